What follows belongs to an exercise in optimizing a design on an open flow for small area, a short achievable clock period and few clock cycles per item; a production flow would make more cautious choices. RTL that was checked went through simulation tests only; none was proved equivalent to the original. Runs are listed by start time; runs that overlapped did not see each other's results, and the first one shown may already differ from the original design. Some runs may be left out. An edit can pass the tests and still lose a function that they never use. For runs 3 to 5, 7, 8, 11, 14 to 18, 20, 31 to 33 and 36, only the layout was checked, not whether the RTL still works. Power figures rest on the tool's default switching activity, not on a simulated workload.

File: design/flow/constraint.sdc
create_clock -name core_clock -period 4.0 [get_ports {clk}]
set_input_delay 0.8000 -clock core_clock [delete_from_list [all_inputs] [get_ports {clk}]]
set_output_delay 0.8000 -clock core_clock [all_outputs]
set_load 0.01 [all_outputs]
File: design/flow/run.sh
#!/bin/bash
# synth_recipe.tcl (not shown) runs the flow's synth.tcl, then flattens the netlist and writes it again
# the make line also repeats each setting of config.mk as NAME=value (left out here)
make -C /OpenROAD-flow-scripts/flow DESIGN_CONFIG=/design/flow/config.mk WORK_HOME=/design/flow/orfs CLKGATE_MAP_FILE= SYNTH_SCRIPT=/design/flow/synth_recipe.tcl finish
File: design/flow/config.mk
export PLATFORM = sky130hd
export DESIGN_NAME = wallace_mult
export DESIGN_NICKNAME = wallace_mult
export VERILOG_FILES = /design/flow/design.v
export SDC_FILE = /design/flow/constraint.sdc
export NUM_CORES = 4
export LEC_CHECK = 0
export CAP_MARGIN = 20
export CORE_MARGIN = 2
export CORE_UTILIZATION = 40
export SLEW_MARGIN = 20
File: design/flow/design.v
package wallace_pkg;
	typedef logic [16-1:0] operand_t;
	typedef logic [32-1:0] product_t;
	typedef logic [32-1:0] pp_row_t;
	typedef logic [$clog2(4 + 1)-1:0] credit_cnt_t;
endpackage
module pp_array (
	input  logic                 clk,
	input  logic                 rst_n,
	input  logic                 in_valid,
	input  wallace_pkg::operand_t a,
	input  wallace_pkg::operand_t b,
	output logic                 pp_valid,
	output wallace_pkg::pp_row_t [16-1:0] pp_rows
);
	wallace_pkg::pp_row_t [16-1:0] rows;
	always_comb begin
		for (int i = 0; i < 16; i++) begin
			rows[i] = wallace_pkg::pp_row_t'(a & {16{b[i]}}) << i;
		end
	end
	always_ff @(posedge clk or negedge rst_n) begin
		if (!rst_n) begin
			pp_valid <= 1'b0;
		end else begin
			pp_valid <= in_valid;
		end
	end
	always_ff @(posedge clk) begin
		if (in_valid) begin
			pp_rows <= rows;
		end
	end
endmodule
module csa_layer #(
	parameter int ROWS_IN = 16
) (
	input  logic                 clk,
	input  logic                 rst_n,
	input  logic                 in_valid,
	input  wallace_pkg::pp_row_t [ROWS_IN-1:0] in_rows,
	output logic                 out_valid,
	output wallace_pkg::pp_row_t [ROWS_IN/2-1:0] out_rows
);
	localparam int ROW_W = 32;
	localparam int GROUPS = ROWS_IN / 4;
	wallace_pkg::pp_row_t [ROWS_IN/2-1:0] comp_rows;
	for (genvar g = 0; g < GROUPS; g++) begin : g_group
		wallace_pkg::pp_row_t r0;
		wallace_pkg::pp_row_t r1;
		wallace_pkg::pp_row_t r2;
		wallace_pkg::pp_row_t r3;
		wallace_pkg::pp_row_t sum_row;
		wallace_pkg::pp_row_t carry_row;
		logic [ROW_W-1:0] mid_carry;
		assign r0 = in_rows[4*g];
		assign r1 = in_rows[4*g+1];
		assign r2 = in_rows[4*g+2];
		assign r3 = in_rows[4*g+3];
		assign mid_carry[0] = 1'b0;
		assign carry_row[0] = 1'b0;
		for (genvar j = 0; j < ROW_W; j++) begin : g_col
			logic fa_sum;
			assign fa_sum = r0[j] ^ r1[j] ^ r2[j];
			assign sum_row[j] = fa_sum ^ r3[j] ^ mid_carry[j];
			if (j < ROW_W - 1) begin : g_carry
				assign mid_carry[j+1] = (r0[j] & r1[j]) | (r0[j] & r2[j]) |
					(r1[j] & r2[j]);
				assign carry_row[j+1] = (fa_sum & r3[j]) | (fa_sum & mid_carry[j]) |
					(r3[j] & mid_carry[j]);
			end
		end
		assign comp_rows[2*g] = sum_row;
		assign comp_rows[2*g+1] = carry_row;
	end
	always_ff @(posedge clk or negedge rst_n) begin
		if (!rst_n) begin
			out_valid <= 1'b0;
		end else begin
			out_valid <= in_valid;
		end
	end
	always_ff @(posedge clk) begin
		if (in_valid) begin
			out_rows <= comp_rows;
		end
	end
endmodule
module final_adder (
	input  logic                  clk,
	input  logic                  rst_n,
	input  logic                  in_valid,
	input  wallace_pkg::pp_row_t  [1:0] in_rows,
	output logic                  out_valid,
	output wallace_pkg::product_t product
);
	wallace_pkg::product_t sum;
	assign sum = in_rows[0] + in_rows[1];
	always_ff @(posedge clk or negedge rst_n) begin
		if (!rst_n) begin
			out_valid <= 1'b0;
		end else begin
			out_valid <= in_valid;
		end
	end
	always_ff @(posedge clk) begin
		if (in_valid) begin
			product <= sum;
		end
	end
endmodule
module result_buffer #(
	parameter int DEPTH = 4
) (
	input  logic                  clk,
	input  logic                  rst_n,
	input  logic                  push,
	input  wallace_pkg::product_t push_data,
	input  logic                  out_credit,
	output logic                  out_valid,
	output wallace_pkg::product_t product,
	output logic                  in_credit
);
	localparam int PTR_W = (DEPTH > 1) ? $clog2(DEPTH) : 1;
	wallace_pkg::product_t mem [DEPTH];
	logic [PTR_W-1:0] wr_ptr;
	logic [PTR_W-1:0] rd_ptr;
	wallace_pkg::credit_cnt_t count;
	wallace_pkg::credit_cnt_t out_cnt;
	logic pop;
	assign pop = (count != '0) && (out_cnt != '0);
	assign out_valid = pop;
	assign in_credit = pop;
	assign product = mem[rd_ptr];
	always_ff @(posedge clk) begin
		if (push) begin
			mem[wr_ptr] <= push_data;
		end
	end
	always_ff @(posedge clk or negedge rst_n) begin
		if (!rst_n) begin
			wr_ptr <= '0;
			rd_ptr <= '0;
		end else begin
			if (push) begin
				wr_ptr <= (wr_ptr == PTR_W'(DEPTH - 1)) ? '0 : wr_ptr + 1'b1;
			end
			if (pop) begin
				rd_ptr <= (rd_ptr == PTR_W'(DEPTH - 1)) ? '0 : rd_ptr + 1'b1;
			end
		end
	end
	always_ff @(posedge clk or negedge rst_n) begin
		if (!rst_n) begin
			count <= '0;
		end else begin
			case ({push, pop})
				2'b10: count <= count + 1'b1;
				2'b01: count <= count - 1'b1;
				default: count <= count;
			endcase
		end
	end
	always_ff @(posedge clk or negedge rst_n) begin
		if (!rst_n) begin
			out_cnt <= wallace_pkg::credit_cnt_t'(2);
		end else begin
			case ({out_credit, pop})
				2'b10: out_cnt <= out_cnt + 1'b1;
				2'b01: out_cnt <= out_cnt - 1'b1;
				default: out_cnt <= out_cnt;
			endcase
		end
	end
endmodule
module wallace_mult (
	input  logic                  clk,
	input  logic                  rst_n,
	input  logic                  in_valid,
	input  wallace_pkg::operand_t a,
	input  wallace_pkg::operand_t b,
	output logic                  in_credit,
	output logic                  out_valid,
	output wallace_pkg::product_t product,
	input  logic                  out_credit
);
	localparam int ROWS = 16;
	logic pp_valid;
	wallace_pkg::pp_row_t [ROWS-1:0] pp_rows;
	logic l1_valid;
	wallace_pkg::pp_row_t [ROWS/2-1:0] l1_rows;
	logic l2_valid;
	wallace_pkg::pp_row_t [ROWS/4-1:0] l2_rows;
	logic l3_valid;
	wallace_pkg::pp_row_t [ROWS/8-1:0] l3_rows;
	logic sum_valid;
	wallace_pkg::product_t sum_product;
	pp_array u_pp_array (
		.clk      (clk),
		.rst_n    (rst_n),
		.in_valid (in_valid),
		.a        (a),
		.b        (b),
		.pp_valid (pp_valid),
		.pp_rows  (pp_rows)
	);
	csa_layer #(.ROWS_IN(ROWS)) u_csa_l1 (
		.clk       (clk),
		.rst_n     (rst_n),
		.in_valid  (pp_valid),
		.in_rows   (pp_rows),
		.out_valid (l1_valid),
		.out_rows  (l1_rows)
	);
	csa_layer #(.ROWS_IN(ROWS/2)) u_csa_l2 (
		.clk       (clk),
		.rst_n     (rst_n),
		.in_valid  (l1_valid),
		.in_rows   (l1_rows),
		.out_valid (l2_valid),
		.out_rows  (l2_rows)
	);
	csa_layer #(.ROWS_IN(ROWS/4)) u_csa_l3 (
		.clk       (clk),
		.rst_n     (rst_n),
		.in_valid  (l2_valid),
		.in_rows   (l2_rows),
		.out_valid (l3_valid),
		.out_rows  (l3_rows)
	);
	final_adder u_final_adder (
		.clk       (clk),
		.rst_n     (rst_n),
		.in_valid  (l3_valid),
		.in_rows   (l3_rows),
		.out_valid (sum_valid),
		.product   (sum_product)
	);
	result_buffer #(.DEPTH(4)) u_result_buffer (
		.clk        (clk),
		.rst_n      (rst_n),
		.push       (sum_valid),
		.push_data  (sum_product),
		.out_credit (out_credit),
		.out_valid  (out_valid),
		.product    (product),
		.in_credit  (in_credit)
	);
endmodule
==> results.ini, run 1 <==
[setup_path]
start_kind=flop
worstPathArrival_ps=2600
crit_required_ps=3200
rr_startpoint=u_csa_l3.out_rows[7]$_DFFE_PP_
cp_max_fo=35
r2r_slack_ps=1240
criticalPathCategory=flop to primary output
r2r_cells=8
end_kind=primary output
r2r_end=u_final_adder.product[29]$_DFFE_PP_

[flow_run]
max_cap_violations=0

[logic_synthesis]
synth_fp_nets=1888
synth_top_cell_area_share_pct=69.4
netlist_area_sq_mm=0.0302
avgSynthCellArea_sq_um=19.1
synth_area_leaders=edfxtp_1 69%, fa_1 13%, and2_1 5.4%
synth-seq-cells=712
synth.distinct_cells=46
synth_most_common_cell=edfxtp_1
synth_edf_count=697
syn-instance-count=1576
async_reset_ff_share_pct=2.11
synth_commonest_cells=697 x edfxtp_1, 261 x and2_1, 202 x fa_1
yosysSeqAreaShare_pct=70.6
yosys_warnings=6
yosys.area.top_type=edfxtp_1
synthFlopType=edfxtp_1

[placement]
place_area_sq_mm=0.0320
dp_hpwl_microns=34900
place.gp.congestion=0.743
dpl_worst_slack_ps=1190
numPortBuffers=69

[timing]
rsz0062_at_grt=no
postLayoutSetupSlackWorst_ps=604
tns_ps=0
finalMaxSlewViolations=0
period_share_pct=84.9
finalClockSkew_ps=23.4
setup_viol=0
hold_viol=0
period_needed_ps=3400
tightestPinTransition_ps=966
max_freq_mhz=295
slew_headroom_pct=35.4

[route]
via_per_inst=4.77
drt_first_iter_violations=826
wirelength_microns=52600
drc=0
drt-pass1-iter-count=5
ant_nets=0
vias=13000
wl_per_cell_microns=19.3

[clock_network]
cts_resized=0
clk_path_buf_depth=3
postCtsHoldBufs=0
clock_latency_ps=610
cts_sinks=712
cts_root_buf=clkbuf_16
htreeDepth=3
path_clk_slew_ps=60
post_cts.repair.setup_buffers=0
cts_tree=built
cts_buffers=76

[die]
die_h_microns=279
core_region_area_sq_mm=0.0746
die_w_microns=279
ios=70
initial_utilization_pct=40.5
rows=100
die_area_sq_mm=0.0776

[power]
p_leak_nw=12.3
power_density_mw_per_mm2=688
irDropWorstVdd_mv=0.319

[global_routing]
grt_max_degree=87
antenna_found_initial=6
grt_pass1_vias=14500
globalRouteTotalUtil_pct=14.1
grt.overflow.total=0
grt_pass1_wl_microns=83800

[run_status]
status=finished clean

[layout]
area_delta_synth_final_pct=14.7
final_util_pct=46.4
final_layout_size_suffix_gt1_share_pct=10.2
fin_nets=2004
stdcell_area_sq_mm=0.0346
n_fill_cell=6270

[worst_hold_path]
whs_path_depth=0
hp-start=u_pp_array.pp_rows[378]$_DFFE_PP_
min_to=u_csa_l1.out_rows[154]$_DFFE_PP_
hp-class=flop to flop

state kept, by name, indices dropped and copies added (netlist names):
| name | flops |
|---|---|
| u_result_buffer.wr_ptr | 2 |
| u_result_buffer.mem | 128 |
| u_result_buffer.rd_ptr | 2 |
| u_csa_l3.out_valid | 1 |
| u_pp_array.pp_valid | 1 |
| u_final_adder.out_valid | 1 |
| u_csa_l1.out_rows | 140 |
| u_csa_l1.out_valid | 1 |
| u_pp_array.pp_rows | 256 |
| u_result_buffer.out_cnt | 3 |
| u_result_buffer.count | 3 |
| u_csa_l2.out_valid | 1 |
| u_csa_l2.out_rows | 84 |
| u_csa_l3.out_rows | 57 |
| u_final_adder.product | 32 |
critical path, stage by stage (launching register included):
cell             delay [ps]
dfrtp_2                 340
buf_4                   510
mux4_2                  600
clkdlybuf4s50_1         500
layout make-up:
| type | count | area, sq um | share of cell area [%] |
|---|---|---|---|
| Tap cell | 969 | 1210 | 3.50 |
| Clock buffer | 91 | 2040 | 5.91 |
| Clock inverter | 47 | 512 | 1.48 |
| Timing Repair Buffer | 83 | 838 | 2.42 |
| Antenna cell | 1 | 2.50 | 0.00723 |
| Multi-Input combinational cell | 736 | 8360 | 24.2 |
| Inverter | 83 | 312 | 0.901 |
| Sequential cell | 712 | 21300 | 61.6 |
worst max-delay path by stage:
stage / startpoint / to / slack, ps
3_5_place_dp: u_result_buffer.rd_ptr[0]$_DFFE_PN0N_ / product[5] / 1190
3_3_place_gp: u_result_buffer.rd_ptr[0]$_DFFE_PN0N_ / product[8] / 1220
4_1_cts: u_result_buffer.rd_ptr[0]$_DFFE_PN0N_ / product[8] / 510
6_report: u_result_buffer.rd_ptr[0]$_DFFE_PN0N_ / product[8] / 600
5_1_grt: u_result_buffer.rd_ptr[0]$_DFFE_PN0N_ / product[8] / 430
2_1_floorplan: u_pp_array.pp_valid$_DFF_PN0_ / u_csa_l1.out_rows[0]$_DFFE_PP_ / 360
cells by family after synthesis:
kind of cell | share of synthesized area, %
simple gates | 6.48
buf+inv | 1.66
flops | 70.6
mux | 2.46
xor+xnor | 0.842
fa+ha+maj | 16.5
compound gates | 1.45
per-stage QoR:
stage                     total power, mW  std cells  hold WS, ps
after floorplan                      14.6       1576          400
after CTS                            24.1       2721          404
after global placement               16.7       2583          402
after detailed placement             16.9       2583          407
after global routing                 25.2       2722          419
final                                23.8       2722          405
routing by layer:
layer,part of all wire (%),track usage [%],vias up
met5,0,0,-
li1,-,-,5920
met1,46,19.5,6714
met4,2.5,5.13,0
met2,47,22.4,250
met3,4.2,2.70,89
report_power, final:
part	internal [mW]	switching (mW)
combinational	2.57	2.92
sequential	10.5	0.730
clock	4.30	2.81
placed cells by master (no fill, tap or decap), types with 16 or more instances in the layout:
cell type	instances
nand2_1	20
and2_1	261
fa_1	202
clkinv_2	18
a21oi_1	31
clkbuf_16	80
edfxtp_1	697
clkdlybuf4s50_1	68
xnor2_1	16
o21ai_0	18
ha_1	74
mux4_2	32
inv_1	83
Testbench counts, summed over its fixed seeds: cycles 5,624, items 3,200.
==> inputs of run 2 (changes only) <==
==> design/flow/design.v (replaced) <==
package wallace_pkg;
	typedef logic [16-1:0] operand_t;
	typedef logic [32-1:0] product_t;
	typedef logic [32-1:0] pp_row_t;
	typedef logic [$clog2(4 + 1)-1:0] credit_cnt_t;
endpackage
module pp_array (
	input  logic                  clk,
	input  logic                  rst_n,
	input  logic                  in_valid,
	input  wallace_pkg::operand_t a,
	input  wallace_pkg::operand_t b,
	input  logic                  move,
	output logic                  op_valid,
	output wallace_pkg::operand_t op_a,
	output wallace_pkg::operand_t op_b
);
	always_ff @(posedge clk or negedge rst_n) begin
		if (!rst_n) begin
			op_valid <= 1'b0;
		end else begin
			op_valid <= in_valid | (op_valid & ~move);
		end
	end
	always_ff @(posedge clk) begin
		if (in_valid) begin
			op_a <= a;
			op_b <= b;
		end
	end
endmodule
module csa_layer (
	input  logic [15:0] a,
	input  logic [15:0] b,
	output logic [31:0] row0,
	output logic [31:0] row1
);
	logic pp_0;
	logic pp_1;
	logic pp_2;
	logic pp_3;
	logic pp_4;
	logic pp_5;
	logic pp_6;
	logic pp_7;
	logic pp_8;
	logic pp_9;
	logic pp_10;
	logic pp_11;
	logic pp_12;
	logic pp_13;
	logic pp_14;
	logic pp_15;
	logic pp_16;
	logic pp_17;
	logic pp_18;
	logic pp_19;
	logic pp_20;
	logic pp_21;
	logic pp_22;
	logic pp_23;
	logic pp_24;
	logic pp_25;
	logic pp_26;
	logic pp_27;
	logic pp_28;
	logic pp_29;
	logic pp_30;
	logic pp_31;
	logic pp_32;
	logic pp_33;
	logic pp_34;
	logic pp_35;
	logic pp_36;
	logic pp_37;
	logic pp_38;
	logic pp_39;
	logic pp_40;
	logic pp_41;
	logic pp_42;
	logic pp_43;
	logic pp_44;
	logic pp_45;
	logic pp_46;
	logic pp_47;
	logic pp_48;
	logic pp_49;
	logic pp_50;
	logic pp_51;
	logic pp_52;
	logic pp_53;
	logic pp_54;
	logic pp_55;
	logic pp_56;
	logic pp_57;
	logic pp_58;
	logic pp_59;
	logic pp_60;
	logic pp_61;
	logic pp_62;
	logic pp_63;
	logic pp_64;
	logic pp_65;
	logic pp_66;
	logic pp_67;
	logic pp_68;
	logic pp_69;
	logic pp_70;
	logic pp_71;
	logic pp_72;
	logic pp_73;
	logic pp_74;
	logic pp_75;
	logic pp_76;
	logic pp_77;
	logic pp_78;
	logic pp_79;
	logic pp_80;
	logic pp_81;
	logic pp_82;
	logic pp_83;
	logic pp_84;
	logic pp_85;
	logic pp_86;
	logic pp_87;
	logic pp_88;
	logic pp_89;
	logic pp_90;
	logic pp_91;
	logic pp_92;
	logic pp_93;
	logic pp_94;
	logic pp_95;
	logic pp_96;
	logic pp_97;
	logic pp_98;
	logic pp_99;
	logic pp_100;
	logic pp_101;
	logic pp_102;
	logic pp_103;
	logic pp_104;
	logic pp_105;
	logic pp_106;
	logic pp_107;
	logic pp_108;
	logic pp_109;
	logic pp_110;
	logic pp_111;
	logic pp_112;
	logic pp_113;
	logic pp_114;
	logic pp_115;
	logic pp_116;
	logic pp_117;
	logic pp_118;
	logic pp_119;
	logic pp_120;
	logic pp_121;
	logic pp_122;
	logic pp_123;
	logic pp_124;
	logic pp_125;
	logic pp_126;
	logic pp_127;
	logic pp_128;
	logic pp_129;
	logic pp_130;
	logic pp_131;
	logic pp_132;
	logic pp_133;
	logic pp_134;
	logic pp_135;
	logic pp_136;
	logic pp_137;
	logic pp_138;
	logic pp_139;
	logic pp_140;
	logic pp_141;
	logic pp_142;
	logic pp_143;
	logic pp_144;
	logic pp_145;
	logic pp_146;
	logic pp_147;
	logic pp_148;
	logic pp_149;
	logic pp_150;
	logic pp_151;
	logic pp_152;
	logic pp_153;
	logic pp_154;
	logic pp_155;
	logic pp_156;
	logic pp_157;
	logic pp_158;
	logic pp_159;
	logic pp_160;
	logic pp_161;
	logic pp_162;
	logic pp_163;
	logic pp_164;
	logic pp_165;
	logic pp_166;
	logic pp_167;
	logic s1;
	logic c2;
	logic s3;
	logic c4;
	logic s5;
	logic c6;
	logic s7;
	logic c8;
	logic s9;
	logic c10;
	logic s11;
	logic c12;
	logic s13;
	logic c14;
	logic s15;
	logic c16;
	logic s17;
	logic c18;
	logic s19;
	logic c20;
	logic s21;
	logic c22;
	logic s23;
	logic c24;
	logic s25;
	logic c26;
	logic s27;
	logic c28;
	logic s29;
	logic c30;
	logic s31;
	logic c32;
	logic s33;
	logic c34;
	logic s35;
	logic c36;
	logic s37;
	logic c38;
	logic s39;
	logic c40;
	logic s41;
	logic c42;
	logic s43;
	logic c44;
	logic s45;
	logic c46;
	logic s47;
	logic c48;
	logic s49;
	logic c50;
	logic s51;
	logic c52;
	logic s53;
	logic c54;
	logic s55;
	logic c56;
	logic s57;
	logic c58;
	logic s59;
	logic c60;
	logic s61;
	logic c62;
	logic s63;
	logic c64;
	logic s65;
	logic c66;
	logic s67;
	logic c68;
	logic s69;
	logic c70;
	logic s71;
	logic c72;
	logic s73;
	logic c74;
	logic s75;
	logic c76;
	logic s77;
	logic c78;
	logic s79;
	logic c80;
	logic s81;
	logic c82;
	logic s83;
	logic c84;
	logic s85;
	logic c86;
	logic s87;
	logic c88;
	logic s89;
	logic c90;
	logic s91;
	logic c92;
	logic s93;
	logic c94;
	logic s95;
	logic c96;
	logic s97;
	logic c98;
	logic s99;
	logic c100;
	logic s101;
	logic c102;
	logic s103;
	logic c104;
	logic s105;
	logic c106;
	logic s107;
	logic c108;
	logic s109;
	logic c110;
	logic s111;
	logic c112;
	logic s113;
	logic c114;
	logic s115;
	logic c116;
	logic s117;
	logic c118;
	logic s119;
	logic c120;
	logic s121;
	logic c122;
	logic s123;
	logic c124;
	logic s125;
	logic c126;
	logic s127;
	logic c128;
	logic s129;
	logic c130;
	logic s131;
	logic c132;
	logic s133;
	logic c134;
	logic s135;
	logic c136;
	logic s137;
	logic c138;
	logic s139;
	logic c140;
	logic s141;
	logic c142;
	logic s143;
	logic c144;
	logic s145;
	logic c146;
	logic s147;
	logic c148;
	logic s149;
	logic c150;
	logic s151;
	logic c152;
	logic s153;
	logic c154;
	logic s155;
	logic c156;
	logic s157;
	logic c158;
	logic s159;
	logic c160;
	logic s161;
	logic c162;
	logic s163;
	logic c164;
	logic s165;
	logic c166;
	logic s167;
	logic c168;
	logic s169;
	logic c170;
	logic s171;
	logic c172;
	logic s173;
	logic c174;
	logic s175;
	logic c176;
	logic s177;
	logic c178;
	logic s179;
	logic c180;
	logic s181;
	logic c182;
	logic s183;
	logic c184;
	logic s185;
	logic c186;
	logic s187;
	logic c188;
	logic s189;
	logic c190;
	logic s191;
	logic c192;
	logic s193;
	logic c194;
	logic s195;
	logic c196;
	logic s197;
	logic c198;
	logic s199;
	logic c200;
	logic s201;
	logic c202;
	logic s203;
	logic c204;
	logic s205;
	logic c206;
	logic s207;
	logic c208;
	logic s209;
	logic c210;
	logic s211;
	logic c212;
	logic s213;
	logic c214;
	logic s215;
	logic c216;
	logic s217;
	logic c218;
	logic s219;
	logic c220;
	logic s221;
	logic c222;
	logic s223;
	logic c224;
	logic s225;
	logic c226;
	logic s227;
	logic c228;
	logic s229;
	logic c230;
	logic s231;
	logic c232;
	logic s233;
	logic c234;
	logic s235;
	logic c236;
	logic s237;
	logic c238;
	logic s239;
	logic c240;
	logic s241;
	logic c242;
	logic s243;
	logic c244;
	logic s245;
	logic c246;
	logic s247;
	logic c248;
	logic s249;
	logic c250;
	logic s251;
	logic c252;
	logic s253;
	logic c254;
	logic s255;
	logic c256;
	logic s257;
	logic c258;
	logic s259;
	logic c260;
	logic s261;
	logic c262;
	logic s263;
	logic c264;
	logic s265;
	logic c266;
	logic s267;
	logic c268;
	wire one_0 = b[0] ^ 1'b0;
	wire two_0 = (b[1] & ~b[0] & ~1'b0) | (~b[1] & b[0] & 1'b0);
	wire neg_0 = b[1];
	assign pp_0 = ((one_0 & a[0])) ^ neg_0;
	assign pp_1 = ((one_0 & a[1]) | (two_0 & a[0])) ^ neg_0;
	assign pp_2 = ((one_0 & a[2]) | (two_0 & a[1])) ^ neg_0;
	assign pp_3 = ((one_0 & a[3]) | (two_0 & a[2])) ^ neg_0;
	assign pp_4 = ((one_0 & a[4]) | (two_0 & a[3])) ^ neg_0;
	assign pp_5 = ((one_0 & a[5]) | (two_0 & a[4])) ^ neg_0;
	assign pp_6 = ((one_0 & a[6]) | (two_0 & a[5])) ^ neg_0;
	assign pp_7 = ((one_0 & a[7]) | (two_0 & a[6])) ^ neg_0;
	assign pp_8 = ((one_0 & a[8]) | (two_0 & a[7])) ^ neg_0;
	assign pp_9 = ((one_0 & a[9]) | (two_0 & a[8])) ^ neg_0;
	assign pp_10 = ((one_0 & a[10]) | (two_0 & a[9])) ^ neg_0;
	assign pp_11 = ((one_0 & a[11]) | (two_0 & a[10])) ^ neg_0;
	assign pp_12 = ((one_0 & a[12]) | (two_0 & a[11])) ^ neg_0;
	assign pp_13 = ((one_0 & a[13]) | (two_0 & a[12])) ^ neg_0;
	assign pp_14 = ((one_0 & a[14]) | (two_0 & a[13])) ^ neg_0;
	assign pp_15 = ((one_0 & a[15]) | (two_0 & a[14])) ^ neg_0;
	assign pp_16 = ((two_0 & a[15])) ^ neg_0;
	assign pp_17 = ~neg_0;
	assign pp_18 = neg_0;
	wire one_1 = b[2] ^ b[1];
	wire two_1 = (b[3] & ~b[2] & ~b[1]) | (~b[3] & b[2] & b[1]);
	wire neg_1 = b[3];
	assign pp_19 = ((one_1 & a[0])) ^ neg_1;
	assign pp_20 = ((one_1 & a[1]) | (two_1 & a[0])) ^ neg_1;
	assign pp_21 = ((one_1 & a[2]) | (two_1 & a[1])) ^ neg_1;
	assign pp_22 = ((one_1 & a[3]) | (two_1 & a[2])) ^ neg_1;
	assign pp_23 = ((one_1 & a[4]) | (two_1 & a[3])) ^ neg_1;
	assign pp_24 = ((one_1 & a[5]) | (two_1 & a[4])) ^ neg_1;
	assign pp_25 = ((one_1 & a[6]) | (two_1 & a[5])) ^ neg_1;
	assign pp_26 = ((one_1 & a[7]) | (two_1 & a[6])) ^ neg_1;
	assign pp_27 = ((one_1 & a[8]) | (two_1 & a[7])) ^ neg_1;
	assign pp_28 = ((one_1 & a[9]) | (two_1 & a[8])) ^ neg_1;
	assign pp_29 = ((one_1 & a[10]) | (two_1 & a[9])) ^ neg_1;
	assign pp_30 = ((one_1 & a[11]) | (two_1 & a[10])) ^ neg_1;
	assign pp_31 = ((one_1 & a[12]) | (two_1 & a[11])) ^ neg_1;
	assign pp_32 = ((one_1 & a[13]) | (two_1 & a[12])) ^ neg_1;
	assign pp_33 = ((one_1 & a[14]) | (two_1 & a[13])) ^ neg_1;
	assign pp_34 = ((one_1 & a[15]) | (two_1 & a[14])) ^ neg_1;
	assign pp_35 = ((two_1 & a[15])) ^ neg_1;
	assign pp_36 = ~neg_1;
	assign pp_37 = neg_1;
	wire one_2 = b[4] ^ b[3];
	wire two_2 = (b[5] & ~b[4] & ~b[3]) | (~b[5] & b[4] & b[3]);
	wire neg_2 = b[5];
	assign pp_38 = ((one_2 & a[0])) ^ neg_2;
	assign pp_39 = ((one_2 & a[1]) | (two_2 & a[0])) ^ neg_2;
	assign pp_40 = ((one_2 & a[2]) | (two_2 & a[1])) ^ neg_2;
	assign pp_41 = ((one_2 & a[3]) | (two_2 & a[2])) ^ neg_2;
	assign pp_42 = ((one_2 & a[4]) | (two_2 & a[3])) ^ neg_2;
	assign pp_43 = ((one_2 & a[5]) | (two_2 & a[4])) ^ neg_2;
	assign pp_44 = ((one_2 & a[6]) | (two_2 & a[5])) ^ neg_2;
	assign pp_45 = ((one_2 & a[7]) | (two_2 & a[6])) ^ neg_2;
	assign pp_46 = ((one_2 & a[8]) | (two_2 & a[7])) ^ neg_2;
	assign pp_47 = ((one_2 & a[9]) | (two_2 & a[8])) ^ neg_2;
	assign pp_48 = ((one_2 & a[10]) | (two_2 & a[9])) ^ neg_2;
	assign pp_49 = ((one_2 & a[11]) | (two_2 & a[10])) ^ neg_2;
	assign pp_50 = ((one_2 & a[12]) | (two_2 & a[11])) ^ neg_2;
	assign pp_51 = ((one_2 & a[13]) | (two_2 & a[12])) ^ neg_2;
	assign pp_52 = ((one_2 & a[14]) | (two_2 & a[13])) ^ neg_2;
	assign pp_53 = ((one_2 & a[15]) | (two_2 & a[14])) ^ neg_2;
	assign pp_54 = ((two_2 & a[15])) ^ neg_2;
	assign pp_55 = ~neg_2;
	assign pp_56 = neg_2;
	wire one_3 = b[6] ^ b[5];
	wire two_3 = (b[7] & ~b[6] & ~b[5]) | (~b[7] & b[6] & b[5]);
	wire neg_3 = b[7];
	assign pp_57 = ((one_3 & a[0])) ^ neg_3;
	assign pp_58 = ((one_3 & a[1]) | (two_3 & a[0])) ^ neg_3;
	assign pp_59 = ((one_3 & a[2]) | (two_3 & a[1])) ^ neg_3;
	assign pp_60 = ((one_3 & a[3]) | (two_3 & a[2])) ^ neg_3;
	assign pp_61 = ((one_3 & a[4]) | (two_3 & a[3])) ^ neg_3;
	assign pp_62 = ((one_3 & a[5]) | (two_3 & a[4])) ^ neg_3;
	assign pp_63 = ((one_3 & a[6]) | (two_3 & a[5])) ^ neg_3;
	assign pp_64 = ((one_3 & a[7]) | (two_3 & a[6])) ^ neg_3;
	assign pp_65 = ((one_3 & a[8]) | (two_3 & a[7])) ^ neg_3;
	assign pp_66 = ((one_3 & a[9]) | (two_3 & a[8])) ^ neg_3;
	assign pp_67 = ((one_3 & a[10]) | (two_3 & a[9])) ^ neg_3;
	assign pp_68 = ((one_3 & a[11]) | (two_3 & a[10])) ^ neg_3;
	assign pp_69 = ((one_3 & a[12]) | (two_3 & a[11])) ^ neg_3;
	assign pp_70 = ((one_3 & a[13]) | (two_3 & a[12])) ^ neg_3;
	assign pp_71 = ((one_3 & a[14]) | (two_3 & a[13])) ^ neg_3;
	assign pp_72 = ((one_3 & a[15]) | (two_3 & a[14])) ^ neg_3;
	assign pp_73 = ((two_3 & a[15])) ^ neg_3;
	assign pp_74 = ~neg_3;
	assign pp_75 = neg_3;
	wire one_4 = b[8] ^ b[7];
	wire two_4 = (b[9] & ~b[8] & ~b[7]) | (~b[9] & b[8] & b[7]);
	wire neg_4 = b[9];
	assign pp_76 = ((one_4 & a[0])) ^ neg_4;
	assign pp_77 = ((one_4 & a[1]) | (two_4 & a[0])) ^ neg_4;
	assign pp_78 = ((one_4 & a[2]) | (two_4 & a[1])) ^ neg_4;
	assign pp_79 = ((one_4 & a[3]) | (two_4 & a[2])) ^ neg_4;
	assign pp_80 = ((one_4 & a[4]) | (two_4 & a[3])) ^ neg_4;
	assign pp_81 = ((one_4 & a[5]) | (two_4 & a[4])) ^ neg_4;
	assign pp_82 = ((one_4 & a[6]) | (two_4 & a[5])) ^ neg_4;
	assign pp_83 = ((one_4 & a[7]) | (two_4 & a[6])) ^ neg_4;
	assign pp_84 = ((one_4 & a[8]) | (two_4 & a[7])) ^ neg_4;
	assign pp_85 = ((one_4 & a[9]) | (two_4 & a[8])) ^ neg_4;
	assign pp_86 = ((one_4 & a[10]) | (two_4 & a[9])) ^ neg_4;
	assign pp_87 = ((one_4 & a[11]) | (two_4 & a[10])) ^ neg_4;
	assign pp_88 = ((one_4 & a[12]) | (two_4 & a[11])) ^ neg_4;
	assign pp_89 = ((one_4 & a[13]) | (two_4 & a[12])) ^ neg_4;
	assign pp_90 = ((one_4 & a[14]) | (two_4 & a[13])) ^ neg_4;
	assign pp_91 = ((one_4 & a[15]) | (two_4 & a[14])) ^ neg_4;
	assign pp_92 = ((two_4 & a[15])) ^ neg_4;
	assign pp_93 = ~neg_4;
	assign pp_94 = neg_4;
	wire one_5 = b[10] ^ b[9];
	wire two_5 = (b[11] & ~b[10] & ~b[9]) | (~b[11] & b[10] & b[9]);
	wire neg_5 = b[11];
	assign pp_95 = ((one_5 & a[0])) ^ neg_5;
	assign pp_96 = ((one_5 & a[1]) | (two_5 & a[0])) ^ neg_5;
	assign pp_97 = ((one_5 & a[2]) | (two_5 & a[1])) ^ neg_5;
	assign pp_98 = ((one_5 & a[3]) | (two_5 & a[2])) ^ neg_5;
	assign pp_99 = ((one_5 & a[4]) | (two_5 & a[3])) ^ neg_5;
	assign pp_100 = ((one_5 & a[5]) | (two_5 & a[4])) ^ neg_5;
	assign pp_101 = ((one_5 & a[6]) | (two_5 & a[5])) ^ neg_5;
	assign pp_102 = ((one_5 & a[7]) | (two_5 & a[6])) ^ neg_5;
	assign pp_103 = ((one_5 & a[8]) | (two_5 & a[7])) ^ neg_5;
	assign pp_104 = ((one_5 & a[9]) | (two_5 & a[8])) ^ neg_5;
	assign pp_105 = ((one_5 & a[10]) | (two_5 & a[9])) ^ neg_5;
	assign pp_106 = ((one_5 & a[11]) | (two_5 & a[10])) ^ neg_5;
	assign pp_107 = ((one_5 & a[12]) | (two_5 & a[11])) ^ neg_5;
	assign pp_108 = ((one_5 & a[13]) | (two_5 & a[12])) ^ neg_5;
	assign pp_109 = ((one_5 & a[14]) | (two_5 & a[13])) ^ neg_5;
	assign pp_110 = ((one_5 & a[15]) | (two_5 & a[14])) ^ neg_5;
	assign pp_111 = ((two_5 & a[15])) ^ neg_5;
	assign pp_112 = ~neg_5;
	assign pp_113 = neg_5;
	wire one_6 = b[12] ^ b[11];
	wire two_6 = (b[13] & ~b[12] & ~b[11]) | (~b[13] & b[12] & b[11]);
	wire neg_6 = b[13];
	assign pp_114 = ((one_6 & a[0])) ^ neg_6;
	assign pp_115 = ((one_6 & a[1]) | (two_6 & a[0])) ^ neg_6;
	assign pp_116 = ((one_6 & a[2]) | (two_6 & a[1])) ^ neg_6;
	assign pp_117 = ((one_6 & a[3]) | (two_6 & a[2])) ^ neg_6;
	assign pp_118 = ((one_6 & a[4]) | (two_6 & a[3])) ^ neg_6;
	assign pp_119 = ((one_6 & a[5]) | (two_6 & a[4])) ^ neg_6;
	assign pp_120 = ((one_6 & a[6]) | (two_6 & a[5])) ^ neg_6;
	assign pp_121 = ((one_6 & a[7]) | (two_6 & a[6])) ^ neg_6;
	assign pp_122 = ((one_6 & a[8]) | (two_6 & a[7])) ^ neg_6;
	assign pp_123 = ((one_6 & a[9]) | (two_6 & a[8])) ^ neg_6;
	assign pp_124 = ((one_6 & a[10]) | (two_6 & a[9])) ^ neg_6;
	assign pp_125 = ((one_6 & a[11]) | (two_6 & a[10])) ^ neg_6;
	assign pp_126 = ((one_6 & a[12]) | (two_6 & a[11])) ^ neg_6;
	assign pp_127 = ((one_6 & a[13]) | (two_6 & a[12])) ^ neg_6;
	assign pp_128 = ((one_6 & a[14]) | (two_6 & a[13])) ^ neg_6;
	assign pp_129 = ((one_6 & a[15]) | (two_6 & a[14])) ^ neg_6;
	assign pp_130 = ((two_6 & a[15])) ^ neg_6;
	assign pp_131 = ~neg_6;
	assign pp_132 = neg_6;
	wire one_7 = b[14] ^ b[13];
	wire two_7 = (b[15] & ~b[14] & ~b[13]) | (~b[15] & b[14] & b[13]);
	wire neg_7 = b[15];
	assign pp_133 = ((one_7 & a[0])) ^ neg_7;
	assign pp_134 = ((one_7 & a[1]) | (two_7 & a[0])) ^ neg_7;
	assign pp_135 = ((one_7 & a[2]) | (two_7 & a[1])) ^ neg_7;
	assign pp_136 = ((one_7 & a[3]) | (two_7 & a[2])) ^ neg_7;
	assign pp_137 = ((one_7 & a[4]) | (two_7 & a[3])) ^ neg_7;
	assign pp_138 = ((one_7 & a[5]) | (two_7 & a[4])) ^ neg_7;
	assign pp_139 = ((one_7 & a[6]) | (two_7 & a[5])) ^ neg_7;
	assign pp_140 = ((one_7 & a[7]) | (two_7 & a[6])) ^ neg_7;
	assign pp_141 = ((one_7 & a[8]) | (two_7 & a[7])) ^ neg_7;
	assign pp_142 = ((one_7 & a[9]) | (two_7 & a[8])) ^ neg_7;
	assign pp_143 = ((one_7 & a[10]) | (two_7 & a[9])) ^ neg_7;
	assign pp_144 = ((one_7 & a[11]) | (two_7 & a[10])) ^ neg_7;
	assign pp_145 = ((one_7 & a[12]) | (two_7 & a[11])) ^ neg_7;
	assign pp_146 = ((one_7 & a[13]) | (two_7 & a[12])) ^ neg_7;
	assign pp_147 = ((one_7 & a[14]) | (two_7 & a[13])) ^ neg_7;
	assign pp_148 = ((one_7 & a[15]) | (two_7 & a[14])) ^ neg_7;
	assign pp_149 = ((two_7 & a[15])) ^ neg_7;
	assign pp_150 = ~neg_7;
	assign pp_151 = neg_7;
	assign pp_152 = a[0] & b[15];
	assign pp_153 = a[1] & b[15];
	assign pp_154 = a[2] & b[15];
	assign pp_155 = a[3] & b[15];
	assign pp_156 = a[4] & b[15];
	assign pp_157 = a[5] & b[15];
	assign pp_158 = a[6] & b[15];
	assign pp_159 = a[7] & b[15];
	assign pp_160 = a[8] & b[15];
	assign pp_161 = a[9] & b[15];
	assign pp_162 = a[10] & b[15];
	assign pp_163 = a[11] & b[15];
	assign pp_164 = a[12] & b[15];
	assign pp_165 = a[13] & b[15];
	assign pp_166 = a[14] & b[15];
	assign pp_167 = a[15] & b[15];
	assign s1 = pp_37 ^ pp_2 ^ pp_19;
	assign c2 = (pp_37 & pp_2) | (pp_37 & pp_19) | (pp_2 & pp_19);
	assign s3 = pp_3 ^ pp_20 ^ c2;
	assign c4 = (pp_3 & pp_20) | (pp_3 & c2) | (pp_20 & c2);
	assign s5 = pp_56 ^ pp_4 ^ pp_21;
	assign c6 = (pp_56 & pp_4) | (pp_56 & pp_21) | (pp_4 & pp_21);
	assign s7 = pp_38 ^ s5 ^ c4;
	assign c8 = (pp_38 & s5) | (pp_38 & c4) | (s5 & c4);
	assign s9 = pp_5 ^ pp_22 ^ pp_39;
	assign c10 = (pp_5 & pp_22) | (pp_5 & pp_39) | (pp_22 & pp_39);
	assign s11 = c6 ^ s9 ^ c8;
	assign c12 = (c6 & s9) | (c6 & c8) | (s9 & c8);
	assign s13 = pp_75 ^ pp_6 ^ pp_23;
	assign c14 = (pp_75 & pp_6) | (pp_75 & pp_23) | (pp_6 & pp_23);
	assign s15 = pp_40 ^ pp_57 ^ c10;
	assign c16 = (pp_40 & pp_57) | (pp_40 & c10) | (pp_57 & c10);
	assign s17 = s13 ^ s15 ^ c12;
	assign c18 = (s13 & s15) | (s13 & c12) | (s15 & c12);
	assign s19 = pp_7 ^ pp_24 ^ pp_41;
	assign c20 = (pp_7 & pp_24) | (pp_7 & pp_41) | (pp_24 & pp_41);
	assign s21 = pp_58 ^ c14 ^ s19;
	assign c22 = (pp_58 & c14) | (pp_58 & s19) | (c14 & s19);
	assign s23 = c16 ^ s21 ^ c18;
	assign c24 = (c16 & s21) | (c16 & c18) | (s21 & c18);
	assign s25 = pp_94 ^ pp_8 ^ pp_25;
	assign c26 = (pp_94 & pp_8) | (pp_94 & pp_25) | (pp_8 & pp_25);
	assign s27 = pp_42 ^ pp_59 ^ pp_76;
	assign c28 = (pp_42 & pp_59) | (pp_42 & pp_76) | (pp_59 & pp_76);
	assign s29 = c20 ^ s25 ^ s27;
	assign c30 = (c20 & s25) | (c20 & s27) | (s25 & s27);
	assign s31 = c22 ^ s29 ^ c24;
	assign c32 = (c22 & s29) | (c22 & c24) | (s29 & c24);
	assign s33 = pp_9 ^ pp_26 ^ pp_43;
	assign c34 = (pp_9 & pp_26) | (pp_9 & pp_43) | (pp_26 & pp_43);
	assign s35 = pp_60 ^ pp_77 ^ c26;
	assign c36 = (pp_60 & pp_77) | (pp_60 & c26) | (pp_77 & c26);
	assign s37 = c28 ^ s33 ^ c30;
	assign c38 = (c28 & s33) | (c28 & c30) | (s33 & c30);
	assign s39 = s35 ^ s37 ^ c32;
	assign c40 = (s35 & s37) | (s35 & c32) | (s37 & c32);
	assign s41 = pp_113 ^ pp_10 ^ pp_27;
	assign c42 = (pp_113 & pp_10) | (pp_113 & pp_27) | (pp_10 & pp_27);
	assign s43 = pp_44 ^ pp_61 ^ pp_78;
	assign c44 = (pp_44 & pp_61) | (pp_44 & pp_78) | (pp_61 & pp_78);
	assign s45 = pp_95 ^ c34 ^ s41;
	assign c46 = (pp_95 & c34) | (pp_95 & s41) | (c34 & s41);
	assign s47 = s43 ^ c36 ^ s45;
	assign c48 = (s43 & c36) | (s43 & s45) | (c36 & s45);
	assign s49 = c38 ^ s47 ^ c40;
	assign c50 = (c38 & s47) | (c38 & c40) | (s47 & c40);
	assign s51 = pp_11 ^ pp_28 ^ pp_45;
	assign c52 = (pp_11 & pp_28) | (pp_11 & pp_45) | (pp_28 & pp_45);
	assign s53 = pp_62 ^ pp_79 ^ pp_96;
	assign c54 = (pp_62 & pp_79) | (pp_62 & pp_96) | (pp_79 & pp_96);
	assign s55 = c42 ^ c44 ^ s51;
	assign c56 = (c42 & c44) | (c42 & s51) | (c44 & s51);
	assign s57 = s53 ^ c46 ^ s55;
	assign c58 = (s53 & c46) | (s53 & s55) | (c46 & s55);
	assign s59 = c48 ^ s57 ^ c50;
	assign c60 = (c48 & s57) | (c48 & c50) | (s57 & c50);
	assign s61 = pp_132 ^ pp_12 ^ pp_29;
	assign c62 = (pp_132 & pp_12) | (pp_132 & pp_29) | (pp_12 & pp_29);
	assign s63 = pp_46 ^ pp_63 ^ pp_80;
	assign c64 = (pp_46 & pp_63) | (pp_46 & pp_80) | (pp_63 & pp_80);
	assign s65 = pp_97 ^ pp_114 ^ c52;
	assign c66 = (pp_97 & pp_114) | (pp_97 & c52) | (pp_114 & c52);
	assign s67 = c54 ^ s61 ^ s63;
	assign c68 = (c54 & s61) | (c54 & s63) | (s61 & s63);
	assign s69 = c56 ^ s65 ^ s67;
	assign c70 = (c56 & s65) | (c56 & s67) | (s65 & s67);
	assign s71 = c58 ^ s69 ^ c60;
	assign c72 = (c58 & s69) | (c58 & c60) | (s69 & c60);
	assign s73 = pp_13 ^ pp_30 ^ pp_47;
	assign c74 = (pp_13 & pp_30) | (pp_13 & pp_47) | (pp_30 & pp_47);
	assign s75 = pp_64 ^ pp_81 ^ pp_98;
	assign c76 = (pp_64 & pp_81) | (pp_64 & pp_98) | (pp_81 & pp_98);
	assign s77 = pp_115 ^ c62 ^ c64;
	assign c78 = (pp_115 & c62) | (pp_115 & c64) | (c62 & c64);
	assign s79 = s73 ^ s75 ^ c66;
	assign c80 = (s73 & s75) | (s73 & c66) | (s75 & c66);
	assign s81 = c68 ^ s77 ^ s79;
	assign c82 = (c68 & s77) | (c68 & s79) | (s77 & s79);
	assign s83 = c70 ^ s81 ^ c72;
	assign c84 = (c70 & s81) | (c70 & c72) | (s81 & c72);
	assign s85 = pp_151 ^ pp_14 ^ pp_31;
	assign c86 = (pp_151 & pp_14) | (pp_151 & pp_31) | (pp_14 & pp_31);
	assign s87 = pp_48 ^ pp_65 ^ pp_82;
	assign c88 = (pp_48 & pp_65) | (pp_48 & pp_82) | (pp_65 & pp_82);
	assign s89 = pp_99 ^ pp_116 ^ pp_133;
	assign c90 = (pp_99 & pp_116) | (pp_99 & pp_133) | (pp_116 & pp_133);
	assign s91 = c74 ^ c76 ^ s85;
	assign c92 = (c74 & c76) | (c74 & s85) | (c76 & s85);
	assign s93 = s87 ^ s89 ^ c78;
	assign c94 = (s87 & s89) | (s87 & c78) | (s89 & c78);
	assign s95 = s91 ^ c80 ^ s93;
	assign c96 = (s91 & c80) | (s91 & s93) | (c80 & s93);
	assign s97 = c82 ^ s95 ^ c84;
	assign c98 = (c82 & s95) | (c82 & c84) | (s95 & c84);
	assign s99 = pp_15 ^ pp_32 ^ pp_49;
	assign c100 = (pp_15 & pp_32) | (pp_15 & pp_49) | (pp_32 & pp_49);
	assign s101 = pp_66 ^ pp_83 ^ pp_100;
	assign c102 = (pp_66 & pp_83) | (pp_66 & pp_100) | (pp_83 & pp_100);
	assign s103 = pp_117 ^ pp_134 ^ c86;
	assign c104 = (pp_117 & pp_134) | (pp_117 & c86) | (pp_134 & c86);
	assign s105 = c88 ^ c90 ^ s99;
	assign c106 = (c88 & c90) | (c88 & s99) | (c90 & s99);
	assign s107 = s101 ^ c92 ^ s103;
	assign c108 = (s101 & c92) | (s101 & s103) | (c92 & s103);
	assign s109 = s105 ^ c94 ^ s107;
	assign c110 = (s105 & c94) | (s105 & s107) | (c94 & s107);
	assign s111 = c96 ^ s109 ^ c98;
	assign c112 = (c96 & s109) | (c96 & c98) | (s109 & c98);
	assign s113 = pp_152 ^ pp_16 ^ pp_33;
	assign c114 = (pp_152 & pp_16) | (pp_152 & pp_33) | (pp_16 & pp_33);
	assign s115 = pp_50 ^ pp_67 ^ pp_84;
	assign c116 = (pp_50 & pp_67) | (pp_50 & pp_84) | (pp_67 & pp_84);
	assign s117 = pp_101 ^ pp_118 ^ pp_135;
	assign c118 = (pp_101 & pp_118) | (pp_101 & pp_135) | (pp_118 & pp_135);
	assign s119 = c100 ^ c102 ^ s113;
	assign c120 = (c100 & c102) | (c100 & s113) | (c102 & s113);
	assign s121 = s115 ^ s117 ^ c104;
	assign c122 = (s115 & s117) | (s115 & c104) | (s117 & c104);
	assign s123 = c106 ^ s119 ^ c108;
	assign c124 = (c106 & s119) | (c106 & c108) | (s119 & c108);
	assign s125 = s121 ^ c110 ^ s123;
	assign c126 = (s121 & c110) | (s121 & s123) | (c110 & s123);
	assign s127 = 1'b1 ^ pp_17 ^ pp_153;
	assign c128 = (1'b1 & pp_17) | (1'b1 & pp_153) | (pp_17 & pp_153);
	assign s129 = pp_34 ^ pp_51 ^ pp_68;
	assign c130 = (pp_34 & pp_51) | (pp_34 & pp_68) | (pp_51 & pp_68);
	assign s131 = pp_85 ^ pp_102 ^ pp_119;
	assign c132 = (pp_85 & pp_102) | (pp_85 & pp_119) | (pp_102 & pp_119);
	assign s133 = pp_136 ^ s127 ^ c114;
	assign c134 = (pp_136 & s127) | (pp_136 & c114) | (s127 & c114);
	assign s135 = c116 ^ c118 ^ s129;
	assign c136 = (c116 & c118) | (c116 & s129) | (c118 & s129);
	assign s137 = s131 ^ c120 ^ s133;
	assign c138 = (s131 & c120) | (s131 & s133) | (c120 & s133);
	assign s139 = s135 ^ c122 ^ s137;
	assign c140 = (s135 & c122) | (s135 & s137) | (c122 & s137);
	assign s141 = c124 ^ s139 ^ c126;
	assign c142 = (c124 & s139) | (c124 & c126) | (s139 & c126);
	assign s143 = 1'b1 ^ pp_154 ^ pp_35;
	assign c144 = (1'b1 & pp_154) | (1'b1 & pp_35) | (pp_154 & pp_35);
	assign s145 = pp_52 ^ pp_69 ^ pp_86;
	assign c146 = (pp_52 & pp_69) | (pp_52 & pp_86) | (pp_69 & pp_86);
	assign s147 = pp_103 ^ pp_120 ^ pp_137;
	assign c148 = (pp_103 & pp_120) | (pp_103 & pp_137) | (pp_120 & pp_137);
	assign s149 = c128 ^ c130 ^ c132;
	assign c150 = (c128 & c130) | (c128 & c132) | (c130 & c132);
	assign s151 = s143 ^ s145 ^ s147;
	assign c152 = (s143 & s145) | (s143 & s147) | (s145 & s147);
	assign s153 = c134 ^ c136 ^ s149;
	assign c154 = (c134 & c136) | (c134 & s149) | (c136 & s149);
	assign s155 = s151 ^ c138 ^ s153;
	assign c156 = (s151 & c138) | (s151 & s153) | (c138 & s153);
	assign s157 = c140 ^ s155 ^ c142;
	assign c158 = (c140 & s155) | (c140 & c142) | (s155 & c142);
	assign s159 = pp_36 ^ pp_155 ^ pp_53;
	assign c160 = (pp_36 & pp_155) | (pp_36 & pp_53) | (pp_155 & pp_53);
	assign s161 = pp_70 ^ pp_87 ^ pp_104;
	assign c162 = (pp_70 & pp_87) | (pp_70 & pp_104) | (pp_87 & pp_104);
	assign s163 = pp_121 ^ pp_138 ^ c144;
	assign c164 = (pp_121 & pp_138) | (pp_121 & c144) | (pp_138 & c144);
	assign s165 = c146 ^ c148 ^ s159;
	assign c166 = (c146 & c148) | (c146 & s159) | (c148 & s159);
	assign s167 = s161 ^ c150 ^ c152;
	assign c168 = (s161 & c150) | (s161 & c152) | (c150 & c152);
	assign s169 = s163 ^ s165 ^ c154;
	assign c170 = (s163 & s165) | (s163 & c154) | (s165 & c154);
	assign s171 = s167 ^ c156 ^ s169;
	assign c172 = (s167 & c156) | (s167 & s169) | (c156 & s169);
	assign s173 = 1'b1 ^ pp_156 ^ pp_54;
	assign c174 = (1'b1 & pp_156) | (1'b1 & pp_54) | (pp_156 & pp_54);
	assign s175 = pp_71 ^ pp_88 ^ pp_105;
	assign c176 = (pp_71 & pp_88) | (pp_71 & pp_105) | (pp_88 & pp_105);
	assign s177 = pp_122 ^ pp_139 ^ c160;
	assign c178 = (pp_122 & pp_139) | (pp_122 & c160) | (pp_139 & c160);
	assign s179 = c162 ^ s173 ^ s175;
	assign c180 = (c162 & s173) | (c162 & s175) | (s173 & s175);
	assign s181 = c164 ^ c166 ^ s177;
	assign c182 = (c164 & c166) | (c164 & s177) | (c166 & s177);
	assign s183 = s179 ^ c168 ^ s181;
	assign c184 = (s179 & c168) | (s179 & s181) | (c168 & s181);
	assign s185 = c170 ^ s183 ^ c172;
	assign c186 = (c170 & s183) | (c170 & c172) | (s183 & c172);
	assign s187 = pp_55 ^ pp_157 ^ pp_72;
	assign c188 = (pp_55 & pp_157) | (pp_55 & pp_72) | (pp_157 & pp_72);
	assign s189 = pp_89 ^ pp_106 ^ pp_123;
	assign c190 = (pp_89 & pp_106) | (pp_89 & pp_123) | (pp_106 & pp_123);
	assign s191 = pp_140 ^ c174 ^ c176;
	assign c192 = (pp_140 & c174) | (pp_140 & c176) | (c174 & c176);
	assign s193 = s187 ^ s189 ^ c178;
	assign c194 = (s187 & s189) | (s187 & c178) | (s189 & c178);
	assign s195 = c180 ^ s191 ^ c182;
	assign c196 = (c180 & s191) | (c180 & c182) | (s191 & c182);
	assign s197 = s193 ^ c184 ^ s195;
	assign c198 = (s193 & c184) | (s193 & s195) | (c184 & s195);
	assign s199 = 1'b1 ^ pp_158 ^ pp_73;
	assign c200 = (1'b1 & pp_158) | (1'b1 & pp_73) | (pp_158 & pp_73);
	assign s201 = pp_90 ^ pp_107 ^ pp_124;
	assign c202 = (pp_90 & pp_107) | (pp_90 & pp_124) | (pp_107 & pp_124);
	assign s203 = pp_141 ^ c188 ^ c190;
	assign c204 = (pp_141 & c188) | (pp_141 & c190) | (c188 & c190);
	assign s205 = s199 ^ s201 ^ c192;
	assign c206 = (s199 & s201) | (s199 & c192) | (s201 & c192);
	assign s207 = s203 ^ c194 ^ s205;
	assign c208 = (s203 & c194) | (s203 & s205) | (c194 & s205);
	assign s209 = c196 ^ s207 ^ c198;
	assign c210 = (c196 & s207) | (c196 & c198) | (s207 & c198);
	assign s211 = pp_74 ^ pp_159 ^ pp_91;
	assign c212 = (pp_74 & pp_159) | (pp_74 & pp_91) | (pp_159 & pp_91);
	assign s213 = pp_108 ^ pp_125 ^ pp_142;
	assign c214 = (pp_108 & pp_125) | (pp_108 & pp_142) | (pp_125 & pp_142);
	assign s215 = c200 ^ c202 ^ s211;
	assign c216 = (c200 & c202) | (c200 & s211) | (c202 & s211);
	assign s217 = s213 ^ c204 ^ s215;
	assign c218 = (s213 & c204) | (s213 & s215) | (c204 & s215);
	assign s219 = c206 ^ s217 ^ c208;
	assign c220 = (c206 & s217) | (c206 & c208) | (s217 & c208);
	assign s221 = 1'b1 ^ pp_160 ^ pp_92;
	assign c222 = (1'b1 & pp_160) | (1'b1 & pp_92) | (pp_160 & pp_92);
	assign s223 = pp_109 ^ pp_126 ^ pp_143;
	assign c224 = (pp_109 & pp_126) | (pp_109 & pp_143) | (pp_126 & pp_143);
	assign s225 = c212 ^ c214 ^ s221;
	assign c226 = (c212 & c214) | (c212 & s221) | (c214 & s221);
	assign s227 = s223 ^ c216 ^ s225;
	assign c228 = (s223 & c216) | (s223 & s225) | (c216 & s225);
	assign s229 = c218 ^ s227 ^ c220;
	assign c230 = (c218 & s227) | (c218 & c220) | (s227 & c220);
	assign s231 = pp_93 ^ pp_161 ^ pp_110;
	assign c232 = (pp_93 & pp_161) | (pp_93 & pp_110) | (pp_161 & pp_110);
	assign s233 = pp_127 ^ pp_144 ^ c222;
	assign c234 = (pp_127 & pp_144) | (pp_127 & c222) | (pp_144 & c222);
	assign s235 = c224 ^ s231 ^ c226;
	assign c236 = (c224 & s231) | (c224 & c226) | (s231 & c226);
	assign s237 = s233 ^ c228 ^ s235;
	assign c238 = (s233 & c228) | (s233 & s235) | (c228 & s235);
	assign s239 = 1'b1 ^ pp_162 ^ pp_111;
	assign c240 = (1'b1 & pp_162) | (1'b1 & pp_111) | (pp_162 & pp_111);
	assign s241 = pp_128 ^ pp_145 ^ c232;
	assign c242 = (pp_128 & pp_145) | (pp_128 & c232) | (pp_145 & c232);
	assign s243 = s239 ^ c234 ^ s241;
	assign c244 = (s239 & c234) | (s239 & s241) | (c234 & s241);
	assign s245 = c236 ^ s243 ^ c238;
	assign c246 = (c236 & s243) | (c236 & c238) | (s243 & c238);
	assign s247 = pp_112 ^ pp_163 ^ pp_129;
	assign c248 = (pp_112 & pp_163) | (pp_112 & pp_129) | (pp_163 & pp_129);
	assign s249 = pp_146 ^ c240 ^ s247;
	assign c250 = (pp_146 & c240) | (pp_146 & s247) | (c240 & s247);
	assign s251 = c242 ^ s249 ^ c244;
	assign c252 = (c242 & s249) | (c242 & c244) | (s249 & c244);
	assign s253 = 1'b1 ^ pp_164 ^ pp_130;
	assign c254 = (1'b1 & pp_164) | (1'b1 & pp_130) | (pp_164 & pp_130);
	assign s255 = pp_147 ^ c248 ^ s253;
	assign c256 = (pp_147 & c248) | (pp_147 & s253) | (c248 & s253);
	assign s257 = c250 ^ s255 ^ c252;
	assign c258 = (c250 & s255) | (c250 & c252) | (s255 & c252);
	assign s259 = pp_131 ^ pp_165 ^ pp_148;
	assign c260 = (pp_131 & pp_165) | (pp_131 & pp_148) | (pp_165 & pp_148);
	assign s261 = c254 ^ s259 ^ c256;
	assign c262 = (c254 & s259) | (c254 & c256) | (s259 & c256);
	assign s263 = 1'b1 ^ pp_166 ^ pp_149;
	assign c264 = (1'b1 & pp_166) | (1'b1 & pp_149) | (pp_166 & pp_149);
	assign s265 = c260 ^ s263 ^ c262;
	assign c266 = (c260 & s263) | (c260 & c262) | (s263 & c262);
	assign s267 = pp_150 ^ pp_167 ^ c264;
	assign c268 = (pp_150 & pp_167) | (pp_150 & c264) | (pp_167 & c264);
	assign row0 = {s267, s265, s261, s257, s251, s245, s237, s229, s219, s209, s197, s185, s171, s157, s141, s125, s111, s97, s83, s71, s59, s49, s39, s31, s23, s17, s11, s7, s3, s1, pp_1, pp_18};
	assign row1 = {c266, 1'b0, c258, 1'b0, c246, 1'b0, c230, 1'b0, c210, 1'b0, c186, 1'b0, c158, 1'b0, 1'b0, c112, 1'b0, 1'b0, 1'b0, 1'b0, 1'b0, 1'b0, 1'b0, 1'b0, 1'b0, 1'b0, 1'b0, 1'b0, 1'b0, 1'b0, 1'b0, pp_0};
endmodule
module final_adder (
	input  logic [1:0][31:0] in_rows,
	output wallace_pkg::product_t product
);
	assign product = in_rows[0] + in_rows[1];
endmodule
module result_buffer (
	input  logic                  clk,
	input  logic                  rst_n,
	input  logic                  op_valid,
	input  wallace_pkg::product_t push_data,
	input  logic                  out_credit,
	output logic                  move,
	output logic                  out_valid,
	output wallace_pkg::product_t product,
	output logic                  in_credit
);
	localparam int DEPTH = 4 - 1;
	wallace_pkg::product_t mem [DEPTH];
	logic [1:0] wr_ptr;
	logic [1:0] rd_ptr;
	logic [1:0] count;
	logic [1:0] out_cnt;
	logic pop;
	assign pop = (count != 2'd0) && (out_cnt != 2'd0);
	assign move = op_valid && !((count == 2'(DEPTH)) && !pop);
	assign out_valid = pop;
	assign in_credit = pop;
	assign product = mem[rd_ptr];
	always_ff @(posedge clk) begin
		if (move) begin
			mem[wr_ptr] <= push_data;
		end
	end
	always_ff @(posedge clk or negedge rst_n) begin
		if (!rst_n) begin
			wr_ptr <= '0;
			rd_ptr <= '0;
			count <= '0;
			out_cnt <= 2'(2);
		end else begin
			if (move) begin
				wr_ptr <= (wr_ptr == 2'(DEPTH - 1)) ? '0 : wr_ptr + 1'b1;
			end
			if (pop) begin
				rd_ptr <= (rd_ptr == 2'(DEPTH - 1)) ? '0 : rd_ptr + 1'b1;
			end
			count <= count + 2'(move) - 2'(pop);
			out_cnt <= out_cnt + 2'(out_credit) - 2'(pop);
		end
	end
endmodule
module wallace_mult (
	input  logic                  clk,
	input  logic                  rst_n,
	input  logic                  in_valid,
	input  wallace_pkg::operand_t a,
	input  wallace_pkg::operand_t b,
	output logic                  in_credit,
	output logic                  out_valid,
	output wallace_pkg::product_t product,
	input  logic                  out_credit
);
	logic op_valid;
	logic move;
	wallace_pkg::operand_t op_a;
	wallace_pkg::operand_t op_b;
	logic [1:0][31:0] rows;
	wallace_pkg::product_t sum_product;
	pp_array u_pp_array (
		.clk      (clk),
		.rst_n    (rst_n),
		.in_valid (in_valid),
		.a        (a),
		.b        (b),
		.move     (move),
		.op_valid (op_valid),
		.op_a     (op_a),
		.op_b     (op_b)
	);
	csa_layer u_csa (
		.a    (op_a),
		.b    (op_b),
		.row0 (rows[0]),
		.row1 (rows[1])
	);
	final_adder u_final_adder (
		.in_rows (rows),
		.product (sum_product)
	);
	result_buffer u_result_buffer (
		.clk        (clk),
		.rst_n      (rst_n),
		.op_valid   (op_valid),
		.push_data  (sum_product),
		.out_credit (out_credit),
		.move       (move),
		.out_valid  (out_valid),
		.product    (product),
		.in_credit  (in_credit)
	);
endmodule
==> run 2 against run 1 <==
The layout now fails its checks (setup timing). Die area shrank 54%. Critical path depth grew 28. Sequential share of layout area shrank 39 points. Synthesized area shrank 54%. Fmax shrank 53%. Cell count shrank 17%. Setup slack lost 3800 ps. Clock skew shrank 9.2 ps. Routed wire length shrank 23%. Core utilization grew 6.2 points. Cell area shrank 49%. Critical endpoint is now u_result_buffer.mem[0][24]$_DFFE_PP_.
==> results.ini, run 2 <==
[run_status]
status=failed layout checks
violations=setup timing

[layout]
top_regs=u_result_buffer.mem: 96 flops, u_pp_array.op_a: 16 flops, u_pp_array.op_b: 16 flops
top_register=u_result_buffer.mem
area_delta_synth_final_pct=28.7
final_cell_mix=259 x buf_4, 226 x nand2_1, 151 x inv_1, 128 x edfxtp_1, 127 x a21oi_1
final_layout_size_suffix_gt1_share_pct=22.4
num_antenna_cells=0
n_fill_cell=3109
final_common_cell=buf_4
largest_reg_flops=96
fin_nets=1969

[global_routing]
globalRouteTotalUtil_pct=22.8
grt.overflow.total=0
grt_pass1_vias=11800
antenna_found_initial=0
grt_pass1_wl_microns=63900
grt_max_degree=67

[route]
vias=12200
wl_per_cell_microns=18.0
drc=0
via_per_inst=5.41
drt_first_iter_violations=978
drt-pass1-iter-count=5
wirelength_microns=40400
ant_nets=0

[die]
ios=70
die_w_microns=189
initial_utilization_pct=40.8
die_area_sq_mm=0.0359
die_h_microns=189
rows=67
core_region_area_sq_mm=0.0337

[setup_path]
cpMostUsedCell=fa_2
slowest_delay_ps=540
r2r_cells=31
r2r_end=u_result_buffer.mem[0][24]$_DFFE_PP_
crit_required_ps=4250
start_kind=flop
end_kind=flop
r2r_slack_ps=-3150
rr_startpoint=u_pp_array.op_b[1]$_DFFE_PP_
worstPathArrival_ps=7410
criticalPathCategory=flop to flop
cp_max_fo=4
slowest_stage=fa_1

[logic_synthesis]
yosysSeqAreaShare_pct=29.6
syn-instance-count=1580
synth_fp_nets=1761
synth.distinct_cells=64
synth_edf_count=128
async_reset_ff_share_pct=6.57
synth_top_cell_area_share_pct=27.9
yosys_warnings=2
yosys.area.top_type=edfxtp_1
synth_area_leaders=edfxtp_1 28%, fa_1 18%, nand2_1 6.2%
synth_commonest_cells=228 x nand2_1, 158 x inv_1, 129 x a21oi_1
synth-seq-cells=137
avgSynthCellArea_sq_um=8.71
synth_most_common_cell=nand2_1
netlist_area_sq_mm=0.0138
synthFlopType=edfxtp_1

[timing]
period_needed_ps=7150
period_share_pct=179
finalMaxSlewViolations=0
postLayoutSetupSlackWorst_ps=-3150
finalClockSkew_ps=14.2
hold_viol=0
max_freq_mhz=140
rsz0062_at_grt=yes
setup_viol=69
slew_headroom_pct=34.9
tightestPinTransition_ps=976

[flow_run]
max_cap_violations=0

[clock_network]
cts_buffers=17
clk_path_buf_depth=2
path_clk_slew_ps=70
cts_root_buf=clkbuf_16
clock_latency_ps=450
cts_sinks=137
cts_tree=built
htreeDepth=4
postCtsHoldBufs=0

[worst_hold_path]
hp-start=u_result_buffer.out_cnt[1]$_DFF_PN1_
min_to=u_result_buffer.out_cnt[1]$_DFF_PN1_
hp-class=flop to flop
whs_path_depth=1

[placement]
place.gp.congestion=0.919
dpl_worst_slack_ps=-3190
numPortBuffers=69
dp_hpwl_microns=30200

[run 2: per-stage QoR]
| stage | util [%] | std cells | cell area, sq um | TNS [ps] | hold WS, ps |
|---|---|---|---|---|---|
| 6_report | 52.6 | 2249 | 17700 | -169000 | 509 |
| 5_1_grt | 52.6 | 2249 | 17700 | -185070 | 517 |
| 4_1_cts | 51.7 | 2238 | 17400 | -168030 | 513 |
| 3_5_place_dp | 48.8 | 2196 | 16500 | -173510 | 500 |
| 3_3_place_gp | 48.8 | 2196 | 16500 | -168620 | 487 |
| 2_1_floorplan | - | 1580 | 13900 | -174450 | 477 |
[run 2: routing by layer]
| layer | GRT usage, % | routed length, microns |
|---|---|---|
| met5 | 0 | 0 |
| met4 | 7.87 | 1080 |
| met3 | 4.23 | 2600 |
| met2 | 36.2 | 18400 |
| met1 | 31.5 | 18300 |
[run 2: cell families after synthesis]
kind of cell             count (synthesis)  synth area share, %
multiplexers                            35                 2.56
XOR/XNOR                                55                 3.50
flip-flops                             137                 29.6
buffers and inverters                  315                 8.79
AND/OR/NAND/NOR                        431                 14.0
adder cells (fa/ha/maj)                165                 21.4
AO/OA/AOI/OAI                          442                 20.2
[run 2: layout make-up]
class	count	area (sq um)	share of cell area, %
Tap cell	448	561	3.16
Inverter	158	593	3.35
Sequential cell	137	4070	23.0
Timing Repair Buffer	346	2860	16.2
Clock inverter	15	184	1.04
Clock buffer	17	425	2.40
Multi-Input combinational cell	1128	9010	50.9
[run 2: worst max path at each step]
stage / from / end / slack [ps]
after floorplan: u_pp_array.op_b[1]$_DFFE_PP_ / u_result_buffer.mem[0][28]$_DFFE_PP_ / -3290
after global placement: u_pp_array.op_b[2]$_DFFE_PP_ / u_result_buffer.mem[0][30]$_DFFE_PP_ / -3130
after detailed placement: u_pp_array.op_b[2]$_DFFE_PP_ / u_result_buffer.mem[2][30]$_DFFE_PP_ / -3190
after CTS: u_pp_array.op_b[2]$_DFFE_PP_ / u_result_buffer.mem[2][30]$_DFFE_PP_ / -3150
after global routing: u_pp_array.op_b[1]$_DFFE_PP_ / u_result_buffer.mem[1][26]$_DFFE_PP_ / -3460
final: u_pp_array.op_b[1]$_DFFE_PP_ / u_result_buffer.mem[0][24]$_DFFE_PP_ / -3150
[run 2: worst max-delay path: cells and delay by family, from the launching register on]
family	cells	cell delay, ps
xor+xnor	1	220
flops	1	480
compound gates	5	760
buf+inv	9	670
fa+ha+maj	13	4240
simple gates	3	580
[run 2: timing repair]
| action | CTS | global route |
|---|---|---|
| endpoints found under the setup margin | 72 | 75 |
| gates resized for setup | 57 | 45 |
| pin swaps | 26 | 20 |
| setup buffers | 13 | 12 |
Testbench counts for the RTL of run 2, summed over its fixed seeds: cycles 3,216, items 3,200.
Power of run 2 is left out: the tool's default activity adds up to more than one toggle a clock period on the data nets, which glitch-free logic cannot reach.
## Run 3: large edit since run 2, in outline
design/flow/design.v: 1038 -> 1494 lines; modules unchanged: 4
  csa_layer: edited, 905 -> 1361 lines, shown in part
==> module csa_layer, changes in run 3, first 99 of 1386 lines <==
@@ -174,2 +174,90 @@
 	logic pp_167;
+	logic pp_168;
+	logic pp_169;
+	logic pp_170;
+	logic pp_171;
+	logic pp_172;
+	logic pp_173;
+	logic pp_174;
+	logic pp_175;
+	logic pp_176;
+	logic pp_177;
+	logic pp_178;
+	logic pp_179;
+	logic pp_180;
+	logic pp_181;
+	logic pp_182;
+	logic pp_183;
+	logic pp_184;
+	logic pp_185;
+	logic pp_186;
+	logic pp_187;
+	logic pp_188;
+	logic pp_189;
+	logic pp_190;
+	logic pp_191;
+	logic pp_192;
+	logic pp_193;
+	logic pp_194;
+	logic pp_195;
+	logic pp_196;
+	logic pp_197;
+	logic pp_198;
+	logic pp_199;
+	logic pp_200;
+	logic pp_201;
+	logic pp_202;
+	logic pp_203;
+	logic pp_204;
+	logic pp_205;
+	logic pp_206;
+	logic pp_207;
+	logic pp_208;
+	logic pp_209;
+	logic pp_210;
+	logic pp_211;
+	logic pp_212;
+	logic pp_213;
+	logic pp_214;
+	logic pp_215;
+	logic pp_216;
+	logic pp_217;
+	logic pp_218;
+	logic pp_219;
+	logic pp_220;
+	logic pp_221;
+	logic pp_222;
+	logic pp_223;
+	logic pp_224;
+	logic pp_225;
+	logic pp_226;
+	logic pp_227;
+	logic pp_228;
+	logic pp_229;
+	logic pp_230;
+	logic pp_231;
+	logic pp_232;
+	logic pp_233;
+	logic pp_234;
+	logic pp_235;
+	logic pp_236;
+	logic pp_237;
+	logic pp_238;
+	logic pp_239;
+	logic pp_240;
+	logic pp_241;
+	logic pp_242;
+	logic pp_243;
+	logic pp_244;
+	logic pp_245;
+	logic pp_246;
+	logic pp_247;
+	logic pp_248;
+	logic pp_249;
+	logic pp_250;
+	logic pp_251;
+	logic pp_252;
+	logic pp_253;
+	logic pp_254;
+	logic pp_255;
 	logic s1;
@@ -442,464 +530,832 @@
 	logic c268;
-	wire one_0 = b[0] ^ 1'b0;
-	wire two_0 = (b[1] & ~b[0] & ~1'b0) | (~b[1] & b[0] & 1'b0);
-	wire neg_0 = b[1];
-	assign pp_0 = ((one_0 & a[0])) ^ neg_0;
-	assign pp_1 = ((one_0 & a[1]) | (two_0 & a[0])) ^ neg_0;
-	assign pp_2 = ((one_0 & a[2]) | (two_0 & a[1])) ^ neg_0;
==> run 3 against run 2 <==
Count of clock-buffer cells in the layout unchanged. Clock skew increased by 2.0 ps. Hold slack worse by 6.5 ps. Core utilization increased by 1.7 points. Cell area shrank 0.85%. The layout still fails its checks (setup timing). Routed wire length fell by 21%. First-iteration DRC count down 62%. Highest routed layer unchanged. Non-clock buffer count down 63.
==> results.ini, run 3 <==
[logic_synthesis]
yosys_warnings=2
synth.distinct_cells=53
synth_mux_area_share_pct=2.62
synth_xor_area_share_pct=1.81
synth_simple_gate_area_share_pct=14.8
synth_most_common_cell=inv_1
synth_top_cell_area_share_pct=30.0
synth_fp_nets=1537
avgSynthCellArea_sq_um=10.4
synth_fa_ha_area_share_pct=34.7
synthFlopType=edfxtp_1
async_reset_ff_share_pct=6.57
yosysSeqAreaShare_pct=31.1
yosys.area.top_type=fa_1
synth-compound-area-share_pct=6.89
synth_area_leaders=fa_1 30%, edfxtp_1 29%, and2_1 7.0%
synth_commonest_cells=228 x inv_1, 196 x fa_1, 170 x nand2_1
syn-instance-count=1256
netlist_area_sq_mm=0.0131
synth_comb_area_leader=adder cells
synth_edf_count=128
synth-seq-cells=137

[setup_path]
worstPathArrival_ps=5420
cp_max_fo=7
criticalPathCategory=flop to flop
r2r_cells=17
r2r_slack_ps=-1250
start_kind=flop
crit_path_start=u_pp_array.op_b[3]$_DFFE_PP_
endpoint=u_result_buffer.mem[0][23]$_DFFE_PP_
rr_startpoint=u_pp_array.op_b[3]$_DFFE_PP_
crit_family=adder cells
slowest_stage=fa_2
path_cells=and2_4, fa_2, fa_2, fa_1, inv_2, fa_2, inv_2, fa_1, fa_1, ha_4, nand4_1, buf_4, o21a_1, o221ai_4, buf_6, o21ai_4, xnor2_2
path_buf_inv=4
cp.depth=17
r2r_end=u_result_buffer.mem[0][23]$_DFFE_PP_
slowest_delay_ps=560
crit_required_ps=4170
end_kind=flop

[placement]
dp_hpwl_microns=24800
place.gp.congestion=0.859
numPortBuffers=69
dp.cells=1880

[die]
die_area_sq_mm=0.0342
die_w_microns=185
ios=70
core_region_area_sq_mm=0.0324
rows=66
die_h_microns=185
initial_utilization_pct=40.4

[global_routing]
grt.overflow.total=0
grt_pass1_wl_microns=51100
globalRouteTotalUtil_pct=19.4
grt_max_degree=66
grt_pass1_vias=9955
antenna_found_initial=0

[run_status]
status=failed layout checks
violations=setup timing

[layout]
final_layout_size_suffix_gt1_share_pct=28.9
final_common_cell=inv_1
largest_reg_flops=96
fin_nets=1784
area_delta_synth_final_pct=34.2
final_util_pct=54.2
top_register=u_result_buffer.mem
num_antenna_cells=0
final_cell_mix=201 x inv_1, 174 x buf_4, 169 x fa_1, 161 x nand2_1, 129 x and2_1
top_regs=u_result_buffer.mem: 96 flops, u_pp_array.op_a: 16 flops, u_pp_array.op_b: 16 flops
final_cell_count_no_fill=1958

[clock_network]
cts_tree=built
clk_path_buf_depth=2
path_clk_slew_ps=60
cts_root_buf=clkbuf_16
htreeDepth=4
cts_buffers=17
clock_latency_ps=440
cts_sinks=137

[route]
wl_per_cell_microns=16.4
via_per_inst=4.81
drc=0
vias=9409
wirelength_microns=32000
ant_nets=0
drt-pass1-iter-count=7
drt_first_iter_violations=369

[timing]
setup_viol=69
hold_viol=0
max_freq_mhz=191
rsz0062_at_grt=yes
tightestPinTransition_ps=989
finalClockSkew_ps=16.1
slew_headroom_pct=34.0
period_needed_ps=5250
finalMaxSlewViolations=0
postLayoutSetupSlackWorst_ps=-1250
period_share_pct=131

[flow_run]
max_cap_violations=0

[worst_hold_path]
hp-class=flop to flop
hp-start=u_result_buffer.out_cnt[1]$_DFF_PN1_

[run 3: cell types whose count changed after synthesis, moves of 20 or more]
cell	change
a21oi_1	-103
a221oi_1	-29
a22oi_1	-69
and2_1	+129
clkbuf_1	-76
fa_1	+72
ha_1	+28
inv_1	+70
maj3_1	-20
nand2_1	-58
nor2_1	-67
o21ai_0	-59
o22ai_1	-33
xor2_1	-21
[run 3: cell families (layout without fill, tap and decap cells)]
group	Yosys count	count (layout)
flops	137	137
xor+xnor	27	27
fa+ha+maj	245	245
compound gates	143	143
mux	34	34
simple gates	387	387
buf+inv	283	543
[run 3: worst min-delay path by stage]
| stage | cells after the start | slack (ps) | to |
|---|---|---|---|
| 2_1_floorplan | 1 | 480 | u_result_buffer.out_cnt[1]$_DFF_PN1_ |
| 3_3_place_gp | 1 | 490 | u_result_buffer.out_cnt[1]$_DFF_PN1_ |
| 3_5_place_dp | 1 | 490 | u_result_buffer.out_cnt[1]$_DFF_PN1_ |
| 4_1_cts | 1 | 510 | u_result_buffer.out_cnt[1]$_DFF_PN1_ |
| 5_1_grt | 1 | 530 | u_result_buffer.out_cnt[1]$_DFF_PN1_ |
| 6_report | 1 | 500 | u_result_buffer.out_cnt[1]$_DFF_PN1_ |
[run 3: what timing repair did]
item,4_1_cts,5_1_grt
gates resized for setup,103,104
hold buffers,0,0
setup buffers,21,28
pin swaps,38,52
endpoints found under the setup margin,72,75
[run 3: per-layer routing]
metal / vias to the layer above / GRT usage, % / share of wire, %
li1: 4476 / - / -
met1: 4691 / 25.6 / 45
met2: 202 / 32.9 / 49
met3: 40 / 3.15 / 3.7
met4: 0 / 6.13 / 2.1
met5: - / 0 / 0
[run 3: per-stage QoR]
step | hold WS (ps) | TNS [ps] | instance area, sq um | setup slack, ps
CTS | 509 | -69190 | 16900 | -1230
global route | 532 | -78620 | 17600 | -1360
floorplan | 477 | -43300 | 13600 | -1040
detailed placement | 494 | -70860 | 15700 | -1280
global placement | 492 | -67620 | 15700 | -1210
finish | 503 | -69040 | 17600 | -1250
[run 3: cell type report]
class / count / area [sq um]
fill: 2848 / 14800
inverter: 228 / 856
sequential: 137 / 4070
multi-input combinational: 836 / 8990
timing repair buffer: 283 / 2460
clock buffer: 17 / 425
tap: 442 / 553
clock inverter: 15 / 200
Power of run 3 is left out for the same reason.
--- run 4: outline of the changes from run 3 ---
design/flow/design.v: 1494 -> 1038 lines; modules unchanged: 4
  csa_layer: edited, 1361 -> 905 lines, shown in part
==> module csa_layer as of run 4, first 125 of 905 lines <==
module csa_layer (
	input  logic [15:0] a,
	input  logic [15:0] b,
	output logic [31:0] row0,
	output logic [31:0] row1
);
	logic pp_0;
	logic pp_1;
	logic pp_2;
	logic pp_3;
	logic pp_4;
	logic pp_5;
	logic pp_6;
	logic pp_7;
	logic pp_8;
	logic pp_9;
	logic pp_10;
	logic pp_11;
	logic pp_12;
	logic pp_13;
	logic pp_14;
	logic pp_15;
	logic pp_16;
	logic pp_17;
	logic pp_18;
	logic pp_19;
	logic pp_20;
	logic pp_21;
	logic pp_22;
	logic pp_23;
	logic pp_24;
	logic pp_25;
	logic pp_26;
	logic pp_27;
	logic pp_28;
	logic pp_29;
	logic pp_30;
	logic pp_31;
	logic pp_32;
	logic pp_33;
	logic pp_34;
	logic pp_35;
	logic pp_36;
	logic pp_37;
	logic pp_38;
	logic pp_39;
	logic pp_40;
	logic pp_41;
	logic pp_42;
	logic pp_43;
	logic pp_44;
	logic pp_45;
	logic pp_46;
	logic pp_47;
	logic pp_48;
	logic pp_49;
	logic pp_50;
	logic pp_51;
	logic pp_52;
	logic pp_53;
	logic pp_54;
	logic pp_55;
	logic pp_56;
	logic pp_57;
	logic pp_58;
	logic pp_59;
	logic pp_60;
	logic pp_61;
	logic pp_62;
	logic pp_63;
	logic pp_64;
	logic pp_65;
	logic pp_66;
	logic pp_67;
	logic pp_68;
	logic pp_69;
	logic pp_70;
	logic pp_71;
	logic pp_72;
	logic pp_73;
	logic pp_74;
	logic pp_75;
	logic pp_76;
	logic pp_77;
	logic pp_78;
	logic pp_79;
	logic pp_80;
	logic pp_81;
	logic pp_82;
	logic pp_83;
	logic pp_84;
	logic pp_85;
	logic pp_86;
	logic pp_87;
	logic pp_88;
	logic pp_89;
	logic pp_90;
	logic pp_91;
	logic pp_92;
	logic pp_93;
	logic pp_94;
	logic pp_95;
	logic pp_96;
	logic pp_97;
	logic pp_98;
	logic pp_99;
	logic pp_100;
	logic pp_101;
	logic pp_102;
	logic pp_103;
	logic pp_104;
	logic pp_105;
	logic pp_106;
	logic pp_107;
	logic pp_108;
	logic pp_109;
	logic pp_110;
	logic pp_111;
	logic pp_112;
	logic pp_113;
	logic pp_114;
	logic pp_115;
	logic pp_116;
	logic pp_117;
	logic pp_118;
==> run 4 against run 3 <==
The layout still fails its checks (setup timing). Synthesized area increased by 9.0%. Flip-flop and latch count unchanged. Clock skew decreased by 1.0 ps. Cell count increased by 27%. Critical path depth increased by 1. Routed wire length increased by 43%. Die area increased by 8.8%. Count of clock-buffer cells in the layout increased by 2. Register-to-register slack about the same. First-iteration DRC count increased to 3.2 times the previous value. Setup slack got worse by 2.9 ps. Core utilization increased by 4.0 points. Largest cell class unchanged.
==> results.ini, run 4 <==
[run_status]
status=failed layout checks
violations=setup timing

[logic_synthesis]
yosys.area.top_type=edfxtp_1
netlist_area_sq_mm=0.0143
synth_comb_area_leader=adder cells
synth_edf_count=128
synth_fp_nets=1862
yosysSeqAreaShare_pct=28.5
synth_commonest_cells=234 x nand2_1, 147 x a21oi_1, 143 x inv_1
async_reset_ff_share_pct=6.57
synth_top_cell_area_share_pct=26.9
synthFlopType=edfxtp_1
synth-seq-cells=137
synth_mux_area_share_pct=2.32
synth-compound-area-share_pct=22.0
avgSynthCellArea_sq_um=8.58
syn-instance-count=1663
synth_simple_gate_area_share_pct=12.2
synth.distinct_cells=63
yosys_warnings=2
synth_area_leaders=edfxtp_1 27%, fa_1 15%, nand2_1 6.2%
synth_most_common_cell=nand2_1
synth_xor_area_share_pct=3.93
synth_fa_ha_area_share_pct=22.9

[layout]
final_cell_mix=351 x buf_4, 225 x nand2_1, 128 x edfxtp_1, 125 x inv_1, 115 x a21oi_1
top_register=u_result_buffer.mem
num_antenna_cells=0
n_fill_cell=3041
fin_nets=2207
final_cell_count_no_fill=2482
largest_reg_flops=96
top_regs=u_result_buffer.mem: 96 flops, u_pp_array.op_a: 16 flops, u_pp_array.op_b: 16 flops
stdcell_area_sq_mm=0.0205
final_util_pct=58.2
final_common_cell=buf_4
area_delta_synth_final_pct=44.0
final_layout_size_suffix_gt1_share_pct=34.7

[clock_network]
cts_tree=built
path_clk_slew_ps=70
cts_root_buf=clkbuf_16
cts_sinks=137
clock_latency_ps=440
cts_buffers=17
clk_path_buf_depth=2
postCtsHoldBufs=0
htreeDepth=4

[setup_path]
r2r_end=u_result_buffer.mem[0][25]$_DFFE_PP_
worstPathArrival_ps=5420
criticalPathCategory=flop to flop
end_kind=flop
rr_startpoint=u_pp_array.op_b[7]$_DFFE_PP_
start_kind=flop
endpoint=u_result_buffer.mem[0][25]$_DFFE_PP_
crit_path_start=u_pp_array.op_b[7]$_DFFE_PP_
r2r_cells=18
crit_required_ps=4170
cp_max_fo=5
r2r_slack_ps=-1250

[timing]
max_freq_mhz=191
setup_viol=69
finalClockSkew_ps=15.1
postLayoutSetupSlackWorst_ps=-1250
finalMaxSlewViolations=0
holdWs_ps=505
period_needed_ps=5250
tightestPinTransition_ps=905
hold_viol=0
slew_headroom_pct=39.7
period_share_pct=131
rsz0062_at_grt=yes

[route]
ant_nets=0
drc=0
via_per_inst=5.52
drt-pass1-iter-count=5
vias=13700
drt_first_iter_violations=1181
wl_per_cell_microns=18.5
wirelength_microns=45800

[flow_run]
max_cap_violations=0

[die]
ios=70
initial_utilization_pct=40.4
die_h_microns=193
rows=69
die_area_sq_mm=0.0372
core_region_area_sq_mm=0.0353
die_w_microns=193

[placement]
place.gp.congestion=0.962
numPortBuffers=69
place_area_sq_mm=0.0181
dp.cells=2393
dp_hpwl_microns=33300

[global_routing]
grt.overflow.total=0
grt_max_degree=41
antenna_found_initial=0
grt_pass1_vias=12800
globalRouteTotalUtil_pct=23.9
grt_pass1_wl_microns=68600

[worst_hold_path]
hp-class=flop to flop

run 4: worst min-delay path by stage:
stage / from / cells after the start / endpoint / slack (ps)
floorplan: u_result_buffer.out_cnt[1]$_DFF_PN1_ / 1 / u_result_buffer.out_cnt[1]$_DFF_PN1_ / 480
global placement: u_result_buffer.out_cnt[1]$_DFF_PN1_ / 1 / u_result_buffer.out_cnt[1]$_DFF_PN1_ / 490
detailed placement: u_result_buffer.out_cnt[1]$_DFF_PN1_ / 1 / u_result_buffer.out_cnt[1]$_DFF_PN1_ / 500
CTS: u_result_buffer.out_cnt[1]$_DFF_PN1_ / 1 / u_result_buffer.out_cnt[1]$_DFF_PN1_ / 510
global route: u_result_buffer.out_cnt[1]$_DFF_PN1_ / 1 / u_result_buffer.out_cnt[1]$_DFF_PN1_ / 510
finish: u_result_buffer.out_cnt[1]$_DFF_PN1_ / 1 / u_result_buffer.out_cnt[1]$_DFF_PN1_ / 510
run 4: area by class of cell:
| type | count | area [sq um] | area share (%) |
|---|---|---|---|
| multi-input combinational | 1216 | 10400 | 50.5 |
| timing repair buffer | 488 | 4300 | 20.9 |
| sequential | 137 | 4070 | 19.8 |
| tap | 461 | 577 | 2.81 |
| inverter | 148 | 569 | 2.77 |
| clock buffer | 19 | 433 | 2.11 |
| clock inverter | 13 | 216 | 1.05 |
run 4: per-layer routing:
metal	part of all wire [%]	up-vias	global-route usage (%)	routed length [microns]
li1	-	6503	-	-
met1	43	6590	33.0	19800
met2	47	499	38.4	21600
met3	6.4	106	3.49	2910
met4	3.3	0	8.25	1510
met5	0	-	0	0
run 4: cell families (layout without fill, tap and decap cells):
logic type / count (synthesis) / in the layout
AO/OA/AOI/OAI: 502 / 502
AND/OR/NAND/NOR: 412 / 413
buffers and inverters: 311 / 668
adder cells (fa/ha/maj): 204 / 204
flip-flops: 137 / 137
XOR/XNOR: 64 / 64
multiplexers: 33 / 33
run 4: worst max-delay path, stage by stage (launching register included):
cell and delay, ps:
edfxtp_1 510, buf_6 180, xor2_4 150, and2_4 180
buf_6 130, a221oi_4 260, fa_1 510, fa_2 370
fa_1 450, fa_1 530, ha_4 220, a21o_1 180
a31o_2 220, a221o_1 340, nor3b_2 210, a221oi_2 100
a31oi_1 190, a21oi_1 70, xor2_1 170
run 4: timing repair:
action / 4_1_cts / 5_1_grt
pin swaps: 38 / 95
endpoints found under the setup margin: 72 / 72
gates resized for setup: 122 / 177
setup buffers: 12 / 43
cloned: 1 / 4
run 4: stage by stage:
stage | setup slack, ps | setup TNS (ps)
global route | -1420 | -71710
CTS | -1190 | -55020
floorplan | -1170 | -43820
finish | -1250 | -60550
detailed placement | -1350 | -65850
global placement | -1310 | -63720
Power of run 4 is left out for the same reason.
--- run 5: outline of the changes from run 4 ---
design/flow/design.v: 1038 -> 1530 lines; modules unchanged: 0
  csa_layer: edited, 905 -> 1423 lines, not shown
  result_buffer: edited, 46 -> 68 lines, not shown
  wallace_mult: edited, 50 -> 33 lines
  removed: pp_array, final_adder
==> module wallace_mult as of run 5 <==
module wallace_mult (
	input  logic                  clk,
	input  logic                  rst_n,
	input  logic                  in_valid,
	input  wallace_pkg::operand_t a,
	input  wallace_pkg::operand_t b,
	output logic                  in_credit,
	output logic                  out_valid,
	output wallace_pkg::product_t product,
	input  logic                  out_credit
);
	localparam int NS = 2;
	logic [NS-1:0] load;
	wallace_pkg::product_t sum_product;
	csa_layer u_csa (
		.clk  (clk),
		.en   (load),
		.a    (a),
		.b    (b),
		.product (sum_product)
	);
	result_buffer #(.NS(NS)) u_result_buffer (
		.clk        (clk),
		.rst_n      (rst_n),
		.in_valid   (in_valid),
		.push_data  (sum_product),
		.out_credit (out_credit),
		.load       (load),
		.out_valid  (out_valid),
		.product    (product),
		.in_credit  (in_credit)
	);
endmodule
--- a/design/flow/config.mk
+++ b/design/flow/config.mk
@@ -10,2 +10,3 @@
 export CORE_UTILIZATION = 40
+export SETUP_SLACK_MARGIN = 1.5
 export SLEW_MARGIN = 20
==> run 5 against run 4 <==
Hold slack got worse by 57 ps. Count of clock-buffer cells in the layout decreased by 1. Synthesized cell count decreased by 30%. Global-route usage decreased by 5.0 points. Core utilization decreased by 6.3 points. Cell count decreased by 28%. Flip-flop and latch count increased by 56. Non-clock buffer count decreased by 235. Clock skew increased by 0.52 ps. Now clean on timing, DRC and antenna.
==> results.ini, run 5 <==
[layout]
stdcell_area_sq_mm=0.0173
fin_nets=1495
final_layout_size_suffix_gt1_share_pct=30.7
multi_input_area_sq_mm=0.00770
regArea_sq_mm=0.00576
final_common_cell=edfxtp_1
final_cell_mix=185 x edfxtp_1, 138 x buf_4, 85 x xnor2_1, 74 x nand2_1, 74 x a22o_1
top_register=u_result_buffer.mem
top_regs=u_result_buffer.mem: 64 flops, u_csa.st1_q: 61 flops, u_csa.st2_q: 60 flops
largest_reg_flops=64
area_delta_synth_final_pct=28.8
n_fill_cell=2829
num_antenna_cells=0

[timing]
max_freq_mhz=314
hold_viol=0
tightestPinTransition_ps=848
holdWs_ps=448
finalClockSkew_ps=15.6
rsz0062_at_grt=yes
finalMaxSlewViolations=0
period_share_pct=79.7
tns_ps=0
slew_headroom_pct=43.5
setup_viol=0
period_needed_ps=3190

[worst_hold_path]
whs_path_depth=0
hp-start=u_csa.st2_q[57]$_DFFE_PP_
hp-class=flop to flop
min_to=u_result_buffer.mem[33]$_DFFE_PP_

[die]
rows=67
ios=70
core_region_area_sq_mm=0.0333
die_h_microns=187
die_area_sq_mm=0.0350
initial_utilization_pct=40.3
die_w_microns=187

[setup_path]
r2r_slack_ps=810
rr_startpoint=u_csa.st1_q[41]$_DFFE_PP_
r2r_end=u_csa.st2_q[24]$_DFFE_PP_
r2r_cells=9
cp_max_fo=5
crit_required_ps=4200
path_cells=a22o_1, a221oi_2, xnor2_1, fa_2, fa_1, inv_2, fa_1, inv_2, ha_4
slowest_stage=edfxtp_1
slowest_delay_ps=550
start_kind=flop
end_kind=flop
criticalPathCategory=flop to flop
worstPathArrival_ps=3390

[route]
vias=9772
ant_nets=0
via_per_inst=5.49
drt_first_iter_violations=888
drc=0
wl_per_cell_microns=18.6
drt-pass1-iter-count=6
wirelength_microns=33100

[logic_synthesis]
yosysSeqAreaShare_pct=42.9
synth_top_cell_area_share_pct=41.4
yosys.area.top_type=edfxtp_1
netlist_area_sq_mm=0.0134
synth-seq-cells=193
synth.distinct_cells=64
synth_commonest_cells=185 x edfxtp_1, 94 x inv_1, 90 x xnor2_1
synthFlopType=edfxtp_1
async_reset_ff_share_pct=4.15
avgSynthCellArea_sq_um=11.4
syn-instance-count=1172
synth_area_leaders=edfxtp_1 41%, fa_1 9.9%, ha_1 6.9%
synth_edf_count=185
synth_most_common_cell=edfxtp_1
synth_fp_nets=1348
yosys_warnings=2

[placement]
place.gp.congestion=0.929
dp_hpwl_microns=21500
numPortBuffers=69
place_area_sq_mm=0.0146

[power]
irDropWorstVdd_mv=0.418
p_leak_nw=6.79
power_density_mw_per_mm2=705

[clock_network]
cts_tree=built
postCtsHoldBufs=0
clock_latency_ps=450
cts_sinks=193
htreeDepth=4
cts_root_buf=clkbuf_16
path_clk_slew_ps=70
cts_buffers=17
clk_path_buf_depth=2

[global_routing]
antenna_found_initial=0
grt.overflow.total=0
globalRouteTotalUtil_pct=18.9
grt_pass1_vias=9692
grt_pass1_wl_microns=52600
grt_max_degree=61

[run_status]
status=finished clean

[flow_run]
max_cap_violations=0

==> run 5: cell types whose count changed in the layout (fill, tap and decap cells not counted), sizes merged, moves of 59 or more <==
cell,previous run,this run
a22o,0,76
xnor2,31,90
a21oi,148,30
o21ai,131,28
buf,417,187
nand2,234,77
==> run 5: cell type report <==
type,instances,area share (%)
multi-input cells,759,44.6
flip-flops and latches,193,33.4
repair buffers,253,13.2
well taps,448,3.25
clock buffers,18,2.49
inverters,95,2.07
clock inverters,14,1.01
==> run 5: how the worst max path moves through the flow <==
stage / startpoint / to / slack (ps) / depth (start not counted)
global placement: u_csa.st1_q[45]$_DFFE_PP_ / u_csa.st2_q[28]$_DFFE_PP_ / 660 / 7
finish: u_csa.st1_q[41]$_DFFE_PP_ / u_csa.st2_q[24]$_DFFE_PP_ / 810 / 9
global route: u_csa.st1_q[46]$_DFFE_PP_ / u_csa.st2_q[24]$_DFFE_PP_ / 730 / 10
floorplan: u_csa.st1_q[45]$_DFFE_PP_ / u_csa.st2_q[24]$_DFFE_PP_ / 990 / 11
CTS: u_csa.st1_q[45]$_DFFE_PP_ / u_csa.st2_q[26]$_DFFE_PP_ / 880 / 9
detailed placement: a[1] / u_csa.st1_q[36]$_DFFE_PP_ / 520 / 11
==> run 5: layer usage <==
| metal | wire, microns | track usage [%] |
|---|---|---|
| met1 | 14200 | 25.2 |
| met2 | 14500 | 29.2 |
| met3 | 2620 | 4.05 |
| met4 | 1780 | 9.74 |
| met5 | 0 | 0 |
==> run 5: repair_timing <==
item                       4_1_cts  5_1_grt
setup endpoints to repair       76      104
setup buffers                  138       22
pin swaps                       58       80
gates cloned                     1        0
gates resized for setup        100       93
==> run 5: where the power goes <==
group / switching [mW] / internal, mW / total [mW]
Sequential: 0.443 / 3.66 / 4.10
Clock: 0.798 / 0.998 / 1.80
Combinational: 3.31 / 2.96 / 6.27
Total: 4.55 / 7.61 / 12.2
==> run 5: cell families after synthesis <==
group,Yosys count,share of synthesized area (%)
mux,10,0.849
fa+ha+maj,140,16.8
xor+xnor,127,8.30
flops,193,42.9
simple gates,188,6.60
compound gates,294,17.5
buf+inv,220,7.08
==> run 5: critical path: cells and delay by family, from the launching register on <==
kind,cells,cell delay [ps]
AO/OA/AOI/OAI,2,540
XOR/XNOR,1,150
adder cells (fa/ha/maj),4,1610
buffers and inverters,2,90
flip-flops,1,550
==> run 5: per-stage QoR <==
stage	instances	setup WS, ps	utilization [%]	total power [mW]
6_report	1780	813	51.9	12.2
5_1_grt	1780	727	51.9	13.2
4_1_cts	1758	876	50.2	11.7
3_5_place_dp	1587	519	43.7	9.33
3_3_place_gp	1587	662	43.7	9.21
2_1_floorplan	1172	987	-	8.03
## Run 6: large edit since run 5, in outline
design/flow/design.v: 1530 -> 1852 lines; modules unchanged: 2
  csa_layer: edited, 1423 -> 1745 lines, shown in part
==> module csa_layer, changes in run 6, first 115 of 1899 lines <==
@@ -7,26 +7,4 @@
 );
-	logic [17:0] a3_w;
-	assign a3_w = {2'b0, a} + {1'b0, a, 1'b0};
-	logic a3_0;
-	logic a3_1;
-	logic a3_2;
-	logic a3_3;
-	logic a3_4;
-	logic a3_5;
-	logic a3_6;
-	logic a3_7;
-	logic a3_8;
-	logic a3_9;
-	logic a3_10;
-	logic a3_11;
-	logic a3_12;
-	logic a3_13;
-	logic a3_14;
-	logic a3_15;
-	logic a3_16;
-	logic a3_17;
-	logic sel1_0;
-	logic sel2_0;
-	logic sel3_0;
-	logic sel4_0;
+	logic one_0;
+	logic two_0;
 	logic pp0_0;
@@ -48,8 +26,5 @@
 	logic pp0_16;
-	logic pp0_17;
 	logic sn0;
-	logic sel1_1;
-	logic sel2_1;
-	logic sel3_1;
-	logic sel4_1;
+	logic one_1;
+	logic two_1;
 	logic pp1_0;
@@ -71,8 +46,5 @@
 	logic pp1_16;
-	logic pp1_17;
 	logic sn1;
-	logic sel1_2;
-	logic sel2_2;
-	logic sel3_2;
-	logic sel4_2;
+	logic one_2;
+	logic two_2;
 	logic pp2_0;
@@ -94,8 +66,5 @@
 	logic pp2_16;
-	logic pp2_17;
 	logic sn2;
-	logic sel1_3;
-	logic sel2_3;
-	logic sel3_3;
-	logic sel4_3;
+	logic one_3;
+	logic two_3;
 	logic pp3_0;
@@ -117,8 +86,5 @@
 	logic pp3_16;
-	logic pp3_17;
 	logic sn3;
-	logic sel1_4;
-	logic sel2_4;
-	logic sel3_4;
-	logic sel4_4;
+	logic one_4;
+	logic two_4;
 	logic pp4_0;
@@ -140,6 +106,5 @@
 	logic pp4_16;
-	logic pp4_17;
 	logic sn4;
-	logic sel1_5;
-	logic sel2_5;
+	logic one_5;
+	logic two_5;
 	logic pp5_0;
@@ -161,2 +126,59 @@
 	logic pp5_16;
+	logic sn5;
+	logic one_6;
+	logic two_6;
+	logic pp6_0;
+	logic pp6_1;
+	logic pp6_2;
+	logic pp6_3;
+	logic pp6_4;
+	logic pp6_5;
+	logic pp6_6;
+	logic pp6_7;
+	logic pp6_8;
+	logic pp6_9;
+	logic pp6_10;
+	logic pp6_11;
+	logic pp6_12;
+	logic pp6_13;
+	logic pp6_14;
+	logic pp6_15;
+	logic pp6_16;
+	logic sn6;
+	logic one_7;
+	logic two_7;
+	logic pp7_0;
+	logic pp7_1;
+	logic pp7_2;
+	logic pp7_3;
+	logic pp7_4;
+	logic pp7_5;
+	logic pp7_6;
+	logic pp7_7;
==> run 6 against run 5 <==
Cell count rose by 27%. Largest power group unchanged. Cell area rose by 20%. Non-clock buffer count fell by 16. Flip-flop and latch count rose by 39. Total power fell by 0.71%. Register-to-register slack improved by 990 ps. Combinational power fell by 18%. Routed wire length rose by 45%. Core utilization fell by 1.2 points. Critical path type is now input pin to flop. Via count rose by 31%. First-iteration DRC count rose by 56%. Die area rose by 23%.
==> results.ini, run 6 <==
[timing]
tightestPinTransition_ps=814
max_freq_mhz=394
period_needed_ps=2540
finalClockSkew_ps=24.6
finalMaxSlewViolations=0
tns_ps=0
rsz0062_at_grt=yes
slew_headroom_pct=45.7
hold_viol=0
period_share_pct=63.4
setup_viol=0

[setup_path]
start_kind=input pin
rr_startpoint=u_result_buffer.out_valid$_DFF_PN0_
end_kind=flop
r2r_end=u_result_buffer.mem[10]$_DFFE_PP_
r2r_slack_ps=1800
cp.depth=9
slowest_stage=fa_1
crit_path_start=b[8]
endpoint=u_csa.st1_q[4]$_DFFE_PP_
crit_family=compound AO/OA/AOI/OAI gates
crit_required_ps=4250
slowest_delay_ps=530
criticalPathCategory=input pin to flop
cp_max_fo=10
r2r_cells=6
worstPathArrival_ps=2790
path_buf_inv=4
cpMostUsedCell=buf_12
path_cells=buf_4, buf_12, buf_12, nor2_4, buf_2, a21oi_1, nor2_1, a221oi_1, fa_1

[die]
core_region_area_sq_mm=0.0409
rows=74
ios=70
die_h_microns=208
initial_utilization_pct=40.6
die_w_microns=208
die_area_sq_mm=0.0432

[clock_network]
clk_path_buf_depth=3
postCtsHoldBufs=0
clock_latency_ps=540
cts_root_buf=clkbuf_16
cts_buffers=26
cts_sinks=232
path_clk_slew_ps=60
htreeDepth=1
cts_tree=built

[power]
fin_total_pwr_mw=12.1
power_density_mw_per_mm2=583
p_switching_mw=4.15
seqPwrFrac_pct=39.2
swShare_pct=34.3
combPwrFrac_pct=42.4
p_leak_nw=8.20
irDropWorstVdd_mv=0.321
p_clk_share_pct=18.4
intPower_mw=7.93

[flow_run]
max_cap_violations=0

[run_status]
status=finished clean

[logic_synthesis]
synth-seq-cells=232
syn-instance-count=1627
async_reset_ff_share_pct=3.45
synth_top_cell_area_share_pct=40.5
synth_edf_count=224
yosys.area.top_type=edfxtp_1
synth_commonest_cells=224 x edfxtp_1, 144 x inv_1, 139 x a21oi_1
netlist_area_sq_mm=0.0166
avgSynthCellArea_sq_um=10.2
synthFlopType=edfxtp_1
yosys_warnings=2
synth_most_common_cell=edfxtp_1
synth.distinct_cells=62
synth_area_leaders=edfxtp_1 40%, fa_1 13%, ha_1 4.7%
synth_fp_nets=1830
yosysSeqAreaShare_pct=41.7

[global_routing]
antenna_found_initial=0
grt.overflow.total=0
globalRouteTotalUtil_pct=21.8
grt_max_degree=61
grt_pass1_vias=12400
grt_pass1_wl_microns=73800

[placement]
place.gp.congestion=0.968
numPortBuffers=69
dp_hpwl_microns=31400

[layout]
final_cell_mix=224 x edfxtp_1, 130 x a21oi_1, 126 x nand2_1, 126 x inv_1, 113 x nor2_1
final_util_pct=50.6
largest_reg_flops=100
final_layout_size_suffix_gt1_share_pct=25.7
area_delta_synth_final_pct=24.7
fin_nets=1911
final_common_cell=edfxtp_1
top_register=u_csa.st1_q
top_regs=u_csa.st1_q: 100 flops, u_result_buffer.mem: 64 flops, u_csa.st2_q: 60 flops

[route]
vias=12800
via_per_inst=5.67
drc=0
ant_nets=0
wirelength_microns=48100
drt-pass1-iter-count=6
wl_per_cell_microns=21.3
drt_first_iter_violations=1383

[worst_hold_path]
hp-class=flop to flop

run 6: cell types whose count changed in the layout (fill, tap and decap cells not counted), sizes merged, moves of 56 or more:
cell and delta:
a21oi +110, a22o -73, nand2 +56, nor2 +83
o22ai +65, xnor2 -56
run 6: worst reg2reg max path, stage by stage (launching register included):
cell and delay (ps):
dfrtp_1 460, ha_1 270, inv_1 60, ha_1 290, nor3_1 320, a21o_1 180, buf_6 280
run 6: through the flow:
step | setup WS, ps | std cells | hold slack, ps | instance area, sq um
5_1_grt | 1440 | 2259 | 429 | 20700
6_report | 1460 | 2260 | 422 | 20700
4_1_cts | 1480 | 2232 | 425 | 20200
3_3_place_gp | 140 | 2123 | 405 | 18100
2_1_floorplan | 1030 | 1627 | 400 | 17200
3_5_place_dp | 115 | 2123 | 410 | 18100
run 6: layout make-up:
cell class / count / area, sq um
repair buffers: 237 / 2710
clock buffers: 35 / 706
flip-flops and latches: 232 / 6930
fillers: 3687 / 20200
clock inverters: 12 / 95.1
diodes: 1 / 2.50
inverters: 145 / 556
multi-input cells: 1066 / 9060
well taps: 532 / 666
run 6: kinds of logic (layout without fill, tap and decap cells):
group / after synthesis / count (layout) / synth area share, %
compound gates: 455 / 455 / 17.7
simple gates: 336 / 339 / 8.82
buf+inv: 332 / 429 / 8.43
flops: 232 / 232 / 41.7
fa+ha+maj: 188 / 188 / 18.6
xor+xnor: 61 / 61 / 3.21
mux: 23 / 23 / 1.56
other cells: 0 / 1 / 0
run 6: layer usage:
metal / share of wire (%) / track usage (%) / up-vias
met5: 0 / 0 / -
met4: 3.8 / 8.34 / 0
met3: 9.4 / 4.60 / 126
met2: 44 / 33.2 / 615
met1: 43 / 30.4 / 6154
li1: - / - / 5911
run 6: power by group through the flow:
stage / logic (mW) / registers, mW / clock network (mW)
finish: 5.12 / 4.73 / 2.22
global route: 5.79 / 4.84 / 2.38
CTS: 5.05 / 4.74 / 2.28
detailed placement: 4.81 / 4.79 / 0
global placement: 4.69 / 4.75 / 0
floorplan: 3.56 / 4.62 / 0
run 6: worst min path at each step:
stage	startpoint	to	slack (ps)	cells after the start
2_1_floorplan	u_csa.st1_q[86]$_DFFE_PP_	u_csa.st2_q[0]$_DFFE_PP_	400	0
3_3_place_gp	u_csa.st1_q[86]$_DFFE_PP_	u_csa.st2_q[0]$_DFFE_PP_	400	0
3_5_place_dp	u_csa.st1_q[94]$_DFFE_PP_	u_csa.st2_q[34]$_DFFE_PP_	410	0
4_1_cts	u_csa.st1_q[94]$_DFFE_PP_	u_csa.st2_q[34]$_DFFE_PP_	420	0
5_1_grt	u_csa.st1_q[94]$_DFFE_PP_	u_csa.st2_q[34]$_DFFE_PP_	430	0
6_report	u_csa.st1_q[94]$_DFFE_PP_	u_csa.st2_q[34]$_DFFE_PP_	420	0
run 6: timing repair:
item                       in CTS  in global routing
resized for setup             259                 98
setup buffers                  44                 21
hold endpoints to repair        0                  0
setup endpoints to repair     124                 91
pin swaps                      27                 26
gates cloned                   18                  6
Testbench counts for the RTL of run 6, summed over its fixed seeds: cycles 3,224, items 3,200.
==> run 7: too many edits to list; what changed since run 6 <==
design/flow/design.v: 1852 -> 1608 lines; modules unchanged: 2
  csa_layer: edited, 1745 -> 1501 lines, shown in part
==> module csa_layer, changes in run 7, first 115 of 1580 lines <==
@@ -7,4 +7,26 @@
 );
-	logic one_0;
-	logic two_0;
+	logic [17:0] a3_w;
+	assign a3_w = {2'b0, a} + {1'b0, a, 1'b0};
+	logic a3_0;
+	logic a3_1;
+	logic a3_2;
+	logic a3_3;
+	logic a3_4;
+	logic a3_5;
+	logic a3_6;
+	logic a3_7;
+	logic a3_8;
+	logic a3_9;
+	logic a3_10;
+	logic a3_11;
+	logic a3_12;
+	logic a3_13;
+	logic a3_14;
+	logic a3_15;
+	logic a3_16;
+	logic a3_17;
+	logic sel1_0;
+	logic sel2_0;
+	logic sel3_0;
+	logic sel4_0;
 	logic pp0_0;
@@ -26,5 +48,8 @@
 	logic pp0_16;
+	logic pp0_17;
 	logic sn0;
-	logic one_1;
-	logic two_1;
+	logic sel1_1;
+	logic sel2_1;
+	logic sel3_1;
+	logic sel4_1;
 	logic pp1_0;
@@ -46,5 +71,8 @@
 	logic pp1_16;
+	logic pp1_17;
 	logic sn1;
-	logic one_2;
-	logic two_2;
+	logic sel1_2;
+	logic sel2_2;
+	logic sel3_2;
+	logic sel4_2;
 	logic pp2_0;
@@ -66,5 +94,8 @@
 	logic pp2_16;
+	logic pp2_17;
 	logic sn2;
-	logic one_3;
-	logic two_3;
+	logic sel1_3;
+	logic sel2_3;
+	logic sel3_3;
+	logic sel4_3;
 	logic pp3_0;
@@ -86,5 +117,8 @@
 	logic pp3_16;
+	logic pp3_17;
 	logic sn3;
-	logic one_4;
-	logic two_4;
+	logic sel1_4;
+	logic sel2_4;
+	logic sel3_4;
+	logic sel4_4;
 	logic pp4_0;
@@ -106,5 +140,6 @@
 	logic pp4_16;
+	logic pp4_17;
 	logic sn4;
-	logic one_5;
-	logic two_5;
+	logic sel1_5;
+	logic sel2_5;
 	logic pp5_0;
@@ -126,59 +161,2 @@
 	logic pp5_16;
-	logic sn5;
-	logic one_6;
-	logic two_6;
-	logic pp6_0;
-	logic pp6_1;
-	logic pp6_2;
-	logic pp6_3;
-	logic pp6_4;
-	logic pp6_5;
-	logic pp6_6;
-	logic pp6_7;
-	logic pp6_8;
-	logic pp6_9;
-	logic pp6_10;
-	logic pp6_11;
-	logic pp6_12;
-	logic pp6_13;
-	logic pp6_14;
-	logic pp6_15;
-	logic pp6_16;
-	logic sn6;
-	logic one_7;
-	logic two_7;
-	logic pp7_0;
-	logic pp7_1;
-	logic pp7_2;
-	logic pp7_3;
-	logic pp7_4;
-	logic pp7_5;
-	logic pp7_6;
-	logic pp7_7;
==> run 7 against run 6 <==
Core utilization up 1.2 points. Die area down 11%. Global-route usage down 1.9 points. Sequential share of layout area up 3.3 points. Critical path depth up 8. Largest cell class unchanged. Highest routed layer unchanged.
==> results.ini, run 7 <==
[global_routing]
globalRouteTotalUtil_pct=19.9
grt.overflow.total=0
grt_pass1_vias=10400
grt_max_degree=102
grt_pass1_wl_microns=60000
antenna_found_initial=0

[setup_path]
criticalPathCategory=input pin to flop
crit_family=compound AO/OA/AOI/OAI gates
path_cells=buf_8, buf_6, buf_6, inv_4, fa_2, nor2b_4, o31a_1, o41ai_2, buf_4, o21ai_2, nor4_1, o21a_2, xor2_4, a21boi_2, xnor2_2, fa_2, inv_1
slowest_delay_ps=530
path_buf_inv=6
worstPathArrival_ps=3710
slowest_stage=fa_2
rr_startpoint=u_csa.st2_q[54]$_DFFE_PP_
crit_path_start=a[1]
r2r_cells=9
end_kind=flop
r2r_slack_ps=1500
start_kind=input pin
r2r_end=u_result_buffer.mem[28]$_DFFE_PP_
cp_max_fo=4
crit_required_ps=4280

[logic_synthesis]
synth_top_cell_area_share_pct=45.7
avgSynthCellArea_sq_um=11.6
yosys_warnings=2
synthFlopType=edfxtp_1
syn-instance-count=1271
synth_commonest_cells=224 x edfxtp_1, 183 x nand2_1, 80 x xnor2_1
synth_area_leaders=edfxtp_1 46%, fa_1 8.6%, ha_1 6.4%
synth_edf_count=224
synth.distinct_cells=64
yosysSeqAreaShare_pct=47.1
yosys.area.top_type=edfxtp_1
synth_fp_nets=1445
synth_most_common_cell=edfxtp_1
synth-seq-cells=232
netlist_area_sq_mm=0.0147
async_reset_ff_share_pct=3.45

[run_status]
status=finished clean

[route]
met2WireLength_microns=17600
drt-met1-wl_microns=17000
routed.top_layer=met4
drt_first_iter_violations=1207
wirelength_microns=38300
ant_nets=0
drc=0
route.met3.wl_microns=2550
drt-pass1-iter-count=10
wl_per_cell_microns=20.1
vias=10400
via_per_inst=5.44

[timing]
max_freq_mhz=291
hold_viol=0
tns_ps=0
finalClockSkew_ps=17.8
postLayoutSetupSlackWorst_ps=565
rsz0062_at_grt=yes
tightestPinTransition_ps=621
period_needed_ps=3440
finalMaxSlewViolations=0
period_share_pct=85.9
slew_headroom_pct=58.4
setup_viol=0

[layout]
fin_nets=1594
final_common_cell=edfxtp_1
n_fill_cell=3187
largest_reg_flops=100
final_cell_count_no_fill=1905
top_register=u_csa.st1_q
area_delta_synth_final_pct=28.3
final_util_pct=51.8
final_layout_size_suffix_gt1_share_pct=31.1
final_cell_mix=224 x edfxtp_1, 150 x nand2_1, 137 x buf_4, 70 x inv_1, 62 x xnor2_1
num_antenna_cells=0
top_regs=u_csa.st1_q: 100 flops, u_result_buffer.mem: 64 flops, u_csa.st2_q: 60 flops

[die]
ios=70
die_w_microns=196
die_h_microns=196
die_area_sq_mm=0.0383
rows=70
initial_utilization_pct=40.4
core_region_area_sq_mm=0.0364

[worst_hold_path]
whs_path_depth=0
min_to=u_csa.st2_q[34]$_DFFE_PP_
hp-class=flop to flop
hp-start=u_csa.st1_q[98]$_DFFE_PP_

[power]
p_switching_mw=3.92
irDropWorstVdd_mv=0.346
swShare_pct=33.7
p_leak_nw=7.51
fin_total_pwr_mw=11.6
intPower_mw=7.70
power_density_mw_per_mm2=616
seqPwrFrac_pct=39.6
p_clk_share_pct=18.8
combPwrFrac_pct=41.5

[clock_network]
clock_latency_ps=520
cts_root_buf=clkbuf_16
cts_tree=built
path_clk_slew_ps=60
cts_sinks=232
htreeDepth=1
postCtsHoldBufs=0
cts_buffers=25
clk_path_buf_depth=3

[flow_run]
max_cap_violations=0

[placement]
dpl_worst_slack_ps=-458
numPortBuffers=69
dp_hpwl_microns=26600
place.gp.congestion=0.894
dp.cells=1800

run 7: cell count changes after synthesis, sizes merged, moves of 21 or more:
cell    delta
a21oi     -97
a221oi    -29
a222oi    +52
a22oi     -27
buf       -21
clkbuf    -46
fa        -42
inv       -70
nand2     +50
nor2      -96
o21ai     -23
o22ai     -65
xnor2     +47
xor2      +21
run 7: power groups by stage:
| stage | registers, mW | clock network, mW | logic [mW] |
|---|---|---|---|
| 2_1_floorplan | 4.52 | 0 | 3.18 |
| 3_3_place_gp | 4.63 | 0 | 4.32 |
| 3_5_place_dp | 4.66 | 0 | 4.43 |
| 4_1_cts | 4.62 | 2.26 | 4.73 |
| 5_1_grt | 4.72 | 2.35 | 5.46 |
| 6_report | 4.61 | 2.19 | 4.83 |
run 7: cell families (layout without fill, tap and decap cells):
kind of cell	after synthesis	in the layout	share of synthesized area, %
buffers and inverters	195	359	5.84
multiplexers	28	28	2.08
flip-flops	232	232	47.1
AO/OA/AOI/OAI	269	269	13.9
AND/OR/NAND/NOR	279	281	8.39
XOR/XNOR	129	129	7.73
adder cells (fa/ha/maj)	139	139	15.0
run 7: cell type report:
| class | instances | area (sq um) | share of cell area, % |
|---|---|---|---|
| clock buffer | 32 | 652 | 3.45 |
| clock inverter | 12 | 111 | 0.590 |
| inverter | 75 | 287 | 1.52 |
| multi-input combinational | 846 | 8150 | 43.2 |
| sequential | 232 | 6930 | 36.7 |
| tap | 468 | 586 | 3.10 |
| timing repair buffer | 240 | 2160 | 11.5 |
run 7: per-stage QoR:
step | instance area (sq um) | hold slack [ps]
2_1_floorplan | 15000 | 400
3_3_place_gp | 16500 | 410
3_5_place_dp | 16500 | 406
4_1_cts | 18300 | 420
5_1_grt | 18900 | 427
6_report | 18900 | 419
run 7: per-layer routing:
metal / vias up / track usage, %
met4: 0 / 7.13
met3: 74 / 3.01
met1: 5037 / 27.6
met5: - / 0
met2: 388 / 31.8
li1: 4864 / -
run 7: what timing repair did:
action                                 in CTS  in global routing
cloned                                      3                  0
endpoints found under the hold margin       0                  0
setup endpoints to repair                 104                115
setup buffers                              38                 20
gates resized for setup                   216                105
pin swaps                                  75                 59
run 7: worst max path at each step:
stage	endpoint	slack, ps	depth (start not counted)
floorplan	u_csa.st1_q[58]$_DFFE_PP_	320	14
global placement	u_csa.st1_q[68]$_DFFE_PP_	-390	17
detailed placement	u_csa.st1_q[68]$_DFFE_PP_	-460	14
CTS	u_csa.st1_q[68]$_DFFE_PP_	440	17
global route	u_csa.st1_q[52]$_DFFE_PP_	460	17
finish	u_csa.st1_q[68]$_DFFE_PP_	560	17
--- run 8: outline of the changes from run 7 ---
design/flow/design.v: 1608 -> 1568 lines; modules unchanged: 2
  csa_layer: edited, 1501 -> 1461 lines, shown in part
==> module csa_layer, changes in run 8, first 110 of 1385 lines <==
@@ -583,135 +583,128 @@
 	logic y31;
-	logic [101:0] st1_q;
-	logic pp0_2_q1;
-	logic pp1_3_q1;
-	logic pp2_0_q1;
-	logic pp2_1_q1;
-	logic pp2_2_q1;
-	logic pp2_4_q1;
-	logic pp2_5_q1;
-	logic pp3_1_q1;
-	logic pp3_2_q1;
-	logic pp4_0_q1;
-	logic pp4_12_q1;
-	logic pp4_14_q1;
-	logic pp4_15_q1;
-	logic pp4_16_q1;
-	logic s4_q1;
-	logic c4_q1;
-	logic s5_q1;
-	logic c5_q1;
-	logic s6_q1;
-	logic c6_q1;
-	logic s7_q1;
-	logic c7_q1;
-	logic s8_q1;
-	logic c8_q1;
-	logic s9_q1;
-	logic c9_q1;
-	logic s10_q1;
-	logic c10_q1;
-	logic s11_q1;
-	logic c11_q1;
-	logic s12_q1;
-	logic c12_q1;
-	logic s13_q1;
-	logic c13_q1;
-	logic s14_q1;
-	logic c14_q1;
-	logic s15_q1;
-	logic c15_q1;
-	logic s16_q1;
-	logic c16_q1;
-	logic s17_q1;
-	logic c17_q1;
-	logic s18_q1;
-	logic c18_q1;
-	logic s19_q1;
-	logic c19_q1;
-	logic s20_q1;
-	logic c20_q1;
-	logic s21_q1;
-	logic c21_q1;
-	logic s22_q1;
-	logic c22_q1;
-	logic s23_q1;
-	logic c23_q1;
-	logic s24_q1;
-	logic c24_q1;
-	logic s25_q1;
-	logic c25_q1;
-	logic s26_q1;
-	logic c26_q1;
-	logic s27_q1;
-	logic c27_q1;
-	logic s28_q1;
-	logic c28_q1;
-	logic s29_q1;
-	logic c29_q1;
-	logic s30_q1;
-	logic c30_q1;
-	logic s31_q1;
-	logic c31_q1;
-	logic s34_q1;
-	logic c34_q1;
-	logic s35_q1;
-	logic c35_q1;
-	logic s36_q1;
-	logic c36_q1;
-	logic s37_q1;
-	logic c37_q1;
-	logic s53_q1;
-	logic c53_q1;
-	logic s54_q1;
-	logic c54_q1;
-	logic s55_q1;
-	logic c55_q1;
-	logic s56_q1;
-	logic c60_q1;
-	logic c83_q1;
-	logic s84_q1;
-	logic c84_q1;
-	logic s85_q1;
-	logic p0_q1;
-	logic g3_q1;
-	logic p3_q1;
-	logic g4_q1;
-	logic p4_q1;
-	logic g5_q1;
-	logic p5_q1;
-	logic g31_q1;
-	logic p31_q1;
-	logic G0_1_q1;
-	logic P0_1_q1;
-	logic y1_q1;
-	logic [62:0] st2_q;
+	logic [62:0] st1_q;
+	logic a_0_q1;
+	logic b_2_q1;
+	logic a_1_q1;
==> run 8 against run 7 <==
Synthesized area shrank 5.0%. Sequential share of layout area fell by 2.4 points. Fmax up 16%. Clock power barely moved. Register-to-register slack lost 450 ps. Flip-flop and latch count decreased by 19. Core utilization is 2.0 points higher. Global-route usage is 1.2 points lower. Critical path type is now flop to flop.
==> results.ini, run 8 <==
[layout]
final_util_pct=53.8
multi_input_area_sq_mm=0.00779
fin_nets=1525
regArea_sq_mm=0.00636
final_layout_size_suffix_gt1_share_pct=32.0
final_common_cell=edfxtp_1
n_fill_cell=2843
area_delta_synth_final_pct=32.6
num_antenna_cells=0
top_register=u_csa.st2_q
largest_reg_flops=80
final_cell_mix=205 x edfxtp_1, 134 x buf_4, 95 x xnor2_1, 83 x inv_1, 75 x a22o_1
top_regs=u_csa.st2_q: 80 flops, u_result_buffer.mem: 64 flops, u_csa.st1_q: 61 flops

[route]
vias=9911
drc=0
via_per_inst=5.42
drt-pass1-iter-count=7
wirelength_microns=35300
ant_nets=0
drt_first_iter_violations=811
wl_per_cell_microns=19.3

[clock_network]
cts_root_buf=clkbuf_16
htreeDepth=1
postCtsHoldBufs=0
clock_latency_ps=530
cts_sinks=213
cts_buffers=24
cts_tree=built
path_clk_slew_ps=60
clk_path_buf_depth=3

[power]
p_clk_share_pct=14.3
p_leak_nw=7.31
power_density_mw_per_mm2=837
seqPwrFrac_pct=28.4
p_switching_mw=5.84
irDropWorstVdd_mv=0.506
swShare_pct=37.6
intPower_mw=9.68
combPwrFrac_pct=57.3

[die]
die_area_sq_mm=0.0365
rows=68
initial_utilization_pct=40.6
die_w_microns=191
die_h_microns=191
ios=70
core_region_area_sq_mm=0.0345

[worst_hold_path]
hp-class=flop to flop
min_to=u_result_buffer.mem[35]$_DFFE_PP_
hp-start=u_csa.st2_q[80]$_DFFE_PP_
whs_path_depth=0

[global_routing]
grt_pass1_wl_microns=53600
grt_max_degree=81
globalRouteTotalUtil_pct=18.7
grt_pass1_vias=9885
grt.overflow.total=0
antenna_found_initial=0

[logic_synthesis]
synthFlopType=edfxtp_1
synth_edf_count=205
yosys.area.top_type=edfxtp_1
avgSynthCellArea_sq_um=11.7
synth.distinct_cells=60
synth_area_leaders=edfxtp_1 44%, fa_1 8.6%, xnor2_1 6.6%
syn-instance-count=1190
yosys_warnings=2
netlist_area_sq_mm=0.0140
synth_most_common_cell=edfxtp_1
synth_fp_nets=1360
async_reset_ff_share_pct=3.76
synth_top_cell_area_share_pct=44.0
synth-seq-cells=213
synth_commonest_cells=205 x edfxtp_1, 106 x xnor2_1, 101 x inv_1
yosysSeqAreaShare_pct=45.5

[timing]
period_share_pct=73.9
finalMaxSlewViolations=0
max_freq_mhz=338
tightestPinTransition_ps=1040
hold_viol=0
slew_headroom_pct=30.7
rsz0062_at_grt=yes
finalClockSkew_ps=14.4
tns_ps=0
setup_viol=0
period_needed_ps=2950

[setup_path]
r2r_end=u_result_buffer.mem[23]$_DFFE_PP_
cp_max_fo=5
rr_startpoint=u_csa.st2_q[2]$_DFFE_PP_
start_kind=flop
worstPathArrival_ps=3230
crit_path_start=u_csa.st2_q[2]$_DFFE_PP_
r2r_cells=9
end_kind=flop
r2r_slack_ps=1050
criticalPathCategory=flop to flop
crit_required_ps=4280

[placement]
dp_hpwl_microns=22400
place.gp.congestion=0.909
numPortBuffers=69

[flow_run]
max_cap_violations=0

[run_status]
status=finished clean

-- run 8: logic make-up (layout without fill, tap and decap cells) --
family / after synthesis / count (layout) / share of synthesized area (%)
adders and majority gates: 140 / 140 / 15.6
xor gates and xnor gates: 150 / 150 / 9.45
DFF: 213 / 213 / 45.5
AOI/OAI and AO/OA: 286 / 286 / 16.2
muxes: 12 / 12 / 0.958
buffers and inverters: 228 / 411 / 7.01
and+or+nand+nor: 161 / 161 / 5.27
-- run 8: repair_timing --
action | in CTS | in global routing
pin swaps | 72 | 92
cloned | 0 | 3
resized for setup | 98 | 93
setup endpoints to repair | 153 | 78
setup buffers | 149 | 29
-- run 8: power groups by stage --
stage | registers (mW) | clock network, mW | logic [mW]
after floorplan | 4.32 | 0 | 5.40
after global placement | 4.61 | 0 | 6.66
final | 4.40 | 2.22 | 8.90
after detailed placement | 4.63 | 0 | 6.78
after CTS | 4.40 | 2.28 | 8.14
after global routing | 4.48 | 2.36 | 9.83
-- run 8: through the flow --
step                power [mW]  area (sq um)  std cells  setup WS (ps)  hold slack [ps]
floorplan                 9.73         14600       1190           1240              426
global placement          11.3         15100       1603            835              433
detailed placement        11.4         15100       1603            766              432
CTS                       14.8         17900       1796           1060              447
global route              16.7         18500       1828            907              449
finish                    15.5         18500       1828           1050              450
-- run 8: how the worst max path moves through the flow --
| stage | endpoint | cells past startpoint |
|---|---|---|
| floorplan | u_result_buffer.mem[28]$_DFFE_PP_ | 9 |
| global placement | u_csa.st1_q[38]$_DFFE_PP_ | 11 |
| detailed placement | u_csa.st1_q[36]$_DFFE_PP_ | 11 |
| CTS | u_result_buffer.mem[23]$_DFFE_PP_ | 9 |
| global route | u_result_buffer.mem[23]$_DFFE_PP_ | 9 |
| finish | u_result_buffer.mem[23]$_DFFE_PP_ | 9 |
-- run 8: final cells by class --
| class | instances | share of cell area [%] |
|---|---|---|
| inverter | 104 | 2.11 |
| tap | 455 | 3.07 |
| timing repair buffer | 263 | 14.2 |
| sequential | 213 | 34.3 |
| multi-input combinational | 749 | 42.0 |
| clock inverter | 16 | 1.01 |
| clock buffer | 28 | 3.32 |
-- run 8: routing by layer --
layer | routed length, microns | global-route usage, %
met1 | 15300 | 25.2
met2 | 15700 | 29.4
met3 | 2680 | 3.64
met4 | 1600 | 7.75
met5 | 0 | 0
-- run 8: worst max-delay path, stage by stage (launching register included) --
cell and delay (ps):
edfxtp_1 390, fa_1 540, ha_4 310, nand2_2 50, o211ai_1 270, a31oi_4 110
or3_4 440, o31ai_4 220, xor2_2 100, mux2_4 260
==> inputs of run 9 (changes only) <==
==> design/flow/design.v: back to that of run 6 <==
--- a/design/flow/config.mk
+++ b/design/flow/config.mk
@@ -7,2 +7,3 @@
 export LEC_CHECK = 0
+export ABC_CLOCK_PERIOD_IN_PS = 2400
 export CAP_MARGIN = 20
==> run 9 against run 8 <==
Cell area up 12%. Routed wire length up 36%. Fmax up 16%. Non-clock buffer count down 26. Cell count up 24%. Die area up 18%. Critical endpoint is now u_csa.st1_q[4]$_DFFE_PP_. Flip-flop and latch count up 19. Core utilization down 3.2 points. Still clean on timing, DRC and antenna. Largest cell class unchanged. Sequential share of layout area down 0.86 points. Clock skew up 10 ps.
==> results.ini, run 9 <==
[run_status]
status=finished clean

[logic_synthesis]
synth_edf_count=224
synth_commonest_cells=224 x edfxtp_1, 144 x inv_1, 139 x a21oi_1
yosys_warnings=2
synth_top_cell_area_share_pct=40.5
yosys.area.top_type=edfxtp_1
netlist_area_sq_mm=0.0166
synth_most_common_cell=edfxtp_1
synth.distinct_cells=62
synth-seq-cells=232
yosysSeqAreaShare_pct=41.7
synth_area_leaders=edfxtp_1 40%, fa_1 13%, ha_1 4.7%
synthFlopType=edfxtp_1
synth_fp_nets=1830
async_reset_ff_share_pct=3.45
syn-instance-count=1627
avgSynthCellArea_sq_um=10.2

[setup_path]
slowest_stage=fa_1
crit_family=compound AO/OA/AOI/OAI gates
worstPathArrival_ps=2790
path_cells=buf_4, buf_12, buf_12, nor2_4, buf_2, a21oi_1, nor2_1, a221oi_1, fa_1
criticalPathCategory=input pin to flop
end_kind=flop
rr_startpoint=u_result_buffer.out_valid$_DFF_PN0_
start_kind=input pin
path_buf_inv=4
crit_required_ps=4250
cp_max_fo=10
cpMostUsedCell=buf_12
crit_path_start=b[8]
slowest_delay_ps=530

[route]
drt-pass1-iter-count=6
ant_nets=0
vias=12800
via_per_inst=5.67
wirelength_microns=48100
drc=0
wl_per_cell_microns=21.3
drt_first_iter_violations=1383

[global_routing]
globalRouteTotalUtil_pct=21.8
grt.overflow.total=0
antenna_found_initial=0
grt_pass1_wl_microns=73800
grt_max_degree=61
grt_pass1_vias=12400

[layout]
final_cell_mix=224 x edfxtp_1, 130 x a21oi_1, 126 x nand2_1, 126 x inv_1, 113 x nor2_1
final_util_pct=50.6
top_register=u_csa.st1_q
final_layout_size_suffix_gt1_share_pct=25.7
fin_nets=1911
final_common_cell=edfxtp_1
top_regs=u_csa.st1_q: 100 flops, u_result_buffer.mem: 64 flops, u_csa.st2_q: 60 flops
largest_reg_flops=100
area_delta_synth_final_pct=24.7
final_cell_count_no_fill=2260

[clock_network]
path_clk_slew_ps=60
clock_latency_ps=540
htreeDepth=1
clk_path_buf_depth=3
cts_root_buf=clkbuf_16
cts_tree=built
cts_sinks=232
cts_buffers=26

[timing]
tns_ps=0
rsz0062_at_grt=yes
finalClockSkew_ps=24.6
period_needed_ps=2540
finalMaxSlewViolations=0
setup_viol=0
period_share_pct=63.4
hold_viol=0
postLayoutSetupSlackWorst_ps=1460
slew_headroom_pct=45.7
tightestPinTransition_ps=814
max_freq_mhz=394

[die]
die_w_microns=208
rows=74
die_h_microns=208
core_region_area_sq_mm=0.0409
initial_utilization_pct=40.6
ios=70
die_area_sq_mm=0.0432

[placement]
place.gp.congestion=0.968
dpl_worst_slack_ps=115
dp_hpwl_microns=31400
dp.cells=2123
numPortBuffers=69

[power]
power_density_mw_per_mm2=583
irDropWorstVdd_mv=0.321
fin_total_pwr_mw=12.1
p_leak_nw=8.20

[worst_hold_path]
hp-start=u_csa.st1_q[94]$_DFFE_PP_
hp-class=flop to flop

[flow_run]
max_cap_violations=0

## run 9: cell types whose count changed in the layout (fill, tap and decap cells not counted), moves of 19 or more
cell	previous run	this run
xnor2_1	95	32
fa_1	32	75
edfxtp_1	205	224
clkdlybuf4s50_1	63	36
a22oi_1	11	31
a22o_1	75	1
a221oi_2	53	29
buf_4	134	100
a21oi_1	26	130
o22ai_1	1	58
nand2_1	68	126
inv_1	83	126
o21ai_1	6	27
nor2_1	35	113
## run 9: area by class of cell
class	instances	area, sq um
Multi-Input combinational cell	1066	9060
Tap cell	532	666
Clock inverter	12	95.1
Sequential cell	232	6930
Fill cell	3687	20200
Antenna cell	1	2.50
Timing Repair Buffer	237	2710
Clock buffer	35	706
Inverter	145	556
## run 9: logic make-up (layout without fill, tap and decap cells)
logic type / count (synthesis) / in the layout / synth area share (%)
buf+inv: 332 / 429 / 8.43
mux: 23 / 23 / 1.56
xor+xnor: 61 / 61 / 3.21
compound gates: 455 / 455 / 17.7
flops: 232 / 232 / 41.7
other cells: 0 / 1 / 0
simple gates: 336 / 339 / 8.82
fa+ha+maj: 188 / 188 / 18.6
## run 9: layer usage
layer / share of wire, % / vias to the layer above / track usage, % / wire [microns]
li1: - / 5911 / - / -
met1: 43 / 6154 / 30.4 / 20600
met2: 44 / 615 / 33.2 / 21100
met3: 9.4 / 126 / 4.60 / 4520
met4: 3.8 / 0 / 8.34 / 1840
met5: 0 / - / 0 / 0
## run 9: where the power goes
part	total [mW]	internal, mW	switching [mW]
sequential	4.73	4.26	0.479
combinational	5.12	2.37	2.75
clock	2.22	1.30	0.920
## run 9: worst reg2reg max path, delay by kind of cell, from the launching register on
family | cells | cell delay, ps
AND/OR/NAND/NOR | 1 | 320
AO/OA/AOI/OAI | 1 | 180
buffers and inverters | 2 | 340
adder cells (fa/ha/maj) | 2 | 560
flip-flops | 1 | 460
## run 9: final timing paths
kind                                                         to  slack [ps]  cells after the start
setup / recovery                       u_csa.st1_q[4]$_DFFE_PP_        1460                      9
hold / removal                        u_csa.st2_q[34]$_DFFE_PP_         420                      0
setup reg to reg              u_result_buffer.mem[10]$_DFFE_PP_        1800                      6
hold reg to reg                       u_csa.st2_q[34]$_DFFE_PP_         420                      0
max in group asynchronous  u_result_buffer.out_cnt[1]$_DFF_PN1_        3120                      1
min in group asynchronous  u_result_buffer.out_cnt[0]$_DFF_PN0_         570                      1
## run 9: timing repair
item,4_1_cts,5_1_grt
hold buffers,0,0
resized for setup,259,98
pin swaps,27,26
cloned,18,6
setup buffers,44,21
endpoints found under the setup margin,124,91
## run 9: through the flow
step | area [sq um] | hold slack (ps)
after floorplan | 17200 | 400
after global placement | 18100 | 405
after detailed placement | 18100 | 410
after CTS | 20200 | 425
after global routing | 20700 | 429
final | 20700 | 422
Testbench counts for the RTL of run 9, summed over its fixed seeds: cycles 3,224, items 3,200.
==> inputs of run 10 (changes only) <==
--- a/design/flow/config.mk
+++ b/design/flow/config.mk
@@ -7,3 +7,2 @@
 export LEC_CHECK = 0
-export ABC_CLOCK_PERIOD_IN_PS = 2400
 export CAP_MARGIN = 20
@@ -11,3 +10,4 @@
 export CORE_UTILIZATION = 40
-export SETUP_SLACK_MARGIN = 1.5
+export SETUP_SLACK_MARGIN = 1.8
 export SLEW_MARGIN = 20
+export TNS_END_PERCENT = 100
==> run 10 against run 9 <==
Global-route usage is 1.6 points higher. Cell count is 5.0% higher. Clock power hardly changed. Still clean. Critical endpoint is now u_csa.st1_q[90]$_DFFE_PP_. Combinational power is about 10% higher. Register-to-register slack better by 70 ps. Setup slack better by 56 ps. Count of clock-buffer cells in the layout is 4 lower. Synthesized area stayed put. Via count is 7.6% higher. Hold slack worse by 3.1 ps.
==> results.ini, run 10 <==
[run_status]
status=finished clean

[global_routing]
grt_max_degree=78
grt.overflow.total=0
grt_pass1_vias=13600
antenna_found_initial=0
grt_pass1_wl_microns=79600
globalRouteTotalUtil_pct=23.4

[power]
combPwrFrac_pct=44.8
intPower_mw=8.21
p_switching_mw=4.39
fin_total_pwr_mw=12.6
power_density_mw_per_mm2=540
seqPwrFrac_pct=37.4
p_leak_nw=9.31
swShare_pct=34.8
irDropWorstVdd_mv=0.330
p_clk_share_pct=17.8

[logic_synthesis]
synth_fp_nets=1830
avgSynthCellArea_sq_um=10.2
synth-seq-cells=232
netlist_area_sq_mm=0.0166
async_reset_ff_share_pct=3.45
synth.distinct_cells=62
yosys.area.top_type=edfxtp_1
synthFlopType=edfxtp_1
yosysSeqAreaShare_pct=41.7
synth_top_cell_area_share_pct=40.5
yosys_warnings=2
syn-instance-count=1627
synth_edf_count=224
synth_area_leaders=edfxtp_1 40%, fa_1 13%, ha_1 4.7%
synth_commonest_cells=224 x edfxtp_1, 144 x inv_1, 139 x a21oi_1
synth_most_common_cell=edfxtp_1

[placement]
place.gp.congestion=0.928
dp.cells=2132
numPortBuffers=69
dp_hpwl_microns=31000

[setup_path]
crit_required_ps=4270
worstPathArrival_ps=2750
path_cells=buf_8, buf_8, buf_6, buf_6, o22ai_2, nor2_1, nor2_1, a221oi_2, ha_1, fa_1, ha_4
rr_startpoint=u_result_buffer.count[1]$_DFF_PN0_
criticalPathCategory=input pin to flop
crit_path_start=b[2]
slowest_delay_ps=580
slowest_stage=fa_1
crit_family=adder cells
start_kind=input pin
path_buf_inv=4
cp_max_fo=4
end_kind=flop

[clock_network]
cts_buffers=24
path_clk_slew_ps=60
cts_tree=built
cts_sinks=232
htreeDepth=1
clk_path_buf_depth=3
clock_latency_ps=520
cts_root_buf=clkbuf_16

[route]
drt_first_iter_violations=1223
via_per_inst=5.80
ant_nets=0
drc=0
drt-pass1-iter-count=6
wirelength_microns=52400
wl_per_cell_microns=22.1
vias=13800

[die]
core_region_area_sq_mm=0.0409
ios=70
die_w_microns=208
initial_utilization_pct=40.6
die_h_microns=208
rows=74
die_area_sq_mm=0.0432

[timing]
period_needed_ps=2480
tightestPinTransition_ps=699
finalClockSkew_ps=10.4
max_freq_mhz=403
slew_headroom_pct=53.4
finalMaxSlewViolations=0
setup_viol=0
hold_viol=0
tns_ps=0
rsz0062_at_grt=yes
period_share_pct=62.0

[layout]
final_layout_size_suffix_gt1_share_pct=40.0
fin_nets=2026
final_cell_mix=224 x edfxtp_1, 168 x buf_4, 114 x nand2_1, 107 x nor2_1, 104 x a21oi_1
area_delta_synth_final_pct=40.4
largest_reg_flops=100
final_util_pct=57.0
top_regs=u_csa.st1_q: 100 flops, u_result_buffer.mem: 64 flops, u_csa.st2_q: 60 flops
top_register=u_csa.st1_q
final_cell_count_no_fill=2373
final_common_cell=edfxtp_1
num_antenna_cells=0

[worst_hold_path]
hp-class=flop to flop
hp-start=u_csa.st1_q[101]$_DFFE_PP_

[flow_run]
max_cap_violations=0

## run 10: kinds of logic after synthesis
logic type,Yosys count,synth area share (%)
xor+xnor,61,3.21
flops,232,41.7
buf+inv,332,8.43
simple gates,336,8.82
fa+ha+maj,188,18.6
compound gates,455,17.7
mux,23,1.56
## run 10: timing repair
item / CTS / global route
pin swaps: 110 / 87
endpoints found under the setup margin: 202 / 153
hold buffers: 0 / 0
setup buffers: 123 / 33
resized for setup: 593 / 138
cloned: 37 / 4
## run 10: stage by stage
step	area, sq um	worst slack (ps)	hold slack (ps)
CTS	22400	1550	418
global route	23300	1470	422
global placement	18200	154	405
detailed placement	18200	112	406
floorplan	17400	1030	400
finish	23300	1520	419
## run 10: worst paths after layout
check | end | slack, ps | cells after the start
worst max-delay path | u_csa.st1_q[90]$_DFFE_PP_ | 1520 | 11
worst min-delay path | u_csa.st2_q[58]$_DFFE_PP_ | 420 | 0
worst max register to register | u_result_buffer.out_valid$_DFF_PN0_ | 1870 | 9
worst min register to register | u_csa.st2_q[58]$_DFFE_PP_ | 420 | 0
max in group asynchronous | u_result_buffer.out_cnt[1]$_DFF_PN1_ | 3110 | 1
min in group asynchronous | u_result_buffer.valid[0]$_DFF_PN0_ | 580 | 1
## run 10: layer usage
| layer | share of wire [%] | up-vias | global-route usage (%) |
|---|---|---|---|
| li1 | - | 6157 | - |
| met1 | 41 | 6651 | 32.0 |
| met2 | 44 | 761 | 36.2 |
| met3 | 8.5 | 204 | 3.78 |
| met4 | 5.6 | 0 | 11.3 |
| met5 | 0 | - | 0 |
## run 10: power by group through the flow
stage          logic, mW  clock network (mW)  registers (mW)
6_report            5.65                2.24            4.72
5_1_grt             6.29                2.39            4.84
4_1_cts             5.38                2.30            4.73
3_5_place_dp        4.76                   0            4.79
3_3_place_gp        4.64                   0            4.75
2_1_floorplan       3.59                   0            4.61
## run 10: cell type report
type | count | area, sq um
Timing Repair Buffer | 349 | 4240
Inverter | 145 | 571
Tap cell | 532 | 666
Multi-Input combinational cell | 1071 | 10100
Fill cell | 3349 | 17600
Sequential cell | 232 | 6930
Clock buffer | 31 | 648
Clock inverter | 13 | 143
==> inputs of run 11 (changes only) <==
--- a/design/flow/design.v
+++ b/design/flow/design.v
@@ -710,3 +710,37 @@
 	logic y31;
-	logic [101:0] st1_q;
+	logic [127:0] st1_q;
+	logic c5_q1;
+	logic s7_q1;
+	logic c7_q1;
+	logic s8_q1;
+	logic s9_q1;
+	logic s10_q1;
+	logic c10_q1;
+	logic s12_q1;
+	logic s13_q1;
+	logic s15_q1;
+	logic s16_q1;
+	logic s17_q1;
+	logic s18_q1;
+	logic s19_q1;
+	logic s20_q1;
+	logic s21_q1;
+	logic s22_q1;
+	logic s23_q1;
+	logic c23_q1;
+	logic s25_q1;
+	logic s26_q1;
+	logic c26_q1;
+	logic s27_q1;
+	logic s28_q1;
+	logic c28_q1;
+	logic s30_q1;
+	logic c30_q1;
+	logic s31_q1;
+	logic c31_q1;
+	logic s32_q1;
+	logic c32_q1;
+	logic c33_q1;
+	logic s34_q1;
+	logic s36_q1;
 	logic s37_q1;
@@ -714,2 +748,5 @@
 	logic s40_q1;
+	logic c40_q1;
+	logic c41_q1;
+	logic s42_q1;
 	logic c42_q1;
@@ -727,3 +764,2 @@
 	logic c48_q1;
-	logic s49_q1;
 	logic c49_q1;
@@ -731,3 +767,2 @@
 	logic c50_q1;
-	logic s51_q1;
 	logic c51_q1;
@@ -735,3 +770,2 @@
 	logic c52_q1;
-	logic s53_q1;
 	logic c53_q1;
@@ -739,3 +773,2 @@
 	logic c54_q1;
-	logic s55_q1;
 	logic c55_q1;
@@ -743,3 +776,2 @@
 	logic c56_q1;
-	logic s57_q1;
 	logic c57_q1;
@@ -747,3 +779,2 @@
 	logic c58_q1;
-	logic s59_q1;
 	logic c59_q1;
@@ -751,3 +782,2 @@
 	logic c60_q1;
-	logic s61_q1;
 	logic c61_q1;
@@ -755,3 +785,2 @@
 	logic c62_q1;
-	logic s63_q1;
 	logic c63_q1;
@@ -759,3 +788,2 @@
 	logic c64_q1;
-	logic s65_q1;
 	logic c65_q1;
@@ -763,3 +791,2 @@
 	logic c66_q1;
-	logic s67_q1;
 	logic c67_q1;
@@ -767,7 +794,9 @@
 	logic c68_q1;
-	logic s69_q1;
 	logic c69_q1;
 	logic s70_q1;
+	logic c70_q1;
 	logic s71_q1;
 	logic c71_q1;
+	logic s72_q1;
+	logic s73_q1;
 	logic s74_q1;
@@ -775,2 +804,4 @@
 	logic c76_q1;
+	logic c79_q1;
+	logic s80_q1;
 	logic c80_q1;
@@ -782,6 +813,3 @@
 	logic c83_q1;
-	logic s84_q1;
 	logic c84_q1;
-	logic c85_q1;
-	logic s99_q1;
 	logic c99_q1;
@@ -792,7 +820,9 @@
 	logic s102_q1;
+	logic c107_q1;
+	logic s108_q1;
 	logic c108_q1;
-	logic s109_q1;
 	logic c109_q1;
-	logic c110_q1;
 	logic s132_q1;
+	logic c132_q1;
+	logic s133_q1;
 	logic p0_q1;
@@ -800,6 +830,2 @@
 	logic p4_q1;
-	logic g5_q1;
-	logic p5_q1;
-	logic g30_q1;
-	logic p30_q1;
 	logic g31_q1;
@@ -1149,3 +1175,3 @@
 	assign c48 = (pp5_3 & pp6_1) | (pp5_3 & c6) | (pp6_1 & c6);
-	assign s49 = s8 ^ c5 ^ s7;
+	assign s49 = s8_q1 ^ c5_q1 ^ s7_q1;
 	assign c49 = (s8 & c5) | (s8 & s7) | (c5 & s7);
@@ -1153,3 +1179,3 @@
 	assign c50 = (pp6_2 & c8) | (pp6_2 & s11) | (c8 & s11);
-	assign s51 = c7 ^ s9 ^ s10;
+	assign s51 = c7_q1 ^ s9_q1 ^ s10_q1;
 	assign c51 = (c7 & s9) | (c7 & s10) | (s9 & s10);
@@ -1157,3 +1183,3 @@
 	assign c52 = (c11 & s14) | (c11 & c9) | (s14 & c9);
-	assign s53 = c10 ^ s12 ^ s13;
+	assign s53 = c10_q1 ^ s12_q1 ^ s13_q1;
 	assign c53 = (c10 & s12) | (c10 & s13) | (s12 & s13);
@@ -1161,3 +1187,3 @@
 	assign c54 = (c14 & c12) | (c14 & c13) | (c12 & c13);
-	assign s55 = s15 ^ s16 ^ s17;
+	assign s55 = s15_q1 ^ s16_q1 ^ s17_q1;
 	assign c55 = (s15 & s16) | (s15 & s17) | (s16 & s17);
@@ -1165,3 +1191,3 @@
 	assign c56 = (c15 & c16) | (c15 & c17) | (c16 & c17);
-	assign s57 = s18 ^ s19 ^ s20;
+	assign s57 = s18_q1 ^ s19_q1 ^ s20_q1;
 	assign c57 = (s18 & s19) | (s18 & s20) | (s19 & s20);
@@ -1169,3 +1195,3 @@
 	assign c58 = (c18 & c19) | (c18 & c20) | (c19 & c20);
-	assign s59 = s21 ^ s22 ^ s23;
+	assign s59 = s21_q1 ^ s22_q1 ^ s23_q1;
 	assign c59 = (s21 & s22) | (s21 & s23) | (s22 & s23);
@@ -1173,3 +1199,3 @@
 	assign c60 = (s24 & c21) | (s24 & c22) | (c21 & c22);
-	assign s61 = c23 ^ s25 ^ s26;
+	assign s61 = c23_q1 ^ s25_q1 ^ s26_q1;
 	assign c61 = (c23 & s25) | (c23 & s26) | (s25 & s26);
@@ -1177,3 +1203,3 @@
 	assign c62 = (c24 & s29) | (c24 & c25) | (s29 & c25);
-	assign s63 = c26 ^ s27 ^ s28;
+	assign s63 = c26_q1 ^ s27_q1 ^ s28_q1;
 	assign c63 = (c26 & s27) | (c26 & s28) | (s27 & s28);
@@ -1181,3 +1207,3 @@
 	assign c64 = (pp7_7 & c29) | (pp7_7 & c27) | (c29 & c27);
-	assign s65 = c28 ^ s30 ^ s31;
+	assign s65 = c28_q1 ^ s30_q1 ^ s31_q1;
 	assign c65 = (c28 & s30) | (c28 & s31) | (s30 & s31);
@@ -1185,3 +1211,3 @@
 	assign c66 = (pp6_10 & pp7_8) | (pp6_10 & s33) | (pp7_8 & s33);
-	assign s67 = c30 ^ c31 ^ s32;
+	assign s67 = c30_q1 ^ c31_q1 ^ s32_q1;
 	assign c67 = (c30 & c31) | (c30 & s32) | (c31 & s32);
@@ -1189,3 +1215,3 @@
 	assign c68 = (pp5_13 & pp6_11) | (pp5_13 & pp7_9) | (pp6_11 & pp7_9);
-	assign s69 = c33 ^ c32 ^ s34;
+	assign s69 = c33_q1 ^ c32_q1 ^ s34_q1;
 	assign c69 = (c33 & c32) | (c33 & s34) | (c32 & s34);
@@ -1219,6 +1245,6 @@
 	assign c83 = (c39 & s41) | (c39 & c38) | (s41 & c38);
-	assign s84 = c41 ^ c40 ^ s42;
+	assign s84 = c41_q1 ^ c40_q1 ^ s42_q1;
 	assign c84 = (c41 & c40) | (c41 & s42) | (c40 & s42);
 	assign s85 = c42_q1 ^ s44_q1 ^ c43_q1;
-	assign c85 = (c42 & s44) | (c42 & c43) | (s44 & c43);
+	assign c85 = (c42_q1 & s44_q1) | (c42_q1 & c43_q1) | (s44_q1 & c43_q1);
 	assign s86 = c44_q1 ^ s46_q1 ^ c45_q1;
@@ -1249,3 +1275,3 @@
 	assign c98 = (c68_q1 & s70_q1) | (c68_q1 & c69_q1) | (s70_q1 & c69_q1);
-	assign s99 = s72 ^ c70 ^ s73;
+	assign s99 = s72_q1 ^ c70_q1 ^ s73_q1;
 	assign c99 = (s72 & c70) | (s72 & s73) | (c70 & s73);
@@ -1269,6 +1295,6 @@
 	assign c108 = (pp2_1 & c78) | (pp2_1 & s79) | (c78 & s79);
-	assign s109 = c79 ^ s36 ^ s80;
+	assign s109 = c79_q1 ^ s36_q1 ^ s80_q1;
 	assign c109 = (c79 & s36) | (c79 & s80) | (s36 & s80);
 	assign s110 = s37_q1 ^ c80_q1 ^ s81_q1;
-	assign c110 = (s37 & c80) | (s37 & s81) | (c80 & s81);
+	assign c110 = (s37_q1 & c80_q1) | (s37_q1 & s81_q1) | (c80_q1 & s81_q1);
 	assign s111 = s38_q1 ^ c81_q1 ^ s82_q1;
@@ -1277,34 +1303,34 @@
 	assign c112 = (s40_q1 & c82_q1) | (s40_q1 & s83_q1) | (c82_q1 & s83_q1);
-	assign s113 = c83_q1 ^ s43_q1 ^ s84_q1;
-	assign c113 = (c83_q1 & s43_q1) | (c83_q1 & s84_q1) | (s43_q1 & s84_q1);
+	assign s113 = c83_q1 ^ s43_q1 ^ s84;
+	assign c113 = (c83_q1 & s43_q1) | (c83_q1 & s84) | (s43_q1 & s84);
 	assign s114 = s45_q1 ^ c84_q1 ^ s85;
 	assign c114 = (s45_q1 & c84_q1) | (s45_q1 & s85) | (c84_q1 & s85);
-	assign s115 = s47_q1 ^ c85_q1 ^ s86;
-	assign c115 = (s47_q1 & c85_q1) | (s47_q1 & s86) | (c85_q1 & s86);
-	assign s116 = s49_q1 ^ c86 ^ s87;
-	assign c116 = (s49_q1 & c86) | (s49_q1 & s87) | (c86 & s87);
-	assign s117 = s51_q1 ^ c87 ^ s88;
-	assign c117 = (s51_q1 & c87) | (s51_q1 & s88) | (c87 & s88);
-	assign s118 = s53_q1 ^ c88 ^ s89;
-	assign c118 = (s53_q1 & c88) | (s53_q1 & s89) | (c88 & s89);
-	assign s119 = s55_q1 ^ c89 ^ s90;
-	assign c119 = (s55_q1 & c89) | (s55_q1 & s90) | (c89 & s90);
-	assign s120 = s57_q1 ^ c90 ^ s91;
-	assign c120 = (s57_q1 & c90) | (s57_q1 & s91) | (c90 & s91);
-	assign s121 = s59_q1 ^ c91 ^ s92;
-	assign c121 = (s59_q1 & c91) | (s59_q1 & s92) | (c91 & s92);
-	assign s122 = s61_q1 ^ c92 ^ s93;
-	assign c122 = (s61_q1 & c92) | (s61_q1 & s93) | (c92 & s93);
-	assign s123 = s63_q1 ^ c93 ^ s94;
-	assign c123 = (s63_q1 & c93) | (s63_q1 & s94) | (c93 & s94);
-	assign s124 = s65_q1 ^ c94 ^ s95;
-	assign c124 = (s65_q1 & c94) | (s65_q1 & s95) | (c94 & s95);
-	assign s125 = s67_q1 ^ c95 ^ s96;
-	assign c125 = (s67_q1 & c95) | (s67_q1 & s96) | (c95 & s96);
-	assign s126 = s69_q1 ^ c96 ^ s97;
-	assign c126 = (s69_q1 & c96) | (s69_q1 & s97) | (c96 & s97);
+	assign s115 = s47_q1 ^ c85 ^ s86;
+	assign c115 = (s47_q1 & c85) | (s47_q1 & s86) | (c85 & s86);
+	assign s116 = s49 ^ c86 ^ s87;
+	assign c116 = (s49 & c86) | (s49 & s87) | (c86 & s87);
+	assign s117 = s51 ^ c87 ^ s88;
+	assign c117 = (s51 & c87) | (s51 & s88) | (c87 & s88);
+	assign s118 = s53 ^ c88 ^ s89;
+	assign c118 = (s53 & c88) | (s53 & s89) | (c88 & s89);
+	assign s119 = s55 ^ c89 ^ s90;
+	assign c119 = (s55 & c89) | (s55 & s90) | (c89 & s90);
+	assign s120 = s57 ^ c90 ^ s91;
+	assign c120 = (s57 & c90) | (s57 & s91) | (c90 & s91);
+	assign s121 = s59 ^ c91 ^ s92;
+	assign c121 = (s59 & c91) | (s59 & s92) | (c91 & s92);
+	assign s122 = s61 ^ c92 ^ s93;
+	assign c122 = (s61 & c92) | (s61 & s93) | (c92 & s93);
+	assign s123 = s63 ^ c93 ^ s94;
+	assign c123 = (s63 & c93) | (s63 & s94) | (c93 & s94);
+	assign s124 = s65 ^ c94 ^ s95;
+	assign c124 = (s65 & c94) | (s65 & s95) | (c94 & s95);
+	assign s125 = s67 ^ c95 ^ s96;
+	assign c125 = (s67 & c95) | (s67 & s96) | (c95 & s96);
+	assign s126 = s69 ^ c96 ^ s97;
+	assign c126 = (s69 & c96) | (s69 & s97) | (c96 & s97);
 	assign s127 = s71_q1 ^ c97 ^ s98;
 	assign c127 = (s71_q1 & c97) | (s71_q1 & s98) | (c97 & s98);
-	assign s128 = c71_q1 ^ s99_q1 ^ c98;
-	assign c128 = (c71_q1 & s99_q1) | (c71_q1 & c98) | (s99_q1 & c98);
+	assign s128 = c71_q1 ^ s99 ^ c98;
+	assign c128 = (c71_q1 & s99) | (c71_q1 & c98) | (s99 & c98);
 	assign s129 = s74_q1 ^ c99_q1 ^ s100_q1;
@@ -1329,10 +1355,10 @@
 	assign p4 = c106 ^ s107;
-	assign g5 = c107 & s108;
-	assign p5 = c107 ^ s108;
-	assign g6 = c108_q1 & s109_q1;
-	assign p6 = c108_q1 ^ s109_q1;
+	assign g5 = c107_q1 & s108_q1;
+	assign p5 = c107_q1 ^ s108_q1;
+	assign g6 = c108_q1 & s109;
+	assign p6 = c108_q1 ^ s109;
 	assign g7 = c109_q1 & s110;
 	assign p7 = c109_q1 ^ s110;
-	assign g8 = c110_q1 & s111;
-	assign p8 = c110_q1 ^ s111;
+	assign g8 = c110 & s111;
+	assign p8 = c110 ^ s111;
 	assign g9 = c111 & s112;
@@ -1379,4 +1405,4 @@
 	assign p29 = c131 ^ s132_q1;
-	assign g30 = c132 & s133;
-	assign p30 = c132 ^ s133;
+	assign g30 = c132_q1 & s133_q1;
+	assign p30 = c132_q1 ^ s133_q1;
 	assign g31 = c133 & s134;
@@ -1387,4 +1413,4 @@
 	assign P0_3 = p3 & p2;
-	assign G0_5 = g5_q1 | (p5_q1 & g4_q1);
-	assign P0_5 = p5_q1 & p4_q1;
+	assign G0_5 = g5 | (p5 & g4_q1);
+	assign P0_5 = p5 & p4_q1;
 	assign G0_7 = g7 | (p7 & g6);
@@ -1413,4 +1439,4 @@
 	assign P0_29 = p29 & p28;
-	assign G0_31 = g31_q1 | (p31_q1 & g30_q1);
-	assign P0_31 = p31_q1 & p30_q1;
+	assign G0_31 = g31_q1 | (p31_q1 & g30);
+	assign P0_31 = p31_q1 & p30;
 	assign G1_2 = g2 | (p2 & G0_1);
@@ -1443,3 +1469,3 @@
 	assign P1_27 = P0_27 & P0_25;
-	assign G1_30 = g30_q1 | (p30_q1 & G0_29);
+	assign G1_30 = g30 | (p30 & G0_29);
 	assign P1_30 = p30_q2 & P0_29_q2;
@@ -1547,3 +1573,3 @@
 	assign y4 = p4_q1 ^ G1_3;
-	assign y5 = p5_q1 ^ G2_4;
+	assign y5 = p5 ^ G2_4;
 	assign y6 = p6 ^ G2_5;
@@ -1576,110 +1602,136 @@
 		if (en[0]) begin
-			st1_q <= {y3, y2, y1, P1_3, P0_3, G0_3, G0_1, p31, g31, p30, g30, p5, g5, p4, g4, p0, s132, c110, c109, s109, c108, s102, c101, s101, c100, s100, c99, s99, c85, c84, s84, c83, s83, c82, s82, c81, s81, c80, c76, s76, s74, c71, s71, s70, c69, s69, c68, s68, c67, s67, c66, s66, c65, s65, c64, s64, c63, s63, c62, s62, c61, s61, c60, s60, c59, s59, c58, s58, c57, s57, c56, s56, c55, s55, c54, s54, c53, s53, c52, s52, c51, s51, c50, s50, c49, s49, c48, s48, c47, s47, c46, s46, c45, s45, c44, s44, c43, s43, c42, s40, s38, s37};
+			st1_q <= {y3, y2, y1, P1_3, P0_3, G0_3, G0_1, p31, g31, p4, g4, p0, s133, c132, s132, c109, c108, s108, c107, s102, c101, s101, c100, s100, c99, c84, c83, s83, c82, s82, c81, s81, c80, s80, c79, c76, s76, s74, s73, s72, c71, s71, c70, s70, c69, c68, s68, c67, c66, s66, c65, c64, s64, c63, c62, s62, c61, c60, s60, c59, c58, s58, c57, c56, s56, c55, c54, s54, c53, c52, s52, c51, c50, s50, c49, c48, s48, c47, s47, c46, s46, c45, s45, c44, s44, c43, s43, c42, s42, c41, c40, s40, s38, s37, s36, s34, c33, c32, s32, c31, s31, c30, s30, c28, s28, s27, c26, s26, s25, c23, s23, s22, s21, s20, s19, s18, s17, s16, s15, s13, s12, c10, s10, s9, s8, c7, s7, c5};
 		end
 	end
-	assign s37_q1 = st1_q[0];
-	assign s38_q1 = st1_q[1];
-	assign s40_q1 = st1_q[2];
-	assign c42_q1 = st1_q[3];
-	assign s43_q1 = st1_q[4];
-	assign c43_q1 = st1_q[5];
-	assign s44_q1 = st1_q[6];
-	assign c44_q1 = st1_q[7];
-	assign s45_q1 = st1_q[8];
-	assign c45_q1 = st1_q[9];
-	assign s46_q1 = st1_q[10];
-	assign c46_q1 = st1_q[11];
-	assign s47_q1 = st1_q[12];
-	assign c47_q1 = st1_q[13];
-	assign s48_q1 = st1_q[14];
-	assign c48_q1 = st1_q[15];
-	assign s49_q1 = st1_q[16];
-	assign c49_q1 = st1_q[17];
-	assign s50_q1 = st1_q[18];
-	assign c50_q1 = st1_q[19];
-	assign s51_q1 = st1_q[20];
-	assign c51_q1 = st1_q[21];
-	assign s52_q1 = st1_q[22];
-	assign c52_q1 = st1_q[23];
-	assign s53_q1 = st1_q[24];
-	assign c53_q1 = st1_q[25];
-	assign s54_q1 = st1_q[26];
-	assign c54_q1 = st1_q[27];
-	assign s55_q1 = st1_q[28];
-	assign c55_q1 = st1_q[29];
-	assign s56_q1 = st1_q[30];
-	assign c56_q1 = st1_q[31];
-	assign s57_q1 = st1_q[32];
-	assign c57_q1 = st1_q[33];
-	assign s58_q1 = st1_q[34];
-	assign c58_q1 = st1_q[35];
-	assign s59_q1 = st1_q[36];
-	assign c59_q1 = st1_q[37];
-	assign s60_q1 = st1_q[38];
-	assign c60_q1 = st1_q[39];
-	assign s61_q1 = st1_q[40];
-	assign c61_q1 = st1_q[41];
-	assign s62_q1 = st1_q[42];
-	assign c62_q1 = st1_q[43];
-	assign s63_q1 = st1_q[44];
-	assign c63_q1 = st1_q[45];
-	assign s64_q1 = st1_q[46];
-	assign c64_q1 = st1_q[47];
-	assign s65_q1 = st1_q[48];
-	assign c65_q1 = st1_q[49];
-	assign s66_q1 = st1_q[50];
-	assign c66_q1 = st1_q[51];
-	assign s67_q1 = st1_q[52];
-	assign c67_q1 = st1_q[53];
-	assign s68_q1 = st1_q[54];
-	assign c68_q1 = st1_q[55];
-	assign s69_q1 = st1_q[56];
-	assign c69_q1 = st1_q[57];
-	assign s70_q1 = st1_q[58];
-	assign s71_q1 = st1_q[59];
-	assign c71_q1 = st1_q[60];
-	assign s74_q1 = st1_q[61];
-	assign s76_q1 = st1_q[62];
-	assign c76_q1 = st1_q[63];
-	assign c80_q1 = st1_q[64];
-	assign s81_q1 = st1_q[65];
-	assign c81_q1 = st1_q[66];
-	assign s82_q1 = st1_q[67];
-	assign c82_q1 = st1_q[68];
-	assign s83_q1 = st1_q[69];
-	assign c83_q1 = st1_q[70];
-	assign s84_q1 = st1_q[71];
-	assign c84_q1 = st1_q[72];
-	assign c85_q1 = st1_q[73];
-	assign s99_q1 = st1_q[74];
-	assign c99_q1 = st1_q[75];
-	assign s100_q1 = st1_q[76];
-	assign c100_q1 = st1_q[77];
-	assign s101_q1 = st1_q[78];
-	assign c101_q1 = st1_q[79];
-	assign s102_q1 = st1_q[80];
-	assign c108_q1 = st1_q[81];
-	assign s109_q1 = st1_q[82];
-	assign c109_q1 = st1_q[83];
-	assign c110_q1 = st1_q[84];
-	assign s132_q1 = st1_q[85];
-	assign p0_q1 = st1_q[86];
-	assign g4_q1 = st1_q[87];
-	assign p4_q1 = st1_q[88];
-	assign g5_q1 = st1_q[89];
-	assign p5_q1 = st1_q[90];
-	assign g30_q1 = st1_q[91];
-	assign p30_q1 = st1_q[92];
-	assign g31_q1 = st1_q[93];
-	assign p31_q1 = st1_q[94];
-	assign G0_1_q1 = st1_q[95];
-	assign G0_3_q1 = st1_q[96];
-	assign P0_3_q1 = st1_q[97];
-	assign P1_3_q1 = st1_q[98];
-	assign y1_q1 = st1_q[99];
-	assign y2_q1 = st1_q[100];
-	assign y3_q1 = st1_q[101];
+	assign c5_q1 = st1_q[0];
+	assign s7_q1 = st1_q[1];
+	assign c7_q1 = st1_q[2];
+	assign s8_q1 = st1_q[3];
+	assign s9_q1 = st1_q[4];
+	assign s10_q1 = st1_q[5];
+	assign c10_q1 = st1_q[6];
+	assign s12_q1 = st1_q[7];
+	assign s13_q1 = st1_q[8];
+	assign s15_q1 = st1_q[9];
+	assign s16_q1 = st1_q[10];
+	assign s17_q1 = st1_q[11];
+	assign s18_q1 = st1_q[12];
+	assign s19_q1 = st1_q[13];
+	assign s20_q1 = st1_q[14];
+	assign s21_q1 = st1_q[15];
+	assign s22_q1 = st1_q[16];
+	assign s23_q1 = st1_q[17];
+	assign c23_q1 = st1_q[18];
+	assign s25_q1 = st1_q[19];
+	assign s26_q1 = st1_q[20];
+	assign c26_q1 = st1_q[21];
+	assign s27_q1 = st1_q[22];
+	assign s28_q1 = st1_q[23];
+	assign c28_q1 = st1_q[24];
+	assign s30_q1 = st1_q[25];
+	assign c30_q1 = st1_q[26];
+	assign s31_q1 = st1_q[27];
+	assign c31_q1 = st1_q[28];
+	assign s32_q1 = st1_q[29];
+	assign c32_q1 = st1_q[30];
+	assign c33_q1 = st1_q[31];
+	assign s34_q1 = st1_q[32];
+	assign s36_q1 = st1_q[33];
+	assign s37_q1 = st1_q[34];
+	assign s38_q1 = st1_q[35];
+	assign s40_q1 = st1_q[36];
+	assign c40_q1 = st1_q[37];
+	assign c41_q1 = st1_q[38];
+	assign s42_q1 = st1_q[39];
+	assign c42_q1 = st1_q[40];
+	assign s43_q1 = st1_q[41];
+	assign c43_q1 = st1_q[42];
+	assign s44_q1 = st1_q[43];
+	assign c44_q1 = st1_q[44];
+	assign s45_q1 = st1_q[45];
+	assign c45_q1 = st1_q[46];
+	assign s46_q1 = st1_q[47];
+	assign c46_q1 = st1_q[48];
+	assign s47_q1 = st1_q[49];
+	assign c47_q1 = st1_q[50];
+	assign s48_q1 = st1_q[51];
+	assign c48_q1 = st1_q[52];
+	assign c49_q1 = st1_q[53];
+	assign s50_q1 = st1_q[54];
+	assign c50_q1 = st1_q[55];
+	assign c51_q1 = st1_q[56];
+	assign s52_q1 = st1_q[57];
+	assign c52_q1 = st1_q[58];
+	assign c53_q1 = st1_q[59];
+	assign s54_q1 = st1_q[60];
+	assign c54_q1 = st1_q[61];
+	assign c55_q1 = st1_q[62];
+	assign s56_q1 = st1_q[63];
+	assign c56_q1 = st1_q[64];
+	assign c57_q1 = st1_q[65];
+	assign s58_q1 = st1_q[66];
+	assign c58_q1 = st1_q[67];
+	assign c59_q1 = st1_q[68];
+	assign s60_q1 = st1_q[69];
+	assign c60_q1 = st1_q[70];
+	assign c61_q1 = st1_q[71];
+	assign s62_q1 = st1_q[72];
+	assign c62_q1 = st1_q[73];
+	assign c63_q1 = st1_q[74];
+	assign s64_q1 = st1_q[75];
+	assign c64_q1 = st1_q[76];
+	assign c65_q1 = st1_q[77];
+	assign s66_q1 = st1_q[78];
+	assign c66_q1 = st1_q[79];
+	assign c67_q1 = st1_q[80];
+	assign s68_q1 = st1_q[81];
+	assign c68_q1 = st1_q[82];
+	assign c69_q1 = st1_q[83];
+	assign s70_q1 = st1_q[84];
+	assign c70_q1 = st1_q[85];
+	assign s71_q1 = st1_q[86];
+	assign c71_q1 = st1_q[87];
+	assign s72_q1 = st1_q[88];
+	assign s73_q1 = st1_q[89];
+	assign s74_q1 = st1_q[90];
+	assign s76_q1 = st1_q[91];
+	assign c76_q1 = st1_q[92];
+	assign c79_q1 = st1_q[93];
+	assign s80_q1 = st1_q[94];
+	assign c80_q1 = st1_q[95];
+	assign s81_q1 = st1_q[96];
+	assign c81_q1 = st1_q[97];
+	assign s82_q1 = st1_q[98];
+	assign c82_q1 = st1_q[99];
+	assign s83_q1 = st1_q[100];
+	assign c83_q1 = st1_q[101];
+	assign c84_q1 = st1_q[102];
+	assign c99_q1 = st1_q[103];
+	assign s100_q1 = st1_q[104];
+	assign c100_q1 = st1_q[105];
+	assign s101_q1 = st1_q[106];
+	assign c101_q1 = st1_q[107];
+	assign s102_q1 = st1_q[108];
+	assign c107_q1 = st1_q[109];
+	assign s108_q1 = st1_q[110];
+	assign c108_q1 = st1_q[111];
+	assign c109_q1 = st1_q[112];
+	assign s132_q1 = st1_q[113];
+	assign c132_q1 = st1_q[114];
+	assign s133_q1 = st1_q[115];
+	assign p0_q1 = st1_q[116];
+	assign g4_q1 = st1_q[117];
+	assign p4_q1 = st1_q[118];
+	assign g31_q1 = st1_q[119];
+	assign p31_q1 = st1_q[120];
+	assign G0_1_q1 = st1_q[121];
+	assign G0_3_q1 = st1_q[122];
+	assign P0_3_q1 = st1_q[123];
+	assign P1_3_q1 = st1_q[124];
+	assign y1_q1 = st1_q[125];
+	assign y2_q1 = st1_q[126];
+	assign y3_q1 = st1_q[127];
 	always_ff @(posedge clk) begin
 		if (en[1]) begin
-			st2_q <= {y7, y6, y5, y4, y3_q1, y2_q1, y1_q1, P2_7, G2_7, P1_31, G1_31, G1_30, P1_11, G1_11, P1_10, G1_10, P0_29, G0_29, G0_27, G0_25, G0_23, G0_21, G0_19, G0_17, G0_15, G0_13, P0_9, G0_9, p31_q1, p30_q1, p29, p28, g28, p27, p26, g26, p25, p24, g24, p23, p22, g22, p21, p20, g20, p19, p18, g18, p17, p16, g16, p15, p14, g14, p13, p12, g12, p11, p10, p9, p8, g8, p0_q1};
+			st2_q <= {y7, y6, y5, y4, y3_q1, y2_q1, y1_q1, P2_7, G2_7, P1_31, G1_31, G1_30, P1_11, G1_11, P1_10, G1_10, P0_29, G0_29, G0_27, G0_25, G0_23, G0_21, G0_19, G0_17, G0_15, G0_13, P0_9, G0_9, p31_q1, p30, p29, p28, g28, p27, p26, g26, p25, p24, g24, p23, p22, g22, p21, p20, g20, p19, p18, g18, p17, p16, g16, p15, p14, g14, p13, p12, g12, p11, p10, p9, p8, g8, p0_q1};
 		end
--- a/design/flow/config.mk
+++ b/design/flow/config.mk
@@ -10,4 +10,3 @@
 export CORE_UTILIZATION = 40
-export SETUP_SLACK_MARGIN = 1.8
+export SETUP_SLACK_MARGIN = 1.5
 export SLEW_MARGIN = 20
-export TNS_END_PERCENT = 100
==> run 11 against run 10 <==
Register-to-register slack lost 170 ps. Cell count shrank 3.6%. Die area grew 3.2%. Synthesized cell count grew 2.6%. Still clean. Clock skew is 1.3 ps lower. Via count is 6.2% lower. Sequential power is 5.5% higher. Highest routed layer unchanged. Critical path depth fell by 4. Non-clock buffer count fell by 146.
==> results.ini, run 11 <==
[setup_path]
cp_max_fo=16
criticalPathCategory=input pin to flop
slowest_stage=fa_1
crit_family=adder cells
slowest_delay_ps=510
end_kind=flop
path_buf_inv=2
r2r_slack_ps=1700
crit_required_ps=4290
worstPathArrival_ps=2830
path_cells=clkdlybuf4s15_2, bufbuf_16, maj3_1, o22ai_1, a21oi_2, fa_1, maj3_2
start_kind=input pin

[die]
initial_utilization_pct=40.7
die_w_microns=211
die_h_microns=211
die_area_sq_mm=0.0446
rows=75
core_region_area_sq_mm=0.0421
ios=70

[logic_synthesis]
async_reset_ff_share_pct=3.10
synth_fp_nets=1860
synth_most_common_cell=edfxtp_1
synth_top_cell_area_share_pct=43.7
synth_area_leaders=edfxtp_1 44%, fa_1 11%, nand2_1 5.1%
synth-seq-cells=258
synth.distinct_cells=50
syn-instance-count=1669
yosys.area.top_type=edfxtp_1
synth_edf_count=250
avgSynthCellArea_sq_um=10.3
synthFlopType=edfxtp_1
netlist_area_sq_mm=0.0172
synth_commonest_cells=250 x edfxtp_1, 235 x nand2_1, 132 x a21oi_1, 132 x clkbuf_1, 130 x inv_1
yosysSeqAreaShare_pct=44.9
yosys_warnings=2

[power]
p_leak_nw=8.37
power_density_mw_per_mm2=605
irDropWorstVdd_mv=0.353
fin_total_pwr_mw=12.9

[route]
wl_per_cell_microns=21.2
drt-pass1-iter-count=6
wirelength_microns=48600
vias=12900
drc=0
via_per_inst=5.65
ant_nets=0
drt_first_iter_violations=1327

[timing]
tns_ps=0
slew_headroom_pct=35.3
finalClockSkew_ps=9.05
tightestPinTransition_ps=966
rsz0062_at_grt=yes
finalMaxSlewViolations=0
postLayoutSetupSlackWorst_ps=1470
setup_viol=0
hold_viol=0
max_freq_mhz=395
period_share_pct=63.3
period_needed_ps=2530

[layout]
fin_nets=1918
final_layout_size_suffix_gt1_share_pct=22.6
top_register=u_csa.st1_q
final_cell_count_no_fill=2288
area_delta_synth_final_pct=23.8
num_antenna_cells=0
final_cell_mix=250 x edfxtp_1, 225 x nand2_1, 125 x inv_1, 114 x nor2_1, 112 x a21oi_1
largest_reg_flops=126
top_regs=u_csa.st1_q: 126 flops, u_result_buffer.mem: 64 flops, u_csa.st2_q: 60 flops
stdcell_area_sq_mm=0.0213
final_common_cell=edfxtp_1

[global_routing]
grt_max_degree=68
antenna_found_initial=0
grt_pass1_wl_microns=75300
grt.overflow.total=0
globalRouteTotalUtil_pct=21.9
grt_pass1_vias=12700

[clock_network]
cts_tree=built
cts_sinks=258
htreeDepth=1
clk_path_buf_depth=3
clock_latency_ps=550
cts_root_buf=clkbuf_16
cts_buffers=29
path_clk_slew_ps=60

[flow_run]
max_cap_violations=0

[placement]
place_area_sq_mm=0.0189
dpl_worst_slack_ps=222
numPortBuffers=69
dp_hpwl_microns=31100
place.gp.congestion=0.890
dp.cells=2179

[worst_hold_path]
hp-class=flop to flop

[run_status]
status=finished clean

-- run 11: cells by family (layout without fill, tap and decap cells) --
| logic type | after synthesis | in the layout | share of synthesized area [%] |
|---|---|---|---|
| AND/OR/NAND/NOR | 429 | 433 | 10.4 |
| buffers and inverters | 311 | 387 | 7.55 |
| flip-flops | 258 | 258 | 44.9 |
| multiplexers | 11 | 11 | 0.722 |
| AO/OA/AOI/OAI | 381 | 381 | 14.4 |
| adder cells (fa/ha/maj) | 191 | 191 | 17.5 |
| XOR/XNOR | 88 | 88 | 4.49 |
-- run 11: worst reg2reg max path, stage by stage, from the launching register on --
cell and delay (ps):
dfrtp_1 470, ha_1 270, inv_1 60, ha_1 280
nor3_1 230, nand2_1 100, nand2_2 220, buf_4 340
-- run 11: cell type report --
type / count / area, sq um
well taps: 539 / 674
repair buffers: 203 / 2270
fillers: 3733 / 20900
multi-input cells: 1104 / 9100
flip-flops and latches: 258 / 7710
inverters: 130 / 499
repair inverters: 1 / 5.00
clock buffers: 38 / 820
clock inverters: 15 / 178
-- run 11: power breakdown --
group / total [mW] / leakage [nW] / switching (mW) / internal, mW
Clock: 2.74 / 0.499 / 1.05 / 1.69
Sequential: 4.98 / 2.55 / 0.414 / 4.57
Combinational: 5.14 / 5.33 / 2.87 / 2.28
Total: 12.9 / 8.37 / 4.33 / 8.54
-- run 11: timing repair --
action                                 CTS  global route
setup buffers                           26            12
pin swaps                               30            16
hold buffers                             0             0
endpoints found under the hold margin    0             0
gates resized for setup                198            65
setup endpoints to repair              112            52
cloned                                  16             2
-- run 11: layer usage --
metal  GRT usage, %  vias up  share of wire, %
met4           7.89        0               3.4
met2           33.8      599                45
li1               -     5923                 -
met5              0        -                 0
met1           31.4     6272                43
met3           3.27      126               8.5
-- run 11: path summary, 6_finish.rpt --
kind / endpoint / cells after the start / start
worst max-delay path: u_csa.st1_q[59]$_DFFE_PP_ / 7 / b[4]
worst min-delay path: u_csa.st2_q[57]$_DFFE_PP_ / 0 / u_csa.st1_q[126]$_DFFE_PP_
worst max register to register: u_result_buffer.mem[25]$_DFFE_PP_ / 7 / u_result_buffer.out_valid$_DFF_PN0_
worst min register to register: u_csa.st2_q[57]$_DFFE_PP_ / 0 / u_csa.st1_q[126]$_DFFE_PP_
max in group asynchronous: u_result_buffer.out_cnt[1]$_DFF_PN1_ / 1 / rst_n
min in group asynchronous: u_result_buffer.count[0]$_DFF_PN0_ / 1 / rst_n
-- run 11: stage by stage --
stage | hold WS (ps) | utilization (%)
4_1_cts | 422 | 49.8
5_1_grt | 441 | 50.4
3_3_place_gp | 404 | 44.8
6_report | 420 | 50.4
2_1_floorplan | 400 | -
3_5_place_dp | 405 | 44.8
==> inputs of run 12 (changes only) <==
==> design/flow/design.v: back to that of run 6 <==
--- a/design/flow/config.mk
+++ b/design/flow/config.mk
@@ -10,3 +10,3 @@
 export CORE_UTILIZATION = 40
-export SETUP_SLACK_MARGIN = 1.5
+export SETUP_SLACK_MARGIN = 1.9
 export SLEW_MARGIN = 20
==> run 12 against run 11 <==
Routed wire length rose by 10%. Cell count rose by 4.1%. First-iteration DRC count fell by 0.23%. Setup slack got worse by 110 ps. Flip-flop and latch count fell by 26. Synthesized area fell by 3.2%. Sequential share of layout area fell by 7.1 points. Critical path type unchanged. Largest cell class unchanged. Highest routed layer unchanged.
==> results.ini, run 12 <==
[logic_synthesis]
synth_most_common_cell=edfxtp_1
synth_area_leaders=edfxtp_1 40%, fa_1 13%, ha_1 4.7%
synthFlopType=edfxtp_1
synth_commonest_cells=224 x edfxtp_1, 144 x inv_1, 139 x a21oi_1
synth-seq-cells=232
async_reset_ff_share_pct=3.45
synth_fp_nets=1830
syn-instance-count=1627
synth.distinct_cells=62
avgSynthCellArea_sq_um=10.2
yosysSeqAreaShare_pct=41.7
yosys.area.top_type=edfxtp_1
yosys_warnings=2
synth_top_cell_area_share_pct=40.5
synth_edf_count=224
netlist_area_sq_mm=0.0166

[timing]
period_needed_ps=2640
rsz0062_at_grt=yes
max_freq_mhz=378
finalClockSkew_ps=17.1
setup_viol=0
tns_ps=0
hold_viol=0
finalMaxSlewViolations=0
slew_headroom_pct=46.2
period_share_pct=66.1
tightestPinTransition_ps=807
postLayoutSetupSlackWorst_ps=1360

[worst_hold_path]
whs_path_depth=0
hp-class=flop to flop
hp-start=u_csa.st1_q[100]$_DFFE_PP_

[setup_path]
end_kind=flop
r2r_end=u_csa.st2_q[40]$_DFFE_PP_
slowest_stage=fa_2
cp.depth=12
crit_family=adder cells
crit_path_start=b[5]
r2r_cells=6
path_buf_inv=5
criticalPathCategory=input pin to flop
endpoint=u_csa.st1_q[69]$_DFFE_PP_
slowest_delay_ps=450
worstPathArrival_ps=2900
start_kind=input pin
crit_required_ps=4260
cp_max_fo=8
r2r_slack_ps=1940
rr_startpoint=u_csa.st1_q[37]$_DFFE_PP_
path_cells=buf_8, buf_12, buf_12, and2_4, buf_6, buf_6, nand2_2, a21oi_2, nor2_1, a221oi_2, ha_1, fa_2

[global_routing]
grt_max_degree=61
antenna_found_initial=1
grt.overflow.total=0
globalRouteTotalUtil_pct=23.8
grt_pass1_vias=13300
grt_pass1_wl_microns=80300

[power]
swShare_pct=34.6
intPower_mw=8.54
power_density_mw_per_mm2=551
p_clk_share_pct=18.1
seqPwrFrac_pct=36.2
p_leak_nw=9.34
combPwrFrac_pct=45.7
irDropWorstVdd_mv=0.266
p_switching_mw=4.52

[route]
ant_nets=0
wl_per_cell_microns=22.4
via_per_inst=5.78
drt-pass1-iter-count=5
drt_first_iter_violations=1324
drc=0
wirelength_microns=53500
vias=13800

[layout]
final_layout_size_suffix_gt1_share_pct=42.2
stdcell_area_sq_mm=0.0237
final_cell_mix=224 x edfxtp_1, 164 x buf_4, 114 x nand2_1, 109 x a21oi_1, 108 x nor2_1
area_delta_synth_final_pct=42.7
fin_nets=2035
top_regs=u_csa.st1_q: 100 flops, u_result_buffer.mem: 64 flops, u_csa.st2_q: 60 flops
top_register=u_csa.st1_q
largest_reg_flops=100
final_common_cell=edfxtp_1

[clock_network]
postCtsHoldBufs=0
cts_buffers=23
htreeDepth=1
cts_tree=built
clk_path_buf_depth=3
clock_latency_ps=520
cts_root_buf=clkbuf_16
cts_sinks=232
path_clk_slew_ps=60

[die]
rows=74
die_area_sq_mm=0.0432
core_region_area_sq_mm=0.0409
die_h_microns=208
ios=70
die_w_microns=208
initial_utilization_pct=40.6

[placement]
place.gp.congestion=0.929
dp_hpwl_microns=31300
numPortBuffers=69
place_area_sq_mm=0.0183
dpl_worst_slack_ps=102

[run_status]
status=finished clean

[flow_run]
max_cap_violations=0

==> run 12: kinds of logic (layout without fill, tap and decap cells) <==
family	after synthesis	after routing	synth area share [%]
fa+ha+maj	188	188	18.6
simple gates	336	342	8.82
compound gates	455	458	17.7
other cells	0	1	0
mux	23	23	1.56
flops	232	232	41.7
xor+xnor	61	61	3.21
buf+inv	332	545	8.43
==> run 12: what timing repair did <==
item | CTS | global route
setup buffers | 113 | 53
cloned | 40 | 3
resized for setup | 583 | 169
endpoints found under the setup margin | 228 | 115
pin swaps | 120 | 98
==> run 12: layout make-up <==
class                   instances  area, sq um
well taps                     532          666
flip-flops and latches        232         6930
inverters                     145          574
multi-input cells            1072        10400
clock inverters                17          254
fillers                      3280        17200
diodes                          1         2.50
repair buffers                358         4350
clock buffers                  25          583
==> run 12: metal layers <==
layer | global-route usage [%] | routed length (microns) | vias to the layer above
met2 | 36.8 | 23800 | 703
met1 | 32.9 | 22600 | 6701
li1 | - | - | 6184
met4 | 10.6 | 2800 | 0
met5 | 0 | 0 | -
met3 | 3.86 | 4290 | 177
==> run 12: power groups by stage <==
| stage | combinational, mW | sequential [mW] | clock (mW) |
|---|---|---|---|
| 4_1_cts | 5.58 | 4.71 | 2.42 |
| 5_1_grt | 6.64 | 4.84 | 2.50 |
| 3_3_place_gp | 4.69 | 4.74 | 0 |
| 6_report | 5.97 | 4.73 | 2.36 |
| 2_1_floorplan | 3.63 | 4.61 | 0 |
| 3_5_place_dp | 4.82 | 4.77 | 0 |
==> run 12: stage by stage <==
step | power (mW) | hold slack, ps | std cells | util [%]
6_report | 13.1 | 419 | 2382 | 58.0
5_1_grt | 14.0 | 442 | 2381 | 57.9
4_1_cts | 12.7 | 419 | 2325 | 55.2
3_5_place_dp | 9.60 | 405 | 2130 | 44.6
3_3_place_gp | 9.43 | 408 | 2130 | 44.6
2_1_floorplan | 8.24 | 400 | 1627 | -
==> run 12: worst reg2reg max path, stage by stage, from the launching register on <==
cell and delay [ps]:
edfxtp_1 390, inv_2 80, fa_1 430, fa_1 500, inv_2 50, ha_4 210
a21o_1 150
==> run 12: worst min path at each step <==
stage / to / slack, ps
after floorplan: u_csa.st2_q[0]$_DFFE_PP_ / 400
after global placement: u_csa.st2_q[57]$_DFFE_PP_ / 410
after detailed placement: u_csa.st2_q[57]$_DFFE_PP_ / 400
after CTS: u_csa.st2_q[57]$_DFFE_PP_ / 420
after global routing: u_csa.st2_q[57]$_DFFE_PP_ / 440
final: u_csa.st2_q[57]$_DFFE_PP_ / 420
Testbench counts for the RTL of run 12, summed over its fixed seeds: cycles 3,224, items 3,200.
==> inputs of run 13 (changes only) <==
--- a/design/flow/config.mk
+++ b/design/flow/config.mk
@@ -10,3 +10,3 @@
 export CORE_UTILIZATION = 40
-export SETUP_SLACK_MARGIN = 1.9
+export SETUP_SLACK_MARGIN = 1.7
 export SLEW_MARGIN = 20
==> run 13 against run 12 <==
Hold slack is essentially flat. Non-clock buffer count shrank 73. Critical path depth shrank 3. Combinational power shrank 12%. Still clean. Flip-flop and latch count is the same. Total power shrank 7.6%. Setup slack gained 150 ps. Sequential power is essentially flat. Clock power shrank 12%. Synthesized cell count is the same. Die area is the same. Via count shrank 5.1%.
==> results.ini, run 13 <==
[logic_synthesis]
async_reset_ff_share_pct=3.45
synth_area_leaders=edfxtp_1 40%, fa_1 13%, ha_1 4.7%
synth.distinct_cells=62
yosys.area.top_type=edfxtp_1
synth_top_cell_area_share_pct=40.5
yosysSeqAreaShare_pct=41.7
syn-instance-count=1627
synth_edf_count=224
synth_commonest_cells=224 x edfxtp_1, 144 x inv_1, 139 x a21oi_1
avgSynthCellArea_sq_um=10.2
synth_fp_nets=1830
yosys_warnings=2
synthFlopType=edfxtp_1
netlist_area_sq_mm=0.0166
synth_most_common_cell=edfxtp_1
synth-seq-cells=232

[global_routing]
grt_pass1_wl_microns=74900
grt_max_degree=79
globalRouteTotalUtil_pct=21.9
grt.overflow.total=0
grt_pass1_vias=12600
antenna_found_initial=0

[die]
die_area_sq_mm=0.0432
ios=70
die_w_microns=208
rows=74
initial_utilization_pct=40.6
die_h_microns=208
core_region_area_sq_mm=0.0409

[setup_path]
r2r_cells=5
crit_required_ps=4250
criticalPathCategory=input pin to flop
end_kind=flop
start_kind=input pin
cp_max_fo=6
worstPathArrival_ps=2740

[clock_network]
htreeDepth=1
cts_sinks=232
postCtsHoldBufs=0
cts_root_buf=clkbuf_16
clock_latency_ps=520
clk_path_buf_depth=3
cts_tree=built
cts_buffers=24
path_clk_slew_ps=60

[placement]
numPortBuffers=69
dp_hpwl_microns=31700
place.gp.congestion=0.905

[route]
wl_per_cell_microns=20.8
drc=0
vias=13100
wirelength_microns=48000
via_per_inst=5.67
drt_first_iter_violations=1037
drt-pass1-iter-count=7
ant_nets=0

[timing]
finalMaxSlewViolations=0
finalClockSkew_ps=20.1
slew_headroom_pct=49.1
period_needed_ps=2490
max_freq_mhz=401
tightestPinTransition_ps=764
period_share_pct=62.3
rsz0062_at_grt=yes
setup_viol=0
tns_ps=0
hold_viol=0

[layout]
largest_reg_flops=100
fin_nets=1958
top_register=u_csa.st1_q
num_antenna_cells=0
final_cell_mix=224 x edfxtp_1, 127 x buf_4, 122 x nand2_1, 115 x a21oi_1, 112 x inv_1
final_layout_size_suffix_gt1_share_pct=33.2
area_delta_synth_final_pct=31.5
final_common_cell=edfxtp_1
top_regs=u_csa.st1_q: 100 flops, u_result_buffer.mem: 64 flops, u_csa.st2_q: 60 flops

[power]
p_leak_nw=8.51
fin_total_pwr_mw=12.1
irDropWorstVdd_mv=0.323
power_density_mw_per_mm2=552

[flow_run]
max_cap_violations=0

[worst_hold_path]
whs_path_depth=0
hp-class=flop to flop

[run_status]
status=finished clean

## run 13: what timing repair did
action                                 CTS  global route
gates resized for setup                421           131
gates cloned                            18             1
setup buffers                           78            25
setup endpoints to repair              164           133
endpoints found under the hold margin    0             0
pin swaps                               77            72
## run 13: cell families (layout without fill, tap and decap cells)
group,count (synthesis),count (layout),share of synthesized area [%]
AO/OA/AOI/OAI,455,455,17.7
AND/OR/NAND/NOR,336,340,8.82
buffers and inverters,332,473,8.43
flip-flops,232,232,41.7
adder cells (fa/ha/maj),188,188,18.6
XOR/XNOR,61,61,3.21
multiplexers,23,23,1.56
## run 13: area by class of cell
class                           instances  area [sq um]
Clock inverter                         11          80.1
Sequential cell                       232          6930
Inverter                              145           562
Fill cell                            3559         19100
Tap cell                              532           666
Timing Repair Buffer                  285          3210
Multi-Input combinational cell       1067          9760
Clock buffer                           32           652
## run 13: metrics by stage
step / setup slack [ps] / cells / util, % / hold WS, ps / area (sq um)
final: 1510 / 2304 / 53.4 / 418 / 21900
after global routing: 1450 / 2304 / 53.4 / 437 / 21900
after CTS: 1560 / 2278 / 51.4 / 420 / 21000
after detailed placement: 155 / 2139 / 44.5 / 410 / 18200
after global placement: 159 / 2139 / 44.5 / 408 / 18200
after floorplan: 1030 / 1627 / - / 400 / 17300
## run 13: layer usage
| layer | global-route usage (%) | vias to the layer above | part of all wire [%] |
|---|---|---|---|
| met5 | 0 | - | 0 |
| met4 | 6.19 | 0 | 3.3 |
| met3 | 2.56 | 112 | 7.1 |
| met2 | 35.2 | 555 | 46 |
| met1 | 31.3 | 6401 | 44 |
| li1 | - | 5996 | - |
## run 13: critical path, cell delays in order
cell and delay [ps]:
buf_8 110, buf_8 140, and2_4 180, buf_6 120, a211oi_4 230, nor2_2 80
a221oi_2 280, ha_2 350, fa_2 460
## run 13: worst paths after layout
kind	slack, ps	from	endpoint
worst max-delay path	1510	b[6]	u_csa.st1_q[16]$_DFFE_PP_
worst min-delay path	420	u_csa.st1_q[99]$_DFFE_PP_	u_csa.st2_q[56]$_DFFE_PP_
worst max register to register	1660	u_result_buffer.out_valid$_DFF_PN0_	u_result_buffer.mem[37]$_DFFE_PP_
worst min register to register	420	u_csa.st1_q[99]$_DFFE_PP_	u_csa.st2_q[56]$_DFFE_PP_
max in group asynchronous	3100	rst_n	u_result_buffer.out_cnt[1]$_DFF_PN1_
min in group asynchronous	580	rst_n	u_result_buffer.valid[0]$_DFF_PN0_
## run 13: power breakdown
part | switching, mW | total, mW | internal [mW]
Clock | 0.869 | 2.07 | 1.21
Combinational | 2.82 | 5.28 | 2.46
Sequential | 0.450 | 4.71 | 4.26
--- run 14: outline of the changes from run 13 ---
design/flow/design.v: 1852 -> 1953 lines; modules unchanged: 0
  csa_layer: edited, 1745 -> 1831 lines, shown in part
  result_buffer: edited, 68 -> 83 lines, not shown
  wallace_mult: edited, 33 -> 33 lines
==> module csa_layer as of run 14, first 122 of 1831 lines <==
module csa_layer (
	input  logic        clk,
	input  logic [2:0] en,
	input  logic [15:0] a,
	input  logic [15:0] b,
	output logic [31:0] product
);
	logic one_0;
	logic two_0;
	logic pp0_0;
	logic pp0_1;
	logic pp0_2;
	logic pp0_3;
	logic pp0_4;
	logic pp0_5;
	logic pp0_6;
	logic pp0_7;
	logic pp0_8;
	logic pp0_9;
	logic pp0_10;
	logic pp0_11;
	logic pp0_12;
	logic pp0_13;
	logic pp0_14;
	logic pp0_15;
	logic pp0_16;
	logic sn0;
	logic one_1;
	logic two_1;
	logic pp1_0;
	logic pp1_1;
	logic pp1_2;
	logic pp1_3;
	logic pp1_4;
	logic pp1_5;
	logic pp1_6;
	logic pp1_7;
	logic pp1_8;
	logic pp1_9;
	logic pp1_10;
	logic pp1_11;
	logic pp1_12;
	logic pp1_13;
	logic pp1_14;
	logic pp1_15;
	logic pp1_16;
	logic sn1;
	logic one_2;
	logic two_2;
	logic pp2_0;
	logic pp2_1;
	logic pp2_2;
	logic pp2_3;
	logic pp2_4;
	logic pp2_5;
	logic pp2_6;
	logic pp2_7;
	logic pp2_8;
	logic pp2_9;
	logic pp2_10;
	logic pp2_11;
	logic pp2_12;
	logic pp2_13;
	logic pp2_14;
	logic pp2_15;
	logic pp2_16;
	logic sn2;
	logic one_3;
	logic two_3;
	logic pp3_0;
	logic pp3_1;
	logic pp3_2;
	logic pp3_3;
	logic pp3_4;
	logic pp3_5;
	logic pp3_6;
	logic pp3_7;
	logic pp3_8;
	logic pp3_9;
	logic pp3_10;
	logic pp3_11;
	logic pp3_12;
	logic pp3_13;
	logic pp3_14;
	logic pp3_15;
	logic pp3_16;
	logic sn3;
	logic one_4;
	logic two_4;
	logic pp4_0;
	logic pp4_1;
	logic pp4_2;
	logic pp4_3;
	logic pp4_4;
	logic pp4_5;
	logic pp4_6;
	logic pp4_7;
	logic pp4_8;
	logic pp4_9;
	logic pp4_10;
	logic pp4_11;
	logic pp4_12;
	logic pp4_13;
	logic pp4_14;
	logic pp4_15;
	logic pp4_16;
	logic sn4;
	logic one_5;
	logic two_5;
	logic pp5_0;
	logic pp5_1;
	logic pp5_2;
	logic pp5_3;
	logic pp5_4;
	logic pp5_5;
	logic pp5_6;
	logic pp5_7;
	logic pp5_8;
	logic pp5_9;
	logic pp5_10;
	logic pp5_11;
	logic pp5_12;
==> module wallace_mult, changes in run 14 <==
@@ -11,3 +11,3 @@
 );
-	localparam int NS = 2;
+	localparam int NS = 3;
 	logic [NS-1:0] load;
--- a/design/flow/config.mk
+++ b/design/flow/config.mk
@@ -10,3 +10,3 @@
 export CORE_UTILIZATION = 40
-export SETUP_SLACK_MARGIN = 1.7
+export SETUP_SLACK_MARGIN = 1.9
 export SLEW_MARGIN = 20
==> run 14 against run 13 <==
Via count fell by 23%. Still clean on timing, DRC and antenna. Critical endpoint is now u_result_buffer.in_credit$_DFF_PN0_. Routed wire length fell by 23%. Critical path type is now flop to flop. Hold slack better by 3.3 ps. First-iteration DRC count shrank 38%.
==> results.ini, run 14 <==
[route]
vias=10000
wl_per_cell_microns=18.5
ant_nets=0
drc=0
wirelength_microns=37200
drt_first_iter_violations=642
drt-pass1-iter-count=5
via_per_inst=5.00

[timing]
tightestPinTransition_ps=746
slew_headroom_pct=50.1
rsz0062_at_grt=yes
period_needed_ps=3310
setup_viol=0
finalMaxSlewViolations=0
hold_viol=0
period_share_pct=82.8
tns_ps=0
max_freq_mhz=302
finalClockSkew_ps=15.5

[placement]
numPortBuffers=69
place.gp.congestion=0.836
dp_hpwl_microns=22900
place_area_sq_mm=0.0177

[logic_synthesis]
synth_comb_area_leader=adder cells
syn-instance-count=1256
yosys_warnings=2
synth_top_cell_area_share_pct=48.5
async_reset_ff_share_pct=5.71
synth_xor_area_share_pct=9.74
synth_edf_count=264
synth_area_leaders=edfxtp_1 48%, fa_1 13%, xnor2_1 7.1%
synth_most_common_cell=edfxtp_1
synth.distinct_cells=49
synth_fa_ha_area_share_pct=18.8
synth_commonest_cells=264 x edfxtp_1, 133 x xnor2_1, 120 x a22oi_1
synth-seq-cells=280
netlist_area_sq_mm=0.0164
avgSynthCellArea_sq_um=13.0
synth-compound-area-share_pct=8.63
synth_fp_nets=1472
yosys.area.top_type=edfxtp_1
yosysSeqAreaShare_pct=50.9
synthFlopType=edfxtp_1
synth_simple_gate_area_share_pct=4.62
synth_mux_area_share_pct=0.964

[layout]
top_regs=u_csa.st2_q: 100 flops, u_result_buffer.mem: 64 flops, u_csa.st3_q: 60 flops
final_cell_mix=264 x edfxtp_1, 119 x buf_4, 118 x xnor2_1, 92 x nand2_1, 86 x inv_1
stdcell_area_sq_mm=0.0215
final_common_cell=edfxtp_1
num_antenna_cells=0
n_fill_cell=3372
largest_reg_flops=100
fin_nets=1670
top_register=u_csa.st2_q
area_delta_synth_final_pct=31.2
final_layout_size_suffix_gt1_share_pct=34.5
final_util_pct=52.9

[power]
irDropWorstVdd_mv=0.513
p_switching_mw=5.87
p_leak_nw=8.43
intPower_mw=10.7
seqPwrFrac_pct=35.1
p_clk_share_pct=17.0
fin_total_pwr_mw=16.5
swShare_pct=35.5
power_density_mw_per_mm2=770
combPwrFrac_pct=47.9

[setup_path]
crit_required_ps=4390
end_kind=flop
cp_max_fo=4
start_kind=flop
worstPathArrival_ps=3700
criticalPathCategory=flop to flop
r2r_slack_ps=690

[worst_hold_path]
hp-class=flop to flop

[flow_run]
max_cap_violations=0

[die]
die_w_microns=206
rows=74
initial_utilization_pct=40.3
die_area_sq_mm=0.0425
die_h_microns=206
ios=70
core_region_area_sq_mm=0.0406

[clock_network]
cts_buffers=34
path_clk_slew_ps=60
cts_root_buf=clkbuf_16
cts_sinks=280
clk_path_buf_depth=3
cts_tree=built
htreeDepth=2
clock_latency_ps=520

[global_routing]
grtUsageMet2_pct=27.2
grt_pass1_wl_microns=56800
globalRouteTotalUtil_pct=17.5
antenna_found_initial=0
grt.overflow.total=0
grt_pass1_vias=10300
grtUsageMet1_pct=24.5
top_usage_layer=met2
grt_max_degree=47
groute.layer.met3.usage_pct=3.26

[run_status]
status=finished clean

run 14: cell types whose count changed after synthesis, moves of 19 or more:
cell      change
inv_1        -26
nor2_1      -107
xnor2_1      +99
xor2_1       +22
o22ai_1      -64
maj3_1       -19
a221oi_1     -49
a22oi_1      +82
edfxtp_1     +40
clkbuf_1     -31
a21oi_1     -123
nand2_1      -35
o21ai_0      -51
buf_1        -20
run 14: path summary, 6_finish.rpt:
path                                                startpoint                                  end  cells after the start
setup / recovery           u_result_buffer.out_valid$_DFF_PN0_  u_result_buffer.in_credit$_DFF_PN0_                     14
max in group asynchronous                                rst_n  u_result_buffer.out_valid$_DFF_PN0_                      1
hold / removal                       u_csa.st2_q[99]$_DFFE_PP_            u_csa.st3_q[56]$_DFFE_PP_                      0
setup reg to reg           u_result_buffer.out_valid$_DFF_PN0_  u_result_buffer.in_credit$_DFF_PN0_                     14
hold reg to reg                      u_csa.st2_q[99]$_DFFE_PP_            u_csa.st3_q[56]$_DFFE_PP_                      0
min in group asynchronous                                rst_n   u_result_buffer.count[1]$_DFF_PN0_                      1
run 14: area by class of cell:
cell class                 instances  area, sq um  share of cell area (%)
clock buffer                      41          898                    4.19
sequential                       280         8330                    38.8
timing repair buffer             279         2920                    13.6
multi-input combinational        739         8080                    37.7
inverter                         120          455                    2.12
tap                              532          666                    3.10
clock inverter                    18          106                   0.496
run 14: power by group through the flow:
stage	clock network [mW]	registers, mW	logic [mW]
3_5_place_dp	0	6.06	6.56
4_1_cts	2.90	5.82	7.33
6_report	2.81	5.80	7.91
2_1_floorplan	0	5.70	5.07
5_1_grt	3.01	5.93	8.97
3_3_place_gp	0	6.02	6.44
run 14: through the flow:
stage                     std cells  worst slack, ps  hold slack (ps)
final                          2009              687              421
after global routing           2009              569              419
after CTS                      1957              708              416
after detailed placement       1761              439              405
after global placement         1761              516              400
after floorplan                1256              833              400
run 14: what timing repair did:
action,in CTS,in global routing
endpoints found under the setup margin,284,214
endpoints found under the hold margin,0,0
gates resized for setup,155,117
cloned,4,3
pin swaps,96,107
hold buffers,0,0
setup buffers,133,49
run 14: per-layer routing:
metal	vias to the layer above	wire, microns
met2	324	17000
met4	0	1040
met5	-	0
li1	4691	-
met1	4942	16900
met3	80	2170
run 14: worst max-delay path, stage by stage, from the launching register on:
cell      delay, ps
dfrtp_2         450
nor4_4          280
nand2b_4        180
inv_2            40
ha_4            150
fa_2            360
xnor2_2         150
o32a_1          320
ha_1            280
inv_1            40
ha_2            170
fa_1            490
o22ai_1          60
a21oi_1         160
nor3_2           60
run 14: logic make-up (layout without fill, tap and decap cells):
logic type               after synthesis  count (layout)
flip-flops                           280             280
adder cells (fa/ha/maj)              182             182
AO/OA/AOI/OAI                        193             193
multiplexers                          14              14
AND/OR/NAND/NOR                      164             168
XOR/XNOR                             182             182
buffers and inverters                241             458
==> inputs of run 15 (changes only) <==
--- a/design/flow/config.mk
+++ b/design/flow/config.mk
@@ -10,3 +10,3 @@
 export CORE_UTILIZATION = 40
-export SETUP_SLACK_MARGIN = 1.9
+export SETUP_SLACK_MARGIN = 2.1
 export SLEW_MARGIN = 20
==> run 15 against run 14 <==
Critical endpoint unchanged. Largest power group unchanged. Sequential share of layout area is 0.99 points lower. Clock skew decreased by 0.69 ps. Hold slack got worse by 1.1 ps. Synthesized area unchanged. Critical path type unchanged.
==> results.ini, run 15 <==
[route]
wirelength_microns=37500
wl_per_cell_microns=18.6
vias=9926
drc=0
drt-pass1-iter-count=5
ant_nets=0
drt_first_iter_violations=502
via_per_inst=4.94

[timing]
period_needed_ps=3360
postLayoutSetupSlackWorst_ps=638
tns_ps=0
hold_viol=0
slew_headroom_pct=48.4
period_share_pct=84.0
max_freq_mhz=297
setup_viol=0
finalMaxSlewViolations=0
rsz0062_at_grt=yes
finalClockSkew_ps=14.8
tightestPinTransition_ps=772

[setup_path]
endpoint=u_result_buffer.in_credit$_DFF_PN0_
path_cells=inv_2, ha_4, inv_1, ha_4, fa_2, o32a_1, ha_1, inv_1, ha_2, fa_1, o22ai_1, a21oi_1, nor3_1
end_kind=flop
cp_max_fo=4
r2r_cells=13
worstPathArrival_ps=3800
r2r_end=u_result_buffer.in_credit$_DFF_PN0_
start_kind=flop
slowest_delay_ps=480
crit_required_ps=4440
rr_startpoint=u_result_buffer.count[0]$_DFF_PN0_
slowest_stage=fa_1
criticalPathCategory=flop to flop
r2r_slack_ps=640
crit_path_start=u_result_buffer.count[0]$_DFF_PN0_

[power]
seqPwrFrac_pct=33.8
intPower_mw=11.1
fin_total_pwr_mw=17.3
p_leak_nw=8.53
combPwrFrac_pct=50.6
swShare_pct=35.9
power_density_mw_per_mm2=786
p_clk_share_pct=15.6
irDropWorstVdd_mv=0.419
p_switching_mw=6.22

[worst_hold_path]
hp-class=flop to flop

[clock_network]
cts_tree=built
cts_root_buf=clkbuf_16
postCtsHoldBufs=0
path_clk_slew_ps=60
htreeDepth=1
clk_path_buf_depth=3
cts_buffers=30
clock_latency_ps=560
cts_sinks=280

[layout]
num_antenna_cells=0
fin_nets=1672
n_fill_cell=3324
area_delta_synth_final_pct=34.6
final_cell_count_no_fill=2010
top_regs=u_csa.st2_q: 100 flops, u_result_buffer.mem: 64 flops, u_csa.st3_q: 60 flops
largest_reg_flops=100
final_cell_mix=264 x edfxtp_1, 112 x buf_4, 100 x xnor2_1, 95 x a22oi_2, 89 x nand2_1
multi_input_area_sq_mm=0.00878
final_common_cell=edfxtp_1
top_register=u_csa.st2_q
final_layout_size_suffix_gt1_share_pct=44.7
final_util_pct=54.3
regArea_sq_mm=0.00833

[logic_synthesis]
synth_fa_ha_area_share_pct=18.8
synthFlopType=edfxtp_1
syn-instance-count=1256
synth_top_cell_area_share_pct=48.5
synth_xor_area_share_pct=9.74
synth-compound-area-share_pct=8.63
synth_comb_area_leader=adder cells
avgSynthCellArea_sq_um=13.0
yosys.area.top_type=edfxtp_1
synth_simple_gate_area_share_pct=4.62
async_reset_ff_share_pct=5.71
synth_area_leaders=edfxtp_1 48%, fa_1 13%, xnor2_1 7.1%
synth_commonest_cells=264 x edfxtp_1, 133 x xnor2_1, 120 x a22oi_1
netlist_area_sq_mm=0.0164
synth_mux_area_share_pct=0.964
synth-seq-cells=280
yosysSeqAreaShare_pct=50.9
synth.distinct_cells=49
yosys_warnings=2
synth_fp_nets=1472
synth_edf_count=264
synth_most_common_cell=edfxtp_1

[run_status]
status=finished clean

[global_routing]
globalRouteTotalUtil_pct=17.4
grt_max_degree=42
grt.overflow.total=0
grt_pass1_vias=10400
antenna_found_initial=0
grt_pass1_wl_microns=57400

[flow_run]
max_cap_violations=0

[die]
die_h_microns=206
initial_utilization_pct=40.3
die_area_sq_mm=0.0425
core_region_area_sq_mm=0.0406
ios=70
rows=74
die_w_microns=206

[placement]
numPortBuffers=69
dp.cells=1767
place.gp.congestion=0.813
dpl_worst_slack_ps=596
dp_hpwl_microns=23400

-- run 15: cell families after synthesis --
kind of cell | Yosys count
adders and majority gates | 182
xor gates and xnor gates | 182
buffers and inverters | 241
muxes | 14
AOI/OAI and AO/OA | 193
DFF | 280
and+or+nand+nor | 164
-- run 15: layer usage --
layer / wire length (microns) / up-vias / track usage [%]
met2: 17500 / 250 / 28.1
met4: 1040 / 0 / 5.15
met3: 2030 / 70 / 2.92
li1: - / 4691 / -
met5: 0 / - / 0
met1: 16900 / 4915 / 24.2
-- run 15: power by group through the flow --
stage	combinational (mW)	clock, mW	sequential (mW)
2_1_floorplan	5.40	0	5.70
3_3_place_gp	6.79	0	6.02
3_5_place_dp	6.93	0	6.07
4_1_cts	7.93	2.77	5.85
5_1_grt	9.84	2.87	5.99
6_report	8.77	2.70	5.86
-- run 15: critical path, delay by kind of cell, from the launching register on --
kind,cells,cell delay (ps)
buf+inv,3,410
flops,1,420
fa+ha+maj,6,1760
simple gates,1,50
compound gates,3,590
-- run 15: worst min-delay path by stage --
| stage | startpoint | endpoint | slack, ps | depth (start not counted) |
|---|---|---|---|---|
| after floorplan | u_csa.st2_q[86]$_DFFE_PP_ | u_csa.st3_q[0]$_DFFE_PP_ | 400 | 0 |
| after global placement | u_csa.st2_q[86]$_DFFE_PP_ | u_csa.st3_q[0]$_DFFE_PP_ | 410 | 0 |
| after detailed placement | u_csa.st2_q[86]$_DFFE_PP_ | u_csa.st3_q[0]$_DFFE_PP_ | 410 | 0 |
| after CTS | u_csa.st2_q[86]$_DFFE_PP_ | u_csa.st3_q[0]$_DFFE_PP_ | 420 | 0 |
| after global routing | u_csa.st2_q[99]$_DFFE_PP_ | u_csa.st3_q[56]$_DFFE_PP_ | 430 | 0 |
| final | u_csa.st2_q[86]$_DFFE_PP_ | u_csa.st3_q[0]$_DFFE_PP_ | 420 | 0 |
-- run 15: cell type report --
class	instances	area share, %
tap	532	3.02
clock inverter	18	0.727
inverter	120	2.10
timing repair buffer	281	12.9
clock buffer	36	3.61
sequential	280	37.8
multi-input combinational	743	39.9
-- run 15: repair_timing --
action	in CTS	in global routing
setup buffers	148	31
pin swaps	132	124
cloned	5	5
setup endpoints to repair	339	364
gates resized for setup	311	124
-- run 15: stage by stage --
stage | area, sq um | hold WS, ps
after floorplan | 18000 | 400
after global placement | 18100 | 406
after detailed placement | 18100 | 406
after CTS | 21100 | 421
after global routing | 22000 | 429
final | 22000 | 420
==> inputs of run 16 (changes only) <==
--- a/design/flow/design.v
+++ b/design/flow/design.v
@@ -1861,7 +1861,9 @@
 	logic push;
-	logic [2:0] n_ops;
-	logic [2:0] n_ops_next;
 	logic [2:0] up_cnt;
 	logic [2:0] up_cnt_next;
+	logic [2:0] total;
+	logic [2:0] total_next;
 	logic pop_next;
+	logic up_full_next;
+	logic room_next;
 	assign pop = out_valid;
@@ -1871,5 +1873,12 @@
 	assign out_cnt_next = out_cnt + 2'(out_credit) - 2'(pop);
-	assign n_ops_next = n_ops + 3'(in_valid) - 3'(pop);
 	assign up_cnt_next = up_cnt - 3'(in_valid) + 3'(in_credit);
-	assign pop_next = (count_next != 3'd0) && (out_cnt_next != 2'd0);
+	assign total_next = total - 3'(pop) + 3'(in_credit);
+	assign pop_next = (push || (count > 3'd1) || ((count == 3'd1) && !pop)) &&
+		(out_credit || (out_cnt > 2'd1) || ((out_cnt == 2'd1) && !pop));
+	assign up_full_next = ((up_cnt == 3'(4)) && (in_credit || !in_valid)) ||
+		((up_cnt == 3'(4 - 1)) && in_credit && !in_valid);
+	assign room_next = (total < 3'(SLOTS - 1)) ||
+		((total == 3'(SLOTS - 1)) && !(in_credit && !pop)) ||
+		((total == 3'(SLOTS)) && pop && !in_credit) ||
+		(total_next == 3'(SLOTS) && pop_next);
 	always_comb begin
@@ -1905,4 +1914,4 @@
 			out_valid <= 1'b0;
-			n_ops <= '0;
 			up_cnt <= 3'(4);
+			total <= 3'(4);
 			in_credit <= 1'b0;
@@ -1913,6 +1922,5 @@
 			out_valid <= pop_next;
-			n_ops <= n_ops_next;
 			up_cnt <= up_cnt_next;
-			in_credit <= (up_cnt_next < 3'(4)) &&
-				(4'(n_ops_next) + 4'(up_cnt_next) - 4'(pop_next) < 4'(SLOTS));
+			total <= total_next;
+			in_credit <= !up_full_next && room_next;
 		end
--- a/design/flow/config.mk
+++ b/design/flow/config.mk
@@ -10,3 +10,3 @@
 export CORE_UTILIZATION = 40
-export SETUP_SLACK_MARGIN = 2.1
+export SETUP_SLACK_MARGIN = 1.9
 export SLEW_MARGIN = 20
==> run 16 against run 15 <==
Still clean on timing, DRC and antenna. Cell area is 2.7% lower. Fmax is 42% higher. Combinational power decreased by 15%. Cell count increased by 0.75%. Synthesized cell count increased by 3.2%. Setup slack gained 1000 ps. Clock skew rose by 9.0 ps.
==> results.ini, run 16 <==
[die]
die_w_microns=207
core_region_area_sq_mm=0.0407
rows=74
initial_utilization_pct=40.4
die_area_sq_mm=0.0428
die_h_microns=207
ios=70

[worst_hold_path]
hp-start=u_csa.st2_q[101]$_DFFE_PP_
hp-class=flop to flop
min_to=u_csa.st3_q[58]$_DFFE_PP_
whs_path_depth=0

[clock_network]
cts_root_buf=clkbuf_16
clock_latency_ps=580
postCtsHoldBufs=0
path_clk_slew_ps=60
htreeDepth=1
clk_path_buf_depth=3
cts_sinks=280
cts_buffers=31
cts_tree=built

[layout]
area_delta_synth_final_pct=30.2
top_regs=u_csa.st2_q: 100 flops, u_result_buffer.mem: 64 flops, u_csa.st3_q: 60 flops
final_util_pct=52.6
largest_reg_flops=100
n_fill_cell=3399
top_register=u_csa.st2_q
final_common_cell=edfxtp_1
final_cell_mix=264 x edfxtp_1, 150 x inv_1, 120 x xnor2_1, 107 x buf_4, 85 x nand2_1
fin_nets=1680
final_layout_size_suffix_gt1_share_pct=32.1

[timing]
hold_viol=0
tns_ps=0
slew_headroom_pct=46.6
max_freq_mhz=423
rsz0062_at_grt=yes
period_needed_ps=2370
finalClockSkew_ps=23.8
tightestPinTransition_ps=798
period_share_pct=59.1
setup_viol=0
finalMaxSlewViolations=0

[route]
drt_first_iter_violations=635
via_per_inst=4.96
wl_per_cell_microns=18.2
drt-pass1-iter-count=5
ant_nets=0
vias=10000
wirelength_microns=36900
drc=0

[global_routing]
grt_max_degree=81
grt_pass1_wl_microns=56000
globalRouteTotalUtil_pct=16.9
grt_pass1_vias=10300
antenna_found_initial=1
grt.overflow.total=0

[logic_synthesis]
synth-seq-cells=280
synth.distinct_cells=50
syn-instance-count=1296
synth_area_leaders=edfxtp_1 48%, fa_1 13%, xnor2_1 7.6%
yosys.area.top_type=edfxtp_1
async_reset_ff_share_pct=5.71
yosysSeqAreaShare_pct=50.6
synth_edf_count=264
synth_top_cell_area_share_pct=48.2
synth_commonest_cells=264 x edfxtp_1, 180 x inv_1, 143 x xnor2_1
synthFlopType=edfxtp_1
avgSynthCellArea_sq_um=12.7
netlist_area_sq_mm=0.0165
synth_fp_nets=1506
yosys_warnings=2
synth_most_common_cell=edfxtp_1

[power]
intPower_mw=10.5
p_clk_share_pct=17.0
irDropWorstVdd_mv=0.385
power_density_mw_per_mm2=747
fin_total_pwr_mw=16.0
p_switching_mw=5.54
swShare_pct=34.6
combPwrFrac_pct=46.7
seqPwrFrac_pct=36.3
p_leak_nw=8.60

[placement]
dp_hpwl_microns=23100
place.gp.congestion=0.842
numPortBuffers=69

[run_status]
status=finished clean

[setup_path]
cp_max_fo=4
r2r_cells=5
start_kind=flop
crit_required_ps=4300
criticalPathCategory=flop to flop
worstPathArrival_ps=2660
end_kind=flop
r2r_slack_ps=1630
rr_startpoint=u_csa.st1_q[15]$_DFFE_PP_
r2r_end=u_csa.st2_q[44]$_DFFE_PP_

[flow_run]
max_cap_violations=0

==> run 16: changes by cell type after synthesis, sizes merged, moves of 4 or more <==
cell	before	now
xnor2	133	143
clkbuf	84	79
inv	120	183
o31ai	4	0
nor2	15	9
xor2	49	38
nand2	97	87
ha	72	67
==> run 16: cells by family after synthesis <==
| logic type | Yosys count | synth area share (%) |
|---|---|---|
| xor+xnor | 181 | 9.63 |
| buf+inv | 301 | 7.63 |
| flops | 280 | 50.6 |
| compound gates | 190 | 8.39 |
| mux | 14 | 0.958 |
| simple gates | 154 | 4.54 |
| fa+ha+maj | 176 | 18.2 |
==> run 16: cell type report <==
type | count | area (sq um) | area share [%]
repair buffers | 256 | 2800 | 13.1
flip-flops and latches | 280 | 8340 | 38.9
clock buffers | 36 | 795 | 3.71
multi-input cells | 718 | 7960 | 37.2
inverters | 183 | 692 | 3.23
diodes | 1 | 2.50 | 0.0117
well taps | 532 | 666 | 3.11
clock inverters | 19 | 169 | 0.789
==> run 16: routing by layer <==
| layer | vias up | wire length [microns] | global-route usage (%) |
|---|---|---|---|
| li1 | 4715 | - | - |
| met1 | 4961 | 16600 | 23.6 |
| met2 | 306 | 17200 | 26.7 |
| met3 | 66 | 2330 | 3.22 |
| met4 | 0 | 837 | 5.24 |
| met5 | - | 0 | 0 |
==> run 16: timing repair <==
action,4_1_cts,5_1_grt
gates resized for setup,124,135
pin swaps,57,84
setup buffers,135,32
gates cloned,4,9
endpoints found under the setup margin,283,277
==> run 16: worst max-delay path, cell delays in order (launching register included) <==
cell	delay [ps]
edfxtp_1	490
buf_4	200
a22oi_2	220
xnor2_2	150
fa_2	590
fa_2	450
==> run 16: stage by stage <==
stage,cells,setup WS [ps],cell area (sq um),hold WS [ps]
2_1_floorplan,1296,1760,17300,400
3_3_place_gp,1789,1200,17600,407
4_1_cts,1983,1670,20400,423
6_report,2025,1630,21400,418
3_5_place_dp,1789,1170,17600,412
5_1_grt,2024,1590,21400,435
==> run 16: how the worst max path moves through the flow <==
| stage | startpoint | slack, ps | cells after the start | endpoint |
|---|---|---|---|---|
| after detailed placement | u_csa.st1_q[1]$_DFFE_PP_ | 1170 | 5 | u_csa.st2_q[24]$_DFFE_PP_ |
| after CTS | u_csa.st1_q[15]$_DFFE_PP_ | 1670 | 5 | u_csa.st2_q[44]$_DFFE_PP_ |
| after global routing | u_csa.st1_q[13]$_DFFE_PP_ | 1590 | 7 | u_csa.st2_q[28]$_DFFE_PP_ |
| after floorplan | u_csa.st1_q[25]$_DFFE_PP_ | 1760 | 9 | u_csa.st2_q[84]$_DFFE_PP_ |
| final | u_csa.st1_q[15]$_DFFE_PP_ | 1630 | 5 | u_csa.st2_q[44]$_DFFE_PP_ |
| after global placement | u_csa.st1_q[15]$_DFFE_PP_ | 1200 | 4 | u_csa.st2_q[44]$_DFFE_PP_ |
==> run 16: power groups by stage <==
| stage | sequential (mW) | combinational [mW] | clock, mW |
|---|---|---|---|
| 3_5_place_dp | 6.05 | 5.89 | 0 |
| 2_1_floorplan | 5.67 | 4.56 | 0 |
| 3_3_place_gp | 6.02 | 5.75 | 0 |
| 4_1_cts | 5.77 | 6.82 | 2.80 |
| 6_report | 5.81 | 7.48 | 2.72 |
| 5_1_grt | 5.94 | 8.46 | 2.91 |
==> inputs of run 17 (changes only) <==
--- a/design/flow/config.mk
+++ b/design/flow/config.mk
@@ -10,3 +10,3 @@
 export CORE_UTILIZATION = 40
-export SETUP_SLACK_MARGIN = 1.9
+export SETUP_SLACK_MARGIN = 1.7
 export SLEW_MARGIN = 20
==> run 17 against run 16 <==
Clock power increased by 14%. Cell area decreased by 6.5%. Register-to-register slack improved by 50 ps. Still clean. Global-route usage increased by 0.38 points. Largest cell class unchanged.
==> results.ini, run 17 <==
[setup_path]
cp_max_fo=6
r2r_slack_ps=1690
r2r_cells=6
rr_startpoint=u_csa.st1_q[7]$_DFFE_PP_
crit_required_ps=4260
end_kind=flop
criticalPathCategory=flop to flop
start_kind=flop
r2r_end=u_csa.st2_q[40]$_DFFE_PP_
worstPathArrival_ps=2580

[layout]
final_common_cell=edfxtp_1
area_delta_synth_final_pct=21.7
num_antenna_cells=0
top_regs=u_csa.st2_q: 100 flops, u_result_buffer.mem: 64 flops, u_csa.st3_q: 60 flops
final_cell_count_no_fill=1970
final_cell_mix=264 x edfxtp_1, 173 x inv_1, 141 x xnor2_1, 101 x fa_1, 92 x a22oi_1
fin_nets=1624
final_util_pct=49.1
largest_reg_flops=100
final_layout_size_suffix_gt1_share_pct=18.2
top_register=u_csa.st2_q

[die]
die_area_sq_mm=0.0428
die_h_microns=207
rows=74
die_w_microns=207
initial_utilization_pct=40.4
ios=70
core_region_area_sq_mm=0.0407

[global_routing]
globalRouteTotalUtil_pct=17.3
grt_pass1_vias=10200
grt_max_degree=61
antenna_found_initial=0
grt_pass1_wl_microns=56100
grt.overflow.total=0

[timing]
period_share_pct=57.9
tightestPinTransition_ps=861
finalClockSkew_ps=11.7
setup_viol=0
hold_viol=0
rsz0062_at_grt=yes
period_needed_ps=2310
slew_headroom_pct=42.6
max_freq_mhz=432
tns_ps=0
finalMaxSlewViolations=0

[logic_synthesis]
synthFlopType=edfxtp_1
yosysSeqAreaShare_pct=50.6
async_reset_ff_share_pct=5.71
syn-instance-count=1296
netlist_area_sq_mm=0.0165
synth_commonest_cells=264 x edfxtp_1, 180 x inv_1, 143 x xnor2_1
synth_area_leaders=edfxtp_1 48%, fa_1 13%, xnor2_1 7.6%
synth-seq-cells=280
synth.distinct_cells=50
synth_edf_count=264
yosys.area.top_type=edfxtp_1
yosys_warnings=2
avgSynthCellArea_sq_um=12.7
synth_top_cell_area_share_pct=48.2
synth_fp_nets=1506
synth_most_common_cell=edfxtp_1

[placement]
place.gp.congestion=0.891
dp.cells=1793
numPortBuffers=69
dp_hpwl_microns=23300

[clock_network]
clk_path_buf_depth=3
clock_latency_ps=530
htreeDepth=2
cts_tree=built
cts_sinks=280
cts_root_buf=clkbuf_16
path_clk_slew_ps=60
cts_buffers=34

[power]
irDropWorstVdd_mv=0.423
fin_total_pwr_mw=15.4
power_density_mw_per_mm2=769
p_leak_nw=8.12

[worst_hold_path]
hp-start=u_csa.st2_q[94]$_DFFE_PP_
whs_path_depth=0
hp-class=flop to flop
min_to=u_csa.st3_q[34]$_DFFE_PP_

[flow_run]
max_cap_violations=0

[route]
vias=9852
drt-pass1-iter-count=5
wirelength_microns=35700
drt_first_iter_violations=650
drc=0
ant_nets=0
wl_per_cell_microns=18.1
via_per_inst=5.00

[run_status]
status=finished clean

==> run 17: cell counts after synthesis <==
No cell type changed its count.
==> run 17: repair_timing <==
action	in CTS	in global routing
resized for setup	8	58
pin swaps	4	35
setup buffers	105	8
cloned	2	2
hold buffers	0	0
endpoints found under the setup margin	115	141
==> run 17: logic make-up after synthesis <==
family,after synthesis,share of synthesized area (%)
xor+xnor,181,9.63
compound gates,190,8.39
fa+ha+maj,176,18.2
buf+inv,301,7.63
flops,280,50.6
simple gates,154,4.54
mux,14,0.958
==> run 17: worst max-delay path by stage <==
stage	slack, ps	endpoint	start	cells after the start
finish	1690	u_csa.st2_q[40]$_DFFE_PP_	u_csa.st1_q[7]$_DFFE_PP_	6
detailed placement	1280	u_csa.st2_q[28]$_DFFE_PP_	u_csa.st1_q[19]$_DFFE_PP_	5
global placement	1310	u_csa.st2_q[32]$_DFFE_PP_	u_csa.st1_q[19]$_DFFE_PP_	5
floorplan	1510	u_result_buffer.mem[0]$_DFFE_PP_	u_result_buffer.out_valid$_DFF_PN0_	5
CTS	1660	u_csa.st2_q[43]$_DFFE_PP_	u_result_buffer.out_valid$_DFF_PN0_	5
global route	1620	u_csa.st2_q[46]$_DFFE_PP_	u_csa.st1_q[7]$_DFFE_PP_	9
==> run 17: power breakdown <==
part | internal (mW) | switching, mW | total (mW)
combinational | 3.01 | 3.46 | 6.47
clock | 1.93 | 1.18 | 3.10
sequential | 5.26 | 0.564 | 5.82
total | 10.2 | 5.20 | 15.4
==> run 17: area by class of cell <==
class                   count  area [sq um]
multi-input cells         717          7130
flip-flops and latches    280          8330
well taps                 532           666
clock buffers              44           910
clock inverters            16           208
fillers                  3594         20700
repair buffers            198          2080
inverters                 183           696
==> run 17: metal layers <==
| layer | wire length, microns | track usage (%) | up-vias |
|---|---|---|---|
| met1 | 16300 | 24.2 | 4852 |
| met5 | 0 | 0 | - |
| met2 | 15700 | 25.9 | 320 |
| met3 | 2500 | 4.27 | 85 |
| met4 | 1150 | 6.74 | 0 |
| li1 | - | - | 4595 |
==> run 17: worst max-delay path, stage by stage, from the launching register on <==
cell and delay, ps:
edfxtp_1 440, buf_6 150, clkbuf_16 150, a22oi_2 190, xnor2_1 160, fa_1 480
fa_1 480
==> run 17: through the flow <==
step,hold slack (ps),area [sq um],worst slack (ps)
6_report,417,20000,1690
5_1_grt,438,20000,1620
4_1_cts,419,19700,1660
3_5_place_dp,406,17400,1280
3_3_place_gp,406,17400,1310
2_1_floorplan,400,16500,1510
==> run 18: too many edits to list; what changed since run 17 <==
design/flow/design.v: 1961 -> 2029 lines; modules unchanged: 2
  csa_layer: edited, 1831 -> 1899 lines, shown in part
==> module csa_layer, changes in run 18, first 109 of 987 lines <==
@@ -745,3 +745,63 @@
 	logic two_7_q1;
-	logic [101:0] st2_q;
+	logic [136:0] st2_q;
+	logic pp6_12_q2;
+	logic pp7_7_q2;
+	logic pp7_10_q2;
+	logic pp7_13_q2;
+	logic pp7_15_q2;
+	logic c4_q2;
+	logic s5_q2;
+	logic c5_q2;
+	logic s6_q2;
+	logic s7_q2;
+	logic c7_q2;
+	logic s8_q2;
+	logic s9_q2;
+	logic s10_q2;
+	logic c10_q2;
+	logic s12_q2;
+	logic c12_q2;
+	logic s13_q2;
+	logic c13_q2;
+	logic c14_q2;
+	logic s15_q2;
+	logic c15_q2;
+	logic s16_q2;
+	logic c16_q2;
+	logic s17_q2;
+	logic c17_q2;
+	logic s18_q2;
+	logic c18_q2;
+	logic s19_q2;
+	logic c19_q2;
+	logic s20_q2;
+	logic c20_q2;
+	logic s21_q2;
+	logic c21_q2;
+	logic s22_q2;
+	logic c22_q2;
+	logic s23_q2;
+	logic c23_q2;
+	logic s24_q2;
+	logic c24_q2;
+	logic s25_q2;
+	logic c25_q2;
+	logic s26_q2;
+	logic c26_q2;
+	logic s27_q2;
+	logic c27_q2;
+	logic s28_q2;
+	logic c28_q2;
+	logic s29_q2;
+	logic c29_q2;
+	logic s30_q2;
+	logic c30_q2;
+	logic s31_q2;
+	logic c31_q2;
+	logic s32_q2;
+	logic c32_q2;
+	logic c33_q2;
+	logic s34_q2;
+	logic c34_q2;
+	logic s36_q2;
 	logic s37_q2;
@@ -749,2 +809,5 @@
 	logic s40_q2;
+	logic c40_q2;
+	logic c41_q2;
+	logic s42_q2;
 	logic c42_q2;
@@ -758,3 +821,2 @@
 	logic c46_q2;
-	logic s47_q2;
 	logic c47_q2;
@@ -762,50 +824,31 @@
 	logic c48_q2;
-	logic s49_q2;
-	logic c49_q2;
 	logic s50_q2;
 	logic c50_q2;
-	logic s51_q2;
-	logic c51_q2;
 	logic s52_q2;
 	logic c52_q2;
-	logic s53_q2;
-	logic c53_q2;
-	logic s54_q2;
 	logic c54_q2;
-	logic s55_q2;
-	logic c55_q2;
-	logic s56_q2;
 	logic c56_q2;
-	logic s57_q2;
-	logic c57_q2;
-	logic s58_q2;
 	logic c58_q2;
-	logic s59_q2;
-	logic c59_q2;
-	logic s60_q2;
 	logic c60_q2;
-	logic s61_q2;
-	logic c61_q2;
-	logic s62_q2;
 	logic c62_q2;
-	logic s63_q2;
-	logic c63_q2;
-	logic s64_q2;
 	logic c64_q2;
--- a/design/flow/config.mk
+++ b/design/flow/config.mk
@@ -10,3 +10,3 @@
 export CORE_UTILIZATION = 40
-export SETUP_SLACK_MARGIN = 1.7
+export SETUP_SLACK_MARGIN = 1.8
 export SLEW_MARGIN = 20
==> run 18 against run 17 <==
Critical path depth unchanged. Count of clock-buffer cells in the layout is 4 lower. Clock skew is 6.1 ps higher. Cell count grew 6.4%. Flip-flop and latch count up 34. Die area is 6.8% higher. Sequential share of layout area is 1.7 points higher. Setup slack got worse by 34 ps. Via count is 5.7% higher. First-iteration DRC count grew 10%. Hold slack about the same. Synthesized cell count increased by 3.1%. Largest cell class unchanged.
==> results.ini, run 18 <==
[run_status]
status=finished clean

[route]
drc=0
wirelength_microns=37400
via_per_inst=4.97
drt_first_iter_violations=718
wl_per_cell_microns=17.8
vias=10400
drt-pass1-iter-count=5
ant_nets=0

[logic_synthesis]
synth_edf_count=298
syn-instance-count=1336
synthFlopType=edfxtp_1
synth_fa_ha_area_share_pct=16.6
synth_simple_gate_area_share_pct=4.55
yosysSeqAreaShare_pct=53.2
synth_comb_area_leader=adder cells
synth-compound-area-share_pct=9.06
synth-seq-cells=314
netlist_area_sq_mm=0.0176
synth_commonest_cells=298 x edfxtp_1, 174 x xnor2_1, 135 x inv_1
synth_most_common_cell=edfxtp_1
synth_fp_nets=1537
yosys_warnings=2
synth_mux_area_share_pct=0.654
synth.distinct_cells=64
synth_xor_area_share_pct=9.71
synth_top_cell_area_share_pct=50.9
yosys.area.top_type=edfxtp_1
synth_area_leaders=edfxtp_1 51%, fa_1 11%, xnor2_1 8.7%
async_reset_ff_share_pct=5.10
avgSynthCellArea_sq_um=13.2

[clock_network]
cts_tree=built
postCtsHoldBufs=0
clock_latency_ps=530
cts_sinks=314
cts_root_buf=clkbuf_16
cts_buffers=35
htreeDepth=2
path_clk_slew_ps=60
clk_path_buf_depth=3

[timing]
max_freq_mhz=426
finalMaxSlewViolations=0
period_needed_ps=2350
tightestPinTransition_ps=713
hold_viol=0
slew_headroom_pct=52.3
rsz0062_at_grt=yes
period_share_pct=58.7
tns_ps=0
finalClockSkew_ps=17.8
setup_viol=0

[worst_hold_path]
hp-class=flop to flop

[layout]
final_layout_size_suffix_gt1_share_pct=21.2
top_regs=u_csa.st2_q: 135 flops, u_result_buffer.mem: 64 flops, u_csa.st3_q: 59 flops
regArea_sq_mm=0.00935
fin_nets=1689
num_antenna_cells=0
n_fill_cell=3709
multi_input_area_sq_mm=0.00759
final_common_cell=edfxtp_1
top_register=u_csa.st2_q
largest_reg_flops=135
final_cell_mix=298 x edfxtp_1, 165 x xnor2_1, 126 x buf_4, 122 x inv_1, 120 x a22oi_1
area_delta_synth_final_pct=22.8
stdcell_area_sq_mm=0.0216

[setup_path]
end_kind=flop
cp_max_fo=1
path_buf_inv=2
slowest_delay_ps=500
path_cells=fa_2, fa_1, inv_1, fa_1, inv_1, ha_2
crit_family=adder cells
start_kind=flop
criticalPathCategory=flop to flop
slowest_stage=fa_1
worstPathArrival_ps=2620
crit_required_ps=4270

[placement]
numPortBuffers=69
dp_hpwl_microns=24100
place_area_sq_mm=0.0186
place.gp.congestion=0.833

[global_routing]
antenna_found_initial=0
grt_pass1_wl_microns=58600
grt.overflow.total=0
globalRouteTotalUtil_pct=16.6
grt_pass1_vias=10700
grt_max_degree=60

[die]
core_region_area_sq_mm=0.0433
rows=76
die_area_sq_mm=0.0457
ios=70
die_w_microns=214
initial_utilization_pct=40.7
die_h_microns=214

[power]
power_density_mw_per_mm2=754
p_leak_nw=8.48
irDropWorstVdd_mv=0.459

[flow_run]
max_cap_violations=0

## run 18: cell types whose count changed after synthesis, sizes merged, moves of 6 or more
cell	previous run	this run
inv	183	135
maj3	2	11
o21a	1	7
edfxtp	264	298
o211ai	1	9
xor2	38	21
fa	107	99
nand2	87	94
nor2	9	21
xnor2	143	174
## run 18: what timing repair did
action	4_1_cts	5_1_grt
pin swaps	23	32
gates cloned	0	4
setup buffers	134	15
resized for setup	66	50
setup endpoints to repair	267	288
## run 18: logic make-up (layout without fill, tap and decap cells)
kind of cell,after synthesis,count (layout)
flip-flops,314,314
buffers and inverters,257,428
AO/OA/AOI/OAI,212,213
XOR/XNOR,195,195
adder cells (fa/ha/maj),176,176
AND/OR/NAND/NOR,172,175
multiplexers,10,10
## run 18: worst paths after layout
check,slack [ps],startpoint,to,depth (start not counted)
max in group asynchronous,2810,rst_n,u_result_buffer.out_valid$_DFF_PN0_,1
worst min register to register,420,u_csa.st2_q[136]$_DFFE_PP_,u_csa.st3_q[56]$_DFFE_PP_,0
worst max register to register,1650,u_csa.st2_q[32]$_DFFE_PP_,u_csa.st3_q[20]$_DFFE_PP_,6
worst max-delay path,1650,u_csa.st2_q[32]$_DFFE_PP_,u_csa.st3_q[20]$_DFFE_PP_,6
min in group asynchronous,700,rst_n,u_result_buffer.in_credit$_DFF_PN0_,1
worst min-delay path,420,u_csa.st2_q[136]$_DFFE_PP_,u_csa.st3_q[56]$_DFFE_PP_,0
## run 18: stage by stage
stage               cells  utilization, %  power [mW]  worst slack (ps)  hold WS [ps]
floorplan            1336               -        10.5              1720           400
finish               2096            50.0        16.3              1650           417
global route         2096            50.0        17.7              1580           427
CTS                  2077            49.0        15.9              1590           419
global placement     1883            43.0        12.1              1570           409
detailed placement   1883            43.0        12.3              1530           405
## run 18: area by class of cell
| class | instances | share of cell area (%) |
|---|---|---|
| Sequential cell | 314 | 43.3 |
| Multi-Input combinational cell | 769 | 35.1 |
| Timing Repair Buffer | 233 | 10.6 |
| Clock buffer | 40 | 4.24 |
| Tap cell | 585 | 3.39 |
| Inverter | 135 | 2.34 |
| Clock inverter | 20 | 0.996 |
## run 18: power breakdown
part / internal [mW] / leakage [nW] / switching [mW] / total (mW)
combinational: 3.17 / 4.81 / 3.72 / 6.89
clock: 1.90 / 0.556 / 1.28 / 3.19
sequential: 5.60 / 3.12 / 0.629 / 6.23
## run 18: metal layers
metal | track usage, % | vias up | routed length (microns)
li1 | - | 4921 | -
met1 | 23.2 | 5090 | 17200
met2 | 25.3 | 330 | 16700
met3 | 4.06 | 77 | 2450
met4 | 5.70 | 0 | 1010
met5 | 0 | - | 0
## Run 19: large edit since run 18, in outline
design/flow/design.v: 2029 -> 1763 lines; modules unchanged: 2
  csa_layer: edited, 1899 -> 1633 lines, shown in part
==> module csa_layer, changes in run 19, first 115 of 1970 lines <==
@@ -7,4 +7,26 @@
 );
-	logic one_0;
-	logic two_0;
+	logic [17:0] a3_w;
+	assign a3_w = {2'b0, a} + {1'b0, a, 1'b0};
+	logic a3_0;
+	logic a3_1;
+	logic a3_2;
+	logic a3_3;
+	logic a3_4;
+	logic a3_5;
+	logic a3_6;
+	logic a3_7;
+	logic a3_8;
+	logic a3_9;
+	logic a3_10;
+	logic a3_11;
+	logic a3_12;
+	logic a3_13;
+	logic a3_14;
+	logic a3_15;
+	logic a3_16;
+	logic a3_17;
+	logic sel1_0;
+	logic sel2_0;
+	logic sel3_0;
+	logic sel4_0;
 	logic pp0_0;
@@ -26,5 +48,8 @@
 	logic pp0_16;
+	logic pp0_17;
 	logic sn0;
-	logic one_1;
-	logic two_1;
+	logic sel1_1;
+	logic sel2_1;
+	logic sel3_1;
+	logic sel4_1;
 	logic pp1_0;
@@ -46,5 +71,8 @@
 	logic pp1_16;
+	logic pp1_17;
 	logic sn1;
-	logic one_2;
-	logic two_2;
+	logic sel1_2;
+	logic sel2_2;
+	logic sel3_2;
+	logic sel4_2;
 	logic pp2_0;
@@ -66,5 +94,8 @@
 	logic pp2_16;
+	logic pp2_17;
 	logic sn2;
-	logic one_3;
-	logic two_3;
+	logic sel1_3;
+	logic sel2_3;
+	logic sel3_3;
+	logic sel4_3;
 	logic pp3_0;
@@ -86,5 +117,8 @@
 	logic pp3_16;
+	logic pp3_17;
 	logic sn3;
-	logic one_4;
-	logic two_4;
+	logic sel1_4;
+	logic sel2_4;
+	logic sel3_4;
+	logic sel4_4;
 	logic pp4_0;
@@ -106,5 +140,6 @@
 	logic pp4_16;
+	logic pp4_17;
 	logic sn4;
-	logic one_5;
-	logic two_5;
+	logic sel1_5;
+	logic sel2_5;
 	logic pp5_0;
@@ -126,59 +161,2 @@
 	logic pp5_16;
-	logic sn5;
-	logic one_6;
-	logic two_6;
-	logic pp6_0;
-	logic pp6_1;
-	logic pp6_2;
-	logic pp6_3;
-	logic pp6_4;
-	logic pp6_5;
-	logic pp6_6;
-	logic pp6_7;
-	logic pp6_8;
-	logic pp6_9;
-	logic pp6_10;
-	logic pp6_11;
-	logic pp6_12;
-	logic pp6_13;
-	logic pp6_14;
-	logic pp6_15;
-	logic pp6_16;
-	logic sn6;
-	logic one_7;
-	logic two_7;
-	logic pp7_0;
-	logic pp7_1;
-	logic pp7_2;
-	logic pp7_3;
-	logic pp7_4;
-	logic pp7_5;
-	logic pp7_6;
-	logic pp7_7;
==> run 19 against run 18 <==
Sequential share of layout area increased by 0.81 points. Register-to-register slack improved by 80 ps. Count of clock-buffer cells in the layout increased by 7. Die area decreased by 3.1%. Largest cell class unchanged.
==> results.ini, run 19 <==
[run_status]
status=finished clean

[logic_synthesis]
synthFlopType=edfxtp_1
async_reset_ff_share_pct=5.32
avgSynthCellArea_sq_um=12.5
synth_simple_gate_area_share_pct=5.47
syn-instance-count=1359
netlist_area_sq_mm=0.0170
yosys_warnings=2
synth-compound-area-share_pct=13.8
synth_edf_count=285
synth_commonest_cells=285 x edfxtp_1, 153 x inv_1, 119 x xnor2_1
synth_xor_area_share_pct=6.99
yosys.area.top_type=edfxtp_1
yosysSeqAreaShare_pct=52.6
synth_most_common_cell=edfxtp_1
synth_fp_nets=1541
synth_comb_area_leader=compound AO/OA/AOI/OAI gates
synth-seq-cells=301
synth.distinct_cells=71
synth_area_leaders=edfxtp_1 50%, fa_1 7.6%, xnor2_1 6.1%
synth_top_cell_area_share_pct=50.2
synth_fa_ha_area_share_pct=13.6
synth_mux_area_share_pct=0.587

[timing]
tns_ps=0
tightestPinTransition_ps=801
finalClockSkew_ps=17.5
setup_viol=0
period_share_pct=56.8
period_needed_ps=2270
postLayoutSetupSlackWorst_ps=1730
finalMaxSlewViolations=0
rsz0062_at_grt=yes
hold_viol=0
slew_headroom_pct=46.6
max_freq_mhz=440

[global_routing]
grt_max_degree=64
groute.layer.met3.usage_pct=3.80
grtUsageMet1_pct=23.4
grtUsageMet2_pct=27.2
grt_pass1_vias=10800
grt_pass1_wl_microns=59700
top_usage_layer=met2
grt.overflow.total=0
antenna_found_initial=1
globalRouteTotalUtil_pct=17.1

[worst_hold_path]
hp-class=input pin to flop

[die]
die_area_sq_mm=0.0443
initial_utilization_pct=40.5
ios=70
die_h_microns=210
die_w_microns=210
rows=75
core_region_area_sq_mm=0.0420

[power]
irDropWorstVdd_mv=0.361
p_leak_nw=8.11
power_density_mw_per_mm2=705

[clock_network]
clock_latency_ps=550
cts_root_buf=clkbuf_16
cts_buffers=37
path_clk_slew_ps=50
postCtsHoldBufs=0
htreeDepth=2
clk_path_buf_depth=3
cts_tree=built
cts_sinks=301

[route]
drc=0
ant_nets=0
wirelength_microns=36900
via_per_inst=5.31
drt_first_iter_violations=766
drt-pass1-iter-count=7
vias=10800
wl_per_cell_microns=18.2

[placement]
place.gp.congestion=0.894
numPortBuffers=69
place_area_sq_mm=0.0180
dpl_worst_slack_ps=632
dp_hpwl_microns=24400

[layout]
top_regs=u_csa.st2_q: 100 flops, u_result_buffer.mem: 64 flops, u_csa.st1_q: 61 flops
fin_nets=1645
area_delta_synth_final_pct=19.3
top_register=u_csa.st2_q
final_common_cell=edfxtp_1
num_antenna_cells=0
stdcell_area_sq_mm=0.0203
largest_reg_flops=100
final_layout_size_suffix_gt1_share_pct=17.6
regArea_sq_mm=0.00896
final_cell_mix=285 x edfxtp_1, 147 x inv_1, 116 x xnor2_1, 105 x buf_4, 81 x nand2_1
multi_input_area_sq_mm=0.00733
n_fill_cell=3728

[flow_run]
max_cap_violations=0

[setup_path]
start_kind=flop
criticalPathCategory=flop to flop
worstPathArrival_ps=2560
cp_max_fo=3
crit_required_ps=4290
end_kind=flop

run 19: changes by cell type after synthesis, moves of 13 or more:
cell	before	now
nor2_1	21	48
a22o_1	0	80
a22oi_1	120	11
ha_1	66	81
edfxtp_1	298	285
xnor2_1	174	119
inv_1	135	153
fa_1	99	65
a221oi_1	0	71
nand2_1	94	81
run 19: cell families (layout without fill, tap and decap cells):
kind of cell	after synthesis	in the layout
muxes	9	9
adders and majority gates	147	147
buffers and inverters	281	408
and+or+nand+nor	198	200
DFF	301	301
AOI/OAI and AO/OA	287	289
xor gates and xnor gates	136	136
run 19: what timing repair did:
action | 4_1_cts | 5_1_grt
setup buffers | 89 | 21
gates resized for setup | 81 | 43
setup endpoints to repair | 251 | 148
cloned | 3 | 1
pin swaps | 28 | 27
run 19: stage by stage:
stage | hold slack [ps] | utilization (%) | std cells | power, mW
global route | 417 | 48.4 | 2029 | 15.5
finish | 429 | 48.4 | 2029 | 14.3
global placement | 424 | 42.7 | 1848 | 10.6
CTS | 435 | 47.5 | 2006 | 14.3
detailed placement | 422 | 42.7 | 1848 | 10.7
floorplan | 400 | - | 1359 | 9.30
run 19: report_power, final:
group          total [mW]  switching, mW  internal (mW)
sequential           5.77          0.583           5.19
clock                3.07           1.29           1.78
combinational        5.51           2.94           2.56
total                14.3           4.81           9.53
run 19: final timing paths:
| check | from | end | slack (ps) | depth (start not counted) |
|---|---|---|---|---|
| setup / recovery | u_csa.st2_q[15]$_DFFE_PP_ | u_csa.st3_q[49]$_DFFE_PP_ | 1730 | 7 |
| max in group asynchronous | rst_n | u_result_buffer.out_valid$_DFF_PN0_ | 2800 | 1 |
| setup reg to reg | u_csa.st2_q[15]$_DFFE_PP_ | u_csa.st3_q[49]$_DFFE_PP_ | 1730 | 7 |
| min in group asynchronous | rst_n | u_result_buffer.out_cnt[0]$_DFF_PN0_ | 700 | 1 |
| hold / removal | a[0] | u_csa.st1_q[21]$_DFFE_PP_ | 430 | 1 |
| hold reg to reg | u_csa.st2_q[90]$_DFFE_PP_ | u_csa.st3_q[0]$_DFFE_PP_ | 430 | 0 |
run 19: metal layers:
metal,vias to the layer above,part of all wire (%)
met5,-,0.024
met4,2,3.2
met3,114,7.0
met2,419,45
met1,5156,45
li1,5075,-
run 19: cell type report:
type / count / share of cell area (%)
clock buffer: 47 / 4.74
clock inverter: 19 / 0.689
inverter: 153 / 2.82
multi-input combinational: 781 / 36.0
sequential: 301 / 44.1
tap: 539 / 3.32
timing repair buffer: 189 / 8.33
run 19: worst max-delay path, stage by stage, from the launching register on:
cell and delay (ps):
edfxtp_1 330, inv_2 40, fa_1 550, inv_2 40
fa_1 510, ha_4 220, a21o_1 160, a21o_1 160
Testbench counts for the RTL of run 19, summed over its fixed seeds: cycles 3,232, items 3,200.
==> inputs of run 20 (changes only) <==
--- a/design/flow/design.v
+++ b/design/flow/design.v
@@ -653,105 +653,81 @@
 	logic c1_q1;
-	logic [101:0] st2_q;
-	logic pp0_2_q2;
-	logic pp1_3_q2;
-	logic pp2_0_q2;
-	logic pp2_1_q2;
-	logic pp2_2_q2;
-	logic pp2_4_q2;
-	logic pp2_5_q2;
-	logic pp3_1_q2;
-	logic pp3_2_q2;
-	logic pp4_0_q2;
-	logic pp4_12_q2;
-	logic pp4_14_q2;
-	logic pp4_15_q2;
-	logic pp4_16_q2;
-	logic s4_q2;
-	logic c4_q2;
+	logic [77:0] st2_q;
 	logic s5_q2;
-	logic c5_q2;
 	logic s6_q2;
-	logic c6_q2;
 	logic s7_q2;
-	logic c7_q2;
-	logic s8_q2;
-	logic c8_q2;
 	logic s9_q2;
-	logic c9_q2;
-	logic s10_q2;
-	logic c10_q2;
 	logic s11_q2;
-	logic c11_q2;
-	logic s12_q2;
-	logic c12_q2;
-	logic s13_q2;
-	logic c13_q2;
 	logic s14_q2;
-	logic c14_q2;
-	logic s15_q2;
-	logic c15_q2;
 	logic s16_q2;
-	logic c16_q2;
-	logic s17_q2;
-	logic c17_q2;
 	logic s18_q2;
-	logic c18_q2;
-	logic s19_q2;
-	logic c19_q2;
 	logic s20_q2;
-	logic c20_q2;
-	logic s21_q2;
-	logic c21_q2;
 	logic s22_q2;
-	logic c22_q2;
-	logic s23_q2;
-	logic c23_q2;
 	logic s24_q2;
-	logic c24_q2;
-	logic s25_q2;
-	logic c25_q2;
 	logic s26_q2;
-	logic c26_q2;
 	logic s27_q2;
-	logic c27_q2;
-	logic s28_q2;
-	logic c28_q2;
 	logic s29_q2;
-	logic c29_q2;
-	logic s30_q2;
-	logic c30_q2;
 	logic s31_q2;
 	logic c31_q2;
-	logic s34_q2;
-	logic c34_q2;
-	logic s35_q2;
-	logic c35_q2;
-	logic s36_q2;
-	logic c36_q2;
-	logic s37_q2;
 	logic c37_q2;
+	logic s38_q2;
+	logic c38_q2;
+	logic s39_q2;
+	logic c39_q2;
+	logic s40_q2;
+	logic c40_q2;
+	logic s41_q2;
+	logic c41_q2;
+	logic s42_q2;
+	logic c42_q2;
+	logic s43_q2;
+	logic c43_q2;
+	logic s44_q2;
+	logic c44_q2;
+	logic s45_q2;
+	logic c45_q2;
+	logic s46_q2;
+	logic c46_q2;
+	logic s47_q2;
+	logic c47_q2;
+	logic s48_q2;
+	logic c48_q2;
+	logic s49_q2;
+	logic c49_q2;
+	logic s50_q2;
+	logic c50_q2;
+	logic s51_q2;
+	logic c51_q2;
+	logic s52_q2;
+	logic c52_q2;
 	logic s53_q2;
-	logic c53_q2;
-	logic s54_q2;
-	logic c54_q2;
-	logic s55_q2;
-	logic c55_q2;
-	logic s56_q2;
-	logic c60_q2;
-	logic c83_q2;
-	logic s84_q2;
-	logic c84_q2;
-	logic s85_q2;
+	logic c63_q2;
+	logic s64_q2;
+	logic c64_q2;
+	logic s81_q2;
+	logic c81_q2;
+	logic s82_q2;
 	logic p0_q2;
-	logic g3_q2;
-	logic p3_q2;
 	logic g4_q2;
 	logic p4_q2;
-	logic g5_q2;
 	logic p5_q2;
-	logic g31_q2;
+	logic g6_q2;
+	logic p6_q2;
+	logic g7_q2;
+	logic p7_q2;
+	logic g8_q2;
+	logic p8_q2;
+	logic g28_q2;
+	logic p28_q2;
+	logic g29_q2;
+	logic p29_q2;
+	logic g30_q2;
+	logic p30_q2;
 	logic p31_q2;
-	logic G0_1_q2;
-	logic P0_1_q2;
+	logic G0_5_q2;
+	logic G0_31_q2;
+	logic G1_3_q2;
+	logic P1_3_q2;
 	logic y1_q2;
+	logic y2_q2;
+	logic y3_q2;
 	logic [62:0] st3_q;
@@ -1046,32 +1022,32 @@
 	assign c37 = (pp1_6 & pp2_3) | (pp1_6 & pp3_0) | (pp2_3 & pp3_0);
-	assign s38 = pp2_4_q2 ^ pp3_1_q2 ^ c4_q2;
-	assign c38 = (pp2_4_q2 & pp3_1_q2) | (pp2_4_q2 & c4_q2) | (pp3_1_q2 & c4_q2);
-	assign s39 = pp2_5_q2 ^ pp3_2_q2 ^ c5_q2;
-	assign c39 = (pp2_5_q2 & pp3_2_q2) | (pp2_5_q2 & c5_q2) | (pp3_2_q2 & c5_q2);
-	assign s40 = pp4_0_q2 ^ c6_q2 ^ s8_q2;
-	assign c40 = (pp4_0_q2 & c6_q2) | (pp4_0_q2 & s8_q2) | (c6_q2 & s8_q2);
-	assign s41 = c8_q2 ^ s10_q2 ^ c7_q2;
-	assign c41 = (c8_q2 & s10_q2) | (c8_q2 & c7_q2) | (s10_q2 & c7_q2);
-	assign s42 = c10_q2 ^ s12_q2 ^ c9_q2;
-	assign c42 = (c10_q2 & s12_q2) | (c10_q2 & c9_q2) | (s12_q2 & c9_q2);
-	assign s43 = c12_q2 ^ c11_q2 ^ s13_q2;
-	assign c43 = (c12_q2 & c11_q2) | (c12_q2 & s13_q2) | (c11_q2 & s13_q2);
-	assign s44 = c13_q2 ^ c14_q2 ^ s15_q2;
-	assign c44 = (c13_q2 & c14_q2) | (c13_q2 & s15_q2) | (c14_q2 & s15_q2);
-	assign s45 = c15_q2 ^ c16_q2 ^ s17_q2;
-	assign c45 = (c15_q2 & c16_q2) | (c15_q2 & s17_q2) | (c16_q2 & s17_q2);
-	assign s46 = c17_q2 ^ c18_q2 ^ s19_q2;
-	assign c46 = (c17_q2 & c18_q2) | (c17_q2 & s19_q2) | (c18_q2 & s19_q2);
-	assign s47 = c19_q2 ^ c20_q2 ^ s21_q2;
-	assign c47 = (c19_q2 & c20_q2) | (c19_q2 & s21_q2) | (c20_q2 & s21_q2);
-	assign s48 = c21_q2 ^ c22_q2 ^ s23_q2;
-	assign c48 = (c21_q2 & c22_q2) | (c21_q2 & s23_q2) | (c22_q2 & s23_q2);
-	assign s49 = s25_q2 ^ c23_q2 ^ c24_q2;
-	assign c49 = (s25_q2 & c23_q2) | (s25_q2 & c24_q2) | (c23_q2 & c24_q2);
-	assign s50 = c25_q2 ^ s28_q2 ^ c26_q2;
-	assign c50 = (c25_q2 & s28_q2) | (c25_q2 & c26_q2) | (s28_q2 & c26_q2);
-	assign s51 = c28_q2 ^ s30_q2 ^ c27_q2;
-	assign c51 = (c28_q2 & s30_q2) | (c28_q2 & c27_q2) | (s30_q2 & c27_q2);
-	assign s52 = pp4_12_q2 ^ c30_q2 ^ c29_q2;
-	assign c52 = (pp4_12_q2 & c30_q2) | (pp4_12_q2 & c29_q2) | (c30_q2 & c29_q2);
+	assign s38 = pp2_4 ^ pp3_1 ^ c4;
+	assign c38 = (pp2_4 & pp3_1) | (pp2_4 & c4) | (pp3_1 & c4);
+	assign s39 = pp2_5 ^ pp3_2 ^ c5;
+	assign c39 = (pp2_5 & pp3_2) | (pp2_5 & c5) | (pp3_2 & c5);
+	assign s40 = pp4_0 ^ c6 ^ s8;
+	assign c40 = (pp4_0 & c6) | (pp4_0 & s8) | (c6 & s8);
+	assign s41 = c8 ^ s10 ^ c7;
+	assign c41 = (c8 & s10) | (c8 & c7) | (s10 & c7);
+	assign s42 = c10 ^ s12 ^ c9;
+	assign c42 = (c10 & s12) | (c10 & c9) | (s12 & c9);
+	assign s43 = c12 ^ c11 ^ s13;
+	assign c43 = (c12 & c11) | (c12 & s13) | (c11 & s13);
+	assign s44 = c13 ^ c14 ^ s15;
+	assign c44 = (c13 & c14) | (c13 & s15) | (c14 & s15);
+	assign s45 = c15 ^ c16 ^ s17;
+	assign c45 = (c15 & c16) | (c15 & s17) | (c16 & s17);
+	assign s46 = c17 ^ c18 ^ s19;
+	assign c46 = (c17 & c18) | (c17 & s19) | (c18 & s19);
+	assign s47 = c19 ^ c20 ^ s21;
+	assign c47 = (c19 & c20) | (c19 & s21) | (c20 & s21);
+	assign s48 = c21 ^ c22 ^ s23;
+	assign c48 = (c21 & c22) | (c21 & s23) | (c22 & s23);
+	assign s49 = s25 ^ c23 ^ c24;
+	assign c49 = (s25 & c23) | (s25 & c24) | (c23 & c24);
+	assign s50 = c25 ^ s28 ^ c26;
+	assign c50 = (c25 & s28) | (c25 & c26) | (s28 & c26);
+	assign s51 = c28 ^ s30 ^ c27;
+	assign c51 = (c28 & s30) | (c28 & c27) | (s30 & c27);
+	assign s52 = pp4_12 ^ c30 ^ c29;
+	assign c52 = (pp4_12 & c30) | (pp4_12 & c29) | (c30 & c29);
 	assign s53 = s32 ^ pp3_16 ^ pp4_13;
@@ -1092,47 +1068,47 @@
 	assign c60 = pp0_5 & pp1_2;
-	assign s61 = pp1_3_q2 ^ pp2_0_q2 ^ s34_q2;
-	assign c61 = (pp1_3_q2 & pp2_0_q2) | (pp1_3_q2 & s34_q2) | (pp2_0_q2 & s34_q2);
-	assign s62 = pp2_1_q2 ^ c34_q2 ^ s35_q2;
-	assign c62 = (pp2_1_q2 & c34_q2) | (pp2_1_q2 & s35_q2) | (c34_q2 & s35_q2);
-	assign s63 = pp2_2_q2 ^ c35_q2 ^ s36_q2;
-	assign c63 = (pp2_2_q2 & c35_q2) | (pp2_2_q2 & s36_q2) | (c35_q2 & s36_q2);
-	assign s64 = c36_q2 ^ s4_q2 ^ s37_q2;
-	assign c64 = (c36_q2 & s4_q2) | (c36_q2 & s37_q2) | (s4_q2 & s37_q2);
-	assign s65 = s5_q2 ^ c37_q2 ^ s38;
-	assign c65 = (s5_q2 & c37_q2) | (s5_q2 & s38) | (c37_q2 & s38);
-	assign s66 = s6_q2 ^ c38 ^ s39;
-	assign c66 = (s6_q2 & c38) | (s6_q2 & s39) | (c38 & s39);
-	assign s67 = s7_q2 ^ c39 ^ s40;
-	assign c67 = (s7_q2 & c39) | (s7_q2 & s40) | (c39 & s40);
-	assign s68 = s9_q2 ^ c40 ^ s41;
-	assign c68 = (s9_q2 & c40) | (s9_q2 & s41) | (c40 & s41);
-	assign s69 = s11_q2 ^ c41 ^ s42;
-	assign c69 = (s11_q2 & c41) | (s11_q2 & s42) | (c41 & s42);
-	assign s70 = s14_q2 ^ c42 ^ s43;
-	assign c70 = (s14_q2 & c42) | (s14_q2 & s43) | (c42 & s43);
-	assign s71 = s16_q2 ^ c43 ^ s44;
-	assign c71 = (s16_q2 & c43) | (s16_q2 & s44) | (c43 & s44);
-	assign s72 = s18_q2 ^ c44 ^ s45;
-	assign c72 = (s18_q2 & c44) | (s18_q2 & s45) | (c44 & s45);
-	assign s73 = s20_q2 ^ c45 ^ s46;
-	assign c73 = (s20_q2 & c45) | (s20_q2 & s46) | (c45 & s46);
-	assign s74 = s22_q2 ^ c46 ^ s47;
-	assign c74 = (s22_q2 & c46) | (s22_q2 & s47) | (c46 & s47);
-	assign s75 = s24_q2 ^ c47 ^ s48;
-	assign c75 = (s24_q2 & c47) | (s24_q2 & s48) | (c47 & s48);
-	assign s76 = s26_q2 ^ c48 ^ s49;
-	assign c76 = (s26_q2 & c48) | (s26_q2 & s49) | (c48 & s49);
-	assign s77 = s27_q2 ^ c49 ^ s50;
-	assign c77 = (s27_q2 & c49) | (s27_q2 & s50) | (c49 & s50);
-	assign s78 = s29_q2 ^ c50 ^ s51;
-	assign c78 = (s29_q2 & c50) | (s29_q2 & s51) | (c50 & s51);
-	assign s79 = s31_q2 ^ c51 ^ s52;
-	assign c79 = (s31_q2 & c51) | (s31_q2 & s52) | (c51 & s52);
-	assign s80 = c31_q2 ^ s53_q2 ^ c52;
-	assign c80 = (c31_q2 & s53_q2) | (c31_q2 & c52) | (s53_q2 & c52);
-	assign s81 = pp4_14_q2 ^ c53_q2 ^ s54_q2;
-	assign c81 = (pp4_14_q2 & c53_q2) | (pp4_14_q2 & s54_q2) | (c53_q2 & s54_q2);
-	assign s82 = pp4_15_q2 ^ s55_q2 ^ c54_q2;
-	assign c82 = (pp4_15_q2 & s55_q2) | (pp4_15_q2 & c54_q2) | (s55_q2 & c54_q2);
-	assign s83 = s56_q2 ^ pp4_16_q2 ^ c55_q2;
+	assign s61 = pp1_3 ^ pp2_0 ^ s34;
+	assign c61 = (pp1_3 & pp2_0) | (pp1_3 & s34) | (pp2_0 & s34);
+	assign s62 = pp2_1 ^ c34 ^ s35;
+	assign c62 = (pp2_1 & c34) | (pp2_1 & s35) | (c34 & s35);
+	assign s63 = pp2_2 ^ c35 ^ s36;
+	assign c63 = (pp2_2 & c35) | (pp2_2 & s36) | (c35 & s36);
+	assign s64 = c36 ^ s4 ^ s37;
+	assign c64 = (c36 & s4) | (c36 & s37) | (s4 & s37);
+	assign s65 = s5_q2 ^ c37_q2 ^ s38_q2;
+	assign c65 = (s5_q2 & c37_q2) | (s5_q2 & s38_q2) | (c37_q2 & s38_q2);
+	assign s66 = s6_q2 ^ c38_q2 ^ s39_q2;
+	assign c66 = (s6_q2 & c38_q2) | (s6_q2 & s39_q2) | (c38_q2 & s39_q2);
+	assign s67 = s7_q2 ^ c39_q2 ^ s40_q2;
+	assign c67 = (s7_q2 & c39_q2) | (s7_q2 & s40_q2) | (c39_q2 & s40_q2);
+	assign s68 = s9_q2 ^ c40_q2 ^ s41_q2;
+	assign c68 = (s9_q2 & c40_q2) | (s9_q2 & s41_q2) | (c40_q2 & s41_q2);
+	assign s69 = s11_q2 ^ c41_q2 ^ s42_q2;
+	assign c69 = (s11_q2 & c41_q2) | (s11_q2 & s42_q2) | (c41_q2 & s42_q2);
+	assign s70 = s14_q2 ^ c42_q2 ^ s43_q2;
+	assign c70 = (s14_q2 & c42_q2) | (s14_q2 & s43_q2) | (c42_q2 & s43_q2);
+	assign s71 = s16_q2 ^ c43_q2 ^ s44_q2;
+	assign c71 = (s16_q2 & c43_q2) | (s16_q2 & s44_q2) | (c43_q2 & s44_q2);
+	assign s72 = s18_q2 ^ c44_q2 ^ s45_q2;
+	assign c72 = (s18_q2 & c44_q2) | (s18_q2 & s45_q2) | (c44_q2 & s45_q2);
+	assign s73 = s20_q2 ^ c45_q2 ^ s46_q2;
+	assign c73 = (s20_q2 & c45_q2) | (s20_q2 & s46_q2) | (c45_q2 & s46_q2);
+	assign s74 = s22_q2 ^ c46_q2 ^ s47_q2;
+	assign c74 = (s22_q2 & c46_q2) | (s22_q2 & s47_q2) | (c46_q2 & s47_q2);
+	assign s75 = s24_q2 ^ c47_q2 ^ s48_q2;
+	assign c75 = (s24_q2 & c47_q2) | (s24_q2 & s48_q2) | (c47_q2 & s48_q2);
+	assign s76 = s26_q2 ^ c48_q2 ^ s49_q2;
+	assign c76 = (s26_q2 & c48_q2) | (s26_q2 & s49_q2) | (c48_q2 & s49_q2);
+	assign s77 = s27_q2 ^ c49_q2 ^ s50_q2;
+	assign c77 = (s27_q2 & c49_q2) | (s27_q2 & s50_q2) | (c49_q2 & s50_q2);
+	assign s78 = s29_q2 ^ c50_q2 ^ s51_q2;
+	assign c78 = (s29_q2 & c50_q2) | (s29_q2 & s51_q2) | (c50_q2 & s51_q2);
+	assign s79 = s31_q2 ^ c51_q2 ^ s52_q2;
+	assign c79 = (s31_q2 & c51_q2) | (s31_q2 & s52_q2) | (c51_q2 & s52_q2);
+	assign s80 = c31_q2 ^ s53_q2 ^ c52_q2;
+	assign c80 = (c31_q2 & s53_q2) | (c31_q2 & c52_q2) | (s53_q2 & c52_q2);
+	assign s81 = pp4_14 ^ c53 ^ s54;
+	assign c81 = (pp4_14 & c53) | (pp4_14 & s54) | (c53 & s54);
+	assign s82 = pp4_15 ^ s55 ^ c54;
+	assign c82 = (pp4_15 & s55) | (pp4_15 & c54) | (s55 & c54);
+	assign s83 = s56 ^ pp4_16 ^ c55;
 	assign c83 = (s56 & pp4_16) | (s56 & c55) | (pp4_16 & c55);
@@ -1152,4 +1128,4 @@
 	assign p5 = c59 ^ s60;
-	assign g6 = c60_q2 & s61;
-	assign p6 = c60_q2 ^ s61;
+	assign g6 = c60 & s61;
+	assign p6 = c60 ^ s61;
 	assign g7 = c61 & s62;
@@ -1158,6 +1134,6 @@
 	assign p8 = c62 ^ s63;
-	assign g9 = c63 & s64;
-	assign p9 = c63 ^ s64;
-	assign g10 = c64 & s65;
-	assign p10 = c64 ^ s65;
+	assign g9 = c63_q2 & s64_q2;
+	assign p9 = c63_q2 ^ s64_q2;
+	assign g10 = c64_q2 & s65;
+	assign p10 = c64_q2 ^ s65;
 	assign g11 = c65 & s66;
@@ -1192,12 +1168,12 @@
 	assign p25 = c79 ^ s80;
-	assign g26 = c80 & s81;
-	assign p26 = c80 ^ s81;
-	assign g27 = c81 & s82;
-	assign p27 = c81 ^ s82;
+	assign g26 = c80 & s81_q2;
+	assign p26 = c80 ^ s81_q2;
+	assign g27 = c81_q2 & s82_q2;
+	assign p27 = c81_q2 ^ s82_q2;
 	assign g28 = c82 & s83;
 	assign p28 = c82 ^ s83;
-	assign g29 = c83_q2 & s84_q2;
-	assign p29 = c83_q2 ^ s84_q2;
-	assign g30 = c84_q2 & s85_q2;
-	assign p30 = c84_q2 ^ s85_q2;
+	assign g29 = c83 & s84;
+	assign p29 = c83 ^ s84;
+	assign g30 = c84 & s85;
+	assign p30 = c84 ^ s85;
 	assign g31 = c85 & s86;
@@ -1206,9 +1182,9 @@
 	assign P0_1 = pp0_1 & p0;
-	assign P0_3 = p3_q2 & pp0_2_q2;
-	assign G0_5 = g5_q2 | (p5_q2 & g4_q2);
+	assign P0_3 = p3 & pp0_2;
+	assign G0_5 = g5 | (p5 & g4);
 	assign P0_5 = p5_q2 & p4_q2;
-	assign G0_7 = g7 | (p7 & g6);
-	assign P0_7 = p7 & p6;
-	assign G0_9 = g9 | (p9 & g8);
-	assign P0_9 = p9 & p8;
+	assign G0_7 = g7_q2 | (p7_q2 & g6_q2);
+	assign P0_7 = p7_q2 & p6_q2;
+	assign G0_9 = g9 | (p9 & g8_q2);
+	assign P0_9 = p9 & p8_q2;
 	assign G0_11 = g11 | (p11 & g10);
@@ -1231,13 +1207,13 @@
 	assign P0_27 = p27_q3 & p26_q3;
-	assign G0_29 = g29 | (p29 & g28);
-	assign P0_29 = p29 & p28;
-	assign G0_31 = g31_q2 | (p31_q2 & g30);
-	assign P0_31 = p31_q2 & p30;
-	assign G1_2 = pp0_2_q2 & G0_1_q2;
-	assign P1_2 = pp0_2_q2 & P0_1_q2;
-	assign G1_3 = g3_q2 | (P0_3 & G0_1_q2);
-	assign P1_3 = P0_3 & P0_1_q2;
-	assign G1_6 = g6 | (p6 & G0_5);
-	assign P1_6 = p6 & P0_5;
-	assign G1_7 = G0_7 | (P0_7 & G0_5);
+	assign G0_29 = g29_q2 | (p29_q2 & g28_q2);
+	assign P0_29 = p29_q2 & p28_q2;
+	assign G0_31 = g31 | (p31 & g30);
+	assign P0_31 = p31_q2 & p30_q2;
+	assign G1_2 = pp0_2 & G0_1;
+	assign P1_2 = pp0_2 & P0_1;
+	assign G1_3 = g3 | (P0_3 & G0_1);
+	assign P1_3 = P0_3 & P0_1;
+	assign G1_6 = g6_q2 | (p6_q2 & G0_5_q2);
+	assign P1_6 = p6_q2 & P0_5;
+	assign G1_7 = G0_7 | (P0_7 & G0_5_q2);
 	assign P1_7 = P0_7 & P0_5;
@@ -1263,14 +1239,14 @@
 	assign P1_27 = P0_27 & P0_25;
-	assign G1_30 = g30 | (p30 & G0_29);
+	assign G1_30 = g30_q2 | (p30_q2 & G0_29);
 	assign P1_30 = p30_q3 & P0_29_q3;
-	assign G1_31 = G0_31 | (P0_31 & G0_29);
+	assign G1_31 = G0_31_q2 | (P0_31 & G0_29);
 	assign P1_31 = P0_31 & P0_29;
-	assign G2_4 = g4_q2 | (p4_q2 & G1_3);
-	assign P2_4 = p4_q2 & P1_3;
-	assign G2_5 = G0_5 | (P0_5 & G1_3);
-	assign P2_5 = P0_5 & P1_3;
-	assign G2_6 = G1_6 | (P1_6 & G1_3);
-	assign P2_6 = P1_6 & P1_3;
-	assign G2_7 = G1_7 | (P1_7 & G1_3);
-	assign P2_7 = P1_7 & P1_3;
+	assign G2_4 = g4_q2 | (p4_q2 & G1_3_q2);
+	assign P2_4 = p4_q2 & P1_3_q2;
+	assign G2_5 = G0_5_q2 | (P0_5 & G1_3_q2);
+	assign P2_5 = P0_5 & P1_3_q2;
+	assign G2_6 = G1_6 | (P1_6 & G1_3_q2);
+	assign P2_6 = P1_6 & P1_3_q2;
+	assign G2_7 = G1_7 | (P1_7 & G1_3_q2);
+	assign P2_7 = P1_7 & P1_3_q2;
 	assign G2_12 = g12_q3 | (p12_q3 & G1_11_q3);
@@ -1300,3 +1276,3 @@
 	assign G3_8 = g8_q3 | (p8_q3 & G2_7_q3);
-	assign P3_8 = p8 & P2_7;
+	assign P3_8 = p8_q2 & P2_7;
 	assign G3_9 = G0_9_q3 | (P0_9_q3 & G2_7_q3);
@@ -1364,8 +1340,8 @@
 	assign y1 = pp0_1 ^ g0;
-	assign y2 = pp0_2_q2 ^ G0_1_q2;
-	assign y3 = p3_q2 ^ G1_2;
-	assign y4 = p4_q2 ^ G1_3;
+	assign y2 = pp0_2 ^ G0_1;
+	assign y3 = p3 ^ G1_2;
+	assign y4 = p4_q2 ^ G1_3_q2;
 	assign y5 = p5_q2 ^ G2_4;
-	assign y6 = p6 ^ G2_5;
-	assign y7 = p7 ^ G2_6;
+	assign y6 = p6_q2 ^ G2_5;
+	assign y7 = p7_q2 ^ G2_6;
 	assign y8 = p8_q3 ^ G2_7_q3;
@@ -1464,110 +1440,86 @@
 		if (en[1]) begin
-			st2_q <= {y1, P0_1, G0_1, p31, g31, p5, g5, p4, g4, p3, g3, p0, s85, c84, s84, c83, c60, s56, c55, s55, c54, s54, c53, s53, c37, s37, c36, s36, c35, s35, c34, s34, c31, s31, c30, s30, c29, s29, c28, s28, c27, s27, c26, s26, c25, s25, c24, s24, c23, s23, c22, s22, c21, s21, c20, s20, c19, s19, c18, s18, c17, s17, c16, s16, c15, s15, c14, s14, c13, s13, c12, s12, c11, s11, c10, s10, c9, s9, c8, s8, c7, s7, c6, s6, c5, s5, c4, s4, pp4_16, pp4_15, pp4_14, pp4_12, pp4_0, pp3_2, pp3_1, pp2_5, pp2_4, pp2_2, pp2_1, pp2_0, pp1_3, pp0_2};
+			st2_q <= {y3, y2, y1, P1_3, G1_3, G0_31, G0_5, p31, p30, g30, p29, g29, p28, g28, p8, g8, p7, g7, p6, g6, p5, p4, g4, p0, s82, c81, s81, c64, s64, c63, s53, c52, s52, c51, s51, c50, s50, c49, s49, c48, s48, c47, s47, c46, s46, c45, s45, c44, s44, c43, s43, c42, s42, c41, s41, c40, s40, c39, s39, c38, s38, c37, c31, s31, s29, s27, s26, s24, s22, s20, s18, s16, s14, s11, s9, s7, s6, s5};
 		end
 	end
-	assign pp0_2_q2 = st2_q[0];
-	assign pp1_3_q2 = st2_q[1];
-	assign pp2_0_q2 = st2_q[2];
-	assign pp2_1_q2 = st2_q[3];
-	assign pp2_2_q2 = st2_q[4];
-	assign pp2_4_q2 = st2_q[5];
-	assign pp2_5_q2 = st2_q[6];
-	assign pp3_1_q2 = st2_q[7];
-	assign pp3_2_q2 = st2_q[8];
-	assign pp4_0_q2 = st2_q[9];
-	assign pp4_12_q2 = st2_q[10];
-	assign pp4_14_q2 = st2_q[11];
-	assign pp4_15_q2 = st2_q[12];
-	assign pp4_16_q2 = st2_q[13];
-	assign s4_q2 = st2_q[14];
-	assign c4_q2 = st2_q[15];
-	assign s5_q2 = st2_q[16];
-	assign c5_q2 = st2_q[17];
-	assign s6_q2 = st2_q[18];
-	assign c6_q2 = st2_q[19];
-	assign s7_q2 = st2_q[20];
-	assign c7_q2 = st2_q[21];
-	assign s8_q2 = st2_q[22];
-	assign c8_q2 = st2_q[23];
-	assign s9_q2 = st2_q[24];
-	assign c9_q2 = st2_q[25];
-	assign s10_q2 = st2_q[26];
-	assign c10_q2 = st2_q[27];
-	assign s11_q2 = st2_q[28];
-	assign c11_q2 = st2_q[29];
-	assign s12_q2 = st2_q[30];
-	assign c12_q2 = st2_q[31];
-	assign s13_q2 = st2_q[32];
-	assign c13_q2 = st2_q[33];
-	assign s14_q2 = st2_q[34];
-	assign c14_q2 = st2_q[35];
-	assign s15_q2 = st2_q[36];
-	assign c15_q2 = st2_q[37];
-	assign s16_q2 = st2_q[38];
-	assign c16_q2 = st2_q[39];
-	assign s17_q2 = st2_q[40];
-	assign c17_q2 = st2_q[41];
-	assign s18_q2 = st2_q[42];
-	assign c18_q2 = st2_q[43];
-	assign s19_q2 = st2_q[44];
-	assign c19_q2 = st2_q[45];
-	assign s20_q2 = st2_q[46];
-	assign c20_q2 = st2_q[47];
-	assign s21_q2 = st2_q[48];
-	assign c21_q2 = st2_q[49];
-	assign s22_q2 = st2_q[50];
-	assign c22_q2 = st2_q[51];
-	assign s23_q2 = st2_q[52];
-	assign c23_q2 = st2_q[53];
-	assign s24_q2 = st2_q[54];
-	assign c24_q2 = st2_q[55];
-	assign s25_q2 = st2_q[56];
-	assign c25_q2 = st2_q[57];
-	assign s26_q2 = st2_q[58];
-	assign c26_q2 = st2_q[59];
-	assign s27_q2 = st2_q[60];
-	assign c27_q2 = st2_q[61];
-	assign s28_q2 = st2_q[62];
-	assign c28_q2 = st2_q[63];
-	assign s29_q2 = st2_q[64];
-	assign c29_q2 = st2_q[65];
-	assign s30_q2 = st2_q[66];
-	assign c30_q2 = st2_q[67];
-	assign s31_q2 = st2_q[68];
-	assign c31_q2 = st2_q[69];
-	assign s34_q2 = st2_q[70];
-	assign c34_q2 = st2_q[71];
-	assign s35_q2 = st2_q[72];
-	assign c35_q2 = st2_q[73];
-	assign s36_q2 = st2_q[74];
-	assign c36_q2 = st2_q[75];
-	assign s37_q2 = st2_q[76];
-	assign c37_q2 = st2_q[77];
-	assign s53_q2 = st2_q[78];
-	assign c53_q2 = st2_q[79];
-	assign s54_q2 = st2_q[80];
-	assign c54_q2 = st2_q[81];
-	assign s55_q2 = st2_q[82];
-	assign c55_q2 = st2_q[83];
-	assign s56_q2 = st2_q[84];
-	assign c60_q2 = st2_q[85];
-	assign c83_q2 = st2_q[86];
-	assign s84_q2 = st2_q[87];
-	assign c84_q2 = st2_q[88];
-	assign s85_q2 = st2_q[89];
-	assign p0_q2 = st2_q[90];
-	assign g3_q2 = st2_q[91];
-	assign p3_q2 = st2_q[92];
-	assign g4_q2 = st2_q[93];
-	assign p4_q2 = st2_q[94];
-	assign g5_q2 = st2_q[95];
-	assign p5_q2 = st2_q[96];
-	assign g31_q2 = st2_q[97];
-	assign p31_q2 = st2_q[98];
-	assign G0_1_q2 = st2_q[99];
-	assign P0_1_q2 = st2_q[100];
-	assign y1_q2 = st2_q[101];
+	assign s5_q2 = st2_q[0];
+	assign s6_q2 = st2_q[1];
+	assign s7_q2 = st2_q[2];
+	assign s9_q2 = st2_q[3];
+	assign s11_q2 = st2_q[4];
+	assign s14_q2 = st2_q[5];
+	assign s16_q2 = st2_q[6];
+	assign s18_q2 = st2_q[7];
+	assign s20_q2 = st2_q[8];
+	assign s22_q2 = st2_q[9];
+	assign s24_q2 = st2_q[10];
+	assign s26_q2 = st2_q[11];
+	assign s27_q2 = st2_q[12];
+	assign s29_q2 = st2_q[13];
+	assign s31_q2 = st2_q[14];
+	assign c31_q2 = st2_q[15];
+	assign c37_q2 = st2_q[16];
+	assign s38_q2 = st2_q[17];
+	assign c38_q2 = st2_q[18];
+	assign s39_q2 = st2_q[19];
+	assign c39_q2 = st2_q[20];
+	assign s40_q2 = st2_q[21];
+	assign c40_q2 = st2_q[22];
+	assign s41_q2 = st2_q[23];
+	assign c41_q2 = st2_q[24];
+	assign s42_q2 = st2_q[25];
+	assign c42_q2 = st2_q[26];
+	assign s43_q2 = st2_q[27];
+	assign c43_q2 = st2_q[28];
+	assign s44_q2 = st2_q[29];
+	assign c44_q2 = st2_q[30];
+	assign s45_q2 = st2_q[31];
+	assign c45_q2 = st2_q[32];
+	assign s46_q2 = st2_q[33];
+	assign c46_q2 = st2_q[34];
+	assign s47_q2 = st2_q[35];
+	assign c47_q2 = st2_q[36];
+	assign s48_q2 = st2_q[37];
+	assign c48_q2 = st2_q[38];
+	assign s49_q2 = st2_q[39];
+	assign c49_q2 = st2_q[40];
+	assign s50_q2 = st2_q[41];
+	assign c50_q2 = st2_q[42];
+	assign s51_q2 = st2_q[43];
+	assign c51_q2 = st2_q[44];
+	assign s52_q2 = st2_q[45];
+	assign c52_q2 = st2_q[46];
+	assign s53_q2 = st2_q[47];
+	assign c63_q2 = st2_q[48];
+	assign s64_q2 = st2_q[49];
+	assign c64_q2 = st2_q[50];
+	assign s81_q2 = st2_q[51];
+	assign c81_q2 = st2_q[52];
+	assign s82_q2 = st2_q[53];
+	assign p0_q2 = st2_q[54];
+	assign g4_q2 = st2_q[55];
+	assign p4_q2 = st2_q[56];
+	assign p5_q2 = st2_q[57];
+	assign g6_q2 = st2_q[58];
+	assign p6_q2 = st2_q[59];
+	assign g7_q2 = st2_q[60];
+	assign p7_q2 = st2_q[61];
+	assign g8_q2 = st2_q[62];
+	assign p8_q2 = st2_q[63];
+	assign g28_q2 = st2_q[64];
+	assign p28_q2 = st2_q[65];
+	assign g29_q2 = st2_q[66];
+	assign p29_q2 = st2_q[67];
+	assign g30_q2 = st2_q[68];
+	assign p30_q2 = st2_q[69];
+	assign p31_q2 = st2_q[70];
+	assign G0_5_q2 = st2_q[71];
+	assign G0_31_q2 = st2_q[72];
+	assign G1_3_q2 = st2_q[73];
+	assign P1_3_q2 = st2_q[74];
+	assign y1_q2 = st2_q[75];
+	assign y2_q2 = st2_q[76];
+	assign y3_q2 = st2_q[77];
 	always_ff @(posedge clk) begin
 		if (en[2]) begin
-			st3_q <= {y7, y6, y5, y4, y3, y2, y1_q2, P2_7, G2_7, P1_31, G1_31, G1_30, P1_11, G1_11, P1_10, G1_10, P0_29, G0_29, G0_27, G0_25, G0_23, G0_21, G0_19, G0_17, G0_15, G0_13, P0_9, G0_9, p31_q2, p30, p29, p28, g28, p27, p26, g26, p25, p24, g24, p23, p22, g22, p21, p20, g20, p19, p18, g18, p17, p16, g16, p15, p14, g14, p13, p12, g12, p11, p10, p9, p8, g8, p0_q2};
+			st3_q <= {y7, y6, y5, y4, y3_q2, y2_q2, y1_q2, P2_7, G2_7, P1_31, G1_31, G1_30, P1_11, G1_11, P1_10, G1_10, P0_29, G0_29, G0_27, G0_25, G0_23, G0_21, G0_19, G0_17, G0_15, G0_13, P0_9, G0_9, p31_q2, p30_q2, p29_q2, p28_q2, g28_q2, p27, p26, g26, p25, p24, g24, p23, p22, g22, p21, p20, g20, p19, p18, g18, p17, p16, g16, p15, p14, g14, p13, p12, g12, p11, p10, p9, p8_q2, g8_q2, p0_q2};
 		end
--- a/design/flow/config.mk
+++ b/design/flow/config.mk
@@ -10,3 +10,3 @@
 export CORE_UTILIZATION = 40
-export SETUP_SLACK_MARGIN = 1.8
+export SETUP_SLACK_MARGIN = 1.9
 export SLEW_MARGIN = 20
==> run 20 against run 19 <==
Count of clock-buffer cells in the layout fell by 15. Register-to-register slack got worse by 250 ps. Critical path type unchanged. Combinational power up 8.9%. Sequential share of layout area decreased by 4.5 points. Fmax fell by 9.9%. Via count decreased by 5.9%. First-iteration DRC count shrank 28%.
==> results.ini, run 20 <==
[logic_synthesis]
synth-seq-cells=277
synth_edf_count=261
yosysSeqAreaShare_pct=52.4
synth.distinct_cells=52
synth_top_cell_area_share_pct=49.8
yosys.area.top_type=edfxtp_1
synth_fp_nets=1349
synth_most_common_cell=edfxtp_1
async_reset_ff_share_pct=5.78
synthFlopType=edfxtp_1
synth_area_leaders=edfxtp_1 50%, fa_1 8.4%, xnor2_1 6.9%
syn-instance-count=1166
netlist_area_sq_mm=0.0157
yosys_warnings=2
avgSynthCellArea_sq_um=13.5
synth_commonest_cells=261 x edfxtp_1, 124 x xnor2_1, 82 x clkbuf_1

[layout]
top_regs=u_csa.st2_q: 76 flops, u_result_buffer.mem: 64 flops, u_csa.st1_q: 61 flops
fin_nets=1544
num_antenna_cells=0
final_common_cell=edfxtp_1
largest_reg_flops=76
area_delta_synth_final_pct=32.3
final_cell_mix=261 x edfxtp_1, 144 x buf_4, 110 x xnor2_1, 78 x a22o_1, 55 x a221oi_2
final_layout_size_suffix_gt1_share_pct=37.5
top_register=u_csa.st2_q
n_fill_cell=3195
stdcell_area_sq_mm=0.0208

[setup_path]
slowest_stage=edfxtp_1
worstPathArrival_ps=2800
criticalPathCategory=flop to flop
r2r_cells=8
crit_path_start=u_csa.st1_q[46]$_DFFE_PP_
crit_family=adder cells
end_kind=flop
r2r_slack_ps=1480
r2r_end=u_csa.st2_q[23]$_DFFE_PP_
path_cells=buf_4, clkbuf_16, a22o_1, a221oi_2, xor2_1, fa_2, inv_2, fa_1
slowest_delay_ps=520
path_buf_inv=3
cp_max_fo=6
crit_required_ps=4280
start_kind=flop
rr_startpoint=u_csa.st1_q[46]$_DFFE_PP_

[worst_hold_path]
hp-start=u_csa.st2_q[76]$_DFFE_PP_
whs_path_depth=0
min_to=u_csa.st3_q[57]$_DFFE_PP_
hp-class=flop to flop

[route]
wirelength_microns=37100
wl_per_cell_microns=19.5
vias=10100
drt_first_iter_violations=548
ant_nets=0
drc=0
drt-pass1-iter-count=6
via_per_inst=5.33

[placement]
dpl_worst_slack_ps=539
place_area_sq_mm=0.0171
dp_hpwl_microns=22800
numPortBuffers=69
place.gp.congestion=0.917

[clock_network]
clock_latency_ps=550
cts_buffers=29
htreeDepth=1
postCtsHoldBufs=0
clk_path_buf_depth=3
path_clk_slew_ps=60
cts_root_buf=clkbuf_16
cts_sinks=277
cts_tree=built

[power]
intPower_mw=9.42
p_switching_mw=4.66
p_clk_share_pct=18.0
irDropWorstVdd_mv=0.292
power_density_mw_per_mm2=676
p_leak_nw=7.85
seqPwrFrac_pct=39.4
swShare_pct=33.1
combPwrFrac_pct=42.6

[timing]
max_freq_mhz=397
finalClockSkew_ps=13.1
rsz0062_at_grt=yes
period_share_pct=63.0
postLayoutSetupSlackWorst_ps=1480
setup_viol=0
tns_ps=0
holdWs_ps=425
finalMaxSlewViolations=0
hold_viol=0
tightestPinTransition_ps=764
slew_headroom_pct=48.9
period_needed_ps=2520

[global_routing]
grtUsageMet2_pct=29.9
top_usage_layer=met2
grtUsageMet1_pct=24.0
grt_pass1_wl_microns=57800
antenna_found_initial=0
globalRouteTotalUtil_pct=17.8
grt.overflow.total=0
grt_max_degree=77
groute.layer.met3.usage_pct=2.26
grt_pass1_vias=10400

[flow_run]
max_cap_violations=0

[die]
die_h_microns=202
rows=72
core_region_area_sq_mm=0.0387
ios=70
die_area_sq_mm=0.0410
die_w_microns=202
initial_utilization_pct=40.6

[run_status]
status=finished clean

run 20: cell types whose count changed after synthesis, sizes merged, moves of 4 or more:
cell | before | now
mux2 | 8 | 31
buf | 45 | 40
nor2 | 48 | 23
nor3 | 9 | 5
inv | 153 | 60
and2 | 12 | 7
nand2 | 81 | 27
a31oi | 3 | 8
edfxtp | 285 | 261
o21a | 5 | 0
xnor2 | 119 | 124
a21oi | 22 | 26
run 20: worst max-delay path by stage:
stage                                end  slack (ps)  depth (start not counted)
5_1_grt        u_csa.st2_q[33]$_DFFE_PP_        1370                          7
4_1_cts        u_csa.st2_q[33]$_DFFE_PP_        1510                          8
2_1_floorplan  u_csa.st1_q[32]$_DFFE_PP_        1280                          9
6_report       u_csa.st2_q[23]$_DFFE_PP_        1480                          8
3_3_place_gp   u_csa.st1_q[32]$_DFFE_PP_         560                         10
3_5_place_dp   u_csa.st1_q[32]$_DFFE_PP_         540                         10
run 20: power by group through the flow:
stage / Clock (mW) / Sequential [mW] / Combinational [mW]
2_1_floorplan: 0 / 5.37 / 3.58
3_3_place_gp: 0 / 5.73 / 4.41
3_5_place_dp: 0 / 5.76 / 4.51
4_1_cts: 2.61 / 5.52 / 5.67
5_1_grt: 2.71 / 5.68 / 6.66
6_report: 2.53 / 5.55 / 6.00
run 20: routing by layer:
metal	part of all wire, %	vias to the layer above
li1	-	4767
met1	44	4953
met3	5.4	79
met4	3.0	0
met2	48	331
met5	0	-
run 20: final cells by class:
type	instances	area, sq um	area share (%)
timing repair buffer	280	2700	13.0
sequential	277	8240	39.6
tap	518	648	3.11
clock buffer	32	737	3.54
multi-input combinational	713	8100	38.9
clock inverter	20	158	0.757
inverter	60	233	1.12
run 20: worst reg2reg max path, delay by kind of cell, from the launching register on:
family                     cells  cell delay, ps
AOI/OAI and AO/OA              2             420
xor gates and xnor gates       1             270
adders and majority gates      2             670
buffers and inverters          3             390
DFF                            1             520
run 20: cells by family after synthesis:
group | share of synthesized area (%)
DFF | 52.4
buffers and inverters | 5.10
xor gates and xnor gates | 7.79
AOI/OAI and AO/OA | 14.2
adders and majority gates | 14.8
and+or+nand+nor | 3.49
muxes | 2.22
run 20: repair_timing:
item / in CTS / in global routing
endpoints found under the hold margin: 0 / 0
gates resized for setup: 176 / 98
setup buffers: 171 / 28
pin swaps: 83 / 104
gates cloned: 8 / 1
endpoints found under the setup margin: 327 / 231
run 20: metrics by stage:
stage	utilization, %	std cells	power [mW]
floorplan	-	1166	8.96
global placement	44.1	1640	10.1
detailed placement	44.1	1640	10.3
CTS	52.0	1871	13.8
global route	53.8	1900	15.0
finish	53.8	1900	14.1
==> inputs of run 21 (changes only) <==
==> design/flow/design.v: back to that of run 19 <==
--- a/design/flow/config.mk
+++ b/design/flow/config.mk
@@ -10,3 +10,3 @@
 export CORE_UTILIZATION = 40
-export SETUP_SLACK_MARGIN = 1.9
+export SETUP_SLACK_MARGIN = 2.0
 export SLEW_MARGIN = 20
==> run 21 against run 20 <==
Clock power up about 20%. Flip-flop and latch count rose by 24. Still clean on timing, DRC and antenna. Total power rose by 8.7%. Synthesized area rose by 8.3%. Cell count increased by 11%. Critical path type unchanged. Register-to-register slack gained 250 ps. Count of clock-buffer cells in the layout rose by 9.
==> results.ini, run 21 <==
[run_status]
status=finished clean

[layout]
final_cell_mix=285 x edfxtp_1, 151 x buf_4, 121 x inv_1, 112 x xnor2_1, 80 x a22o_1
final_cell_count_no_fill=2112
top_register=u_csa.st2_q
num_antenna_cells=0
regArea_sq_mm=0.00896
fin_nets=1730
final_layout_size_suffix_gt1_share_pct=32.9
top_regs=u_csa.st2_q: 100 flops, u_result_buffer.mem: 64 flops, u_csa.st1_q: 61 flops
multi_input_area_sq_mm=0.00822
final_util_pct=52.6
final_common_cell=edfxtp_1
area_delta_synth_final_pct=29.6
largest_reg_flops=100
n_fill_cell=3456
stdcell_area_sq_mm=0.0221

[timing]
tns_ps=0
tightestPinTransition_ps=765
rsz0062_at_grt=yes
period_share_pct=56.7
max_freq_mhz=441
finalMaxSlewViolations=0
setup_viol=0
period_needed_ps=2270
slew_headroom_pct=49.0
finalClockSkew_ps=16.1
hold_viol=0

[setup_path]
crit_family=adder cells
r2r_cells=7
r2r_slack_ps=1730
rr_startpoint=u_csa.st2_q[5]$_DFFE_PP_
criticalPathCategory=flop to flop
r2r_end=u_csa.st3_q[49]$_DFFE_PP_
slowest_stage=fa_1
cp_max_fo=3
crit_path_start=u_csa.st2_q[5]$_DFFE_PP_
worstPathArrival_ps=2580
path_buf_inv=2
start_kind=flop
slowest_delay_ps=520
crit_required_ps=4310
path_cells=inv_2, fa_1, inv_1, fa_1, ha_4, a21o_1, a21o_1
cp.depth=7
end_kind=flop

[die]
core_region_area_sq_mm=0.0420
die_h_microns=210
die_area_sq_mm=0.0443
ios=70
die_w_microns=210
rows=75
initial_utilization_pct=40.5

[route]
wirelength_microns=39200
wl_per_cell_microns=18.6
drt_first_iter_violations=821
drc=0
vias=11200
drt-pass1-iter-count=7
via_per_inst=5.30
ant_nets=0

[logic_synthesis]
syn-instance-count=1359
yosysSeqAreaShare_pct=52.6
async_reset_ff_share_pct=5.32
netlist_area_sq_mm=0.0170
yosys_warnings=2
synth_commonest_cells=285 x edfxtp_1, 153 x inv_1, 119 x xnor2_1
synth_area_leaders=edfxtp_1 50%, fa_1 7.6%, xnor2_1 6.1%
synth_fp_nets=1541
synth.distinct_cells=71
synth_edf_count=285
synth_most_common_cell=edfxtp_1
synth_top_cell_area_share_pct=50.2
avgSynthCellArea_sq_um=12.5
synthFlopType=edfxtp_1
synth-seq-cells=301
yosys.area.top_type=edfxtp_1

[clock_network]
cts_root_buf=clkbuf_16
htreeDepth=2
path_clk_slew_ps=60
cts_buffers=36
cts_sinks=301
postCtsHoldBufs=0
clock_latency_ps=560
clk_path_buf_depth=3
cts_tree=built

[worst_hold_path]
whs_path_depth=1
min_to=u_csa.st1_q[21]$_DFFE_PP_
hp-class=input pin to flop
hp-start=a[0]

[power]
p_leak_nw=8.73
power_density_mw_per_mm2=693
irDropWorstVdd_mv=0.379
fin_total_pwr_mw=15.3

[placement]
place.gp.congestion=0.894
dp_hpwl_microns=24300
place_area_sq_mm=0.0181
numPortBuffers=69
dp.cells=1848

[global_routing]
grt_pass1_vias=11300
globalRouteTotalUtil_pct=17.3
grt.overflow.total=0
antenna_found_initial=0
grt_pass1_wl_microns=60700
grt_max_degree=61

[flow_run]
max_cap_violations=0

-- run 21: cell count changes in the layout (fill, tap and decap cells not counted), sizes merged, moves of 23 or more --
cell	delta
inv	+93
dlygate4sd2	-34
edfxtp	+24
nand2	+54
nor2	+23
mux2	-23
-- run 21: layout make-up --
cell class / count / share of cell area, %
clock buffer: 41 / 4.16
inverter: 153 / 2.62
sequential: 301 / 40.6
timing repair buffer: 275 / 11.5
clock inverter: 22 / 0.878
tap: 539 / 3.05
multi-input combinational: 781 / 37.2
-- run 21: worst reg2reg max path, stage by stage (launching register included) --
cell and delay (ps):
edfxtp_1 340, inv_2 50, fa_1 520, inv_1 50, fa_1 520, ha_4 210, a21o_1 190, a21o_1 150
-- run 21: worst max path at each step --
stage,to,slack (ps)
final,u_csa.st3_q[49]$_DFFE_PP_,1730
after CTS,u_csa.st3_q[49]$_DFFE_PP_,1730
after global routing,u_csa.st3_q[49]$_DFFE_PP_,1660
after global placement,u_csa.st1_q[38]$_DFFE_PP_,670
after floorplan,u_csa.st1_q[38]$_DFFE_PP_,1490
after detailed placement,u_csa.st1_q[38]$_DFFE_PP_,640
-- run 21: cell families after synthesis --
group | share of synthesized area, %
AND/OR/NAND/NOR | 5.47
flip-flops | 52.6
XOR/XNOR | 6.99
multiplexers | 0.587
AO/OA/AOI/OAI | 13.8
adder cells (fa/ha/maj) | 13.6
buffers and inverters | 6.93
-- run 21: where the power goes --
part / total, mW / internal, mW / leakage, nW / switching (mW)
logic: 6.52 / 3.15 / 5.21 / 3.37
clock network: 3.04 / 1.74 / 0.537 / 1.30
registers: 5.75 / 5.19 / 2.98 / 0.564
-- run 21: repair_timing --
item	4_1_cts	5_1_grt
setup buffers	156	39
pin swaps	78	106
setup endpoints to repair	365	332
gates resized for setup	237	161
endpoints found under the hold margin	0	0
gates cloned	5	1
-- run 21: per-layer routing --
| metal | vias to the layer above | wire [microns] | track usage (%) |
|---|---|---|---|
| met4 | 0 | 1410 | 7.16 |
| met3 | 111 | 2530 | 2.88 |
| met1 | 5412 | 17200 | 23.3 |
| li1 | 5247 | - | - |
| met2 | 420 | 18100 | 27.9 |
| met5 | - | 0 | 0 |
-- run 21: stage by stage --
| step | worst slack [ps] | hold WS (ps) |
|---|---|---|
| 2_1_floorplan | 1490 | 400 |
| 3_5_place_dp | 642 | 411 |
| 5_1_grt | 1660 | 413 |
| 4_1_cts | 1730 | 399 |
| 3_3_place_gp | 674 | 410 |
| 6_report | 1730 | 421 |
Testbench counts for the RTL of run 21, summed over its fixed seeds: cycles 3,232, items 3,200.
==> inputs of run 22 (changes only) <==
--- a/design/flow/config.mk
+++ b/design/flow/config.mk
@@ -10,3 +10,5 @@
 export CORE_UTILIZATION = 40
-export SETUP_SLACK_MARGIN = 2.0
+export CTS_CLUSTER_DIAMETER = 100
+export CTS_CLUSTER_SIZE = 40
+export SETUP_SLACK_MARGIN = 1.8
 export SLEW_MARGIN = 20
==> run 22 against run 21 <==
Still clean on timing, DRC and antenna. Sequential share of layout area is 4.6 points higher. Global-route usage is 0.97 points lower. Core utilization is 5.3 points lower. Cell area is 10% lower. Register-to-register slack hardly changed. Die area stayed put. Clock skew is 23 ps higher. Fmax hardly changed. Flip-flop and latch count stayed put. Critical path depth stayed put. Total power is 14% lower. Critical endpoint unchanged. Largest power group is now sequential cells.
==> results.ini, run 22 <==
[placement]
place.gp.congestion=0.894
dp.cells=1848
dp_hpwl_microns=24400
numPortBuffers=69

[logic_synthesis]
synth_area_leaders=edfxtp_1 50%, fa_1 7.6%, xnor2_1 6.1%
synth_xor_area_share_pct=6.99
synth-seq-cells=301
synth_fp_nets=1541
async_reset_ff_share_pct=5.32
synth_comb_area_leader=compound AO/OA/AOI/OAI gates
synth-compound-area-share_pct=13.8
synth_mux_area_share_pct=0.587
yosys_warnings=2
synthFlopType=edfxtp_1
synth_edf_count=285
synth.distinct_cells=71
synth_fa_ha_area_share_pct=13.6
synth_most_common_cell=edfxtp_1
netlist_area_sq_mm=0.0170
avgSynthCellArea_sq_um=12.5
synth_simple_gate_area_share_pct=5.47
yosysSeqAreaShare_pct=52.6
yosys.area.top_type=edfxtp_1
syn-instance-count=1359
synth_commonest_cells=285 x edfxtp_1, 153 x inv_1, 119 x xnor2_1
synth_top_cell_area_share_pct=50.2

[setup_path]
slowest_stage=fa_1
endpoint=u_csa.st3_q[49]$_DFFE_PP_
slowest_delay_ps=550
rr_startpoint=u_csa.st2_q[15]$_DFFE_PP_
path_buf_inv=2
cp.depth=7
cp_max_fo=3
start_kind=flop
r2r_end=u_csa.st3_q[49]$_DFFE_PP_
worstPathArrival_ps=2550
crit_family=adder cells
r2r_cells=7
path_cells=inv_2, fa_1, inv_2, fa_1, ha_4, a21o_1, a21o_1
r2r_slack_ps=1730
criticalPathCategory=flop to flop
crit_required_ps=4290
crit_path_start=u_csa.st2_q[15]$_DFFE_PP_
end_kind=flop

[layout]
final_util_pct=47.3
top_register=u_csa.st2_q
fin_nets=1623
top_regs=u_csa.st2_q: 100 flops, u_result_buffer.mem: 64 flops, u_csa.st1_q: 61 flops
final_layout_size_suffix_gt1_share_pct=16.6
largest_reg_flops=100
area_delta_synth_final_pct=16.6
num_antenna_cells=0
final_common_cell=edfxtp_1
n_fill_cell=3745
final_cell_mix=285 x edfxtp_1, 145 x inv_1, 116 x xnor2_1, 100 x buf_4, 81 x nand2_1
final_cell_count_no_fill=1988

[route]
vias=10600
drt-pass1-iter-count=6
wl_per_cell_microns=18.0
via_per_inst=5.33
ant_nets=0
drt_first_iter_violations=864
drc=0
wirelength_microns=35900

[power]
power_density_mw_per_mm2=661
fin_total_pwr_mw=13.1
irDropWorstVdd_mv=0.316
p_leak_nw=7.90

[die]
die_w_microns=210
rows=75
ios=70
core_region_area_sq_mm=0.0420
initial_utilization_pct=40.5
die_h_microns=210
die_area_sq_mm=0.0443

[global_routing]
antenna_found_initial=0
grt_pass1_wl_microns=58300
grt_max_degree=64
grt.overflow.total=0
globalRouteTotalUtil_pct=16.3
grt_pass1_vias=10600

[clock_network]
cts_buffers=15
clock_latency_ps=520
cts_root_buf=clkbuf_16
cts_tree=built
clk_path_buf_depth=3
path_clk_slew_ps=120
postCtsHoldBufs=0
cts_sinks=301
htreeDepth=1

[timing]
tns_ps=0
period_share_pct=56.7
tightestPinTransition_ps=812
setup_viol=0
max_freq_mhz=441
finalClockSkew_ps=39.1
rsz0062_at_grt=yes
hold_viol=0
finalMaxSlewViolations=0
period_needed_ps=2270
holdWs_ps=443
slew_headroom_pct=45.9

[run_status]
status=finished clean

[flow_run]
max_cap_violations=0

[worst_hold_path]
hp-class=flop to flop

run 22: cell counts after synthesis:
Identical to the previous run, type by type.
run 22: per-stage QoR:
stage	instance area, sq um	worst slack, ps
2_1_floorplan	17100	1480
3_3_place_gp	18000	681
3_5_place_dp	18000	632
4_1_cts	19400	1690
5_1_grt	19900	1660
6_report	19900	1730
run 22: where the power goes:
group | switching (mW) | internal [mW]
clock | 1.07 | 0.758
combinational | 2.92 | 2.63
sequential | 0.586 | 5.17
total | 4.57 | 8.56
run 22: repair_timing:
action	CTS	global route
setup endpoints to repair	246	166
cloned	3	0
setup buffers	85	25
gates resized for setup	74	61
pin swaps	28	39
endpoints found under the hold margin	0	0
run 22: kinds of logic (layout without fill, tap and decap cells):
logic type,Yosys count,in the layout
multiplexers,9,9
buffers and inverters,281,368
XOR/XNOR,136,136
AND/OR/NAND/NOR,198,199
AO/OA/AOI/OAI,287,289
flip-flops,301,301
adder cells (fa/ha/maj),147,147
run 22: how the worst min path moves through the flow:
| stage | from | slack (ps) | depth (start not counted) | endpoint |
|---|---|---|---|---|
| global route | a[0] | 430 | 1 | u_csa.st1_q[21]$_DFFE_PP_ |
| detailed placement | u_csa.st2_q[98]$_DFFE_PP_ | 420 | 0 | u_csa.st3_q[34]$_DFFE_PP_ |
| global placement | u_csa.st2_q[90]$_DFFE_PP_ | 420 | 0 | u_csa.st3_q[0]$_DFFE_PP_ |
| CTS | u_csa.st2_q[98]$_DFFE_PP_ | 450 | 0 | u_csa.st3_q[34]$_DFFE_PP_ |
| finish | u_csa.st2_q[98]$_DFFE_PP_ | 440 | 0 | u_csa.st3_q[34]$_DFFE_PP_ |
| floorplan | u_csa.st2_q[90]$_DFFE_PP_ | 400 | 0 | u_csa.st3_q[0]$_DFFE_PP_ |
run 22: final cells by class:
| cell class | count | area [sq um] | share of cell area, % |
|---|---|---|---|
| Sequential cell | 301 | 8960 | 45.1 |
| Inverter | 153 | 574 | 2.89 |
| Clock buffer | 17 | 383 | 1.93 |
| Tap cell | 539 | 674 | 3.39 |
| Multi-Input combinational cell | 780 | 7350 | 37.0 |
| Clock inverter | 8 | 119 | 0.598 |
| Timing Repair Buffer | 190 | 1800 | 9.08 |
run 22: per-layer routing:
metal | global-route usage [%] | share of wire [%]
met1 | 23.3 | 46
met2 | 26.4 | 46
met3 | 2.44 | 6.6
met4 | 3.72 | 1.9
met5 | 0 | 0
==> inputs of run 23 (changes only) <==
--- a/design/flow/config.mk
+++ b/design/flow/config.mk
@@ -10,5 +10,3 @@
 export CORE_UTILIZATION = 40
-export CTS_CLUSTER_DIAMETER = 100
-export CTS_CLUSTER_SIZE = 40
-export SETUP_SLACK_MARGIN = 1.8
+export SETUP_SLACK_MARGIN = 1.6
 export SLEW_MARGIN = 20
==> run 23 against run 22 <==
Still clean on timing, DRC and antenna. Fmax down 7.1%. Routed wire length down 3.8%. Critical path depth down 2. Largest cell class unchanged. Largest power group unchanged. Highest routed layer unchanged.
==> results.ini, run 23 <==
[placement]
place.gp.congestion=0.883
place_area_sq_mm=0.0180
dp_hpwl_microns=24300
numPortBuffers=69

[layout]
top_register=u_csa.st2_q
top_regs=u_csa.st2_q: 100 flops, u_result_buffer.mem: 64 flops, u_csa.st1_q: 61 flops
final_layout_size_suffix_gt1_share_pct=10.3
fin_nets=1544
area_delta_synth_final_pct=14.0
stdcell_area_sq_mm=0.0194
num_antenna_cells=0
final_common_cell=edfxtp_1
final_cell_mix=285 x edfxtp_1, 153 x inv_1, 117 x xnor2_1, 81 x nand2_1, 80 x a22o_1
largest_reg_flops=100

[timing]
setup_viol=0
slew_headroom_pct=32.2
max_freq_mhz=410
period_share_pct=61.0
finalClockSkew_ps=12.8
finalMaxSlewViolations=0
hold_viol=0
tightestPinTransition_ps=1020
tns_ps=0
period_needed_ps=2440
rsz0062_at_grt=yes

[global_routing]
grt.overflow.total=0
grt_max_degree=66
grt_pass1_wl_microns=55700
antenna_found_initial=0
globalRouteTotalUtil_pct=15.8
grt_pass1_vias=10200

[setup_path]
end_kind=flop
slowest_delay_ps=830
cp_max_fo=32
worstPathArrival_ps=2600
path_cells=ha_1, ha_1, xnor2_1, nand3_1, o21ai_4
start_kind=flop
crit_required_ps=4160
criticalPathCategory=flop to flop
path_buf_inv=0
cpMostUsedCell=ha_1
slowest_stage=o21ai_4
crit_family=compound AO/OA/AOI/OAI gates

[logic_synthesis]
avgSynthCellArea_sq_um=12.5
async_reset_ff_share_pct=5.32
synth_top_cell_area_share_pct=50.2
yosys.area.top_type=edfxtp_1
synth_fp_nets=1541
yosysSeqAreaShare_pct=52.6
synth-seq-cells=301
synth_area_leaders=edfxtp_1 50%, fa_1 7.6%, xnor2_1 6.1%
synthFlopType=edfxtp_1
synth_edf_count=285
synth_commonest_cells=285 x edfxtp_1, 153 x inv_1, 119 x xnor2_1
yosys_warnings=2
syn-instance-count=1359
netlist_area_sq_mm=0.0170
synth.distinct_cells=71
synth_most_common_cell=edfxtp_1

[clock_network]
clk_path_buf_depth=3
path_clk_slew_ps=60
htreeDepth=2
cts_sinks=301
clock_latency_ps=540
cts_buffers=35
cts_tree=built
cts_root_buf=clkbuf_16

[power]
swShare_pct=32.4
combPwrFrac_pct=34.7
intPower_mw=9.51
p_switching_mw=4.56
p_clk_share_pct=23.4
power_density_mw_per_mm2=724
irDropWorstVdd_mv=0.324
p_leak_nw=7.59
seqPwrFrac_pct=41.8

[run_status]
status=finished clean

[route]
wirelength_microns=34500
vias=10100
via_per_inst=5.26
drt-pass1-iter-count=6
drc=0
drt_first_iter_violations=773
ant_nets=0
wl_per_cell_microns=17.9

[worst_hold_path]
hp-class=flop to flop

[die]
ios=70
die_w_microns=210
die_area_sq_mm=0.0443
initial_utilization_pct=40.5
die_h_microns=210
core_region_area_sq_mm=0.0420
rows=75

[flow_run]
max_cap_violations=0

## run 23: cell counts after synthesis
Identical to the previous run, type by type.
## run 23: layer usage
layer	track usage, %	vias up	routed length, microns
li1	-	4859	-
met1	22.0	4913	16100
met2	24.8	318	15500
met3	2.86	58	2130
met4	5.68	0	693
met5	0	-	0
## run 23: final timing paths
path	end	slack, ps	cells after the start	from
min in group asynchronous	u_result_buffer.count[1]$_DFF_PN0_	700	1	rst_n
setup / recovery	u_result_buffer.mem[24]$_DFFE_PP_	1560	5	u_result_buffer.out_valid$_DFF_PN0_
hold / removal	u_csa.st3_q[34]$_DFFE_PP_	440	0	u_csa.st2_q[98]$_DFFE_PP_
max in group asynchronous	u_result_buffer.out_valid$_DFF_PN0_	2800	1	rst_n
hold reg to reg	u_csa.st3_q[34]$_DFFE_PP_	440	0	u_csa.st2_q[98]$_DFFE_PP_
setup reg to reg	u_result_buffer.mem[24]$_DFFE_PP_	1560	5	u_result_buffer.out_valid$_DFF_PN0_
## run 23: power by group through the flow
stage	registers (mW)	logic, mW	clock network (mW)
2_1_floorplan	5.58	3.71	0
3_3_place_gp	5.93	4.66	0
3_5_place_dp	5.96	4.79	0
4_1_cts	5.89	4.87	3.40
5_1_grt	6.01	5.59	3.51
6_report	5.89	4.89	3.30
## run 23: repair_timing
action                     4_1_cts  5_1_grt
pin swaps                        3        8
setup buffers                    6        7
gates resized for setup         14       25
setup endpoints to repair      109      114
hold buffers                     0        0
cloned                           0        1
## run 23: cell families (layout without fill, tap and decap cells)
family                   Yosys count  in the layout  synth area share [%]
AO/OA/AOI/OAI                    287            287                  13.8
AND/OR/NAND/NOR                  198            199                  5.47
buffers and inverters            281            310                  6.93
adder cells (fa/ha/maj)          147            147                  13.6
multiplexers                       9              9                 0.587
XOR/XNOR                         136            136                  6.99
flip-flops                       301            301                  52.6
## run 23: final cells by class
class	instances	area [sq um]
clock buffers	42	963
fillers	3762	22600
inverters	153	574
well taps	539	674
clock inverters	22	250
repair buffers	93	875
multi-input cells	778	7140
flip-flops and latches	301	8960
## run 23: stage by stage
stage / instances / setup slack (ps) / power, mW / hold slack [ps] / utilization [%]
2_1_floorplan: 1359 / 1480 / 9.29 / 400 / -
4_1_cts: 1918 / 1510 / 14.2 / 450 / 45.8
3_5_place_dp: 1848 / 606 / 10.7 / 437 / 42.7
3_3_place_gp: 1848 / 682 / 10.6 / 421 / 42.7
6_report: 1928 / 1560 / 14.1 / 442 / 46.2
5_1_grt: 1928 / 1400 / 15.1 / 452 / 46.2
==> inputs of run 24 (changes only) <==
--- a/design/flow/config.mk
+++ b/design/flow/config.mk
@@ -10,3 +10,5 @@
 export CORE_UTILIZATION = 40
-export SETUP_SLACK_MARGIN = 1.6
+export CTS_CLUSTER_DIAMETER = 80
+export CTS_CLUSTER_SIZE = 30
+export SETUP_SLACK_MARGIN = 1.8
 export SLEW_MARGIN = 20
==> run 24 against run 23 <==
Still clean. First-iteration DRC count grew 1.6%. Total power shrank 2.5%. Sequential share of layout area shrank 1.7 points. Critical path type unchanged. Largest power group unchanged.
==> results.ini, run 24 <==
[clock_network]
clock_latency_ps=550
cts_root_buf=clkbuf_16
postCtsHoldBufs=0
cts_buffers=20
htreeDepth=1
path_clk_slew_ps=100
cts_tree=built
cts_sinks=301
clk_path_buf_depth=3

[route]
via_per_inst=5.29
wirelength_microns=36500
drt_first_iter_violations=785
route.met3.wl_microns=2140
wl_per_cell_microns=18.2
drt-met1-wl_microns=16400
drt-pass1-iter-count=7
routed.top_layer=met5
vias=10600
drc=0
ant_nets=0
met2WireLength_microns=17000

[timing]
hold_viol=0
rsz0062_at_grt=yes
finalMaxSlewViolations=0
max_freq_mhz=439
period_needed_ps=2280
tightestPinTransition_ps=807
tns_ps=0
setup_viol=0
period_share_pct=56.9
finalClockSkew_ps=32.9
slew_headroom_pct=46.2

[logic_synthesis]
synth_top_cell_area_share_pct=50.2
synth-seq-cells=301
synth_area_leaders=edfxtp_1 50%, fa_1 7.6%, xnor2_1 6.1%
synth_most_common_cell=edfxtp_1
yosysSeqAreaShare_pct=52.6
synth_commonest_cells=285 x edfxtp_1, 153 x inv_1, 119 x xnor2_1
yosys.area.top_type=edfxtp_1
avgSynthCellArea_sq_um=12.5
async_reset_ff_share_pct=5.32
synthFlopType=edfxtp_1
yosys_warnings=2
synth_fp_nets=1541
netlist_area_sq_mm=0.0170
synth.distinct_cells=71
synth_edf_count=285
syn-instance-count=1359

[die]
die_w_microns=210
initial_utilization_pct=40.5
rows=75
die_area_sq_mm=0.0443
ios=70
core_region_area_sq_mm=0.0420
die_h_microns=210

[placement]
dp_hpwl_microns=24400
numPortBuffers=69
dp.cells=1848
place.gp.congestion=0.894

[power]
combPwrFrac_pct=40.8
swShare_pct=35.4
power_density_mw_per_mm2=680
p_clk_share_pct=17.4
fin_total_pwr_mw=13.7
irDropWorstVdd_mv=0.287
p_leak_nw=8.00
intPower_mw=8.87
p_switching_mw=4.86
seqPwrFrac_pct=41.9

[global_routing]
grt_max_degree=64
grt_pass1_vias=10600
antenna_found_initial=1
globalRouteTotalUtil_pct=16.7
grt_pass1_wl_microns=59300
grt.overflow.total=0

[run_status]
status=finished clean

[layout]
final_common_cell=edfxtp_1
area_delta_synth_final_pct=18.4
top_regs=u_csa.st2_q: 100 flops, u_result_buffer.mem: 64 flops, u_csa.st1_q: 61 flops
n_fill_cell=3699
final_cell_count_no_fill=2003
num_antenna_cells=0
top_register=u_csa.st2_q
final_layout_size_suffix_gt1_share_pct=17.8
largest_reg_flops=100
final_cell_mix=285 x edfxtp_1, 144 x inv_1, 116 x xnor2_1, 105 x buf_4, 81 x nand2_1
fin_nets=1632

[worst_hold_path]
hp-start=u_csa.st2_q[90]$_DFFE_PP_
hp-class=flop to flop

[setup_path]
end_kind=flop
start_kind=flop
rr_startpoint=u_csa.st2_q[15]$_DFFE_PP_
criticalPathCategory=flop to flop
crit_path_start=u_csa.st2_q[15]$_DFFE_PP_
crit_required_ps=4300
cp_max_fo=3
worstPathArrival_ps=2570

[flow_run]
max_cap_violations=0

==> run 24: cell counts after synthesis <==
No cell type changed its count.
==> run 24: critical path: stages (launching register included) <==
cell and delay [ps]:
edfxtp_1 350, inv_2 40, fa_1 550, inv_2 40, fa_1 510, ha_4 220
a21o_1 160, a21o_1 160
==> run 24: worst paths after layout <==
check	cells after the start	endpoint	slack, ps
max in group asynchronous	1	u_result_buffer.out_valid$_DFF_PN0_	2810
min	0	u_csa.st3_q[0]$_DFFE_PP_	430
min in group asynchronous	1	u_result_buffer.up_cnt[1]$_DFF_PN0_	670
min reg2reg	0	u_csa.st3_q[0]$_DFFE_PP_	430
max reg2reg	7	u_csa.st3_q[49]$_DFFE_PP_	1720
max	7	u_csa.st3_q[49]$_DFFE_PP_	1720
==> run 24: repair_timing <==
action | 4_1_cts | 5_1_grt
pin swaps | 26 | 40
setup buffers | 88 | 25
cloned | 3 | 1
resized for setup | 79 | 59
hold endpoints to repair | 0 | 0
endpoints found under the setup margin | 254 | 156
==> run 24: logic make-up (layout without fill, tap and decap cells) <==
logic type | count (synthesis) | in the layout | synth area share (%)
flip-flops | 301 | 301 | 52.6
AO/OA/AOI/OAI | 287 | 289 | 13.8
buffers and inverters | 281 | 382 | 6.93
AND/OR/NAND/NOR | 198 | 200 | 5.47
adder cells (fa/ha/maj) | 147 | 147 | 13.6
XOR/XNOR | 136 | 136 | 6.99
multiplexers | 9 | 9 | 0.587
==> run 24: cell type report <==
type | count | area [sq um] | share of cell area, %
repair buffers | 193 | 1780 | 8.84
well taps | 539 | 674 | 3.34
inverters | 153 | 577 | 2.86
clock inverters | 15 | 277 | 1.37
multi-input cells | 781 | 7380 | 36.6
flip-flops and latches | 301 | 8960 | 44.4
clock buffers | 21 | 526 | 2.60
==> run 24: metal layers <==
| metal | vias up | track usage, % |
|---|---|---|
| li1 | 5026 | - |
| met1 | 5130 | 23.7 |
| met2 | 360 | 27.1 |
| met3 | 83 | 2.22 |
| met4 | 2 | 4.23 |
| met5 | - | 0 |
==> run 24: through the flow <==
stage                     area, sq um  util, %  worst slack, ps  hold slack (ps)
after floorplan                 17100        -             1480              400
after global placement          18000     42.7              681              424
after detailed placement        18000     42.7              632              422
after CTS                       19700     46.8             1670              443
final                           20200     48.0             1720              432
after global routing            20200     48.0             1640              424
==> run 24: power groups by stage <==
stage | clock [mW] | combinational (mW) | sequential [mW]
after CTS | 2.47 | 5.36 | 5.77
after global routing | 2.58 | 6.39 | 5.87
after global placement | 0 | 4.67 | 5.93
final | 2.38 | 5.59 | 5.75
after floorplan | 0 | 3.71 | 5.59
after detailed placement | 0 | 4.79 | 5.96
==> inputs of run 25 (changes only) <==
--- a/design/flow/config.mk
+++ b/design/flow/config.mk
@@ -7,2 +7,3 @@
 export LEC_CHECK = 0
+export ABC_AREA = 1
 export CAP_MARGIN = 20
@@ -10,4 +11,2 @@
 export CORE_UTILIZATION = 40
-export CTS_CLUSTER_DIAMETER = 80
-export CTS_CLUSTER_SIZE = 30
 export SETUP_SLACK_MARGIN = 1.8
==> run 25 against run 24 <==
Via count grew 10%. Largest cell class unchanged. Clock power grew 26%. Flip-flop and latch count is the same. Still clean. Setup slack gained 57 ps. Sequential power shrank 2%. Cell area shrank 0.53%.
==> results.ini, run 25 <==
[setup_path]
cp_max_fo=3
criticalPathCategory=flop to flop
crit_required_ps=4290
r2r_slack_ps=1780
r2r_cells=8
rr_startpoint=u_csa.st2_q[15]$_DFFE_PP_
r2r_end=u_csa.st3_q[49]$_DFFE_PP_
start_kind=flop
worstPathArrival_ps=2510
end_kind=flop

[clock_network]
clock_latency_ps=540
htreeDepth=2
path_clk_slew_ps=60
clk_path_buf_depth=3
cts_tree=built
cts_sinks=301
cts_root_buf=clkbuf_16
postCtsHoldBufs=0
cts_buffers=34

[global_routing]
grt_pass1_vias=11500
grt_max_degree=64
grt.overflow.total=0
antenna_found_initial=0
globalRouteTotalUtil_pct=18.5
grt_pass1_wl_microns=64100

[timing]
max_freq_mhz=451
setup_viol=0
postLayoutSetupSlackWorst_ps=1780
hold_viol=0
tns_ps=0
finalClockSkew_ps=10.8
period_share_pct=55.5
slew_headroom_pct=46.3
rsz0062_at_grt=yes
tightestPinTransition_ps=806
period_needed_ps=2220
finalMaxSlewViolations=0

[logic_synthesis]
synth_fp_nets=1825
yosys.area.top_type=edfxtp_1
async_reset_ff_share_pct=5.32
netlist_area_sq_mm=0.0173
yosys_warnings=2
yosysSeqAreaShare_pct=51.7
synth_edf_count=285
synth_commonest_cells=285 x edfxtp_1, 263 x inv_1, 227 x nand2_1
synth.distinct_cells=36
avgSynthCellArea_sq_um=10.5
synth_most_common_cell=edfxtp_1
synthFlopType=edfxtp_1
syn-instance-count=1643
synth_top_cell_area_share_pct=49.4
synth_area_leaders=edfxtp_1 49%, fa_1 7.5%, ha_1 5.9%
synth-seq-cells=301

[die]
initial_utilization_pct=40.4
rows=76
die_w_microns=212
ios=70
die_area_sq_mm=0.0450
core_region_area_sq_mm=0.0429
die_h_microns=212

[layout]
final_cell_mix=285 x edfxtp_1, 227 x inv_1, 225 x nand2_1, 160 x o22ai_1, 127 x nor2_1
num_antenna_cells=0
fin_nets=1896
final_cell_count_no_fill=2322
area_delta_synth_final_pct=15.9
largest_reg_flops=100
final_layout_size_suffix_gt1_share_pct=10.5
top_regs=u_csa.st2_q: 100 flops, u_result_buffer.mem: 64 flops, u_csa.st1_q: 61 flops
final_common_cell=edfxtp_1
stdcell_area_sq_mm=0.0201
top_register=u_csa.st2_q

[placement]
dpl_worst_slack_ps=1110
dp.cells=2218
place_area_sq_mm=0.0184
numPortBuffers=69
dp_hpwl_microns=28300
place.gp.congestion=0.926

[worst_hold_path]
whs_path_depth=0
hp-start=u_csa.st2_q[98]$_DFFE_PP_
min_to=u_csa.st3_q[34]$_DFFE_PP_
hp-class=flop to flop

[route]
wirelength_microns=40900
via_per_inst=5.04
drc=0
vias=11700
wl_per_cell_microns=17.6
drt-pass1-iter-count=5
drt_first_iter_violations=642
ant_nets=0

[power]
irDropWorstVdd_mv=0.385
p_leak_nw=8.54
power_density_mw_per_mm2=700

[run_status]
status=finished clean

[flow_run]
max_cap_violations=0

## run 25: worst max path at each step
stage	from	end	slack, ps	cells after the start
after floorplan	u_result_buffer.out_valid$_DFF_PN0_	u_csa.st2_q[0]$_DFFE_PP_	1200	6
after global placement	a[1]	u_csa.st1_q[34]$_DFFE_PP_	1170	8
after detailed placement	a[1]	u_csa.st1_q[34]$_DFFE_PP_	1110	8
after CTS	u_result_buffer.out_valid$_DFF_PN0_	u_csa.st2_q[67]$_DFFE_PP_	1740	8
after global routing	u_csa.st2_q[15]$_DFFE_PP_	u_csa.st3_q[49]$_DFFE_PP_	1670	8
final	u_csa.st2_q[15]$_DFFE_PP_	u_csa.st3_q[49]$_DFFE_PP_	1780	8
## run 25: report_power, final
part           internal (mW)  leakage, nW  switching, mW  total (mW)
Clock                   1.75        0.516           1.24        2.99
Combinational           2.21         5.04           3.24        5.45
Sequential              5.17         2.99          0.440        5.61
Total                   9.13         8.54           4.92        14.0
## run 25: worst max-delay path, stage by stage (launching register included)
cell	delay, ps
edfxtp_1	350
inv_2	40
fa_1	540
inv_2	40
fa_1	510
ha_4	210
inv_2	50
o21bai_1	70
a21o_1	160
## run 25: logic make-up after synthesis
logic type,count (synthesis),share of synthesized area (%)
fa+ha+maj,147,13.4
simple gates,462,11.2
buf+inv,365,8.70
compound gates,247,8.87
flops,301,51.7
xor+xnor,121,6.12
## run 25: final cells by class
cell class	count	area [sq um]
inverter	281	1170
clock buffer	43	906
sequential	301	8960
tap	585	732
fill	3970	22800
clock inverter	16	155
multi-input combinational	979	7030
timing repair inverter	6	40.0
timing repair buffer	111	1070
## run 25: through the flow
stage | util, % | power [mW] | hold WS (ps)
floorplan | - | 9.25 | 400
global placement | 42.8 | 10.6 | 405
detailed placement | 42.8 | 10.7 | 414
CTS | 45.9 | 14.1 | 426
global route | 46.8 | 15.1 | 466
finish | 46.8 | 14.1 | 420
## run 25: timing repair
item | CTS | global route
pin swaps | 5 | 11
gates cloned | 5 | 3
setup buffers | 13 | 24
setup endpoints to repair | 270 | 254
resized for setup | 64 | 50
## run 25: routing by layer
metal	wire, microns	global-route usage (%)	vias to the layer above
met4	1190	6.80	0
li1	-	-	5672
met3	2310	2.56	82
met1	18300	24.7	5567
met2	19100	30.8	374
met5	0	0	-
==> inputs of run 26 (changes only) <==
--- a/design/flow/config.mk
+++ b/design/flow/config.mk
@@ -11,3 +11,3 @@
 export CORE_UTILIZATION = 40
-export SETUP_SLACK_MARGIN = 1.8
+export SETUP_SLACK_MARGIN = 2.0
 export SLEW_MARGIN = 20
==> run 26 against run 25 <==
Synthesized cell count did not move. Synthesized area unchanged. First-iteration DRC count is 37% higher. Count of clock-buffer cells in the layout down 3. Cell area up 8.5%. Global-route usage rose by 0.38 points. Total power is 7.6% higher. Cell count up 3.7%. Combinational power up 21%. Clock power down 3%. Fmax about the same. Critical endpoint unchanged. Largest cell class unchanged. Largest power group is now combinational cells. Highest routed layer unchanged.
==> results.ini, run 26 <==
[route]
drc=0
drt_first_iter_violations=880
wl_per_cell_microns=17.9
wirelength_microns=43000
vias=12000
route.met3.wl_microns=2460
met2WireLength_microns=20200
drt-met1-wl_microns=18700
via_per_inst=5.00
drt-pass1-iter-count=6
ant_nets=0
routed.top_layer=met4

[logic_synthesis]
synthFlopType=edfxtp_1
async_reset_ff_share_pct=5.32
synth_top_cell_area_share_pct=49.4
synth_most_common_cell=edfxtp_1
netlist_area_sq_mm=0.0173
synth_fp_nets=1825
synth_edf_count=285
syn-instance-count=1643
avgSynthCellArea_sq_um=10.5
synth_commonest_cells=285 x edfxtp_1, 263 x inv_1, 227 x nand2_1
synth-seq-cells=301
yosys.area.top_type=edfxtp_1
synth.distinct_cells=36
synth_area_leaders=edfxtp_1 49%, fa_1 7.5%, ha_1 5.9%
yosysSeqAreaShare_pct=51.7
yosys_warnings=2

[setup_path]
worstPathArrival_ps=2500
criticalPathCategory=flop to flop
crit_required_ps=4280
slowest_delay_ps=530
end_kind=flop
slowest_stage=fa_1
start_kind=flop
r2r_cells=8
cp_max_fo=2
path_cells=inv_2, fa_1, inv_1, fa_1, ha_4, inv_2, o21bai_1, a21o_1

[placement]
place_area_sq_mm=0.0185
numPortBuffers=69
place.gp.congestion=0.955
dp.cells=2219
dp_hpwl_microns=28000

[layout]
top_regs=u_csa.st2_q: 100 flops, u_result_buffer.mem: 64 flops, u_csa.st1_q: 61 flops
final_cell_count_no_fill=2407
num_antenna_cells=0
stdcell_area_sq_mm=0.0218
fin_nets=1984
n_fill_cell=3788
final_layout_size_suffix_gt1_share_pct=22.5
top_register=u_csa.st2_q
area_delta_synth_final_pct=25.7
multi_input_area_sq_mm=0.00775
final_cell_mix=285 x edfxtp_1, 223 x nand2_1, 208 x inv_1, 120 x o22ai_1, 114 x nor2_1
final_common_cell=edfxtp_1
regArea_sq_mm=0.00896
largest_reg_flops=100

[die]
ios=70
die_area_sq_mm=0.0450
core_region_area_sq_mm=0.0429
initial_utilization_pct=40.4
rows=76
die_w_microns=212
die_h_microns=212

[global_routing]
grt_max_degree=64
grt.overflow.total=0
globalRouteTotalUtil_pct=18.9
antenna_found_initial=0
grt_pass1_vias=11800
grt_pass1_wl_microns=65200

[timing]
period_share_pct=55.5
hold_viol=0
holdWs_ps=420
setup_viol=0
tns_ps=0
tightestPinTransition_ps=796
slew_headroom_pct=47.0
rsz0062_at_grt=yes
max_freq_mhz=450
period_needed_ps=2220
finalMaxSlewViolations=0
finalClockSkew_ps=14.4

[clock_network]
postCtsHoldBufs=0
htreeDepth=2
cts_buffers=35
cts_root_buf=clkbuf_16
path_clk_slew_ps=50
clock_latency_ps=540
cts_tree=built
cts_sinks=301
clk_path_buf_depth=3

[power]
intPower_mw=9.84
fin_total_pwr_mw=15.1
p_leak_nw=9.12
swShare_pct=34.9
seqPwrFrac_pct=37.2
combPwrFrac_pct=43.7
irDropWorstVdd_mv=0.399
p_clk_share_pct=19.1
power_density_mw_per_mm2=695
p_switching_mw=5.28

[worst_hold_path]
whs_path_depth=0
hp-class=flop to flop

[run_status]
status=finished clean

[flow_run]
max_cap_violations=0

-- run 26: kinds of logic (layout without fill, tap and decap cells) --
logic type / after synthesis / count (layout) / synth area share (%)
xor+xnor: 121 / 121 / 6.12
compound gates: 247 / 249 / 8.87
simple gates: 462 / 462 / 11.2
fa+ha+maj: 147 / 147 / 13.4
flops: 301 / 301 / 51.7
buf+inv: 365 / 542 / 8.70
-- run 26: cell type report --
| class | count | area share (%) |
|---|---|---|
| multi-input cells | 979 | 35.6 |
| clock inverters | 17 | 0.414 |
| repair inverters | 11 | 0.379 |
| inverters | 281 | 5.56 |
| flip-flops and latches | 301 | 41.2 |
| repair buffers | 193 | 9.21 |
| clock buffers | 40 | 4.30 |
| well taps | 585 | 3.36 |
-- run 26: path summary, 6_finish.rpt --
check                      slack (ps)                  startpoint                              endpoint
max                              1780   u_csa.st2_q[15]$_DFFE_PP_             u_csa.st3_q[49]$_DFFE_PP_
min                               420  u_csa.st2_q[101]$_DFFE_PP_             u_csa.st3_q[56]$_DFFE_PP_
max reg2reg                      1780   u_csa.st2_q[15]$_DFFE_PP_             u_csa.st3_q[49]$_DFFE_PP_
min reg2reg                       420  u_csa.st2_q[101]$_DFFE_PP_             u_csa.st3_q[56]$_DFFE_PP_
max in group asynchronous        2760                       rst_n   u_result_buffer.out_valid$_DFF_PN0_
min in group asynchronous         710                       rst_n  u_result_buffer.out_cnt[0]$_DFF_PN0_
-- run 26: routing by layer --
metal | GRT usage [%] | vias to the layer above
met1 | 25.1 | 5657
met5 | 0 | -
met4 | 7.19 | 0
met2 | 31.5 | 425
met3 | 2.51 | 122
li1 | - | 5832
-- run 26: timing repair --
action                     in CTS  in global routing
pin swaps                      19                 74
setup buffers                  68                 44
setup endpoints to repair     324                219
resized for setup             179                146
gates cloned                    9                 10
-- run 26: power by group through the flow --
stage	sequential, mW	combinational, mW	clock (mW)
CTS	5.61	5.93	2.98
global placement	5.66	4.92	0
detailed placement	5.69	5.04	0
global route	5.72	7.43	3.12
finish	5.62	6.61	2.89
floorplan	5.54	3.73	0
-- run 26: through the flow --
stage                     worst slack [ps]  utilization [%]
after floorplan                       1200                -
after global placement                1260             43.0
after detailed placement              1270             43.0
after CTS                             1790             48.1
after global routing                  1700             50.8
final                                 1780             50.8
-- run 26: critical path, delay by kind of cell, from the launching register on --
| family | cells | cell delay, ps |
|---|---|---|
| compound gates | 2 | 230 |
| fa+ha+maj | 3 | 1260 |
| flops | 1 | 340 |
| buf+inv | 3 | 140 |
==> inputs of run 27 (changes only) <==
--- a/design/flow/config.mk
+++ b/design/flow/config.mk
@@ -11,3 +11,5 @@
 export CORE_UTILIZATION = 40
-export SETUP_SLACK_MARGIN = 2.0
+export CTS_CLUSTER_DIAMETER = 80
+export CTS_CLUSTER_SIZE = 30
+export SETUP_SLACK_MARGIN = 1.8
 export SLEW_MARGIN = 20
==> run 27 against run 26 <==
Combinational power is 16% lower. Clock skew is 12 ps higher. Core utilization is 4.7 points lower. Die area stayed put. Sequential power hardly changed. First-iteration DRC count is 4.2% lower. Register-to-register slack better by 20 ps. Non-clock buffer count is 80 lower. Flip-flop and latch count stayed put. Synthesized cell count stayed put. Total power is 13% lower.
==> results.ini, run 27 <==
[setup_path]
cpMostUsedCell=inv_2
start_kind=flop
cp_max_fo=3
r2r_slack_ps=1800
crit_family=adder cells
worstPathArrival_ps=2510
path_buf_inv=3
slowest_delay_ps=540
slowest_stage=fa_1
path_cells=inv_2, fa_1, inv_2, fa_1, ha_4, inv_2, o21bai_1, a21o_1
crit_required_ps=4310
criticalPathCategory=flop to flop
end_kind=flop

[timing]
tightestPinTransition_ps=821
period_needed_ps=2200
hold_viol=0
setup_viol=0
tns_ps=0
max_freq_mhz=455
rsz0062_at_grt=yes
finalMaxSlewViolations=0
finalClockSkew_ps=26.9
period_share_pct=54.9
slew_headroom_pct=45.3
holdWs_ps=449

[layout]
num_antenna_cells=0
top_regs=u_csa.st2_q: 100 flops, u_result_buffer.mem: 64 flops, u_csa.st1_q: 61 flops
final_common_cell=edfxtp_1
fin_nets=1883
largest_reg_flops=100
area_delta_synth_final_pct=14.0
final_cell_count_no_fill=2298
final_layout_size_suffix_gt1_share_pct=10.2
top_register=u_csa.st2_q
final_cell_mix=285 x edfxtp_1, 228 x inv_1, 225 x nand2_1, 160 x o22ai_1, 127 x nor2_1

[logic_synthesis]
synth_edf_count=285
synth_commonest_cells=285 x edfxtp_1, 263 x inv_1, 227 x nand2_1
synth_most_common_cell=edfxtp_1
synth.distinct_cells=36
async_reset_ff_share_pct=5.32
avgSynthCellArea_sq_um=10.5
synth_area_leaders=edfxtp_1 49%, fa_1 7.5%, ha_1 5.9%
yosysSeqAreaShare_pct=51.7
synthFlopType=edfxtp_1
synth_top_cell_area_share_pct=49.4
synth_fp_nets=1825
netlist_area_sq_mm=0.0173
syn-instance-count=1643
synth-seq-cells=301
yosys.area.top_type=edfxtp_1
yosys_warnings=2

[clock_network]
cts_root_buf=clkbuf_16
htreeDepth=1
clk_path_buf_depth=3
cts_buffers=18
cts_tree=built
cts_sinks=301
clock_latency_ps=540
path_clk_slew_ps=110

[route]
wirelength_microns=40600
ant_nets=0
wl_per_cell_microns=17.7
drc=0
via_per_inst=5.06
drt_first_iter_violations=843
vias=11600
drt-pass1-iter-count=5

[die]
die_h_microns=212
initial_utilization_pct=40.4
rows=76
die_w_microns=212
ios=70
die_area_sq_mm=0.0450
core_region_area_sq_mm=0.0429

[global_routing]
grt.overflow.total=0
grt_max_degree=64
grt_pass1_wl_microns=63300
globalRouteTotalUtil_pct=18.1
grt_pass1_vias=11300
antenna_found_initial=0

[worst_hold_path]
hp-class=flop to flop

[power]
irDropWorstVdd_mv=0.381
power_density_mw_per_mm2=667
p_leak_nw=8.38

[placement]
dp_hpwl_microns=28300
place.gp.congestion=0.926
numPortBuffers=69
dp.cells=2218

[run_status]
status=finished clean

[flow_run]
max_cap_violations=0

==> run 27: cell counts after synthesis <==
Identical to the previous run, type by type.
==> run 27: cell type report <==
type	instances	area (sq um)
Timing Repair Buffer	113	1110
Timing Repair inverter	7	50.0
Tap cell	585	732
Sequential cell	301	8960
Inverter	281	1160
Multi-Input combinational cell	979	7120
Clock buffer	20	458
Fill cell	3982	23100
Clock inverter	12	155
==> run 27: logic make-up (layout without fill, tap and decap cells) <==
family / count (synthesis) / in the layout / synth area share (%)
XOR/XNOR: 121 / 121 / 6.12
flip-flops: 301 / 301 / 51.7
AO/OA/AOI/OAI: 247 / 249 / 8.87
adder cells (fa/ha/maj): 147 / 147 / 13.4
buffers and inverters: 365 / 433 / 8.70
AND/OR/NAND/NOR: 462 / 462 / 11.2
==> run 27: worst reg2reg max path, cell delays in order (launching register included) <==
cell and delay (ps):
edfxtp_1 360, inv_2 40, fa_1 540, inv_2 40, fa_1 510, ha_4 220
inv_2 50, o21bai_1 70, a21o_1 160
==> run 27: report_power, final <==
group / switching (mW) / internal, mW / total (mW)
clock: 1.15 / 0.909 / 2.06
sequential: 0.435 / 5.15 / 5.59
combinational: 3.26 / 2.27 / 5.53
==> run 27: final timing paths <==
check	startpoint	endpoint	depth (start not counted)
min in group asynchronous	rst_n	u_result_buffer.out_cnt[0]$_DFF_PN0_	1
worst max register to register	u_csa.st2_q[15]$_DFFE_PP_	u_csa.st3_q[49]$_DFFE_PP_	8
worst max-delay path	u_csa.st2_q[15]$_DFFE_PP_	u_csa.st3_q[49]$_DFFE_PP_	8
max in group asynchronous	rst_n	u_result_buffer.out_valid$_DFF_PN0_	1
worst min-delay path	u_csa.st2_q[98]$_DFFE_PP_	u_csa.st3_q[34]$_DFFE_PP_	0
worst min register to register	u_csa.st2_q[98]$_DFFE_PP_	u_csa.st3_q[34]$_DFFE_PP_	0
==> run 27: timing repair <==
item	4_1_cts	5_1_grt
setup endpoints to repair	270	227
hold buffers	0	0
pin swaps	6	15
gates cloned	5	7
setup buffers	12	24
resized for setup	65	65
==> run 27: stage by stage <==
stage	setup slack (ps)	instance area (sq um)	util, %	power, mW
2_1_floorplan	1200	17400	-	9.25
6_report	1800	19800	46.1	13.2
4_1_cts	1700	19200	44.7	13.0
3_5_place_dp	1110	18400	42.8	10.7
3_3_place_gp	1170	18400	42.8	10.6
5_1_grt	1690	19800	46.1	14.3
==> run 27: per-layer routing <==
layer / part of all wire [%] / global-route usage (%)
met2: 47 / 30.5
met4: 2.5 / 4.83
met1: 46 / 24.8
met3: 4.9 / 2.05
met5: 0 / 0
==> inputs of run 28 (changes only) <==
--- a/design/flow/config.mk
+++ b/design/flow/config.mk
@@ -10,3 +10,3 @@
 export CORE_MARGIN = 2
-export CORE_UTILIZATION = 40
+export CORE_UTILIZATION = 55
 export CTS_CLUSTER_DIAMETER = 80
==> run 28 against run 27 <==
Hold slack worse by 21 ps. Register-to-register slack got worse by 40 ps. Via count fell by 0.44%. Critical path type unchanged. Largest power group unchanged. Count of clock-buffer cells in the layout fell by 2.
==> results.ini, run 28 <==
[logic_synthesis]
syn-instance-count=1643
synth_top_cell_area_share_pct=49.4
async_reset_ff_share_pct=5.32
synthFlopType=edfxtp_1
synth_area_leaders=edfxtp_1 49%, fa_1 7.5%, ha_1 5.9%
avgSynthCellArea_sq_um=10.5
synth-seq-cells=301
synth_most_common_cell=edfxtp_1
synth_fp_nets=1825
synth_commonest_cells=285 x edfxtp_1, 263 x inv_1, 227 x nand2_1
synth.distinct_cells=36
yosysSeqAreaShare_pct=51.7
synth_edf_count=285
yosys.area.top_type=edfxtp_1
netlist_area_sq_mm=0.0173
yosys_warnings=2

[layout]
final_common_cell=edfxtp_1
stdcell_area_sq_mm=0.0193
top_regs=u_csa.st2_q: 100 flops, u_result_buffer.mem: 64 flops, u_csa.st1_q: 61 flops
final_util_pct=62.5
largest_reg_flops=100
final_cell_count_no_fill=2094
final_layout_size_suffix_gt1_share_pct=9.48
final_cell_mix=285 x edfxtp_1, 233 x inv_1, 223 x nand2_1, 160 x o22ai_1, 127 x nor2_1
n_fill_cell=2461
area_delta_synth_final_pct=11.3
fin_nets=1869
num_antenna_cells=0
top_register=u_csa.st2_q

[setup_path]
cp_max_fo=2
crit_required_ps=4290
end_kind=flop
r2r_slack_ps=1760
criticalPathCategory=flop to flop
start_kind=flop
worstPathArrival_ps=2530

[clock_network]
clock_latency_ps=530
cts_tree=built
htreeDepth=1
cts_sinks=301
cts_buffers=17
clk_path_buf_depth=3
path_clk_slew_ps=110
cts_root_buf=clkbuf_16

[timing]
setup_viol=0
period_share_pct=56.0
slew_headroom_pct=48.8
rsz0062_at_grt=yes
tightestPinTransition_ps=765
tns_ps=0
finalClockSkew_ps=30.3
max_freq_mhz=447
period_needed_ps=2240
hold_viol=0
finalMaxSlewViolations=0

[power]
irDropWorstVdd_mv=0.312
swShare_pct=36.6
p_leak_nw=8.27
power_density_mw_per_mm2=670
p_clk_share_pct=15.0
intPower_mw=8.19
p_switching_mw=4.73
seqPwrFrac_pct=43.3
fin_total_pwr_mw=12.9
combPwrFrac_pct=41.6

[global_routing]
grtUsageMet1_pct=32.6
grtUsageMet2_pct=37.9
groute.layer.met3.usage_pct=3.63
globalRouteTotalUtil_pct=23.8
grt.overflow.total=0
grt_pass1_wl_microns=61200
grt_max_degree=69
top_usage_layer=met2
antenna_found_initial=0
grt_pass1_vias=11300

[die]
ios=70
rows=64
die_h_microns=181
die_w_microns=181
initial_utilization_pct=56.2
die_area_sq_mm=0.0329
core_region_area_sq_mm=0.0308

[placement]
place_area_sq_mm=0.0181
dp.cells=2029
place.gp.congestion=0.944
numPortBuffers=69
dp_hpwl_microns=27600

[route]
drc=0
vias=11600
drt-pass1-iter-count=6
drt_first_iter_violations=1029
wirelength_microns=38800
via_per_inst=5.52
wl_per_cell_microns=18.5
ant_nets=0

[worst_hold_path]
hp-class=flop to flop

[flow_run]
max_cap_violations=0

[run_status]
status=finished clean

## run 28: cell count changes in the layout (fill, tap and decap cells not counted), sizes merged
cell,change
buf,-4
clkbuf,-5
clkdlybuf4s50,+4
clkinv,-3
clkinvlp,-3
dlygate4sd2,+1
dlymetal6s2s,-5
## run 28: logic make-up (layout without fill, tap and decap cells)
kind of cell	count (synthesis)	in the layout	share of synthesized area, %
AOI/OAI and AO/OA	247	249	8.87
xor gates and xnor gates	121	121	6.12
DFF	301	301	51.7
and+or+nand+nor	462	462	11.2
buffers and inverters	365	418	8.70
adders and majority gates	147	147	13.4
## run 28: worst paths after layout
kind / start / cells past startpoint / end
min in group asynchronous: rst_n / 1 / u_result_buffer.count[2]$_DFF_PN0_
min reg2reg: u_csa.st2_q[98]$_DFFE_PP_ / 0 / u_csa.st3_q[34]$_DFFE_PP_
max: u_csa.st2_q[15]$_DFFE_PP_ / 8 / u_csa.st3_q[49]$_DFFE_PP_
max reg2reg: u_csa.st2_q[15]$_DFFE_PP_ / 8 / u_csa.st3_q[49]$_DFFE_PP_
min: u_csa.st2_q[98]$_DFFE_PP_ / 0 / u_csa.st3_q[34]$_DFFE_PP_
max in group asynchronous: rst_n / 1 / u_result_buffer.out_valid$_DFF_PN0_
## run 28: routing by layer
metal | part of all wire (%) | vias to the layer above
li1 | - | 5594
met1 | 44 | 5409
met2 | 45 | 458
met3 | 6.4 | 106
met4 | 4.9 | 0
met5 | 0 | -
## run 28: worst max-delay path, stage by stage, from the launching register on
cell,delay [ps]
edfxtp_1,360
inv_2,40
fa_1,530
inv_1,50
fa_1,520
ha_4,210
inv_2,50
o21bai_1,70
a21o_1,160
## run 28: power by group through the flow
stage,combinational [mW],clock [mW],sequential (mW)
floorplan,3.71,0,5.54
global placement,4.88,0,5.67
detailed placement,5.02,0,5.70
CTS,5.24,2.02,5.60
global route,6.14,2.10,5.71
finish,5.38,1.94,5.60
## run 28: repair_timing
action,4_1_cts,5_1_grt
hold buffers,0,0
pin swaps,5,10
setup buffers,16,16
setup endpoints to repair,226,77
hold endpoints to repair,0,0
gates cloned,3,0
gates resized for setup,61,49
## run 28: layout make-up
type / count / area (sq um) / area share (%)
Multi-Input combinational cell: 979 / 7060 / 36.6
Inverter: 281 / 1160 / 6.01
Clock buffer: 18 / 429 / 2.23
Tap cell: 396 / 495 / 2.57
Timing Repair Buffer: 106 / 1020 / 5.30
Timing Repair inverter: 1 / 7.51 / 0.0389
Clock inverter: 12 / 140 / 0.727
Sequential cell: 301 / 8960 / 46.5
## run 28: per-stage QoR
stage / hold slack, ps / worst slack [ps]
after floorplan: 400 / 1200
after CTS: 432 / 1720
after global placement: 417 / 1100
final: 428 / 1760
after detailed placement: 407 / 1090
after global routing: 452 / 1660
==> inputs of run 29 (changes only) <==
--- a/design/flow/config.mk
+++ b/design/flow/config.mk
@@ -10,6 +10,6 @@
 export CORE_MARGIN = 2
-export CORE_UTILIZATION = 55
+export CORE_UTILIZATION = 40
 export CTS_CLUSTER_DIAMETER = 80
 export CTS_CLUSTER_SIZE = 30
-export SETUP_SLACK_MARGIN = 1.8
+export SETUP_SLACK_MARGIN = 1.9
 export SLEW_MARGIN = 20
==> run 29 against run 28 <==
Still clean. Count of clock-buffer cells in the layout grew 4. Hold slack lost 1.8 ps. Routed wire length grew 7.7%. Critical endpoint unchanged.
==> results.ini, run 29 <==
[worst_hold_path]
hp-class=flop to flop
hp-start=u_csa.st2_q[90]$_DFFE_PP_

[setup_path]
rr_startpoint=u_csa.st2_q[15]$_DFFE_PP_
criticalPathCategory=flop to flop
cp_max_fo=2
crit_required_ps=4310
end_kind=flop
start_kind=flop
cpMostUsedCell=fa_1
crit_path_start=u_csa.st2_q[15]$_DFFE_PP_
path_cells=inv_2, fa_1, inv_1, fa_1, ha_4, inv_4, o21bai_4, a21o_1
slowest_delay_ps=520
slowest_stage=fa_1
worstPathArrival_ps=2490

[timing]
rsz0062_at_grt=yes
tightestPinTransition_ps=825
period_share_pct=54.4
finalClockSkew_ps=19.2
max_freq_mhz=459
hold_viol=0
period_needed_ps=2180
finalMaxSlewViolations=0
postLayoutSetupSlackWorst_ps=1820
tns_ps=0
setup_viol=0
slew_headroom_pct=45.0

[clock_network]
clk_path_buf_depth=3
postCtsHoldBufs=0
cts_root_buf=clkbuf_16
htreeDepth=1
path_clk_slew_ps=110
cts_sinks=301
cts_tree=built
cts_buffers=20
clock_latency_ps=540

[layout]
largest_reg_flops=100
final_common_cell=edfxtp_1
final_layout_size_suffix_gt1_share_pct=15.5
final_cell_mix=285 x edfxtp_1, 223 x nand2_1, 221 x inv_1, 157 x o22ai_1, 123 x nor2_1
n_fill_cell=3910
num_antenna_cells=0
regArea_sq_mm=0.00896
fin_nets=1937
multi_input_area_sq_mm=0.00733
final_util_pct=48.2
top_regs=u_csa.st2_q: 100 flops, u_result_buffer.mem: 64 flops, u_csa.st1_q: 61 flops
area_delta_synth_final_pct=19.3
final_cell_count_no_fill=2354
top_register=u_csa.st2_q

[logic_synthesis]
synth_edf_count=285
syn-instance-count=1643
yosysSeqAreaShare_pct=51.7
synth_fa_ha_area_share_pct=13.4
synth_most_common_cell=edfxtp_1
synth_xor_area_share_pct=6.12
synth_simple_gate_area_share_pct=11.2
netlist_area_sq_mm=0.0173
synth.distinct_cells=36
synthFlopType=edfxtp_1
synth_area_leaders=edfxtp_1 49%, fa_1 7.5%, ha_1 5.9%
synth_top_cell_area_share_pct=49.4
synth-seq-cells=301
synth_comb_area_leader=adder cells
yosys.area.top_type=edfxtp_1
async_reset_ff_share_pct=5.32
synth-compound-area-share_pct=8.87
synth_commonest_cells=285 x edfxtp_1, 263 x inv_1, 227 x nand2_1
avgSynthCellArea_sq_um=10.5
synth_fp_nets=1825
yosys_warnings=2
synth_mux_area_share_pct=0

[route]
drt_first_iter_violations=832
via_per_inst=4.98
drc=0
drt-pass1-iter-count=5
wirelength_microns=41800
vias=11700
wl_per_cell_microns=17.8
ant_nets=0

[power]
irDropWorstVdd_mv=0.363
power_density_mw_per_mm2=677
p_leak_nw=8.80
combPwrFrac_pct=43.3
p_switching_mw=5.14
p_clk_share_pct=16.7
intPower_mw=8.86
seqPwrFrac_pct=39.9
swShare_pct=36.7

[die]
ios=70
die_h_microns=212
die_area_sq_mm=0.0450
initial_utilization_pct=40.4
rows=76
core_region_area_sq_mm=0.0429
die_w_microns=212

[placement]
place.gp.congestion=0.955
dp_hpwl_microns=28000
numPortBuffers=69
dp.cells=2219
dpl_worst_slack_ps=1170

[global_routing]
grt_max_degree=64
grt_pass1_vias=11300
grt.overflow.total=0
globalRouteTotalUtil_pct=18.1
antenna_found_initial=0
grt_pass1_wl_microns=63600

[run_status]
status=finished clean

[flow_run]
max_cap_violations=0

==> run 29: cell counts after synthesis <==
Identical to the previous run, type by type.
==> run 29: path summary, 6_finish.rpt <==
path	endpoint	slack, ps	cells after the start
max	u_csa.st3_q[49]$_DFFE_PP_	1820	8
min	u_csa.st3_q[0]$_DFFE_PP_	430	0
max reg2reg	u_csa.st3_q[49]$_DFFE_PP_	1820	8
min reg2reg	u_csa.st3_q[0]$_DFFE_PP_	430	0
max in group asynchronous	u_result_buffer.out_valid$_DFF_PN0_	2770	1
min in group asynchronous	u_result_buffer.out_cnt[0]$_DFF_PN0_	700	1
==> run 29: layer usage <==
layer  part of all wire [%]  GRT usage [%]  vias to the layer above
li1                       -              -                     5733
met1                     44           24.9                     5456
met2                     46           29.2                      444
met3                    6.7           2.50                       97
met4                    3.8           6.70                        0
met5                      0              0                        -
==> run 29: timing repair <==
item | in CTS | in global routing
endpoints found under the setup margin | 310 | 137
hold endpoints to repair | 0 | 0
gates resized for setup | 101 | 91
cloned | 5 | 6
pin swaps | 16 | 30
setup buffers | 28 | 60
==> run 29: metrics by stage <==
stage | hold slack [ps] | total power, mW | instance area [sq um]
2_1_floorplan | 400 | 9.25 | 17400
3_3_place_gp | 413 | 10.6 | 18400
3_5_place_dp | 423 | 10.7 | 18400
4_1_cts | 432 | 13.5 | 19700
5_1_grt | 436 | 15.2 | 20700
6_report | 427 | 14.0 | 20700
==> run 29: kinds of logic (layout without fill, tap and decap cells) <==
| family | Yosys count | count (layout) |
|---|---|---|
| DFF | 301 | 301 |
| AOI/OAI and AO/OA | 247 | 249 |
| buffers and inverters | 365 | 489 |
| and+or+nand+nor | 462 | 462 |
| xor gates and xnor gates | 121 | 121 |
| adders and majority gates | 147 | 147 |
==> run 29: area by class of cell <==
cell class	count	share of cell area [%]
repair buffers	166	8.01
inverters	281	5.76
clock buffers	22	2.56
multi-input cells	979	35.5
well taps	585	3.54
flip-flops and latches	301	43.4
repair inverters	6	0.206
clock inverters	14	1.09
==> run 29: critical path, delay by kind of cell (launching register included) <==
family,cells,cell delay [ps]
DFF,1,350
AOI/OAI and AO/OA,2,200
buffers and inverters,3,150
adders and majority gates,3,1260
==> run 29: power groups by stage <==
stage / clock network (mW) / registers, mW / logic (mW)
CTS: 2.41 / 5.60 / 5.44
detailed placement: 0 / 5.69 / 4.99
floorplan: 0 / 5.54 / 3.71
finish: 2.34 / 5.59 / 6.06
global placement: 0 / 5.67 / 4.89
global route: 2.53 / 5.70 / 6.93
==> inputs of run 30 (changes only) <==
--- a/design/flow/config.mk
+++ b/design/flow/config.mk
@@ -13,3 +13,4 @@
 export CTS_CLUSTER_SIZE = 30
-export SETUP_SLACK_MARGIN = 1.9
+export SETUP_SLACK_MARGIN = 1.8
 export SLEW_MARGIN = 20
+export TNS_END_PERCENT = 20
==> run 30 against run 29 <==
Still clean on timing, DRC and antenna. Synthesized area did not move. Total power fell by 4.8%. Synthesized cell count did not move. Global-route usage fell by 0.83 points. Core utilization fell by 1.7 points. Routed wire length fell by 6.6%. Flip-flop and latch count did not move. Via count fell by 2.5%. Fmax fell by 7.2%. Setup slack got worse by 170 ps. Non-clock buffer count fell by 41. Critical path type is now flop to primary output. Largest cell class unchanged.
==> results.ini, run 30 <==
[timing]
setup_viol=0
period_share_pct=58.6
max_freq_mhz=426
period_needed_ps=2350
hold_viol=0
slew_headroom_pct=43.3
tns_ps=0
finalClockSkew_ps=22.7
rsz0062_at_grt=yes
finalMaxSlewViolations=0
tightestPinTransition_ps=850

[die]
die_area_sq_mm=0.0450
core_region_area_sq_mm=0.0429
die_h_microns=212
ios=70
rows=76
die_w_microns=212
initial_utilization_pct=40.4

[placement]
dp.cells=2222
dp_hpwl_microns=28000
numPortBuffers=69
place.gp.congestion=0.930

[setup_path]
rr_startpoint=u_csa.st1_q[49]$_DFFE_PP_
start_kind=flop
criticalPathCategory=flop to primary output
cp_max_fo=5
worstPathArrival_ps=1550
r2r_slack_ps=1790
path_cells=clkdlybuf4s50_1
slowest_delay_ps=570
slowest_stage=clkdlybuf4s50_1
r2r_end=u_csa.st2_q[38]$_DFFE_PP_
crit_family=buffers and inverters
end_kind=primary output
r2r_cells=6
path_buf_inv=1
crit_required_ps=3200

[route]
route.met3.wl_microns=1870
drt_first_iter_violations=928
wirelength_microns=39000
ant_nets=0
via_per_inst=4.96
drc=0
met2WireLength_microns=18000
wl_per_cell_microns=16.9
vias=11400
routed.top_layer=met4
drt-pass1-iter-count=6
drt-met1-wl_microns=18000

[layout]
largest_reg_flops=100
final_common_cell=edfxtp_1
top_regs=u_csa.st2_q: 100 flops, u_result_buffer.mem: 64 flops, u_csa.st1_q: 61 flops
n_fill_cell=3919
final_layout_size_suffix_gt1_share_pct=9.83
area_delta_synth_final_pct=15.1
num_antenna_cells=0
final_cell_count_no_fill=2305
final_cell_mix=285 x edfxtp_1, 236 x inv_1, 225 x nand2_1, 159 x o22ai_1, 127 x nor2_1
top_register=u_csa.st2_q
fin_nets=1890

[power]
combPwrFrac_pct=41.2
power_density_mw_per_mm2=669
irDropWorstVdd_mv=0.314
intPower_mw=8.53
swShare_pct=36.0
p_clk_share_pct=16.7
p_leak_nw=8.40
p_switching_mw=4.80
seqPwrFrac_pct=42.1

[clock_network]
cts_buffers=18
clk_path_buf_depth=3
cts_sinks=301
htreeDepth=1
clock_latency_ps=540
path_clk_slew_ps=110
cts_tree=built
postCtsHoldBufs=0
cts_root_buf=clkbuf_16

[logic_synthesis]
yosys.area.top_type=edfxtp_1
synth_edf_count=285
yosys_warnings=2
synth_commonest_cells=285 x edfxtp_1, 263 x inv_1, 227 x nand2_1
avgSynthCellArea_sq_um=10.5
yosysSeqAreaShare_pct=51.7
synth-seq-cells=301
synth_most_common_cell=edfxtp_1
synth.distinct_cells=36
synthFlopType=edfxtp_1
netlist_area_sq_mm=0.0173
synth_top_cell_area_share_pct=49.4
synth_area_leaders=edfxtp_1 49%, fa_1 7.5%, ha_1 5.9%
syn-instance-count=1643
synth_fp_nets=1825
async_reset_ff_share_pct=5.32

[worst_hold_path]
min_to=u_csa.st3_q[34]$_DFFE_PP_
hp-start=u_csa.st2_q[98]$_DFFE_PP_
hp-class=flop to flop
whs_path_depth=0

[global_routing]
grt_pass1_vias=11100
grt.overflow.total=0
globalRouteTotalUtil_pct=17.3
grt_max_degree=64
grt_pass1_wl_microns=60900
antenna_found_initial=0

[run_status]
status=finished clean

[flow_run]
max_cap_violations=0

==> run 30: changes by cell type in the layout (fill, tap and decap cells not counted), moves of 6 or more <==
cell / delta
fa_2: -7
inv_2: -8
ha_4: -14
clkinvlp_4: +8
fa_1: +7
inv_1: +15
buf_4: -33
inv_4: -6
a21oi_1: +6
clkinv_2: -11
a21oi_2: -6
dlygate4sd2_1: -35
clkdlybuf4s50_1: +40
ha_1: +14
==> run 30: cell families after synthesis <==
logic type	synth area share (%)
compound gates	8.87
xor+xnor	6.12
fa+ha+maj	13.4
flops	51.7
buf+inv	8.70
simple gates	11.2
==> run 30: what timing repair did <==
item | CTS | global route
gates cloned | 2 | 4
pin swaps | 0 | 6
setup buffers | 0 | 44
gates resized for setup | 1 | 71
hold endpoints to repair | 0 | 0
setup endpoints to repair | 235 | 275
==> run 30: how the worst max path moves through the flow <==
stage               cells past startpoint                           startpoint                                end  slack, ps
CTS                                     6  u_result_buffer.out_valid$_DFF_PN0_  u_result_buffer.mem[49]$_DFFE_PP_       1460
detailed placement                      8                                 a[1]          u_csa.st1_q[34]$_DFFE_PP_       1100
finish                                  1  u_result_buffer.in_credit$_DFF_PN0_                          in_credit       1650
global route                            1  u_result_buffer.in_credit$_DFF_PN0_                          in_credit       1600
global placement                        8                                 a[1]          u_csa.st1_q[36]$_DFFE_PP_       1110
floorplan                               6  u_result_buffer.out_valid$_DFF_PN0_           u_csa.st2_q[0]$_DFFE_PP_       1200
==> run 30: power groups by stage <==
stage / Clock, mW / Sequential, mW / Combinational [mW]
floorplan: 0 / 5.54 / 3.71
global placement: 0 / 5.66 / 4.91
detailed placement: 0 / 5.70 / 5.04
CTS: 2.28 / 5.63 / 5.07
global route: 2.38 / 5.72 / 6.29
finish: 2.22 / 5.61 / 5.50
==> run 30: routing by layer <==
layer,global-route usage [%],vias to the layer above
met4,5.37,0
met2,28.2,349
met1,24.0,5385
met3,2.30,72
li1,-,5633
met5,0,-
==> run 30: stage by stage <==
step | setup slack, ps | utilization [%] | power, mW | hold slack [ps] | instance area [sq um]
finish | 1650 | 46.5 | 13.3 | 461 | 19900
global route | 1600 | 46.5 | 14.4 | 471 | 19900
CTS | 1460 | 44.5 | 13.0 | 465 | 19100
detailed placement | 1100 | 42.9 | 10.7 | 432 | 18400
global placement | 1110 | 42.9 | 10.6 | 420 | 18400
floorplan | 1200 | - | 9.25 | 400 | 17400
==> run 30: area by class of cell <==
type                    instances  area [sq um]  share of cell area [%]
well taps                     585           732                    3.67
flip-flops and latches        301          8960                    45.0
repair inverters                3          17.5                  0.0879
inverters                     281          1200                    6.01
clock buffers                  20           468                    2.35
multi-input cells             978          7030                    35.3
repair buffers                125          1300                    6.54
clock inverters                12           220                    1.10
==> inputs of run 31 (changes only) <==
==> design/flow/design.v: back to that of run 16 <==
--- a/design/flow/config.mk
+++ b/design/flow/config.mk
@@ -15,2 +15 @@
 export SLEW_MARGIN = 20
-export TNS_END_PERCENT = 20
==> run 31 against run 30 <==
Flip-flop and latch count shrank 21. Synthesized area fell by 3.3%. Core utilization is 4.3 points higher. Total power grew 11%. Highest routed layer unchanged. Die area down 3.3%. Cell count down 5.9%. Still clean on timing, DRC and antenna. Sequential power up 1%. Critical path depth up 5. Largest power group is now combinational cells. First-iteration DRC count decreased by 16%.
==> results.ini, run 31 <==
[layout]
area_delta_synth_final_pct=24.8
num_antenna_cells=0
largest_reg_flops=100
final_common_cell=edfxtp_1
final_layout_size_suffix_gt1_share_pct=24.5
final_cell_mix=264 x edfxtp_1, 231 x inv_1, 187 x nand2_1, 119 x xor2_1, 82 x buf_4
top_regs=u_csa.st2_q: 100 flops, u_result_buffer.mem: 64 flops, u_csa.st3_q: 60 flops
fin_nets=1838
top_register=u_csa.st2_q
final_cell_count_no_fill=2170

[timing]
rsz0062_at_grt=yes
holdWs_ps=438
tns_ps=0
max_freq_mhz=412
hold_viol=0
period_needed_ps=2430
tightestPinTransition_ps=746
finalMaxSlewViolations=0
setup_viol=0
period_share_pct=60.6
finalClockSkew_ps=24.1
slew_headroom_pct=50.1

[setup_path]
path_cells=clkinv_4, o22ai_1, xor2_1, fa_1, inv_2, fa_2
end_kind=flop
start_kind=flop
slowest_delay_ps=560
crit_family=adder cells
slowest_stage=edfxtp_1
worstPathArrival_ps=2700
cp_max_fo=7
crit_required_ps=4280
path_buf_inv=2
criticalPathCategory=flop to flop

[global_routing]
top_usage_layer=met2
globalRouteTotalUtil_pct=17.5
grt_pass1_wl_microns=59600
grt.overflow.total=0
grt_max_degree=83
grtUsageMet1_pct=25.1
antenna_found_initial=0
groute.layer.met3.usage_pct=2.27
grt_pass1_vias=10700
grtUsageMet2_pct=28.1

[logic_synthesis]
synth.distinct_cells=36
async_reset_ff_share_pct=5.71
synth_edf_count=264
synth_fa_ha_area_share_pct=17.9
synth-compound-area-share_pct=6.31
synth_simple_gate_area_share_pct=7.95
synthFlopType=edfxtp_1
synth_mux_area_share_pct=0.471
synth_top_cell_area_share_pct=47.3
synth_comb_area_leader=adder cells
syn-instance-count=1476
synth_xor_area_share_pct=8.26
synth_fp_nets=1686
yosys.area.top_type=edfxtp_1
synth_most_common_cell=inv_1
synth_commonest_cells=285 x inv_1, 264 x edfxtp_1, 191 x nand2_1
synth-seq-cells=280
netlist_area_sq_mm=0.0167
yosys_warnings=2
yosysSeqAreaShare_pct=49.8
synth_area_leaders=edfxtp_1 47%, fa_1 13%, xor2_1 7.5%
avgSynthCellArea_sq_um=11.3

[die]
die_h_microns=209
core_region_area_sq_mm=0.0411
initial_utilization_pct=40.7
die_w_microns=209
rows=74
die_area_sq_mm=0.0435
ios=70

[flow_run]
max_cap_violations=0

[worst_hold_path]
hp-class=flop to flop

[route]
ant_nets=0
wirelength_microns=38800
via_per_inst=4.87
drt_first_iter_violations=782
vias=10600
drc=0
drt-pass1-iter-count=5
wl_per_cell_microns=17.9

[power]
p_switching_mw=5.50
intPower_mw=9.23
p_clk_share_pct=13.4
p_leak_nw=8.91
swShare_pct=37.3
irDropWorstVdd_mv=0.289
seqPwrFrac_pct=38.5
combPwrFrac_pct=48.1
power_density_mw_per_mm2=705

[clock_network]
clock_latency_ps=520
postCtsHoldBufs=0
htreeDepth=1
cts_sinks=280
cts_root_buf=clkbuf_16
clk_path_buf_depth=3
cts_tree=built
cts_buffers=16
path_clk_slew_ps=110

[placement]
dp_hpwl_microns=25700
place.gp.congestion=0.886
numPortBuffers=69
dp.cells=2004

[run_status]
status=finished clean

==> run 31: cell count changes after synthesis, moves of 22 or more <==
cell,before,now
fa_1,65,107
inv_1,263,285
nand2_1,227,191
nor2_1,128,33
o22ai_1,160,120
xor2_1,107,144
==> run 31: per-layer routing <==
layer	vias up	part of all wire (%)
li1	5084	-
met1	5152	46
met2	265	47
met3	60	4.9
met4	0	2.4
met5	-	0
==> run 31: worst reg2reg max path, cell delays in order (launching register included) <==
cell and delay, ps:
edfxtp_1 560, clkinv_4 200, o22ai_1 250, xor2_1 230, fa_1 440, inv_2 80, fa_2 430
==> run 31: final timing paths <==
| check | startpoint | to | slack, ps | cells past startpoint |
|---|---|---|---|---|
| max reg2reg | u_csa.st1_q[13]$_DFFE_PP_ | u_csa.st2_q[32]$_DFFE_PP_ | 1570 | 6 |
| min reg2reg | u_csa.st2_q[101]$_DFFE_PP_ | u_csa.st3_q[58]$_DFFE_PP_ | 440 | 0 |
| max in group asynchronous | rst_n | u_result_buffer.out_valid$_DFF_PN0_ | 2770 | 1 |
| min in group asynchronous | rst_n | u_result_buffer.up_cnt[0]$_DFF_PN0_ | 710 | 1 |
| min | u_csa.st2_q[101]$_DFFE_PP_ | u_csa.st3_q[58]$_DFFE_PP_ | 440 | 0 |
| max | u_csa.st1_q[13]$_DFFE_PP_ | u_csa.st2_q[32]$_DFFE_PP_ | 1570 | 6 |
==> run 31: stage by stage <==
step / util, % / power [mW] / setup WS, ps / area [sq um]
global route: 50.8 / 16.0 / 1530 / 20900
floorplan: - / 10.1 / 1190 / 16900
detailed placement: 43.2 / 11.7 / 1290 / 17800
finish: 50.8 / 14.7 / 1570 / 20900
CTS: 48.5 / 14.3 / 1650 / 19900
global placement: 43.2 / 11.5 / 1300 / 17800
==> run 31: area by class of cell <==
cell class | instances | area, sq um
tap | 532 | 666
clock inverter | 8 | 133
timing repair buffer | 208 | 2150
inverter | 294 | 1260
fill | 3616 | 20200
clock buffer | 20 | 447
sequential | 280 | 8330
timing repair inverter | 9 | 63.8
multi-input combinational | 819 | 7840
==> run 31: cells by family (layout without fill, tap and decap cells) <==
logic type	Yosys count	count (layout)
buf+inv	379	539
xor+xnor	158	158
compound gates	170	172
fa+ha+maj	175	175
simple gates	307	307
flops	280	280
mux	7	7
==> run 31: what timing repair did <==
action / in CTS / in global routing
setup endpoints to repair: 276 / 171
cloned: 10 / 5
pin swaps: 53 / 82
resized for setup: 176 / 133
setup buffers: 96 / 27
==> run 31: power by group through the flow <==
stage / clock [mW] / sequential [mW] / combinational (mW)
after floorplan: 0 / 5.60 / 4.46
after global placement: 0 / 5.76 / 5.78
after detailed placement: 0 / 5.78 / 5.96
after CTS: 2.04 / 5.69 / 6.53
after global routing: 2.13 / 5.81 / 8.09
final: 1.98 / 5.68 / 7.08
==> run 32: too many edits to list; what changed since run 31 <==
design/flow/design.v: 1961 -> 1763 lines; modules unchanged: 2
  csa_layer: edited, 1831 -> 1633 lines, shown in part
==> module csa_layer, changes in run 32, first 115 of 2058 lines <==
@@ -7,4 +7,26 @@
 );
-	logic one_0;
-	logic two_0;
+	logic [17:0] a3_w;
+	assign a3_w = {2'b0, a} + {1'b0, a, 1'b0};
+	logic a3_0;
+	logic a3_1;
+	logic a3_2;
+	logic a3_3;
+	logic a3_4;
+	logic a3_5;
+	logic a3_6;
+	logic a3_7;
+	logic a3_8;
+	logic a3_9;
+	logic a3_10;
+	logic a3_11;
+	logic a3_12;
+	logic a3_13;
+	logic a3_14;
+	logic a3_15;
+	logic a3_16;
+	logic a3_17;
+	logic sel1_0;
+	logic sel2_0;
+	logic sel3_0;
+	logic sel4_0;
 	logic pp0_0;
@@ -26,5 +48,8 @@
 	logic pp0_16;
+	logic pp0_17;
 	logic sn0;
-	logic one_1;
-	logic two_1;
+	logic sel1_1;
+	logic sel2_1;
+	logic sel3_1;
+	logic sel4_1;
 	logic pp1_0;
@@ -46,5 +71,8 @@
 	logic pp1_16;
+	logic pp1_17;
 	logic sn1;
-	logic one_2;
-	logic two_2;
+	logic sel1_2;
+	logic sel2_2;
+	logic sel3_2;
+	logic sel4_2;
 	logic pp2_0;
@@ -66,5 +94,8 @@
 	logic pp2_16;
+	logic pp2_17;
 	logic sn2;
-	logic one_3;
-	logic two_3;
+	logic sel1_3;
+	logic sel2_3;
+	logic sel3_3;
+	logic sel4_3;
 	logic pp3_0;
@@ -86,5 +117,8 @@
 	logic pp3_16;
+	logic pp3_17;
 	logic sn3;
-	logic one_4;
-	logic two_4;
+	logic sel1_4;
+	logic sel2_4;
+	logic sel3_4;
+	logic sel4_4;
 	logic pp4_0;
@@ -106,5 +140,6 @@
 	logic pp4_16;
+	logic pp4_17;
 	logic sn4;
-	logic one_5;
-	logic two_5;
+	logic sel1_5;
+	logic sel2_5;
 	logic pp5_0;
@@ -126,59 +161,2 @@
 	logic pp5_16;
-	logic sn5;
-	logic one_6;
-	logic two_6;
-	logic pp6_0;
-	logic pp6_1;
-	logic pp6_2;
-	logic pp6_3;
-	logic pp6_4;
-	logic pp6_5;
-	logic pp6_6;
-	logic pp6_7;
-	logic pp6_8;
-	logic pp6_9;
-	logic pp6_10;
-	logic pp6_11;
-	logic pp6_12;
-	logic pp6_13;
-	logic pp6_14;
-	logic pp6_15;
-	logic pp6_16;
-	logic sn6;
-	logic one_7;
-	logic two_7;
-	logic pp7_0;
-	logic pp7_1;
-	logic pp7_2;
-	logic pp7_3;
-	logic pp7_4;
-	logic pp7_5;
-	logic pp7_6;
-	logic pp7_7;
==> run 32 against run 31 <==
Still clean on timing, DRC and antenna. Core utilization is 2.9 points lower. Combinational power is 25% lower. Sequential power hardly changed. Flip-flop and latch count is 21 higher. Non-clock buffer count is 6 lower. Cell count is 1.2% lower. Critical endpoint is now u_csa.st2_q[46]$_DFFE_PP_. Highest routed layer is now met5.
==> results.ini, run 32 <==
[run_status]
status=finished clean

[layout]
final_common_cell=edfxtp_1
final_util_pct=47.9
fin_nets=1776
n_fill_cell=3624
top_register=u_csa.st2_q
final_layout_size_suffix_gt1_share_pct=18.0
regArea_sq_mm=0.00896
area_delta_synth_final_pct=18.6
final_cell_mix=285 x edfxtp_1, 230 x nand2_1, 119 x inv_1, 111 x buf_4, 104 x xor2_1
num_antenna_cells=0
largest_reg_flops=100
top_regs=u_csa.st2_q: 100 flops, u_result_buffer.mem: 64 flops, u_csa.st1_q: 61 flops
multi_input_area_sq_mm=0.00721
stdcell_area_sq_mm=0.0200
final_cell_count_no_fill=2143

[clock_network]
htreeDepth=1
cts_buffers=16
cts_tree=built
cts_sinks=301
clk_path_buf_depth=3
postCtsHoldBufs=0
path_clk_slew_ps=110
clock_latency_ps=520
cts_root_buf=clkbuf_16

[timing]
finalClockSkew_ps=19.4
tns_ps=0
max_freq_mhz=446
finalMaxSlewViolations=0
holdWs_ps=421
setup_viol=0
tightestPinTransition_ps=777
hold_viol=0
period_needed_ps=2240
slew_headroom_pct=48.2
rsz0062_at_grt=yes
postLayoutSetupSlackWorst_ps=1760
period_share_pct=56.0

[worst_hold_path]
min_to=u_csa.st3_q[0]$_DFFE_PP_
whs_path_depth=0
hp-start=u_csa.st2_q[90]$_DFFE_PP_
hp-class=flop to flop

[route]
ant_nets=0
drt-pass1-iter-count=6
via_per_inst=5.34
wl_per_cell_microns=17.8
drt_first_iter_violations=930
drc=0
vias=11400
wirelength_microns=38200

[global_routing]
grt_pass1_wl_microns=60000
grt.overflow.total=0
globalRouteTotalUtil_pct=17.2
grt_max_degree=101
antenna_found_initial=1
grt_pass1_vias=11000

[logic_synthesis]
syn-instance-count=1458
synth_top_cell_area_share_pct=50.7
synth_edf_count=285
synth-seq-cells=301
synth_most_common_cell=edfxtp_1
avgSynthCellArea_sq_um=11.6
netlist_area_sq_mm=0.0169
synth.distinct_cells=44
synth_fp_nets=1640
yosys.area.top_type=edfxtp_1
yosys_warnings=2
synthFlopType=edfxtp_1
synth_commonest_cells=285 x edfxtp_1, 233 x nand2_1, 149 x inv_1
yosysSeqAreaShare_pct=53.1
synth_area_leaders=edfxtp_1 51%, fa_1 7.7%, ha_1 6.0%
async_reset_ff_share_pct=5.32

[setup_path]
worstPathArrival_ps=2490
slowest_stage=fa_1
cp_max_fo=6
crit_path_start=u_csa.st1_q[56]$_DFFE_PP_
slowest_delay_ps=550
criticalPathCategory=flop to flop
start_kind=flop
r2r_end=u_csa.st2_q[46]$_DFFE_PP_
rr_startpoint=u_csa.st1_q[56]$_DFFE_PP_
r2r_slack_ps=1760
crit_required_ps=4250
r2r_cells=5
path_cells=clkinvlp_2, o22ai_1, a221oi_2, xor2_2, fa_1
end_kind=flop

[die]
initial_utilization_pct=40.4
rows=75
ios=70
die_w_microns=209
die_area_sq_mm=0.0439
die_h_microns=209
core_region_area_sq_mm=0.0418

[power]
fin_total_pwr_mw=12.8
intPower_mw=8.21
seqPwrFrac_pct=44.1
p_leak_nw=8.12
irDropWorstVdd_mv=0.291
p_switching_mw=4.62
combPwrFrac_pct=41.2
p_clk_share_pct=14.7
swShare_pct=36.0
power_density_mw_per_mm2=641

[placement]
dp.cells=1980
numPortBuffers=69
place.gp.congestion=0.938
dp_hpwl_microns=26500
place_area_sq_mm=0.0178
dpl_worst_slack_ps=1090

[flow_run]
max_cap_violations=0

[run 32: worst max-delay path, delay by kind of cell, from the launching register on]
kind	cells	cell delay, ps
AOI/OAI and AO/OA	2	350
xor gates and xnor gates	1	170
buffers and inverters	1	400
DFF	1	500
adders and majority gates	1	550
[run 32: logic make-up after synthesis]
logic type / share of synthesized area, %
xor+xnor: 6.28
buf+inv: 6.52
flops: 53.1
compound gates: 10.1
simple gates: 10.3
fa+ha+maj: 13.7
[run 32: routing by layer]
layer | up-vias | routed length [microns] | global-route usage, %
met4 | 2 | 1830 | 6.55
met3 | 143 | 3020 | 2.92
li1 | 5421 | - | -
met5 | - | 13 | 0
met2 | 557 | 17100 | 28.0
met1 | 5312 | 16300 | 23.2
[run 32: repair_timing]
action | CTS | global route
pin swaps | 5 | 9
hold endpoints to repair | 0 | 0
setup endpoints to repair | 183 | 169
cloned | 4 | 2
setup buffers | 57 | 72
gates resized for setup | 76 | 57
[run 32: how the worst max path moves through the flow]
stage / endpoint / slack [ps] / cells past startpoint
2_1_floorplan: u_csa.st2_q[0]$_DFFE_PP_ / 1230 / 6
3_3_place_gp: u_csa.st1_q[36]$_DFFE_PP_ / 1120 / 11
3_5_place_dp: u_csa.st1_q[36]$_DFFE_PP_ / 1090 / 11
4_1_cts: u_csa.st2_q[78]$_DFFE_PP_ / 1800 / 6
5_1_grt: u_csa.st2_q[34]$_DFFE_PP_ / 1720 / 6
6_report: u_csa.st2_q[46]$_DFFE_PP_ / 1760 / 5
[run 32: area by class of cell]
type / instances / share of cell area [%]
clock buffers: 19 / 2.16
flip-flops and latches: 301 / 44.8
repair inverters: 4 / 0.125
multi-input cells: 913 / 36.0
clock inverters: 9 / 0.588
inverters: 156 / 3.41
repair buffers: 202 / 9.50
well taps: 539 / 3.37
[run 32: power by group through the flow]
| stage | logic, mW | registers (mW) | clock network (mW) |
|---|---|---|---|
| final | 5.29 | 5.66 | 1.88 |
| after global placement | 4.53 | 5.78 | 0 |
| after global routing | 6.07 | 5.77 | 2.06 |
| after CTS | 5.03 | 5.70 | 1.96 |
| after floorplan | 3.48 | 5.60 | 0 |
| after detailed placement | 4.64 | 5.81 | 0 |
## Run 33: large edit since run 32, in outline
design/flow/design.v: 1763 -> 1747 lines; modules unchanged: 2
  csa_layer: edited, 1633 -> 1617 lines, shown in part
==> module csa_layer, changes in run 33, first 109 of 1040 lines <==
@@ -327,8 +327,2 @@
 	logic c83;
-	logic s84;
-	logic c84;
-	logic s85;
-	logic c85;
-	logic s86;
-	logic c86;
 	logic g0;
@@ -583,3 +577,3 @@
 	logic y31;
-	logic [62:0] st1_q;
+	logic [60:0] st1_q;
 	logic a_0_q1;
@@ -645,4 +639,2 @@
 	logic sel2_5_q1;
-	logic s1_q1;
-	logic c1_q1;
 	logic [101:0] st2_q;
@@ -662,2 +654,8 @@
 	logic pp4_16_q2;
+	logic s1_q2;
+	logic c1_q2;
+	logic s2_q2;
+	logic c2_q2;
+	logic s3_q2;
+	logic c3_q2;
 	logic s4_q2;
@@ -712,28 +710,22 @@
 	logic c28_q2;
-	logic s29_q2;
-	logic c29_q2;
-	logic s30_q2;
-	logic c30_q2;
 	logic s31_q2;
 	logic c31_q2;
+	logic s32_q2;
+	logic c32_q2;
+	logic s33_q2;
+	logic c33_q2;
 	logic s34_q2;
 	logic c34_q2;
-	logic s35_q2;
-	logic c35_q2;
-	logic s36_q2;
-	logic c36_q2;
-	logic s37_q2;
-	logic c37_q2;
+	logic s50_q2;
+	logic c50_q2;
+	logic s51_q2;
+	logic c51_q2;
+	logic s52_q2;
+	logic c52_q2;
 	logic s53_q2;
-	logic c53_q2;
-	logic s54_q2;
-	logic c54_q2;
-	logic s55_q2;
-	logic c55_q2;
-	logic s56_q2;
-	logic c60_q2;
-	logic c83_q2;
-	logic s84_q2;
-	logic c84_q2;
-	logic s85_q2;
+	logic c57_q2;
+	logic c80_q2;
+	logic s81_q2;
+	logic c81_q2;
+	logic s82_q2;
 	logic p0_q2;
@@ -752,3 +744,2 @@
 	logic p0_q3;
-	logic p7_q3;
 	logic g8_q3;
@@ -756,3 +747,2 @@
 	logic p9_q3;
-	logic g10_q3;
 	logic p10_q3;
@@ -761,3 +751,2 @@
 	logic p12_q3;
-	logic g13_q3;
 	logic p13_q3;
@@ -765,3 +754,2 @@
 	logic p14_q3;
-	logic g15_q3;
 	logic p15_q3;
@@ -769,3 +757,2 @@
 	logic p16_q3;
-	logic g17_q3;
 	logic p17_q3;
@@ -773,3 +760,2 @@
 	logic p18_q3;
-	logic g19_q3;
 	logic p19_q3;
@@ -777,3 +763,2 @@
 	logic p20_q3;
-	logic g21_q3;
 	logic p21_q3;
@@ -781,3 +766,2 @@
 	logic p22_q3;
-	logic g23_q3;
 	logic p23_q3;
@@ -785,3 +769,2 @@
 	logic p24_q3;
-	logic g25_q3;
 	logic p25_q3;
@@ -796,3 +779,10 @@
==> run 33 against run 32 <==
Register-to-register slack is essentially flat. Fmax grew 0.25%. Clock skew grew 6.3 ps. Non-clock buffer count shrank 86. Critical path depth grew 3. Sequential power shrank 1%. Count of clock-buffer cells in the layout shrank 1. Combinational power grew 4.9%. Synthesized cell count grew 12%. First-iteration DRC count shrank 20%. Critical endpoint is now u_csa.st3_q[49]$_DFFE_PP_.
==> results.ini, run 33 <==
[run_status]
status=finished clean

[power]
p_clk_share_pct=15.6
p_leak_nw=8.33
power_density_mw_per_mm2=672
seqPwrFrac_pct=42.3
combPwrFrac_pct=42.1
swShare_pct=36.5
intPower_mw=8.38
fin_total_pwr_mw=13.2
p_switching_mw=4.81
irDropWorstVdd_mv=0.312

[clock_network]
cts_root_buf=clkbuf_16
postCtsHoldBufs=0
cts_sinks=300
clk_path_buf_depth=3
htreeDepth=1
cts_tree=built
clock_latency_ps=530
cts_buffers=17
path_clk_slew_ps=110

[layout]
n_fill_cell=3993
stdcell_area_sq_mm=0.0196
fin_nets=1870
top_register=u_csa.st2_q
regArea_sq_mm=0.00893
area_delta_synth_final_pct=13.4
final_cell_mix=284 x edfxtp_1, 228 x inv_1, 216 x nand2_1, 160 x o22ai_1, 122 x nor2_1
multi_input_area_sq_mm=0.00707
final_layout_size_suffix_gt1_share_pct=10.4
top_regs=u_csa.st2_q: 100 flops, u_result_buffer.mem: 64 flops
num_antenna_cells=0
final_common_cell=edfxtp_1
final_cell_count_no_fill=2284
largest_reg_flops=100

[die]
die_area_sq_mm=0.0450
ios=70
die_w_microns=212
rows=76
initial_utilization_pct=40.4
die_h_microns=212
core_region_area_sq_mm=0.0429

[placement]
dp.cells=2207
numPortBuffers=69
dp_hpwl_microns=27400
place.gp.congestion=0.913
dpl_worst_slack_ps=1110
place_area_sq_mm=0.0183

[worst_hold_path]
hp-class=flop to flop

[route]
drt-pass1-iter-count=7
ant_nets=0
vias=11300
drt_first_iter_violations=740
wirelength_microns=38600
drc=0
via_per_inst=4.93
wl_per_cell_microns=16.9

[logic_synthesis]
yosys_warnings=2
netlist_area_sq_mm=0.0173
synth_most_common_cell=edfxtp_1
yosysSeqAreaShare_pct=51.6
synth_edf_count=284
synth_fp_nets=1814
synth-seq-cells=300
yosys.area.top_type=edfxtp_1
synth_commonest_cells=284 x edfxtp_1, 260 x inv_1, 220 x nand2_1
synth_top_cell_area_share_pct=49.2
synth_area_leaders=edfxtp_1 49%, fa_1 7.5%, ha_1 5.9%
async_reset_ff_share_pct=5.33
synthFlopType=edfxtp_1
synth.distinct_cells=39
avgSynthCellArea_sq_um=10.6
syn-instance-count=1632

[timing]
postLayoutSetupSlackWorst_ps=1770
finalMaxSlewViolations=0
finalClockSkew_ps=25.7
period_share_pct=55.9
tightestPinTransition_ps=826
max_freq_mhz=447
period_needed_ps=2230
tns_ps=0
slew_headroom_pct=44.9
setup_viol=0
rsz0062_at_grt=yes
hold_viol=0

[setup_path]
end_kind=flop
cp_max_fo=2
start_kind=flop
worstPathArrival_ps=2540
criticalPathCategory=flop to flop
crit_required_ps=4300

[global_routing]
antenna_found_initial=1
grt.overflow.total=0
grt_pass1_vias=11300
globalRouteTotalUtil_pct=17.3
grt_max_degree=77
grt_pass1_wl_microns=61200

[flow_run]
max_cap_violations=0

[run 33: final cells by class]
cell class	instances	area share (%)
Sequential cell	300	45.5
Multi-Input combinational cell	971	36.0
Inverter	279	5.91
Timing Repair Buffer	116	5.72
Tap cell	585	3.73
Clock buffer	18	2.19
Clock inverter	12	0.886
Timing Repair inverter	3	0.0892
[run 33: timing repair]
item | CTS | global route
setup buffers | 22 | 19
pin swaps | 9 | 11
gates cloned | 4 | 2
gates resized for setup | 63 | 55
setup endpoints to repair | 232 | 204
[run 33: power by group through the flow]
stage          Combinational [mW]  Clock [mW]  Sequential [mW]
2_1_floorplan                3.73           0             5.54
3_3_place_gp                 4.90           0             5.66
4_1_cts                      5.31        2.12             5.59
6_report                     5.55        2.06             5.58
3_5_place_dp                 5.02           0             5.69
5_1_grt                      6.36        2.23             5.70
[run 33: layer usage]
layer	routed length, microns	track usage (%)	up-vias
met5	0	0	-
li1	-	-	5576
met3	1830	2.01	68
met2	17600	27.8	286
met4	1250	6.27	0
met1	17900	24.1	5339
[run 33: kinds of logic after synthesis]
kind of cell               after synthesis  synth area share, %
buffers and inverters                  363                 8.91
adders and majority gates              147                 13.4
xor gates and xnor gates               122                 6.17
AOI/OAI and AO/OA                      246                 8.81
DFF                                    300                 51.6
and+or+nand+nor                        454                 11.1
[run 33: worst max-delay path, stage by stage, from the launching register on]
cell,delay (ps)
edfxtp_1,360
inv_2,40
fa_1,550
inv_2,40
fa_1,510
ha_4,210
inv_2,50
o21bai_1,80
a21o_1,160
[run 33: worst paths after layout]
| path | depth (start not counted) | end | slack [ps] | from |
|---|---|---|---|---|
| max in group asynchronous | 1 | u_result_buffer.out_valid$_DFF_PN0_ | 2770 | rst_n |
| min in group asynchronous | 1 | u_result_buffer.up_cnt[1]$_DFF_PN0_ | 700 | rst_n |
| max | 8 | u_csa.st3_q[49]$_DFFE_PP_ | 1770 | u_csa.st2_q[15]$_DFFE_PP_ |
| max reg2reg | 8 | u_csa.st3_q[49]$_DFFE_PP_ | 1770 | u_csa.st2_q[15]$_DFFE_PP_ |
| min reg2reg | 0 | u_csa.st3_q[0]$_DFFE_PP_ | 440 | u_csa.st2_q[90]$_DFFE_PP_ |
| min | 0 | u_csa.st3_q[0]$_DFFE_PP_ | 440 | u_csa.st2_q[90]$_DFFE_PP_ |
[run 33: through the flow]
stage	utilization (%)	hold slack, ps
global placement	42.7	409
CTS	44.8	445
finish	45.8	441
detailed placement	42.7	415
floorplan	-	400
global route	45.8	465
==> inputs of run 34 (changes only) <==
==> design/flow/design.v: back to that of run 19 <==
--- a/design/flow/config.mk
+++ b/design/flow/config.mk
@@ -13,3 +13,3 @@
 export CTS_CLUSTER_SIZE = 30
-export SETUP_SLACK_MARGIN = 1.8
+export SETUP_SLACK_MARGIN = 1.7
 export SLEW_MARGIN = 20
==> run 34 against run 33 <==
Hold slack worse by 8.9 ps. Largest cell class unchanged. Critical path depth fell by 7. Cell count up 0.44%. Sequential power is essentially flat. Non-clock buffer count fell by 5. Via count grew 0.60%. First-iteration DRC count decreased by 10%.
==> results.ini, run 34 <==
[placement]
place_area_sq_mm=0.0184
numPortBuffers=69
dp_hpwl_microns=28300
dpl_worst_slack_ps=1110
place.gp.congestion=0.920
dp.cells=2219

[logic_synthesis]
synth.distinct_cells=36
synth-seq-cells=301
synthFlopType=edfxtp_1
yosysSeqAreaShare_pct=51.7
yosys_warnings=2
synth_top_cell_area_share_pct=49.4
synth_fp_nets=1825
synth_most_common_cell=edfxtp_1
netlist_area_sq_mm=0.0173
yosys.area.top_type=edfxtp_1
syn-instance-count=1643
avgSynthCellArea_sq_um=10.5
synth_area_leaders=edfxtp_1 49%, fa_1 7.5%, ha_1 5.9%
async_reset_ff_share_pct=5.32
synth_commonest_cells=285 x edfxtp_1, 263 x inv_1, 227 x nand2_1
synth_edf_count=285

[clock_network]
htreeDepth=1
cts_root_buf=clkbuf_16
cts_tree=built
cts_sinks=301
postCtsHoldBufs=0
cts_buffers=20
clk_path_buf_depth=3
clock_latency_ps=540
path_clk_slew_ps=100

[layout]
final_layout_size_suffix_gt1_share_pct=8.19
top_register=u_csa.st2_q
final_util_pct=45.7
final_cell_mix=285 x edfxtp_1, 248 x inv_1, 226 x nand2_1, 160 x o22ai_1, 127 x nor2_1
num_antenna_cells=0
final_common_cell=edfxtp_1
largest_reg_flops=100
top_regs=u_csa.st2_q: 100 flops, u_result_buffer.mem: 64 flops, u_csa.st1_q: 61 flops
area_delta_synth_final_pct=13.1
fin_nets=1877
final_cell_count_no_fill=2294
stdcell_area_sq_mm=0.0196

[route]
vias=11300
wirelength_microns=39200
wl_per_cell_microns=17.1
via_per_inst=4.94
drc=0
drt-pass1-iter-count=5
ant_nets=0
drt_first_iter_violations=665

[die]
die_h_microns=212
die_area_sq_mm=0.0450
initial_utilization_pct=40.4
rows=76
core_region_area_sq_mm=0.0429
ios=70
die_w_microns=212

[timing]
setup_viol=0
period_share_pct=56.0
finalClockSkew_ps=18.8
max_freq_mhz=446
period_needed_ps=2240
slew_headroom_pct=44.1
tns_ps=0
tightestPinTransition_ps=838
rsz0062_at_grt=yes
postLayoutSetupSlackWorst_ps=1760
hold_viol=0
finalMaxSlewViolations=0
holdWs_ps=432

[global_routing]
grt_pass1_wl_microns=62300
grt.overflow.total=0
grt_max_degree=65
antenna_found_initial=0
grt_pass1_vias=11300
globalRouteTotalUtil_pct=17.6

[run_status]
status=finished clean

[power]
p_leak_nw=8.34
irDropWorstVdd_mv=0.343
fin_total_pwr_mw=13.2
power_density_mw_per_mm2=676

[flow_run]
max_cap_violations=0

[setup_path]
path_cells=clkdlybuf4s50_1
rr_startpoint=u_csa.st1_q[57]$_DFFE_PP_
start_kind=flop
r2r_cells=5
slowest_stage=clkdlybuf4s50_1
crit_family=buffers and inverters
crit_required_ps=3200
r2r_end=u_csa.st2_q[87]$_DFFE_PP_
cp.depth=1
cp_max_fo=1
r2r_slack_ps=1770
end_kind=primary output
slowest_delay_ps=540
criticalPathCategory=flop to primary output
endpoint=product[3]
path_buf_inv=1
crit_path_start=u_result_buffer.mem[3]$_DFFE_PP_
worstPathArrival_ps=1440

[worst_hold_path]
hp-class=flop to flop

run 34: changes by cell type after synthesis, moves of 2 or more:
cell      delta
xnor2_1      -2
nor2_1       +6
clkbuf_1    +23
nand2_1      +7
buf_1        +8
nand2_2      -3
nand3_1      +2
nor2_2       -2
a21oi_1      -2
inv_1        +3
a21o_1       +2
buf_2       -31
run 34: power by group:
part,internal [mW],switching [mW],leakage [nW],total [mW]
registers,5.16,0.442,2.99,5.60
logic,2.28,3.17,5.02,5.45
clock network,1.04,1.16,0.336,2.20
run 34: worst min-delay path by stage:
| stage | start | end | slack (ps) | depth (start not counted) |
|---|---|---|---|---|
| 2_1_floorplan | u_csa.st2_q[90]$_DFFE_PP_ | u_csa.st3_q[0]$_DFFE_PP_ | 400 | 0 |
| 3_3_place_gp | u_csa.st2_q[98]$_DFFE_PP_ | u_csa.st3_q[34]$_DFFE_PP_ | 410 | 0 |
| 3_5_place_dp | u_csa.st2_q[98]$_DFFE_PP_ | u_csa.st3_q[34]$_DFFE_PP_ | 410 | 0 |
| 4_1_cts | u_csa.st2_q[98]$_DFFE_PP_ | u_csa.st3_q[34]$_DFFE_PP_ | 440 | 0 |
| 5_1_grt | u_csa.st2_q[98]$_DFFE_PP_ | u_csa.st3_q[34]$_DFFE_PP_ | 450 | 0 |
| 6_report | u_csa.st2_q[98]$_DFFE_PP_ | u_csa.st3_q[34]$_DFFE_PP_ | 430 | 0 |
run 34: layout make-up:
cell class                 instances  area (sq um)
fill                            3994         23300
sequential                       301          8960
multi-input combinational        979          6970
inverter                         281          1140
timing repair buffer             111          1080
tap                              585           732
clock buffer                      23           533
clock inverter                    13           158
timing repair inverter             1          7.51
run 34: cell families (layout without fill, tap and decap cells):
kind of cell	after synthesis	in the layout	share of synthesized area [%]
AO/OA/AOI/OAI	247	249	8.87
XOR/XNOR	121	121	6.12
adder cells (fa/ha/maj)	147	147	13.4
AND/OR/NAND/NOR	462	462	11.2
buffers and inverters	365	429	8.70
flip-flops	301	301	51.7
run 34: timing repair:
item                       in CTS  in global routing
setup buffers                   4                 32
setup endpoints to repair     162                177
pin swaps                       0                  7
resized for setup               8                 39
gates cloned                    1                  2
run 34: layer usage:
layer / global-route usage [%] / wire length (microns) / vias to the layer above
met5: 0 / 0 / -
met1: 24.6 / 18200 / 5384
li1: - / - / 5613
met4: 5.39 / 895 / 0
met3: 2.23 / 1870 / 52
met2: 28.6 / 18200 / 288
Testbench counts for the RTL of run 34, summed over its fixed seeds: cycles 3,232, items 3,200.
==> inputs of run 35 (changes only) <==
--- a/design/flow/config.mk
+++ b/design/flow/config.mk
@@ -13,3 +13,4 @@
 export CTS_CLUSTER_SIZE = 30
-export SETUP_SLACK_MARGIN = 1.7
+export PLACE_DENSITY = 0.75
+export SETUP_SLACK_MARGIN = 1.8
 export SLEW_MARGIN = 20
==> run 35 against run 34 <==
Sequential share of layout area decreased by 0.096 points. Routed wire length decreased by 1.0%. Register-to-register slack got worse by 60 ps. Cell count decreased by 0.17%. Clock power decreased by 13%. Synthesized area unchanged. Core utilization increased by 0.096 points. Clock skew about the same. Total power decreased by 1.5%. Setup slack got worse by 47 ps. Global-route usage decreased by 0.41 points. Largest cell class unchanged.
==> results.ini, run 35 <==
[placement]
dpl_worst_slack_ps=1130
dp_hpwl_microns=27400
numPortBuffers=69
dp.cells=2217
place.gp.congestion=0.931

[layout]
final_layout_size_suffix_gt1_share_pct=9.57
final_cell_mix=285 x edfxtp_1, 231 x inv_1, 224 x nand2_1, 160 x o22ai_1, 127 x nor2_1
area_delta_synth_final_pct=13.3
fin_nets=1875
top_regs=u_csa.st2_q: 100 flops, u_result_buffer.mem: 64 flops, u_csa.st1_q: 61 flops
largest_reg_flops=100
final_common_cell=edfxtp_1
n_fill_cell=3880
final_cell_count_no_fill=2290
top_register=u_csa.st2_q

[flow_run]
max_cap_violations=0

[timing]
rsz0062_at_grt=yes
slew_headroom_pct=45.8
setup_viol=0
period_needed_ps=2290
tightestPinTransition_ps=813
postLayoutSetupSlackWorst_ps=1710
period_share_pct=57.2
max_freq_mhz=437
hold_viol=0
finalClockSkew_ps=19.1
tns_ps=0
finalMaxSlewViolations=0

[global_routing]
grt_max_degree=64
grtUsageMet1_pct=23.8
top_usage_layer=met2
grtUsageMet2_pct=28.3
grt_pass1_vias=11200
groute.layer.met3.usage_pct=1.92
globalRouteTotalUtil_pct=17.2
antenna_found_initial=1
grt_pass1_wl_microns=61000
grt.overflow.total=0

[setup_path]
rr_startpoint=u_csa.st2_q[5]$_DFFE_PP_
slowest_delay_ps=560
r2r_cells=8
start_kind=flop
worstPathArrival_ps=2580
crit_path_start=u_csa.st2_q[5]$_DFFE_PP_
path_cells=inv_2, fa_1, inv_2, fa_1, ha_4, inv_2, o21bai_1, a21o_1
cp_max_fo=3
criticalPathCategory=flop to flop
crit_required_ps=4290
cpMostUsedCell=inv_2
slowest_stage=fa_1
end_kind=flop

[worst_hold_path]
hp-start=u_csa.st2_q[101]$_DFFE_PP_
whs_path_depth=0
hp-class=flop to flop

[route]
vias=11500
drt-pass1-iter-count=5
wirelength_microns=38800
drc=0
drt_first_iter_violations=772
wl_per_cell_microns=16.9
via_per_inst=5.04
ant_nets=0

[die]
die_w_microns=212
ios=70
initial_utilization_pct=40.4
die_area_sq_mm=0.0450
rows=76
die_h_microns=212
core_region_area_sq_mm=0.0429

[power]
p_leak_nw=8.35
irDropWorstVdd_mv=0.386
power_density_mw_per_mm2=665

[logic_synthesis]
synth.distinct_cells=36
yosysSeqAreaShare_pct=51.7
netlist_area_sq_mm=0.0173
synthFlopType=edfxtp_1
async_reset_ff_share_pct=5.32
synth_fp_nets=1825
syn-instance-count=1643
synth_top_cell_area_share_pct=49.4
yosys_warnings=2
yosys.area.top_type=edfxtp_1
synth_edf_count=285
synth-seq-cells=301
synth_most_common_cell=edfxtp_1
synth_area_leaders=edfxtp_1 49%, fa_1 7.5%, ha_1 5.9%
avgSynthCellArea_sq_um=10.5
synth_commonest_cells=285 x edfxtp_1, 263 x inv_1, 227 x nand2_1

[clock_network]
cts_sinks=301
clk_path_buf_depth=3
clock_latency_ps=530
cts_tree=built
htreeDepth=1
cts_buffers=17
path_clk_slew_ps=110
cts_root_buf=clkbuf_16

[run_status]
status=finished clean

## run 35: cell counts after synthesis
No cell type changed its count.
## run 35: power by group
part	switching, mW	internal [mW]
registers	0.443	5.15
clock network	1.05	0.854
logic	3.27	2.28
## run 35: logic make-up (layout without fill, tap and decap cells)
| logic type | Yosys count | in the layout | synth area share (%) |
|---|---|---|---|
| AOI/OAI and AO/OA | 247 | 249 | 8.87 |
| xor gates and xnor gates | 121 | 121 | 6.12 |
| adders and majority gates | 147 | 147 | 13.4 |
| buffers and inverters | 365 | 424 | 8.70 |
| DFF | 301 | 301 | 51.7 |
| other | 0 | 1 | 0 |
| and+or+nand+nor | 462 | 462 | 11.2 |
## run 35: timing repair
action / 4_1_cts / 5_1_grt
resized for setup: 62 / 58
gates cloned: 5 / 2
hold buffers: 0 / 0
hold endpoints to repair: 0 / 0
setup endpoints to repair: 264 / 193
pin swaps: 5 / 16
setup buffers: 9 / 26
## run 35: layout make-up
| type | instances | area [sq um] | area share [%] |
|---|---|---|---|
| Sequential cell | 301 | 8960 | 45.7 |
| Multi-Input combinational cell | 979 | 7100 | 36.2 |
| Inverter | 281 | 1170 | 5.94 |
| Timing Repair Buffer | 109 | 1100 | 5.60 |
| Tap cell | 585 | 732 | 3.73 |
| Clock buffer | 22 | 454 | 2.31 |
| Clock inverter | 8 | 85.1 | 0.433 |
| Timing Repair inverter | 4 | 27.5 | 0.140 |
| Antenna cell | 1 | 2.50 | 0.0127 |
## run 35: path summary, 6_finish.rpt
path,to,slack (ps)
min in group asynchronous,u_result_buffer.out_cnt[0]$_DFF_PN0_,700
setup / recovery,u_csa.st3_q[49]$_DFFE_PP_,1710
setup reg to reg,u_csa.st3_q[49]$_DFFE_PP_,1710
hold reg to reg,u_csa.st3_q[56]$_DFFE_PP_,430
max in group asynchronous,u_result_buffer.out_valid$_DFF_PN0_,2790
hold / removal,u_csa.st3_q[56]$_DFFE_PP_,430
## run 35: stage by stage
step	hold slack [ps]	power [mW]	cell area, sq um	utilization [%]
6_report	432	13.1	19600	45.8
5_1_grt	442	14.1	19600	45.8
4_1_cts	440	12.8	19100	44.5
3_5_place_dp	412	10.7	18400	42.8
3_3_place_gp	409	10.4	18400	42.8
2_1_floorplan	400	9.25	17400	-
## run 35: per-layer routing
layer | wire length, microns | share of wire, % | up-vias
li1 | - | - | 5607
met1 | 17000 | 44 | 5454
met2 | 18300 | 47 | 400
met3 | 2310 | 6.0 | 78
met4 | 1200 | 3.1 | 0
met5 | 0 | 0 | -
## run 35: worst max-delay path, delay by kind of cell (launching register included)
kind | cells | cell delay (ps)
AOI/OAI and AO/OA | 2 | 250
buffers and inverters | 3 | 140
adders and majority gates | 3 | 1330
DFF | 1 | 350
## Run 36: large edit since run 35, in outline
design/flow/design.v: 1763 -> 1729 lines; modules unchanged: 2
  csa_layer: edited, 1633 -> 1599 lines, shown in part
==> module csa_layer, changes in run 36, first 108 of 1206 lines <==
@@ -327,12 +327,4 @@
 	logic c83;
-	logic s84;
-	logic c84;
-	logic s85;
-	logic c85;
-	logic s86;
-	logic c86;
 	logic g0;
 	logic p0;
-	logic g3;
-	logic p3;
 	logic g4;
@@ -583,3 +575,3 @@
 	logic y31;
-	logic [62:0] st1_q;
+	logic [60:0] st1_q;
 	logic a_0_q1;
@@ -645,19 +637,22 @@
 	logic sel2_5_q1;
-	logic s1_q1;
-	logic c1_q1;
-	logic [101:0] st2_q;
+	logic [96:0] st2_q;
+	logic b_14_q2;
+	logic a_15_q2;
+	logic a_14_q2;
 	logic pp0_2_q2;
-	logic pp1_3_q2;
 	logic pp2_0_q2;
-	logic pp2_1_q2;
-	logic pp2_2_q2;
-	logic pp2_4_q2;
-	logic pp2_5_q2;
 	logic pp3_1_q2;
 	logic pp3_2_q2;
-	logic pp4_0_q2;
+	logic pp4_10_q2;
 	logic pp4_12_q2;
+	logic pp4_13_q2;
 	logic pp4_14_q2;
-	logic pp4_15_q2;
-	logic pp4_16_q2;
+	logic sel1_5_q2;
+	logic sel2_5_q2;
+	logic s1_q2;
+	logic c1_q2;
+	logic s2_q2;
+	logic c2_q2;
+	logic s3_q2;
+	logic c3_q2;
 	logic s4_q2;
@@ -703,3 +698,2 @@
 	logic s24_q2;
-	logic c24_q2;
 	logic s25_q2;
@@ -718,2 +712,6 @@
 	logic c31_q2;
+	logic s32_q2;
+	logic c32_q2;
+	logic s33_q2;
+	logic c33_q2;
 	logic s34_q2;
@@ -726,23 +724,10 @@
 	logic c37_q2;
-	logic s53_q2;
-	logic c53_q2;
-	logic s54_q2;
-	logic c54_q2;
-	logic s55_q2;
-	logic c55_q2;
+	logic s38_q2;
+	logic c38_q2;
 	logic s56_q2;
-	logic c60_q2;
-	logic c83_q2;
-	logic s84_q2;
-	logic c84_q2;
-	logic s85_q2;
+	logic c57_q2;
+	logic s83_q2;
 	logic p0_q2;
-	logic g3_q2;
-	logic p3_q2;
-	logic g4_q2;
-	logic p4_q2;
 	logic g5_q2;
 	logic p5_q2;
-	logic g31_q2;
-	logic p31_q2;
 	logic G0_1_q2;
@@ -750,4 +735,17 @@
 	logic y1_q2;
-	logic [62:0] st3_q;
+	logic [60:0] st3_q;
+	logic c66_q3;
+	logic s67_q3;
+	logic c67_q3;
+	logic s68_q3;
+	logic c68_q3;
+	logic s69_q3;
+	logic c69_q3;
+	logic s70_q3;
+	logic c70_q3;
+	logic s71_q3;
+	logic c71_q3;
+	logic s72_q3;
 	logic p0_q3;
--- a/design/flow/config.mk
+++ b/design/flow/config.mk
@@ -13,3 +13,2 @@
 export CTS_CLUSTER_SIZE = 30
-export PLACE_DENSITY = 0.75
 export SETUP_SLACK_MARGIN = 1.8
==> run 36 against run 35 <==
Critical path depth shrank 3. Clock skew grew 8.6 ps. First-iteration DRC count shrank 4.3%. Total power grew 0.75%. Cell count shrank 4.5%. Critical endpoint is now u_csa.st2_q[37]$_DFFE_PP_. Highest routed layer unchanged.
==> results.ini, run 36 <==
[timing]
period_needed_ps=2270
max_freq_mhz=441
holdWs_ps=433
rsz0062_at_grt=yes
finalMaxSlewViolations=0
slew_headroom_pct=47.0
hold_viol=0
setup_viol=0
tns_ps=0
finalClockSkew_ps=27.7
period_share_pct=56.6
tightestPinTransition_ps=795

[logic_synthesis]
yosys.area.top_type=edfxtp_1
synth_commonest_cells=279 x edfxtp_1, 239 x nand2_1, 191 x inv_1
synth_area_leaders=edfxtp_1 50%, fa_1 7.6%, ha_1 6.3%
yosys_warnings=2
syn-instance-count=1489
synth_most_common_cell=edfxtp_1
synth_fp_nets=1674
netlist_area_sq_mm=0.0168
synth_edf_count=279
synthFlopType=edfxtp_1
synth_top_cell_area_share_pct=50.0
async_reset_ff_share_pct=5.42
synth.distinct_cells=39
avgSynthCellArea_sq_um=11.3
synth-seq-cells=295
yosysSeqAreaShare_pct=52.4

[clock_network]
postCtsHoldBufs=0
cts_tree=built
htreeDepth=1
path_clk_slew_ps=110
clock_latency_ps=520
cts_sinks=295
cts_root_buf=clkbuf_16
cts_buffers=18
clk_path_buf_depth=3

[flow_run]
max_cap_violations=0

[route]
vias=11400
wirelength_microns=39200
ant_nets=0
wl_per_cell_microns=17.9
drt-pass1-iter-count=5
via_per_inst=5.22
drt_first_iter_violations=739
drc=0

[layout]
largest_reg_flops=96
final_cell_count_no_fill=2188
top_regs=u_csa.st2_q: 96 flops, u_result_buffer.mem: 64 flops, u_csa.st1_q: 60 flops
top_register=u_csa.st2_q
area_delta_synth_final_pct=21.3
n_fill_cell=3720
final_common_cell=edfxtp_1
multi_input_area_sq_mm=0.00733
final_cell_mix=279 x edfxtp_1, 235 x nand2_1, 161 x inv_1, 124 x buf_4, 102 x xor2_1
stdcell_area_sq_mm=0.0203
final_layout_size_suffix_gt1_share_pct=19.2
regArea_sq_mm=0.00878
fin_nets=1829
num_antenna_cells=0

[placement]
place_area_sq_mm=0.0177
dp_hpwl_microns=26800
place.gp.congestion=0.924
numPortBuffers=69
dp.cells=2009

[setup_path]
start_kind=flop
cp_max_fo=6
end_kind=flop
crit_required_ps=4230
criticalPathCategory=flop to flop
worstPathArrival_ps=2500

[power]
power_density_mw_per_mm2=647
fin_total_pwr_mw=13.1
p_leak_nw=8.42
irDropWorstVdd_mv=0.424

[die]
ios=70
core_region_area_sq_mm=0.0411
rows=74
die_area_sq_mm=0.0436
die_h_microns=209
initial_utilization_pct=40.8
die_w_microns=209

[global_routing]
antenna_found_initial=0
grt.overflow.total=0
grt_pass1_wl_microns=60100
globalRouteTotalUtil_pct=17.3
grt_max_degree=63
grt_pass1_vias=10600

[run_status]
status=finished clean

[worst_hold_path]
hp-class=flop to flop

## run 36: cell types whose count changed after synthesis, moves of 12 or more
cell / before / now
buf_2: 11 / 35
a221oi_1: 0 / 69
nand2_1: 227 / 239
clkinv_1: 14 / 1
o22ai_1: 160 / 85
nor2_1: 128 / 55
inv_1: 263 / 191
## run 36: logic make-up (layout without fill, tap and decap cells)
group                      count (synthesis)  after routing  share of synthesized area [%]
buffers and inverters                    285            450                           7.40
xor gates and xnor gates                 118            118                           6.17
and+or+nand+nor                          395            395                           9.96
adders and majority gates                149            149                           14.0
AOI/OAI and AO/OA                        247            249                           10.1
DFF                                      295            295                           52.4
## run 36: layout make-up
cell class / count / area share, %
Sequential cell: 295 / 43.2
Tap cell: 532 / 3.27
Inverter: 196 / 4.12
Timing Repair inverter: 8 / 0.258
Timing Repair Buffer: 214 / 9.81
Multi-Input combinational cell: 911 / 36.0
Clock buffer: 21 / 2.42
Clock inverter: 11 / 0.861
## run 36: path summary, 6_finish.rpt
| kind | from | end | slack, ps | cells past startpoint |
|---|---|---|---|---|
| min | u_csa.st2_q[96]$_DFFE_PP_ | u_csa.st3_q[55]$_DFFE_PP_ | 430 | 0 |
| min reg2reg | u_csa.st2_q[96]$_DFFE_PP_ | u_csa.st3_q[55]$_DFFE_PP_ | 430 | 0 |
| min in group asynchronous | rst_n | u_result_buffer.count[2]$_DFF_PN0_ | 700 | 1 |
| max reg2reg | u_csa.st1_q[4]$_DFFE_PP_ | u_csa.st2_q[37]$_DFFE_PP_ | 1730 | 5 |
| max in group asynchronous | rst_n | u_result_buffer.out_valid$_DFF_PN0_ | 2800 | 1 |
| max | u_csa.st1_q[4]$_DFFE_PP_ | u_csa.st2_q[37]$_DFFE_PP_ | 1730 | 5 |
## run 36: through the flow
step           util, %  setup WS (ps)
5_1_grt           49.5           1720
4_1_cts           47.0           1720
2_1_floorplan        -           1260
3_3_place_gp      43.1           1110
3_5_place_dp      43.1           1070
6_report          49.5           1730
## run 36: power by group
group	total, mW	internal, mW	switching [mW]	leakage, nW
clock network	2.12	0.977	1.15	0.317
logic	5.51	2.34	3.17	5.19
registers	5.52	5.02	0.493	2.92
## run 36: worst max-delay path, cell delays in order, from the launching register on
cell and delay, ps:
edfxtp_1 560, clkinvlp_4 210, o22ai_1 100, a221oi_1 390, xor2_1 230, fa_1 480
## run 36: metal layers
| metal | part of all wire [%] | track usage [%] |
|---|---|---|
| met5 | 0 | 0 |
| met4 | 3.2 | 4.29 |
| met3 | 6.6 | 2.04 |
| met2 | 45 | 28.2 |
| met1 | 45 | 24.6 |
## run 36: timing repair
action / 4_1_cts / 5_1_grt
pin swaps: 7 / 14
setup endpoints to repair: 156 / 224
cloned: 4 / 7
gates resized for setup: 93 / 77
setup buffers: 64 / 72
==> inputs of run 37 (changes only) <==
--- a/design/flow/design.v
+++ b/design/flow/design.v
@@ -741,17 +741,4 @@
 	logic y1_q2;
-	logic [60:0] st3_q;
-	logic c66_q3;
-	logic s67_q3;
-	logic c67_q3;
-	logic s68_q3;
-	logic c68_q3;
-	logic s69_q3;
-	logic c69_q3;
-	logic s70_q3;
-	logic c70_q3;
-	logic s71_q3;
-	logic c71_q3;
-	logic s72_q3;
+	logic [62:0] st3_q;
 	logic p0_q3;
-	logic p7_q3;
 	logic g8_q3;
@@ -759,5 +746,3 @@
 	logic p9_q3;
-	logic g10_q3;
 	logic p10_q3;
-	logic g11_q3;
 	logic p11_q3;
@@ -765,3 +750,2 @@
 	logic p12_q3;
-	logic g13_q3;
 	logic p13_q3;
@@ -769,3 +753,11 @@
 	logic p14_q3;
-	logic g21_q3;
+	logic p15_q3;
+	logic g16_q3;
+	logic p16_q3;
+	logic p17_q3;
+	logic g18_q3;
+	logic p18_q3;
+	logic p19_q3;
+	logic g20_q3;
+	logic p20_q3;
 	logic p21_q3;
@@ -773,3 +765,2 @@
 	logic p22_q3;
-	logic g23_q3;
 	logic p23_q3;
@@ -777,3 +768,2 @@
 	logic p24_q3;
-	logic g25_q3;
 	logic p25_q3;
@@ -781,3 +771,2 @@
 	logic p26_q3;
-	logic g27_q3;
 	logic p27_q3;
@@ -786,3 +775,2 @@
 	logic p29_q3;
-	logic g30_q3;
 	logic p30_q3;
@@ -790,8 +778,21 @@
 	logic G0_9_q3;
+	logic P0_9_q3;
+	logic G0_13_q3;
+	logic G0_15_q3;
+	logic G0_17_q3;
+	logic G0_19_q3;
+	logic G0_21_q3;
+	logic G0_23_q3;
+	logic G0_25_q3;
+	logic G0_27_q3;
 	logic G0_29_q3;
-	logic G0_31_q3;
-	logic G1_3_q3;
-	logic G1_7_q3;
-	logic P1_7_q3;
-	logic G2_6_q3;
+	logic P0_29_q3;
+	logic G1_10_q3;
+	logic P1_10_q3;
+	logic G1_11_q3;
+	logic P1_11_q3;
+	logic G1_30_q3;
+	logic G1_31_q3;
+	logic P1_31_q3;
+	logic G2_7_q3;
 	logic P2_7_q3;
@@ -803,2 +804,3 @@
 	logic y6_q3;
+	logic y7_q3;
 	assign a3_0 = a3_w[0];
@@ -1145,14 +1147,14 @@
 	assign p14 = c65 ^ s66;
-	assign g15 = c66_q3 & s67_q3;
-	assign p15 = c66_q3 ^ s67_q3;
-	assign g16 = c67_q3 & s68_q3;
-	assign p16 = c67_q3 ^ s68_q3;
-	assign g17 = c68_q3 & s69_q3;
-	assign p17 = c68_q3 ^ s69_q3;
-	assign g18 = c69_q3 & s70_q3;
-	assign p18 = c69_q3 ^ s70_q3;
-	assign g19 = c70_q3 & s71_q3;
-	assign p19 = c70_q3 ^ s71_q3;
-	assign g20 = c71_q3 & s72_q3;
-	assign p20 = c71_q3 ^ s72_q3;
+	assign g15 = c66 & s67;
+	assign p15 = c66 ^ s67;
+	assign g16 = c67 & s68;
+	assign p16 = c67 ^ s68;
+	assign g17 = c68 & s69;
+	assign p17 = c68 ^ s69;
+	assign g18 = c69 & s70;
+	assign p18 = c69 ^ s70;
+	assign g19 = c70 & s71;
+	assign p19 = c70 ^ s71;
+	assign g20 = c71 & s72;
+	assign p20 = c71 ^ s72;
 	assign g21 = c72 & s73;
@@ -1187,25 +1189,25 @@
 	assign G0_9 = g9 | (p9 & g8);
-	assign P0_9 = p9_q3 & p8_q3;
-	assign G0_11 = g11_q3 | (p11_q3 & g10_q3);
-	assign P0_11 = p11_q3 & p10_q3;
-	assign G0_13 = g13_q3 | (p13_q3 & g12_q3);
+	assign P0_9 = p9 & p8;
+	assign G0_11 = g11 | (p11 & g10);
+	assign P0_11 = p11 & p10;
+	assign G0_13 = g13 | (p13 & g12);
 	assign P0_13 = p13_q3 & p12_q3;
-	assign G0_15 = g15 | (p15 & g14_q3);
-	assign P0_15 = p15 & p14_q3;
+	assign G0_15 = g15 | (p15 & g14);
+	assign P0_15 = p15_q3 & p14_q3;
 	assign G0_17 = g17 | (p17 & g16);
-	assign P0_17 = p17 & p16;
+	assign P0_17 = p17_q3 & p16_q3;
 	assign G0_19 = g19 | (p19 & g18);
-	assign P0_19 = p19 & p18;
-	assign G0_21 = g21_q3 | (p21_q3 & g20);
-	assign P0_21 = p21_q3 & p20;
-	assign G0_23 = g23_q3 | (p23_q3 & g22_q3);
+	assign P0_19 = p19_q3 & p18_q3;
+	assign G0_21 = g21 | (p21 & g20);
+	assign P0_21 = p21_q3 & p20_q3;
+	assign G0_23 = g23 | (p23 & g22);
 	assign P0_23 = p23_q3 & p22_q3;
-	assign G0_25 = g25_q3 | (p25_q3 & g24_q3);
+	assign G0_25 = g25 | (p25 & g24);
 	assign P0_25 = p25_q3 & p24_q3;
-	assign G0_27 = g27_q3 | (p27_q3 & g26_q3);
+	assign G0_27 = g27 | (p27 & g26);
 	assign P0_27 = p27_q3 & p26_q3;
 	assign G0_29 = g29 | (p29 & g28);
-	assign P0_29 = p29_q3 & p28_q3;
+	assign P0_29 = p29 & p28;
 	assign G0_31 = g31 | (p31 & g30);
-	assign P0_31 = p31_q3 & p30_q3;
+	assign P0_31 = p31 & p30;
 	assign G1_2 = pp0_2_q2 & G0_1_q2;
@@ -1218,25 +1220,25 @@
 	assign P1_7 = P0_7 & P0_5;
-	assign G1_10 = g10_q3 | (p10_q3 & G0_9_q3);
-	assign P1_10 = p10_q3 & P0_9;
-	assign G1_11 = G0_11 | (P0_11 & G0_9_q3);
+	assign G1_10 = g10 | (p10 & G0_9);
+	assign P1_10 = p10 & P0_9;
+	assign G1_11 = G0_11 | (P0_11 & G0_9);
 	assign P1_11 = P0_11 & P0_9;
-	assign G1_14 = g14_q3 | (p14_q3 & G0_13);
+	assign G1_14 = g14_q3 | (p14_q3 & G0_13_q3);
 	assign P1_14 = p14_q3 & P0_13;
-	assign G1_15 = G0_15 | (P0_15 & G0_13);
+	assign G1_15 = G0_15_q3 | (P0_15 & G0_13_q3);
 	assign P1_15 = P0_15 & P0_13;
-	assign G1_18 = g18 | (p18 & G0_17);
-	assign P1_18 = p18 & P0_17;
-	assign G1_19 = G0_19 | (P0_19 & G0_17);
+	assign G1_18 = g18_q3 | (p18_q3 & G0_17_q3);
+	assign P1_18 = p18_q3 & P0_17;
+	assign G1_19 = G0_19_q3 | (P0_19 & G0_17_q3);
 	assign P1_19 = P0_19 & P0_17;
-	assign G1_22 = g22_q3 | (p22_q3 & G0_21);
+	assign G1_22 = g22_q3 | (p22_q3 & G0_21_q3);
 	assign P1_22 = p22_q3 & P0_21;
-	assign G1_23 = G0_23 | (P0_23 & G0_21);
+	assign G1_23 = G0_23_q3 | (P0_23 & G0_21_q3);
 	assign P1_23 = P0_23 & P0_21;
-	assign G1_26 = g26_q3 | (p26_q3 & G0_25);
+	assign G1_26 = g26_q3 | (p26_q3 & G0_25_q3);
 	assign P1_26 = p26_q3 & P0_25;
-	assign G1_27 = G0_27 | (P0_27 & G0_25);
+	assign G1_27 = G0_27_q3 | (P0_27 & G0_25_q3);
 	assign P1_27 = P0_27 & P0_25;
-	assign G1_30 = g30_q3 | (p30_q3 & G0_29_q3);
-	assign P1_30 = p30_q3 & P0_29;
-	assign G1_31 = G0_31_q3 | (P0_31 & G0_29_q3);
+	assign G1_30 = g30 | (p30 & G0_29);
+	assign P1_30 = p30_q3 & P0_29_q3;
+	assign G1_31 = G0_31 | (P0_31 & G0_29);
 	assign P1_31 = P0_31 & P0_29;
@@ -1248,15 +1250,15 @@
 	assign P2_6 = P1_6 & P1_3;
-	assign G2_7 = G1_7_q3 | (P1_7_q3 & G1_3_q3);
+	assign G2_7 = G1_7 | (P1_7 & G1_3);
 	assign P2_7 = P1_7 & P1_3;
-	assign G2_12 = g12_q3 | (p12_q3 & G1_11);
-	assign P2_12 = p12_q3 & P1_11;
-	assign G2_13 = G0_13 | (P0_13 & G1_11);
-	assign P2_13 = P0_13 & P1_11;
-	assign G2_14 = G1_14 | (P1_14 & G1_11);
-	assign P2_14 = P1_14 & P1_11;
-	assign G2_15 = G1_15 | (P1_15 & G1_11);
-	assign P2_15 = P1_15 & P1_11;
-	assign G2_20 = g20 | (p20 & G1_19);
-	assign P2_20 = p20 & P1_19;
-	assign G2_21 = G0_21 | (P0_21 & G1_19);
+	assign G2_12 = g12_q3 | (p12_q3 & G1_11_q3);
+	assign P2_12 = p12_q3 & P1_11_q3;
+	assign G2_13 = G0_13_q3 | (P0_13 & G1_11_q3);
+	assign P2_13 = P0_13 & P1_11_q3;
+	assign G2_14 = G1_14 | (P1_14 & G1_11_q3);
+	assign P2_14 = P1_14 & P1_11_q3;
+	assign G2_15 = G1_15 | (P1_15 & G1_11_q3);
+	assign P2_15 = P1_15 & P1_11_q3;
+	assign G2_20 = g20_q3 | (p20_q3 & G1_19);
+	assign P2_20 = p20_q3 & P1_19;
+	assign G2_21 = G0_21_q3 | (P0_21 & G1_19);
 	assign P2_21 = P0_21 & P1_19;
@@ -1268,23 +1270,23 @@
 	assign P2_28 = p28_q3 & P1_27;
-	assign G2_29 = G0_29_q3 | (P0_29 & G1_27);
-	assign P2_29 = P0_29 & P1_27;
-	assign G2_30 = G1_30 | (P1_30 & G1_27);
+	assign G2_29 = G0_29_q3 | (P0_29_q3 & G1_27);
+	assign P2_29 = P0_29_q3 & P1_27;
+	assign G2_30 = G1_30_q3 | (P1_30 & G1_27);
 	assign P2_30 = P1_30 & P1_27;
-	assign G2_31 = G1_31 | (P1_31 & G1_27);
-	assign P2_31 = P1_31 & P1_27;
-	assign G3_8 = g8_q3 | (p8_q3 & G2_7);
-	assign P3_8 = p8_q3 & P2_7_q3;
-	assign G3_9 = G0_9_q3 | (P0_9 & G2_7);
-	assign P3_9 = P0_9 & P2_7_q3;
-	assign G3_10 = G1_10 | (P1_10 & G2_7);
-	assign P3_10 = P1_10 & P2_7_q3;
-	assign G3_11 = G1_11 | (P1_11 & G2_7);
-	assign P3_11 = P1_11 & P2_7_q3;
-	assign G3_12 = G2_12 | (P2_12 & G2_7);
+	assign G2_31 = G1_31_q3 | (P1_31_q3 & G1_27);
+	assign P2_31 = P1_31_q3 & P1_27;
+	assign G3_8 = g8_q3 | (p8_q3 & G2_7_q3);
+	assign P3_8 = p8 & P2_7;
+	assign G3_9 = G0_9_q3 | (P0_9_q3 & G2_7_q3);
+	assign P3_9 = P0_9 & P2_7;
+	assign G3_10 = G1_10_q3 | (P1_10_q3 & G2_7_q3);
+	assign P3_10 = P1_10 & P2_7;
+	assign G3_11 = G1_11_q3 | (P1_11_q3 & G2_7_q3);
+	assign P3_11 = P1_11 & P2_7;
+	assign G3_12 = G2_12 | (P2_12 & G2_7_q3);
 	assign P3_12 = P2_12 & P2_7_q3;
-	assign G3_13 = G2_13 | (P2_13 & G2_7);
+	assign G3_13 = G2_13 | (P2_13 & G2_7_q3);
 	assign P3_13 = P2_13 & P2_7_q3;
-	assign G3_14 = G2_14 | (P2_14 & G2_7);
+	assign G3_14 = G2_14 | (P2_14 & G2_7_q3);
 	assign P3_14 = P2_14 & P2_7_q3;
-	assign G3_15 = G2_15 | (P2_15 & G2_7);
+	assign G3_15 = G2_15 | (P2_15 & G2_7_q3);
 	assign P3_15 = P2_15 & P2_7_q3;
@@ -1292,3 +1294,3 @@
 	assign P3_24 = p24_q3 & P2_23;
-	assign G3_25 = G0_25 | (P0_25 & G2_23);
+	assign G3_25 = G0_25_q3 | (P0_25 & G2_23);
 	assign P3_25 = P0_25 & P2_23;
@@ -1306,5 +1308,5 @@
 	assign P3_31 = P2_31 & P2_23;
-	assign G4_16 = g16 | (p16 & G3_15);
-	assign P4_16 = p16 & P3_15;
-	assign G4_17 = G0_17 | (P0_17 & G3_15);
+	assign G4_16 = g16_q3 | (p16_q3 & G3_15);
+	assign P4_16 = p16_q3 & P3_15;
+	assign G4_17 = G0_17_q3 | (P0_17 & G3_15);
 	assign P4_17 = P0_17 & P3_15;
@@ -1344,4 +1346,4 @@
 	assign y6 = p6 ^ G2_5;
-	assign y7 = p7_q3 ^ G2_6_q3;
-	assign y8 = p8_q3 ^ G2_7;
+	assign y7 = p7 ^ G2_6;
+	assign y8 = p8_q3 ^ G2_7_q3;
 	assign y9 = p9_q3 ^ G3_8;
@@ -1352,8 +1354,8 @@
 	assign y14 = p14_q3 ^ G3_13;
-	assign y15 = p15 ^ G3_14;
-	assign y16 = p16 ^ G3_15;
-	assign y17 = p17 ^ G4_16;
-	assign y18 = p18 ^ G4_17;
-	assign y19 = p19 ^ G4_18;
-	assign y20 = p20 ^ G4_19;
+	assign y15 = p15_q3 ^ G3_14;
+	assign y16 = p16_q3 ^ G3_15;
+	assign y17 = p17_q3 ^ G4_16;
+	assign y18 = p18_q3 ^ G4_17;
+	assign y19 = p19_q3 ^ G4_18;
+	assign y20 = p20_q3 ^ G4_19;
 	assign y21 = p21_q3 ^ G4_20;
@@ -1539,67 +1541,69 @@
 		if (en[2]) begin
-			st3_q <= {y6, y5, y4, y3, y2, y1_q2, P2_7, G2_6, P1_7, G1_7, G1_3, G0_31, G0_29, G0_9, p31, p30, g30, p29, p28, g28, p27, g27, p26, g26, p25, g25, p24, g24, p23, g23, p22, g22, p21, g21, p14, g14, p13, g13, p12, g12, p11, g11, p10, g10, p9, p8, g8, p7, p0_q2, s72, c71, s71, c70, s70, c69, s69, c68, s68, c67, s67, c66};
+			st3_q <= {y7, y6, y5, y4, y3, y2, y1_q2, P2_7, G2_7, P1_31, G1_31, G1_30, P1_11, G1_11, P1_10, G1_10, P0_29, G0_29, G0_27, G0_25, G0_23, G0_21, G0_19, G0_17, G0_15, G0_13, P0_9, G0_9, p31, p30, p29, p28, g28, p27, p26, g26, p25, p24, g24, p23, p22, g22, p21, p20, g20, p19, p18, g18, p17, p16, g16, p15, p14, g14, p13, p12, g12, p11, p10, p9, p8, g8, p0_q2};
 		end
 	end
-	assign c66_q3 = st3_q[0];
-	assign s67_q3 = st3_q[1];
-	assign c67_q3 = st3_q[2];
-	assign s68_q3 = st3_q[3];
-	assign c68_q3 = st3_q[4];
-	assign s69_q3 = st3_q[5];
-	assign c69_q3 = st3_q[6];
-	assign s70_q3 = st3_q[7];
-	assign c70_q3 = st3_q[8];
-	assign s71_q3 = st3_q[9];
-	assign c71_q3 = st3_q[10];
-	assign s72_q3 = st3_q[11];
-	assign p0_q3 = st3_q[12];
-	assign p7_q3 = st3_q[13];
-	assign g8_q3 = st3_q[14];
-	assign p8_q3 = st3_q[15];
-	assign p9_q3 = st3_q[16];
-	assign g10_q3 = st3_q[17];
-	assign p10_q3 = st3_q[18];
-	assign g11_q3 = st3_q[19];
-	assign p11_q3 = st3_q[20];
-	assign g12_q3 = st3_q[21];
-	assign p12_q3 = st3_q[22];
-	assign g13_q3 = st3_q[23];
-	assign p13_q3 = st3_q[24];
-	assign g14_q3 = st3_q[25];
-	assign p14_q3 = st3_q[26];
-	assign g21_q3 = st3_q[27];
-	assign p21_q3 = st3_q[28];
-	assign g22_q3 = st3_q[29];
-	assign p22_q3 = st3_q[30];
-	assign g23_q3 = st3_q[31];
-	assign p23_q3 = st3_q[32];
-	assign g24_q3 = st3_q[33];
-	assign p24_q3 = st3_q[34];
-	assign g25_q3 = st3_q[35];
-	assign p25_q3 = st3_q[36];
-	assign g26_q3 = st3_q[37];
-	assign p26_q3 = st3_q[38];
-	assign g27_q3 = st3_q[39];
-	assign p27_q3 = st3_q[40];
-	assign g28_q3 = st3_q[41];
-	assign p28_q3 = st3_q[42];
-	assign p29_q3 = st3_q[43];
-	assign g30_q3 = st3_q[44];
-	assign p30_q3 = st3_q[45];
-	assign p31_q3 = st3_q[46];
-	assign G0_9_q3 = st3_q[47];
-	assign G0_29_q3 = st3_q[48];
-	assign G0_31_q3 = st3_q[49];
-	assign G1_3_q3 = st3_q[50];
-	assign G1_7_q3 = st3_q[51];
-	assign P1_7_q3 = st3_q[52];
-	assign G2_6_q3 = st3_q[53];
-	assign P2_7_q3 = st3_q[54];
-	assign y1_q3 = st3_q[55];
-	assign y2_q3 = st3_q[56];
-	assign y3_q3 = st3_q[57];
-	assign y4_q3 = st3_q[58];
-	assign y5_q3 = st3_q[59];
-	assign y6_q3 = st3_q[60];
-	assign product = {y31, y30, y29, y28, y27, y26, y25, y24, y23, y22, y21, y20, y19, y18, y17, y16, y15, y14, y13, y12, y11, y10, y9, y8, y7, y6_q3, y5_q3, y4_q3, y3_q3, y2_q3, y1_q3, p0_q3};
+	assign p0_q3 = st3_q[0];
+	assign g8_q3 = st3_q[1];
+	assign p8_q3 = st3_q[2];
+	assign p9_q3 = st3_q[3];
+	assign p10_q3 = st3_q[4];
+	assign p11_q3 = st3_q[5];
+	assign g12_q3 = st3_q[6];
+	assign p12_q3 = st3_q[7];
+	assign p13_q3 = st3_q[8];
+	assign g14_q3 = st3_q[9];
+	assign p14_q3 = st3_q[10];
+	assign p15_q3 = st3_q[11];
+	assign g16_q3 = st3_q[12];
+	assign p16_q3 = st3_q[13];
+	assign p17_q3 = st3_q[14];
+	assign g18_q3 = st3_q[15];
+	assign p18_q3 = st3_q[16];
+	assign p19_q3 = st3_q[17];
+	assign g20_q3 = st3_q[18];
+	assign p20_q3 = st3_q[19];
+	assign p21_q3 = st3_q[20];
+	assign g22_q3 = st3_q[21];
+	assign p22_q3 = st3_q[22];
+	assign p23_q3 = st3_q[23];
+	assign g24_q3 = st3_q[24];
+	assign p24_q3 = st3_q[25];
+	assign p25_q3 = st3_q[26];
+	assign g26_q3 = st3_q[27];
+	assign p26_q3 = st3_q[28];
+	assign p27_q3 = st3_q[29];
+	assign g28_q3 = st3_q[30];
+	assign p28_q3 = st3_q[31];
+	assign p29_q3 = st3_q[32];
+	assign p30_q3 = st3_q[33];
+	assign p31_q3 = st3_q[34];
+	assign G0_9_q3 = st3_q[35];
+	assign P0_9_q3 = st3_q[36];
+	assign G0_13_q3 = st3_q[37];
+	assign G0_15_q3 = st3_q[38];
+	assign G0_17_q3 = st3_q[39];
+	assign G0_19_q3 = st3_q[40];
+	assign G0_21_q3 = st3_q[41];
+	assign G0_23_q3 = st3_q[42];
+	assign G0_25_q3 = st3_q[43];
+	assign G0_27_q3 = st3_q[44];
+	assign G0_29_q3 = st3_q[45];
+	assign P0_29_q3 = st3_q[46];
+	assign G1_10_q3 = st3_q[47];
+	assign P1_10_q3 = st3_q[48];
+	assign G1_11_q3 = st3_q[49];
+	assign P1_11_q3 = st3_q[50];
+	assign G1_30_q3 = st3_q[51];
+	assign G1_31_q3 = st3_q[52];
+	assign P1_31_q3 = st3_q[53];
+	assign G2_7_q3 = st3_q[54];
+	assign P2_7_q3 = st3_q[55];
+	assign y1_q3 = st3_q[56];
+	assign y2_q3 = st3_q[57];
+	assign y3_q3 = st3_q[58];
+	assign y4_q3 = st3_q[59];
+	assign y5_q3 = st3_q[60];
+	assign y6_q3 = st3_q[61];
+	assign y7_q3 = st3_q[62];
+	assign product = {y31, y30, y29, y28, y27, y26, y25, y24, y23, y22, y21, y20, y19, y18, y17, y16, y15, y14, y13, y12, y11, y10, y9, y8, y7_q3, y6_q3, y5_q3, y4_q3, y3_q3, y2_q3, y1_q3, p0_q3};
 endmodule
==> run 37 against run 36 <==
Via count about the same. Setup slack better by 71 ps. Core utilization shrank 3.1 points. Fmax up 3.2%. Still clean on timing, DRC and antenna. Synthesized cell count rose by 7.3%. Clock skew down 5.1 ps. Sequential power hardly changed.
==> results.ini, run 37 <==
[run_status]
status=finished clean

[clock_network]
cts_tree=built
clock_latency_ps=530
path_clk_slew_ps=90
clk_path_buf_depth=3
htreeDepth=1
cts_buffers=19
cts_root_buf=clkbuf_16
cts_sinks=296

[logic_synthesis]
synth_top_cell_area_share_pct=49.1
netlist_area_sq_mm=0.0171
async_reset_ff_share_pct=5.41
yosys.area.top_type=edfxtp_1
synth.distinct_cells=40
synth_area_leaders=edfxtp_1 49%, fa_1 7.4%, ha_1 6.3%
synthFlopType=edfxtp_1
synth_most_common_cell=edfxtp_1
avgSynthCellArea_sq_um=10.7
synth_commonest_cells=280 x edfxtp_1, 229 x inv_1, 220 x nand2_1
syn-instance-count=1597
yosysSeqAreaShare_pct=51.5
synth_edf_count=280
synth_fp_nets=1782
synth-seq-cells=296
yosys_warnings=2

[layout]
area_delta_synth_final_pct=14.0
stdcell_area_sq_mm=0.0195
final_cell_mix=280 x edfxtp_1, 217 x nand2_1, 198 x inv_1, 154 x o22ai_1, 125 x nor2_1
final_cell_count_no_fill=2214
top_register=u_csa.st2_q
top_regs=u_csa.st2_q: 96 flops, u_result_buffer.mem: 64 flops
fin_nets=1847
final_common_cell=edfxtp_1
largest_reg_flops=96
final_util_pct=46.4
final_layout_size_suffix_gt1_share_pct=11.5
num_antenna_cells=0

[worst_hold_path]
hp-start=u_csa.st2_q[91]$_DFFE_PP_
hp-class=flop to flop
whs_path_depth=0
min_to=u_csa.st3_q[0]$_DFFE_PP_

[route]
via_per_inst=5.16
drt-pass1-iter-count=5
wl_per_cell_microns=18.2
ant_nets=0
vias=11400
wirelength_microns=40200
drt_first_iter_violations=787
drc=0

[setup_path]
start_kind=flop
crit_required_ps=4250
r2r_slack_ps=1810
worstPathArrival_ps=2450
rr_startpoint=u_csa.st1_q[16]$_DFFE_PP_
criticalPathCategory=flop to flop
r2r_cells=6
crit_path_start=u_csa.st1_q[16]$_DFFE_PP_
end_kind=flop
r2r_end=u_csa.st2_q[60]$_DFFE_PP_
cp_max_fo=8

[timing]
hold_viol=0
rsz0062_at_grt=yes
finalMaxSlewViolations=0
tns_ps=0
period_needed_ps=2190
holdWs_ps=428
postLayoutSetupSlackWorst_ps=1810
tightestPinTransition_ps=805
period_share_pct=54.9
setup_viol=0
slew_headroom_pct=46.3
max_freq_mhz=456
finalClockSkew_ps=22.6

[power]
irDropWorstVdd_mv=0.335
power_density_mw_per_mm2=670
fin_total_pwr_mw=13.1
p_leak_nw=8.24

[die]
core_region_area_sq_mm=0.0420
initial_utilization_pct=40.7
ios=70
die_area_sq_mm=0.0444
die_w_microns=211
die_h_microns=211
rows=75

[global_routing]
grt_pass1_wl_microns=62400
grt.overflow.total=0
globalRouteTotalUtil_pct=17.9
grt_pass1_vias=11200
grt_max_degree=97
antenna_found_initial=0

[placement]
dp.cells=2127
numPortBuffers=69
place.gp.congestion=0.917
dpl_worst_slack_ps=1090
place_area_sq_mm=0.0181
dp_hpwl_microns=28200

[flow_run]
max_cap_violations=0

run 37: power by group:
group	leakage, nW	switching [mW]	internal (mW)	total, mW
Sequential	2.93	0.446	5.08	5.53
Combinational	5.02	3.24	2.23	5.47
Clock	0.296	1.12	0.940	2.06
run 37: cells by family after synthesis:
logic type / Yosys count / share of synthesized area [%]
flops: 296 / 51.5
compound gates: 247 / 8.99
simple gates: 456 / 11.4
fa+ha+maj: 149 / 13.7
xor+xnor: 119 / 6.14
buf+inv: 330 / 8.30
run 37: final cells by class:
type / count / area, sq um
tap: 539 / 674
fill: 3915 / 22500
inverter: 246 / 1050
sequential: 296 / 8810
timing repair inverter: 2 / 15.0
multi-input combinational: 973 / 7120
clock inverter: 13 / 146
timing repair buffer: 124 / 1200
clock buffer: 21 / 483
run 37: how the worst max path moves through the flow:
stage / endpoint / slack (ps)
floorplan: u_csa.st2_q[0]$_DFFE_PP_ / 1250
global placement: u_csa.st1_q[34]$_DFFE_PP_ / 1150
detailed placement: u_csa.st1_q[34]$_DFFE_PP_ / 1090
CTS: u_csa.st1_q[35]$_DFFE_PP_ / 1770
global route: u_csa.st2_q[66]$_DFFE_PP_ / 1760
finish: u_csa.st2_q[60]$_DFFE_PP_ / 1810
run 37: routing by layer:
| layer | vias up | track usage, % | wire length [microns] |
|---|---|---|---|
| li1 | 5529 | - | - |
| met1 | 5440 | 24.4 | 17500 |
| met2 | 386 | 30.2 | 19200 |
| met3 | 79 | 2.10 | 2320 |
| met4 | 0 | 5.44 | 1170 |
| met5 | - | 0 | 0 |
run 37: worst max-delay path, cell delays in order, from the launching register on:
cell        delay [ps]
edfxtp_1           540
clkinvlp_4         270
buf_4              200
o22ai_1            150
nor2_1             100
xor2_1             160
fa_1               500
run 37: repair_timing:
item | 4_1_cts | 5_1_grt
pin swaps | 3 | 14
resized for setup | 65 | 56
endpoints found under the setup margin | 169 | 143
hold buffers | 0 | 0
cloned | 3 | 2
setup buffers | 23 | 25
Testbench counts for the RTL of run 37, summed over its fixed seeds: cycles 3,232, items 3,200.
==> inputs of run 38 (changes only) <==
--- a/design/flow/config.mk
+++ b/design/flow/config.mk
@@ -10,3 +10,3 @@
 export CORE_MARGIN = 2
-export CORE_UTILIZATION = 40
+export CORE_UTILIZATION = 50
 export CTS_CLUSTER_DIAMETER = 80
==> run 38 against run 37 <==
Via count is 0.45% lower. Die area is 20% lower. Cell area is 0.22% higher. Sequential power hardly changed. Global-route usage is 3.3 points higher. Critical path type unchanged. Setup slack better by 18 ps. Critical endpoint is now u_csa.st2_q[25]$_DFFE_PP_. Critical path depth stayed put. Total power is 0.91% higher. Count of clock-buffer cells in the layout is 3 lower.
==> results.ini, run 38 <==
[run_status]
status=finished clean

[clock_network]
cts_root_buf=clkbuf_16
clock_latency_ps=520
htreeDepth=1
cts_sinks=296
cts_tree=built
path_clk_slew_ps=110
clk_path_buf_depth=3
cts_buffers=16

[logic_synthesis]
synth_fp_nets=1782
synth_most_common_cell=edfxtp_1
avgSynthCellArea_sq_um=10.7
syn-instance-count=1597
async_reset_ff_share_pct=5.41
yosysSeqAreaShare_pct=51.5
synth_commonest_cells=280 x edfxtp_1, 229 x inv_1, 220 x nand2_1
synth_edf_count=280
synth.distinct_cells=40
synthFlopType=edfxtp_1
synth_area_leaders=edfxtp_1 49%, fa_1 7.4%, ha_1 6.3%
synth_top_cell_area_share_pct=49.1
netlist_area_sq_mm=0.0171
synth-seq-cells=296
yosys_warnings=2
yosys.area.top_type=edfxtp_1

[route]
vias=11400
drt_first_iter_violations=974
drc=0
wl_per_cell_microns=18.1
via_per_inst=5.37
ant_nets=0
drt-pass1-iter-count=6
wirelength_microns=38400

[setup_path]
endpoint=u_csa.st2_q[25]$_DFFE_PP_
rr_startpoint=u_csa.st1_q[41]$_DFFE_PP_
r2r_cells=6
r2r_end=u_csa.st2_q[25]$_DFFE_PP_
path_cells=clkinvlp_4, buf_4, o22ai_1, nor2_1, xor2_1, fa_1
crit_family=flip-flops
crit_path_start=u_csa.st1_q[41]$_DFFE_PP_
slowest_stage=edfxtp_1
start_kind=flop
cp.depth=6
cp_max_fo=6
slowest_delay_ps=580
end_kind=flop
path_buf_inv=2
criticalPathCategory=flop to flop
worstPathArrival_ps=2430
r2r_slack_ps=1820
crit_required_ps=4260

[die]
rows=67
die_area_sq_mm=0.0357
die_w_microns=189
die_h_microns=189
ios=70
core_region_area_sq_mm=0.0336
initial_utilization_pct=50.9

[timing]
hold_viol=0
tightestPinTransition_ps=838
finalClockSkew_ps=29.4
max_freq_mhz=459
finalMaxSlewViolations=0
rsz0062_at_grt=yes
setup_viol=0
tns_ps=0
period_share_pct=54.4
holdWs_ps=445
period_needed_ps=2180
slew_headroom_pct=44.1

[global_routing]
antenna_found_initial=0
grt.overflow.total=0
grt_pass1_wl_microns=60100
globalRouteTotalUtil_pct=21.3
grt_pass1_vias=11000
grt_max_degree=63

[flow_run]
max_cap_violations=0

[layout]
largest_reg_flops=96
num_antenna_cells=0
n_fill_cell=2808
final_layout_size_suffix_gt1_share_pct=12.5
area_delta_synth_final_pct=14.2
final_cell_mix=280 x edfxtp_1, 216 x nand2_1, 193 x inv_1, 157 x o22ai_1, 125 x nor2_1
final_common_cell=edfxtp_1
top_regs=u_csa.st2_q: 96 flops, u_result_buffer.mem: 64 flops
fin_nets=1847
final_util_pct=58.1
top_register=u_csa.st2_q

[power]
p_leak_nw=8.32
irDropWorstVdd_mv=0.481
fin_total_pwr_mw=13.2
power_density_mw_per_mm2=674

[placement]
dp_hpwl_microns=26800
place.gp.congestion=0.953
numPortBuffers=69

[worst_hold_path]
hp-start=u_csa.st2_q[91]$_DFFE_PP_
whs_path_depth=0
hp-class=flop to flop

run 38: how the worst min path moves through the flow:
stage                                        end  slack, ps
6_report                u_csa.st3_q[0]$_DFFE_PP_        450
2_1_floorplan           u_csa.st3_q[0]$_DFFE_PP_        400
5_1_grt                 u_csa.st3_q[0]$_DFFE_PP_        470
4_1_cts                 u_csa.st3_q[0]$_DFFE_PP_        450
3_3_place_gp   u_result_buffer.mem[33]$_DFFE_PP_        430
3_5_place_dp            u_csa.st3_q[0]$_DFFE_PP_        420
run 38: cell families (layout without fill, tap and decap cells):
kind of cell / count (synthesis) / in the layout / share of synthesized area (%)
XOR/XNOR: 119 / 119 / 6.14
adder cells (fa/ha/maj): 149 / 149 / 13.7
buffers and inverters: 330 / 403 / 8.30
AND/OR/NAND/NOR: 456 / 456 / 11.4
flip-flops: 296 / 296 / 51.5
AO/OA/AOI/OAI: 247 / 249 / 8.99
run 38: final cells by class:
cell class	count	area, sq um	area share (%)
Tap cell	448	561	2.87
Multi-Input combinational cell	973	7220	36.9
Clock buffer	18	429	2.20
Inverter	246	1060	5.44
Clock inverter	10	158	0.807
Sequential cell	296	8810	45.1
Timing Repair Buffer	127	1290	6.60
Timing Repair inverter	2	12.5	0.0640
run 38: power by group:
part | switching [mW] | total [mW] | internal, mW
combinational | 3.27 | 5.63 | 2.37
sequential | 0.445 | 5.53 | 5.08
clock | 1.05 | 2.02 | 0.965
total | 4.76 | 13.2 | 8.42
run 38: stage by stage:
step,instance area [sq um],worst slack (ps),instances
floorplan,17100,1250,1597
global placement,18000,1120,2036
detailed placement,18000,1070,2036
CTS,18800,1740,2088
global route,19500,1750,2120
finish,19500,1820,2120
run 38: metal layers:
| metal | up-vias | share of wire, % | wire [microns] | track usage [%] |
|---|---|---|---|---|
| met5 | - | 0 | 0 | 0 |
| met4 | 0 | 3.1 | 1180 | 7.00 |
| met3 | 78 | 5.6 | 2160 | 3.06 |
| met2 | 344 | 46 | 17800 | 34.4 |
| met1 | 5429 | 45 | 17300 | 29.7 |
| li1 | 5532 | - | - | - |
run 38: worst register-to-register path, stage by stage (launching register included):
cell and delay (ps):
edfxtp_1 580, clkinvlp_4 170, buf_4 180, o22ai_1 170, nor2_1 110, xor2_1 170
fa_1 560
run 38: repair_timing:
action | in CTS | in global routing
hold endpoints to repair | 0 | 0
pin swaps | 7 | 17
setup endpoints to repair | 224 | 181
setup buffers | 21 | 30
gates cloned | 3 | 2
resized for setup | 44 | 97
hold buffers | 0 | 0

## re-timing with driven ports
The flow's constraints put no driver on any port. The routed layouts listed below were extracted and timed again, unchanged, in two steps. Step 1 assumes that a clkbuf_16 drives the clock port and a buf_2 every other input. Step 2 moves the port delays by t, midway between the first and last clock arrival at a register: inputs arrive t later, outputs are due t later. That takes back most of the time a late clock gives input paths. a / b / c = no drivers / after step 1 / after step 2; a / b = the first two.
run	t (ns)	slack for setup (ns)	latest minus earliest clock arrival (ns)
run 1	0.663	0.604 / 0.542 / 1.205	0.024 / 0.025
run 2	0.490	-3.153 / -3.153 / -3.153	0.014 / 0.014
run 3	0.482	-1.245 / -1.245 / -1.245	0.016 / 0.016
run 4	0.486	-1.248 / -1.248 / -1.248	0.015 / 0.015
run 5	0.493	0.813 / 0.813 / 0.813	0.016 / 0.016
run 6	0.574	1.464 / 1.488 / 0.914	0.026 / 0.026
run 7	0.559	0.565 / 0.573 / 0.014	0.018 / 0.018
run 8	0.575	1.045 / 1.045 / 1.045	0.015 / 0.015
run 9	0.574	1.464 / 1.488 / 0.914	0.026 / 0.026
run 10	0.559	1.519 / 1.513 / 0.954	0.014 / 0.013
run 11	0.586	1.468 / 1.490 / 0.904	0.012 / 0.012
run 12	0.557	1.357 / 1.351 / 0.794	0.021 / 0.020
run 13	0.557	1.507 / 1.483 / 0.926	0.021 / 0.022
run 14	0.564	0.687 / 0.687 / 0.438	0.016 / 0.016
run 15	0.603	0.638 / 0.638 / 0.638	0.015 / 0.015
run 16	0.617	1.634 / 1.634 / 1.634	0.025 / 0.025
run 17	0.576	1.685 / 1.685 / 1.632	0.012 / 0.012
run 18	0.574	1.652 / 1.652 / 1.652	0.019 / 0.018
run 19	0.595	1.729 / 1.729 / 1.251	0.020 / 0.020
run 20	0.585	1.480 / 1.480 / 0.988	0.013 / 0.013
run 21	0.597	1.731 / 1.731 / 1.189	0.027 / 0.026
run 22	0.556	1.733 / 1.701 / 1.210	0.039 / 0.039
run 23	0.583	1.560 / 1.560 / 1.144	0.014 / 0.013
run 24	0.582	1.724 / 1.724 / 1.219	0.034 / 0.034
run 25	0.581	1.780 / 1.780 / 1.245	0.013 / 0.013
run 26	0.576	1.779 / 1.779 / 1.537	0.016 / 0.016
run 27	0.579	1.803 / 1.777 / 1.271	0.029 / 0.029
run 28	0.565	1.761 / 1.761 / 1.336	0.031 / 0.030
run 29	0.582	1.823 / 1.823 / 1.397	0.023 / 0.022
run 30	0.583	1.654 / 1.604 / 1.202	0.023 / 0.023
run 31	0.563	1.574 / 1.574 / 1.574	0.024 / 0.024
run 32	0.562	1.760 / 1.760 / 1.356	0.020 / 0.020
run 33	0.571	1.765 / 1.765 / 1.292	0.026 / 0.027
run 34	0.581	1.760 / 1.709 / 1.252	0.029 / 0.029
run 35	0.567	1.713 / 1.713 / 1.312	0.019 / 0.019
run 36	0.561	1.735 / 1.735 / 1.342	0.028 / 0.028
run 37	0.571	1.806 / 1.806 / 1.267	0.023 / 0.024
run 38	0.558	1.823 / 1.783 / 1.321	0.030 / 0.030
The setup slack of run 13, which loses most, moves by -0.024 ns with the drivers and by -0.581 ns with both steps.
